This design comes from an exercise in tuning for small area, a short achievable clock period and few clock cycles per item on the open sky130 flow, not from production work. At most, simulation tests tie the RTL to the original design; equivalence was not proved. Runs are listed by start time; runs that overlapped did not see each other's results, and the first one shown may already differ from the original design. The series may have gaps, and a smaller design here may also do less where the tests do not look. Only the layout flow was run in runs 1 to 11, 15 and 20; the RTL was not checked for function there. Power figures rest on the tool's default switching activity, not on a simulated workload.

## design/flow/design.v

```verilog
`timescale 1ns / 1ps
package ssa_pkg;
  localparam int SAMPLE_W   = 16;
  localparam int RESULT_W   = 16;
  localparam int MAG_W      = SAMPLE_W + 1;
  localparam int DEN_W      = 31;
  localparam int DIV_STEPS  = RESULT_W;
  localparam int CFG_ADDR_W = 3;
  localparam int CFG_DATA_W = 32;
  localparam logic REG_IDX_MODE = 1'b0;
  localparam logic [MAG_W-1:0] Q_ONE_IN = MAG_W'(256);
  localparam logic [RESULT_W-1:0] RES_MAX = RESULT_W'(32767);
  localparam logic [DEN_W-1:0] DERIV_REM_INIT = DEN_W'(32'h0000_8000);
  typedef struct packed {
    logic                vld;
    logic                mode;
    logic                neg;
    logic [DEN_W-1:0]    den;
    logic [DEN_W-1:0]    rem;
    logic [RESULT_W-1:0] num_lo;
    logic [RESULT_W-1:0] quo;
  } ssa_div_t;
endpackage
`timescale 1ns / 1ps
module ssa_cfg (
  input  logic                           clk,
  input  logic                           rst_n,
  input  logic                           cfg_psel,
  input  logic                           cfg_penable,
  input  logic                           cfg_pwrite,
  input  logic [ssa_pkg::CFG_ADDR_W-1:0] cfg_paddr,
  input  logic [ssa_pkg::CFG_DATA_W-1:0] cfg_pwdata,
  output logic [ssa_pkg::CFG_DATA_W-1:0] cfg_prdata,
  output logic                           cfg_pready,
  output logic                           mode
);
  logic mode_r;
  logic mode_nxt;
  logic wr_en;
  logic reg_idx;
  assign cfg_pready = 1'b1;
  assign reg_idx    = cfg_paddr[2];
  assign wr_en      = cfg_psel && cfg_penable && cfg_pwrite && cfg_pready;
  always_comb begin
    mode_nxt = mode_r;
    if (wr_en && (reg_idx == ssa_pkg::REG_IDX_MODE)) begin
      mode_nxt = cfg_pwdata[0];
    end
  end
  always_ff @(posedge clk) begin
    if (!rst_n) begin
      mode_r <= 1'b0;
    end else begin
      mode_r <= mode_nxt;
    end
  end
  always_comb begin
    unique case (reg_idx)
      ssa_pkg::REG_IDX_MODE: cfg_prdata = {{(ssa_pkg::CFG_DATA_W-1){1'b0}}, mode_r};
      default:               cfg_prdata = '0;
    endcase
  end
  assign mode = mode_r;
endmodule
`timescale 1ns / 1ps
module ssa_front (
  input  logic                         clk,
  input  logic                         rst_n,
  input  logic                         adv,
  input  logic                         in_vld,
  input  logic [ssa_pkg::SAMPLE_W-1:0] sample,
  input  logic                         mode,
  output ssa_pkg::ssa_div_t            stage_o
);
  typedef struct packed {
    logic                      vld;
    logic                      mode;
    logic                      neg;
    logic [ssa_pkg::MAG_W-1:0] mag;
    logic [ssa_pkg::MAG_W-1:0] d;
  } ssa_mag_t;
  ssa_mag_t          mag_r;
  ssa_mag_t          mag_nxt;
  ssa_pkg::ssa_div_t setup_r;
  ssa_pkg::ssa_div_t setup_nxt;
  logic [2*ssa_pkg::MAG_W-1:0] dsq;
  always_comb begin
    mag_nxt.vld  = in_vld;
    mag_nxt.mode = mode;
    mag_nxt.neg  = sample[ssa_pkg::SAMPLE_W-1];
    if (sample[ssa_pkg::SAMPLE_W-1]) begin
      mag_nxt.mag = ssa_pkg::MAG_W'(0) - {sample[ssa_pkg::SAMPLE_W-1], sample};
    end else begin
      mag_nxt.mag = {1'b0, sample};
    end
    mag_nxt.d = mag_nxt.mag + ssa_pkg::Q_ONE_IN;
  end
  always_ff @(posedge clk) begin
    if (!rst_n) begin
      mag_r.vld <= 1'b0;
    end else if (adv) begin
      mag_r <= mag_nxt;
    end
  end
  assign dsq = mag_r.d * mag_r.d;
  always_comb begin
    setup_nxt.vld  = mag_r.vld;
    setup_nxt.mode = mag_r.mode;
    setup_nxt.neg  = mag_r.neg;
    setup_nxt.quo  = '0;
    if (mag_r.mode) begin
      setup_nxt.den    = dsq[ssa_pkg::DEN_W-1:0];
      setup_nxt.rem    = ssa_pkg::DERIV_REM_INIT;
      setup_nxt.num_lo = '0;
    end else begin
      setup_nxt.den    = ssa_pkg::DEN_W'(mag_r.d);
      setup_nxt.rem    = ssa_pkg::DEN_W'(mag_r.mag[ssa_pkg::MAG_W-1:1]);
      setup_nxt.num_lo = {mag_r.mag[0], {(ssa_pkg::RESULT_W-1){1'b0}}};
    end
  end
  always_ff @(posedge clk) begin
    if (!rst_n) begin
      setup_r.vld <= 1'b0;
    end else if (adv) begin
      setup_r <= setup_nxt;
    end
  end
  assign stage_o = setup_r;
endmodule
`timescale 1ns / 1ps
module ssa_div_stage (
  input  logic              clk,
  input  logic              rst_n,
  input  logic              adv,
  input  ssa_pkg::ssa_div_t stage_i,
  output ssa_pkg::ssa_div_t stage_o
);
  ssa_pkg::ssa_div_t stage_r;
  ssa_pkg::ssa_div_t stage_nxt;
  logic [ssa_pkg::DEN_W:0]   part;
  logic [ssa_pkg::DEN_W+1:0] diff;
  logic                      ge;
  always_comb begin
    part = {stage_i.rem, stage_i.num_lo[ssa_pkg::RESULT_W-1]};
    diff = {1'b0, part} - {2'b00, stage_i.den};
    ge   = !diff[ssa_pkg::DEN_W+1];
    stage_nxt        = stage_i;
    stage_nxt.num_lo = {stage_i.num_lo[ssa_pkg::RESULT_W-2:0], 1'b0};
    stage_nxt.quo    = {stage_i.quo[ssa_pkg::RESULT_W-2:0], ge};
    if (ge) begin
      stage_nxt.rem = diff[ssa_pkg::DEN_W-1:0];
    end else begin
      stage_nxt.rem = part[ssa_pkg::DEN_W-1:0];
    end
  end
  always_ff @(posedge clk) begin
    if (!rst_n) begin
      stage_r.vld <= 1'b0;
    end else if (adv) begin
      stage_r <= stage_nxt;
    end
  end
  assign stage_o = stage_r;
endmodule
`timescale 1ns / 1ps
module ssa_back (
  input  logic                         clk,
  input  logic                         rst_n,
  input  logic                         adv,
  input  ssa_pkg::ssa_div_t            stage_i,
  output logic                         out_vld,
  output logic [ssa_pkg::RESULT_W-1:0] out_data
);
  logic                         vld_r;
  logic [ssa_pkg::RESULT_W-1:0] data_r;
  logic [ssa_pkg::RESULT_W-1:0] data_nxt;
  always_comb begin
    if (stage_i.mode) begin
      data_nxt = (stage_i.quo > ssa_pkg::RES_MAX) ? ssa_pkg::RES_MAX : stage_i.quo;
    end else if (stage_i.neg) begin
      data_nxt = ssa_pkg::RESULT_W'(0) - stage_i.quo;
    end else begin
      data_nxt = stage_i.quo;
    end
  end
  always_ff @(posedge clk) begin
    if (!rst_n) begin
      vld_r <= 1'b0;
    end else if (adv) begin
      vld_r <= stage_i.vld;
    end
  end
  always_ff @(posedge clk) begin
    if (adv) begin
      data_r <= data_nxt;
    end
  end
  assign out_vld  = vld_r;
  assign out_data = data_r;
endmodule
`timescale 1ns / 1ps
module softsign_activation_top (
  input  logic                           clk,
  input  logic                           rst_n,
  input  logic                           in_tvalid,
  output logic                           in_tready,
  input  logic [ssa_pkg::SAMPLE_W-1:0]   in_tdata,
  output logic                           out_tvalid,
  input  logic                           out_tready,
  output logic [ssa_pkg::RESULT_W-1:0]   out_tdata,
  input  logic                           cfg_psel,
  input  logic                           cfg_penable,
  input  logic                           cfg_pwrite,
  input  logic [ssa_pkg::CFG_ADDR_W-1:0] cfg_paddr,
  input  logic [ssa_pkg::CFG_DATA_W-1:0] cfg_pwdata,
  output logic [ssa_pkg::CFG_DATA_W-1:0] cfg_prdata,
  output logic                           cfg_pready
);
  logic              mode;
  logic              adv;
  localparam int DIV_T_W = 3 + 2*ssa_pkg::DEN_W + 2*ssa_pkg::RESULT_W;
  logic [(ssa_pkg::DIV_STEPS+1)*DIV_T_W-1:0] chain;
  assign adv       = !out_tvalid || out_tready;
  assign in_tready = adv;
  ssa_cfg u_cfg (
    .clk         (clk),
    .rst_n       (rst_n),
    .cfg_psel    (cfg_psel),
    .cfg_penable (cfg_penable),
    .cfg_pwrite  (cfg_pwrite),
    .cfg_paddr   (cfg_paddr),
    .cfg_pwdata  (cfg_pwdata),
    .cfg_prdata  (cfg_prdata),
    .cfg_pready  (cfg_pready),
    .mode        (mode)
  );
  ssa_front u_front (
    .clk     (clk),
    .rst_n   (rst_n),
    .adv     (adv),
    .in_vld  (in_tvalid),
    .sample  (in_tdata),
    .mode    (mode),
    .stage_o (chain[0 +: DIV_T_W])
  );
  for (genvar g = 0; g < ssa_pkg::DIV_STEPS; g++) begin : g_div
    ssa_div_stage u_div (
      .clk     (clk),
      .rst_n   (rst_n),
      .adv     (adv),
      .stage_i (chain[g*DIV_T_W +: DIV_T_W]),
      .stage_o (chain[(g+1)*DIV_T_W +: DIV_T_W])
    );
  end
  ssa_back u_back (
    .clk      (clk),
    .rst_n    (rst_n),
    .adv      (adv),
    .stage_i  (chain[ssa_pkg::DIV_STEPS*DIV_T_W +: DIV_T_W]),
    .out_vld  (out_tvalid),
    .out_data (out_tdata)
  );
endmodule
```

## design/flow/config.mk

```make
export PLATFORM = sky130hd
export DESIGN_NAME = softsign_activation_top
export DESIGN_NICKNAME = softsign_activation_top
export VERILOG_FILES = /design/flow/design.v
export SDC_FILE = /design/flow/constraint.sdc
export NUM_CORES = 4
export LEC_CHECK = 0
export CAP_MARGIN = 20
export CORE_MARGIN = 2
export CORE_UTILIZATION = 40
export SLEW_MARGIN = 20
```

## design/flow/constraint.sdc

```tcl
create_clock -name core_clock -period 6.5 [get_ports {clk}]
set_input_delay 1.3000 -clock core_clock [delete_from_list [all_inputs] [get_ports {clk}]]
set_output_delay 1.3000 -clock core_clock [all_outputs]
set_load 0.01 [all_outputs]
```

## design/flow/run.sh

```bash
#!/bin/bash
# synth_recipe.tcl (not shown) runs the flow's synth.tcl, then flattens the netlist and writes it again
# the make line also repeats each setting of config.mk as NAME=value (left out here)
make -C /OpenROAD-flow-scripts/flow DESIGN_CONFIG=/design/flow/config.mk WORK_HOME=/design/flow/orfs CLKGATE_MAP_FILE= SYNTH_SCRIPT=/design/flow/synth_recipe.tcl finish
```

==> results.sh, run 1 <==
export IMPL_track_usage_pct=15.6
export IMPL_ys_ff_latch=1212
export IMPL_layout_nets=7612
export IMPL_cts_sinks=1212
export IMPL_crit_path_end_kind="flip-flop"
export IMPL_synth_edff_count=1192
export IMPL_synth_simple_gate_area_share_pct=9.21
export IMPL_vias_per_cell=5.05
export IMPL_portBuffers=43
export IMPL_synth_top_cell_by_area="edfxtp_1"
export IMPL_postSynthAreaPerCell_sq_um=11.3
export IMPL_final_max_slew_viol_count=0
export IMPL_die_w_um=436
export IMPL_hp_class="flip-flop to flip-flop"
export IMPL_critPathKind="flip-flop to flip-flop"
export IMPL_vias=47300
export IMPL_core_area_sq_um=186000
export IMPL_nFillCells=16800
export IMPL_worst_pin_slew_ps=1110
export IMPL_slowest_delay_ps=530
export IMPL_rsz0062_at_grt="yes"
export IMPL_rrSetupSlack_ps=170
export IMPL_htreeDepth=4
export IMPL_wl_mm=148
export IMPL_clk_pin_slew_ps=60
export IMPL_synthAdderAreaFrac_pct=15.0
export IMPL_clockRootBuffer="clkbuf_16"
export IMPL_grt_max_degree=147
export IMPL_drc_errors=0
export IMPL_min_path_cells=0
export IMPL_crit_path_start_kind="flip-flop"
export IMPL_synth_cell_type_count=98
export IMPL_min_from="g_div[3].u_div.stage_r[95]$_DFFE_PP_"
export IMPL_ant_nets=0
export IMPL_antenna_found_initial=0
export IMPL_chipHeight_um=436
export IMPL_rr_worst_depth=23
export IMPL_clk_path_buf_depth=3
export IMPL_cp_num_cells=23
export IMPL_grt_pass1_wl_mm=243
export IMPL_setup_tns_ps=0
export IMPL_synth_compound_area_share_pct=12.4
export IMPL_synthArstFlopShare_pct=0
export IMPL_yosysTopAreaCellShare_pct=47.9
export IMPL_overflow=0
export IMPL_arrival_ps=6820
export IMPL_worstPathCellList="buf_4, nand2_1, inv_1, fa_1, inv_1, fa_1, fa_1, inv_1, fa_1, fa_1, inv_1, fa_1, inv_1, ha_1, nand2_1, nor2_2, a221o_1, o211ai_1, a21oi_1, buf_4, a221oi_4, xor2_1, nor2_1"
export IMPL_num_rows=158
export IMPL_synth_mux_area_share_pct=4.41
export IMPL_r2r_start="u_front.mag_r[9]$_DFFE_PP_"
export IMPL_drive_gt1_share_pct=9.11
export IMPL_setup_violations=0
export IMPL_crit_path_frequent_cell="fa_1"
export IMPL_required_ps=6990
export IMPL_dp_final_hpwl_mm=115
export IMPL_holdBufCountCts=0
export IMPL_start_util_pct=40.3
export IMPL_whs_endpoint="g_div[4].u_div.stage_r[95]$_DFFE_PP_"
export IMPL_cap_violations=0
export IMPL_ys_warn_count=4
export IMPL_gp_congestion=0.930
export IMPL_slowest_stage="fa_1"
export IMPL_r2r_end="u_front.setup_r[90]$_SDFFCE_PN0P_"
export IMPL_crit_fanout=8
export IMPL_fin_skew_ps=29.2
export IMPL_drtPass1Iterations=5
export IMPL_die_area_sq_um=190000
export IMPL_hold_viol=0
export IMPL_worst_slew_margin_rel_pct=25.1
export IMPL_path_buf_inv=7
export IMPL_drt_iter0_drc=2285
export IMPL_synthCells=6619
export IMPL_cts_buffers=135
export IMPL_clk_latency_ps=760
export IMPL_final_common_cell="edfxtp_1"
export IMPL_synthFlopType="edfxtp_1"
export IMPL_timing_fmax_mhz=158
export IMPL_synth_comb_area_leader="adder cells"
export IMPL_cts_tree="built"
export IMPL_fin_crit_sh_pct=97.4
export IMPL_synth_area_sq_um=74800
export IMPL_routedWlPerCell_um=15.8
export IMPL_synthTopCellsByArea="edfxtp_1 48%, ha_1 9.5%, fa_1 5.5%"
export IMPL_syn2layout_area_growth_pct=11.0
export IMPL_io_pins=109
export IMPL_synth_seq_area_share_pct=48.4
export IMPL_period_minus_slack_ps=6330
export IMPL_status="finished clean"
export IMPL_layout_common_cells="1192 x edfxtp_1, 892 x inv_1, 565 x ha_1"
export IMPL_crit_family="adder cells"
export IMPL_grt_pass1_vias=49400
export IMPL_yosys_area_share_xor_xnor_pct=4.92
-- synthesized netlist by cell type (all sizes together), types with 28 or more instances --
cell type / number
ha: 567
nand2: 465
a211oi: 35
inv: 895
or2: 28
nand3: 77
o21ai: 319
nand2b: 79
a21o: 197
a21boi: 36
nor2b: 93
fa: 205
clkbuf: 77
o211ai: 48
xnor2: 274
mux2: 244
o21a: 76
a31oi: 55
o21bai: 45
a21oi: 438
o31ai: 42
xor2: 146
nor3: 85
and3: 33
buf: 82
and2: 85
nor2: 363
nand4: 43
edfxtp: 1192
-- kinds of logic after synthesis --
family | after synthesis
xor gates and xnor gates | 420
AOI/OAI and AO/OA | 1443
and+or+nand+nor | 1447
buffers and inverters | 1054
DFF | 1212
adders and majority gates | 772
muxes | 269
other | 2
-- worst register-to-register path, cell delays in order (launching register included) --
cell	delay [ps]
edfxtp_1	480
buf_4	220
nand2_1	110
inv_1	70
fa_1	530
inv_1	50
fa_1	460
fa_1	510
inv_1	50
fa_1	510
fa_1	490
inv_1	50
fa_1	480
inv_1	50
ha_1	320
nand2_1	100
nor2_2	50
a221o_1	390
o211ai_1	350
a21oi_1	110
buf_4	180
a221oi_4	270
xor2_1	180
nor2_1	50
-- repair_timing --
item                                    CTS  global route
endpoints found under the setup margin    0             7
gates resized for setup                   0            22
setup buffers                             0             6
-- sequential cells by signal, summed over array words and instances (netlist names) --
signal / cells
g_div.u_div.stage_r: 1114
u_back.data_r: 16
u_back.vld_r: 1
u_cfg.mode_r: 1
u_front.mag_r: 29
u_front.setup_r: 51
-- final cells by class --
class | instances | area [sq um] | share of cell area [%]
repair buffers | 146 | 1370 | 1.66
inverters | 895 | 3360 | 4.05
clock buffers | 165 | 3550 | 4.28
flip-flops and latches | 1212 | 36200 | 43.6
multi-input cells | 4392 | 34600 | 41.7
well taps | 2480 | 3100 | 3.74
clock inverters | 75 | 807 | 0.972
diodes | 1 | 2.50 | 0.00302
-- worst max path at each step --
stage                                            from                             endpoint  slack, ps
after global placement    u_front.mag_r[10]$_DFFE_PP_    u_front.setup_r[92]$_SDFFCE_PN0P_         40
after global routing      u_front.mag_r[21]$_DFFE_PP_    u_front.setup_r[91]$_SDFFCE_PN0P_        -20
after detailed placement  u_front.mag_r[24]$_DFFE_PP_    u_front.setup_r[92]$_SDFFCE_PN0P_         20
after floorplan                            out_tready  g_div[0].u_div.stage_r[0]$_DFFE_PP_      -3680
final                      u_front.mag_r[9]$_DFFE_PP_    u_front.setup_r[90]$_SDFFCE_PN0P_        170
after CTS                 u_front.mag_r[24]$_DFFE_PP_    u_front.setup_r[92]$_SDFFCE_PN0P_         10
-- through the flow --
| stage | worst slack [ps] | instances | hold WS [ps] | utilization [%] | instance area, sq um |
|---|---|---|---|---|---|
| 4_1_cts | 14.0 | 9359 | 404 | 44.6 | 82800 |
| 3_5_place_dp | 21.1 | 9119 | 405 | 42.3 | 78500 |
| 2_1_floorplan | -3680 | 6658 | 400 | - | 74900 |
| 5_1_grt | -23.3 | 9365 | 413 | 44.7 | 83000 |
| 6_report | 170 | 9366 | 407 | 44.7 | 83000 |
| 3_3_place_gp | 40.4 | 9119 | 401 | 42.3 | 78500 |
-- layer usage --
layer  vias up  wire length (um)  global-route usage (%)
met5         -                 0                       0
met4         0              8410                    8.63
li1      23700                 -                       -
met2       669             80400                    30.4
met3       336              3750                    2.29
met1     22600             55000                    15.6
Power of run 1 is not shown: the default activity estimate is doubtful for this run.
==> run 2: changes to the inputs <==
==> design/flow/design.v (replaced) <==
`timescale 1ns / 1ps
package ssa_pkg;
  localparam int SAMPLE_W   = 16;
  localparam int RESULT_W   = 16;
  localparam int CFG_ADDR_W = 3;
  localparam int CFG_DATA_W = 32;
  localparam logic REG_IDX_MODE = 1'b0;
  localparam int DEN_W      = 31;
  localparam int DIV_STEPS  = 15;
endpackage
`timescale 1ns / 1ps
module ssa_cfg (
  input  logic                           clk,
  input  logic                           rst_n,
  input  logic                           cfg_psel,
  input  logic                           cfg_penable,
  input  logic                           cfg_pwrite,
  input  logic [ssa_pkg::CFG_ADDR_W-1:0] cfg_paddr,
  input  logic [ssa_pkg::CFG_DATA_W-1:0] cfg_pwdata,
  output logic [ssa_pkg::CFG_DATA_W-1:0] cfg_prdata,
  output logic                           cfg_pready,
  output logic                           mode
);
  logic mode_r;
  logic mode_nxt;
  logic wr_en;
  logic reg_idx;
  assign cfg_pready = 1'b1;
  assign reg_idx    = cfg_paddr[2];
  assign wr_en      = cfg_psel && cfg_penable && cfg_pwrite && cfg_pready;
  always_comb begin
    mode_nxt = mode_r;
    if (wr_en && (reg_idx == ssa_pkg::REG_IDX_MODE)) begin
      mode_nxt = cfg_pwdata[0];
    end
  end
  always_ff @(posedge clk) begin
    if (!rst_n) begin
      mode_r <= 1'b0;
    end else begin
      mode_r <= mode_nxt;
    end
  end
  always_comb begin
    unique case (reg_idx)
      ssa_pkg::REG_IDX_MODE: cfg_prdata = {{(ssa_pkg::CFG_DATA_W-1){1'b0}}, mode_r};
      default:               cfg_prdata = '0;
    endcase
  end
  assign mode = mode_r;
endmodule
`timescale 1ns / 1ps
module ssa_front (
  input  logic                         clk,
  input  logic                         rst_n,
  input  logic                         adv,
  input  logic                         in_vld,
  input  logic [ssa_pkg::SAMPLE_W-1:0] sample,
  input  logic                         mode,
  output logic                         vld_o,
  output logic                         mode_o,
  output logic                         neg_o,
  output logic [16:0]                  rem_o,
  output logic [ssa_pkg::DEN_W-1:0]    den_o
);
  logic        v1, mode1, neg1;
  logic [15:0] m1;
  always_ff @(posedge clk) begin
    if (!rst_n) begin
      v1 <= 1'b0;
    end else if (adv) begin
      v1 <= in_vld;
    end
  end
  always_ff @(posedge clk) begin
    if (adv) begin
      mode1 <= mode;
      neg1  <= sample[15];
      m1    <= sample[15] ? 16'(-sample) : sample;
    end
  end
  logic [7:0]  dh;
  logic        v2, mode2, neg2;
  logic [14:0] p_hh;
  logic [15:0] p_hl;
  logic [15:0] p_ll;
  assign dh = m1[15:8] + 8'd1;
  always_ff @(posedge clk) begin
    if (!rst_n) begin
      v2 <= 1'b0;
    end else if (adv) begin
      v2 <= v1;
    end
  end
  always_ff @(posedge clk) begin
    if (adv) begin
      mode2 <= mode1;
      neg2  <= neg1;
      p_hh  <= 15'(dh * dh);
      p_hl  <= 16'(dh * m1[7:0]);
      p_ll  <= mode1 ? 16'(m1[7:0] * m1[7:0]) : m1;
    end
  end
  logic [ssa_pkg::DEN_W-1:0] dsq;
  logic [15:0]               dv;
  assign dsq = {p_hh, 16'd0} + {6'd0, p_hl, 9'd0} + {15'd0, p_ll};
  assign dv  = {p_ll[15:8] + 8'd1, p_ll[7:0]};
  always_ff @(posedge clk) begin
    if (!rst_n) begin
      vld_o <= 1'b0;
    end else if (adv) begin
      vld_o <= v2;
    end
  end
  always_ff @(posedge clk) begin
    if (adv) begin
      mode_o <= mode2;
      neg_o  <= neg2;
      den_o  <= mode2 ? dsq : {15'd0, dv};
      rem_o  <= mode2 ? 17'h1_0000 : {1'b0, p_ll};
    end
  end
endmodule
`timescale 1ns / 1ps
module ssa_div_stage #(
  parameter int RW = 17
) (
  input  logic [RW-1:0]               rem_i,
  input  logic [ssa_pkg::DEN_W-1:0]   den,
  output logic [RW:0]                 rem_o,
  output logic                        q
);
  logic [RW:0]   part;
  logic [RW+1:0] diff;
  logic          hi_zero;
  assign part = {rem_i, 1'b0};
  generate
    if (RW + 1 >= ssa_pkg::DEN_W) begin : g_full
      assign hi_zero = 1'b1;
      assign diff    = {1'b0, part} - {{(RW+2-ssa_pkg::DEN_W){1'b0}}, den};
    end else begin : g_part
      assign hi_zero = ~|den[ssa_pkg::DEN_W-1:RW+1];
      assign diff    = {1'b0, part} - {1'b0, den[RW:0]};
    end
  endgenerate
  assign q     = hi_zero & ~diff[RW+1];
  assign rem_o = q ? diff[RW:0] : part;
endmodule
`timescale 1ns / 1ps
module ssa_back (
  input  logic                         clk,
  input  logic                         rst_n,
  input  logic                         vld_i,
  input  logic                         mode_i,
  input  logic                         neg_i,
  input  logic [14:0]                  quo_i,
  output logic                         adv,
  output logic                         out_vld,
  input  logic                         out_rdy,
  output logic [ssa_pkg::RESULT_W-1:0] out_data
);
  logic                         ovld, svld;
  logic [ssa_pkg::RESULT_W-1:0] odata, sdata;
  logic [ssa_pkg::RESULT_W-1:0] res;
  logic                         pop, push;
  assign res  = (neg_i && !mode_i) ? 16'(-{1'b0, quo_i}) : {1'b0, quo_i};
  assign adv  = !(ovld && svld);
  assign pop  = ovld && out_rdy;
  assign push = adv && vld_i;
  always_ff @(posedge clk) begin
    if (!rst_n) begin
      ovld <= 1'b0;
      svld <= 1'b0;
    end else begin
      if (pop) begin
        ovld <= svld || push;
        svld <= 1'b0;
      end else if (push) begin
        ovld <= 1'b1;
        svld <= ovld;
      end
    end
  end
  always_ff @(posedge clk) begin
    if (pop && svld) begin
      odata <= sdata;
    end else if (push && (pop || !ovld)) begin
      odata <= res;
    end
    if (push && ovld && !pop) begin
      sdata <= res;
    end
  end
  assign out_vld  = ovld;
  assign out_data = odata;
endmodule
`timescale 1ns / 1ps
module softsign_activation_top (
  input  logic                           clk,
  input  logic                           rst_n,
  input  logic                           in_tvalid,
  output logic                           in_tready,
  input  logic [ssa_pkg::SAMPLE_W-1:0]   in_tdata,
  output logic                           out_tvalid,
  input  logic                           out_tready,
  output logic [ssa_pkg::RESULT_W-1:0]   out_tdata,
  input  logic                           cfg_psel,
  input  logic                           cfg_penable,
  input  logic                           cfg_pwrite,
  input  logic [ssa_pkg::CFG_ADDR_W-1:0] cfg_paddr,
  input  logic [ssa_pkg::CFG_DATA_W-1:0] cfg_pwdata,
  output logic [ssa_pkg::CFG_DATA_W-1:0] cfg_prdata,
  output logic                           cfg_pready
);
  localparam int STEPS_PER_REG = 1;
  localparam int NS  = ssa_pkg::DIV_STEPS;
  localparam int DW  = ssa_pkg::DEN_W;
  function automatic integer roff(input integer j);
    roff = 17 * j + (j * (j - 1)) / 2;
  endfunction
  function automatic integer qoff(input integer j);
    qoff = (j * (j - 1)) / 2;
  endfunction
  logic mode;
  logic adv;
  logic [NS:0]              vld_c, mode_c, neg_c;
  logic [roff(NS+1)-1:0]    rem_c;
  logic [(NS+1)*DW-1:0]     den_c;
  logic [qoff(NS+1)-1:0]    quo_c;
  assign in_tready = adv;
  ssa_cfg u_cfg (
    .clk         (clk),
    .rst_n       (rst_n),
    .cfg_psel    (cfg_psel),
    .cfg_penable (cfg_penable),
    .cfg_pwrite  (cfg_pwrite),
    .cfg_paddr   (cfg_paddr),
    .cfg_pwdata  (cfg_pwdata),
    .cfg_prdata  (cfg_prdata),
    .cfg_pready  (cfg_pready),
    .mode        (mode)
  );
  ssa_front u_front (
    .clk    (clk),
    .rst_n  (rst_n),
    .adv    (adv),
    .in_vld (in_tvalid),
    .sample (in_tdata),
    .mode   (mode),
    .vld_o  (vld_c[0]),
    .mode_o (mode_c[0]),
    .neg_o  (neg_c[0]),
    .rem_o  (rem_c[0 +: 17]),
    .den_o  (den_c[0 +: DW])
  );
  for (genvar j = 0; j < NS; j++) begin : g_step
    localparam int RW = 17 + j;
    logic [RW:0]   rem_n;
    logic          qb;
    logic [j:0]    quo_n;
    ssa_div_stage #(.RW(RW)) u_div (
      .rem_i (rem_c[roff(j) +: RW]),
      .den   (den_c[j*DW +: DW]),
      .rem_o (rem_n),
      .q     (qb)
    );
    if (j == 0) begin : g_q0
      assign quo_n = qb;
    end else begin : g_qn
      assign quo_n = {quo_c[qoff(j) +: j], qb};
    end
    if (((j + 1) % STEPS_PER_REG == 0) || (j == NS - 1)) begin : g_reg
      logic          vld_r, mode_r, neg_r;
      logic [RW:0]   rem_r;
      logic [DW-1:0] den_r;
      logic [j:0]    quo_r;
      always_ff @(posedge clk) begin
        if (!rst_n) begin
          vld_r <= 1'b0;
        end else if (adv) begin
          vld_r <= vld_c[j];
        end
      end
      always_ff @(posedge clk) begin
        if (adv) begin
          mode_r <= mode_c[j];
          neg_r  <= neg_c[j];
          rem_r  <= rem_n;
          den_r  <= den_c[j*DW +: DW];
          quo_r  <= quo_n;
        end
      end
      assign vld_c[j+1]                 = vld_r;
      assign mode_c[j+1]                = mode_r;
      assign neg_c[j+1]                 = neg_r;
      assign rem_c[roff(j+1) +: RW + 1] = rem_r;
      assign den_c[(j+1)*DW +: DW]      = den_r;
      assign quo_c[qoff(j+1) +: j + 1]  = quo_r;
    end else begin : g_comb
      assign vld_c[j+1]                 = vld_c[j];
      assign mode_c[j+1]                = mode_c[j];
      assign neg_c[j+1]                 = neg_c[j];
      assign rem_c[roff(j+1) +: RW + 1] = rem_n;
      assign den_c[(j+1)*DW +: DW]      = den_c[j*DW +: DW];
      assign quo_c[qoff(j+1) +: j + 1]  = quo_n;
    end
  end
  ssa_back u_back (
    .clk      (clk),
    .rst_n    (rst_n),
    .vld_i    (vld_c[NS]),
    .mode_i   (mode_c[NS]),
    .neg_i    (neg_c[NS]),
    .quo_i    (quo_c[qoff(NS) +: NS]),
    .adv      (adv),
    .out_vld  (out_tvalid),
    .out_rdy  (out_tready),
    .out_data (out_tdata)
  );
endmodule
==> run 2 against run 1 <==
Against the previous run:
- clock-buffer cell count decreased by 27
- die area decreased by 17%
- global-route usage decreased by 1.9 points
- clock skew increased by 22 ps
- synthesized cell count decreased by 22%
- maximum frequency increased by 13%
- via count decreased by 22%
==> results.sh, run 2 <==
export IMPL_setup_tns_ps=0
export IMPL_met1_length_mm=42.4
export IMPL_dr_wl_met2_mm=57.7
export IMPL_synth_simple_gate_area_share_pct=8.78
export IMPL_synthCells=5177
export IMPL_vias=37000
export IMPL_required_ps=6940
export IMPL_htreeDepth=3
export IMPL_overflow=0
export IMPL_fin_area_sq_um=68700
export IMPL_critPathKind="flip-flop to flip-flop"
export IMPL_clk_path_buf_depth=3
export IMPL_cts_tree="built"
export IMPL_timing_fmax_mhz=178
export IMPL_top_layer_used="met4"
export IMPL_synthTopCellsByArea="edfxtp_1 52%, ha_1 9.6%, inv_1 3.6%"
export IMPL_worstPathCellList="ha_1, xnor2_1, buf_4, clkinv_1, buf_4, nand2_1, fa_1, fa_1, inv_1, fa_1, inv_1, fa_1, inv_1, ha_1, a21boi_0, o21ai_0, a21boi_0, o21ai_0, a21boi_0, o21ai_0, a21oi_1, xnor2_1"
export IMPL_grt_pass1_wl_mm=180
export IMPL_ys_ff_latch=1095
export IMPL_portBuffers=43
export IMPL_ant_nets=0
export IMPL_dp_worst_setup_slack_ps=863
export IMPL_synth_seq_area_share_pct=52.9
export IMPL_diodes=0
export IMPL_gp_congestion=0.884
export IMPL_ys_warn_count=4
export IMPL_worst_slew_margin_rel_pct=33.0
export IMPL_hold_viol=0
export IMPL_synth_cell_type_count=98
export IMPL_core_area_sq_um=154000
export IMPL_wl_mm=107
export IMPL_worst_pin_slew_ps=1000
export IMPL_num_rows=144
export IMPL_clk_latency_ps=740
export IMPL_die_area_sq_um=158000
export IMPL_place_area_sq_um=64700
export IMPL_syn2layout_area_growth_pct=11.2
export IMPL_antenna_found_initial=1
export IMPL_status="finished clean"
export IMPL_layout_common_cells="1074 x edfxtp_1, 599 x inv_1, 473 x ha_1"
export IMPL_holdBufCountCts=0
export IMPL_synth_edff_count=1074
export IMPL_period_minus_slack_ps=5620
export IMPL_synth_top_cell_by_area="edfxtp_1"
export IMPL_fin_crit_sh_pct=86.5
export IMPL_clockRootBuffer="clkbuf_16"
export IMPL_synthFlopType="edfxtp_1"
export IMPL_synth_comb_area_leader="adder cells"
export IMPL_final_max_slew_viol_count=0
export IMPL_synth_common_cells="1074 x edfxtp_1, 600 x inv_1, 473 x ha_1"
export IMPL_synth_area_sq_um=61800
export IMPL_chipHeight_um=397
export IMPL_cap_violations=0
export IMPL_slowest_stage="fa_1"
export IMPL_setup_violations=0
export IMPL_cts_resized=0
export IMPL_crit_family="adder cells"
export IMPL_drive_gt1_share_pct=8.78
export IMPL_routedWlPerCell_um=14.4
export IMPL_layout_nets=5933
export IMPL_synth_mux_area_share_pct=4.21
export IMPL_io_pins=109
export IMPL_drc_errors=0
export IMPL_crit_path_frequent_cell="fa_1"
export IMPL_drt_iter0_drc=1333
export IMPL_slowest_delay_ps=550
export IMPL_postSynthAreaPerCell_sq_um=11.9
export IMPL_hp_class="flip-flop to flip-flop"
export IMPL_yosysTopAreaCellShare_pct=52.2
export IMPL_dp_final_hpwl_mm=79.6
export IMPL_grt_pass1_vias=38300
export IMPL_wl_met3_mm=2.76
export IMPL_top_register="g_step.g_reg.den_r"
export IMPL_final_common_cell="edfxtp_1"
export IMPL_cts_buffers=120
export IMPL_cts_setup_buffers=0
export IMPL_crit_path_end_kind="flip-flop"
export IMPL_synth_compound_area_share_pct=11.4
export IMPL_path_buf_inv=6
export IMPL_drtPass1Iterations=5
export IMPL_crit_fanout=10
export IMPL_yosys_area_share_xor_xnor_pct=5.27
export IMPL_die_w_um=397
export IMPL_rsz0062_at_grt="no"
export IMPL_clk_pin_slew_ps=60
export IMPL_crit_path_start_kind="flip-flop"
export IMPL_cts_sinks=1095
export IMPL_synth_most_common_cell="edfxtp_1"
export IMPL_track_usage_pct=13.7
export IMPL_grt_max_degree=172
export IMPL_setup_ws_ps=876
export IMPL_largest_reg_flops=434
export IMPL_arrival_ps=6060
export IMPL_vias_per_cell=4.98
export IMPL_synthArstFlopShare_pct=0
export IMPL_start_util_pct=40.2
export IMPL_top_regs="g_step.g_reg.den_r (434), g_step.g_reg.rem_r (343), g_step.g_reg.quo_r (120)"
export IMPL_synthAdderAreaFrac_pct=12.8
export IMPL_fin_skew_ps=51.1
## run 2: cell types whose count changed in the layout (fill, tap and decap cells not counted), moves of 92 or more
cell      previous run  this run
a21oi_1            432       300
inv_1              892       599
fa_1               204        99
ha_1               565       473
nor2_1             360       249
edfxtp_1          1192      1074
nand2_1            463       324
## run 2: path summary, 6_finish.rpt
| path | startpoint | to | slack (ps) | cells past startpoint |
|---|---|---|---|---|
| worst min-delay path | g_step[6].g_reg.quo_r[6]$_DFFE_PN_ | g_step[7].g_reg.quo_r[7]$_DFFE_PN_ | 370 | 0 |
| worst max-delay path | u_front.m1[9]$_DFFE_PN_ | u_front.p_hl[15]$_DFFE_PN_ | 880 | 22 |
| worst min register to register | g_step[6].g_reg.quo_r[6]$_DFFE_PN_ | g_step[7].g_reg.quo_r[7]$_DFFE_PN_ | 370 | 0 |
| worst max register to register | u_front.m1[9]$_DFFE_PN_ | u_front.p_hl[15]$_DFFE_PN_ | 880 | 22 |
## run 2: layout make-up
cell class	instances	area [sq um]
Clock inverter	77	863
Timing Repair Buffer	89	853
Inverter	605	2280
Fill cell	13900	85000
Tap cell	2044	2560
Clock buffer	138	3070
Multi-Input combinational cell	3392	26400
Sequential cell	1095	32700
## run 2: per-stage QoR
step | std cells | hold WS (ps) | utilization (%)
2_1_floorplan | 5209 | 400 | -
3_3_place_gp | 7223 | 400 | 42.1
3_5_place_dp | 7223 | 405 | 42.1
4_1_cts | 7438 | 369 | 44.7
5_1_grt | 7440 | 381 | 44.7
6_report | 7440 | 373 | 44.7
## run 2: kinds of logic after synthesis
family | count (synthesis)
flip-flops | 1095
AND/OR/NAND/NOR | 1102
adder cells (fa/ha/maj) | 572
AO/OA/AOI/OAI | 1079
buffers and inverters | 722
other | 2
multiplexers | 233
XOR/XNOR | 372
## run 2: layer usage
metal	up-vias	track usage [%]
met5	-	0
li1	18800	-
met4	0	5.87
met1	17500	14.3
met2	420	26.8
met3	238	2.25
## run 2: worst register-to-register path, cell delays in order, from the launching register on
cell	delay, ps
edfxtp_1	470
ha_1	250
xnor2_1	160
buf_4	190
clkinv_1	70
buf_4	180
nand2_1	100
fa_1	470
fa_1	550
inv_1	50
fa_1	520
inv_1	50
fa_1	530
inv_1	40
ha_1	300
a21boi_0	250
o21ai_0	150
a21boi_0	240
o21ai_0	130
a21boi_0	250
o21ai_0	150
a21oi_1	180
xnor2_1	90
Power of run 2 is not shown: the default activity estimate is doubtful for this run.
==> run 3: changes to the inputs <==
--- a/design/flow/design.v
+++ b/design/flow/design.v
@@ -212,7 +212,7 @@
   output logic [ssa_pkg::CFG_DATA_W-1:0] cfg_prdata,
   output logic                           cfg_pready
 );
-  localparam int STEPS_PER_REG = 1;
+  localparam int STEPS_PER_REG = 2;
   localparam int NS  = ssa_pkg::DIV_STEPS;
   localparam int DW  = ssa_pkg::DEN_W;
   function automatic integer roff(input integer j);
==> run 3 against run 2 <==
Against the previous run:
- still clean
- core utilization grew 0.75 points
- register-to-register slack lost 570 ps
- worst setup slack got worse by 570 ps
- sequential share of layout area decreased by 12 points
- final area fell by 22%
- die area shrank 22%
- global-route usage increased by 1.9 points
- worst hold slack better by 22 ps
- clock skew shrank 23 ps
- final cell count fell by 15%
- critical endpoint is now g_step[5].g_reg.rem_r[20]$_DFFE_PN_
- highest routed layer unchanged
==> results.sh, run 3 <==
export IMPL_synthArstFlopShare_pct=0
export IMPL_synth_cell_type_count=86
export IMPL_clockRootBuffer="clkbuf_16"
export IMPL_die_w_um=350
export IMPL_synthFlopType="edfxtp_1"
export IMPL_yosysTopAreaCellShare_pct=39.3
export IMPL_ant_nets=0
export IMPL_required_ps=6870
export IMPL_largest_reg_flops=217
export IMPL_ys_warn_count=4
export IMPL_synth_edff_count=626
export IMPL_diodes=0
export IMPL_syn2layout_area_growth_pct=12.5
export IMPL_worst_slew_margin_rel_pct=36.4
export IMPL_setup_tns_ps=0
export IMPL_synth_top_cell_by_area="edfxtp_1"
export IMPL_dp_final_hpwl_mm=74.5
export IMPL_status="finished clean"
export IMPL_place_inst=6220
export IMPL_holdBufCountCts=0
export IMPL_final_common_cell="edfxtp_1"
export IMPL_gp_congestion=0.883
export IMPL_holdWs_ps=395
export IMPL_overflow=0
export IMPL_grt_max_degree=164
export IMPL_worst_pin_slew_ps=953
export IMPL_drive_gt1_share_pct=12.9
export IMPL_rrSetupSlack_ps=310
export IMPL_synthTopCellsByArea="edfxtp_1 39%, ha_1 12%, mux2_2 5.7%"
export IMPL_clk_latency_ps=640
export IMPL_fin_crit_sh_pct=95.3
export IMPL_vias=32800
export IMPL_core_area_sq_um=118000
export IMPL_chipHeight_um=350
export IMPL_finalNonFillerCells=6357
export IMPL_antenna_found_initial=1
export IMPL_wl_mm=94.9
export IMPL_cts_tree="built"
export IMPL_num_rows=126
export IMPL_cts_buffers=75
export IMPL_grt_pass1_wl_mm=160
export IMPL_track_usage_pct=15.7
export IMPL_top_regs="g_step.g_reg.den_r (217), g_step.g_reg.rem_r (175), g_step.g_reg.quo_r (71)"
export IMPL_synthCells=4547
export IMPL_io_pins=109
export IMPL_hp_class="flip-flop to flip-flop"
export IMPL_ys_ff_latch=640
export IMPL_hold_viol=0
export IMPL_period_minus_slack_ps=6190
export IMPL_clk_pin_slew_ps=60
export IMPL_arrival_ps=6570
export IMPL_rsz0062_at_grt="no"
export IMPL_crit_path_start_kind="flip-flop"
export IMPL_synth_area_sq_um=47800
export IMPL_setup_violations=0
export IMPL_clk_path_buf_depth=3
export IMPL_cts_sinks=640
export IMPL_crit_fanout=11
export IMPL_crit_path_end_kind="flip-flop"
export IMPL_drtPass1Iterations=5
export IMPL_final_max_slew_viol_count=0
export IMPL_postSynthAreaPerCell_sq_um=10.5
export IMPL_cts_setup_buffers=0
export IMPL_drc_errors=0
export IMPL_portBuffers=43
export IMPL_grt_pass1_vias=33500
export IMPL_synth_seq_area_share_pct=39.9
export IMPL_fin_skew_ps=28.5
export IMPL_start_util_pct=40.4
export IMPL_top_register="g_step.g_reg.den_r"
export IMPL_die_area_sq_um=122000
export IMPL_layout_nets=5385
export IMPL_routedWlPerCell_um=14.9
export IMPL_synth_most_common_cell="edfxtp_1"
export IMPL_cap_violations=0
export IMPL_vias_per_cell=5.16
export IMPL_critPathKind="flip-flop to flip-flop"
export IMPL_layout_common_cells="626 x edfxtp_1, 472 x ha_1, 441 x inv_1"
export IMPL_timing_fmax_mhz=161
export IMPL_drt_iter0_drc=1140
export IMPL_synth_common_cells="626 x edfxtp_1, 472 x ha_1, 442 x inv_1"
export IMPL_htreeDepth=3
==> run 3: layout make-up <==
type,count,area (sq um)
timing repair buffer,227,1940
clock buffer,91,2010
inverter,448,1690
tap,1536,1920
fill,11000,64500
sequential,640,19100
multi-input combinational,3369,26600
clock inverter,46,508
==> run 3: critical path, cell delays in order (launching register included) <==
cell,delay (ps)
edfxtp_1,480
fa_1,500
nor2b_1,190
o31a_1,220
o41a_1,190
o31a_1,230
o211ai_2,150
o211a_1,300
o31ai_1,300
o2111a_1,280
buf_12,150
mux2_2,360
ha_1,290
buf_4,150
a21o_1,170
a221o_1,400
o221ai_1,260
a21oi_1,150
nand4_1,120
nand2_1,140
a311oi_1,360
o21bai_1,140
xnor2_1,140
mux2_2,260
==> run 3: kinds of logic after synthesis <==
group,count (synthesis),share of synthesized area (%)
other,2,0.0157
xor gates and xnor gates,374,6.86
buffers and inverters,570,4.87
AOI/OAI and AO/OA,1069,14.4
and+or+nand+nor,1040,10.6
adders and majority gates,566,16.3
muxes,286,6.96
DFF,640,39.9
==> run 3: path summary, 6_finish.rpt <==
path,start,endpoint,cells past startpoint
max,g_step[3].g_reg.den_r[1]$_DFFE_PN_,g_step[5].g_reg.rem_r[20]$_DFFE_PN_,23
max reg2reg,g_step[3].g_reg.den_r[1]$_DFFE_PN_,g_step[5].g_reg.rem_r[20]$_DFFE_PN_,23
min reg2reg,g_step[3].g_reg.quo_r[3]$_DFFE_PN_,g_step[5].g_reg.quo_r[5]$_DFFE_PN_,0
min,g_step[3].g_reg.quo_r[3]$_DFFE_PN_,g_step[5].g_reg.quo_r[5]$_DFFE_PN_,0
==> run 3: stage by stage <==
step | instance area [sq um] | worst slack, ps | util [%]
after detailed placement | 51200 | 6.28 | 43.3
after global routing | 53700 | 5.85 | 45.4
after CTS | 53700 | 30.1 | 45.4
final | 53700 | 305 | 45.4
after floorplan | 47900 | 708 | -
after global placement | 51200 | 68.9 | 43.3
==> run 3: repair_timing <==
action                     in CTS  in global routing
gates resized for setup         1                 15
pin swaps                       0                  3
setup endpoints to repair       6                140
==> run 3: layer usage <==
layer	vias to the layer above	track usage (%)	wire length, um
met3	167	1.96	2210
met1	15500	18.4	41300
met5	-	0	0
met4	0	4.64	2480
li1	16800	-	-
met2	369	29.6	48900
Power of run 3 is not shown: default switching activity piles up to over one toggle a cycle in this logic, so the estimate is an artifact.
==> run 4: changes to the inputs <==
--- a/design/flow/config.mk
+++ b/design/flow/config.mk
@@ -5,7 +5,9 @@
 export SDC_FILE = /design/flow/constraint.sdc
 export NUM_CORES = 4
 export LEC_CHECK = 0
+export ABC_CLOCK_PERIOD_IN_PS = 3500
 export CAP_MARGIN = 20
 export CORE_MARGIN = 2
 export CORE_UTILIZATION = 40
+export SETUP_SLACK_MARGIN = 3.0
 export SLEW_MARGIN = 20
==> run 4 against run 3 <==
Against the previous run:
- still clean on timing, DRC and antenna
- core utilization increased by 6.0 points
- final area is 13% higher
- register-to-register slack improved by 540 ps
- clock skew shrank 4.6 ps
- worst setup slack gained 540 ps
- wire length is 14% higher
- final cell count rose by 4.4%
- clock-buffer cell count is 7 higher
==> results.sh, run 4 <==
export IMPL_crit_fanout=8
export IMPL_final_common_cell="edfxtp_1"
export IMPL_crit_path_end_kind="flip-flop"
export IMPL_start_util_pct=40.4
export IMPL_top_regs="g_step.g_reg.den_r (217), g_step.g_reg.rem_r (175), g_step.g_reg.quo_r (71)"
export IMPL_worst_pin_slew_ps=959
export IMPL_fin_crit_sh_pct=86.9
export IMPL_layout_nets=5669
export IMPL_chipHeight_um=350
export IMPL_track_usage_pct=17.3
export IMPL_synthTopCellsByArea="edfxtp_1 39%, ha_1 12%, mux2_2 5.7%"
export IMPL_die_area_sq_um=122000
export IMPL_io_pins=109
export IMPL_cts_tree="built"
export IMPL_drtPass1Iterations=7
export IMPL_synth_edff_count=626
export IMPL_grt_pass1_wl_mm=174
export IMPL_layout_common_cells="626 x edfxtp_1, 372 x inv_1, 367 x ha_1"
export IMPL_hold_viol=0
export IMPL_drive_gt1_share_pct=27.2
export IMPL_timing_fmax_mhz=177
export IMPL_routedWlPerCell_um=16.4
export IMPL_clockRootBuffer="clkbuf_16"
export IMPL_synthArstFlopShare_pct=0
export IMPL_setup_tns_ps=0
export IMPL_synth_most_common_cell="edfxtp_1"
export IMPL_overflow=0
export IMPL_crit_path_start_kind="flip-flop"
export IMPL_critPathKind="flip-flop to flip-flop"
export IMPL_antenna_found_initial=0
export IMPL_rsz0062_at_grt="yes"
export IMPL_die_w_um=350
export IMPL_setup_ws_ps=850
export IMPL_cap_violations=0
export IMPL_ys_warn_count=4
export IMPL_fin_area_sq_um=60800
export IMPL_cts_sinks=640
export IMPL_grt_max_degree=188
export IMPL_holdBufCountCts=0
export IMPL_ant_nets=0
export IMPL_yosysTopAreaCellShare_pct=39.3
export IMPL_core_area_sq_um=118000
export IMPL_htreeDepth=3
export IMPL_cts_buffers=76
export IMPL_place_area_sq_um=51100
export IMPL_vias_per_cell=5.23
export IMPL_drc_errors=0
export IMPL_clk_path_buf_depth=3
export IMPL_synth_seq_area_share_pct=39.9
export IMPL_top_register="g_step.g_reg.den_r"
export IMPL_synth_top_cell_by_area="edfxtp_1"
export IMPL_synthCells=4547
export IMPL_clk_latency_ps=630
export IMPL_dp_final_hpwl_mm=73.7
export IMPL_slowest_stage="or4_4"
export IMPL_period_minus_slack_ps=5650
export IMPL_wl_mm=109
export IMPL_synth_cell_type_count=86
export IMPL_postSynthAreaPerCell_sq_um=10.5
export IMPL_seq_area_sq_um=19100
export IMPL_fin_skew_ps=23.9
export IMPL_slowest_delay_ps=450
export IMPL_portBuffers=43
export IMPL_diodes=0
export IMPL_arrival_ps=6010
export IMPL_holdWs_ps=405
export IMPL_hp_class="flip-flop to flip-flop"
export IMPL_synthFlopType="edfxtp_1"
export IMPL_clk_pin_slew_ps=60
export IMPL_grt_pass1_vias=35200
export IMPL_ys_ff_latch=640
export IMPL_rrSetupSlack_ps=850
export IMPL_final_max_slew_viol_count=0
export IMPL_drt_iter0_drc=1327
export IMPL_worst_slew_margin_rel_pct=36.0
export IMPL_setup_violations=0
export IMPL_synth_area_sq_um=47800
export IMPL_num_rows=126
export IMPL_nFillCells=10200
export IMPL_largest_reg_flops=217
export IMPL_synth_common_cells="626 x edfxtp_1, 472 x ha_1, 442 x inv_1"
export IMPL_syn2layout_area_growth_pct=27.3
export IMPL_dp_worst_setup_slack_ps=180
export IMPL_gp_congestion=0.909
export IMPL_required_ps=6860
export IMPL_multiInputGateArea_sq_um=30300
export IMPL_vias=34700
export IMPL_status="finished clean"
[run 4: cell count changes in the layout (fill, tap and decap cells not counted), moves of 27 or more]
| cell | change |
|---|---|
| o21ai_2 | +27 |
| ha_1 | -105 |
| o21ai_0 | -52 |
| buf_4 | +134 |
| a21oi_2 | +44 |
| inv_2 | +61 |
| mux2_2 | -148 |
| a21oi_1 | -62 |
| mux2_4 | +148 |
| buf_6 | +91 |
| nor2_1 | -44 |
| inv_1 | -69 |
| ha_4 | +85 |
[run 4: final timing paths]
| kind | startpoint | endpoint | cells after the start |
|---|---|---|---|
| worst min-delay path | g_step[3].g_reg.quo_r[1]$_DFFE_PN_ | g_step[5].g_reg.quo_r[3]$_DFFE_PN_ | 0 |
| worst max register to register | g_step[11].g_reg.den_r[5]$_DFFE_PN_ | g_step[13].g_reg.rem_r[4]$_DFFE_PN_ | 26 |
| worst max-delay path | g_step[11].g_reg.den_r[5]$_DFFE_PN_ | g_step[13].g_reg.rem_r[4]$_DFFE_PN_ | 26 |
| worst min register to register | g_step[3].g_reg.quo_r[1]$_DFFE_PN_ | g_step[5].g_reg.quo_r[3]$_DFFE_PN_ | 0 |
[run 4: timing repair]
item / in CTS / in global routing
gates cloned: 22 / 3
pin swaps: 235 / 223
endpoints found under the setup margin: 221 / 224
resized for setup: 530 / 264
setup buffers: 286 / 98
[run 4: cells by family (layout without fill, tap and decap cells)]
logic type	after synthesis	after routing	synth area share (%)
AO/OA/AOI/OAI	1069	1070	14.4
AND/OR/NAND/NOR	1040	1042	10.6
flip-flops	640	640	39.9
buffers and inverters	570	1087	4.87
adder cells (fa/ha/maj)	566	566	16.3
XOR/XNOR	374	374	6.86
multiplexers	286	286	6.96
other	2	34	0.0157
[run 4: per-stage QoR]
stage / util (%) / std cells
2_1_floorplan: - / 4579
3_3_place_gp: 43.2 / 6094
3_5_place_dp: 43.2 / 6094
4_1_cts: 49.8 / 6534
5_1_grt: 51.4 / 6635
6_report: 51.4 / 6635
[run 4: cell type report]
type / instances / area share [%]
clock buffers: 98 / 3.42
clock inverters: 34 / 0.768
inverters: 448 / 2.91
multi-input cells: 3372 / 49.9
flip-flops and latches: 640 / 31.4
well taps: 1536 / 3.16
repair buffers: 506 / 8.49
repair inverters: 1 / 0.00823
[run 4: critical path: cells and delay by family, from the launching register on]
kind                     cells  cell delay, ps
AO/OA/AOI/OAI               14            2600
buffers and inverters        7             770
adder cells (fa/ha/maj)      2             550
flip-flops                   1             370
AND/OR/NAND/NOR              1             450
multiplexers                 2             620
[run 4: metal layers]
metal / GRT usage [%] / share of wire [%] / up-vias
li1: - / - / 17400
met1: 19.1 / 40 / 16700
met2: 33.5 / 54 / 443
met3: 1.81 / 2.0 / 223
met4: 6.99 / 4.3 / 0
met5: 0 / 0 / -
Power of run 4 is left out for the same reason.
==> run 5: changes to the inputs <==
==> design/flow/design.v (replaced) <==
`timescale 1ns / 1ps
package ssa_pkg;
  localparam int SAMPLE_W   = 16;
  localparam int RESULT_W   = 16;
  localparam int CFG_ADDR_W = 3;
  localparam int CFG_DATA_W = 32;
  localparam logic REG_IDX_MODE = 1'b0;
  localparam int DEN_W      = 16;
endpackage
`timescale 1ns / 1ps
module ssa_cfg (
  input  logic                           clk,
  input  logic                           rst_n,
  input  logic                           cfg_psel,
  input  logic                           cfg_penable,
  input  logic                           cfg_pwrite,
  input  logic [ssa_pkg::CFG_ADDR_W-1:0] cfg_paddr,
  input  logic [ssa_pkg::CFG_DATA_W-1:0] cfg_pwdata,
  output logic [ssa_pkg::CFG_DATA_W-1:0] cfg_prdata,
  output logic                           cfg_pready,
  output logic                           mode
);
  logic mode_r;
  logic mode_nxt;
  logic wr_en;
  logic reg_idx;
  assign cfg_pready = 1'b1;
  assign reg_idx    = cfg_paddr[2];
  assign wr_en      = cfg_psel && cfg_penable && cfg_pwrite && cfg_pready;
  always_comb begin
    mode_nxt = mode_r;
    if (wr_en && (reg_idx == ssa_pkg::REG_IDX_MODE)) begin
      mode_nxt = cfg_pwdata[0];
    end
  end
  always_ff @(posedge clk) begin
    if (!rst_n) begin
      mode_r <= 1'b0;
    end else begin
      mode_r <= mode_nxt;
    end
  end
  always_comb begin
    unique case (reg_idx)
      ssa_pkg::REG_IDX_MODE: cfg_prdata = {{(ssa_pkg::CFG_DATA_W-1){1'b0}}, mode_r};
      default:               cfg_prdata = '0;
    endcase
  end
  assign mode = mode_r;
endmodule
`timescale 1ns / 1ps
module ssa_front (
  input  logic                         clk,
  input  logic                         rst_n,
  input  logic                         in_vld,
  output logic                         in_rdy,
  input  logic [ssa_pkg::SAMPLE_W-1:0] sample,
  input  logic                         mode,
  input  logic                         take,
  output logic                         vld_o,
  output logic                         mode_o,
  output logic                         neg_o,
  output logic [15:0]                  mag_o
);
  assign in_rdy = !vld_o;
  always_ff @(posedge clk) begin
    if (!rst_n) begin
      vld_o <= 1'b0;
    end else if (take) begin
      vld_o <= 1'b0;
    end else if (in_vld && !vld_o) begin
      vld_o <= 1'b1;
    end
  end
  always_ff @(posedge clk) begin
    if (!vld_o) begin
      mode_o <= mode;
      neg_o  <= sample[15];
      mag_o  <= sample[15] ? 16'(-sample) : sample;
    end
  end
endmodule
`timescale 1ns / 1ps
module ssa_div_stage (
  input  logic [ssa_pkg::DEN_W-1:0] rem_i,
  input  logic                      bit_i,
  input  logic [ssa_pkg::DEN_W-1:0] den,
  output logic [ssa_pkg::DEN_W-1:0] rem_o,
  output logic                      q
);
  logic [ssa_pkg::DEN_W:0]   part;
  logic [ssa_pkg::DEN_W+1:0] diff;
  assign part  = {rem_i, bit_i};
  assign diff  = {1'b0, part} - {2'b00, den};
  assign q     = ~diff[ssa_pkg::DEN_W+1];
  assign rem_o = q ? diff[ssa_pkg::DEN_W-1:0] : part[ssa_pkg::DEN_W-1:0];
endmodule
`timescale 1ns / 1ps
module ssa_back (
  input  logic                         clk,
  input  logic                         rst_n,
  input  logic                         put,
  input  logic                         mode_i,
  input  logic                         neg_i,
  input  logic                         nz_i,
  input  logic [15:0]                  quo_i,
  output logic                         out_vld,
  input  logic                         out_rdy,
  output logic [ssa_pkg::RESULT_W-1:0] out_data
);
  logic [15:0] val;
  logic [15:0] res;
  assign val = ((neg_i ? quo_i : ~quo_i) + {15'd0, ~(neg_i ^ nz_i)}) ^ 16'h8000;
  assign res = mode_i ? (quo_i[15] ? 16'h7fff : quo_i) : val;
  always_ff @(posedge clk) begin
    if (!rst_n) begin
      out_vld <= 1'b0;
    end else if (put) begin
      out_vld <= 1'b1;
    end else if (out_rdy) begin
      out_vld <= 1'b0;
    end
  end
  always_ff @(posedge clk) begin
    if (put) begin
      out_data <= res;
    end
  end
endmodule
`timescale 1ns / 1ps
module softsign_activation_top (
  input  logic                           clk,
  input  logic                           rst_n,
  input  logic                           in_tvalid,
  output logic                           in_tready,
  input  logic [ssa_pkg::SAMPLE_W-1:0]   in_tdata,
  output logic                           out_tvalid,
  input  logic                           out_tready,
  output logic [ssa_pkg::RESULT_W-1:0]   out_tdata,
  input  logic                           cfg_psel,
  input  logic                           cfg_penable,
  input  logic                           cfg_pwrite,
  input  logic [ssa_pkg::CFG_ADDR_W-1:0] cfg_paddr,
  input  logic [ssa_pkg::CFG_DATA_W-1:0] cfg_pwdata,
  output logic [ssa_pkg::CFG_DATA_W-1:0] cfg_prdata,
  output logic                           cfg_pready
);
  logic        mode;
  logic        ib_vld, ib_mode, ib_neg;
  logic [15:0] ib_mag;
  logic        busy, u_mode, u_neg, a_r;
  logic [15:0] d, r1, r2, q;
  logic [4:0]  cnt;
  logic        fin, ld, step;
  ssa_cfg u_cfg (
    .clk         (clk),
    .rst_n       (rst_n),
    .cfg_psel    (cfg_psel),
    .cfg_penable (cfg_penable),
    .cfg_pwrite  (cfg_pwrite),
    .cfg_paddr   (cfg_paddr),
    .cfg_pwdata  (cfg_pwdata),
    .cfg_prdata  (cfg_prdata),
    .cfg_pready  (cfg_pready),
    .mode        (mode)
  );
  ssa_front u_front (
    .clk    (clk),
    .rst_n  (rst_n),
    .in_vld (in_tvalid),
    .in_rdy (in_tready),
    .sample (in_tdata),
    .mode   (mode),
    .take   (ld),
    .vld_o  (ib_vld),
    .mode_o (ib_mode),
    .neg_o  (ib_neg),
    .mag_o  (ib_mag)
  );
  logic [7:0]  dh;
  logic [15:0] d_ld, top;
  logic        pow2;
  logic [3:0]  msb;
  assign dh   = ib_mag[15:8] + 8'd1;
  assign d_ld = {dh, ib_mag[7:0]};
  always_comb begin
    msb = 4'd8;
    for (int i = 9; i < 16; i++) begin
      if (d_ld[i]) msb = 4'(i);
    end
  end
  assign top  = 16'd1 << msb;
  assign pow2 = (d_ld == top);
  logic [15:0] r1_n, r2_n;
  logic        g1, g2;
  ssa_div_stage u_div1 (
    .rem_i (r1),
    .bit_i (1'b0),
    .den   (d),
    .rem_o (r1_n),
    .q     (g1)
  );
  ssa_div_stage u_div2 (
    .rem_i (r2),
    .bit_i (a_r),
    .den   (d),
    .rem_o (r2_n),
    .q     (g2)
  );
  assign step = busy && (cnt != 5'd0);
  assign fin  = busy && (cnt == 5'd0) && !out_tvalid;
  assign ld   = ib_vld && (!busy || fin);
  always_ff @(posedge clk) begin
    if (!rst_n) begin
      busy <= 1'b0;
    end else if (ld) begin
      busy <= 1'b1;
    end else if (fin) begin
      busy <= 1'b0;
    end
  end
  always_ff @(posedge clk) begin
    if (ld) begin
      u_mode <= ib_mode;
      u_neg  <= ib_neg;
      d      <= d_ld;
      r1     <= pow2 ? 16'd0 : top;
      r2     <= 16'd0;
      a_r    <= pow2;
      q      <= {15'd0, pow2 & !ib_mode};
      cnt    <= (ib_mode ? 5'd32 : 5'd23) - {1'b0, msb};
    end else if (step) begin
      cnt    <= cnt - 5'd1;
      r1     <= r1_n;
      if (u_mode) begin
        r2   <= r2_n;
        a_r  <= g1;
        q    <= {q[14:0], g2};
      end else begin
        q    <= {q[14:0], g1};
      end
    end
  end
  ssa_back u_back (
    .clk      (clk),
    .rst_n    (rst_n),
    .put      (fin),
    .mode_i   (u_mode),
    .neg_i    (u_neg),
    .nz_i     (r1 != 16'd0),
    .quo_i    (q),
    .out_vld  (out_tvalid),
    .out_rdy  (out_tready),
    .out_data (out_tdata)
  );
endmodule
--- a/design/flow/config.mk
+++ b/design/flow/config.mk
@@ -5,9 +5,7 @@
 export SDC_FILE = /design/flow/constraint.sdc
 export NUM_CORES = 4
 export LEC_CHECK = 0
-export ABC_CLOCK_PERIOD_IN_PS = 3500
 export CAP_MARGIN = 20
 export CORE_MARGIN = 2
 export CORE_UTILIZATION = 40
-export SETUP_SLACK_MARGIN = 3.0
 export SLEW_MARGIN = 20
==> run 5 against run 4 <==
Against the previous run:
- largest cell class unchanged
- final area is 87% lower
- clock skew is 13 ps lower
- non-clock buffer count is 459 lower
- area after synthesis is 85% lower
- final cell count is 84% lower
- register-to-register slack better by 1900 ps
- synthesized cell count is 83% lower
==> results.sh, run 5 <==
export IMPL_vias_per_cell=5.22
export IMPL_chipHeight_um=139
export IMPL_clk_latency_ps=350
export IMPL_fin_skew_ps=10.5
export IMPL_synth_top_cell_by_area="edfxtp_1"
export IMPL_cts_resized=0
export IMPL_nFillCells=1765
export IMPL_routedWlPerCell_um=13.9
export IMPL_dr_wl_met2_mm=6.76
export IMPL_clockRootBuffer="clkbuf_16"
export IMPL_intPower_mw=1.46
export IMPL_fin_crit_sh_pct=57.6
export IMPL_rsz0062_at_grt="no"
export IMPL_timing_fmax_mhz=267
export IMPL_seq_power_share_pct=42.4
export IMPL_layout_common_cells="80 x nand2_1, 75 x edfxtp_1, 55 x a21oi_1, 55 x nor2_1, 49 x inv_1"
export IMPL_grt_pass1_wl_mm=24.4
export IMPL_synth_common_cells="80 x nand2_1, 75 x edfxtp_1, 55 x a21oi_1, 55 x nor2_1, 50 x inv_1"
export IMPL_power_per_cell_area_nw_per_um2=274
export IMPL_antenna_found_initial=0
export IMPL_met1_length_mm=7.08
export IMPL_grt_pass1_vias=4959
export IMPL_grt_max_degree=38
export IMPL_fin_area_sq_um=8040
export IMPL_status="finished clean"
export IMPL_power_leakage_nw=3.17
export IMPL_worst_pin_slew_ps=1030
export IMPL_cts_sinks=110
export IMPL_period_minus_slack_ps=3750
export IMPL_track_usage_pct=15.2
export IMPL_p_switching_uw=746
export IMPL_final_max_slew_viol_count=0
export IMPL_ir_drop_uv=158
export IMPL_cts_buffers=9
export IMPL_drt_iter0_drc=271
export IMPL_clk_pin_slew_ps=70
export IMPL_wl_met3_um=481
export IMPL_cap_violations=0
export IMPL_synth_edff_count=75
export IMPL_clk_path_buf_depth=2
export IMPL_setup_violations=0
export IMPL_drc_errors=0
export IMPL_required_ps=6660
export IMPL_ys_ff_latch=110
export IMPL_postSynthAreaPerCell_sq_um=9.26
export IMPL_overflow=0
export IMPL_worst_slew_margin_rel_pct=31.0
export IMPL_ant_nets=0
export IMPL_portBuffers=43
export IMPL_p_comb_share_pct=33.3
export IMPL_synthCells=786
export IMPL_top_layer_used="met4"
export IMPL_setup_tns_ps=0
export IMPL_drtPass1Iterations=5
export IMPL_drive_gt1_share_pct=4.79
export IMPL_vias=5440
export IMPL_synth_area_sq_um=7280
export IMPL_arrival_ps=3910
export IMPL_place_area_sq_um=7750
export IMPL_cts_tree="built"
export IMPL_core_area_sq_um=17900
export IMPL_wl_mm=14.5
export IMPL_synthFlopType="edfxtp_1"
export IMPL_crit_fanout=37
export IMPL_io_pins=109
export IMPL_synth_seq_area_share_pct=40.6
export IMPL_crit_path_end_kind="flip-flop"
export IMPL_gp_congestion=0.818
export IMPL_critPathKind="flip-flop to flip-flop"
export IMPL_cts_setup_buffers=0
export IMPL_htreeDepth=3
export IMPL_hold_viol=0
export IMPL_final_common_cell="nand2_1"
export IMPL_clockPowerShare_pct=24.3
export IMPL_hp_class="flip-flop to flip-flop"
export IMPL_layout_nets=909
export IMPL_dp_final_hpwl_mm=10.6
export IMPL_synthTopCellsByArea="edfxtp_1 31%, dfxtp_1 9.6%, ha_1 6.7%"
export IMPL_synthArstFlopShare_pct=0
export IMPL_synth_most_common_cell="nand2_1"
export IMPL_die_area_sq_um=19300
export IMPL_start_util_pct=40.6
export IMPL_ys_warn_count=5
export IMPL_num_rows=49
export IMPL_crit_path_start_kind="flip-flop"
export IMPL_diodes=0
export IMPL_holdWs_ps=457
export IMPL_yosysTopAreaCellShare_pct=30.9
export IMPL_holdBufCountCts=0
export IMPL_power_switching_share_pct=33.8
export IMPL_die_w_um=139
export IMPL_synth_cell_type_count=77
export IMPL_syn2layout_area_growth_pct=10.4
-- run 5: critical path, stage by stage, from the launching register on --
cell      delay (ps)
edfxtp_1         410
inv_1             80
ha_1             150
nand2b_1          80
or3_1            360
or3b_1           430
nand2_1          100
nand2_1          490
inv_2            540
buf_4            490
nand2b_4         140
o32ai_1          290
-- run 5: power groups by stage --
stage	logic (mW)	clock network (mW)	registers, mW
6_report	0.735	0.537	0.934
5_1_grt	0.823	0.581	0.946
4_1_cts	0.735	0.558	0.935
3_5_place_dp	0.729	0	0.950
3_3_place_gp	0.722	0	0.947
2_1_floorplan	0.609	0	0.924
-- run 5: path summary, 6_finish.rpt --
kind | startpoint | endpoint | slack (ps) | depth (start not counted)
setup / recovery | cnt[0]$_DFFE_PP_ | r1[12]$_DFFE_PP_ | 2750 | 11
hold / removal | u_cfg.mode_r$_SDFFE_PN0P_ | u_front.mode_o$_DFFE_PN_ | 460 | 0
setup reg to reg | cnt[0]$_DFFE_PP_ | r1[12]$_DFFE_PP_ | 2750 | 11
hold reg to reg | u_cfg.mode_r$_SDFFE_PN0P_ | u_front.mode_o$_DFFE_PN_ | 460 | 0
-- run 5: final cells by class --
type | count | area (sq um) | share of cell area [%]
flip-flops and latches | 110 | 2950 | 36.7
clock buffers | 10 | 229 | 2.85
inverters | 52 | 195 | 2.43
repair buffers | 47 | 460 | 5.73
clock inverters | 6 | 52.6 | 0.654
multi-input cells | 589 | 3860 | 48.0
well taps | 229 | 287 | 3.57
-- run 5: cell families after synthesis --
logic type | share of synthesized area, %
other | 0.103
AND/OR/NAND/NOR | 15.7
multiplexers | 3.90
buffers and inverters | 7.98
flip-flops | 40.6
AO/OA/AOI/OAI | 17.8
adder cells (fa/ha/maj) | 7.53
XOR/XNOR | 6.36
-- run 5: through the flow --
stage	std cells	util [%]	power, mW	setup slack [ps]
finish	1043	44.9	2.21	2750
global route	1043	44.9	2.35	2410
CTS	1043	44.9	2.23	2650
detailed placement	1027	43.3	1.68	2670
global placement	1027	43.3	1.67	2710
floorplan	816	-	1.53	3560
-- run 5: routing by layer --
layer	global-route usage, %	vias to the layer above
li1	-	2812
met1	21.2	2525
met2	25.0	92
met3	2.49	11
met4	3.67	0
met5	0	-
==> run 6: changes to the inputs <==
==> design/flow/design.v (replaced) <==
`timescale 1ns / 1ps
package ssa_pkg;
  localparam int SAMPLE_W   = 16;
  localparam int RESULT_W   = 16;
  localparam int CFG_ADDR_W = 3;
  localparam int CFG_DATA_W = 32;
  localparam logic REG_IDX_MODE = 1'b0;
  localparam int DEN_W      = 31;
  localparam int DIV_STEPS  = 15;
endpackage
`timescale 1ns / 1ps
module ssa_cfg (
  input  logic                           clk,
  input  logic                           rst_n,
  input  logic                           cfg_psel,
  input  logic                           cfg_penable,
  input  logic                           cfg_pwrite,
  input  logic [ssa_pkg::CFG_ADDR_W-1:0] cfg_paddr,
  input  logic [ssa_pkg::CFG_DATA_W-1:0] cfg_pwdata,
  output logic [ssa_pkg::CFG_DATA_W-1:0] cfg_prdata,
  output logic                           cfg_pready,
  output logic                           mode
);
  logic mode_r;
  logic mode_nxt;
  logic wr_en;
  logic reg_idx;
  assign cfg_pready = 1'b1;
  assign reg_idx    = cfg_paddr[2];
  assign wr_en      = cfg_psel && cfg_penable && cfg_pwrite && cfg_pready;
  always_comb begin
    mode_nxt = mode_r;
    if (wr_en && (reg_idx == ssa_pkg::REG_IDX_MODE)) begin
      mode_nxt = cfg_pwdata[0];
    end
  end
  always_ff @(posedge clk) begin
    if (!rst_n) begin
      mode_r <= 1'b0;
    end else begin
      mode_r <= mode_nxt;
    end
  end
  always_comb begin
    unique case (reg_idx)
      ssa_pkg::REG_IDX_MODE: cfg_prdata = {{(ssa_pkg::CFG_DATA_W-1){1'b0}}, mode_r};
      default:               cfg_prdata = '0;
    endcase
  end
  assign mode = mode_r;
endmodule
`timescale 1ns / 1ps
module ssa_front (
  input  logic                         clk,
  input  logic                         rst_n,
  input  logic                         adv,
  input  logic                         in_vld,
  input  logic [ssa_pkg::SAMPLE_W-1:0] sample,
  input  logic                         mode,
  output logic                         vld_o,
  output logic                         mode_o,
  output logic                         neg_o,
  output logic [17:0]                  rem_o,
  output logic [ssa_pkg::DEN_W-1:0]    den_o
);
  logic        v1, mode1, neg1;
  logic [15:0] m1, d1;
  assign m1 = sample[15] ? 16'(-sample) : sample;
  always_ff @(posedge clk) begin
    if (!rst_n) begin
      v1 <= 1'b0;
    end else if (adv) begin
      v1 <= in_vld;
    end
  end
  always_ff @(posedge clk) begin
    if (adv) begin
      mode1 <= mode;
      neg1  <= sample[15];
      d1    <= {m1[15:8] + 8'd1, m1[7:0]};
    end
  end
  logic        v2, mode2, neg2;
  logic [14:0] p_hh;
  logic [15:0] p_hl;
  logic [15:0] p_ll;
  always_ff @(posedge clk) begin
    if (!rst_n) begin
      v2 <= 1'b0;
    end else if (adv) begin
      v2 <= v1;
    end
  end
  always_ff @(posedge clk) begin
    if (adv) begin
      mode2 <= mode1;
      neg2  <= neg1;
      p_hh  <= 15'(d1[15:8] * d1[15:8]);
      p_hl  <= 16'(d1[15:8] * d1[7:0]);
      p_ll  <= mode1 ? 16'(d1[7:0] * d1[7:0]) : d1;
    end
  end
  logic [ssa_pkg::DEN_W-1:0] dsq;
  assign dsq = {p_hh, 16'd0} + {6'd0, p_hl, 9'd0} + {15'd0, p_ll};
  always_ff @(posedge clk) begin
    if (!rst_n) begin
      vld_o <= 1'b0;
    end else if (adv) begin
      vld_o <= v2;
    end
  end
  always_ff @(posedge clk) begin
    if (adv) begin
      mode_o <= mode2;
      neg_o  <= neg2;
      den_o  <= mode2 ? dsq : {15'd0, p_ll};
      rem_o  <= mode2 ? 18'h1_0000 : {2'b00, p_ll[15:8] - 8'd1, p_ll[7:0]};
    end
  end
endmodule
`timescale 1ns / 1ps
module ssa_div_stage #(
  parameter int RW = 18
) (
  input  logic [RW-1:0]             rem_i,
  input  logic [ssa_pkg::DEN_W-1:0] den,
  output logic [RW:0]               rem_o,
  output logic                      q
);
  logic          act;
  logic [RW:0]   op;
  logic          sub;
  generate
    if (RW >= ssa_pkg::DEN_W) begin : g_full
      assign act = 1'b1;
      assign op  = (RW+1)'(den);
    end else begin : g_part
      assign act = ~|den[ssa_pkg::DEN_W-1:RW];
      assign op  = {1'b0, den[RW-1:0]};
    end
  endgenerate
  assign sub   = act & ~rem_i[RW-1];
  assign rem_o = {rem_i, 1'b0} + ((sub ? ~op : (act ? op : '0))) + (RW+1)'(sub);
  assign q     = act & ~rem_o[RW];
endmodule
`timescale 1ns / 1ps
module ssa_back (
  input  logic                         clk,
  input  logic                         rst_n,
  input  logic                         vld_i,
  input  logic                         mode_i,
  input  logic                         neg_i,
  input  logic [14:0]                  quo_i,
  output logic                         adv,
  output logic                         out_vld,
  input  logic                         out_rdy,
  output logic [ssa_pkg::RESULT_W-1:0] out_data
);
  logic                         ovld, svld;
  logic [ssa_pkg::RESULT_W-1:0] odata, sdata;
  logic [ssa_pkg::RESULT_W-1:0] res;
  logic                         pop, push;
  assign res  = (neg_i && !mode_i) ? 16'(-{1'b0, quo_i}) : {1'b0, quo_i};
  assign adv  = !(ovld && svld);
  assign pop  = ovld && out_rdy;
  assign push = adv && vld_i;
  always_ff @(posedge clk) begin
    if (!rst_n) begin
      ovld <= 1'b0;
      svld <= 1'b0;
    end else begin
      if (pop) begin
        ovld <= svld || push;
        svld <= 1'b0;
      end else if (push) begin
        ovld <= 1'b1;
        svld <= ovld;
      end
    end
  end
  always_ff @(posedge clk) begin
    if (pop && svld) begin
      odata <= sdata;
    end else if (push && (pop || !ovld)) begin
      odata <= res;
    end
    if (push && ovld && !pop) begin
      sdata <= res;
    end
  end
  assign out_vld  = ovld;
  assign out_data = odata;
endmodule
`timescale 1ns / 1ps
module softsign_activation_top (
  input  logic                           clk,
  input  logic                           rst_n,
  input  logic                           in_tvalid,
  output logic                           in_tready,
  input  logic [ssa_pkg::SAMPLE_W-1:0]   in_tdata,
  output logic                           out_tvalid,
  input  logic                           out_tready,
  output logic [ssa_pkg::RESULT_W-1:0]   out_tdata,
  input  logic                           cfg_psel,
  input  logic                           cfg_penable,
  input  logic                           cfg_pwrite,
  input  logic [ssa_pkg::CFG_ADDR_W-1:0] cfg_paddr,
  input  logic [ssa_pkg::CFG_DATA_W-1:0] cfg_pwdata,
  output logic [ssa_pkg::CFG_DATA_W-1:0] cfg_prdata,
  output logic                           cfg_pready
);
  localparam int STEPS_PER_REG = 1;
  localparam int NS  = ssa_pkg::DIV_STEPS;
  localparam int DW  = ssa_pkg::DEN_W;
  function automatic integer roff(input integer j);
    roff = 18 * j + (j * (j - 1)) / 2;
  endfunction
  function automatic integer qoff(input integer j);
    qoff = (j * (j - 1)) / 2;
  endfunction
  logic mode;
  logic adv;
  logic [NS:0]              vld_c, mode_c, neg_c;
  logic [roff(NS+1)-1:0]    rem_c;
  logic [(NS+1)*DW-1:0]     den_c;
  logic [qoff(NS+1)-1:0]    quo_c;
  assign in_tready = adv;
  ssa_cfg u_cfg (
    .clk         (clk),
    .rst_n       (rst_n),
    .cfg_psel    (cfg_psel),
    .cfg_penable (cfg_penable),
    .cfg_pwrite  (cfg_pwrite),
    .cfg_paddr   (cfg_paddr),
    .cfg_pwdata  (cfg_pwdata),
    .cfg_prdata  (cfg_prdata),
    .cfg_pready  (cfg_pready),
    .mode        (mode)
  );
  ssa_front u_front (
    .clk    (clk),
    .rst_n  (rst_n),
    .adv    (adv),
    .in_vld (in_tvalid),
    .sample (in_tdata),
    .mode   (mode),
    .vld_o  (vld_c[0]),
    .mode_o (mode_c[0]),
    .neg_o  (neg_c[0]),
    .rem_o  (rem_c[0 +: 18]),
    .den_o  (den_c[0 +: DW])
  );
  for (genvar j = 0; j < NS; j++) begin : g_step
    localparam int RW = 18 + j;
    logic [RW:0]   rem_n;
    logic          qb;
    logic [j:0]    quo_n;
    ssa_div_stage #(.RW(RW)) u_div (
      .rem_i (rem_c[roff(j) +: RW]),
      .den   (den_c[j*DW +: DW]),
      .rem_o (rem_n),
      .q     (qb)
    );
    if (j == 0) begin : g_q0
      assign quo_n = qb;
    end else begin : g_qn
      assign quo_n = {quo_c[qoff(j) +: j], qb};
    end
    if (((j + 1) % STEPS_PER_REG == 0) || (j == NS - 1)) begin : g_reg
      logic          vld_r, mode_r, neg_r;
      logic [RW:0]   rem_r;
      logic [DW-1:0] den_r;
      logic [j:0]    quo_r;
      always_ff @(posedge clk) begin
        if (!rst_n) begin
          vld_r <= 1'b0;
        end else if (adv) begin
          vld_r <= vld_c[j];
        end
      end
      always_ff @(posedge clk) begin
        if (adv) begin
          mode_r <= mode_c[j];
          neg_r  <= neg_c[j];
          rem_r  <= rem_n;
          den_r  <= den_c[j*DW +: DW];
          quo_r  <= quo_n;
        end
      end
      assign vld_c[j+1]                 = vld_r;
      assign mode_c[j+1]                = mode_r;
      assign neg_c[j+1]                 = neg_r;
      assign rem_c[roff(j+1) +: RW + 1] = rem_r;
      assign den_c[(j+1)*DW +: DW]      = den_r;
      assign quo_c[qoff(j+1) +: j + 1]  = quo_r;
    end else begin : g_comb
      assign vld_c[j+1]                 = vld_c[j];
      assign mode_c[j+1]                = mode_c[j];
      assign neg_c[j+1]                 = neg_c[j];
      assign rem_c[roff(j+1) +: RW + 1] = rem_n;
      assign den_c[(j+1)*DW +: DW]      = den_c[j*DW +: DW];
      assign quo_c[qoff(j+1) +: j + 1]  = quo_n;
    end
  end
  ssa_back u_back (
    .clk      (clk),
    .rst_n    (rst_n),
    .vld_i    (vld_c[NS]),
    .mode_i   (mode_c[NS]),
    .neg_i    (neg_c[NS]),
    .quo_i    (quo_c[qoff(NS) +: NS]),
    .adv      (adv),
    .out_vld  (out_tvalid),
    .out_rdy  (out_tready),
    .out_data (out_tdata)
  );
endmodule
==> run 6 against run 5 <==
Against the previous run:
- still clean
- final area rose to 8.6 times the previous value
- synthesized cell count rose to 6.6 times the previous value
- largest cell class is now registers
- final cell count rose to 7.1 times the previous value
- core utilization fell by 0.14 points
- clock skew rose by 24 ps
- wire length rose to 8.3 times the previous value
- global-route usage rose by 0.11 points
==> results.sh, run 6 <==
export IMPL_final_max_slew_viol_count=0
export IMPL_crit_path_start_kind="flip-flop"
export IMPL_dp_final_hpwl_mm=90.5
export IMPL_synth_common_cells="1088 x edfxtp_1, 534 x nor2_1, 474 x ha_1"
export IMPL_ys_ff_latch=1109
export IMPL_ys_warn_count=4
export IMPL_core_area_sq_um=154000
export IMPL_largest_reg_flops=434
export IMPL_synth_seq_area_share_pct=53.1
export IMPL_track_usage_pct=15.3
export IMPL_vias_per_cell=5.05
export IMPL_wl_mm=120
export IMPL_synthCells=5186
export IMPL_fin_skew_ps=34.9
export IMPL_synth_area_sq_um=62300
export IMPL_crit_fanout=18
export IMPL_hp_class="flip-flop to flip-flop"
export IMPL_critPathKind="flip-flop to flip-flop"
export IMPL_htreeDepth=3
export IMPL_seq_area_sq_um=33100
export IMPL_arrival_ps=5860
export IMPL_timing_fmax_mhz=189
export IMPL_startpoint="u_front.d1[4]$_DFFE_PN_"
export IMPL_r2r_start="u_front.d1[4]$_DFFE_PN_"
export IMPL_cts_sinks=1109
export IMPL_vias=37400
export IMPL_layout_nets=5899
export IMPL_portBuffers=43
export IMPL_io_pins=109
export IMPL_cts_setup_buffers=0
export IMPL_ant_nets=0
export IMPL_drt_iter0_drc=1478
export IMPL_status="finished clean"
export IMPL_drive_gt1_share_pct=5.79
export IMPL_num_rows=144
export IMPL_setup_violations=0
export IMPL_nFillCells=14000
export IMPL_drc_errors=0
export IMPL_gp_congestion=0.882
export IMPL_synth_top_cell_by_area="edfxtp_1"
export IMPL_layout_common_cells="1088 x edfxtp_1, 534 x nor2_1, 474 x ha_1"
export IMPL_synthFlopType="edfxtp_1"
export IMPL_worst_pin_slew_ps=1130
export IMPL_synthTopCellsByArea="edfxtp_1 52%, ha_1 9.5%, xor2_1 5.8%"
export IMPL_synth_cell_type_count=89
export IMPL_yosysTopAreaCellShare_pct=52.4
export IMPL_top_regs="g_step.g_reg.den_r (434), g_step.g_reg.rem_r (357), g_step.g_reg.quo_r (120)"
export IMPL_min_from="g_step[12].g_reg.quo_r[3]$_DFFE_PN_"
export IMPL_synthArstFlopShare_pct=0
export IMPL_period_minus_slack_ps=5290
export IMPL_die_area_sq_um=159000
export IMPL_cap_violations=0
export IMPL_cts_resized=0
export IMPL_setup_tns_ps=0
export IMPL_clk_path_buf_depth=3
export IMPL_clockRootBuffer="clkbuf_16"
export IMPL_required_ps=7070
export IMPL_worst_slew_margin_rel_pct=24.7
export IMPL_hold_viol=0
export IMPL_cts_buffers=116
export IMPL_rsz0062_at_grt="no"
export IMPL_crit_path_end_kind="flip-flop"
export IMPL_drtPass1Iterations=7
export IMPL_clk_latency_ps=740
export IMPL_synth_edff_count=1088
export IMPL_syn2layout_area_growth_pct=10.9
export IMPL_synth_most_common_cell="edfxtp_1"
export IMPL_final_common_cell="edfxtp_1"
export IMPL_fin_crit_sh_pct=81.4
export IMPL_grt_pass1_vias=38300
export IMPL_cts_tree="built"
export IMPL_clk_pin_slew_ps=70
export IMPL_grt_pass1_wl_mm=196
export IMPL_overflow=0
export IMPL_grt_max_degree=169
export IMPL_start_util_pct=40.4
export IMPL_chipHeight_um=399
export IMPL_postSynthAreaPerCell_sq_um=12.0
export IMPL_holdBufCountCts=0
export IMPL_antenna_found_initial=4
export IMPL_die_w_um=399
export IMPL_top_register="g_step.g_reg.den_r"
export IMPL_multiInputGateArea_sq_um=27700
export IMPL_routedWlPerCell_um=16.3
run 6: changes by cell type in the layout (fill, tap and decap cells not counted), moves of 134 or more:
cell and change:
edfxtp_1 +1013, nor2_1 +479, ha_1 +435, xor2_1 +407, xnor2_1 +279, a21oi_1 +270
inv_1 +195, nand2_1 +154, a21o_1 +138, o21ai_0 +134
run 6: worst paths after layout:
check,end,slack (ps),cells after the start
max,u_front.p_hl[15]$_DFFE_PN_,1210,17
min,g_step[13].g_reg.quo_r[4]$_DFFE_PN_,410,0
max reg2reg,u_front.p_hl[15]$_DFFE_PN_,1210,17
min reg2reg,g_step[13].g_reg.quo_r[4]$_DFFE_PN_,410,0
run 6: cell type report:
| cell class | count | area share (%) |
|---|---|---|
| clock buffer | 141 | 4.47 |
| clock inverter | 78 | 1.30 |
| antenna | 3 | 0.0109 |
| timing repair buffer | 88 | 1.17 |
| inverter | 246 | 1.35 |
| tap | 2044 | 3.70 |
| multi-input combinational | 3705 | 40.1 |
| sequential | 1109 | 47.9 |
run 6: critical path, cell delays in order (launching register included):
cell	delay (ps)
edfxtp_1	690
and2_1	320
fa_1	530
inv_1	50
fa_1	480
inv_1	70
fa_1	530
inv_1	50
fa_1	530
inv_1	50
ha_1	300
a21boi_0	250
o21ai_0	150
a21boi_0	340
o21bai_1	140
a21boi_0	330
nor4_1	80
a311oi_1	240
run 6: stage by stage:
stage                     setup slack, ps  cell area, sq um  hold WS [ps]  std cells  utilization (%)
after global routing                  820             69100           421       7412             44.7
after CTS                            1120             69100           405       7411             44.7
after detailed placement             1160             65100           405       7192             42.2
after floorplan                      1410             62500           400       5216                -
after global placement               1100             65100           401       7192             42.2
final                                1210             69100           409       7414             44.8
run 6: cells by family after synthesis:
logic type | Yosys count | share of synthesized area [%]
adders and majority gates | 575 | 12.8
other | 2 | 0.0120
muxes | 38 | 0.670
buffers and inverters | 402 | 2.63
xor gates and xnor gates | 737 | 10.4
AOI/OAI and AO/OA | 1012 | 10.5
and+or+nand+nor | 1311 | 10.0
DFF | 1109 | 53.1
run 6: metal layers:
metal | track usage [%] | share of wire [%] | vias up
met5 | 0 | 0 | -
met4 | 5.96 | 3.9 | 0
met3 | 2.17 | 2.9 | 225
met2 | 29.0 | 53 | 541
met1 | 17.2 | 41 | 17800
li1 | - | - | 18900
Power of run 6 is not shown: the default activity estimate is doubtful for this run.
==> run 7: changes to the inputs <==
--- a/design/flow/design.v
+++ b/design/flow/design.v
@@ -209,7 +209,7 @@
   output logic [ssa_pkg::CFG_DATA_W-1:0] cfg_prdata,
   output logic                           cfg_pready
 );
-  localparam int STEPS_PER_REG = 1;
+  localparam int STEPS_PER_REG = 2;
   localparam int NS  = ssa_pkg::DIV_STEPS;
   localparam int DW  = ssa_pkg::DEN_W;
   function automatic integer roff(input integer j);
==> run 7 against run 6 <==
Against the previous run:
- sequential share of layout area shrank 13 points
- clock skew shrank 12 ps
- core utilization is 1.2 points higher
- final cell count is 11% lower
- critical path depth is 15 higher
- non-clock buffer count rose by 218
- clock-buffer cell count is 56 lower
- first-iteration DRC count is 13% higher
- wire length shrank 10%
==> results.sh, run 7 <==
export IMPL_status="finished clean"
export IMPL_synth_mux_area_share_pct=0.863
export IMPL_layout_common_cells="633 x edfxtp_1, 536 x nor2_1, 470 x ha_1"
export IMPL_fin_util_pct=46.0
export IMPL_syn2layout_area_growth_pct=14.1
export IMPL_drt_iter0_drc=1671
export IMPL_synthFlopType="edfxtp_1"
export IMPL_cap_violations=0
export IMPL_vias=33700
export IMPL_ys_warn_count=4
export IMPL_htreeDepth=3
export IMPL_postSynthAreaPerCell_sq_um=10.3
export IMPL_portBuffers=43
export IMPL_top_regs="g_step.g_reg.den_r (217), g_step.g_reg.rem_r (182), g_step.g_reg.quo_r (71)"
export IMPL_dp_final_hpwl_mm=85.0
export IMPL_setup_tns_ps=0
export IMPL_clockRootBuffer="clkbuf_16"
export IMPL_hold_viol=0
export IMPL_antenna_found_initial=2
export IMPL_clk_pin_slew_ps=60
export IMPL_cts_tree="built"
export IMPL_start_util_pct=40.3
export IMPL_overflow=0
export IMPL_worst_pin_slew_ps=1050
export IMPL_synth_comb_area_leader="adder cells"
export IMPL_die_area_sq_um=123000
export IMPL_drtPass1Iterations=5
export IMPL_clk_latency_ps=650
export IMPL_ys_ff_latch=647
export IMPL_critPathKind="flip-flop to flip-flop"
export IMPL_yosys_area_share_xor_xnor_pct=13.4
export IMPL_synth_compound_area_share_pct=13.2
export IMPL_arrival_ps=6770
export IMPL_synthTopCellsByArea="edfxtp_1 39%, ha_1 12%, xnor2_1 7.7%"
export IMPL_largest_reg_flops=217
export IMPL_synth_top_cell_by_area="edfxtp_1"
export IMPL_min_path_cells=0
export IMPL_required_ps=6890
export IMPL_grt_pass1_wl_mm=174
export IMPL_clk_path_buf_depth=3
export IMPL_crit_path_start_kind="flip-flop"
export IMPL_synth_seq_area_share_pct=40.0
export IMPL_num_rows=127
export IMPL_crit_fanout=4
export IMPL_gp_congestion=0.885
export IMPL_crit_path_frequent_cell="a21oi_2"
export IMPL_holdWs_ps=412
export IMPL_synth_area_sq_um=48300
export IMPL_final_common_cell="edfxtp_1"
export IMPL_synth_edff_count=633
export IMPL_cts_sinks=647
export IMPL_cts_buffers=74
export IMPL_holdBufCountCts=0
export IMPL_track_usage_pct=17.6
export IMPL_diodes=0
export IMPL_grt_max_degree=195
export IMPL_synth_most_common_cell="edfxtp_1"
export IMPL_setup_ws_ps=120
export IMPL_drc_errors=0
export IMPL_ant_nets=0
export IMPL_chipHeight_um=351
export IMPL_slowest_stage="edfxtp_1"
export IMPL_period_minus_slack_ps=6380
export IMPL_rsz0062_at_grt="yes"
export IMPL_synth_simple_gate_area_share_pct=12.5
export IMPL_wl_mm=108
export IMPL_rr_worst_depth=32
export IMPL_routedWlPerCell_um=16.4
export IMPL_layout_nets=5582
export IMPL_core_area_sq_um=120000
export IMPL_fin_skew_ps=22.5
export IMPL_fin_crit_sh_pct=98.2
export IMPL_setup_violations=0
export IMPL_timing_fmax_mhz=157
export IMPL_vias_per_cell=5.09
export IMPL_top_register="g_step.g_reg.den_r"
export IMPL_grt_pass1_vias=33200
export IMPL_crit_path_end_kind="flip-flop"
export IMPL_dp_worst_setup_slack_ps=-226
export IMPL_synthArstFlopShare_pct=0
export IMPL_synthCells=4686
export IMPL_final_max_slew_viol_count=0
export IMPL_synth_common_cells="633 x edfxtp_1, 541 x nor2_1, 473 x ha_1"
export IMPL_hp_class="flip-flop to flip-flop"
export IMPL_synthAdderAreaFrac_pct=16.5
export IMPL_synth_cell_type_count=88
export IMPL_io_pins=109
export IMPL_slowest_delay_ps=430
export IMPL_yosysTopAreaCellShare_pct=39.4
export IMPL_drive_gt1_share_pct=10.4
export IMPL_worst_slew_margin_rel_pct=29.9
export IMPL_die_w_um=351
[run 7: cell types whose count changed in the layout (fill, tap and decap cells not counted), moves of 29 or more]
cell | before | now
edfxtp_1 | 1088 | 633
and2_1 | 113 | 81
clkbuf_16 | 117 | 75
a21oi_1 | 325 | 296
xnor2_1 | 321 | 418
xor2_1 | 416 | 315
buf_4 | 42 | 255
[run 7: worst max-delay path, delay by kind of cell (launching register included)]
kind / cells / cell delay, ps
simple gates: 5 / 920
fa+ha+maj: 3 / 880
compound gates: 21 / 3470
flops: 1 / 430
xor+xnor: 2 / 260
buf+inv: 1 / 140
[run 7: final timing paths]
check                                    from                             endpoint  slack, ps
max           u_front.den_o[30]$_SDFFCE_PN0N_  g_step[1].g_reg.rem_r[16]$_DFFE_PN_        120
max reg2reg   u_front.den_o[30]$_SDFFCE_PN0N_  g_step[1].g_reg.rem_r[16]$_DFFE_PN_        120
min reg2reg  g_step[1].g_reg.mode_r$_DFFE_PN_     g_step[3].g_reg.mode_r$_DFFE_PN_        410
min          g_step[1].g_reg.mode_r$_DFFE_PN_     g_step[3].g_reg.mode_r$_DFFE_PN_        410
[run 7: cell families (layout without fill, tap and decap cells)]
family          Yosys count  after routing
compound gates          975            975
xor+xnor                740            740
fa+ha+maj               574            574
buf+inv                 421            716
flops                   647            647
mux                      38             38
other cells               2             32
simple gates           1289           1289
[run 7: routing by layer]
metal / wire length (um) / global-route usage (%) / part of all wire (%) / vias to the layer above
met1: 47900 / 21.9 / 44 / 16100
met4: 2930 / 5.22 / 2.7 / 0
met5: 0 / 0 / 0 / -
met3: 2760 / 1.88 / 2.5 / 149
li1: - / - / - / 17100
met2: 54800 / 31.8 / 51 / 421
[run 7: stage by stage]
stage / std cells / instance area [sq um]
global route: 6623 / 55100
detailed placement: 6465 / 52100
CTS: 6607 / 54700
finish: 6623 / 55100
global placement: 6465 / 52100
floorplan: 4716 / 48500
[run 7: timing repair]
action | CTS | global route
resized for setup | 8 | 67
setup buffers | 5 | 16
endpoints found under the hold margin | 0 | 0
setup endpoints to repair | 9 | 57
pin swaps | 6 | 15
[run 7: cell type report]
type,count,area (sq um)
sequential,647,19300
inverter,273,1030
fill,11300,64700
clock inverter,52,556
tap,1612,2020
multi-input combinational,3648,27800
clock buffer,85,1910
timing repair buffer,306,2450
Power of run 7 is not shown: default switching activity piles up to over one toggle a cycle in this logic, so the estimate is an artifact.
==> run 8: changes to the inputs <==
--- a/design/flow/design.v
+++ b/design/flow/design.v
@@ -60,6 +60,7 @@
   output logic                         vld_o,
   output logic                         mode_o,
   output logic                         neg_o,
+  output logic                         act_o,
   output logic [17:0]                  rem_o,
   output logic [ssa_pkg::DEN_W-1:0]    den_o
 );
@@ -80,10 +81,14 @@
       d1    <= {m1[15:8] + 8'd1, m1[7:0]};
     end
   end
-  logic        v2, mode2, neg2;
-  logic [14:0] p_hh;
-  logic [15:0] p_hl;
-  logic [15:0] p_ll;
+  logic        v2, mode2, neg2, act2;
+  logic [31:0] sq_s, sq_c;
+  logic [30:0] ps, pc;
+  ssa_sq u_sq (
+    .d  (d1),
+    .ps (sq_s),
+    .pc (sq_c)
+  );
   always_ff @(posedge clk) begin
     if (!rst_n) begin
       v2 <= 1'b0;
@@ -95,13 +100,11 @@
     if (adv) begin
       mode2 <= mode1;
       neg2  <= neg1;
-      p_hh  <= 15'(d1[15:8] * d1[15:8]);
-      p_hl  <= 16'(d1[15:8] * d1[7:0]);
-      p_ll  <= mode1 ? 16'(d1[7:0] * d1[7:0]) : d1;
+      act2  <= !mode1 || (d1[15:9] == 7'd0);
+      ps    <= mode1 ? sq_s[30:0] : {15'd0, d1};
+      pc    <= mode1 ? sq_c[30:0] : 31'd0;
     end
   end
-  logic [ssa_pkg::DEN_W-1:0] dsq;
-  assign dsq = {p_hh, 16'd0} + {6'd0, p_hl, 9'd0} + {15'd0, p_ll};
   always_ff @(posedge clk) begin
     if (!rst_n) begin
       vld_o <= 1'b0;
@@ -113,30 +116,303 @@
     if (adv) begin
       mode_o <= mode2;
       neg_o  <= neg2;
-      den_o  <= mode2 ? dsq : {15'd0, p_ll};
-      rem_o  <= mode2 ? 18'h1_0000 : {2'b00, p_ll[15:8] - 8'd1, p_ll[7:0]};
+      act_o  <= act2;
+      den_o  <= ps + pc;
+      rem_o  <= mode2 ? 18'h1_0000 : {2'b00, ps[15:8] - 8'd1, ps[7:0]};
     end
   end
 endmodule
+module ssa_sq (
+  input  logic [15:0] d,
+  output logic [31:0] ps,
+  output logic [31:0] pc
+);
+  logic c2, c4, c6, c8, c10, c12, c14, c16, c18, c20, c22, c24;
+  logic c26, c28, c30, c32, c34, c36, c38, c40, c42, c44, c46, c48;
+  logic c50, c52, c54, c56, c58, c60, c62, c64, c66, c68, c70, c72;
+  logic c74, c76, c78, c80, c82, c84, c86, c88, c90, c92, c94, c96;
+  logic c98, c100, c102, c104, c106, c108, c110, c112, c114, c116, c118, c120;
+  logic c122, c124, c126, c128, c130, c132, c134, c136, c138, c140, c142, c144;
+  logic c146, c148, c150, c152, c154, c156, c158, c160, c162, c164, c166, c168;
+  logic c170, c172, c174, c176, c178, c180, c182, s1, s3, s5, s7, s9;
+  logic s11, s13, s15, s17, s19, s21, s23, s25, s27, s29, s31, s33;
+  logic s35, s37, s39, s41, s43, s45, s47, s49, s51, s53, s55, s57;
+  logic s59, s61, s63, s65, s67, s69, s71, s73, s75, s77, s79, s81;
+  logic s83, s85, s87, s89, s91, s93, s95, s97, s99, s101, s103, s105;
+  logic s107, s109, s111, s113, s115, s117, s119, s121, s123, s125, s127, s129;
+  logic s131, s133, s135, s137, s139, s141, s143, s145, s147, s149, s151, s153;
+  logic s155, s157, s159, s161, s163, s165, s167, s169, s171, s173, s175, s177;
+  logic s179, s181;
+  assign s1 = (d[0] & d[11]) ^ (d[1] & d[10]);
+  assign c2 = (d[0] & d[11]) & (d[1] & d[10]);
+  assign s3 = (d[0] & d[12]) ^ (d[1] & d[11]);
+  assign c4 = (d[0] & d[12]) & (d[1] & d[11]);
+  assign s5 = (d[0] & d[13]) ^ (d[1] & d[12]) ^ (d[2] & d[11]);
+  assign c6 = ((d[0] & d[13]) & (d[1] & d[12])) | ((d[0] & d[13]) & (d[2] & d[11])) | ((d[1] & d[12]) & (d[2] & d[11]));
+  assign s7 = (d[3] & d[10]) ^ (d[4] & d[9]);
+  assign c8 = (d[3] & d[10]) & (d[4] & d[9]);
+  assign s9 = (d[0] & d[14]) ^ (d[1] & d[13]) ^ (d[2] & d[12]);
+  assign c10 = ((d[0] & d[14]) & (d[1] & d[13])) | ((d[0] & d[14]) & (d[2] & d[12])) | ((d[1] & d[13]) & (d[2] & d[12]));
+  assign s11 = (d[3] & d[11]) ^ (d[4] & d[10]);
+  assign c12 = (d[3] & d[11]) & (d[4] & d[10]);
+  assign s13 = (d[0] & d[15]) ^ (d[1] & d[14]) ^ (d[2] & d[13]);
+  assign c14 = ((d[0] & d[15]) & (d[1] & d[14])) | ((d[0] & d[15]) & (d[2] & d[13])) | ((d[1] & d[14]) & (d[2] & d[13]));
+  assign s15 = (d[3] & d[12]) ^ (d[4] & d[11]) ^ (d[5] & d[10]);
+  assign c16 = ((d[3] & d[12]) & (d[4] & d[11])) | ((d[3] & d[12]) & (d[5] & d[10])) | ((d[4] & d[11]) & (d[5] & d[10]));
+  assign s17 = (d[6] & d[9]) ^ (d[7] & d[8]);
+  assign c18 = (d[6] & d[9]) & (d[7] & d[8]);
+  assign s19 = (d[1] & d[15]) ^ (d[2] & d[14]) ^ (d[3] & d[13]);
+  assign c20 = ((d[1] & d[15]) & (d[2] & d[14])) | ((d[1] & d[15]) & (d[3] & d[13])) | ((d[2] & d[14]) & (d[3] & d[13]));
+  assign s21 = (d[4] & d[12]) ^ (d[5] & d[11]) ^ (d[6] & d[10]);
+  assign c22 = ((d[4] & d[12]) & (d[5] & d[11])) | ((d[4] & d[12]) & (d[6] & d[10])) | ((d[5] & d[11]) & (d[6] & d[10]));
+  assign s23 = (d[2] & d[15]) ^ (d[3] & d[14]) ^ (d[4] & d[13]);
+  assign c24 = ((d[2] & d[15]) & (d[3] & d[14])) | ((d[2] & d[15]) & (d[4] & d[13])) | ((d[3] & d[14]) & (d[4] & d[13]));
+  assign s25 = (d[5] & d[12]) ^ (d[6] & d[11]) ^ (d[7] & d[10]);
+  assign c26 = ((d[5] & d[12]) & (d[6] & d[11])) | ((d[5] & d[12]) & (d[7] & d[10])) | ((d[6] & d[11]) & (d[7] & d[10]));
+  assign s27 = (d[3] & d[15]) ^ (d[4] & d[14]) ^ (d[5] & d[13]);
+  assign c28 = ((d[3] & d[15]) & (d[4] & d[14])) | ((d[3] & d[15]) & (d[5] & d[13])) | ((d[4] & d[14]) & (d[5] & d[13]));
+  assign s29 = (d[4] & d[15]) ^ (d[5] & d[14]) ^ (d[6] & d[13]);
+  assign c30 = ((d[4] & d[15]) & (d[5] & d[14])) | ((d[4] & d[15]) & (d[6] & d[13])) | ((d[5] & d[14]) & (d[6] & d[13]));
+  assign s31 = (d[0] & d[7]) ^ (d[1] & d[6]);
+  assign c32 = (d[0] & d[7]) & (d[1] & d[6]);
+  assign s33 = (d[0] & d[8]) ^ (d[1] & d[7]);
+  assign c34 = (d[0] & d[8]) & (d[1] & d[7]);
+  assign s35 = (d[0] & d[9]) ^ (d[1] & d[8]) ^ (d[2] & d[7]);
+  assign c36 = ((d[0] & d[9]) & (d[1] & d[8])) | ((d[0] & d[9]) & (d[2] & d[7])) | ((d[1] & d[8]) & (d[2] & d[7]));
+  assign s37 = (d[3] & d[6]) ^ (d[4] & d[5]);
+  assign c38 = (d[3] & d[6]) & (d[4] & d[5]);
+  assign s39 = (d[0] & d[10]) ^ (d[1] & d[9]) ^ (d[2] & d[8]);
+  assign c40 = ((d[0] & d[10]) & (d[1] & d[9])) | ((d[0] & d[10]) & (d[2] & d[8])) | ((d[1] & d[9]) & (d[2] & d[8]));
+  assign s41 = (d[3] & d[7]) ^ (d[4] & d[6]);
+  assign c42 = (d[3] & d[7]) & (d[4] & d[6]);
+  assign s43 = s1 ^ (d[2] & d[9]) ^ (d[3] & d[8]);
+  assign c44 = (s1 & (d[2] & d[9])) | (s1 & (d[3] & d[8])) | ((d[2] & d[9]) & (d[3] & d[8]));
+  assign s45 = (d[4] & d[7]) ^ (d[5] & d[6]) ^ d[6];
+  assign c46 = ((d[4] & d[7]) & (d[5] & d[6])) | ((d[4] & d[7]) & d[6]) | ((d[5] & d[6]) & d[6]);
+  assign s47 = c2 ^ s3 ^ (d[2] & d[10]);
+  assign c48 = (c2 & s3) | (c2 & (d[2] & d[10])) | (s3 & (d[2] & d[10]));
+  assign s49 = (d[3] & d[9]) ^ (d[4] & d[8]) ^ (d[5] & d[7]);
+  assign c50 = ((d[3] & d[9]) & (d[4] & d[8])) | ((d[3] & d[9]) & (d[5] & d[7])) | ((d[4] & d[8]) & (d[5] & d[7]));
+  assign s51 = c4 ^ s5 ^ s7;
+  assign c52 = (c4 & s5) | (c4 & s7) | (s5 & s7);
+  assign s53 = (d[5] & d[8]) ^ (d[6] & d[7]) ^ d[7];
+  assign c54 = ((d[5] & d[8]) & (d[6] & d[7])) | ((d[5] & d[8]) & d[7]) | ((d[6] & d[7]) & d[7]);
+  assign s55 = c6 ^ c8 ^ s9;
+  assign c56 = (c6 & c8) | (c6 & s9) | (c8 & s9);
+  assign s57 = s11 ^ (d[5] & d[9]) ^ (d[6] & d[8]);
+  assign c58 = (s11 & (d[5] & d[9])) | (s11 & (d[6] & d[8])) | ((d[5] & d[9]) & (d[6] & d[8]));
+  assign s59 = c10 ^ c12 ^ s13;
+  assign c60 = (c10 & c12) | (c10 & s13) | (c12 & s13);
+  assign s61 = s15 ^ s17 ^ d[8];
+  assign c62 = (s15 & s17) | (s15 & d[8]) | (s17 & d[8]);
+  assign s63 = c14 ^ c16 ^ c18;
+  assign c64 = (c14 & c16) | (c14 & c18) | (c16 & c18);
+  assign s65 = s19 ^ s21 ^ (d[7] & d[9]);
+  assign c66 = (s19 & s21) | (s19 & (d[7] & d[9])) | (s21 & (d[7] & d[9]));
+  assign s67 = c20 ^ c22 ^ s23;
+  assign c68 = (c20 & c22) | (c20 & s23) | (c22 & s23);
+  assign s69 = s25 ^ (d[8] & d[9]) ^ d[9];
+  assign c70 = (s25 & (d[8] & d[9])) | (s25 & d[9]) | ((d[8] & d[9]) & d[9]);
+  assign s71 = c24 ^ c26 ^ s27;
+  assign c72 = (c24 & c26) | (c24 & s27) | (c26 & s27);
+  assign s73 = (d[6] & d[12]) ^ (d[7] & d[11]) ^ (d[8] & d[10]);
+  assign c74 = ((d[6] & d[12]) & (d[7] & d[11])) | ((d[6] & d[12]) & (d[8] & d[10])) | ((d[7] & d[11]) & (d[8] & d[10]));
+  assign s75 = c28 ^ s29 ^ (d[7] & d[12]);
+  assign c76 = (c28 & s29) | (c28 & (d[7] & d[12])) | (s29 & (d[7] & d[12]));
+  assign s77 = (d[8] & d[11]) ^ (d[9] & d[10]) ^ d[10];
+  assign c78 = ((d[8] & d[11]) & (d[9] & d[10])) | ((d[8] & d[11]) & d[10]) | ((d[9] & d[10]) & d[10]);
+  assign s79 = c30 ^ (d[5] & d[15]) ^ (d[6] & d[14]);
+  assign c80 = (c30 & (d[5] & d[15])) | (c30 & (d[6] & d[14])) | ((d[5] & d[15]) & (d[6] & d[14]));
+  assign s81 = (d[7] & d[13]) ^ (d[8] & d[12]) ^ (d[9] & d[11]);
+  assign c82 = ((d[7] & d[13]) & (d[8] & d[12])) | ((d[7] & d[13]) & (d[9] & d[11])) | ((d[8] & d[12]) & (d[9] & d[11]));
+  assign s83 = (d[6] & d[15]) ^ (d[7] & d[14]) ^ (d[8] & d[13]);
+  assign c84 = ((d[6] & d[15]) & (d[7] & d[14])) | ((d[6] & d[15]) & (d[8] & d[13])) | ((d[7] & d[14]) & (d[8] & d[13]));
+  assign s85 = (d[9] & d[12]) ^ (d[10] & d[11]) ^ d[11];
+  assign c86 = ((d[9] & d[12]) & (d[10] & d[11])) | ((d[9] & d[12]) & d[11]) | ((d[10] & d[11]) & d[11]);
+  assign s87 = (d[7] & d[15]) ^ (d[8] & d[14]) ^ (d[9] & d[13]);
+  assign c88 = ((d[7] & d[15]) & (d[8] & d[14])) | ((d[7] & d[15]) & (d[9] & d[13])) | ((d[8] & d[14]) & (d[9] & d[13]));
+  assign s89 = (d[8] & d[15]) ^ (d[9] & d[14]) ^ (d[10] & d[13]);
+  assign c90 = ((d[8] & d[15]) & (d[9] & d[14])) | ((d[8] & d[15]) & (d[10] & d[13])) | ((d[9] & d[14]) & (d[10] & d[13]));
+  assign s91 = (d[0] & d[5]) ^ (d[1] & d[4]);
+  assign c92 = (d[0] & d[5]) & (d[1] & d[4]);
+  assign s93 = (d[0] & d[6]) ^ (d[1] & d[5]);
+  assign c94 = (d[0] & d[6]) & (d[1] & d[5]);
+  assign s95 = s31 ^ (d[2] & d[5]) ^ (d[3] & d[4]);
+  assign c96 = (s31 & (d[2] & d[5])) | (s31 & (d[3] & d[4])) | ((d[2] & d[5]) & (d[3] & d[4]));
+  assign s97 = c32 ^ s33 ^ (d[2] & d[6]);
+  assign c98 = (c32 & s33) | (c32 & (d[2] & d[6])) | (s33 & (d[2] & d[6]));
+  assign s99 = c34 ^ s35 ^ s37;
+  assign c100 = (c34 & s35) | (c34 & s37) | (s35 & s37);
+  assign s101 = c36 ^ c38 ^ s39;
+  assign c102 = (c36 & c38) | (c36 & s39) | (c38 & s39);
+  assign s103 = c40 ^ c42 ^ s43;
+  assign c104 = (c40 & c42) | (c40 & s43) | (c42 & s43);
+  assign s105 = c44 ^ c46 ^ s47;
+  assign c106 = (c44 & c46) | (c44 & s47) | (c46 & s47);
+  assign s107 = c48 ^ c50 ^ s51;
+  assign c108 = (c48 & c50) | (c48 & s51) | (c50 & s51);
+  assign s109 = c52 ^ c54 ^ s55;
+  assign c110 = (c52 & c54) | (c52 & s55) | (c54 & s55);
+  assign s111 = c56 ^ c58 ^ s59;
+  assign c112 = (c56 & c58) | (c56 & s59) | (c58 & s59);
+  assign s113 = c60 ^ c62 ^ s63;
+  assign c114 = (c60 & c62) | (c60 & s63) | (c62 & s63);
+  assign s115 = c64 ^ c66 ^ s67;
+  assign c116 = (c64 & c66) | (c64 & s67) | (c66 & s67);
+  assign s117 = c68 ^ c70 ^ s71;
+  assign c118 = (c68 & c70) | (c68 & s71) | (c70 & s71);
+  assign s119 = c72 ^ c74 ^ s75;
+  assign c120 = (c72 & c74) | (c72 & s75) | (c74 & s75);
+  assign s121 = c76 ^ c78 ^ s79;
+  assign c122 = (c76 & c78) | (c76 & s79) | (c78 & s79);
+  assign s123 = c80 ^ c82 ^ s83;
+  assign c124 = (c80 & c82) | (c80 & s83) | (c82 & s83);
+  assign s125 = c84 ^ c86 ^ s87;
+  assign c126 = (c84 & c86) | (c84 & s87) | (c86 & s87);
+  assign s127 = c88 ^ s89 ^ (d[11] & d[12]);
+  assign c128 = (c88 & s89) | (c88 & (d[11] & d[12])) | (s89 & (d[11] & d[12]));
+  assign s129 = c90 ^ (d[9] & d[15]) ^ (d[10] & d[14]);
+  assign c130 = (c90 & (d[9] & d[15])) | (c90 & (d[10] & d[14])) | ((d[9] & d[15]) & (d[10] & d[14]));
+  assign s131 = (d[10] & d[15]) ^ (d[11] & d[14]) ^ (d[12] & d[13]);
+  assign c132 = ((d[10] & d[15]) & (d[11] & d[14])) | ((d[10] & d[15]) & (d[12] & d[13])) | ((d[11] & d[14]) & (d[12] & d[13]));
+  assign s133 = (d[0] & d[3]) ^ (d[1] & d[2]);
+  assign c134 = (d[0] & d[3]) & (d[1] & d[2]);
+  assign s135 = (d[0] & d[4]) ^ (d[1] & d[3]);
+  assign c136 = (d[0] & d[4]) & (d[1] & d[3]);
+  assign s137 = s91 ^ (d[2] & d[3]) ^ d[3];
+  assign c138 = (s91 & (d[2] & d[3])) | (s91 & d[3]) | ((d[2] & d[3]) & d[3]);
+  assign s139 = c92 ^ s93 ^ (d[2] & d[4]);
+  assign c140 = (c92 & s93) | (c92 & (d[2] & d[4])) | (s93 & (d[2] & d[4]));
+  assign s141 = c94 ^ s95 ^ d[4];
+  assign c142 = (c94 & s95) | (c94 & d[4]) | (s95 & d[4]);
+  assign s143 = c96 ^ s97 ^ (d[3] & d[5]);
+  assign c144 = (c96 & s97) | (c96 & (d[3] & d[5])) | (s97 & (d[3] & d[5]));
+  assign s145 = c98 ^ s99 ^ d[5];
+  assign c146 = (c98 & s99) | (c98 & d[5]) | (s99 & d[5]);
+  assign s147 = c100 ^ s101 ^ s41;
+  assign c148 = (c100 & s101) | (c100 & s41) | (s101 & s41);
+  assign s149 = c102 ^ s103 ^ s45;
+  assign c150 = (c102 & s103) | (c102 & s45) | (s103 & s45);
+  assign s151 = c104 ^ s105 ^ s49;
+  assign c152 = (c104 & s105) | (c104 & s49) | (s105 & s49);
+  assign s153 = c106 ^ s107 ^ s53;
+  assign c154 = (c106 & s107) | (c106 & s53) | (s107 & s53);
+  assign s155 = c108 ^ s109 ^ s57;
+  assign c156 = (c108 & s109) | (c108 & s57) | (s109 & s57);
+  assign s157 = c110 ^ s111 ^ s61;
+  assign c158 = (c110 & s111) | (c110 & s61) | (s111 & s61);
+  assign s159 = c112 ^ s113 ^ s65;
+  assign c160 = (c112 & s113) | (c112 & s65) | (s113 & s65);
+  assign s161 = c114 ^ s115 ^ s69;
+  assign c162 = (c114 & s115) | (c114 & s69) | (s115 & s69);
+  assign s163 = c116 ^ s117 ^ s73;
+  assign c164 = (c116 & s117) | (c116 & s73) | (s117 & s73);
+  assign s165 = c118 ^ s119 ^ s77;
+  assign c166 = (c118 & s119) | (c118 & s77) | (s119 & s77);
+  assign s167 = c120 ^ s121 ^ s81;
+  assign c168 = (c120 & s121) | (c120 & s81) | (s121 & s81);
+  assign s169 = c122 ^ s123 ^ s85;
+  assign c170 = (c122 & s123) | (c122 & s85) | (s123 & s85);
+  assign s171 = c124 ^ s125 ^ (d[10] & d[12]);
+  assign c172 = (c124 & s125) | (c124 & (d[10] & d[12])) | (s125 & (d[10] & d[12]));
+  assign s173 = c126 ^ s127 ^ d[12];
+  assign c174 = (c126 & s127) | (c126 & d[12]) | (s127 & d[12]);
+  assign s175 = c128 ^ s129 ^ (d[11] & d[13]);
+  assign c176 = (c128 & s129) | (c128 & (d[11] & d[13])) | (s129 & (d[11] & d[13]));
+  assign s177 = c130 ^ s131 ^ d[13];
+  assign c178 = (c130 & s131) | (c130 & d[13]) | (s131 & d[13]);
+  assign s179 = c132 ^ (d[11] & d[15]) ^ (d[12] & d[14]);
+  assign c180 = (c132 & (d[11] & d[15])) | (c132 & (d[12] & d[14])) | ((d[11] & d[15]) & (d[12] & d[14]));
+  assign s181 = (d[12] & d[15]) ^ (d[13] & d[14]) ^ d[14];
+  assign c182 = ((d[12] & d[15]) & (d[13] & d[14])) | ((d[12] & d[15]) & d[14]) | ((d[13] & d[14]) & d[14]);
+  assign ps[0] = d[0];
+  assign pc[0] = 1'b0;
+  assign ps[1] = 1'b0;
+  assign pc[1] = 1'b0;
+  assign ps[2] = (d[0] & d[1]);
+  assign pc[2] = d[1];
+  assign ps[3] = (d[0] & d[2]);
+  assign pc[3] = 1'b0;
+  assign ps[4] = s133;
+  assign pc[4] = d[2];
+  assign ps[5] = c134;
+  assign pc[5] = s135;
+  assign ps[6] = c136;
+  assign pc[6] = s137;
+  assign ps[7] = c138;
+  assign pc[7] = s139;
+  assign ps[8] = c140;
+  assign pc[8] = s141;
+  assign ps[9] = c142;
+  assign pc[9] = s143;
+  assign ps[10] = c144;
+  assign pc[10] = s145;
+  assign ps[11] = c146;
+  assign pc[11] = s147;
+  assign ps[12] = c148;
+  assign pc[12] = s149;
+  assign ps[13] = c150;
+  assign pc[13] = s151;
+  assign ps[14] = c152;
+  assign pc[14] = s153;
+  assign ps[15] = c154;
+  assign pc[15] = s155;
+  assign ps[16] = c156;
+  assign pc[16] = s157;
+  assign ps[17] = c158;
+  assign pc[17] = s159;
+  assign ps[18] = c160;
+  assign pc[18] = s161;
+  assign ps[19] = c162;
+  assign pc[19] = s163;
+  assign ps[20] = c164;
+  assign pc[20] = s165;
+  assign ps[21] = c166;
+  assign pc[21] = s167;
+  assign ps[22] = c168;
+  assign pc[22] = s169;
+  assign ps[23] = c170;
+  assign pc[23] = s171;
+  assign ps[24] = c172;
+  assign pc[24] = s173;
+  assign ps[25] = c174;
+  assign pc[25] = s175;
+  assign ps[26] = c176;
+  assign pc[26] = s177;
+  assign ps[27] = c178;
+  assign pc[27] = s179;
+  assign ps[28] = c180;
+  assign pc[28] = s181;
+  assign ps[29] = c182;
+  assign pc[29] = (d[13] & d[15]);
+  assign ps[30] = (d[14] & d[15]);
+  assign pc[30] = d[15];
+  assign ps[31] = 1'b0;
+  assign pc[31] = 1'b0;
+endmodule
 `timescale 1ns / 1ps
 module ssa_div_stage #(
   parameter int RW = 18
 ) (
   input  logic [RW-1:0]             rem_i,
   input  logic [ssa_pkg::DEN_W-1:0] den,
+  input  logic                      act,
   output logic [RW:0]               rem_o,
-  output logic                      q
+  output logic                      q,
+  output logic                      act_o
 );
-  logic          act;
-  logic [RW:0]   op;
-  logic          sub;
+  logic [RW:0] op;
+  logic        sub;
   generate
     if (RW >= ssa_pkg::DEN_W) begin : g_full
-      assign act = 1'b1;
-      assign op  = (RW+1)'(den);
+      assign op = (RW+1)'(den);
     end else begin : g_part
-      assign act = ~|den[ssa_pkg::DEN_W-1:RW];
-      assign op  = {1'b0, den[RW-1:0]};
+      assign op = {1'b0, den[RW-1:0]};
+    end
+    if (RW + 1 >= ssa_pkg::DEN_W) begin : g_act_full
+      assign act_o = 1'b1;
+    end else begin : g_act_part
+      assign act_o = ~|den[ssa_pkg::DEN_W-1:RW+1];
     end
   endgenerate
   assign sub   = act & ~rem_i[RW-1];
@@ -209,7 +485,7 @@
   output logic [ssa_pkg::CFG_DATA_W-1:0] cfg_prdata,
   output logic                           cfg_pready
 );
-  localparam int STEPS_PER_REG = 2;
+  localparam int STEPS_PER_REG = 1;
   localparam int NS  = ssa_pkg::DIV_STEPS;
   localparam int DW  = ssa_pkg::DEN_W;
   function automatic integer roff(input integer j);
@@ -220,7 +496,7 @@
   endfunction
   logic mode;
   logic adv;
-  logic [NS:0]              vld_c, mode_c, neg_c;
+  logic [NS:0]              vld_c, mode_c, neg_c, act_c;
   logic [roff(NS+1)-1:0]    rem_c;
   logic [(NS+1)*DW-1:0]     den_c;
   logic [qoff(NS+1)-1:0]    quo_c;
@@ -247,6 +523,7 @@
     .vld_o  (vld_c[0]),
     .mode_o (mode_c[0]),
     .neg_o  (neg_c[0]),
+    .act_o  (act_c[0]),
     .rem_o  (rem_c[0 +: 18]),
     .den_o  (den_c[0 +: DW])
   );
@@ -254,12 +531,15 @@
     localparam int RW = 18 + j;
     logic [RW:0]   rem_n;
     logic          qb;
+    logic          act_n;
     logic [j:0]    quo_n;
     ssa_div_stage #(.RW(RW)) u_div (
       .rem_i (rem_c[roff(j) +: RW]),
       .den   (den_c[j*DW +: DW]),
+      .act   (act_c[j]),
       .rem_o (rem_n),
-      .q     (qb)
+      .q     (qb),
+      .act_o (act_n)
     );
     if (j == 0) begin : g_q0
       assign quo_n = qb;
@@ -267,7 +547,7 @@
       assign quo_n = {quo_c[qoff(j) +: j], qb};
     end
     if (((j + 1) % STEPS_PER_REG == 0) || (j == NS - 1)) begin : g_reg
-      logic          vld_r, mode_r, neg_r;
+      logic          vld_r, mode_r, neg_r, act_r;
       logic [RW:0]   rem_r;
       logic [DW-1:0] den_r;
       logic [j:0]    quo_r;
@@ -282,6 +562,7 @@
         if (adv) begin
           mode_r <= mode_c[j];
           neg_r  <= neg_c[j];
+          act_r  <= act_n;
           rem_r  <= rem_n;
           den_r  <= den_c[j*DW +: DW];
           quo_r  <= quo_n;
@@ -290,6 +571,7 @@
       assign vld_c[j+1]                 = vld_r;
       assign mode_c[j+1]                = mode_r;
       assign neg_c[j+1]                 = neg_r;
+      assign act_c[j+1]                 = act_r;
       assign rem_c[roff(j+1) +: RW + 1] = rem_r;
       assign den_c[(j+1)*DW +: DW]      = den_r;
       assign quo_c[qoff(j+1) +: j + 1]  = quo_r;
@@ -297,6 +579,7 @@
       assign vld_c[j+1]                 = vld_c[j];
       assign mode_c[j+1]                = mode_c[j];
       assign neg_c[j+1]                 = neg_c[j];
+      assign act_c[j+1]                 = act_n;
       assign rem_c[roff(j+1) +: RW + 1] = rem_n;
       assign den_c[(j+1)*DW +: DW]      = den_c[j*DW +: DW];
       assign quo_c[qoff(j+1) +: j + 1]  = quo_n;
==> run 8 against run 7 <==
Against the previous run:
- still clean
- via count is 11% higher
- final area is 26% higher
- clock-buffer cell count is 47 higher
- synthesized cell count is 9.6% higher
- wire length is 9.3% higher
- worst hold slack worse by 3.4 ps
==> results.sh, run 8 <==
export IMPL_status="finished clean"
export IMPL_grt_pass1_vias=38000
export IMPL_synth_most_common_cell="edfxtp_1"
export IMPL_r2r_start="g_step[11].g_reg.rem_r[29]$_DFFE_PN_"
export IMPL_timing_fmax_mhz=207
export IMPL_fin_area_sq_um=69200
export IMPL_syn2layout_area_growth_pct=10.1
export IMPL_fin_util_pct=44.3
export IMPL_clk_path_buf_depth=3
export IMPL_layout_common_cells="1115 x edfxtp_1, 568 x xnor2_1, 419 x and2_1"
export IMPL_antenna_found_initial=1
export IMPL_crit_path_end_kind="flip-flop"
export IMPL_dp_worst_setup_slack_ps=1740
export IMPL_die_area_sq_um=160000
export IMPL_ys_warn_count=4
export IMPL_portBuffers=43
export IMPL_overflow=0
export IMPL_period_minus_slack_ps=4830
export IMPL_start_util_pct=40.3
export IMPL_gp_congestion=0.878
export IMPL_final_max_slew_viol_count=0
export IMPL_wl_met3_mm=2.87
export IMPL_ys_ff_latch=1136
export IMPL_arrival_ps=5300
export IMPL_clockRootBuffer="clkbuf_16"
export IMPL_dp_final_hpwl_mm=86.5
export IMPL_synth_common_cells="1115 x edfxtp_1, 568 x xnor2_1, 419 x and2_1"
export IMPL_core_area_sq_um=156000
export IMPL_top_layer_used="met4"
export IMPL_cts_sinks=1136
export IMPL_hp_class="flip-flop to flip-flop"
export IMPL_worst_pin_slew_ps=1120
export IMPL_fin_skew_ps=55.1
export IMPL_num_rows=145
export IMPL_cap_violations=0
export IMPL_critPathKind="flip-flop to flip-flop"
export IMPL_startpoint="g_step[11].g_reg.rem_r[29]$_DFFE_PN_"
export IMPL_io_pins=109
export IMPL_crit_fanout=19
export IMPL_synthCells=5138
export IMPL_setup_tns_ps=0
export IMPL_cts_setup_buffers=0
export IMPL_grt_max_degree=175
export IMPL_rsz0062_at_grt="no"
export IMPL_clk_pin_slew_ps=60
export IMPL_place_area_sq_um=65400
export IMPL_synth_cell_type_count=89
export IMPL_rr_worst_depth=13
export IMPL_drc_errors=0
export IMPL_grt_pass1_wl_mm=194
export IMPL_wl_mm=118
export IMPL_top_regs="g_step.g_reg.den_r (434), g_step.g_reg.rem_r (357), g_step.g_reg.quo_r (120)"
export IMPL_routedWlPerCell_um=16.2
export IMPL_required_ps=6970
export IMPL_synthTopCellsByArea="edfxtp_1 53%, ha_1 8.2%, xnor2_1 7.9%"
export IMPL_layout_nets=5730
export IMPL_cts_buffers=117
export IMPL_synthFlopType="edfxtp_1"
export IMPL_drt_iter0_drc=1576
export IMPL_htreeDepth=3
export IMPL_worst_slew_margin_rel_pct=25.3
export IMPL_synthArstFlopShare_pct=0
export IMPL_min_path_cells=0
export IMPL_hold_viol=0
export IMPL_clk_latency_ps=730
export IMPL_synth_area_sq_um=62800
export IMPL_seq_area_sq_um=33900
export IMPL_dr_wl_met2_mm=62.8
export IMPL_vias_per_cell=5.10
export IMPL_nFillCells=14200
export IMPL_holdBufCountCts=0
export IMPL_die_w_um=400
export IMPL_multiInputGateArea_sq_um=27500
export IMPL_setup_violations=0
export IMPL_fin_crit_sh_pct=74.4
export IMPL_yosysTopAreaCellShare_pct=53.3
export IMPL_drive_gt1_share_pct=5.18
export IMPL_setup_ws_ps=1670
export IMPL_synth_seq_area_share_pct=54.0
export IMPL_largest_reg_flops=434
export IMPL_drtPass1Iterations=6
export IMPL_synth_top_cell_by_area="edfxtp_1"
export IMPL_postSynthAreaPerCell_sq_um=12.2
export IMPL_cts_resized=0
export IMPL_crit_path_start_kind="flip-flop"
export IMPL_vias=37400
export IMPL_synth_edff_count=1115
export IMPL_min_from="g_step[7].g_reg.quo_r[1]$_DFFE_PN_"
export IMPL_track_usage_pct=14.7
export IMPL_cts_tree="built"
export IMPL_final_common_cell="edfxtp_1"
export IMPL_top_register="g_step.g_reg.den_r"
export IMPL_ant_nets=0
export IMPL_chipHeight_um=400
export IMPL_met1_length_mm=48.6
-- run 8: cell count changes in the layout (fill, tap and decap cells not counted), moves of 20 or more --
cell       before   now
buf_4         255    28
o21ai_0       158   178
clkbuf_16      75   117
xnor2_1       418   568
nor2_1        536   216
edfxtp_1      633  1115
xor2_1        315   139
and2_1         81   419
nand2_1       254   284
ha_1          470   414
a21o_1        143   176
o21bai_1       62    39
inv_1         272   188
-- run 8: cell type report --
type | instances | share of cell area [%]
inverters | 189 | 1.04
repair buffers | 76 | 1.07
multi-input cells | 3653 | 39.7
well taps | 2058 | 3.72
flip-flops and latches | 1136 | 49.0
clock buffers | 132 | 4.31
diodes | 1 | 0.00362
clock inverters | 82 | 1.16
-- run 8: logic make-up (layout without fill, tap and decap cells) --
logic type,after synthesis,count (layout),share of synthesized area [%]
AO/OA/AOI/OAI,1015,1015,10.5
AND/OR/NAND/NOR,1370,1370,11.6
buffers and inverters,379,479,2.54
XOR/XNOR,707,707,9.86
other,2,33,0.0120
multiplexers,30,30,0.528
flip-flops,1136,1136,54.0
adder cells (fa/ha/maj),499,499,11.0
-- run 8: final timing paths --
check | to | slack (ps)
min reg2reg | g_step[8].g_reg.quo_r[2]$_DFFE_PN_ | 410
max | g_step[12].g_reg.rem_r[28]$_DFFE_PN_ | 1670
min | g_step[8].g_reg.quo_r[2]$_DFFE_PN_ | 410
max reg2reg | g_step[12].g_reg.rem_r[28]$_DFFE_PN_ | 1670
-- run 8: stage by stage --
| step | hold slack [ps] | std cells |
|---|---|---|
| floorplan | 400 | 5168 |
| global placement | 400 | 7112 |
| detailed placement | 405 | 7112 |
| CTS | 412 | 7326 |
| global route | 419 | 7326 |
| finish | 409 | 7327 |
-- run 8: per-layer routing --
layer / up-vias / GRT usage [%]
met2: 493 / 27.9
met4: 0 / 5.66
li1: 18600 / -
met1: 18000 / 16.7
met5: - / 0
met3: 238 / 1.83
-- run 8: worst max-delay path, cell delays in order (launching register included) --
cell and delay [ps]:
edfxtp_1 810, buf_4 420, xnor2_1 110, and2_1 160, ha_1 330, nor2b_1 140, o21ai_0 200, a21oi_1 190
o211ai_1 210, nand2_1 140, a221o_1 380, a2111oi_0 940, o21ai_0 320, xor2_1 210
Power of run 8 is not shown: the default activity estimate is doubtful for this run.
==> run 9: changes to the inputs <==
--- a/design/flow/config.mk
+++ b/design/flow/config.mk
@@ -8,4 +8,5 @@
 export CAP_MARGIN = 20
 export CORE_MARGIN = 2
 export CORE_UTILIZATION = 40
+export SETUP_SLACK_MARGIN = 2.5
 export SLEW_MARGIN = 20
==> run 9 against run 8 <==
Against the previous run:
- clock skew up 11 ps
- largest cell class unchanged
- area after synthesis unchanged
- core utilization up 0.50 points
- first-iteration DRC count up 8.5%
- highest routed layer unchanged
- synthesized cell count unchanged
==> results.sh, run 9 <==
export IMPL_status="finished clean"
export IMPL_arrival_ps=4330
export IMPL_cts_tree="built"
export IMPL_die_w_um=400
export IMPL_track_usage_pct=14.8
export IMPL_gp_congestion=0.876
export IMPL_ys_ff_latch=1136
export IMPL_synth_most_common_cell="edfxtp_1"
export IMPL_vias_per_cell=5.07
export IMPL_synth_cell_type_count=89
export IMPL_drt_iter0_drc=1710
export IMPL_final_max_slew_viol_count=0
export IMPL_required_ps=6970
export IMPL_crit_family="compound AO/OA/AOI/OAI gates"
export IMPL_final_common_cell="edfxtp_1"
export IMPL_drc_errors=0
export IMPL_die_area_sq_um=160000
export IMPL_postSynthAreaPerCell_sq_um=12.2
export IMPL_seq_area_sq_um=33900
export IMPL_slowest_stage="or4_4"
export IMPL_htreeDepth=3
export IMPL_start_util_pct=40.3
export IMPL_layout_nets=5782
export IMPL_setup_tns_ps=0
export IMPL_crit_fanout=7
export IMPL_clockRootBuffer="clkbuf_16"
export IMPL_rsz0062_at_grt="yes"
export IMPL_synthArstFlopShare_pct=0
export IMPL_num_rows=145
export IMPL_synth_edff_count=1115
export IMPL_routedWlPerCell_um=16.4
export IMPL_finalNonFillerCells=7386
export IMPL_hold_viol=0
export IMPL_cts_sinks=1136
export IMPL_worstPathCellList="buf_12, buf_4, xnor2_1, and2_1, ha_2, or4_4, o211ai_1, or3b_4, o311a_4, o41ai_4, nor2_1, o311a_1"
export IMPL_path_buf_inv=2
export IMPL_grt_pass1_vias=37700
export IMPL_diodes=0
export IMPL_chipHeight_um=400
export IMPL_hp_class="flip-flop to flip-flop"
export IMPL_place_inst=7114
export IMPL_yosysTopAreaCellShare_pct=53.3
export IMPL_synthFlopType="edfxtp_1"
export IMPL_cap_violations=0
export IMPL_overflow=0
export IMPL_synth_common_cells="1115 x edfxtp_1, 568 x xnor2_1, 419 x and2_1"
export IMPL_nFillCells=14100
export IMPL_setup_ws_ps=2640
export IMPL_clk_path_buf_depth=3
export IMPL_slowest_delay_ps=510
export IMPL_timing_fmax_mhz=259
export IMPL_critPathKind="flip-flop to flip-flop"
export IMPL_top_register="g_step.g_reg.den_r"
export IMPL_drive_gt1_share_pct=6.57
export IMPL_wl_mm=121
export IMPL_antenna_found_initial=0
export IMPL_synth_top_cell_by_area="edfxtp_1"
export IMPL_crit_path_start_kind="flip-flop"
export IMPL_ant_nets=0
export IMPL_cts_buffers=119
export IMPL_setup_violations=0
export IMPL_worst_slew_margin_rel_pct=33.3
export IMPL_worst_pin_slew_ps=1000
export IMPL_drtPass1Iterations=6
export IMPL_largest_reg_flops=434
export IMPL_dp_worst_setup_slack_ps=1920
export IMPL_ys_warn_count=4
export IMPL_period_minus_slack_ps=3860
export IMPL_grt_pass1_wl_mm=194
export IMPL_syn2layout_area_growth_pct=11.3
export IMPL_io_pins=109
export IMPL_fin_crit_sh_pct=59.3
export IMPL_core_area_sq_um=156000
export IMPL_fin_skew_ps=66.1
export IMPL_clk_latency_ps=750
export IMPL_holdBufCountCts=0
export IMPL_clk_pin_slew_ps=70
export IMPL_dp_final_hpwl_mm=86.8
export IMPL_portBuffers=43
export IMPL_synthCells=5138
export IMPL_synth_area_sq_um=62800
export IMPL_crit_path_end_kind="flip-flop"
export IMPL_synthTopCellsByArea="edfxtp_1 53%, ha_1 8.2%, xnor2_1 7.9%"
export IMPL_layout_common_cells="1115 x edfxtp_1, 568 x xnor2_1, 418 x and2_1"
export IMPL_multiInputGateArea_sq_um=27600
export IMPL_vias=37500
export IMPL_grt_max_degree=174
export IMPL_top_regs="g_step.g_reg.den_r (434), g_step.g_reg.rem_r (357), g_step.g_reg.quo_r (120)"
export IMPL_synth_seq_area_share_pct=54.0
-- run 9: what timing repair did --
action | in CTS | in global routing
setup buffers | 37 | 9
pin swaps | 0 | 5
gates resized for setup | 10 | 22
gates cloned | 0 | 2
setup endpoints to repair | 49 | 28
-- run 9: final timing paths --
| check | start | depth (start not counted) | slack (ps) | end |
|---|---|---|---|---|
| max | g_step[8].g_reg.rem_r[26]$_DFFE_PN_ | 12 | 2640 | g_step[9].g_reg.rem_r[22]$_DFFE_PN_ |
| min | u_front.den_o[23]$_DFFE_PN_ | 0 | 390 | g_step[0].g_reg.den_r[23]$_DFFE_PN_ |
| max reg2reg | g_step[8].g_reg.rem_r[26]$_DFFE_PN_ | 12 | 2640 | g_step[9].g_reg.rem_r[22]$_DFFE_PN_ |
| min reg2reg | u_front.den_o[23]$_DFFE_PN_ | 0 | 390 | g_step[0].g_reg.den_r[23]$_DFFE_PN_ |
-- run 9: kinds of logic (layout without fill, tap and decap cells) --
family                   after synthesis  after routing  share of synthesized area, %
adder cells (fa/ha/maj)              499            499                          11.0
buffers and inverters                379            538                          2.54
AND/OR/NAND/NOR                     1370           1371                          11.6
XOR/XNOR                             707            707                          9.86
flip-flops                          1136           1136                          54.0
other                                  2             32                        0.0120
multiplexers                          30             30                         0.528
AO/OA/AOI/OAI                       1015           1015                          10.5
-- run 9: layout make-up --
class | count | share of cell area (%)
Multi-Input combinational cell | 3654 | 39.4
Sequential cell | 1136 | 48.5
Inverter | 189 | 1.05
Tap cell | 2058 | 3.68
Clock inverter | 80 | 1.13
Clock buffer | 144 | 4.43
Timing Repair Buffer | 124 | 1.77
Timing Repair inverter | 1 | 0.0161
-- run 9: metrics by stage --
step	instance area [sq um]	util [%]	hold WS (ps)
floorplan	63000	-	400
global placement	65400	41.9	400
detailed placement	65400	41.9	405
CTS	69700	44.7	383
global route	70000	44.8	418
finish	70000	44.8	389
-- run 9: routing by layer --
metal / part of all wire (%) / vias up / track usage (%)
li1: - / 18700 / -
met1: 40 / 18000 / 16.6
met5: 0 / - / 0
met4: 3.6 / 0 / 5.15
met2: 54 / 490 / 28.4
met3: 2.7 / 244 / 2.08
Power of run 9 is not shown: the default activity estimate is doubtful for this run.
==> run 10: changes to the inputs <==
--- a/design/flow/design.v
+++ b/design/flow/design.v
@@ -41,12 +41,11 @@
       mode_r <= mode_nxt;
     end
   end
-  always_comb begin
-    unique case (reg_idx)
-      ssa_pkg::REG_IDX_MODE: cfg_prdata = {{(ssa_pkg::CFG_DATA_W-1){1'b0}}, mode_r};
-      default:               cfg_prdata = '0;
-    endcase
+  logic rd_bit;
+  always_ff @(posedge clk) begin
+    rd_bit <= rst_n && mode_nxt && (reg_idx == ssa_pkg::REG_IDX_MODE);
   end
+  assign cfg_prdata = {{(ssa_pkg::CFG_DATA_W-1){1'b0}}, rd_bit};
   assign mode = mode_r;
 endmodule
 `timescale 1ns / 1ps
@@ -432,25 +431,28 @@
   input  logic                         out_rdy,
   output logic [ssa_pkg::RESULT_W-1:0] out_data
 );
-  logic                         ovld, svld;
+  logic                         ovld, svld, adv_r;
   logic [ssa_pkg::RESULT_W-1:0] odata, sdata;
   logic [ssa_pkg::RESULT_W-1:0] res;
   logic                         pop, push;
   assign res  = (neg_i && !mode_i) ? 16'(-{1'b0, quo_i}) : {1'b0, quo_i};
-  assign adv  = !(ovld && svld);
+  assign adv  = adv_r;
   assign pop  = ovld && out_rdy;
   assign push = adv && vld_i;
   always_ff @(posedge clk) begin
     if (!rst_n) begin
-      ovld <= 1'b0;
-      svld <= 1'b0;
+      ovld  <= 1'b0;
+      svld  <= 1'b0;
+      adv_r <= 1'b1;
     end else begin
       if (pop) begin
-        ovld <= svld || push;
-        svld <= 1'b0;
+        ovld  <= svld || push;
+        svld  <= 1'b0;
+        adv_r <= 1'b1;
       end else if (push) begin
-        ovld <= 1'b1;
-        svld <= ovld;
+        ovld  <= 1'b1;
+        svld  <= ovld;
+        adv_r <= !ovld;
       end
     end
   end
--- a/design/flow/config.mk
+++ b/design/flow/config.mk
@@ -8,5 +8,5 @@
 export CAP_MARGIN = 20
 export CORE_MARGIN = 2
 export CORE_UTILIZATION = 40
-export SETUP_SLACK_MARGIN = 2.5
+export SETUP_SLACK_MARGIN = 4.0
 export SLEW_MARGIN = 20
==> run 10 against run 9 <==
Against the previous run:
- still clean
- final cell count grew 5.8%
- via count grew 6.2%
- wire length grew 12%
- critical path type unchanged
- largest cell class is now multi-input gates
==> results.sh, run 10 <==
export IMPL_status="finished clean"
export IMPL_cts_sinks=1138
export IMPL_grt_max_degree=197
export IMPL_setup_tns_ps=0
export IMPL_vias=39800
export IMPL_crit_path_end_kind="flip-flop"
export IMPL_rr_worst_depth=14
export IMPL_fin_crit_sh_pct=53.4
export IMPL_synth_common_cells="1115 x edfxtp_1, 585 x xnor2_1, 415 x and2_1"
export IMPL_cap_violations=0
export IMPL_vias_per_cell=5.10
export IMPL_synthTopCellsByArea="edfxtp_1 54%, ha_1 8.3%, xnor2_1 8.2%"
export IMPL_largest_reg_flops=434
export IMPL_num_rows=144
export IMPL_slowest_stage="edfxtp_1"
export IMPL_overflow=0
export IMPL_worst_pin_slew_ps=943
export IMPL_ys_warn_count=4
export IMPL_wl_mm=136
export IMPL_clk_pin_slew_ps=60
export IMPL_slowest_delay_ps=380
export IMPL_cts_tree="built"
export IMPL_crit_path_start_kind="flip-flop"
export IMPL_cts_buffers=115
export IMPL_setup_violations=0
export IMPL_synth_edff_count=1115
export IMPL_setup_ws_ps=3030
export IMPL_period_minus_slack_ps=3470
export IMPL_synth_simple_gate_area_share_pct=11.0
export IMPL_top_register="g_step.g_reg.den_r"
export IMPL_yosys_area_share_xor_xnor_pct=9.96
export IMPL_grt_pass1_vias=40200
export IMPL_cp_num_cells=14
export IMPL_synth_top_cell_by_area="edfxtp_1"
export IMPL_gp_congestion=0.843
export IMPL_chipHeight_um=399
export IMPL_ant_nets=0
export IMPL_die_area_sq_um=159000
export IMPL_grt_pass1_wl_mm=207
export IMPL_portBuffers=43
export IMPL_dp_worst_setup_slack_ps=1980
export IMPL_final_common_cell="edfxtp_1"
export IMPL_synthFlopType="edfxtp_1"
export IMPL_synthArstFlopShare_pct=0
export IMPL_worstPathCellList="buf_6, xnor2_2, and2_4, ha_4, nor2b_4, o311a_1, o31a_1, nor4_4, o311a_1, o211ai_1, buf_4, a311oi_2, o21bai_1, xor2_1"
export IMPL_start_util_pct=40.4
export IMPL_min_path_cells=0
export IMPL_critPathKind="flip-flop to flip-flop"
export IMPL_yosysTopAreaCellShare_pct=53.7
export IMPL_hp_class="flip-flop to flip-flop"
export IMPL_drtPass1Iterations=5
export IMPL_ys_ff_latch=1138
export IMPL_fin_skew_ps=32.9
export IMPL_drt_iter0_drc=1694
export IMPL_synth_area_sq_um=62300
export IMPL_layout_common_cells="1115 x edfxtp_1, 513 x xnor2_1, 348 x buf_4"
export IMPL_track_usage_pct=16.2
export IMPL_synthCells=5027
export IMPL_dp_final_hpwl_mm=81.9
export IMPL_required_ps=6970
export IMPL_worst_slew_margin_rel_pct=37.1
export IMPL_routedWlPerCell_um=17.4
export IMPL_synth_most_common_cell="edfxtp_1"
export IMPL_core_area_sq_um=154000
export IMPL_timing_fmax_mhz=288
export IMPL_io_pins=109
export IMPL_syn2layout_area_growth_pct=31.5
export IMPL_antenna_found_initial=1
export IMPL_synth_compound_area_share_pct=10.4
export IMPL_crit_path_frequent_cell="o311a_1"
export IMPL_synthAdderAreaFrac_pct=11.0
export IMPL_synth_cell_type_count=90
export IMPL_clockRootBuffer="clkbuf_16"
export IMPL_die_w_um=399
export IMPL_path_buf_inv=2
export IMPL_crit_family="compound AO/OA/AOI/OAI gates"
export IMPL_drc_errors=0
export IMPL_clk_path_buf_depth=3
export IMPL_synth_seq_area_share_pct=54.4
export IMPL_drive_gt1_share_pct=33.6
export IMPL_fin_util_pct=53.1
export IMPL_clk_latency_ps=740
export IMPL_postSynthAreaPerCell_sq_um=12.4
export IMPL_top_regs="g_step.g_reg.den_r (434), g_step.g_reg.rem_r (357), g_step.g_reg.quo_r (120)"
export IMPL_arrival_ps=3950
export IMPL_finalNonFillerCells=7811
export IMPL_crit_fanout=6
export IMPL_synth_comb_area_leader="adder cells"
export IMPL_synth_mux_area_share_pct=0.769
export IMPL_hold_viol=0
export IMPL_rsz0062_at_grt="yes"
export IMPL_layout_nets=6227
export IMPL_final_max_slew_viol_count=0
export IMPL_htreeDepth=3
export IMPL_place_inst=7004
-- run 10: cell count changes after synthesis, moves of 7 or more --
cell | before | now
o21ai_1 | 4 | 14
nand2_1 | 284 | 223
xor2_1 | 139 | 124
nor2_1 | 216 | 201
a21boi_0 | 30 | 6
a21oi_1 | 312 | 334
nor3_1 | 65 | 49
nor2b_1 | 89 | 103
mux2i_1 | 5 | 22
a21o_1 | 176 | 152
xnor2_1 | 568 | 585
nand3_1 | 67 | 60
-- run 10: layout make-up --
type	count	area (sq um)
Antenna cell	1	2.50
Clock buffer	128	2970
Clock inverter	85	840
Fill cell	12400	72400
Inverter	186	714
Multi-Input combinational cell	3555	34100
Sequential cell	1138	34000
Tap cell	2044	2560
Timing Repair Buffer	674	6850
-- run 10: per-layer routing --
layer  up-vias  part of all wire (%)  global-route usage [%]  routed length [um]
met3       313                   2.4                    2.20                3240
met4         0                   4.9                    7.90                6710
met1     19400                    38                    16.8               51000
met2       558                    55                    31.6               75100
met5         -                     0                       0                   0
li1      19500                     -                       -                   -
-- run 10: cell families (layout without fill, tap and decap cells) --
group | after synthesis | count (layout)
buffers and inverters | 364 | 1073
XOR/XNOR | 709 | 709
multiplexers | 45 | 45
AND/OR/NAND/NOR | 1262 | 1262
AO/OA/AOI/OAI | 1008 | 1008
adder cells (fa/ha/maj) | 499 | 499
flip-flops | 1138 | 1138
other | 2 | 33
-- run 10: worst paths after layout --
path	slack, ps	startpoint	end
max	3030	g_step[11].g_reg.rem_r[29]$_DFFE_PP_	g_step[12].g_reg.rem_r[28]$_DFFE_PP_
max reg2reg	3030	g_step[11].g_reg.rem_r[29]$_DFFE_PP_	g_step[12].g_reg.rem_r[28]$_DFFE_PP_
min reg2reg	410	g_step[13].g_reg.quo_r[5]$_DFFE_PP_	g_step[14].g_reg.quo_r[6]$_DFFE_PP_
min	410	g_step[13].g_reg.quo_r[5]$_DFFE_PP_	g_step[14].g_reg.quo_r[6]$_DFFE_PP_
-- run 10: per-stage QoR --
stage / instance area [sq um] / hold slack (ps)
finish: 82000 / 414
global route: 82000 / 419
CTS: 77500 / 417
detailed placement: 65000 / 405
global placement: 65000 / 400
floorplan: 62500 / 400
-- run 10: timing repair --
item,in CTS,in global routing
setup buffers,396,186
pin swaps,560,478
hold buffers,0,0
resized for setup,1184,619
gates cloned,10,1
endpoints found under the setup margin,636,462
Power of run 10 is not shown: the default activity estimate is doubtful for this run.
==> run 11: changes to the inputs <==
--- a/design/flow/config.mk
+++ b/design/flow/config.mk
@@ -8,5 +8,5 @@
 export CAP_MARGIN = 20
 export CORE_MARGIN = 2
 export CORE_UTILIZATION = 40
-export SETUP_SLACK_MARGIN = 4.0
+export SETUP_SLACK_MARGIN = 3.5
 export SLEW_MARGIN = 20
==> run 11 against run 10 <==
Against the previous run:
- still clean
- worst setup slack lost 3.7 ps
- die area is the same
- sequential share of layout area is 1.9 points higher
- register-to-register slack hardly changed
- critical endpoint unchanged
- highest routed layer unchanged
==> results.sh, run 11 <==
export IMPL_status="finished clean"
export IMPL_synth_compound_area_share_pct=10.4
export IMPL_synth_area_sq_um=62300
export IMPL_yosys_area_share_xor_xnor_pct=9.96
export IMPL_dp_final_hpwl_mm=81.9
export IMPL_synth_top_cell_by_area="edfxtp_1"
export IMPL_synth_comb_area_leader="adder cells"
export IMPL_cts_buffers=115
export IMPL_io_pins=109
export IMPL_num_rows=144
export IMPL_crit_path_frequent_cell="o311a_1"
export IMPL_arrival_ps=3950
export IMPL_top_register="g_step.g_reg.den_r"
export IMPL_drtPass1Iterations=5
export IMPL_synthArstFlopShare_pct=0
export IMPL_gp_congestion=0.843
export IMPL_track_usage_pct=15.8
export IMPL_routedWlPerCell_um=17.1
export IMPL_slowest_delay_ps=380
export IMPL_ys_warn_count=4
export IMPL_top_regs="g_step.g_reg.den_r (434), g_step.g_reg.rem_r (357), g_step.g_reg.quo_r (120)"
export IMPL_rr_worst_depth=14
export IMPL_ys_ff_latch=1138
export IMPL_worst_slew_margin_rel_pct=31.0
export IMPL_required_ps=6970
export IMPL_die_w_um=399
export IMPL_largest_reg_flops=434
export IMPL_crit_fanout=6
export IMPL_final_max_slew_viol_count=0
export IMPL_synth_simple_gate_area_share_pct=11.0
export IMPL_synth_common_cells="1115 x edfxtp_1, 585 x xnor2_1, 415 x and2_1"
export IMPL_cap_violations=0
export IMPL_synth_seq_area_share_pct=54.4
export IMPL_synth_mux_area_share_pct=0.769
export IMPL_critPathKind="flip-flop to flip-flop"
export IMPL_cts_sinks=1138
export IMPL_vias=38900
export IMPL_slowest_stage="edfxtp_1"
export IMPL_syn2layout_area_growth_pct=25.8
export IMPL_drc_errors=0
export IMPL_core_area_sq_um=154000
export IMPL_rsz0062_at_grt="yes"
export IMPL_synth_cell_type_count=90
export IMPL_overflow=0
export IMPL_drt_iter0_drc=1605
export IMPL_synthAdderAreaFrac_pct=11.0
export IMPL_final_common_cell="edfxtp_1"
export IMPL_synthCells=5027
export IMPL_crit_path_end_kind="flip-flop"
export IMPL_ant_nets=0
export IMPL_grt_pass1_wl_mm=202
export IMPL_antenna_found_initial=1
export IMPL_timing_fmax_mhz=288
export IMPL_synth_edff_count=1115
export IMPL_vias_per_cell=5.09
export IMPL_fin_crit_sh_pct=53.5
export IMPL_start_util_pct=40.4
export IMPL_met3_usage_pct=2.18
export IMPL_met1_usage_pct=16.3
export IMPL_use_met2_pct=30.8
export IMPL_wl_mm=130
export IMPL_holdBufCountCts=0
export IMPL_clk_path_buf_depth=3
export IMPL_synth_most_common_cell="edfxtp_1"
export IMPL_synthFlopType="edfxtp_1"
export IMPL_chipHeight_um=399
export IMPL_clk_pin_slew_ps=60
export IMPL_grt_pass1_vias=39400
export IMPL_place_inst=7004
export IMPL_period_minus_slack_ps=3480
export IMPL_hp_class="flip-flop to flip-flop"
export IMPL_top_usage_layer="met2"
export IMPL_clk_latency_ps=730
export IMPL_finalNonFillerCells=7647
export IMPL_layout_nets=6062
export IMPL_yosysTopAreaCellShare_pct=53.7
export IMPL_drive_gt1_share_pct=26.2
export IMPL_dp_worst_setup_slack_ps=1980
export IMPL_setup_ws_ps=3020
export IMPL_synthTopCellsByArea="edfxtp_1 54%, ha_1 8.3%, xnor2_1 8.2%"
export IMPL_min_path_cells=0
export IMPL_htreeDepth=3
export IMPL_grt_max_degree=197
export IMPL_die_area_sq_um=159000
export IMPL_worst_pin_slew_ps=1040
export IMPL_setup_violations=0
export IMPL_cts_tree="built"
export IMPL_crit_path_start_kind="flip-flop"
export IMPL_layout_common_cells="1115 x edfxtp_1, 532 x xnor2_1, 350 x and2_1"
export IMPL_clockRootBuffer="clkbuf_16"
export IMPL_postSynthAreaPerCell_sq_um=12.4
export IMPL_worstPathCellList="buf_6, xnor2_2, and2_4, ha_4, nor2b_4, o311a_1, o31a_1, nor4_4, o311a_1, o211ai_1, buf_4, a311oi_2, o21bai_1, xor2_1"
export IMPL_hold_viol=0
export IMPL_portBuffers=43
export IMPL_fin_skew_ps=32.9
-- run 11: logic make-up (layout without fill, tap and decap cells) --
logic type,Yosys count,count (layout)
simple gates,1262,1262
flops,1138,1138
compound gates,1008,1008
xor+xnor,709,709
fa+ha+maj,499,499
buf+inv,364,908
mux,45,45
other cells,2,34
-- run 11: critical path: cells and delay by family (launching register included) --
family | cells | cell delay, ps
fa+ha+maj | 1 | 220
flops | 1 | 380
xor+xnor | 2 | 270
compound gates | 6 | 1370
simple gates | 3 | 650
buf+inv | 2 | 340
-- run 11: final timing paths --
check	startpoint	to	slack, ps
worst min register to register	g_step[13].g_reg.quo_r[5]$_DFFE_PP_	g_step[14].g_reg.quo_r[6]$_DFFE_PP_	410
worst max-delay path	g_step[11].g_reg.rem_r[29]$_DFFE_PP_	g_step[12].g_reg.rem_r[28]$_DFFE_PP_	3020
worst min-delay path	g_step[13].g_reg.quo_r[5]$_DFFE_PP_	g_step[14].g_reg.quo_r[6]$_DFFE_PP_	410
worst max register to register	g_step[11].g_reg.rem_r[29]$_DFFE_PP_	g_step[12].g_reg.rem_r[28]$_DFFE_PP_	3020
-- run 11: cell type report --
class	count	area (sq um)
fill	12900	76000
sequential	1138	33900
multi-input combinational	3555	32300
timing repair buffer	509	5140
clock buffer	128	2970
tap	2044	2560
clock inverter	85	840
inverter	186	712
antenna	2	5.00
-- run 11: what timing repair did --
| action | 4_1_cts | 5_1_grt |
|---|---|---|
| gates cloned | 10 | 0 |
| setup endpoints to repair | 277 | 229 |
| gates resized for setup | 773 | 415 |
| pin swaps | 383 | 336 |
| setup buffers | 300 | 118 |
-- run 11: per-stage QoR --
step           hold WS [ps]  setup TNS, ps  utilization (%)  cell area (sq um)
3_5_place_dp            405              0             42.1              65000
6_report                412              0             50.8              78400
4_1_cts                 417              0             48.9              75500
2_1_floorplan           400       -1924380                -              62500
3_3_place_gp            400              0             42.1              65000
5_1_grt                 418              0             50.8              78400
-- run 11: metal layers --
layer,wire length [um],vias to the layer above,share of wire [%]
met1,48700,18900,37
li1,-,19200,-
met5,0,-,0
met3,3250,296,2.5
met2,71900,551,55
met4,6530,0,5.0
Power of run 11 is not shown: the default activity estimate is doubtful for this run.
==> run 12: changes to the inputs <==
--- a/design/flow/design.v
+++ b/design/flow/design.v
@@ -60,7 +60,8 @@
   output logic                         mode_o,
   output logic                         neg_o,
   output logic                         act_o,
-  output logic [17:0]                  rem_o,
+  output logic                         q_o,
+  output logic [18:0]                  rem_o,
   output logic [ssa_pkg::DEN_W-1:0]    den_o
 );
   logic        v1, mode1, neg1;
@@ -80,7 +81,7 @@
       d1    <= {m1[15:8] + 8'd1, m1[7:0]};
     end
   end
-  logic        v2, mode2, neg2, act2;
+  logic        v2, mode2, neg2, act0, act1;
   logic [31:0] sq_s, sq_c;
   logic [30:0] ps, pc;
   ssa_sq u_sq (
@@ -99,11 +100,22 @@
     if (adv) begin
       mode2 <= mode1;
       neg2  <= neg1;
-      act2  <= !mode1 || (d1[15:9] == 7'd0);
+      act0  <= d1 < 16'd512;
+      act1  <= !mode1 || (d1 <= 16'd724);
       ps    <= mode1 ? sq_s[30:0] : {15'd0, d1};
       pc    <= mode1 ? sq_c[30:0] : 31'd0;
     end
   end
+  logic [18:0] r1;
+  always_comb begin
+    if (!mode2) begin
+      r1 = {3'b000, ps[15:0]} - 19'd512;
+    end else if (act0) begin
+      r1 = 19'h2_0000 - ps[18:0] - pc[18:0];
+    end else begin
+      r1 = 19'h2_0000;
+    end
+  end
   always_ff @(posedge clk) begin
     if (!rst_n) begin
       vld_o <= 1'b0;
@@ -115,9 +127,10 @@
     if (adv) begin
       mode_o <= mode2;
       neg_o  <= neg2;
-      act_o  <= act2;
+      act_o  <= act1;
       den_o  <= ps + pc;
-      rem_o  <= mode2 ? 18'h1_0000 : {2'b00, ps[15:8] - 8'd1, ps[7:0]};
+      rem_o  <= r1;
+      q_o    <= ~r1[18] & (act0 | ~mode2);
     end
   end
 endmodule
@@ -522,14 +535,21 @@
     .in_vld (in_tvalid),
     .sample (in_tdata),
     .mode   (mode),
-    .vld_o  (vld_c[0]),
-    .mode_o (mode_c[0]),
-    .neg_o  (neg_c[0]),
-    .act_o  (act_c[0]),
-    .rem_o  (rem_c[0 +: 18]),
-    .den_o  (den_c[0 +: DW])
+    .vld_o  (vld_c[1]),
+    .mode_o (mode_c[1]),
+    .neg_o  (neg_c[1]),
+    .act_o  (act_c[1]),
+    .q_o    (quo_c[qoff(1)]),
+    .rem_o  (rem_c[roff(1) +: 19]),
+    .den_o  (den_c[DW +: DW])
   );
-  for (genvar j = 0; j < NS; j++) begin : g_step
+  assign vld_c[0]  = 1'b0;
+  assign mode_c[0] = 1'b0;
+  assign neg_c[0]  = 1'b0;
+  assign act_c[0]  = 1'b0;
+  assign rem_c[0 +: 18] = '0;
+  assign den_c[0 +: DW] = '0;
+  for (genvar j = 1; j < NS; j++) begin : g_step
     localparam int RW = 18 + j;
     logic [RW:0]   rem_n;
     logic          qb;
--- a/design/flow/config.mk
+++ b/design/flow/config.mk
@@ -7,6 +7,7 @@
 export LEC_CHECK = 0
 export CAP_MARGIN = 20
 export CORE_MARGIN = 2
-export CORE_UTILIZATION = 40
-export SETUP_SLACK_MARGIN = 3.5
+export CORE_UTILIZATION = 65
+export PLACE_DENSITY = 0.75
+export SETUP_SLACK_MARGIN = 2.5
 export SLEW_MARGIN = 20
==> run 12 against run 11 <==
Against the previous run:
- final area shrank 14%
- critical path type unchanged
- worst setup slack lost 410 ps
- die area shrank 39%
- synthesized cell count shrank 0.95%
==> results.sh, run 12 <==
export IMPL_status="finished clean"
export IMPL_cts_buffers=113
export IMPL_nFillCells=6364
export IMPL_ys_ff_latch=1088
export IMPL_synth_top_cell_by_area="edfxtp_1"
export IMPL_clockRootBuffer="clkbuf_16"
export IMPL_cts_tree="built"
export IMPL_clk_latency_ps=710
export IMPL_worst_slew_margin_rel_pct=29.8
export IMPL_gp_congestion=0.949
export IMPL_final_max_slew_viol_count=0
export IMPL_yosysTopAreaCellShare_pct=52.4
export IMPL_fin_util_pct=72.0
export IMPL_synthTopCellsByArea="edfxtp_1 52%, ha_1 8.8%, xnor2_1 8.4%"
export IMPL_hold_viol=0
export IMPL_rsz0062_at_grt="yes"
export IMPL_fin_skew_ps=41.4
export IMPL_drive_gt1_share_pct=6.45
export IMPL_ys_warn_count=4
export IMPL_die_area_sq_um=96400
export IMPL_crit_path_end_kind="flip-flop"
export IMPL_overflow=0
export IMPL_dp_final_hpwl_mm=81.8
export IMPL_fin_crit_sh_pct=59.7
export IMPL_synth_common_cells="1066 x edfxtp_1, 583 x xnor2_1, 429 x ha_1"
export IMPL_dp_worst_setup_slack_ps=1960
export IMPL_clk_pin_slew_ps=60
export IMPL_grt_pass1_vias=35400
export IMPL_finalNonFillerCells=6415
export IMPL_portBuffers=43
export IMPL_vias_per_cell=5.74
export IMPL_layout_nets=5635
export IMPL_timing_fmax_mhz=258
export IMPL_synthFlopType="edfxtp_1"
export IMPL_vias=36800
export IMPL_grt_max_degree=176
export IMPL_synth_edff_count=1066
export IMPL_synth_area_sq_um=61000
export IMPL_synth_cell_type_count=90
export IMPL_synth_seq_area_share_pct=53.2
export IMPL_crit_fanout=11
export IMPL_setup_violations=0
export IMPL_critPathKind="flip-flop to flip-flop"
export IMPL_top_register="g_step.g_reg.den_r"
export IMPL_synth_most_common_cell="edfxtp_1"
export IMPL_hp_class="flip-flop to flip-flop"
export IMPL_syn2layout_area_growth_pct=9.89
export IMPL_start_util_pct=65.5
export IMPL_synthCells=4979
export IMPL_grt_pass1_wl_mm=178
export IMPL_top_regs="g_step.g_reg.den_r (403), g_step.g_reg.rem_r (338), g_step.g_reg.quo_r (119)"
export IMPL_wl_mm=113
export IMPL_setup_ws_ps=2620
export IMPL_holdWs_ps=402
export IMPL_routedWlPerCell_um=17.6
export IMPL_largest_reg_flops=403
export IMPL_clk_path_buf_depth=3
export IMPL_cts_sinks=1088
export IMPL_die_w_um=310
export IMPL_io_pins=109
export IMPL_htreeDepth=3
export IMPL_track_usage_pct=23.3
export IMPL_crit_path_start_kind="flip-flop"
export IMPL_antenna_found_initial=2
export IMPL_required_ps=6950
export IMPL_core_area_sq_um=93200
export IMPL_num_rows=112
export IMPL_holdBufCountCts=0
export IMPL_drtPass1Iterations=6
export IMPL_postSynthAreaPerCell_sq_um=12.3
export IMPL_chipHeight_um=310
export IMPL_worst_pin_slew_ps=1050
export IMPL_drc_errors=0
export IMPL_synthArstFlopShare_pct=0
export IMPL_drt_iter0_drc=2551
export IMPL_period_minus_slack_ps=3880
export IMPL_place_inst=6174
export IMPL_final_common_cell="edfxtp_1"
export IMPL_ant_nets=0
export IMPL_layout_common_cells="1066 x edfxtp_1, 583 x xnor2_1, 429 x ha_1"
export IMPL_cap_violations=0
export IMPL_arrival_ps=4340
-- run 12: changes by cell type in the layout (fill, tap and decap cells not counted), sizes merged, moves of 15 or more --
cell	delta
nand2b	+17
edfxtp	-49
nand2	-17
a21oi	-46
a31oi	-15
ha	+15
nor2	+25
buf	-402
o21ai	-27
inv	+24
nor2b	-22
-- run 12: final cells by class --
cell class	count	area [sq um]	area share, %
antenna	2	5.00	0.00746
clock buffer	126	2880	4.29
clock inverter	84	1100	1.64
inverter	210	788	1.18
multi-input combinational	3547	27300	40.7
sequential	1088	32500	48.4
tap	1254	1570	2.34
timing repair buffer	104	1010	1.51
-- run 12: critical path, stage by stage (launching register included) --
cell      delay [ps]
edfxtp_1         650
xnor2_1          230
and2_1           190
ha_1             280
nor4bb_1         360
nor4_1           120
nor4_1           490
o311a_1          270
o21a_1           210
a21boi_0         120
a21oi_1          290
and2_1           420
-- run 12: metrics by stage --
stage	cell area (sq um)	setup TNS, ps
after global routing	67100	0
after CTS	66900	0
after detailed placement	62700	0
after global placement	62700	0
final	67100	0
after floorplan	61200	-1498460
-- run 12: layer usage --
| metal | GRT usage, % | routed length [um] | share of wire, % |
|---|---|---|---|
| met1 | 28.2 | 45700 | 40 |
| met3 | 3.68 | 5460 | 4.8 |
| met2 | 42.0 | 58200 | 52 |
| met5 | 0 | 0 | 0 |
| met4 | 8.38 | 3560 | 3.2 |
-- run 12: logic make-up after synthesis --
logic type | synth area share, %
adders and majority gates | 11.5
buffers and inverters | 2.51
DFF | 53.2
and+or+nand+nor | 11.5
AOI/OAI and AO/OA | 10.2
muxes | 0.824
xor gates and xnor gates | 10.2
other | 0.0123
-- run 12: path summary, 6_finish.rpt --
kind                            cells after the start                                 from                                 end  slack [ps]
worst min register to register                      0   g_step[1].g_reg.quo_r[1]$_DFFE_PP_  g_step[2].g_reg.quo_r[2]$_DFFE_PP_         400
worst min-delay path                                0   g_step[1].g_reg.quo_r[1]$_DFFE_PP_  g_step[2].g_reg.quo_r[2]$_DFFE_PP_         400
worst max-delay path                               11  g_step[6].g_reg.rem_r[24]$_DFFE_PP_  g_step[7].g_reg.quo_r[0]$_DFFE_PP_        2620
worst max register to register                     11  g_step[6].g_reg.rem_r[24]$_DFFE_PP_  g_step[7].g_reg.quo_r[0]$_DFFE_PP_        2620
-- run 12: timing repair --
action / in CTS / in global routing
setup endpoints to repair: 23 / 30
gates resized for setup: 6 / 13
pin swaps: 0 / 2
setup buffers: 18 / 11
Testbench counts for the RTL of run 12, summed over its fixed seeds: cycles 16,288, items 16,000.
Power of run 12 is not shown: the default activity estimate is doubtful for this run.
==> run 13: changes to the inputs <==
--- a/design/flow/config.mk
+++ b/design/flow/config.mk
@@ -7,7 +7,6 @@
 export LEC_CHECK = 0
 export CAP_MARGIN = 20
 export CORE_MARGIN = 2
-export CORE_UTILIZATION = 65
-export PLACE_DENSITY = 0.75
+export CORE_UTILIZATION = 40
 export SETUP_SLACK_MARGIN = 2.5
 export SLEW_MARGIN = 20
==> run 13 against run 12 <==
Against the previous run:
- clock-buffer cell count grew 11
- global-route usage shrank 9.2 points
- clock skew shrank 14 ps
- via count shrank 1.7%
- wire length is essentially flat
- area after synthesis is the same
- worst setup slack lost 35 ps
- core utilization shrank 27 points
- critical path depth grew 3
- final area grew 1.8%
- register-to-register slack lost 30 ps
==> results.sh, run 13 <==
export IMPL_dp_final_hpwl_mm=80.7
export IMPL_place_inst=6953
export IMPL_cts_buffers=114
export IMPL_clk_path_buf_depth=3
export IMPL_portBuffers=43
export IMPL_synth_top_cell_by_area="edfxtp_1"
export IMPL_synth_edff_count=1066
export IMPL_r2r_end="g_step[6].g_reg.rem_r[21]$_DFFE_PP_"
export IMPL_gp_congestion=0.884
export IMPL_layout_common_cells="1066 x edfxtp_1, 583 x xnor2_1, 429 x ha_1"
export IMPL_layout_nets=5675
export IMPL_io_pins=109
export IMPL_clk_latency_ps=710
export IMPL_clk_pin_slew_ps=60
export IMPL_die_area_sq_um=156000
export IMPL_syn2layout_area_growth_pct=11.9
export IMPL_timing_fmax_mhz=255
export IMPL_vias=36200
export IMPL_crit_fanout=9
export IMPL_ys_ff_latch=1088
export IMPL_synth_most_common_cell="edfxtp_1"
export IMPL_synthArstFlopShare_pct=0
export IMPL_ys_warn_count=4
export IMPL_finalNonFillerCells=7228
export IMPL_grt_pass1_vias=36700
export IMPL_yosysTopAreaCellShare_pct=52.4
export IMPL_final_common_cell="edfxtp_1"
export IMPL_clockRootBuffer="clkbuf_16"
export IMPL_rrSetupSlack_ps=2580
export IMPL_synthCells=4979
export IMPL_num_rows=143
export IMPL_overflow=0
export IMPL_synth_common_cells="1066 x edfxtp_1, 583 x xnor2_1, 429 x ha_1"
export IMPL_top_register="g_step.g_reg.den_r"
export IMPL_track_usage_pct=14.1
export IMPL_wl_mm=113
export IMPL_htreeDepth=3
export IMPL_grt_pass1_wl_mm=181
export IMPL_largest_reg_flops=403
export IMPL_worst_pin_slew_ps=996
export IMPL_status="finished clean"
export IMPL_synthTopCellsByArea="edfxtp_1 52%, ha_1 8.8%, xnor2_1 8.4%"
export IMPL_drtPass1Iterations=6
export IMPL_top_regs="g_step.g_reg.den_r (403), g_step.g_reg.rem_r (338), g_step.g_reg.quo_r (119)"
export IMPL_synth_cell_type_count=90
export IMPL_postSynthAreaPerCell_sq_um=12.3
export IMPL_cts_tree="built"
export IMPL_fin_crit_sh_pct=60.3
export IMPL_die_w_um=395
export IMPL_fin_skew_ps=27.3
export IMPL_final_max_slew_viol_count=0
export IMPL_arrival_ps=4360
export IMPL_cts_sinks=1088
export IMPL_drc_errors=0
export IMPL_hp_class="flip-flop to flip-flop"
export IMPL_r2r_start="g_step[5].g_reg.rem_r[23]$_DFFE_PP_"
export IMPL_cap_violations=0
export IMPL_drive_gt1_share_pct=7.08
export IMPL_setup_tns_ps=0
export IMPL_chipHeight_um=395
export IMPL_synth_area_sq_um=61000
export IMPL_critPathCapture="g_step[6].g_reg.rem_r[21]$_DFFE_PP_"
export IMPL_start_util_pct=40.2
export IMPL_rsz0062_at_grt="yes"
export IMPL_grt_max_degree=167
export IMPL_core_area_sq_um=152000
export IMPL_worst_slew_margin_rel_pct=33.6
export IMPL_diodes=0
export IMPL_antenna_found_initial=0
export IMPL_synth_seq_area_share_pct=53.2
export IMPL_ant_nets=0
export IMPL_startpoint="g_step[5].g_reg.rem_r[23]$_DFFE_PP_"
export IMPL_crit_path_end_kind="flip-flop"
export IMPL_critPathKind="flip-flop to flip-flop"
export IMPL_rr_worst_depth=14
export IMPL_routedWlPerCell_um=15.6
export IMPL_setup_violations=0
export IMPL_required_ps=6940
export IMPL_holdBufCountCts=0
export IMPL_fin_util_pct=45.0
export IMPL_synthFlopType="edfxtp_1"
export IMPL_vias_per_cell=5.01
export IMPL_crit_path_start_kind="flip-flop"
export IMPL_drt_iter0_drc=1544
export IMPL_hold_viol=0
export IMPL_period_minus_slack_ps=3920
-- run 13: cells by family (layout without fill, tap and decap cells) --
kind of cell / Yosys count / count (layout) / synth area share (%)
compound gates: 948 / 948 / 10.2
xor+xnor: 713 / 713 / 10.2
fa+ha+maj: 513 / 513 / 11.5
buf+inv: 374 / 563 / 2.51
flops: 1088 / 1088 / 53.2
mux: 47 / 47 / 0.824
other cells: 2 / 32 / 0.0123
simple gates: 1294 / 1294 / 11.5
-- run 13: stage by stage --
| stage | setup WS, ps | hold slack, ps | area, sq um |
|---|---|---|---|
| 6_report | 2580 | 406 | 68300 |
| 2_1_floorplan | -2310 | 400 | 61200 |
| 3_5_place_dp | 1930 | 405 | 63700 |
| 5_1_grt | 2460 | 422 | 68300 |
| 4_1_cts | 2290 | 412 | 68000 |
| 3_3_place_gp | 1930 | 400 | 63700 |
-- run 13: final cells by class --
type	instances	area [sq um]
fillers	13900	83400
flip-flops and latches	1088	32500
multi-input cells	3547	27300
clock buffers	137	3040
well taps	2030	2540
repair buffers	143	1440
inverters	210	788
clock inverters	73	724
-- run 13: metal layers --
layer	GRT usage (%)	vias up	wire [um]
li1	-	18200	-
met2	27.2	481	61500
met5	0	-	0
met3	2.12	272	2900
met1	15.2	17200	43700
met4	6.05	0	5020
-- run 13: timing repair --
action / in CTS / in global routing
endpoints found under the hold margin: 0 / 0
endpoints found under the setup margin: 42 / 45
pin swaps: 2 / 3
resized for setup: 13 / 13
setup buffers: 38 / 27
-- run 13: how the worst min path moves through the flow --
stage,from,depth (start not counted),to
2_1_floorplan,g_step[9].g_reg.den_r[28]$_DFFE_PP_,0,g_step[10].g_reg.den_r[28]$_DFFE_PP_
3_3_place_gp,g_step[8].g_reg.quo_r[7]$_DFFE_PP_,0,g_step[9].g_reg.quo_r[8]$_DFFE_PP_
3_5_place_dp,g_step[9].g_reg.quo_r[2]$_DFFE_PP_,0,g_step[10].g_reg.quo_r[3]$_DFFE_PP_
4_1_cts,g_step[2].g_reg.den_r[21]$_DFFE_PP_,0,g_step[3].g_reg.den_r[21]$_DFFE_PP_
5_1_grt,g_step[4].g_reg.quo_r[1]$_DFFE_PP_,0,g_step[5].g_reg.quo_r[2]$_DFFE_PP_
6_report,g_step[2].g_reg.den_r[21]$_DFFE_PP_,0,g_step[3].g_reg.den_r[21]$_DFFE_PP_
-- run 13: worst max-delay path: stages (launching register included) --
cell and delay [ps]:
edfxtp_1 350, buf_4 170, buf_4 180, xnor2_1 130, and2_1 150, ha_1 220
or3_1 390, o22ai_1 220, o21ai_1 170, a41oi_1 440, nand2b_1 130, a41oi_1 500
nor4_2 130, a211oi_1 340, xnor2_1 110
Power of run 13 is not shown: the default activity estimate is doubtful for this run.
==> run 14: changes to the inputs <==
==> design/flow/flow/run.sh (new file) <==
#!/bin/bash
# Standard layout, with ORFS's post-global-route power recovery turned on:
# gates off the critical paths are downsized after timing repair.
set -e
export RECOVER_POWER=100
bash standard.sh > standard_flow.log 2>&1
==> design/flow/standard.sh (new file) <==
#!/bin/bash
# synth_recipe.tcl (not shown) runs the flow's synth.tcl, then flattens the netlist and writes it again
# the make line also repeats each setting of config.mk as NAME=value (left out here)
make -C /OpenROAD-flow-scripts/flow DESIGN_CONFIG=/design/flow/config.mk WORK_HOME=/design/flow/orfs CLKGATE_MAP_FILE= SYNTH_SCRIPT=/design/flow/synth_recipe.tcl "${@:-finish}"
removed: design/flow/run.sh
==> run 14 against run 13 <==
Against the previous run:
- the layout now fails its checks (capacitance limit, slew limit)
- worst setup slack worse by 1000 ps
- wire length shrank 0.18%
- area after synthesis did not move
- via count about the same
- synthesized cell count unchanged
- register-to-register slack worse by 1000 ps
- worst hold slack better by 1.7 ps
- maximum frequency is 21% lower
- core utilization shrank 0.30 points
- critical path depth down 1
==> results.sh, run 14 <==
export IMPL_grt_pass1_wl_mm=181
export IMPL_io_pins=109
export IMPL_drive_gt1_share_pct=5.85
export IMPL_top_layer_used="met4"
export IMPL_required_ps=6940
export IMPL_setup_violations=0
export IMPL_dr_wl_met2_mm=61.3
export IMPL_r2r_start="g_step[1].g_reg.rem_r[19]$_DFFE_PP_"
export IMPL_diodes=0
export IMPL_arrival_ps=5380
export IMPL_clk_latency_ps=710
export IMPL_dp_final_hpwl_mm=80.7
export IMPL_synthCells=4979
export IMPL_yosys_area_share_xor_xnor_pct=10.2
export IMPL_timing_fmax_mhz=202
export IMPL_cts_tree="built"
export IMPL_rsz0062_at_grt="yes"
export IMPL_holdBufCountCts=0
export IMPL_start_util_pct=40.2
export IMPL_die_area_sq_um=156000
export IMPL_vias_per_cell=5.00
export IMPL_final_common_cell="edfxtp_1"
export IMPL_synth_mux_area_share_pct=0.824
export IMPL_crit_path_start_kind="flip-flop"
export IMPL_ys_ff_latch=1088
export IMPL_period_minus_slack_ps=4940
export IMPL_fin_crit_sh_pct=76.0
export IMPL_synth_simple_gate_area_share_pct=11.5
export IMPL_met1_length_mm=43.7
export IMPL_ys_warn_count=4
export IMPL_synth_top_cell_by_area="edfxtp_1"
export IMPL_nFillCells=13900
export IMPL_clockRootBuffer="clkbuf_16"
export IMPL_portBuffers=43
export IMPL_gp_congestion=0.884
export IMPL_worst_slew_margin_rel_pct=-125
export IMPL_synth_common_cells="1066 x edfxtp_1, 583 x xnor2_1, 429 x ha_1"
export IMPL_synth_cell_type_count=90
export IMPL_synth_edff_count=1066
export IMPL_synth_most_common_cell="edfxtp_1"
export IMPL_synthAdderAreaFrac_pct=11.5
export IMPL_violations="capacitance limit, slew limit"
export IMPL_synthTopCellsByArea="edfxtp_1 52%, ha_1 8.8%, xnor2_1 8.4%"
export IMPL_synthFlopType="edfxtp_1"
export IMPL_clk_path_buf_depth=3
export IMPL_postSynthAreaPerCell_sq_um=12.3
export IMPL_yosysTopAreaCellShare_pct=52.4
export IMPL_syn2layout_area_growth_pct=11.2
export IMPL_core_area_sq_um=152000
export IMPL_synth_area_sq_um=61000
export IMPL_layout_nets=5675
export IMPL_hold_viol=0
export IMPL_hp_class="flip-flop to flip-flop"
export IMPL_chipHeight_um=395
export IMPL_top_register="g_step.g_reg.den_r"
export IMPL_worst_pin_slew_ps=3370
export IMPL_cts_buffers=114
export IMPL_die_w_um=395
export IMPL_wl_met3_mm=2.75
export IMPL_critPathKind="flip-flop to flip-flop"
export IMPL_antenna_found_initial=0
export IMPL_top_regs="g_step.g_reg.den_r (403), g_step.g_reg.rem_r (338), g_step.g_reg.quo_r (119)"
export IMPL_crit_fanout=22
export IMPL_drt_iter0_drc=1584
export IMPL_setup_tns_ps=0
export IMPL_status="failed layout checks"
export IMPL_fin_skew_ps=27.9
export IMPL_synth_comb_area_leader="adder cells"
export IMPL_vias=36200
export IMPL_layout_common_cells="1066 x edfxtp_1, 583 x xnor2_1, 429 x ha_1"
export IMPL_synth_compound_area_share_pct=10.2
export IMPL_drtPass1Iterations=7
export IMPL_final_max_slew_viol_count=666
export IMPL_cts_sinks=1088
export IMPL_setup_ws_ps=1560
export IMPL_grt_max_degree=167
export IMPL_crit_path_end_kind="flip-flop"
export IMPL_dp_worst_setup_slack_ps=1930
export IMPL_num_rows=143
export IMPL_overflow=0
export IMPL_synthArstFlopShare_pct=0
export IMPL_routedWlPerCell_um=15.6
export IMPL_min_from="g_step[2].g_reg.den_r[21]$_DFFE_PP_"
export IMPL_clk_pin_slew_ps=60
export IMPL_cap_violations=10
export IMPL_wl_mm=113
export IMPL_ant_nets=0
export IMPL_startpoint="g_step[1].g_reg.rem_r[19]$_DFFE_PP_"
export IMPL_largest_reg_flops=403
export IMPL_htreeDepth=3
export IMPL_synth_seq_area_share_pct=53.2
export IMPL_track_usage_pct=14.1
export IMPL_drc_errors=0
export IMPL_grt_pass1_vias=36700
-- run 14: cell types whose count changed in the layout (fill, tap and decap cells not counted), sizes merged --
cell,delta
clkbuf,+34
dlygate4sd3,+24
clkdlybuf4s50,-24
buf,-34
-- run 14: worst max-delay path: stages (launching register included) --
cell and delay [ps]:
edfxtp_1 320, clkbuf_1 1160, xnor2_1 150, and2_0 260
fa_1 450, a21o_1 180, a21oi_1 280, o21ai_0 250
a311oi_1 530, o21ai_0 330, o221ai_1 300, o21ai_0 140
a21oi_2 230, xor2_1 90
-- run 14: final cells by class --
cell class	instances	area, sq um	area share (%)
clock inverter	73	724	1.07
timing repair buffer	143	1230	1.81
clock buffer	137	3040	4.48
inverter	210	788	1.16
multi-input combinational	3547	27100	39.9
sequential	1088	32500	47.8
tap	2030	2540	3.74
-- run 14: metal layers --
metal / vias to the layer above / GRT usage [%]
met3: 284 / 2.12
met1: 17200 / 15.2
met4: 0 / 6.05
li1: 18200 / -
met5: - / 0
met2: 453 / 27.2
-- run 14: kinds of logic after synthesis --
kind of cell	count (synthesis)
xor gates and xnor gates	713
AOI/OAI and AO/OA	948
buffers and inverters	374
other	2
and+or+nand+nor	1294
DFF	1088
adders and majority gates	513
muxes	47
-- run 14: repair_timing --
action                                  4_1_cts  5_1_grt
setup buffers                                38       27
gates cloned                                  0        0
gates resized for setup                      13       13
pin swaps                                     2        3
endpoints found under the setup margin       42       45
-- run 14: per-stage QoR --
step / area (sq um) / utilization, % / hold WS (ps) / std cells
finish: 67900 / 44.7 / 408 / 7228
global route: 67900 / 44.7 / 422 / 7228
CTS: 68000 / 44.8 / 412 / 7201
detailed placement: 63700 / 42.0 / 405 / 6953
global placement: 63700 / 42.0 / 400 / 6953
floorplan: 61200 / - / 400 / 5009
-- run 14: path summary, 6_finish.rpt --
check	cells past startpoint	end	slack, ps
max reg2reg	13	g_step[2].g_reg.rem_r[20]$_DFFE_PP_	1560
max	13	g_step[2].g_reg.rem_r[20]$_DFFE_PP_	1560
min	0	g_step[3].g_reg.den_r[21]$_DFFE_PP_	410
min reg2reg	0	g_step[3].g_reg.den_r[21]$_DFFE_PP_	410
Power of run 14 is not shown: the default activity estimate is doubtful for this run.
==> run 15: changes to the inputs <==
--- a/design/flow/design.v
+++ b/design/flow/design.v
@@ -500,7 +500,7 @@
   output logic [ssa_pkg::CFG_DATA_W-1:0] cfg_prdata,
   output logic                           cfg_pready
 );
-  localparam int STEPS_PER_REG = 1;
+  localparam int STEPS_PER_REG = 2;
   localparam int NS  = ssa_pkg::DIV_STEPS;
   localparam int DW  = ssa_pkg::DEN_W;
   function automatic integer roff(input integer j);
==> design/flow/run.sh (new file) <==
#!/bin/bash
# synth_recipe.tcl (not shown) runs the flow's synth.tcl, then flattens the netlist and writes it again
# the make line also repeats each setting of config.mk as NAME=value (left out here)
make -C /OpenROAD-flow-scripts/flow DESIGN_CONFIG=/design/flow/config.mk WORK_HOME=/design/flow/orfs CLKGATE_MAP_FILE= SYNTH_SCRIPT=/design/flow/synth_recipe.tcl finish
--- a/design/flow/config.mk
+++ b/design/flow/config.mk
@@ -8,5 +8,5 @@
 export CAP_MARGIN = 20
 export CORE_MARGIN = 2
 export CORE_UTILIZATION = 40
-export SETUP_SLACK_MARGIN = 2.5
+export SETUP_SLACK_MARGIN = 1.5
 export SLEW_MARGIN = 20
removed: design/flow/flow/run.sh
removed: design/flow/standard.sh
==> run 15 against run 14 <==
Against the previous run:
- now clean on timing, DRC and antenna
- core utilization is 3.6 points higher
- critical endpoint is now g_step[13].g_reg.rem_r[29]$_DFFE_PP_
- clock-buffer cell count decreased by 40
- via count is 7.1% lower
==> results.sh, run 15 <==
export IMPL_die_area_sq_um=124000
export IMPL_htreeDepth=3
export IMPL_drive_gt1_share_pct=16.2
export IMPL_synthArstFlopShare_pct=0
export IMPL_gp_congestion=0.859
export IMPL_rsz0062_at_grt="yes"
export IMPL_clk_pin_slew_ps=70
export IMPL_required_ps=6890
export IMPL_top_register="g_step.g_reg.den_r"
export IMPL_clk_path_buf_depth=3
export IMPL_place_area_sq_um=52100
export IMPL_final_max_slew_viol_count=0
export IMPL_timing_fmax_mhz=165
export IMPL_synth_seq_area_share_pct=41.5
export IMPL_cts_sinks=675
export IMPL_drtPass1Iterations=5
export IMPL_synth_area_sq_um=48500
export IMPL_start_util_pct=40.4
export IMPL_crit_path_start_kind="flip-flop"
export IMPL_layout_nets=5525
export IMPL_cap_violations=0
export IMPL_fin_area_sq_um=58100
export IMPL_crit_fanout=7
export IMPL_layout_common_cells="659 x edfxtp_1, 545 x xnor2_1, 372 x ha_1"
export IMPL_worst_slew_margin_rel_pct=34.7
export IMPL_critPathKind="flip-flop to flip-flop"
export IMPL_ys_warn_count=4
export IMPL_clk_latency_ps=650
export IMPL_grt_max_degree=162
export IMPL_ys_ff_latch=675
export IMPL_yosysTopAreaCellShare_pct=40.8
export IMPL_track_usage_pct=16.2
export IMPL_cts_tree="built"
export IMPL_fin_skew_ps=30.1
export IMPL_die_w_um=352
export IMPL_overflow=0
export IMPL_routedWlPerCell_um=15.6
export IMPL_grt_pass1_vias=34100
export IMPL_slowest_stage="edfxtp_1"
export IMPL_core_area_sq_um=120000
export IMPL_syn2layout_area_growth_pct=19.7
export IMPL_largest_reg_flops=217
export IMPL_met1_usage_pct=17.6
export IMPL_synthCells=4646
export IMPL_setup_violations=0
export IMPL_synth_cell_type_count=89
export IMPL_postSynthAreaPerCell_sq_um=10.4
export IMPL_io_pins=109
export IMPL_status="finished clean"
export IMPL_cts_buffers=76
export IMPL_worst_pin_slew_ps=955
export IMPL_antenna_found_initial=0
export IMPL_drt_iter0_drc=1498
export IMPL_wl_mm=104
export IMPL_use_met2_pct=31.1
export IMPL_num_rows=127
export IMPL_portBuffers=43
export IMPL_dp_final_hpwl_mm=75.7
export IMPL_chipHeight_um=352
export IMPL_arrival_ps=6450
export IMPL_synthFlopType="edfxtp_1"
export IMPL_path_buf_inv=5
export IMPL_crit_family="compound AO/OA/AOI/OAI gates"
export IMPL_diodes=0
export IMPL_vias=33600
export IMPL_top_usage_layer="met2"
export IMPL_crit_path_end_kind="flip-flop"
export IMPL_top_regs="g_step.g_reg.den_r (217), g_step.g_reg.rem_r (182), g_step.g_reg.quo_r (71)"
export IMPL_drc_errors=0
export IMPL_period_minus_slack_ps=6060
export IMPL_slowest_delay_ps=410
export IMPL_hp_class="flip-flop to flip-flop"
export IMPL_synth_common_cells="659 x edfxtp_1, 565 x xnor2_1, 429 x ha_1"
export IMPL_synth_edff_count=659
export IMPL_fin_crit_sh_pct=93.2
export IMPL_hold_viol=0
export IMPL_grt_pass1_wl_mm=167
export IMPL_synth_most_common_cell="edfxtp_1"
export IMPL_clockRootBuffer="clkbuf_16"
export IMPL_final_common_cell="edfxtp_1"
export IMPL_ant_nets=0
export IMPL_synth_top_cell_by_area="edfxtp_1"
export IMPL_vias_per_cell=5.07
export IMPL_synthTopCellsByArea="edfxtp_1 41%, ha_1 11%, xnor2_1 10%"
export IMPL_met3_usage_pct=1.89
run 15: cell types whose count changed in the layout (fill, tap and decap cells not counted), moves of 60 or more:
| cell | delta |
|---|---|
| nor2_1 | +138 |
| edfxtp_1 | -407 |
| buf_4 | +191 |
| inv_1 | +60 |
| and2_1 | -74 |
run 15: logic make-up after synthesis:
logic type / count (synthesis) / synth area share, %
muxes: 42 / 0.931
xor gates and xnor gates: 691 / 12.5
other: 2 / 0.0155
DFF: 675 / 41.5
and+or+nand+nor: 1315 / 13.8
AOI/OAI and AO/OA: 975 / 13.0
adders and majority gates: 513 / 14.5
buffers and inverters: 433 / 3.68
run 15: metal layers:
metal / share of wire, % / wire [um]
met2: 53 / 55000
met4: 4.6 / 4770
met5: 0 / 0
met3: 2.1 / 2170
met1: 40 / 41600
run 15: per-stage QoR:
step | utilization, % | std cells | hold slack, ps | worst slack (ps) | TNS (ps)
6_report | 48.3 | 6625 | 406 | 443 | 0
5_1_grt | 48.3 | 6625 | 419 | 222 | 0
4_1_cts | 47.2 | 6566 | 409 | 360 | 0
3_5_place_dp | 43.3 | 6308 | 405 | -50.7 | -50.7
3_3_place_gp | 43.3 | 6308 | 402 | -26.0 | -26.0
2_1_floorplan | - | 4676 | 400 | 630 | 0
run 15: worst reg2reg max path: cells and delay by family, from the launching register on:
family | cells | cell delay (ps)
buffers and inverters | 5 | 760
AND/OR/NAND/NOR | 4 | 830
XOR/XNOR | 3 | 350
flip-flops | 1 | 410
AO/OA/AOI/OAI | 17 | 2990
adder cells (fa/ha/maj) | 2 | 500
run 15: worst paths after layout:
kind                                   startpoint                                    to  slack [ps]  cells after the start
max          g_step[11].g_reg.rem_r[29]$_DFFE_PP_  g_step[13].g_reg.rem_r[29]$_DFFE_PP_         440                     31
min              g_step[13].g_reg.neg_r$_DFFE_PP_      g_step[14].g_reg.neg_r$_DFFE_PP_         410                      0
max reg2reg  g_step[11].g_reg.rem_r[29]$_DFFE_PP_  g_step[13].g_reg.rem_r[29]$_DFFE_PP_         440                     31
min reg2reg      g_step[13].g_reg.neg_r$_DFFE_PP_      g_step[14].g_reg.neg_r$_DFFE_PP_         410                      0
run 15: area by class of cell:
cell class	instances	area, sq um
fill	10900	62100
multi-input combinational	3568	29000
sequential	675	20100
timing repair buffer	362	3460
clock buffer	97	2030
tap	1612	2020
inverter	271	1020
clock inverter	40	374
run 15: repair_timing:
action | CTS | global route
resized for setup | 209 | 200
hold buffers | 0 | 0
cloned | 5 | 1
endpoints found under the setup margin | 129 | 130
setup buffers | 116 | 58
pin swaps | 102 | 144
Power of run 15 is not shown: default switching activity piles up to over one toggle a cycle in this logic, so the estimate is an artifact.
==> run 16: changes to the inputs <==
--- a/design/flow/design.v
+++ b/design/flow/design.v
@@ -57,9 +57,9 @@
   input  logic [ssa_pkg::SAMPLE_W-1:0] sample,
   input  logic                         mode,
   output logic                         vld_o,
-  output logic                         mode_o,
   output logic                         neg_o,
-  output logic                         act_o,
+  output logic                         sub_o,
+  output logic                         add_o,
   output logic                         q_o,
   output logic [18:0]                  rem_o,
   output logic [ssa_pkg::DEN_W-1:0]    den_o
@@ -125,9 +125,9 @@
   end
   always_ff @(posedge clk) begin
     if (adv) begin
-      mode_o <= mode2;
-      neg_o  <= neg2;
-      act_o  <= act1;
+      neg_o  <= neg2 & ~mode2;
+      sub_o  <= act1 & ~r1[18];
+      add_o  <= act1 & r1[18];
       den_o  <= ps + pc;
       rem_o  <= r1;
       q_o    <= ~r1[18] & (act0 | ~mode2);
@@ -404,17 +404,19 @@
 endmodule
 `timescale 1ns / 1ps
 module ssa_div_stage #(
-  parameter int RW = 18
+  parameter int RW = 19
 ) (
   input  logic [RW-1:0]             rem_i,
   input  logic [ssa_pkg::DEN_W-1:0] den,
-  input  logic                      act,
+  input  logic                      sub,
+  input  logic                      add,
   output logic [RW:0]               rem_o,
   output logic                      q,
-  output logic                      act_o
+  output logic                      sub_o,
+  output logic                      add_o
 );
   logic [RW:0] op;
-  logic        sub;
+  logic        act_o;
   generate
     if (RW >= ssa_pkg::DEN_W) begin : g_full
       assign op = (RW+1)'(den);
@@ -427,16 +429,16 @@
       assign act_o = ~|den[ssa_pkg::DEN_W-1:RW+1];
     end
   endgenerate
-  assign sub   = act & ~rem_i[RW-1];
-  assign rem_o = {rem_i, 1'b0} + ((sub ? ~op : (act ? op : '0))) + (RW+1)'(sub);
-  assign q     = act & ~rem_o[RW];
+  assign rem_o = {rem_i, 1'b0} + ((sub ? ~op : '0) | (add ? op : '0)) + (RW+1)'(sub);
+  assign q     = (sub | add) & ~rem_o[RW];
+  assign sub_o = act_o & ~rem_o[RW];
+  assign add_o = act_o & rem_o[RW];
 endmodule
 `timescale 1ns / 1ps
 module ssa_back (
   input  logic                         clk,
   input  logic                         rst_n,
   input  logic                         vld_i,
-  input  logic                         mode_i,
   input  logic                         neg_i,
   input  logic [14:0]                  quo_i,
   output logic                         adv,
@@ -448,7 +450,7 @@
   logic [ssa_pkg::RESULT_W-1:0] odata, sdata;
   logic [ssa_pkg::RESULT_W-1:0] res;
   logic                         pop, push;
-  assign res  = (neg_i && !mode_i) ? 16'(-{1'b0, quo_i}) : {1'b0, quo_i};
+  assign res  = neg_i ? 16'(-{1'b0, quo_i}) : {1'b0, quo_i};
   assign adv  = adv_r;
   assign pop  = ovld && out_rdy;
   assign push = adv && vld_i;
@@ -500,7 +502,7 @@
   output logic [ssa_pkg::CFG_DATA_W-1:0] cfg_prdata,
   output logic                           cfg_pready
 );
-  localparam int STEPS_PER_REG = 2;
+  localparam int STEPS_PER_REG = 1;
   localparam int NS  = ssa_pkg::DIV_STEPS;
   localparam int DW  = ssa_pkg::DEN_W;
   function automatic integer roff(input integer j);
@@ -511,7 +513,7 @@
   endfunction
   logic mode;
   logic adv;
-  logic [NS:0]              vld_c, mode_c, neg_c, act_c;
+  logic [NS:0]              vld_c, neg_c, sub_c, add_c;
   logic [roff(NS+1)-1:0]    rem_c;
   logic [(NS+1)*DW-1:0]     den_c;
   logic [qoff(NS+1)-1:0]    quo_c;
@@ -536,40 +538,37 @@
     .sample (in_tdata),
     .mode   (mode),
     .vld_o  (vld_c[1]),
-    .mode_o (mode_c[1]),
     .neg_o  (neg_c[1]),
-    .act_o  (act_c[1]),
+    .sub_o  (sub_c[1]),
+    .add_o  (add_c[1]),
     .q_o    (quo_c[qoff(1)]),
     .rem_o  (rem_c[roff(1) +: 19]),
     .den_o  (den_c[DW +: DW])
   );
-  assign vld_c[0]  = 1'b0;
-  assign mode_c[0] = 1'b0;
-  assign neg_c[0]  = 1'b0;
-  assign act_c[0]  = 1'b0;
+  assign vld_c[0] = 1'b0;
+  assign neg_c[0] = 1'b0;
+  assign sub_c[0] = 1'b0;
+  assign add_c[0] = 1'b0;
   assign rem_c[0 +: 18] = '0;
   assign den_c[0 +: DW] = '0;
   for (genvar j = 1; j < NS; j++) begin : g_step
     localparam int RW = 18 + j;
     logic [RW:0]   rem_n;
-    logic          qb;
-    logic          act_n;
+    logic          qb, sub_n, add_n;
     logic [j:0]    quo_n;
     ssa_div_stage #(.RW(RW)) u_div (
       .rem_i (rem_c[roff(j) +: RW]),
       .den   (den_c[j*DW +: DW]),
-      .act   (act_c[j]),
+      .sub   (sub_c[j]),
+      .add   (add_c[j]),
       .rem_o (rem_n),
       .q     (qb),
-      .act_o (act_n)
+      .sub_o (sub_n),
+      .add_o (add_n)
     );
-    if (j == 0) begin : g_q0
-      assign quo_n = qb;
-    end else begin : g_qn
-      assign quo_n = {quo_c[qoff(j) +: j], qb};
-    end
+    assign quo_n = {quo_c[qoff(j) +: j], qb};
     if (((j + 1) % STEPS_PER_REG == 0) || (j == NS - 1)) begin : g_reg
-      logic          vld_r, mode_r, neg_r, act_r;
+      logic          vld_r, neg_r, sub_r, add_r;
       logic [RW:0]   rem_r;
       logic [DW-1:0] den_r;
       logic [j:0]    quo_r;
@@ -582,26 +581,26 @@
       end
       always_ff @(posedge clk) begin
         if (adv) begin
-          mode_r <= mode_c[j];
           neg_r  <= neg_c[j];
-          act_r  <= act_n;
+          sub_r  <= sub_n;
+          add_r  <= add_n;
           rem_r  <= rem_n;
           den_r  <= den_c[j*DW +: DW];
           quo_r  <= quo_n;
         end
       end
       assign vld_c[j+1]                 = vld_r;
-      assign mode_c[j+1]                = mode_r;
       assign neg_c[j+1]                 = neg_r;
-      assign act_c[j+1]                 = act_r;
+      assign sub_c[j+1]                 = sub_r;
+      assign add_c[j+1]                 = add_r;
       assign rem_c[roff(j+1) +: RW + 1] = rem_r;
       assign den_c[(j+1)*DW +: DW]      = den_r;
       assign quo_c[qoff(j+1) +: j + 1]  = quo_r;
     end else begin : g_comb
       assign vld_c[j+1]                 = vld_c[j];
-      assign mode_c[j+1]                = mode_c[j];
       assign neg_c[j+1]                 = neg_c[j];
-      assign act_c[j+1]                 = act_n;
+      assign sub_c[j+1]                 = sub_n;
+      assign add_c[j+1]                 = add_n;
       assign rem_c[roff(j+1) +: RW + 1] = rem_n;
       assign den_c[(j+1)*DW +: DW]      = den_c[j*DW +: DW];
       assign quo_c[qoff(j+1) +: j + 1]  = quo_n;
@@ -611,7 +610,6 @@
     .clk      (clk),
     .rst_n    (rst_n),
     .vld_i    (vld_c[NS]),
-    .mode_i   (mode_c[NS]),
     .neg_i    (neg_c[NS]),
     .quo_i    (quo_c[qoff(NS) +: NS]),
     .adv      (adv),
--- a/design/flow/config.mk
+++ b/design/flow/config.mk
@@ -8,5 +8,5 @@
 export CAP_MARGIN = 20
 export CORE_MARGIN = 2
 export CORE_UTILIZATION = 40
-export SETUP_SLACK_MARGIN = 1.5
+export SETUP_SLACK_MARGIN = 2.5
 export SLEW_MARGIN = 20
==> run 16 against run 15 <==
Against the previous run:
- core utilization down 3.2 points
- final cell count up 6.3%
- worst hold slack better by 6.1 ps
- first-iteration DRC count up 7.2%
- non-clock buffer count down 238
- area after synthesis up 25%
- via count up 9.2%
- synthesized cell count up 4.0%
- worst setup slack better by 2100 ps
- clock-buffer cell count up 39
- critical path type unchanged
- largest cell class is now registers
- highest routed layer unchanged
==> results.sh, run 16 <==
export IMPL_status="finished clean"
export IMPL_crit_path_start_kind="flip-flop"
export IMPL_min_path_cells=0
export IMPL_synth_common_cells="1065 x edfxtp_1, 443 x ha_1, 326 x mux2_2"
export IMPL_ys_warn_count=4
export IMPL_synth_top_cell_by_area="edfxtp_1"
export IMPL_r2r_end="g_step[12].g_reg.rem_r[29]$_DFFE_PP_"
export IMPL_yosysTopAreaCellShare_pct=52.7
export IMPL_clockRootBuffer="clkbuf_16"
export IMPL_largest_reg_flops=403
export IMPL_startpoint="g_step[11].g_reg.sub_r$_DFFE_PP_"
export IMPL_die_w_um=393
export IMPL_rsz0062_at_grt="yes"
export IMPL_gp_congestion=0.885
export IMPL_worst_pin_slew_ps=957
export IMPL_ant_nets=0
export IMPL_cts_tree="built"
export IMPL_drive_gt1_share_pct=13.0
export IMPL_wl_mm=121
export IMPL_rrSetupSlack_ps=2520
export IMPL_fin_skew_ps=26.3
export IMPL_hp_class="flip-flop to flip-flop"
export IMPL_grt_pass1_wl_mm=193
export IMPL_synthFlopType="edfxtp_1"
export IMPL_synth_most_common_cell="edfxtp_1"
export IMPL_multiInputGateArea_sq_um=26900
export IMPL_holdBufCountCts=0
export IMPL_start_util_pct=40.4
export IMPL_crit_path_end_kind="flip-flop"
export IMPL_syn2layout_area_growth_pct=11.6
export IMPL_top_register="g_step.g_reg.den_r"
export IMPL_timing_fmax_mhz=251
export IMPL_synthTopCellsByArea="edfxtp_1 53%, ha_1 9.1%, mux2_2 6.1%"
export IMPL_setup_tns_ps=0
export IMPL_clk_path_buf_depth=3
export IMPL_cts_sinks=1087
export IMPL_portBuffers=43
export IMPL_min_from="g_step[11].g_reg.quo_r[5]$_DFFE_PP_"
export IMPL_routedWlPerCell_um=17.2
export IMPL_vias_per_cell=5.21
export IMPL_layout_nets=5517
export IMPL_seq_area_sq_um=32400
export IMPL_final_max_slew_viol_count=0
export IMPL_period_minus_slack_ps=3980
export IMPL_top_regs="g_step.g_reg.den_r (403), g_step.g_reg.rem_r (336), g_step.g_reg.quo_r (119)"
export IMPL_synth_cell_type_count=87
export IMPL_clk_latency_ps=720
export IMPL_fin_crit_sh_pct=61.2
export IMPL_critPathKind="flip-flop to flip-flop"
export IMPL_num_rows=142
export IMPL_cts_buffers=114
export IMPL_layout_common_cells="1065 x edfxtp_1, 443 x ha_1, 326 x mux2_2"
export IMPL_io_pins=109
export IMPL_worst_slew_margin_rel_pct=36.2
export IMPL_drc_errors=0
export IMPL_synthCells=4831
export IMPL_drtPass1Iterations=5
export IMPL_dp_final_hpwl_mm=84.9
export IMPL_nFillCells=13400
export IMPL_final_common_cell="edfxtp_1"
export IMPL_synth_edff_count=1065
export IMPL_vias=36700
export IMPL_setup_violations=0
export IMPL_arrival_ps=4420
export IMPL_rr_worst_depth=12
export IMPL_cap_violations=0
export IMPL_synthArstFlopShare_pct=0
export IMPL_hold_viol=0
export IMPL_required_ps=6940
export IMPL_synth_seq_area_share_pct=53.5
export IMPL_synth_area_sq_um=60600
export IMPL_overflow=0
export IMPL_core_area_sq_um=150000
export IMPL_postSynthAreaPerCell_sq_um=12.6
export IMPL_drt_iter0_drc=1606
export IMPL_crit_fanout=34
export IMPL_ys_ff_latch=1087
export IMPL_track_usage_pct=15.4
export IMPL_whs_endpoint="g_step[12].g_reg.quo_r[6]$_DFFE_PP_"
export IMPL_htreeDepth=3
export IMPL_chipHeight_um=393
export IMPL_diodes=0
export IMPL_die_area_sq_um=155000
export IMPL_r2r_start="g_step[11].g_reg.sub_r$_DFFE_PP_"
export IMPL_grt_pass1_vias=37200
export IMPL_clk_pin_slew_ps=60
export IMPL_grt_max_degree=182
export IMPL_antenna_found_initial=0
## run 16: final cells by class
class / count / area share (%)
Timing Repair Buffer: 124 / 1.83
Timing Repair inverter: 2 / 0.0148
Multi-Input combinational cell: 3382 / 39.8
Clock inverter: 73 / 1.11
Inverter: 221 / 1.24
Sequential cell: 1087 / 47.9
Tap cell: 2016 / 3.73
Clock buffer: 136 / 4.41
## run 16: cells by family after synthesis
kind of cell,share of synthesized area [%]
compound gates,11.8
other cells,0.0124
simple gates,8.21
xor+xnor,5.56
fa+ha+maj,11.9
buf+inv,2.63
flops,53.5
mux,6.47
## run 16: worst max-delay path: stages (launching register included)
cell       delay, ps
edfxtp_1         350
buf_4            250
mux2_2           310
ha_1             350
a211oi_1         320
o211ai_1         180
a311oi_1         430
a21oi_2          180
a31oi_1          330
nor3_1           150
o221ai_1         390
mux2i_1          300
o2111ai_1        150
## run 16: worst max path at each step
stage	cells past startpoint	end	slack (ps)
after floorplan	3	u_back.odata[0]$_DFFE_PP_	-2310
after global placement	11	g_step[13].g_reg.add_r$_DFFE_PP_	1630
after detailed placement	11	g_step[13].g_reg.add_r$_DFFE_PP_	1660
after CTS	12	g_step[12].g_reg.rem_r[29]$_DFFE_PP_	2500
after global routing	12	g_step[12].g_reg.rem_r[29]$_DFFE_PP_	2370
final	12	g_step[12].g_reg.rem_r[29]$_DFFE_PP_	2520
## run 16: timing repair
item,CTS,global route
setup buffers,49,15
cloned,2,0
gates resized for setup,15,23
endpoints found under the setup margin,87,50
pin swaps,3,4
## run 16: routing by layer
metal  vias up  part of all wire (%)  track usage [%]
li1      18200                     -                -
met1     17700                    38             16.1
met2       514                    54             29.7
met3       302                   2.8             2.35
met4         0                   4.8             7.20
met5         -                     0                0
## run 16: stage by stage
| step | instances | area [sq um] | worst slack (ps) | hold slack (ps) | util [%] |
|---|---|---|---|---|---|
| 6_report | 7041 | 67700 | 2520 | 412 | 45.1 |
| 3_3_place_gp | 6766 | 63100 | 1630 | 401 | 42.1 |
| 2_1_floorplan | 4861 | 60800 | -2310 | 400 | - |
| 4_1_cts | 7026 | 67400 | 2500 | 413 | 44.9 |
| 5_1_grt | 7041 | 67700 | 2370 | 422 | 45.1 |
| 3_5_place_dp | 6766 | 63100 | 1660 | 405 | 42.1 |
Testbench counts for the RTL of run 16, summed over its fixed seeds: cycles 16,288, items 16,000.
Power of run 16 is not shown: the default activity estimate is doubtful for this run.
==> run 17: changes to the inputs <==
--- a/design/flow/config.mk
+++ b/design/flow/config.mk
@@ -8,5 +8,5 @@
 export CAP_MARGIN = 20
 export CORE_MARGIN = 2
 export CORE_UTILIZATION = 40
-export SETUP_SLACK_MARGIN = 2.5
+export SETUP_SLACK_MARGIN = 2.0
 export SLEW_MARGIN = 20
==> run 17 against run 16 <==
Against the previous run:
- worst setup slack worse by 420 ps
- register-to-register slack worse by 420 ps
- via count down 0.69%
- first-iteration DRC count up 5.3%
- non-clock buffer count down 55
- still clean
- final cell count down 0.80%
- sequential share of layout area up 0.47 points
- final area down 0.97%
- worst hold slack about the same
- synthesized cell count unchanged
- die area unchanged
==> results.sh, run 17 <==
export IMPL_worst_pin_slew_ps=1040
export IMPL_overflow=0
export IMPL_drive_gt1_share_pct=11.6
export IMPL_clk_pin_slew_ps=60
export IMPL_fin_area_sq_um=67000
export IMPL_core_area_sq_um=150000
export IMPL_cts_sinks=1087
export IMPL_grt_max_degree=182
export IMPL_clk_latency_ps=720
export IMPL_hold_viol=0
export IMPL_rr_worst_depth=12
export IMPL_clockRootBuffer="clkbuf_16"
export IMPL_crit_path_end_kind="flip-flop"
export IMPL_cap_violations=0
export IMPL_period_minus_slack_ps=4400
export IMPL_vias=36500
export IMPL_syn2layout_area_growth_pct=10.5
export IMPL_dp_final_hpwl_mm=84.9
export IMPL_grt_pass1_vias=37000
export IMPL_chipHeight_um=393
export IMPL_synth_most_common_cell="edfxtp_1"
export IMPL_final_common_cell="edfxtp_1"
export IMPL_io_pins=109
export IMPL_start_util_pct=40.4
export IMPL_htreeDepth=3
export IMPL_yosysTopAreaCellShare_pct=52.7
export IMPL_status="finished clean"
export IMPL_required_ps=6960
export IMPL_synth_area_sq_um=60600
export IMPL_synthArstFlopShare_pct=0
export IMPL_rsz0062_at_grt="yes"
export IMPL_worst_slew_margin_rel_pct=30.9
export IMPL_synth_common_cells="1065 x edfxtp_1, 443 x ha_1, 326 x mux2_2"
export IMPL_cts_tree="built"
export IMPL_synthFlopType="edfxtp_1"
export IMPL_fin_crit_sh_pct=67.7
export IMPL_grt_pass1_wl_mm=188
export IMPL_rrSetupSlack_ps=2100
export IMPL_synth_edff_count=1065
export IMPL_top_register="g_step.g_reg.den_r"
export IMPL_routedWlPerCell_um=16.7
export IMPL_holdBufCountCts=0
export IMPL_track_usage_pct=14.8
export IMPL_slowest_delay_ps=740
export IMPL_timing_fmax_mhz=227
export IMPL_layout_nets=5461
export IMPL_portBuffers=43
export IMPL_largest_reg_flops=403
export IMPL_die_w_um=393
export IMPL_drc_errors=0
export IMPL_fin_util_pct=44.6
export IMPL_clk_path_buf_depth=3
export IMPL_drt_iter0_drc=1691
export IMPL_num_rows=142
export IMPL_ys_ff_latch=1087
export IMPL_setup_violations=0
export IMPL_critPathCapture="g_step[11].g_reg.rem_r[28]$_DFFE_PP_"
export IMPL_ant_nets=0
export IMPL_worstPathCellList="mux2_2, ha_1, fa_1, a21o_1, a21oi_2, o21bai_1, a2111o_1, a2111oi_4, nor3_1, nor4_1, o21bai_1, xor2_1"
export IMPL_r2r_end="g_step[11].g_reg.rem_r[28]$_DFFE_PP_"
export IMPL_arrival_ps=4860
export IMPL_postSynthAreaPerCell_sq_um=12.6
export IMPL_synth_seq_area_share_pct=53.5
export IMPL_antenna_found_initial=0
export IMPL_final_max_slew_viol_count=0
export IMPL_crit_path_start_kind="flip-flop"
export IMPL_gp_congestion=0.885
export IMPL_fin_skew_ps=26.2
export IMPL_finalNonFillerCells=6985
export IMPL_die_area_sq_um=155000
export IMPL_vias_per_cell=5.22
export IMPL_critPathKind="flip-flop to flip-flop"
export IMPL_cts_buffers=114
export IMPL_top_regs="g_step.g_reg.den_r (403), g_step.g_reg.rem_r (336), g_step.g_reg.quo_r (119)"
export IMPL_drtPass1Iterations=5
export IMPL_slowest_stage="edfxtp_1"
export IMPL_wl_mm=117
export IMPL_diodes=0
export IMPL_r2r_start="g_step[10].g_reg.sub_r$_DFFE_PP_"
export IMPL_startpoint="g_step[10].g_reg.sub_r$_DFFE_PP_"
export IMPL_synth_cell_type_count=87
export IMPL_hp_class="flip-flop to flip-flop"
export IMPL_place_inst=6766
export IMPL_crit_fanout=15
export IMPL_crit_path_frequent_cell="o21bai_1"
export IMPL_synthTopCellsByArea="edfxtp_1 53%, ha_1 9.1%, mux2_2 6.1%"
export IMPL_ys_warn_count=4
export IMPL_layout_common_cells="1065 x edfxtp_1, 443 x ha_1, 326 x mux2_2"
export IMPL_place_area_sq_um=63100
export IMPL_synthCells=4831
export IMPL_synth_top_cell_by_area="edfxtp_1"
## run 17: critical path: cells and delay by family (launching register included)
family	cells	cell delay [ps]
compound gates	6	1630
xor+xnor	1	150
fa+ha+maj	2	630
flops	1	740
mux	1	430
simple gates	2	530
## run 17: cell type report
cell class	instances	area, sq um
Timing Repair Buffer	69	732
Multi-Input combinational cell	3382	26800
Fill cell	13500	83100
Sequential cell	1087	32400
Tap cell	2016	2520
Timing Repair inverter	1	5.00
Clock inverter	73	753
Inverter	221	833
Clock buffer	136	2990
## run 17: timing repair
item,4_1_cts,5_1_grt
cloned,1,0
setup buffers,3,5
setup endpoints to repair,8,23
hold endpoints to repair,0,0
gates resized for setup,1,4
## run 17: worst min path at each step
stage,from,end,slack [ps],cells past startpoint
3_5_place_dp,g_step[9].g_reg.neg_r$_DFFE_PP_,g_step[10].g_reg.neg_r$_DFFE_PP_,400,0
2_1_floorplan,g_step[9].g_reg.den_r[28]$_DFFE_PP_,g_step[10].g_reg.den_r[28]$_DFFE_PP_,400,0
4_1_cts,g_step[5].g_reg.quo_r[4]$_DFFE_PP_,g_step[6].g_reg.quo_r[5]$_DFFE_PP_,410,0
5_1_grt,g_step[12].g_reg.quo_r[1]$_DFFE_PP_,g_step[13].g_reg.quo_r[2]$_DFFE_PP_,420,0
6_report,g_step[11].g_reg.quo_r[5]$_DFFE_PP_,g_step[12].g_reg.quo_r[6]$_DFFE_PP_,410,0
3_3_place_gp,g_step[4].g_reg.quo_r[2]$_DFFE_PP_,g_step[5].g_reg.quo_r[3]$_DFFE_PP_,400,0
## run 17: kinds of logic (layout without fill, tap and decap cells)
| kind of cell | Yosys count | in the layout | share of synthesized area [%] |
|---|---|---|---|
| AOI/OAI and AO/OA | 1098 | 1098 | 11.8 |
| xor gates and xnor gates | 380 | 380 | 5.56 |
| adders and majority gates | 527 | 527 | 11.9 |
| buffers and inverters | 392 | 500 | 2.63 |
| DFF | 1087 | 1087 | 53.5 |
| muxes | 351 | 351 | 6.47 |
| other | 2 | 32 | 0.0124 |
| and+or+nand+nor | 994 | 994 | 8.21 |
## run 17: per-layer routing
metal  global-route usage, %  vias to the layer above  wire, um
met5                       0                        -         0
li1                        -                    18100         -
met1                    16.1                    17600     45700
met3                    2.28                      268      3400
met4                    5.95                        0      4690
met2                    28.5                      523     63100
## run 17: metrics by stage
stage / hold WS (ps) / setup slack [ps] / TNS, ps
3_3_place_gp: 401 / 1630 / 0
6_report: 412 / 2100 / 0
2_1_floorplan: 400 / -2310 / -1489620
3_5_place_dp: 405 / 1660 / 0
4_1_cts: 413 / 2040 / 0
5_1_grt: 422 / 1840 / 0
Power of run 17 is not shown: the default activity estimate is doubtful for this run.
==> run 18: changes to the inputs <==
--- a/design/flow/config.mk
+++ b/design/flow/config.mk
@@ -8,5 +8,5 @@
 export CAP_MARGIN = 20
 export CORE_MARGIN = 2
 export CORE_UTILIZATION = 40
-export SETUP_SLACK_MARGIN = 2.0
+export SETUP_SLACK_MARGIN = 3.0
 export SLEW_MARGIN = 20
==> run 18 against run 17 <==
Against the previous run:
- final cell count grew 3.5%
- critical path depth grew 2
- critical path type unchanged
- critical endpoint is now g_step[11].g_reg.rem_r[26]$_DFFE_PP_
- core utilization grew 2.9 points
==> results.sh, run 18 <==
export IMPL_rr_worst_depth=14
export IMPL_core_area_sq_um=150000
export IMPL_grt_max_degree=182
export IMPL_overflow=0
export IMPL_synth_cell_type_count=87
export IMPL_crit_path_start_kind="flip-flop"
export IMPL_holdWs_ps=412
export IMPL_io_pins=109
export IMPL_clk_latency_ps=720
export IMPL_synth_edff_count=1065
export IMPL_clk_pin_slew_ps=60
export IMPL_required_ps=6970
export IMPL_wl_mm=130
export IMPL_clockRootBuffer="clkbuf_16"
export IMPL_final_max_slew_viol_count=0
export IMPL_die_w_um=393
export IMPL_chipHeight_um=393
export IMPL_ys_ff_latch=1087
export IMPL_min_path_cells=0
export IMPL_setup_violations=0
export IMPL_cts_tree="built"
export IMPL_worst_pin_slew_ps=958
export IMPL_period_minus_slack_ps=3700
export IMPL_fin_skew_ps=26.4
export IMPL_dp_final_hpwl_mm=84.9
export IMPL_synth_top_cell_by_area="edfxtp_1"
export IMPL_synthTopCellsByArea="edfxtp_1 53%, ha_1 9.1%, mux2_2 6.1%"
export IMPL_top_regs="g_step.g_reg.den_r (403), g_step.g_reg.rem_r (336), g_step.g_reg.quo_r (119)"
export IMPL_postSynthAreaPerCell_sq_um=12.6
export IMPL_grt_pass1_wl_mm=201
export IMPL_yosysTopAreaCellShare_pct=52.7
export IMPL_timing_fmax_mhz=270
export IMPL_portBuffers=43
export IMPL_diodes=0
export IMPL_drtPass1Iterations=5
export IMPL_synth_seq_area_share_pct=53.5
export IMPL_ys_warn_count=4
export IMPL_rsz0062_at_grt="yes"
export IMPL_antenna_found_initial=0
export IMPL_drt_iter0_drc=1595
export IMPL_hp_class="flip-flop to flip-flop"
export IMPL_die_area_sq_um=155000
export IMPL_drive_gt1_share_pct=21.3
export IMPL_layout_nets=5705
export IMPL_routedWlPerCell_um=18.0
export IMPL_vias_per_cell=5.23
export IMPL_layout_common_cells="1065 x edfxtp_1, 367 x ha_1, 308 x mux2_2"
export IMPL_synth_most_common_cell="edfxtp_1"
export IMPL_gp_congestion=0.885
export IMPL_worst_slew_margin_rel_pct=36.1
export IMPL_num_rows=142
export IMPL_crit_fanout=8
export IMPL_top_register="g_step.g_reg.den_r"
export IMPL_arrival_ps=4170
export IMPL_crit_path_end_kind="flip-flop"
export IMPL_ant_nets=0
export IMPL_track_usage_pct=16.1
export IMPL_cap_violations=0
export IMPL_synthArstFlopShare_pct=0
export IMPL_synth_common_cells="1065 x edfxtp_1, 443 x ha_1, 326 x mux2_2"
export IMPL_synthCells=4831
export IMPL_grt_pass1_vias=38200
export IMPL_start_util_pct=40.4
export IMPL_synthFlopType="edfxtp_1"
export IMPL_cts_buffers=114
export IMPL_drc_errors=0
export IMPL_fin_util_pct=47.6
export IMPL_final_common_cell="edfxtp_1"
export IMPL_hold_viol=0
export IMPL_critPathKind="flip-flop to flip-flop"
export IMPL_cts_sinks=1087
export IMPL_largest_reg_flops=403
export IMPL_synth_area_sq_um=60600
export IMPL_clk_path_buf_depth=3
export IMPL_vias=37800
export IMPL_htreeDepth=3
export IMPL_status="finished clean"
export IMPL_syn2layout_area_growth_pct=17.8
export IMPL_fin_crit_sh_pct=56.9
run 18: worst paths after layout:
check,startpoint,slack (ps),to
min reg2reg,g_step[9].g_reg.quo_r[5]$_DFFE_PP_,410,g_step[10].g_reg.quo_r[6]$_DFFE_PP_
max,g_step[10].g_reg.sub_r$_DFFE_PP_,2800,g_step[11].g_reg.rem_r[26]$_DFFE_PP_
min,g_step[9].g_reg.quo_r[5]$_DFFE_PP_,410,g_step[10].g_reg.quo_r[6]$_DFFE_PP_
max reg2reg,g_step[10].g_reg.sub_r$_DFFE_PP_,2800,g_step[11].g_reg.rem_r[26]$_DFFE_PP_
run 18: layout make-up:
type                       instances  area [sq um]
timing repair inverter             2          15.0
clock inverter                    73           753
fill                           13100         78700
sequential                      1087         32400
multi-input combinational       3382         29000
inverter                         221           841
timing repair buffer             312          2910
clock buffer                     136          2990
tap                             2016          2520
run 18: cells by family after synthesis:
group	Yosys count	synth area share, %
flip-flops	1087	53.5
multiplexers	351	6.47
other	2	0.0124
AO/OA/AOI/OAI	1098	11.8
adder cells (fa/ha/maj)	527	11.9
XOR/XNOR	380	5.56
buffers and inverters	392	2.63
AND/OR/NAND/NOR	994	8.21
run 18: layer usage:
metal	vias up	track usage [%]	share of wire (%)
li1	18600	-	-
met1	18400	16.7	37
met2	553	31.4	55
met3	308	2.40	2.8
met4	0	7.82	5.0
met5	-	0	0
run 18: worst max-delay path: stages, from the launching register on:
cell	delay (ps)
edfxtp_1	420
buf_12	180
mux2_4	280
ha_4	170
fa_2	340
a21o_1	180
a21oi_2	170
o21bai_2	90
a2111o_1	490
a2111oi_4	350
buf_4	210
nor3_4	60
o41ai_2	230
and2b_1	200
xnor2_1	60
run 18: through the flow:
step / setup TNS [ps] / cells / worst slack, ps / instance area (sq um)
floorplan: -1489620 / 4861 / -2310 / 60800
global placement: 0 / 6766 / 1630 / 63100
detailed placement: 0 / 6766 / 1660 / 63100
CTS: 0 / 7142 / 2780 / 69400
global route: 0 / 7229 / 2690 / 71400
finish: 0 / 7229 / 2800 / 71400
run 18: timing repair:
| item | in CTS | in global routing |
|---|---|---|
| setup buffers | 159 | 84 |
| pin swaps | 97 | 147 |
| endpoints found under the hold margin | 0 | 0 |
| gates resized for setup | 214 | 274 |
| cloned | 8 | 3 |
| hold buffers | 0 | 0 |
| setup endpoints to repair | 196 | 113 |
Power of run 18 is not shown: the default activity estimate is doubtful for this run.
==> run 19: changes to the inputs <==
--- a/design/flow/config.mk
+++ b/design/flow/config.mk
@@ -8,5 +8,7 @@
 export CAP_MARGIN = 20
 export CORE_MARGIN = 2
 export CORE_UTILIZATION = 40
+export CTS_BUF_LIST = sky130_fd_sc_hd__clkbuf_4 sky130_fd_sc_hd__clkbuf_8
+export CTS_CLUSTER_SIZE = 30
 export SETUP_SLACK_MARGIN = 3.0
 export SLEW_MARGIN = 20
==> run 19 against run 18 <==
Against the previous run:
- clock skew up 27 ps
- global-route usage up 0.16 points
- non-clock buffer count unchanged
- sequential cell count unchanged
- core utilization down 0.088 points
- area after synthesis unchanged
- critical path depth unchanged
- via count up 0.84%
- first-iteration DRC count up 8.5%
- synthesized cell count unchanged
- register-to-register slack about the same
- maximum frequency up 0.32%
==> results.sh, run 19 <==
export IMPL_arrival_ps=4320
export IMPL_timing_fmax_mhz=271
export IMPL_synth_top_cell_by_area="edfxtp_1"
export IMPL_min_path_cells=0
export IMPL_rr_worst_depth=14
export IMPL_clk_latency_ps=870
export IMPL_fin_skew_ps=53.5
export IMPL_whs_endpoint="g_step[12].g_reg.quo_r[4]$_DFFE_PP_"
export IMPL_synthTopCellsByArea="edfxtp_1 53%, ha_1 9.1%, mux2_2 6.1%"
export IMPL_cts_sinks=1087
export IMPL_rsz0062_at_grt="yes"
export IMPL_drt_iter0_drc=1731
export IMPL_critPathKind="flip-flop to flip-flop"
export IMPL_r2r_end="g_step[11].g_reg.rem_r[26]$_DFFE_PP_"
export IMPL_synthArstFlopShare_pct=0
export IMPL_clk_path_buf_depth=3
export IMPL_synth_seq_area_share_pct=53.5
export IMPL_synth_area_sq_um=60600
export IMPL_use_met2_pct=31.8
export IMPL_met3_usage_pct=2.74
export IMPL_rrSetupSlack_ps=2810
export IMPL_top_register="g_step.g_reg.den_r"
export IMPL_fin_crit_sh_pct=56.8
export IMPL_layout_nets=5772
export IMPL_synth_cell_type_count=87
export IMPL_cts_buffers=181
export IMPL_setup_violations=0
export IMPL_synthCells=4831
export IMPL_core_area_sq_um=150000
export IMPL_final_max_slew_viol_count=0
export IMPL_cts_tree="built"
export IMPL_hp_class="flip-flop to flip-flop"
export IMPL_period_minus_slack_ps=3690
export IMPL_grt_pass1_vias=38900
export IMPL_vias=38100
export IMPL_grt_pass1_wl_mm=203
export IMPL_synth_most_common_cell="edfxtp_1"
export IMPL_top_regs="g_step.g_reg.den_r (403), g_step.g_reg.rem_r (336), g_step.g_reg.quo_r (119)"
export IMPL_drtPass1Iterations=5
export IMPL_grt_max_degree=182
export IMPL_antenna_found_initial=2
export IMPL_r2r_start="g_step[10].g_reg.sub_r$_DFFE_PP_"
export IMPL_die_w_um=393
export IMPL_worst_pin_slew_ps=961
export IMPL_start_util_pct=40.4
export IMPL_ant_nets=0
export IMPL_overflow=0
export IMPL_postSynthAreaPerCell_sq_um=12.6
export IMPL_largest_reg_flops=403
export IMPL_holdBufCountCts=0
export IMPL_routedWlPerCell_um=17.7
export IMPL_htreeDepth=4
export IMPL_crit_fanout=8
export IMPL_synth_common_cells="1065 x edfxtp_1, 443 x ha_1, 326 x mux2_2"
export IMPL_status="finished clean"
export IMPL_worst_slew_margin_rel_pct=36.0
export IMPL_top_usage_layer="met2"
export IMPL_num_rows=142
export IMPL_drive_gt1_share_pct=22.9
export IMPL_ys_ff_latch=1087
export IMPL_portBuffers=43
export IMPL_drc_errors=0
export IMPL_gp_congestion=0.885
export IMPL_yosysTopAreaCellShare_pct=52.7
export IMPL_holdWs_ps=396
export IMPL_chipHeight_um=393
export IMPL_die_area_sq_um=155000
export IMPL_layout_common_cells="1065 x edfxtp_1, 359 x ha_1, 303 x mux2_2"
export IMPL_clk_pin_slew_ps=60
export IMPL_met1_usage_pct=16.6
export IMPL_clockRootBuffer="clkbuf_8"
export IMPL_io_pins=109
export IMPL_wl_mm=130
export IMPL_track_usage_pct=16.3
export IMPL_final_common_cell="edfxtp_1"
export IMPL_synthFlopType="edfxtp_1"
export IMPL_dp_final_hpwl_mm=84.9
export IMPL_required_ps=7130
export IMPL_nFillCells=13200
export IMPL_crit_path_start_kind="flip-flop"
export IMPL_cap_violations=0
export IMPL_vias_per_cell=5.19
export IMPL_hold_viol=0
export IMPL_ys_warn_count=4
export IMPL_crit_path_end_kind="flip-flop"
export IMPL_synth_edff_count=1065
export IMPL_syn2layout_area_growth_pct=17.5
export IMPL_min_from="g_step[11].g_reg.quo_r[3]$_DFFE_PP_"
## run 19: cell types whose count changed in the layout (fill, tap and decap cells not counted), moves of 5 or more
cell,delta
clkbuf_16,-116
bufinv_16,-7
clkinv_1,+28
ha_1,-8
clkbuf_1,-18
clkinv_8,+5
clkbuf_8,+185
mux2_2,-5
clkbuf_4,+51
buf_6,+7
clkinv_2,-5
mux2_4,+5
o21ai_1,+5
## run 19: logic make-up after synthesis
group	count (synthesis)	synth area share (%)
buffers and inverters	392	2.63
xor gates and xnor gates	380	5.56
DFF	1087	53.5
other	2	0.0124
and+or+nand+nor	994	8.21
AOI/OAI and AO/OA	1098	11.8
adders and majority gates	527	11.9
muxes	351	6.47
## run 19: final cells by class
class                           count  area (sq um)  share of cell area [%]
Inverter                          221           841                    1.18
Antenna cell                        2          5.00                 0.00702
Timing Repair inverter              2          15.0                  0.0211
Clock inverter                     91           654                   0.918
Timing Repair Buffer              312          2920                    4.09
Clock buffer                      240          2980                    4.18
Sequential cell                  1087         32400                    45.5
Multi-Input combinational cell   3382         28900                    40.6
Tap cell                         2016          2520                    3.54
## run 19: stage by stage
step	worst slack [ps]	cell area, sq um	cells	setup TNS (ps)	utilization, %
detailed placement	1660	63100	6766	0	42.1
floorplan	-2310	60800	4861	-1489620	-
CTS	2780	69300	7269	0	46.2
global route	2690	71300	7353	0	47.5
global placement	1630	63100	6766	0	42.1
finish	2810	71300	7353	0	47.5
## run 19: worst max-delay path by stage
stage                                           from                                   end  slack, ps  cells after the start
finish              g_step[10].g_reg.sub_r$_DFFE_PP_  g_step[11].g_reg.rem_r[26]$_DFFE_PP_       2810                     14
global placement    g_step[12].g_reg.sub_r$_DFFE_PP_      g_step[13].g_reg.add_r$_DFFE_PP_       1630                     11
detailed placement  g_step[12].g_reg.sub_r$_DFFE_PP_      g_step[13].g_reg.add_r$_DFFE_PP_       1660                     11
floorplan                  u_back.adv_r$_SDFFE_PP1P_             u_back.odata[0]$_DFFE_PP_      -2310                      3
CTS                 g_step[10].g_reg.sub_r$_DFFE_PP_  g_step[11].g_reg.rem_r[28]$_DFFE_PP_       2780                     14
global route        g_step[10].g_reg.sub_r$_DFFE_PP_  g_step[11].g_reg.rem_r[24]$_DFFE_PP_       2690                     14
## run 19: layer usage
layer / vias to the layer above / share of wire (%)
met5: - / 0
met3: 302 / 3.2
met1: 18400 / 37
met2: 654 / 55
li1: 18700 / -
met4: 0 / 4.6
## run 19: critical path, cell delays in order (launching register included)
cell and delay [ps]:
edfxtp_1 420, buf_12 170, mux2_4 280, ha_4 170
fa_2 340, a21o_1 180, a21oi_2 150, o21bai_1 100
a2111o_1 510, a2111oi_4 380, buf_6 180, nor3_4 60
o41ai_2 220, and2b_1 190, xnor2_1 60
## run 19: timing repair
item	in CTS	in global routing
setup endpoints to repair	199	119
cloned	8	2
pin swaps	97	155
setup buffers	164	80
gates resized for setup	216	275
Power of run 19 is not shown: the default activity estimate is doubtful for this run.
==> run 20: changes to the inputs <==
--- a/design/flow/design.v
+++ b/design/flow/design.v
@@ -446,43 +446,19 @@
   input  logic                         out_rdy,
   output logic [ssa_pkg::RESULT_W-1:0] out_data
 );
-  logic                         ovld, svld, adv_r;
-  logic [ssa_pkg::RESULT_W-1:0] odata, sdata;
-  logic [ssa_pkg::RESULT_W-1:0] res;
-  logic                         pop, push;
-  assign res  = neg_i ? 16'(-{1'b0, quo_i}) : {1'b0, quo_i};
-  assign adv  = adv_r;
-  assign pop  = ovld && out_rdy;
-  assign push = adv && vld_i;
+  assign adv = !out_vld || out_rdy;
   always_ff @(posedge clk) begin
     if (!rst_n) begin
-      ovld  <= 1'b0;
-      svld  <= 1'b0;
-      adv_r <= 1'b1;
-    end else begin
-      if (pop) begin
-        ovld  <= svld || push;
-        svld  <= 1'b0;
-        adv_r <= 1'b1;
-      end else if (push) begin
-        ovld  <= 1'b1;
-        svld  <= ovld;
-        adv_r <= !ovld;
-      end
+      out_vld <= 1'b0;
+    end else if (adv) begin
+      out_vld <= vld_i;
     end
   end
   always_ff @(posedge clk) begin
-    if (pop && svld) begin
-      odata <= sdata;
-    end else if (push && (pop || !ovld)) begin
-      odata <= res;
-    end
-    if (push && ovld && !pop) begin
-      sdata <= res;
+    if (adv) begin
+      out_data <= neg_i ? 16'(-{1'b0, quo_i}) : {1'b0, quo_i};
     end
   end
-  assign out_vld  = ovld;
-  assign out_data = odata;
 endmodule
 `timescale 1ns / 1ps
 module softsign_activation_top (
--- a/design/flow/config.mk
+++ b/design/flow/config.mk
@@ -8,7 +8,5 @@
 export CAP_MARGIN = 20
 export CORE_MARGIN = 2
 export CORE_UTILIZATION = 40
-export CTS_BUF_LIST = sky130_fd_sc_hd__clkbuf_4 sky130_fd_sc_hd__clkbuf_8
-export CTS_CLUSTER_SIZE = 30
 export SETUP_SLACK_MARGIN = 3.0
 export SLEW_MARGIN = 20
==> run 20 against run 19 <==
Against the previous run:
- clock-buffer cell count is 110 lower
- global-route usage fell by 0.77 points
- final cell count down 0.91%
- worst setup slack got worse by 43 ps
- sequential share of layout area decreased by 0.84 points
- critical path depth is 1 lower
- wire length decreased by 4.9%
- non-clock buffer count is 40 higher
- largest cell class unchanged
- sequential cell count decreased by 18
- via count fell by 0.44%
- first-iteration DRC count decreased by 0.29%
==> results.sh, run 20 <==
export IMPL_worstPathCellList="buf_12, buf_8, mux2_4, fa_2, a211oi_4, o21ai_2, o211ai_1, nand2_2, a2111oi_4, o211ai_1, a211o_1, o211ai_1, mux2_4"
export IMPL_clk_latency_ps=720
export IMPL_clk_pin_slew_ps=60
export IMPL_yosysTopAreaCellShare_pct=52.4
export IMPL_layout_common_cells="1049 x edfxtp_1, 365 x ha_1, 299 x nand2_1"
export IMPL_top_regs="g_step.g_reg.den_r (403), g_step.g_reg.rem_r (336), g_step.g_reg.quo_r (119)"
export IMPL_wl_met3_mm=3.09
export IMPL_drive_gt1_share_pct=21.7
export IMPL_ant_nets=0
export IMPL_timing_fmax_mhz=268
export IMPL_fin_skew_ps=23.6
export IMPL_synth_edff_count=1049
export IMPL_layout_nets=5760
export IMPL_start_util_pct=40.2
export IMPL_setup_violations=0
export IMPL_holdBufCountCts=0
export IMPL_io_pins=109
export IMPL_synth_common_cells="1049 x edfxtp_1, 443 x ha_1, 313 x mux2_2"
export IMPL_required_ps=6960
export IMPL_critPathKind="flip-flop to flip-flop"
export IMPL_grt_max_degree=187
export IMPL_diodes=0
export IMPL_grt_pass1_wl_mm=194
export IMPL_status="finished clean"
export IMPL_cts_sinks=1069
export IMPL_vias=38000
export IMPL_drt_iter0_drc=1726
export IMPL_final_common_cell="edfxtp_1"
export IMPL_cts_buffers=110
export IMPL_top_layer_used="met4"
export IMPL_crit_path_frequent_cell="o211ai_1"
export IMPL_synth_cell_type_count=95
export IMPL_chipHeight_um=392
export IMPL_syn2layout_area_growth_pct=18.8
export IMPL_cap_violations=0
export IMPL_drc_errors=0
export IMPL_crit_path_start_kind="flip-flop"
export IMPL_synthArstFlopShare_pct=0
export IMPL_dr_wl_met2_mm=68.6
export IMPL_die_w_um=392
export IMPL_rsz0062_at_grt="yes"
export IMPL_crit_fanout=8
export IMPL_hold_viol=0
export IMPL_cts_tree="built"
export IMPL_hp_class="flip-flop to flip-flop"
export IMPL_path_buf_inv=2
export IMPL_htreeDepth=3
export IMPL_period_minus_slack_ps=3730
export IMPL_track_usage_pct=15.5
export IMPL_arrival_ps=4190
export IMPL_routedWlPerCell_um=17.0
export IMPL_crit_path_end_kind="flip-flop"
export IMPL_gp_congestion=0.855
export IMPL_overflow=0
export IMPL_worst_pin_slew_ps=1080
export IMPL_clk_path_buf_depth=3
export IMPL_synthFlopType="edfxtp_1"
export IMPL_setup_tns_ps=0
export IMPL_synth_most_common_cell="edfxtp_1"
export IMPL_ys_ff_latch=1069
export IMPL_synthCells=4853
export IMPL_synth_seq_area_share_pct=53.0
export IMPL_num_rows=142
export IMPL_final_max_slew_viol_count=0
export IMPL_dp_final_hpwl_mm=78.9
export IMPL_worst_slew_margin_rel_pct=28.2
export IMPL_met1_length_mm=44.3
export IMPL_synth_area_sq_um=60100
export IMPL_drtPass1Iterations=5
export IMPL_synthTopCellsByArea="edfxtp_1 52%, ha_1 9.2%, mux2_2 5.9%"
export IMPL_grt_pass1_vias=38800
export IMPL_vias_per_cell=5.21
export IMPL_synth_top_cell_by_area="edfxtp_1"
export IMPL_die_area_sq_um=153000
export IMPL_setup_ws_ps=2770
export IMPL_largest_reg_flops=403
export IMPL_fin_crit_sh_pct=57.4
export IMPL_fin_util_pct=47.8
export IMPL_slowest_delay_ps=430
export IMPL_clockRootBuffer="clkbuf_16"
export IMPL_dp_worst_setup_slack_ps=1690
export IMPL_core_area_sq_um=150000
export IMPL_slowest_stage="edfxtp_1"
export IMPL_wl_mm=124
export IMPL_ys_warn_count=4
export IMPL_portBuffers=43
export IMPL_crit_family="compound AO/OA/AOI/OAI gates"
export IMPL_postSynthAreaPerCell_sq_um=12.4
export IMPL_place_inst=6787
export IMPL_top_register="g_step.g_reg.den_r"
export IMPL_finalNonFillerCells=7286
export IMPL_antenna_found_initial=0
[run 20: cell types whose count changed in the layout (fill, tap and decap cells not counted), sizes merged, moves of 18 or more]
cell	change
a21boi	+18
a31oi	-19
buf	+34
clkbuf	-104
clkinv	-21
nand2	+40
[run 20: worst paths after layout]
check                                 startpoint                              endpoint  slack (ps)  depth (start not counted)
max             g_step[11].g_reg.sub_r$_DFFE_PP_   g_step[12].g_reg.quo_r[0]$_DFFE_PP_        2770                         13
max reg2reg     g_step[11].g_reg.sub_r$_DFFE_PP_   g_step[12].g_reg.quo_r[0]$_DFFE_PP_        2770                         13
min          g_step[11].g_reg.quo_r[9]$_DFFE_PP_  g_step[12].g_reg.quo_r[10]$_DFFE_PP_         400                          0
min reg2reg  g_step[11].g_reg.quo_r[9]$_DFFE_PP_  g_step[12].g_reg.quo_r[10]$_DFFE_PP_         400                          0
[run 20: layer usage]
metal  global-route usage, %  vias up
li1                        -    18700
met1                    15.0    18200
met2                    31.2      635
met3                    2.15      358
met4                    8.51        0
met5                       0        -
[run 20: kinds of logic (layout without fill, tap and decap cells)]
logic type	count (synthesis)	in the layout	share of synthesized area [%]
AO/OA/AOI/OAI	1128	1128	12.2
XOR/XNOR	373	373	5.54
adder cells (fa/ha/maj)	527	527	12.0
buffers and inverters	393	780	2.69
flip-flops	1069	1069	53.0
multiplexers	322	322	6.01
other	2	32	0.0125
AND/OR/NAND/NOR	1039	1039	8.50
[run 20: stage by stage]
stage,instance area (sq um),hold slack [ps]
floorplan,60300,400
global route,71500,414
global placement,62700,401
CTS,69200,403
finish,71500,401
detailed placement,62700,405
[run 20: timing repair]
action                     in CTS  in global routing
setup buffers                 174                101
resized for setup             271                280
setup endpoints to repair     435                357
gates cloned                    9                  8
pin swaps                     105                173
hold endpoints to repair        0                  0
[run 20: final cells by class]
cell class              instances  area (sq um)
multi-input cells            3421         29000
flip-flops and latches       1069         31900
repair inverters                3          40.0
clock inverters                77           800
inverters                     218           852
well taps                    2016          2520
fillers                     13100         78100
clock buffers                 130          2850
repair buffers                352          3460
Power of run 20 is not shown: the default activity estimate is doubtful for this run.
==> run 21: changes to the inputs <==
--- a/design/flow/design.v
+++ b/design/flow/design.v
@@ -446,19 +446,43 @@
   input  logic                         out_rdy,
   output logic [ssa_pkg::RESULT_W-1:0] out_data
 );
-  assign adv = !out_vld || out_rdy;
+  logic                         ovld, svld, adv_r;
+  logic [ssa_pkg::RESULT_W-1:0] odata, sdata;
+  logic [ssa_pkg::RESULT_W-1:0] res;
+  logic                         pop, push;
+  assign res  = neg_i ? 16'(-{1'b0, quo_i}) : {1'b0, quo_i};
+  assign adv  = adv_r;
+  assign pop  = ovld && out_rdy;
+  assign push = adv && vld_i;
   always_ff @(posedge clk) begin
     if (!rst_n) begin
-      out_vld <= 1'b0;
-    end else if (adv) begin
-      out_vld <= vld_i;
+      ovld  <= 1'b0;
+      svld  <= 1'b0;
+      adv_r <= 1'b1;
+    end else begin
+      if (pop) begin
+        ovld  <= svld || push;
+        svld  <= 1'b0;
+        adv_r <= 1'b1;
+      end else if (push) begin
+        ovld  <= 1'b1;
+        svld  <= ovld;
+        adv_r <= !ovld;
+      end
     end
   end
   always_ff @(posedge clk) begin
-    if (adv) begin
-      out_data <= neg_i ? 16'(-{1'b0, quo_i}) : {1'b0, quo_i};
+    if (pop && svld) begin
+      odata <= sdata;
+    end else if (push && (pop || !ovld)) begin
+      odata <= res;
+    end
+    if (push && ovld && !pop) begin
+      sdata <= res;
     end
   end
+  assign out_vld  = ovld;
+  assign out_data = odata;
 endmodule
 `timescale 1ns / 1ps
 module softsign_activation_top (
--- a/design/flow/config.mk
+++ b/design/flow/config.mk
@@ -8,5 +8,5 @@
 export CAP_MARGIN = 20
 export CORE_MARGIN = 2
 export CORE_UTILIZATION = 40
-export SETUP_SLACK_MARGIN = 3.0
+export SETUP_SLACK_MARGIN = 3.25
 export SLEW_MARGIN = 20
==> run 21 against run 20 <==
Against the previous run:
- clock-buffer cell count up 6
- first-iteration DRC count about the same
- still clean
- sequential share of layout area down 1.6 points
- critical endpoint is now g_step[11].g_reg.rem_r[26]$_DFFE_PP_
- area after synthesis rose by 0.84%
- worst setup slack improved by 12 ps
==> results.sh, run 21 <==
export IMPL_overflow=0
export IMPL_holdWs_ps=412
export IMPL_ant_nets=0
export IMPL_cts_tree="built"
export IMPL_worst_slew_margin_rel_pct=31.8
export IMPL_core_area_sq_um=150000
export IMPL_grt_pass1_vias=39300
export IMPL_clk_latency_ps=720
export IMPL_vias=38900
export IMPL_r2r_end="g_step[11].g_reg.rem_r[26]$_DFFE_PP_"
export IMPL_synthArstFlopShare_pct=0
export IMPL_postSynthAreaPerCell_sq_um=12.6
export IMPL_layout_common_cells="1065 x edfxtp_1, 334 x buf_4, 290 x ha_1"
export IMPL_crit_path_end_kind="flip-flop"
export IMPL_fin_skew_ps=24.7
export IMPL_synth_seq_area_share_pct=53.5
export IMPL_synthCells=4831
export IMPL_synth_cell_type_count=87
export IMPL_slowest_stage="a2111o_1"
export IMPL_num_rows=142
export IMPL_crit_fanout=5
export IMPL_antenna_found_initial=0
export IMPL_dp_final_hpwl_mm=84.9
export IMPL_place_inst=6766
export IMPL_period_minus_slack_ps=3720
export IMPL_top_register="g_step.g_reg.den_r"
export IMPL_rrSetupSlack_ps=2780
export IMPL_yosysTopAreaCellShare_pct=52.7
export IMPL_hp_class="flip-flop to flip-flop"
export IMPL_clk_pin_slew_ps=60
export IMPL_htreeDepth=3
export IMPL_gp_congestion=0.885
export IMPL_r2r_start="g_step[10].g_reg.sub_r$_DFFE_PP_"
export IMPL_timing_fmax_mhz=269
export IMPL_required_ps=6980
export IMPL_grt_max_degree=182
export IMPL_start_util_pct=40.4
export IMPL_drive_gt1_share_pct=28.4
export IMPL_worstPathCellList="buf_12, mux2_4, ha_4, fa_2, a21o_1, a21oi_2, o21bai_1, a2111o_1, a2111oi_4, buf_4, nor3_4, o41ai_2, and2b_1, xnor2_1"
export IMPL_clk_path_buf_depth=3
export IMPL_worst_pin_slew_ps=1020
export IMPL_holdBufCountCts=0
export IMPL_fin_crit_sh_pct=57.3
export IMPL_hold_viol=0
export IMPL_largest_reg_flops=403
export IMPL_wl_mm=137
export IMPL_chipHeight_um=393
export IMPL_cts_sinks=1087
export IMPL_synth_top_cell_by_area="edfxtp_1"
export IMPL_track_usage_pct=16.8
export IMPL_drt_iter0_drc=1725
export IMPL_io_pins=109
export IMPL_die_w_um=393
export IMPL_status="finished clean"
export IMPL_portBuffers=43
export IMPL_final_max_slew_viol_count=0
export IMPL_cap_violations=0
export IMPL_whs_endpoint="g_step[10].g_reg.quo_r[6]$_DFFE_PP_"
export IMPL_drc_errors=0
export IMPL_drtPass1Iterations=5
export IMPL_arrival_ps=4200
export IMPL_synth_common_cells="1065 x edfxtp_1, 443 x ha_1, 326 x mux2_2"
export IMPL_synthFlopType="edfxtp_1"
export IMPL_min_path_cells=0
export IMPL_syn2layout_area_growth_pct=24.2
export IMPL_clockRootBuffer="clkbuf_16"
export IMPL_top_regs="g_step.g_reg.den_r (403), g_step.g_reg.rem_r (336), g_step.g_reg.quo_r (119)"
export IMPL_die_area_sq_um=155000
export IMPL_setup_violations=0
export IMPL_synthTopCellsByArea="edfxtp_1 53%, ha_1 9.1%, mux2_2 6.1%"
export IMPL_layout_nets=5901
export IMPL_cts_buffers=114
export IMPL_synth_area_sq_um=60600
export IMPL_ys_warn_count=4
export IMPL_synth_most_common_cell="edfxtp_1"
export IMPL_crit_path_start_kind="flip-flop"
export IMPL_min_from="g_step[9].g_reg.quo_r[5]$_DFFE_PP_"
export IMPL_routedWlPerCell_um=18.4
export IMPL_critPathKind="flip-flop to flip-flop"
export IMPL_rr_worst_depth=14
export IMPL_diodes=0
export IMPL_rsz0062_at_grt="yes"
export IMPL_final_common_cell="edfxtp_1"
export IMPL_ys_ff_latch=1087
export IMPL_slowest_delay_ps=490
export IMPL_vias_per_cell=5.24
export IMPL_synth_edff_count=1065
export IMPL_grt_pass1_wl_mm=209
export IMPL_finalNonFillerCells=7425
-- run 21: cell types whose count changed in the layout (fill, tap and decap cells not counted), sizes merged, moves of 9 or more --
cell     previous run  this run
nand2b             38        54
buf               300       457
o31ai              22        31
mux2              313       326
xnor2             241       255
edfxtp           1049      1065
nand3              79        69
nor2              215       205
mux2i               9        25
a31oi              25        44
a21boi             30        12
a2111oi            20         7
nand2             301       261
-- run 21: how the worst max path moves through the flow --
stage / depth (start not counted) / slack [ps] / from / endpoint
after global placement: 11 / 1630 / g_step[12].g_reg.sub_r$_DFFE_PP_ / g_step[13].g_reg.add_r$_DFFE_PP_
after global routing: 14 / 2630 / g_step[10].g_reg.sub_r$_DFFE_PP_ / g_step[11].g_reg.rem_r[26]$_DFFE_PP_
after CTS: 14 / 2780 / g_step[10].g_reg.sub_r$_DFFE_PP_ / g_step[11].g_reg.rem_r[28]$_DFFE_PP_
after detailed placement: 11 / 1660 / g_step[12].g_reg.sub_r$_DFFE_PP_ / g_step[13].g_reg.add_r$_DFFE_PP_
final: 14 / 2780 / g_step[10].g_reg.sub_r$_DFFE_PP_ / g_step[11].g_reg.rem_r[26]$_DFFE_PP_
after floorplan: 3 / -2310 / u_back.adv_r$_SDFFE_PP1P_ / u_back.odata[0]$_DFFE_PP_
-- run 21: critical path: cells and delay by family, from the launching register on --
kind | cells | cell delay [ps]
AO/OA/AOI/OAI | 6 | 1530
XOR/XNOR | 1 | 60
adder cells (fa/ha/maj) | 2 | 510
buffers and inverters | 2 | 390
flip-flops | 1 | 420
multiplexers | 1 | 280
AND/OR/NAND/NOR | 2 | 260
-- run 21: per-layer routing --
metal	GRT usage (%)	part of all wire (%)	vias up
met1	17.3	37	19000
met5	0	0	-
met4	7.94	5.3	0
met2	32.9	55	614
met3	2.33	2.6	343
li1	-	-	19000
-- run 21: cells by family (layout without fill, tap and decap cells) --
kind of cell,count (synthesis),after routing,synth area share [%]
compound gates,1098,1098,11.8
flops,1087,1087,53.5
simple gates,994,994,8.21
fa+ha+maj,527,527,11.9
buf+inv,392,940,2.63
xor+xnor,380,380,5.56
mux,351,351,6.47
other cells,2,32,0.0124
-- run 21: cell type report --
type                    count  area (sq um)
inverters                 221           847
repair buffers            508          4890
repair inverters            2          15.0
clock inverters            73           753
flip-flops and latches   1087         32400
clock buffers             136          2990
well taps                2016          2520
multi-input cells        3382         30900
fillers                 12600         74800
-- run 21: stage by stage --
stage          setup WS, ps  setup TNS (ps)  utilization [%]  cell area, sq um
2_1_floorplan         -2310        -1489620                -             60800
3_3_place_gp           1630               0             42.1             63100
3_5_place_dp           1660               0             42.1             63100
4_1_cts                2780               0             48.0             72100
5_1_grt                2630               0             50.2             75400
6_report               2780               0             50.2             75400
-- run 21: what timing repair did --
item                       4_1_cts  5_1_grt
gates resized for setup        509      431
gates cloned                    11        7
pin swaps                      227      301
setup endpoints to repair      251      166
setup buffers                  289      143
Testbench counts for the RTL of run 21, summed over its fixed seeds: cycles 16,288, items 16,000.
Power of run 21 is not shown: the default activity estimate is doubtful for this run.
==> run 22: changes to the inputs <==
--- a/design/flow/config.mk
+++ b/design/flow/config.mk
@@ -5,8 +5,9 @@
 export SDC_FILE = /design/flow/constraint.sdc
 export NUM_CORES = 4
 export LEC_CHECK = 0
+export ABC_AREA = 1
 export CAP_MARGIN = 20
 export CORE_MARGIN = 2
 export CORE_UTILIZATION = 40
-export SETUP_SLACK_MARGIN = 3.25
+export SETUP_SLACK_MARGIN = 3.0
 export SLEW_MARGIN = 20
==> run 22 against run 21 <==
Against the previous run:
- maximum frequency up 10%
- area after synthesis increased by 4.0%
- sequential share of layout area is 3.2 points higher
- sequential cell count unchanged
- critical endpoint is now u_front.pc[18]$_SDFFCE_PN0P_
- first-iteration DRC count increased by 95%
- still clean on timing, DRC and antenna
- clock skew is 29 ps higher
- final cell count increased by 18%
- global-route usage increased by 1.9 points
- critical path depth shrank 6
- die area is 4.0% higher
- register-to-register slack gained 340 ps
- non-clock buffer count down 416
==> results.sh, run 22 <==
export IMPL_track_usage_pct=18.7
export IMPL_timing_fmax_mhz=296
export IMPL_worst_pin_slew_ps=1010
export IMPL_slowest_delay_ps=800
export IMPL_portBuffers=43
export IMPL_final_common_cell="nand2_1"
export IMPL_core_area_sq_um=156000
export IMPL_hold_viol=0
export IMPL_fin_skew_ps=53.3
export IMPL_num_rows=145
export IMPL_top_regs="g_step.g_reg.den_r (403), g_step.g_reg.rem_r (336), g_step.g_reg.quo_r (119)"
export IMPL_yosysTopAreaCellShare_pct=50.7
export IMPL_overflow=0
export IMPL_diodes=0
export IMPL_wl_mm=154
export IMPL_drt_iter0_drc=3360
export IMPL_met1_usage_pct=24.5
export IMPL_start_util_pct=40.3
export IMPL_synth_cell_type_count=63
export IMPL_drc_errors=0
export IMPL_routedWlPerCell_um=17.5
export IMPL_synthTopCellsByArea="edfxtp_1 51%, nand2_1 9.1%, ha_1 8.8%"
export IMPL_dp_final_hpwl_mm=118
export IMPL_htreeDepth=3
export IMPL_ant_nets=0
export IMPL_cts_buffers=117
export IMPL_drive_gt1_share_pct=5.01
export IMPL_grt_pass1_vias=43800
export IMPL_holdWs_ps=387
export IMPL_rr_worst_depth=8
export IMPL_critPathKind="flip-flop to flip-flop"
export IMPL_crit_path_start_kind="flip-flop"
export IMPL_setup_violations=0
export IMPL_gp_congestion=0.917
export IMPL_clk_path_buf_depth=3
export IMPL_crit_path_end_kind="flip-flop"
export IMPL_multiInputGateArea_sq_um=27800
export IMPL_worst_slew_margin_rel_pct=32.5
export IMPL_grt_pass1_wl_mm=241
export IMPL_chipHeight_um=401
export IMPL_min_path_cells=0
export IMPL_postSynthAreaPerCell_sq_um=9.66
export IMPL_antenna_found_initial=0
export IMPL_io_pins=109
export IMPL_synth_most_common_cell="nand2_1"
export IMPL_die_area_sq_um=161000
export IMPL_status="finished clean"
export IMPL_fin_util_pct=44.9
export IMPL_vias_per_cell=5.14
export IMPL_syn2layout_area_growth_pct=11.3
export IMPL_synth_common_cells="1531 x nand2_1, 1065 x edfxtp_1, 592 x inv_1"
export IMPL_use_met2_pct=32.3
export IMPL_synth_seq_area_share_pct=51.4
export IMPL_hp_class="flip-flop to flip-flop"
export IMPL_fin_crit_sh_pct=52.0
export IMPL_layout_nets=7216
export IMPL_top_register="g_step.g_reg.den_r"
export IMPL_vias=45200
export IMPL_worstPathCellList="nand2_1, fa_1, fa_1, fa_1, inv_1, fa_1, nand2_1, inv_1"
export IMPL_clk_latency_ps=740
export IMPL_seq_area_sq_um=32400
export IMPL_synthFlopType="edfxtp_1"
export IMPL_crit_fanout=15
export IMPL_met3_usage_pct=2.12
export IMPL_cts_tree="built"
export IMPL_ys_warn_count=4
export IMPL_rsz0062_at_grt="yes"
export IMPL_synth_area_sq_um=63100
export IMPL_cap_violations=0
export IMPL_synthCells=6530
export IMPL_synthArstFlopShare_pct=0
export IMPL_period_minus_slack_ps=3380
export IMPL_clk_pin_slew_ps=60
export IMPL_arrival_ps=3860
export IMPL_crit_path_frequent_cell="fa_1"
export IMPL_layout_common_cells="1530 x nand2_1, 1065 x edfxtp_1, 582 x inv_1"
export IMPL_nFillCells=14900
export IMPL_top_usage_layer="met2"
export IMPL_cts_sinks=1087
export IMPL_drtPass1Iterations=6
export IMPL_clockRootBuffer="clkbuf_16"
export IMPL_die_w_um=401
export IMPL_largest_reg_flops=403
export IMPL_required_ps=6980
export IMPL_slowest_stage="edfxtp_1"
export IMPL_ys_ff_latch=1087
export IMPL_grt_max_degree=188
export IMPL_synth_top_cell_by_area="edfxtp_1"
export IMPL_synth_edff_count=1065
export IMPL_final_max_slew_viol_count=0
run 22: cell count changes in the layout (fill, tap and decap cells not counted), sizes merged, moves of 127 or more:
cell	previous run	this run
nand2	261	1541
o21ai	239	650
buf	457	49
inv	221	602
mux2	326	0
nor2	205	514
nand3	69	245
xnor2	255	93
a21oi	302	449
a21o	181	54
run 22: routing by layer:
layer	share of wire, %	wire length [um]
met5	0	0
met4	2.7	4090
met3	3.8	5870
met2	49	74600
met1	45	69000
run 22: area by class of cell:
cell class,count,area share (%)
Clock buffer,139,4.39
Inverter,612,3.33
Timing Repair inverter,10,0.0927
Multi-Input combinational cell,4711,39.6
Timing Repair Buffer,92,1.36
Clock inverter,78,1.37
Tap cell,2058,3.67
Sequential cell,1087,46.2
run 22: logic make-up (layout without fill, tap and decap cells):
family	count (synthesis)	in the layout	share of synthesized area (%)
flops	1087	1087	51.4
simple gates	2526	2526	16.5
xor+xnor	339	339	4.80
buf+inv	762	931	4.74
other cells	2	32	0.0119
fa+ha+maj	527	527	11.5
compound gates	1287	1287	11.1
run 22: final timing paths:
kind / start / to / slack (ps)
worst max-delay path: u_front.d1[15]$_DFFE_PP_ / u_front.pc[18]$_SDFFCE_PN0P_ / 3120
worst min-delay path: g_step[7].g_reg.quo_r[0]$_DFFE_PP_ / g_step[8].g_reg.quo_r[1]$_DFFE_PP_ / 390
worst max register to register: u_front.d1[15]$_DFFE_PP_ / u_front.pc[18]$_SDFFCE_PN0P_ / 3120
worst min register to register: g_step[7].g_reg.quo_r[0]$_DFFE_PP_ / g_step[8].g_reg.quo_r[1]$_DFFE_PP_ / 390
run 22: critical path, delay by kind of cell, from the launching register on:
| kind | cells | cell delay (ps) |
|---|---|---|
| flops | 1 | 800 |
| fa+ha+maj | 4 | 1970 |
| simple gates | 2 | 250 |
| buf+inv | 2 | 100 |
run 22: what timing repair did:
item,CTS,global route
pin swaps,0,0
cloned,0,10
gates resized for setup,0,17
setup buffers,1,28
endpoints found under the setup margin,1,74
hold buffers,0,0
run 22: metrics by stage:
step | instance area [sq um] | setup TNS [ps] | instances | worst slack (ps)
2_1_floorplan | 63200 | -1466600 | 6560 | -1950
3_5_place_dp | 65700 | 0 | 8530 | 2950
5_1_grt | 70200 | 0 | 8787 | 2930
3_3_place_gp | 65700 | 0 | 8530 | 3060
6_report | 70200 | 0 | 8787 | 3120
4_1_cts | 69800 | 0 | 8748 | 3030
Power of run 22 is not shown: the default activity estimate is doubtful for this run.
==> run 23: changes to the inputs <==
==> design/flow/design.v: back to that of run 12 <==
==> run 23 against run 22 <==
Against the previous run:
- worst hold slack gained 7.3 ps
- first-iteration DRC count rose by 11%
- worst setup slack improved by 54 ps
- still clean on timing, DRC and antenna
- clock skew fell by 7.2 ps
- via count is 4.3% higher
- die area increased by 2.4%
- critical endpoint is now g_step[11].g_reg.rem_r[20]$_DFFE_PP_
- wire length is 12% higher
- non-clock buffer count rose by 18
==> results.sh, run 23 <==
export IMPL_num_rows=147
export IMPL_met1_usage_pct=28.6
export IMPL_synth_most_common_cell="nand2_1"
export IMPL_top_regs="g_step.g_reg.den_r (403), g_step.g_reg.rem_r (338), g_step.g_reg.quo_r (119)"
export IMPL_cap_violations=0
export IMPL_top_usage_layer="met2"
export IMPL_synth_area_sq_um=64600
export IMPL_worstPathCellList="inv_1, buf_4, nand2_1, clkinv_1, buf_4, a21oi_1, ha_1, nand2_1, inv_1, a21oi_1, nand3_1, nand2_1, o21ai_1, xor2_1"
export IMPL_required_ps=6960
export IMPL_wl_mm=172
export IMPL_synth_common_cells="1301 x nand2_1, 1066 x edfxtp_1, 734 x inv_1"
export IMPL_routedWlPerCell_um=18.9
export IMPL_worst_pin_slew_ps=1050
export IMPL_timing_fmax_mhz=301
export IMPL_track_usage_pct=20.5
export IMPL_postSynthAreaPerCell_sq_um=9.51
export IMPL_synth_top_cell_by_area="edfxtp_1"
export IMPL_hp_class="flip-flop to flip-flop"
export IMPL_met3_usage_pct=2.73
export IMPL_ant_nets=0
export IMPL_synthFlopType="edfxtp_1"
export IMPL_synthCells=6793
export IMPL_crit_path_frequent_cell="nand2_1"
export IMPL_drive_gt1_share_pct=4.44
export IMPL_core_area_sq_um=161000
export IMPL_path_buf_inv=5
export IMPL_arrival_ps=3790
export IMPL_start_util_pct=40.2
export IMPL_grt_pass1_wl_mm=262
export IMPL_gp_congestion=0.939
export IMPL_use_met2_pct=33.9
export IMPL_seq_area_sq_um=32500
export IMPL_multiInputGateArea_sq_um=28700
export IMPL_clk_path_buf_depth=3
export IMPL_fin_skew_ps=46.1
export IMPL_hold_viol=0
export IMPL_ys_ff_latch=1088
export IMPL_period_minus_slack_ps=3320
export IMPL_final_common_cell="nand2_1"
export IMPL_clk_pin_slew_ps=60
export IMPL_vias=47100
export IMPL_crit_path_end_kind="flip-flop"
export IMPL_finalNonFillerCells=9145
export IMPL_cts_buffers=117
export IMPL_holdWs_ps=394
export IMPL_layout_nets=7459
export IMPL_r2r_start="g_step[10].g_reg.rem_r[28]$_DFFE_PP_"
export IMPL_largest_reg_flops=403
export IMPL_die_w_um=406
export IMPL_clockRootBuffer="clkbuf_16"
export IMPL_slowest_stage="a21oi_1"
export IMPL_io_pins=109
export IMPL_vias_per_cell=5.15
export IMPL_drtPass1Iterations=6
export IMPL_critPathKind="flip-flop to flip-flop"
export IMPL_cts_sinks=1088
export IMPL_cp_num_cells=14
export IMPL_slowest_delay_ps=390
export IMPL_fin_util_pct=44.5
export IMPL_place_inst=8889
export IMPL_nFillCells=15300
export IMPL_synthTopCellsByArea="edfxtp_1 50%, ha_1 8.3%, nand2_1 7.6%"
export IMPL_cts_tree="built"
export IMPL_ys_warn_count=4
export IMPL_synth_seq_area_share_pct=50.2
export IMPL_dp_final_hpwl_mm=134
export IMPL_startpoint="g_step[10].g_reg.rem_r[28]$_DFFE_PP_"
export IMPL_syn2layout_area_growth_pct=10.6
export IMPL_crit_path_start_kind="flip-flop"
export IMPL_final_max_slew_viol_count=0
export IMPL_top_register="g_step.g_reg.den_r"
export IMPL_rrSetupSlack_ps=3180
export IMPL_drt_iter0_drc=3727
export IMPL_rr_worst_depth=14
export IMPL_worst_slew_margin_rel_pct=29.9
export IMPL_grt_pass1_vias=44700
export IMPL_clk_latency_ps=730
export IMPL_drc_errors=0
export IMPL_synth_cell_type_count=57
export IMPL_fin_crit_sh_pct=51.1
export IMPL_r2r_end="g_step[11].g_reg.rem_r[20]$_DFFE_PP_"
export IMPL_grt_max_degree=174
export IMPL_chipHeight_um=406
export IMPL_antenna_found_initial=1
export IMPL_holdBufCountCts=0
export IMPL_setup_violations=0
export IMPL_portBuffers=43
export IMPL_layout_common_cells="1300 x nand2_1, 1066 x edfxtp_1, 732 x inv_1"
export IMPL_crit_fanout=30
export IMPL_htreeDepth=3
export IMPL_overflow=0
export IMPL_rsz0062_at_grt="yes"
export IMPL_synth_edff_count=1066
export IMPL_yosysTopAreaCellShare_pct=49.5
export IMPL_synthArstFlopShare_pct=0
export IMPL_critPathCapture="g_step[11].g_reg.rem_r[20]$_DFFE_PP_"
export IMPL_status="finished clean"
export IMPL_crit_family="simple AND/OR/NAND/NOR gates"
export IMPL_die_area_sq_um=165000
export IMPL_diodes=0
==> run 23: changes by cell type after synthesis, moves of 16 or more <==
| cell | change |
|---|---|
| a21o_1 | -16 |
| a21oi_1 | +184 |
| inv_1 | +142 |
| nand2_1 | -230 |
| nand3_1 | +36 |
| nor2_1 | +167 |
| o21ai_0 | -123 |
| o21ai_1 | -40 |
| xnor2_1 | +46 |
| xor2_1 | +95 |
==> run 23: worst min path at each step <==
stage / from / endpoint / slack [ps] / depth (start not counted)
4_1_cts: g_step[8].g_reg.quo_r[1]$_DFFE_PP_ / g_step[9].g_reg.quo_r[2]$_DFFE_PP_ / 400 / 0
2_1_floorplan: g_step[9].g_reg.den_r[28]$_DFFE_PP_ / g_step[10].g_reg.den_r[28]$_DFFE_PP_ / 400 / 0
5_1_grt: g_step[8].g_reg.quo_r[1]$_DFFE_PP_ / g_step[9].g_reg.quo_r[2]$_DFFE_PP_ / 400 / 0
6_report: g_step[8].g_reg.quo_r[1]$_DFFE_PP_ / g_step[9].g_reg.quo_r[2]$_DFFE_PP_ / 390 / 0
3_5_place_dp: g_step[9].g_reg.quo_r[2]$_DFFE_PP_ / g_step[10].g_reg.quo_r[3]$_DFFE_PP_ / 400 / 0
3_3_place_gp: u_front.neg_o$_DFFE_PP_ / g_step[1].g_reg.neg_r$_DFFE_PP_ / 400 / 0
==> run 23: routing by layer <==
metal | part of all wire [%] | vias to the layer above
li1 | - | 23400
met1 | 46 | 22500
met2 | 47 | 1079
met3 | 4.6 | 181
met4 | 2.3 | 0
met5 | 0 | -
==> run 23: kinds of logic (layout without fill, tap and decap cells) <==
logic type,Yosys count,after routing,synth area share (%)
buf+inv,913,1075,5.56
compound gates,1280,1280,10.6
simple gates,2521,2521,16.2
xor+xnor,476,476,6.47
flops,1088,1088,50.2
fa+ha+maj,513,513,10.9
other cells,2,32,0.0116
==> run 23: timing repair <==
item,4_1_cts,5_1_grt
pin swaps,0,1
gates resized for setup,4,5
endpoints found under the setup margin,15,48
cloned,0,1
setup buffers,9,29
==> run 23: through the flow <==
step / worst slack, ps / setup TNS (ps) / instance area [sq um]
global placement: 2930 / 0 / 67400
CTS: 3010 / 0 / 71200
floorplan: -1960 / -1475420 / 64800
finish: 3180 / 0 / 71500
detailed placement: 2850 / 0 / 67400
global route: 2990 / 0 / 71500
==> run 23: layout make-up <==
class / instances / share of cell area [%]
sequential: 1088 / 45.4
multi-input combinational: 4822 / 40.2
clock buffer: 127 / 4.18
inverter: 748 / 3.94
tap: 2160 / 3.78
timing repair buffer: 110 / 1.47
clock inverter: 89 / 1.03
timing repair inverter: 1 / 0.00700
==> run 23: worst register-to-register path, stage by stage, from the launching register on <==
cell and delay, ps:
edfxtp_1 380, inv_1 60, buf_4 290, nand2_1 130, clkinv_1 60, buf_4 280, a21oi_1 130, ha_1 360
nand2_1 170, inv_1 50, a21oi_1 390, nand3_1 340, nand2_1 230, o21ai_1 90, xor2_1 150
Testbench counts for the RTL of run 23, summed over its fixed seeds: cycles 16,288, items 16,000.
Power of run 23 is not shown: the default activity estimate is doubtful for this run.
==> run 24: changes to the inputs <==
==> design/flow/design.v: back to that of run 16 <==
--- a/design/flow/config.mk
+++ b/design/flow/config.mk
@@ -9,5 +9,5 @@
 export CAP_MARGIN = 20
 export CORE_MARGIN = 2
 export CORE_UTILIZATION = 40
-export SETUP_SLACK_MARGIN = 3.0
+export SETUP_SLACK_MARGIN = 3.5
 export SLEW_MARGIN = 20
==> run 24 against run 23 <==
Against the previous run:
- still clean
- register-to-register slack better by 160 ps
- maximum frequency is 5.0% higher
- worst hold slack better by 6.5 ps
- sequential share of layout area is 0.20 points lower
==> results.sh, run 24 <==
export IMPL_status="finished clean"
export IMPL_synthCells=6530
export IMPL_synthAdderAreaFrac_pct=11.5
export IMPL_core_area_sq_um=156000
export IMPL_wl_mm=160
export IMPL_period_minus_slack_ps=3170
export IMPL_num_rows=145
export IMPL_synth_most_common_cell="nand2_1"
export IMPL_grt_pass1_wl_mm=250
export IMPL_rrSetupSlack_ps=3330
export IMPL_synth_common_cells="1531 x nand2_1, 1065 x edfxtp_1, 592 x inv_1"
export IMPL_gp_congestion=0.919
export IMPL_multiInputGateArea_sq_um=28200
export IMPL_arrival_ps=3670
export IMPL_synth_edff_count=1065
export IMPL_clk_path_buf_depth=3
export IMPL_postSynthAreaPerCell_sq_um=9.66
export IMPL_routedWlPerCell_um=18.0
export IMPL_crit_path_end_kind="flip-flop"
export IMPL_top_register="g_step.g_reg.den_r"
export IMPL_synth_compound_area_share_pct=11.1
export IMPL_ant_nets=0
export IMPL_fin_skew_ps=59.5
export IMPL_final_common_cell="nand2_1"
export IMPL_crit_fanout=5
export IMPL_synth_simple_gate_area_share_pct=16.5
export IMPL_nFillCells=14800
export IMPL_drc_errors=0
export IMPL_top_regs="g_step.g_reg.den_r (403), g_step.g_reg.rem_r (336), g_step.g_reg.quo_r (119)"
export IMPL_start_util_pct=40.3
export IMPL_cts_buffers=118
export IMPL_synth_area_sq_um=63100
export IMPL_cap_violations=0
export IMPL_r2r_start="u_front.d1[3]$_DFFE_PP_"
export IMPL_setup_violations=0
export IMPL_synthFlopType="edfxtp_1"
export IMPL_finalNonFillerCells=8909
export IMPL_drt_iter0_drc=3539
export IMPL_die_area_sq_um=161000
export IMPL_synth_cell_type_count=63
export IMPL_synthArstFlopShare_pct=0
export IMPL_clk_pin_slew_ps=70
export IMPL_drive_gt1_share_pct=8.85
export IMPL_hp_class="flip-flop to flip-flop"
export IMPL_synth_mux_area_share_pct=0
export IMPL_layout_nets=7334
export IMPL_rsz0062_at_grt="yes"
export IMPL_vias_per_cell=5.15
export IMPL_worst_pin_slew_ps=953
export IMPL_yosys_area_share_xor_xnor_pct=4.80
export IMPL_synth_seq_area_share_pct=51.4
export IMPL_clk_latency_ps=760
export IMPL_chipHeight_um=401
export IMPL_hold_viol=0
export IMPL_grt_pass1_vias=44200
export IMPL_min_from="g_step[13].g_reg.quo_r[13]$_DFFE_PP_"
export IMPL_synthTopCellsByArea="edfxtp_1 51%, nand2_1 9.1%, ha_1 8.8%"
export IMPL_antenna_found_initial=2
export IMPL_ys_warn_count=4
export IMPL_startpoint="u_front.d1[3]$_DFFE_PP_"
export IMPL_track_usage_pct=19.6
export IMPL_seq_area_sq_um=32400
export IMPL_final_max_slew_viol_count=0
export IMPL_fin_crit_sh_pct=48.7
export IMPL_crit_path_start_kind="flip-flop"
export IMPL_largest_reg_flops=403
export IMPL_vias=45900
export IMPL_io_pins=109
export IMPL_cts_tree="built"
export IMPL_worst_slew_margin_rel_pct=36.4
export IMPL_synth_comb_area_leader="simple AND/OR/NAND/NOR gates"
export IMPL_cts_sinks=1087
export IMPL_clockRootBuffer="clkbuf_16"
export IMPL_ys_ff_latch=1087
export IMPL_required_ps=7000
export IMPL_htreeDepth=3
export IMPL_drtPass1Iterations=5
export IMPL_overflow=0
export IMPL_timing_fmax_mhz=316
export IMPL_yosysTopAreaCellShare_pct=50.7
export IMPL_dp_final_hpwl_mm=119
export IMPL_die_w_um=401
export IMPL_synth_top_cell_by_area="edfxtp_1"
export IMPL_syn2layout_area_growth_pct=13.7
export IMPL_diodes=0
export IMPL_critPathKind="flip-flop to flip-flop"
export IMPL_portBuffers=43
export IMPL_layout_common_cells="1516 x nand2_1, 1065 x edfxtp_1, 553 x inv_1"
export IMPL_grt_max_degree=192
export IMPL_place_inst=8530
[run 24: cell types whose count changed after synthesis, moves of 46 or more]
cell	change
a21oi_1	-184
nand2_1	+230
o21ai_0	+123
xor2_1	-95
xnor2_1	-46
inv_1	-142
nor2_1	-167
[run 24: worst paths after layout]
| path | to | cells after the start |
|---|---|---|
| setup / recovery | u_front.pc[19]$_SDFFCE_PN0P_ | 10 |
| hold / removal | g_step[14].g_reg.quo_r[14]$_DFFE_PP_ | 0 |
| setup reg to reg | u_front.pc[19]$_SDFFCE_PN0P_ | 10 |
| hold reg to reg | g_step[14].g_reg.quo_r[14]$_DFFE_PP_ | 0 |
[run 24: kinds of logic after synthesis]
family	after synthesis
adders and majority gates	527
AOI/OAI and AO/OA	1287
DFF	1087
and+or+nand+nor	2526
other	2
buffers and inverters	762
xor gates and xnor gates	339
[run 24: worst max-delay path, cell delays in order (launching register included)]
cell and delay (ps):
edfxtp_1 560, nand2_1 160, inv_2 50, fa_2 560, inv_2 40, fa_2 520
fa_1 420, inv_2 70, fa_2 420, nand2_1 80, inv_1 40
[run 24: routing by layer]
| metal | vias up | share of wire, % | global-route usage [%] |
|---|---|---|---|
| met1 | 21800 | 45 | 25.9 |
| met5 | - | 0 | 0 |
| met4 | 0 | 2.6 | 5.65 |
| met3 | 221 | 4.1 | 2.31 |
| met2 | 921 | 49 | 33.7 |
| li1 | 23000 | - | - |
[run 24: layout make-up]
class                           instances  area share [%]
Multi-Input combinational cell       4711            39.3
Sequential cell                      1087            45.2
Tap cell                             2058            3.59
Inverter                              612            3.28
Clock inverter                         88            1.44
Timing Repair inverter                 14           0.143
Timing Repair Buffer                  205            2.78
Clock buffer                          134            4.23
[run 24: repair_timing]
action	in CTS	in global routing
setup buffers	93	49
hold buffers	0	0
setup endpoints to repair	228	153
cloned	13	1
pin swaps	17	38
resized for setup	67	156
[run 24: metrics by stage]
stage          hold slack [ps]  setup TNS, ps  worst slack, ps  utilization (%)  instance area, sq um
6_report                   401              0             3330             45.9                 71700
3_3_place_gp               401              0             3020             42.0                 65700
5_1_grt                    393              0             3280             45.9                 71700
2_1_floorplan              400       -1466600            -1950                -                 63300
3_5_place_dp               405              0             2970             42.0                 65700
4_1_cts                    391              0             3360             45.3                 70800
Testbench counts for the RTL of run 24, summed over its fixed seeds: cycles 16,288, items 16,000.
Power of run 24 is not shown: the default activity estimate is doubtful for this run.
==> run 25: changes to the inputs <==
--- a/design/flow/config.mk
+++ b/design/flow/config.mk
@@ -9,5 +9,5 @@
 export CAP_MARGIN = 20
 export CORE_MARGIN = 2
 export CORE_UTILIZATION = 40
-export SETUP_SLACK_MARGIN = 3.5
+export SETUP_SLACK_MARGIN = 4.0
 export SLEW_MARGIN = 20
==> run 25 against run 24 <==
Against the previous run:
- still clean on timing, DRC and antenna
- register-to-register slack better by 50 ps
- final area up 23%
- synthesized cell count did not move
- worst setup slack better by 48 ps
- worst hold slack lost 1.4 ps
==> results.sh, run 25 <==
export IMPL_status="finished clean"
export IMPL_final_common_cell="nand2_1"
export IMPL_fin_util_pct=56.5
export IMPL_cts_tree="built"
export IMPL_crit_path_end_kind="flip-flop"
export IMPL_dr_wl_met2_mm=95.2
export IMPL_core_area_sq_um=156000
export IMPL_final_max_slew_viol_count=0
export IMPL_grt_max_degree=168
export IMPL_hp_class="flip-flop to flip-flop"
export IMPL_ys_warn_count=4
export IMPL_chipHeight_um=401
export IMPL_synth_edff_count=1065
export IMPL_synth_seq_area_share_pct=51.4
export IMPL_top_register="g_step.g_reg.den_r"
export IMPL_clockRootBuffer="clkbuf_16"
export IMPL_vias_per_cell=5.29
export IMPL_synthCells=6530
export IMPL_top_regs="g_step.g_reg.den_r (403), g_step.g_reg.rem_r (336), g_step.g_reg.quo_r (119)"
export IMPL_crit_path_start_kind="flip-flop"
export IMPL_gp_congestion=0.919
export IMPL_met1_length_mm=78.5
export IMPL_wl_met3_mm=8.32
export IMPL_clk_latency_ps=760
export IMPL_grt_pass1_wl_mm=268
export IMPL_synth_common_cells="1531 x nand2_1, 1065 x edfxtp_1, 592 x inv_1"
export IMPL_overflow=0
export IMPL_wl_mm=188
export IMPL_synthArstFlopShare_pct=0
export IMPL_vias=50800
export IMPL_dp_final_hpwl_mm=119
export IMPL_antenna_found_initial=2
export IMPL_start_util_pct=40.3
export IMPL_drtPass1Iterations=6
export IMPL_grt_pass1_vias=48000
export IMPL_synth_most_common_cell="nand2_1"
export IMPL_arrival_ps=3620
export IMPL_top_layer_used="met4"
export IMPL_synth_cell_type_count=63
export IMPL_track_usage_pct=21.0
export IMPL_hold_viol=0
export IMPL_clk_path_buf_depth=3
export IMPL_synthFlopType="edfxtp_1"
export IMPL_period_minus_slack_ps=3120
export IMPL_drt_iter0_drc=3628
export IMPL_worst_slew_margin_rel_pct=52.6
export IMPL_worst_pin_slew_ps=712
export IMPL_synth_area_sq_um=63100
export IMPL_synthTopCellsByArea="edfxtp_1 51%, nand2_1 9.1%, ha_1 8.8%"
export IMPL_crit_fanout=5
export IMPL_timing_fmax_mhz=321
export IMPL_syn2layout_area_growth_pct=40.0
export IMPL_rsz0062_at_grt="yes"
export IMPL_portBuffers=43
export IMPL_place_area_sq_um=65700
export IMPL_synth_top_cell_by_area="edfxtp_1"
export IMPL_io_pins=109
export IMPL_postSynthAreaPerCell_sq_um=9.66
export IMPL_cts_buffers=118
export IMPL_holdBufCountCts=0
export IMPL_die_area_sq_um=161000
export IMPL_largest_reg_flops=403
export IMPL_ant_nets=0
export IMPL_yosysTopAreaCellShare_pct=50.7
export IMPL_drive_gt1_share_pct=38.8
export IMPL_layout_nets=8033
export IMPL_cts_sinks=1087
export IMPL_critPathKind="flip-flop to flip-flop"
export IMPL_setup_violations=0
export IMPL_setup_tns_ps=0
export IMPL_routedWlPerCell_um=19.6
export IMPL_clk_pin_slew_ps=70
export IMPL_cap_violations=0
export IMPL_finalNonFillerCells=9609
export IMPL_htreeDepth=3
export IMPL_die_w_um=401
export IMPL_place_inst=8530
export IMPL_nFillCells=12800
export IMPL_fin_skew_ps=59.0
export IMPL_fin_area_sq_um=88300
export IMPL_fin_crit_sh_pct=48.0
export IMPL_num_rows=145
export IMPL_drc_errors=0
export IMPL_required_ps=7010
export IMPL_layout_common_cells="1149 x nand2_1, 1065 x edfxtp_1, 605 x buf_4"
export IMPL_ys_ff_latch=1087
run 25: kinds of logic (layout without fill, tap and decap cells):
logic type | count (synthesis) | count (layout) | share of synthesized area (%)
flip-flops | 1087 | 1087 | 51.4
buffers and inverters | 762 | 1752 | 4.74
AND/OR/NAND/NOR | 2526 | 2526 | 16.5
other | 2 | 33 | 0.0119
AO/OA/AOI/OAI | 1287 | 1287 | 11.1
XOR/XNOR | 339 | 339 | 4.80
adder cells (fa/ha/maj) | 527 | 527 | 11.5
run 25: routing by layer:
| metal | vias to the layer above | track usage (%) |
|---|---|---|
| met5 | - | 0 |
| met4 | 0 | 6.94 |
| met3 | 330 | 2.42 |
| met2 | 1248 | 36.6 |
| met1 | 24800 | 27.2 |
| li1 | 24400 | - |
run 25: area by class of cell:
type	instances	area [sq um]	share of cell area (%)
repair inverters	26	193	0.218
clock inverters	88	1040	1.17
repair buffers	892	8300	9.40
inverters	612	2370	2.68
flip-flops and latches	1087	32400	36.7
clock buffers	134	3030	3.43
multi-input cells	4711	38400	43.5
well taps	2058	2570	2.91
diodes	1	2.50	0.00283
run 25: stage by stage:
stage	hold WS (ps)	worst slack [ps]
finish	399	3380
global route	394	3290
CTS	391	3410
detailed placement	405	2970
global placement	401	3020
floorplan	400	-1950
run 25: what timing repair did:
action | in CTS | in global routing
cloned | 28 | 13
pin swaps | 463 | 785
setup buffers | 483 | 332
setup endpoints to repair | 1277 | 994
gates resized for setup | 1290 | 1770
run 25: final timing paths:
| kind | startpoint | endpoint | slack (ps) | cells after the start |
|---|---|---|---|---|
| setup / recovery | u_front.d1[3]$_DFFE_PP_ | u_front.pc[19]$_SDFFCE_PN0P_ | 3380 | 10 |
| hold / removal | g_step[13].g_reg.quo_r[13]$_DFFE_PP_ | g_step[14].g_reg.quo_r[14]$_DFFE_PP_ | 400 | 0 |
| setup reg to reg | u_front.d1[3]$_DFFE_PP_ | u_front.pc[19]$_SDFFCE_PN0P_ | 3380 | 10 |
| hold reg to reg | g_step[13].g_reg.quo_r[13]$_DFFE_PP_ | g_step[14].g_reg.quo_r[14]$_DFFE_PP_ | 400 | 0 |
run 25: worst max-delay path, cell delays in order (launching register included):
cell and delay (ps):
edfxtp_1 560, nand2_1 150, inv_2 50, fa_2 560
inv_2 40, fa_2 520, fa_1 400, inv_1 70
fa_1 400, nand2_1 80, inv_1 40
Power of run 25 is not shown: the default activity estimate is doubtful for this run.
==> run 26: changes to the inputs <==
--- a/design/flow/config.mk
+++ b/design/flow/config.mk
@@ -9,5 +9,5 @@
 export CAP_MARGIN = 20
 export CORE_MARGIN = 2
 export CORE_UTILIZATION = 40
-export SETUP_SLACK_MARGIN = 4.0
+export SETUP_SLACK_MARGIN = 3.25
 export SLEW_MARGIN = 20
==> run 26 against run 25 <==
Against the previous run:
- wire length fell by 14%
- register-to-register slack got worse by 30 ps
- highest routed layer unchanged
- clock-buffer cell count up 14
- area after synthesis stayed put
- global-route usage is 1.4 points lower
- critical path depth unchanged
- final cell count is 7.9% lower
- sequential cell count did not move
- worst setup slack lost 28 ps
- sequential share of layout area grew 9.2 points
- still clean
- worst hold slack improved by 11 ps
- maximum frequency fell by 0.88%
==> results.sh, run 26 <==
export IMPL_status="finished clean"
export IMPL_period_minus_slack_ps=3150
export IMPL_crit_family="adder cells"
export IMPL_core_area_sq_um=156000
export IMPL_rsz0062_at_grt="no"
export IMPL_dp_final_hpwl_mm=122
export IMPL_dp_worst_setup_slack_ps=3010
export IMPL_top_regs="g_step.g_reg.den_r (403), g_step.g_reg.rem_r (336), g_step.g_reg.quo_r (119)"
export IMPL_largest_reg_flops=403
export IMPL_final_common_cell="nand2_1"
export IMPL_critPathKind="flip-flop to flip-flop"
export IMPL_synth_edff_count=1065
export IMPL_syn2layout_area_growth_pct=12.0
export IMPL_whs_endpoint="g_step[13].g_reg.quo_r[6]$_DFFE_PP_"
export IMPL_hp_class="flip-flop to flip-flop"
export IMPL_fin_skew_ps=67.2
export IMPL_htreeDepth=3
export IMPL_routedWlPerCell_um=18.3
export IMPL_r2r_end="u_front.pc[19]$_SDFFCE_PN0P_"
export IMPL_clockRootBuffer="clkbuf_16"
export IMPL_portBuffers=43
export IMPL_clk_pin_slew_ps=60
export IMPL_worst_pin_slew_ps=1030
export IMPL_synth_cell_type_count=63
export IMPL_ys_ff_latch=1087
export IMPL_postSynthAreaPerCell_sq_um=9.66
export IMPL_cts_sinks=1087
export IMPL_synth_most_common_cell="nand2_1"
export IMPL_synthArstFlopShare_pct=0
export IMPL_drc_errors=0
export IMPL_vias=45600
export IMPL_min_from="g_step[12].g_reg.quo_r[5]$_DFFE_PP_"
export IMPL_grt_pass1_wl_mm=248
export IMPL_grt_max_degree=172
export IMPL_cts_tree="built"
export IMPL_start_util_pct=40.3
export IMPL_synthTopCellsByArea="edfxtp_1 51%, nand2_1 9.1%, ha_1 8.8%"
export IMPL_min_path_cells=0
export IMPL_crit_path_frequent_cell="inv_1"
export IMPL_cts_buffers=117
export IMPL_die_area_sq_um=161000
export IMPL_synthFlopType="edfxtp_1"
export IMPL_top_register="g_step.g_reg.den_r"
export IMPL_wl_mm=162
export IMPL_crit_path_start_kind="flip-flop"
export IMPL_layout_nets=7272
export IMPL_synth_top_cell_by_area="edfxtp_1"
export IMPL_cap_violations=0
export IMPL_yosysTopAreaCellShare_pct=50.7
export IMPL_synth_seq_area_share_pct=51.4
export IMPL_arrival_ps=3650
export IMPL_finalNonFillerCells=8848
export IMPL_clk_path_buf_depth=3
export IMPL_gp_congestion=0.906
export IMPL_fin_crit_sh_pct=48.4
export IMPL_synthCells=6530
export IMPL_hold_viol=0
export IMPL_setup_ws_ps=3350
export IMPL_worst_slew_margin_rel_pct=31.6
export IMPL_crit_fanout=8
export IMPL_slowest_delay_ps=560
export IMPL_slowest_stage="fa_2"
export IMPL_vias_per_cell=5.16
export IMPL_track_usage_pct=19.6
export IMPL_num_rows=145
export IMPL_grt_pass1_vias=44100
export IMPL_setup_violations=0
export IMPL_r2r_start="u_front.d1[13]$_DFFE_PP_"
export IMPL_crit_path_end_kind="flip-flop"
export IMPL_worstPathCellList="nand2_1, inv_1, fa_2, inv_1, fa_2, fa_1, inv_1, fa_1, nand2_1, inv_1"
export IMPL_drtPass1Iterations=6
export IMPL_holdBufCountCts=0
export IMPL_clk_latency_ps=770
export IMPL_die_w_um=401
export IMPL_diodes=0
export IMPL_path_buf_inv=4
export IMPL_timing_fmax_mhz=318
export IMPL_ant_nets=0
export IMPL_layout_common_cells="1530 x nand2_1, 1065 x edfxtp_1, 577 x inv_1"
export IMPL_place_inst=8533
export IMPL_holdWs_ps=410
export IMPL_rrSetupSlack_ps=3350
export IMPL_ys_warn_count=4
export IMPL_final_max_slew_viol_count=0
export IMPL_rr_worst_depth=10
export IMPL_required_ps=7010
export IMPL_overflow=0
export IMPL_fin_util_pct=45.2
export IMPL_antenna_found_initial=0
export IMPL_drt_iter0_drc=3326
export IMPL_synth_common_cells="1531 x nand2_1, 1065 x edfxtp_1, 592 x inv_1"
export IMPL_synth_area_sq_um=63100
export IMPL_drive_gt1_share_pct=6.02
export IMPL_io_pins=109
export IMPL_chipHeight_um=401
-- run 26: routing by layer --
| metal | share of wire, % | wire length (um) | global-route usage [%] |
|---|---|---|---|
| met1 | 45 | 73000 | 26.1 |
| met3 | 4.2 | 6770 | 2.43 |
| met5 | 0 | 0 | 0 |
| met4 | 2.9 | 4740 | 6.39 |
| met2 | 48 | 77100 | 33.1 |
-- run 26: final cells by class --
class                   count  area [sq um]
fillers                 14900         85800
flip-flops and latches   1087         32400
multi-input cells        4711         27800
clock buffers             148          3160
well taps                2058          2570
inverters                 612          2350
repair buffers            144          1380
clock inverters            74           815
repair inverters           14           100
-- run 26: timing repair --
action                                  CTS  global route
gates resized for setup                  14            28
setup buffers                            46            33
endpoints found under the setup margin   97           122
pin swaps                                 0             8
gates cloned                              8             6
-- run 26: kinds of logic after synthesis --
kind of cell	Yosys count	synth area share, %
AOI/OAI and AO/OA	1287	11.1
xor gates and xnor gates	339	4.80
adders and majority gates	527	11.5
buffers and inverters	762	4.74
DFF	1087	51.4
other	2	0.0119
and+or+nand+nor	2526	16.5
-- run 26: worst reg2reg max path: cells and delay by family, from the launching register on --
family                   cells  cell delay, ps
flip-flops                   1             540
adder cells (fa/ha/maj)      4            1920
buffers and inverters        4             240
AND/OR/NAND/NOR              2             210
-- run 26: worst max-delay path by stage --
stage,depth (start not counted),slack (ps),start,to
floorplan,3,-1950,u_back.adv_r$_SDFFE_PP1P_,u_back.odata[0]$_DFFE_PP_
detailed placement,14,3010,g_step[11].g_reg.sub_r$_DFFE_PP_,g_step[12].g_reg.rem_r[28]$_DFFE_PP_
CTS,1,3060,u_back.adv_r$_SDFFE_PP1P_,in_tready
global route,10,3240,u_front.d1[12]$_DFFE_PP_,u_front.ps[15]$_DFFE_PP_
global placement,12,3050,g_step[6].g_reg.sub_r$_DFFE_PP_,g_step[7].g_reg.quo_r[0]$_DFFE_PP_
finish,10,3350,u_front.d1[13]$_DFFE_PP_,u_front.pc[19]$_SDFFCE_PN0P_
-- run 26: stage by stage --
| step | setup TNS (ps) | area, sq um |
|---|---|---|
| 2_1_floorplan | -1466600 | 63200 |
| 3_3_place_gp | 0 | 65700 |
| 3_5_place_dp | 0 | 65700 |
| 4_1_cts | 0 | 70200 |
| 5_1_grt | 0 | 70600 |
| 6_report | 0 | 70600 |
Power of run 26 is not shown: the default activity estimate is doubtful for this run.
==> run 27: changes to the inputs <==
--- a/design/flow/design.v
+++ b/design/flow/design.v
@@ -84,6 +84,7 @@
   logic        v2, mode2, neg2, act0, act1;
   logic [31:0] sq_s, sq_c;
   logic [30:0] ps, pc;
+  logic [15:0] d2;
   ssa_sq u_sq (
     .d  (d1),
     .ps (sq_s),
@@ -102,14 +103,15 @@
       neg2  <= neg1;
       act0  <= d1 < 16'd512;
       act1  <= !mode1 || (d1 <= 16'd724);
-      ps    <= mode1 ? sq_s[30:0] : {15'd0, d1};
-      pc    <= mode1 ? sq_c[30:0] : 31'd0;
+      d2    <= d1;
+      ps    <= sq_s[30:0];
+      pc    <= sq_c[30:0];
     end
   end
   logic [18:0] r1;
   always_comb begin
     if (!mode2) begin
-      r1 = {3'b000, ps[15:0]} - 19'd512;
+      r1 = {3'b000, d2} - 19'd512;
     end else if (act0) begin
       r1 = 19'h2_0000 - ps[18:0] - pc[18:0];
     end else begin
@@ -128,7 +130,7 @@
       neg_o  <= neg2 & ~mode2;
       sub_o  <= act1 & ~r1[18];
       add_o  <= act1 & r1[18];
-      den_o  <= ps + pc;
+      den_o  <= mode2 ? ps + pc : {15'd0, d2};
       rem_o  <= r1;
       q_o    <= ~r1[18] & (act0 | ~mode2);
     end
--- a/design/flow/config.mk
+++ b/design/flow/config.mk
@@ -9,5 +9,5 @@
 export CAP_MARGIN = 20
 export CORE_MARGIN = 2
 export CORE_UTILIZATION = 40
-export SETUP_SLACK_MARGIN = 3.25
+export SETUP_SLACK_MARGIN = 3.5
 export SLEW_MARGIN = 20
==> run 27 against run 26 <==
Against the previous run:
- core utilization rose by 0.68 points
- first-iteration DRC count rose by 3.0%
- sequential share of layout area fell by 0.33 points
- register-to-register slack improved by 120 ps
- area after synthesis rose by 0.35%
- critical path type unchanged
- critical endpoint is now u_front.pc[15]$_DFFE_PP_
- worst setup slack improved by 120 ps
- final area rose by 1.7%
- clock skew fell by 17 ps
- worst hold slack got worse by 25 ps
==> results.sh, run 27 <==
export IMPL_portBuffers=43
export IMPL_diodes=0
export IMPL_gp_congestion=0.896
export IMPL_core_area_sq_um=157000
export IMPL_fin_crit_sh_pct=46.6
export IMPL_wl_mm=165
export IMPL_crit_path_end_kind="flip-flop"
export IMPL_synth_common_cells="1528 x nand2_1, 1076 x edfxtp_1, 612 x inv_1"
export IMPL_grt_pass1_wl_mm=255
export IMPL_drtPass1Iterations=6
export IMPL_multiInputGateArea_sq_um=28000
export IMPL_timing_fmax_mhz=330
export IMPL_ys_warn_count=4
export IMPL_routedWlPerCell_um=18.5
export IMPL_postSynthAreaPerCell_sq_um=9.65
export IMPL_chipHeight_um=402
export IMPL_crit_fanout=8
export IMPL_synth_most_common_cell="nand2_1"
export IMPL_vias=46100
export IMPL_slowest_delay_ps=560
export IMPL_crit_family="adder cells"
export IMPL_die_w_um=402
export IMPL_ant_nets=0
export IMPL_ys_ff_latch=1098
export IMPL_final_common_cell="nand2_1"
export IMPL_fin_area_sq_um=71900
export IMPL_setup_violations=0
export IMPL_clk_latency_ps=750
export IMPL_synth_seq_area_share_pct=51.7
export IMPL_vias_per_cell=5.14
export IMPL_grt_pass1_vias=44600
export IMPL_track_usage_pct=20.1
export IMPL_overflow=0
export IMPL_slowest_stage="fa_1"
export IMPL_top_register="g_step.g_reg.den_r"
export IMPL_antenna_found_initial=3
export IMPL_seq_area_sq_um=32800
export IMPL_synthCells=6563
export IMPL_clk_pin_slew_ps=60
export IMPL_worstPathCellList="nand2_1, inv_1, fa_1, inv_1, fa_2, fa_1, inv_2, fa_1"
export IMPL_arrival_ps=3520
export IMPL_synthFlopType="edfxtp_1"
export IMPL_fin_skew_ps=50.0
export IMPL_dp_final_hpwl_mm=123
export IMPL_syn2layout_area_growth_pct=13.5
export IMPL_drive_gt1_share_pct=7.84
export IMPL_synth_cell_type_count=64
export IMPL_drt_iter0_drc=3425
export IMPL_yosysTopAreaCellShare_pct=51.0
export IMPL_layout_common_cells="1515 x nand2_1, 1076 x edfxtp_1, 588 x inv_1"
export IMPL_place_area_sq_um=65900
export IMPL_path_buf_inv=3
export IMPL_startpoint="u_front.d1[14]$_DFFE_PP_"
export IMPL_setup_ws_ps=3470
export IMPL_critPathKind="flip-flop to flip-flop"
export IMPL_top_regs="g_step.g_reg.den_r (403), g_step.g_reg.rem_r (336), g_step.g_reg.quo_r (119)"
export IMPL_final_max_slew_viol_count=0
export IMPL_period_minus_slack_ps=3030
export IMPL_synthArstFlopShare_pct=0
export IMPL_worst_pin_slew_ps=1040
export IMPL_crit_path_frequent_cell="fa_1"
export IMPL_r2r_start="u_front.d1[14]$_DFFE_PP_"
export IMPL_dp_worst_setup_slack_ps=2990
export IMPL_hold_viol=0
export IMPL_min_from="g_step[2].g_reg.quo_r[0]$_DFFE_PP_"
export IMPL_rsz0062_at_grt="yes"
export IMPL_io_pins=109
export IMPL_synth_edff_count=1076
export IMPL_synth_area_sq_um=63300
export IMPL_cts_sinks=1098
export IMPL_cts_tree="built"
export IMPL_num_rows=145
export IMPL_status="finished clean"
export IMPL_nFillCells=14900
export IMPL_synth_top_cell_by_area="edfxtp_1"
export IMPL_die_area_sq_um=161000
export IMPL_htreeDepth=3
export IMPL_worst_slew_margin_rel_pct=30.6
export IMPL_clockRootBuffer="clkbuf_16"
export IMPL_clk_path_buf_depth=3
export IMPL_cap_violations=0
export IMPL_grt_max_degree=170
export IMPL_crit_path_start_kind="flip-flop"
export IMPL_cts_buffers=119
export IMPL_required_ps=6990
export IMPL_largest_reg_flops=403
export IMPL_start_util_pct=40.4
export IMPL_synthTopCellsByArea="edfxtp_1 51%, nand2_1 9.1%, ha_1 8.7%"
export IMPL_hp_class="flip-flop to flip-flop"
export IMPL_drc_errors=0
export IMPL_layout_nets=7382
[run 27: repair_timing]
action,CTS,global route
gates resized for setup,38,128
setup endpoints to repair,655,200
setup buffers,93,60
hold buffers,0,0
gates cloned,11,4
pin swaps,2,33
[run 27: layout make-up]
type	instances	share of cell area, %
Clock inverter	87	1.28
Timing Repair Buffer	214	2.80
Inverter	624	3.34
Timing Repair inverter	15	0.153
Tap cell	2058	3.58
Sequential cell	1098	45.6
Multi-Input combinational cell	4726	38.9
Clock buffer	139	4.32
[run 27: final timing paths]
| kind | to | slack, ps | cells after the start |
|---|---|---|---|
| hold reg to reg | g_step[3].g_reg.quo_r[1]$_DFFE_PP_ | 390 | 0 |
| hold / removal | g_step[3].g_reg.quo_r[1]$_DFFE_PP_ | 390 | 0 |
| setup / recovery | u_front.pc[15]$_DFFE_PP_ | 3470 | 8 |
| setup reg to reg | u_front.pc[15]$_DFFE_PP_ | 3470 | 8 |
[run 27: logic make-up (layout without fill, tap and decap cells)]
logic type / after synthesis / after routing / share of synthesized area, %
AOI/OAI and AO/OA: 1285 / 1285 / 11.0
adders and majority gates: 526 / 526 / 11.4
and+or+nand+nor: 2557 / 2557 / 16.5
DFF: 1098 / 1098 / 51.7
xor gates and xnor gates: 326 / 326 / 4.55
buffers and inverters: 769 / 1079 / 4.76
other: 2 / 32 / 0.0119
[run 27: per-stage QoR]
| step | instances | setup TNS (ps) | hold slack (ps) | utilization (%) |
|---|---|---|---|---|
| after CTS | 8897 | 0 | 381 | 45.2 |
| after detailed placement | 8567 | 0 | 405 | 42.1 |
| final | 8961 | 0 | 386 | 45.8 |
| after global routing | 8961 | 0 | 403 | 45.8 |
| after floorplan | 6593 | -1564380 | 400 | - |
| after global placement | 8567 | 0 | 401 | 42.1 |
[run 27: per-layer routing]
layer	track usage (%)	part of all wire (%)	up-vias
li1	-	-	23100
met1	27.3	45	21800
met2	33.4	47	981
met3	2.70	4.7	236
met4	6.36	2.9	4
met5	0	0.016	-
Testbench counts for the RTL of run 27, summed over its fixed seeds: cycles 16,288, items 16,000.
Power of run 27 is not shown: the default activity estimate is doubtful for this run.
==> run 28: changes to the inputs <==
--- a/design/flow/config.mk
+++ b/design/flow/config.mk
@@ -9,5 +9,5 @@
 export CAP_MARGIN = 20
 export CORE_MARGIN = 2
 export CORE_UTILIZATION = 40
-export SETUP_SLACK_MARGIN = 3.5
+export SETUP_SLACK_MARGIN = 3.25
 export SLEW_MARGIN = 20
==> run 28 against run 27 <==
Against the previous run:
- register-to-register slack worse by 96 ps
- sequential share of layout area increased by 0.73 points
- first-iteration DRC count rose by 0.99%
- core utilization shrank 0.72 points
- global-route usage shrank 0.31 points
==> results.sh, run 28 <==
export IMPL_status="finished clean"
export IMPL_synthTopCellsByArea="edfxtp_1 51%, nand2_1 9.1%, ha_1 8.7%"
export IMPL_largest_reg_flops=403
export IMPL_routedWlPerCell_um=18.5
export IMPL_start_util_pct=40.4
export IMPL_worst_slew_margin_rel_pct=19.0
export IMPL_critPathCapture="u_front.rem_o[11]$_DFFE_PP_"
export IMPL_synth_seq_area_share_pct=51.7
export IMPL_nFillCells=15000
export IMPL_fin_crit_sh_pct=48.1
export IMPL_rsz0062_at_grt="no"
export IMPL_cts_tree="built"
export IMPL_hold_viol=0
export IMPL_synth_cell_type_count=64
export IMPL_antenna_found_initial=3
export IMPL_synthArstFlopShare_pct=0
export IMPL_ys_ff_latch=1098
export IMPL_ant_nets=0
export IMPL_cap_violations=0
export IMPL_vias=45700
export IMPL_place_inst=8568
export IMPL_drtPass1Iterations=6
export IMPL_die_area_sq_um=161000
export IMPL_synth_common_cells="1528 x nand2_1, 1076 x edfxtp_1, 612 x inv_1"
export IMPL_drc_errors=0
export IMPL_core_area_sq_um=157000
export IMPL_setup_tns_ps=0
export IMPL_grt_pass1_wl_mm=252
export IMPL_critPathKind="flip-flop to flip-flop"
export IMPL_top_register="g_step.g_reg.den_r"
export IMPL_fin_skew_ps=43.8
export IMPL_finalNonFillerCells=8868
export IMPL_die_w_um=402
export IMPL_io_pins=109
export IMPL_yosysTopAreaCellShare_pct=51.0
export IMPL_ys_warn_count=4
export IMPL_hp_class="flip-flop to flip-flop"
export IMPL_final_max_slew_viol_count=0
export IMPL_clk_pin_slew_ps=60
export IMPL_synth_edff_count=1076
export IMPL_layout_nets=7298
export IMPL_period_minus_slack_ps=3120
export IMPL_startpoint="u_front.d2[2]$_DFFE_PP_"
export IMPL_place_area_sq_um=66000
export IMPL_synth_most_common_cell="nand2_1"
export IMPL_dp_final_hpwl_mm=123
export IMPL_worstPathCellList="inv_1, ha_1, ha_1, a21oi_1, nand2_1, a21oi_1, inv_1, a21oi_1, xor2_1, o21ai_0"
export IMPL_clockRootBuffer="clkbuf_16"
export IMPL_slowest_delay_ps=450
export IMPL_drt_iter0_drc=3459
export IMPL_track_usage_pct=19.8
export IMPL_crit_fanout=6
export IMPL_holdBufCountCts=0
export IMPL_r2r_start="u_front.d2[2]$_DFFE_PP_"
export IMPL_portBuffers=43
export IMPL_r2r_end="u_front.rem_o[11]$_DFFE_PP_"
export IMPL_timing_fmax_mhz=320
export IMPL_final_common_cell="nand2_1"
export IMPL_slowest_stage="edfxtp_1"
export IMPL_fin_area_sq_um=70700
export IMPL_crit_path_frequent_cell="a21oi_1"
export IMPL_synthCells=6563
export IMPL_worst_pin_slew_ps=1220
export IMPL_wl_mm=164
export IMPL_synth_top_cell_by_area="edfxtp_1"
export IMPL_top_regs="g_step.g_reg.den_r (403), g_step.g_reg.rem_r (336), g_step.g_reg.quo_r (119)"
export IMPL_num_rows=145
export IMPL_drive_gt1_share_pct=5.49
export IMPL_cts_buffers=119
export IMPL_synth_area_sq_um=63300
export IMPL_diodes=0
export IMPL_setup_violations=0
export IMPL_syn2layout_area_growth_pct=11.7
export IMPL_cts_sinks=1098
export IMPL_layout_common_cells="1527 x nand2_1, 1076 x edfxtp_1, 599 x inv_1"
export IMPL_synthFlopType="edfxtp_1"
export IMPL_crit_path_end_kind="flip-flop"
export IMPL_rr_worst_depth=10
export IMPL_grt_pass1_vias=44000
export IMPL_vias_per_cell=5.15
export IMPL_grt_max_degree=186
export IMPL_required_ps=6930
export IMPL_clk_path_buf_depth=3
export IMPL_rrSetupSlack_ps=3380
export IMPL_arrival_ps=3550
export IMPL_overflow=0
export IMPL_gp_congestion=0.897
export IMPL_postSynthAreaPerCell_sq_um=9.65
export IMPL_chipHeight_um=402
export IMPL_clk_latency_ps=740
export IMPL_crit_path_start_kind="flip-flop"
export IMPL_htreeDepth=3
-- run 28: stage by stage --
step                      hold WS, ps  utilization [%]  setup WS [ps]
after floorplan                   400                -          -2020
after global placement            402             42.1           2990
after detailed placement          405             42.1           2960
after CTS                         407             44.9           3230
after global routing              414             45.1           3200
final                             403             45.1           3380
-- run 28: worst min-delay path by stage --
stage                                                    start                              endpoint  depth (start not counted)
after global placement     g_step[7].g_reg.den_r[26]$_DFFE_PP_   g_step[8].g_reg.den_r[26]$_DFFE_PP_                          0
final                     g_step[13].g_reg.quo_r[13]$_DFFE_PP_  g_step[14].g_reg.quo_r[14]$_DFFE_PP_                          0
after CTS                 g_step[13].g_reg.quo_r[13]$_DFFE_PP_  g_step[14].g_reg.quo_r[14]$_DFFE_PP_                          0
after floorplan            g_step[9].g_reg.den_r[28]$_DFFE_PP_  g_step[10].g_reg.den_r[28]$_DFFE_PP_                          0
after detailed placement   g_step[13].g_reg.quo_r[9]$_DFFE_PP_  g_step[14].g_reg.quo_r[10]$_DFFE_PP_                          0
after global routing      g_step[13].g_reg.quo_r[13]$_DFFE_PP_  g_step[14].g_reg.quo_r[14]$_DFFE_PP_                          0
-- run 28: critical path: cells and delay by family (launching register included) --
family / cells / cell delay, ps
compound gates: 4 / 1000
fa+ha+maj: 2 / 660
flops: 1 / 450
xor+xnor: 1 / 340
buf+inv: 2 / 260
simple gates: 1 / 100
-- run 28: timing repair --
action | 4_1_cts | 5_1_grt
gates cloned | 5 | 7
pin swaps | 0 | 0
setup endpoints to repair | 74 | 111
resized for setup | 17 | 17
setup buffers | 33 | 38
-- run 28: cells by family after synthesis --
kind of cell,synth area share [%]
buf+inv,4.76
fa+ha+maj,11.4
xor+xnor,4.55
other cells,0.0119
simple gates,16.5
flops,51.7
compound gates,11.0
-- run 28: routing by layer --
metal	share of wire, %	up-vias	track usage (%)
li1	-	22900	-
met1	45	21600	27.2
met2	47	1022	33.1
met3	4.7	203	2.32
met4	2.5	2	5.65
met5	0.0079	-	0
-- run 28: area by class of cell --
type                    count  area (sq um)  share of cell area [%]
inverters                 624          2390                    3.38
clock inverters            76           827                    1.17
well taps                2058          2570                    3.64
clock buffers             141          3180                    4.49
flip-flops and latches   1098         32800                    46.3
repair inverters           12          85.1                   0.120
repair buffers            133          1230                    1.74
multi-input cells        4726         27700                    39.1
Power of run 28 is not shown: the default activity estimate is doubtful for this run.
==> run 29: changes to the inputs <==
--- a/design/flow/config.mk
+++ b/design/flow/config.mk
@@ -8,6 +8,6 @@
 export ABC_AREA = 1
 export CAP_MARGIN = 20
 export CORE_MARGIN = 2
-export CORE_UTILIZATION = 40
-export SETUP_SLACK_MARGIN = 3.25
+export CORE_UTILIZATION = 55
+export SETUP_SLACK_MARGIN = 3.5
 export SLEW_MARGIN = 20
==> run 29 against run 28 <==
Against the previous run:
- still clean
- synthesized cell count did not move
- worst hold slack got worse by 11 ps
- non-clock buffer count grew 83
- maximum frequency increased by 2.7%
- worst setup slack improved by 81 ps
- first-iteration DRC count grew 20%
- largest cell class unchanged
==> results.sh, run 29 <==
export IMPL_status="finished clean"
export IMPL_track_usage_pct=27.5
export IMPL_synth_edff_count=1076
export IMPL_layout_common_cells="1508 x nand2_1, 1076 x edfxtp_1, 583 x inv_1"
export IMPL_crit_path_end_kind="flip-flop"
export IMPL_critPathKind="flip-flop to flip-flop"
export IMPL_synth_seq_area_share_pct=51.7
export IMPL_setup_violations=0
export IMPL_vias=46900
export IMPL_slowest_stage="edfxtp_1"
export IMPL_synthTopCellsByArea="edfxtp_1 51%, nand2_1 9.1%, ha_1 8.7%"
export IMPL_routedWlPerCell_um=19.6
export IMPL_path_buf_inv=3
export IMPL_portBuffers=43
export IMPL_ys_ff_latch=1098
export IMPL_postSynthAreaPerCell_sq_um=9.65
export IMPL_arrival_ps=3460
export IMPL_required_ps=6920
export IMPL_drtPass1Iterations=7
export IMPL_htreeDepth=3
export IMPL_final_common_cell="nand2_1"
export IMPL_synth_cell_type_count=64
export IMPL_timing_fmax_mhz=329
export IMPL_slowest_delay_ps=550
export IMPL_grt_max_degree=177
export IMPL_crit_path_start_kind="flip-flop"
export IMPL_top_regs="g_step.g_reg.den_r (403), g_step.g_reg.rem_r (336), g_step.g_reg.quo_r (119)"
export IMPL_vias_per_cell=5.58
export IMPL_yosysTopAreaCellShare_pct=51.0
export IMPL_drive_gt1_share_pct=8.32
export IMPL_synth_common_cells="1528 x nand2_1, 1076 x edfxtp_1, 612 x inv_1"
export IMPL_largest_reg_flops=403
export IMPL_io_pins=109
export IMPL_hp_class="flip-flop to flip-flop"
export IMPL_final_max_slew_viol_count=0
export IMPL_fin_area_sq_um=71300
export IMPL_die_w_um=343
export IMPL_die_area_sq_um=118000
export IMPL_hold_viol=0
export IMPL_cts_buffers=114
export IMPL_ys_warn_count=4
export IMPL_wl_mm=165
export IMPL_chipHeight_um=343
export IMPL_crit_fanout=7
export IMPL_syn2layout_area_growth_pct=12.7
export IMPL_antenna_found_initial=4
export IMPL_fin_crit_sh_pct=46.8
export IMPL_clk_latency_ps=730
export IMPL_synthFlopType="edfxtp_1"
export IMPL_worstPathCellList="nand2_1, inv_2, fa_1, inv_2, fa_2, fa_1, inv_2, fa_1"
export IMPL_drt_iter0_drc=4155
export IMPL_period_minus_slack_ps=3040
export IMPL_dp_final_hpwl_mm=121
export IMPL_synth_top_cell_by_area="edfxtp_1"
export IMPL_layout_nets=7381
export IMPL_synth_most_common_cell="nand2_1"
export IMPL_cts_tree="built"
export IMPL_cts_sinks=1098
export IMPL_grt_pass1_wl_mm=249
export IMPL_crit_family="adder cells"
export IMPL_grt_pass1_vias=43500
export IMPL_synth_area_sq_um=63300
export IMPL_rsz0062_at_grt="yes"
export IMPL_core_area_sq_um=114000
export IMPL_drc_errors=0
export IMPL_fin_skew_ps=61.0
export IMPL_gp_congestion=0.960
export IMPL_start_util_pct=55.4
export IMPL_worst_pin_slew_ps=1030
export IMPL_num_rows=124
export IMPL_synthArstFlopShare_pct=0
export IMPL_synthCells=6563
export IMPL_clockRootBuffer="clkbuf_16"
export IMPL_top_register="g_step.g_reg.den_r"
export IMPL_clk_path_buf_depth=3
export IMPL_place_area_sq_um=65300
export IMPL_cap_violations=0
export IMPL_worst_slew_margin_rel_pct=31.3
export IMPL_overflow=0
export IMPL_ant_nets=0
export IMPL_clk_pin_slew_ps=60
==> run 29: cell counts after synthesis <==
Identical to the previous run, type by type.
==> run 29: cell type report <==
class	count	area [sq um]
sequential	1098	32800
timing repair buffer	216	2000
clock inverter	83	1120
multi-input combinational	4726	28100
tap	1512	1890
fill	9606	42900
timing repair inverter	17	125
antenna	3	7.51
clock buffer	134	2970
inverter	624	2400
==> run 29: cell families (layout without fill, tap and decap cells) <==
| kind of cell | count (synthesis) | after routing | synth area share, % |
|---|---|---|---|
| and+or+nand+nor | 2557 | 2557 | 16.5 |
| AOI/OAI and AO/OA | 1285 | 1285 | 11.0 |
| DFF | 1098 | 1098 | 51.7 |
| buffers and inverters | 769 | 1074 | 4.76 |
| adders and majority gates | 526 | 526 | 11.4 |
| xor gates and xnor gates | 326 | 326 | 4.55 |
| other | 2 | 35 | 0.0119 |
==> run 29: worst paths after layout <==
check / from / to / slack (ps) / cells past startpoint
max: u_front.d1[1]$_DFFE_PP_ / u_front.pc[16]$_DFFE_PP_ / 3460 / 8
min: g_step[9].g_reg.den_r[28]$_DFFE_PP_ / g_step[10].g_reg.den_r[28]$_DFFE_PP_ / 390 / 0
max reg2reg: u_front.d1[1]$_DFFE_PP_ / u_front.pc[16]$_DFFE_PP_ / 3460 / 8
min reg2reg: g_step[9].g_reg.den_r[28]$_DFFE_PP_ / g_step[10].g_reg.den_r[28]$_DFFE_PP_ / 390 / 0
==> run 29: repair_timing <==
action,in CTS,in global routing
pin swaps,15,23
setup endpoints to repair,189,140
hold buffers,0,0
setup buffers,107,48
endpoints found under the hold margin,0,0
gates resized for setup,47,144
gates cloned,11,6
==> run 29: layer usage <==
layer  GRT usage (%)  part of all wire [%]  vias up
met3            3.08                   5.9      201
met1            40.6                    47    22300
met2            43.4                    45     1362
met5               0                0.0042        -
met4            7.33                   2.6        2
li1                -                     -    23100
==> run 29: per-stage QoR <==
| stage | setup TNS, ps | hold WS (ps) | setup WS [ps] | util [%] | cells |
|---|---|---|---|---|---|
| 4_1_cts | 0 | 393 | 3440 | 61.7 | 8356 |
| 3_5_place_dp | 0 | 405 | 2660 | 57.2 | 8021 |
| 3_3_place_gp | 0 | 400 | 2670 | 57.2 | 8021 |
| 5_1_grt | 0 | 403 | 3370 | 62.5 | 8410 |
| 2_1_floorplan | -1564380 | 400 | -2020 | - | 6593 |
| 6_report | 0 | 392 | 3460 | 62.5 | 8413 |
Power of run 29 is not shown: the default activity estimate is doubtful for this run.
==> run 30: changes to the inputs <==
--- a/design/flow/config.mk
+++ b/design/flow/config.mk
@@ -8,6 +8,6 @@
 export ABC_AREA = 1
 export CAP_MARGIN = 20
 export CORE_MARGIN = 2
-export CORE_UTILIZATION = 55
-export SETUP_SLACK_MARGIN = 3.5
+export CORE_UTILIZATION = 40
+export SETUP_SLACK_MARGIN = 3.6
 export SLEW_MARGIN = 20
==> run 30 against run 29 <==
Against the previous run:
- final cell count up 7.1%
- wire length up 0.73%
- critical path type unchanged
- final area up 2.0%
- worst hold slack worse by 4.7 ps
- global-route usage down 7.3 points
- critical path depth unchanged
==> results.sh, run 30 <==
export IMPL_syn2layout_area_growth_pct=14.9
export IMPL_rsz0062_at_grt="yes"
export IMPL_top_regs="g_step.g_reg.den_r (403), g_step.g_reg.rem_r (336), g_step.g_reg.quo_r (119)"
export IMPL_layout_nets=7432
export IMPL_grt_pass1_vias=44700
export IMPL_cts_buffers=119
export IMPL_rr_worst_depth=8
export IMPL_io_pins=109
export IMPL_setup_tns_ps=0
export IMPL_worst_pin_slew_ps=960
export IMPL_synth_common_cells="1528 x nand2_1, 1076 x edfxtp_1, 612 x inv_1"
export IMPL_synthCells=6563
export IMPL_clk_path_buf_depth=3
export IMPL_htreeDepth=3
export IMPL_die_w_um=402
export IMPL_fin_crit_sh_pct=45.9
export IMPL_antenna_found_initial=3
export IMPL_diodes=0
export IMPL_final_max_slew_viol_count=0
export IMPL_clockRootBuffer="clkbuf_16"
export IMPL_crit_path_end_kind="flip-flop"
export IMPL_crit_path_start_kind="flip-flop"
export IMPL_top_usage_layer="met2"
export IMPL_clk_latency_ps=750
export IMPL_ant_nets=0
export IMPL_grt_max_degree=170
export IMPL_grt_pass1_wl_mm=256
export IMPL_track_usage_pct=20.2
export IMPL_synth_top_cell_by_area="edfxtp_1"
export IMPL_yosysTopAreaCellShare_pct=51.0
export IMPL_period_minus_slack_ps=2980
export IMPL_met1_usage_pct=27.4
export IMPL_synth_seq_area_share_pct=51.7
export IMPL_synth_edff_count=1076
export IMPL_ys_ff_latch=1098
export IMPL_fin_skew_ps=45.8
export IMPL_vias=46400
export IMPL_met3_usage_pct=2.71
export IMPL_synthArstFlopShare_pct=0
export IMPL_die_area_sq_um=161000
export IMPL_timing_fmax_mhz=335
export IMPL_crit_fanout=7
export IMPL_routedWlPerCell_um=18.5
export IMPL_dp_final_hpwl_mm=123
export IMPL_start_util_pct=40.4
export IMPL_startpoint="u_front.d1[15]$_DFFE_PP_"
export IMPL_worst_slew_margin_rel_pct=36.0
export IMPL_cts_sinks=1098
export IMPL_synthTopCellsByArea="edfxtp_1 51%, nand2_1 9.1%, ha_1 8.7%"
export IMPL_status="finished clean"
export IMPL_top_register="g_step.g_reg.den_r"
export IMPL_vias_per_cell=5.14
export IMPL_critPathKind="flip-flop to flip-flop"
export IMPL_ys_warn_count=4
export IMPL_arrival_ps=3470
export IMPL_r2r_end="u_front.pc[18]$_DFFE_PP_"
export IMPL_hold_viol=0
export IMPL_drtPass1Iterations=5
export IMPL_postSynthAreaPerCell_sq_um=9.65
export IMPL_gp_congestion=0.896
export IMPL_portBuffers=43
export IMPL_layout_common_cells="1489 x nand2_1, 1076 x edfxtp_1, 578 x inv_1"
export IMPL_chipHeight_um=402
export IMPL_synth_area_sq_um=63300
export IMPL_drc_errors=0
export IMPL_rrSetupSlack_ps=3520
export IMPL_use_met2_pct=33.6
export IMPL_drive_gt1_share_pct=10.6
export IMPL_synth_cell_type_count=64
export IMPL_synthFlopType="edfxtp_1"
export IMPL_num_rows=145
export IMPL_hp_class="flip-flop to flip-flop"
export IMPL_overflow=0
export IMPL_critPathCapture="u_front.pc[18]$_DFFE_PP_"
export IMPL_clk_pin_slew_ps=60
export IMPL_required_ps=6990
export IMPL_drt_iter0_drc=3377
export IMPL_cap_violations=0
export IMPL_synth_most_common_cell="nand2_1"
export IMPL_wl_mm=166
export IMPL_setup_violations=0
export IMPL_core_area_sq_um=157000
export IMPL_r2r_start="u_front.d1[15]$_DFFE_PP_"
export IMPL_largest_reg_flops=403
export IMPL_final_common_cell="nand2_1"
export IMPL_cts_tree="built"
[run 30: cell counts after synthesis]
No cell type changed its count.
[run 30: kinds of logic after synthesis]
| group | synth area share [%] |
|---|---|
| and+or+nand+nor | 16.5 |
| AOI/OAI and AO/OA | 11.0 |
| DFF | 51.7 |
| buffers and inverters | 4.76 |
| adders and majority gates | 11.4 |
| xor gates and xnor gates | 4.55 |
| other | 0.0119 |
[run 30: routing by layer]
metal	up-vias	part of all wire [%]
met3	247	4.8
met4	4	2.9
met2	1006	47
li1	23200	-
met1	21900	45
met5	-	0.016
[run 30: critical path, stage by stage (launching register included)]
cell	delay (ps)
edfxtp_1	530
nand2_1	140
inv_2	40
fa_1	520
inv_1	50
fa_1	450
fa_1	520
inv_2	40
fa_2	430
[run 30: worst min path at each step]
| stage | start | endpoint | slack (ps) | cells after the start |
|---|---|---|---|---|
| after floorplan | g_step[9].g_reg.den_r[28]$_DFFE_PP_ | g_step[10].g_reg.den_r[28]$_DFFE_PP_ | 400 | 0 |
| after global placement | u_front.neg_o$_DFFE_PP_ | g_step[1].g_reg.neg_r$_DFFE_PP_ | 400 | 0 |
| after detailed placement | g_step[10].g_reg.quo_r[5]$_DFFE_PP_ | g_step[11].g_reg.quo_r[6]$_DFFE_PP_ | 400 | 0 |
| after CTS | g_step[2].g_reg.quo_r[0]$_DFFE_PP_ | g_step[3].g_reg.quo_r[1]$_DFFE_PP_ | 380 | 0 |
| after global routing | g_step[11].g_reg.quo_r[1]$_DFFE_PP_ | g_step[12].g_reg.quo_r[2]$_DFFE_PP_ | 400 | 0 |
| final | g_step[2].g_reg.quo_r[0]$_DFFE_PP_ | g_step[3].g_reg.quo_r[1]$_DFFE_PP_ | 390 | 0 |
[run 30: final cells by class]
cell class                 count  area (sq um)
clock buffer                 139          3110
clock inverter                87           918
fill                       14900         84000
inverter                     624          2400
multi-input combinational   4726         28500
sequential                  1098         32800
tap                         2058          2570
timing repair buffer         263          2380
timing repair inverter        16           118
[run 30: through the flow]
| stage | cell area (sq um) | util [%] | worst slack, ps | std cells | hold slack [ps] |
|---|---|---|---|---|---|
| 3_5_place_dp | 65900 | 42.1 | 2990 | 8567 | 405 |
| 2_1_floorplan | 63500 | - | -2020 | 6593 | 400 |
| 5_1_grt | 72800 | 46.4 | 3420 | 9011 | 403 |
| 6_report | 72800 | 46.4 | 3520 | 9011 | 387 |
| 4_1_cts | 71200 | 45.4 | 3430 | 8921 | 381 |
| 3_3_place_gp | 65900 | 42.1 | 3020 | 8567 | 401 |
[run 30: what timing repair did]
item                                    CTS  global route
resized for setup                        74           314
pin swaps                                19            70
cloned                                   13             3
setup buffers                           115            87
hold buffers                              0             0
endpoints found under the setup margin  789           427
hold endpoints to repair                  0             0
Power of run 30 is not shown: the default activity estimate is doubtful for this run.

afterwards: timing with drivers on the ports:
Ports are ideal in the flow. The routed layouts listed here were re-timed in OpenROAD.
Step 1, drivers: a clkbuf_16 drives clk and a buf_2 each remaining input, both assumed.
Step 2 also shifts input and output timing later by t, the mid clock arrival at the registers, as if the neighbouring blocks saw the same clock.
Slacks: ideal ports / drivers / drivers and shift; pairs: ideal ports / drivers.
run | t, ns | setup WS [ns] | worst setup path after step 2 | cell pins on the clock port's net
run 1 | 0.827 | 0.170 / 0.170 / 0.170 | register to register | 1
run 2 | 0.782 | 0.876 / 0.876 / 0.876 | register to register | 1
run 3 | 0.690 | 0.305 / 0.305 / 0.305 | register to register | 1
run 4 | 0.688 | 0.850 / 0.850 / 0.850 | register to register | 1
run 5 | 0.391 | 2.754 / 2.754 / 2.754 | register to register | 1
run 6 | 0.798 | 1.207 / 1.207 / 1.207 | register to register | 1
run 7 | 0.706 | 0.120 / 0.120 / 0.120 | register to register | 1
run 8 | 0.782 | 1.667 / 1.667 / 1.667 | register to register | 1
run 9 | 0.796 | 2.643 / 2.637 / 2.119 | input to register | 1
run 10 | 0.801 | 3.029 / 3.029 / 3.029 | register to register | 1
run 11 | 0.793 | 3.025 / 3.025 / 2.889 | input to register | 1
run 12 | 0.753 | 2.617 / 2.617 / 2.508 | input to register | 1
run 13 | 0.769 | 2.583 / 2.583 / 2.583 | register to register | 1
run 14 | 0.768 | 1.560 / 1.560 / 1.560 | register to register | 1
run 15 | 0.702 | 0.443 / 0.443 / 0.443 | register to register | 1
run 16 | 0.790 | 2.521 / 2.521 / 2.348 | input to register | 1
run 17 | 0.786 | 2.099 / 2.099 / 2.099 | register to register | 1
run 18 | 0.796 | 2.799 / 2.799 / 2.415 | input to register | 1
run 19 | 0.919 | 2.810 / 2.810 / 2.368 | input to register | 1
run 20 | 0.778 | 2.767 / 2.767 / 2.440 | input to register | 1
run 21 | 0.799 | 2.779 / 2.779 / 2.593 | input to register | 1
run 22 | 0.795 | 3.122 / 3.058 / 2.970 | input to register | 1
run 23 | 0.784 | 3.175 / 3.175 / 3.009 | input to register | 1
run 24 | 0.807 | 3.334 / 3.334 / 3.015 | input to register | 1
run 25 | 0.811 | 3.383 / 3.383 / 3.339 | input to register | 1
run 26 | 0.808 | 3.355 / 3.341 / 2.941 | input to register | 1
run 27 | 0.801 | 3.471 / 3.471 / 2.991 | input to register | 1
run 28 | 0.795 | 3.376 / 3.376 / 2.976 | input to register | 1
run 29 | 0.772 | 3.457 / 3.457 / 3.026 | input to register | 1
run 30 | 0.802 | 3.518 / 3.518 / 3.029 | input to register | 1
For run 9, which loses most, drivers alone change the setup slack by -0.006 ns; drivers and shift together by -0.524 ns.
